This is an optimization exercise on Yosys and OpenROAD, whose aim is small area, a short achievable clock period and few clock cycles, not a production implementation. At most, simulation tests tie the RTL to the original design; equivalence was not proved. The runs stand in the order in which they began. Some may have run side by side, so a run need not build on the results above it, and the first need not be the original design. The series may have gaps, and a smaller design here may also do less where the tests do not look. The RTL of runs 4 to 10, 13, 16, 18, 21, 22, 25 and 26 was laid out without a check of its function.

### design/flow/config.mk
export PLATFORM = sky130hd
export DESIGN_NAME = alu_md
export DESIGN_NICKNAME = alu_md
export VERILOG_FILES = /design/flow/design.v
export SDC_FILE = /design/flow/constraint.sdc
export NUM_CORES = 4
export LEC_CHECK = 0
export CAP_MARGIN = 20
export CORE_MARGIN = 2
export CORE_UTILIZATION = 40
export SLEW_MARGIN = 20
### design/flow/run.sh
#!/bin/bash
# synth_recipe.tcl (not shown) runs the flow's synth.tcl, then flattens the netlist and writes it again
# the make line also repeats each setting of config.mk as NAME=value (left out here)
make -C /OpenROAD-flow-scripts/flow DESIGN_CONFIG=/design/flow/config.mk WORK_HOME=/design/flow/orfs CLKGATE_MAP_FILE= SYNTH_SCRIPT=/design/flow/synth_recipe.tcl finish
### design/flow/constraint.sdc
create_clock -name core_clock -period 6.0 [get_ports {clk}]
set_input_delay 1.2000 -clock core_clock [delete_from_list [all_inputs] [get_ports {clk}]]
set_output_delay 1.2000 -clock core_clock [all_outputs]
set_load 0.01 [all_outputs]
### design/flow/design.v
module alu_md #(
  parameter int unsigned WIDTH = 32,
  parameter int unsigned SAW   = 5,
  parameter int unsigned CW    = 6
) (
  input  logic             clk,
  input  logic             reset,
  input  logic [WIDTH-1:0] RSbus,
  input  logic [WIDTH-1:0] RTbus,
  input  logic [WIDTH-1:0] Imm,
  input  logic             UseImm,
  input  logic [7:0]       SEL,
  input  logic             Start,
  input  logic             ReadLabel,
  input  logic             WriteLabel,
  output logic [WIDTH-1:0] ALUout,
  output logic [WIDTH-1:0] HI,
  output logic [WIDTH-1:0] LO,
  output logic             Busy,
  output logic             Done
);
  localparam int unsigned DW = 2 * WIDTH;
  localparam logic [7:0] SEL_ADD   = 8'h00;
  localparam logic [7:0] SEL_AND   = 8'h01;
  localparam logic [7:0] SEL_XOR   = 8'h02;
  localparam logic [7:0] SEL_OR    = 8'h03;
  localparam logic [7:0] SEL_NOR   = 8'h04;
  localparam logic [7:0] SEL_SUB   = 8'h05;
  localparam logic [7:0] SEL_SLTU  = 8'h06;
  localparam logic [7:0] SEL_SLT   = 8'h07;
  localparam logic [7:0] SEL_SRA   = 8'h08;
  localparam logic [7:0] SEL_SRL   = 8'h09;
  localparam logic [7:0] SEL_SLL   = 8'h0A;
  localparam logic [7:0] SEL_MULT  = 8'h10;
  localparam logic [7:0] SEL_MULTU = 8'h11;
  localparam logic [7:0] SEL_DIV   = 8'h12;
  localparam logic [7:0] SEL_DIVU  = 8'h13;
  localparam logic [7:0] SEL_MFHI  = 8'h14;
  localparam logic [7:0] SEL_MFLO  = 8'h15;
  localparam logic [7:0] SEL_MTHI  = 8'h16;
  localparam logic [7:0] SEL_MTLO  = 8'h17;
  typedef enum logic [1:0] {S_IDLE, S_MUL, S_DIV, S_FIX} state_t;
  state_t           state, state_nxt;
  logic [CW-1:0]    cnt, cnt_nxt;
  logic [DW-1:0]    acc, acc_nxt;
  logic [WIDTH-1:0] opa, opa_nxt;
  logic [WIDTH-1:0] dvd, dvd_nxt;
  logic             neg_q, neg_q_nxt;
  logic             neg_r, neg_r_nxt;
  logic             dz, dz_nxt;
  logic             is_div, is_div_nxt;
  logic [WIDTH-1:0] alu_nxt, hi_nxt, lo_nxt;
  logic             busy_nxt, done_nxt;
  logic [WIDTH-1:0] y;
  logic [SAW-1:0]   sa;
  logic             op_sgn;
  logic [WIDTH-1:0] x_mag, y_mag;
  logic [WIDTH:0]   mul_sum;
  logic [DW-1:0]    mul_acc;
  logic [WIDTH:0]   div_sh, div_diff;
  logic [DW-1:0]    div_acc;
  logic [WIDTH-1:0] fix_q, fix_r;
  logic [DW-1:0]    fix_p;
  logic             unused_labels;
  function automatic logic [WIDTH-1:0] neg_w(input logic [WIDTH-1:0] v);
    neg_w = (~v) + WIDTH'(1);
  endfunction
  assign unused_labels = ReadLabel ^ WriteLabel;
  assign y      = UseImm ? Imm : (SEL[7] ? RSbus : RTbus);
  assign sa     = UseImm ? Imm[SAW+5:6] : RSbus[SAW-1:0];
  assign op_sgn = (SEL == SEL_MULT) || (SEL == SEL_DIV);
  assign x_mag  = (op_sgn && RSbus[WIDTH-1]) ? neg_w(RSbus) : RSbus;
  assign y_mag  = (op_sgn && y[WIDTH-1]) ? neg_w(y) : y;
  assign mul_sum = {1'b0, acc[DW-1:WIDTH]} + {1'b0, (acc[0] ? opa : '0)};
  assign mul_acc = {mul_sum, acc[WIDTH-1:1]};
  assign div_sh   = {acc[DW-1:WIDTH], acc[WIDTH-1]};
  assign div_diff = div_sh - {1'b0, opa};
  assign div_acc  = div_diff[WIDTH] ? {div_sh[WIDTH-1:0], acc[WIDTH-2:0], 1'b0}
                                    : {div_diff[WIDTH-1:0], acc[WIDTH-2:0], 1'b1};
  assign fix_q = neg_q ? neg_w(acc[WIDTH-1:0]) : acc[WIDTH-1:0];
  assign fix_r = neg_r ? neg_w(acc[DW-1:WIDTH]) : acc[DW-1:WIDTH];
  assign fix_p = neg_q ? ((~acc) + DW'(1)) : acc;
  always_ff @(posedge clk or posedge reset) begin
    if (reset) state <= S_IDLE;
    else       state <= state_nxt;
  end
  always_comb begin
    state_nxt = state;
    case (state)
      S_IDLE: begin
        if (Start && (SEL == SEL_MULT || SEL == SEL_MULTU))    state_nxt = S_MUL;
        else if (Start && (SEL == SEL_DIV || SEL == SEL_DIVU)) state_nxt = S_DIV;
      end
      S_MUL:   if (cnt == CW'(1)) state_nxt = S_FIX;
      S_DIV:   if (cnt == CW'(1)) state_nxt = S_FIX;
      S_FIX:   state_nxt = S_IDLE;
      default: state_nxt = S_IDLE;
    endcase
  end
  always_comb begin
    alu_nxt    = ALUout;
    hi_nxt     = HI;
    lo_nxt     = LO;
    done_nxt   = 1'b0;
    busy_nxt   = (state_nxt != S_IDLE);
    cnt_nxt    = cnt;
    acc_nxt    = acc;
    opa_nxt    = opa;
    dvd_nxt    = dvd;
    neg_q_nxt  = neg_q;
    neg_r_nxt  = neg_r;
    dz_nxt     = dz;
    is_div_nxt = is_div;
    case (state)
      S_IDLE: begin
        if (Start) begin
          done_nxt = 1'b1;
          case (SEL)
            SEL_ADD:  alu_nxt = RSbus + y;
            SEL_AND:  alu_nxt = RSbus & y;
            SEL_XOR:  alu_nxt = RSbus ^ y;
            SEL_OR:   alu_nxt = RSbus | y;
            SEL_NOR:  alu_nxt = ~(RSbus | y);
            SEL_SUB:  alu_nxt = RSbus - y;
            SEL_SLTU: alu_nxt = WIDTH'(RSbus < y);
            SEL_SLT:  alu_nxt = WIDTH'($signed(RSbus) < $signed(y));
            SEL_SRA:  alu_nxt = $unsigned($signed(RTbus) >>> sa);
            SEL_SRL:  alu_nxt = RTbus >> sa;
            SEL_SLL:  alu_nxt = RTbus << sa;
            SEL_MFHI: alu_nxt = HI;
            SEL_MFLO: alu_nxt = LO;
            SEL_MTHI: hi_nxt  = RSbus;
            SEL_MTLO: lo_nxt  = RSbus;
            SEL_MULT, SEL_MULTU: begin
              done_nxt   = 1'b0;
              opa_nxt    = x_mag;
              acc_nxt    = {{WIDTH{1'b0}}, y_mag};
              neg_q_nxt  = op_sgn & (RSbus[WIDTH-1] ^ y[WIDTH-1]);
              neg_r_nxt  = 1'b0;
              dz_nxt     = 1'b0;
              is_div_nxt = 1'b0;
              cnt_nxt    = CW'(WIDTH);
            end
            SEL_DIV, SEL_DIVU: begin
              done_nxt   = 1'b0;
              opa_nxt    = y_mag;
              acc_nxt    = {{WIDTH{1'b0}}, x_mag};
              neg_q_nxt  = op_sgn & (RSbus[WIDTH-1] ^ y[WIDTH-1]);
              neg_r_nxt  = op_sgn & RSbus[WIDTH-1];
              dz_nxt     = (y == '0);
              dvd_nxt    = RSbus;
              is_div_nxt = 1'b1;
              cnt_nxt    = CW'(WIDTH);
            end
            default:  alu_nxt = '0;
          endcase
        end
      end
      S_MUL: begin
        acc_nxt = mul_acc;
        cnt_nxt = cnt - CW'(1);
      end
      S_DIV: begin
        acc_nxt = div_acc;
        cnt_nxt = cnt - CW'(1);
      end
      S_FIX: begin
        done_nxt = 1'b1;
        if (is_div && dz) begin
          lo_nxt = '1;
          hi_nxt = dvd;
        end else if (is_div) begin
          lo_nxt = fix_q;
          hi_nxt = fix_r;
        end else begin
          lo_nxt = fix_p[WIDTH-1:0];
          hi_nxt = fix_p[DW-1:WIDTH];
        end
      end
      default: ;
    endcase
  end
  always_ff @(posedge clk or posedge reset) begin
    if (reset) begin
      ALUout <= '0;
      HI     <= '0;
      LO     <= '0;
      Busy   <= 1'b0;
      Done   <= 1'b0;
      cnt    <= '0;
      acc    <= '0;
      opa    <= '0;
      dvd    <= '0;
      neg_q  <= 1'b0;
      neg_r  <= 1'b0;
      dz     <= 1'b0;
      is_div <= 1'b0;
    end else begin
      ALUout <= alu_nxt;
      HI     <= hi_nxt;
      LO     <= lo_nxt;
      Busy   <= busy_nxt;
      Done   <= done_nxt;
      cnt    <= cnt_nxt;
      acc    <= acc_nxt;
      opa    <= opa_nxt;
      dvd    <= dvd_nxt;
      neg_q  <= neg_q_nxt;
      neg_r  <= neg_r_nxt;
      dz     <= dz_nxt;
      is_div <= is_div_nxt;
    end
  end
endmodule
==> summary.txt, run 1 <==
Status
  • Result of the run: complete, no violations

Routing
  • Number of remaining DRC errors: 0
  • Via count: 29.8k
  • Vias per cell: 6.32
  • First DRT Iteration DRCs: 3660
  • Count of nets left with antenna violations after detail routing: 0
  • Routed wire per std cell: 27.1 um
  • Total Routed Length: 128 mm
  • Number of iterations in the first detailed-routing pass: 7

Synthesis
  • Post-synthesis sequential area ratio: 0.218
  • Post-synth EDFFs: 0
  • Synth Register Bits: 238
  • Cells taking the most area after synthesis: sky130_fd_sc_hd__dfrtp_1 (22%), sky130_fd_sc_hd__ha_1 (8.1%), sky130_fd_sc_hd__o21ai_0 (6.9%)
  • Yosys warns: 1
  • Cells after synthesis: 3708
  • Net count after synthesis: 3999
  • Post-synthesis cell type with the largest combined area: sky130_fd_sc_hd__dfrtp_1
  • Predominant post-synthesis flop cell: sky130_fd_sc_hd__dfrtp_1
  • Synth top area share: 0.218
  • Mapped Avg Cell Area: 7.36 sq um
  • Count of different cell masters after synthesis: 97
  • Netlist area before placement: 27300 sq um
  • Synth async-reset ratio: 1.00

STA
  • Final Hold Violating Endpoints: 0
  • Clock skew after layout: 0.0450 ns
  • Unrepaired setup endpoints after global routing: no
  • Worst-margin pin slew: 1.02 ns
  • Relative slew margins: 0.305
  • Final critical path time including I/O delays and setup: 5.34 ns
  • Slew Viols, Final: 0
  • Total negative slack: 0 ns
  • F_max: 187 MHz
  • Tcrit/Tclk final: 0.890
  • Total of endpoints with negative setup slack in the final report: 0

CTS
  • CTS hold repair buffers: 0
  • Clock transition at the registers of the reported paths: 0.06 ns
  • Number of CTS-inserted buffers: 31
  • Worst-case clock buffer depth: 3
  • H-tree depth reported by CTS: 1
  • Number of instances resized during post-cts repair: 0
  • Clock tree from TritonCTS: built
  • CTS root buf: sky130_fd_sc_hd__clkbuf_16
  • Clock net sink count: 238
  • Skew-Pair Late Insertion Delay: 0.62 ns
  • Number of post-CTS setup repair buffers: 0

Worst hold path
  • Hold crit path type: reg -> reg
  • Worst Min Path Start: dvd[30]

Cells and area
  • Non-filler cells in the finished layout: 4723
  • Fraction of layout instances using a drive strength above 1: 0.0766
  • Area occupied by multi-input gates: 19700 sq um
  • Synth-to-layout area growth: 16.2%
  • Final non-filler cell area: 31700 sq um
  • Register area: 5960 sq um
  • Final net count: 4116
  • Fill cell total of the finished layout: 6803

Setup path
  • Buffer and inverter count on the worst path: 2
  • CP startpoint: RTbus[0]
  • Data arrival time of the critical path: 5.84 ns
  • Delay of the slowest cell on the worst path: 0.72 ns
  • Top cell by count, worst path: sky130_fd_sc_hd__o21ai_0
  • Critical path data required time: 6.50 ns
  • Critical register-to-register path startpoint: acc[31]
  • Critical path, cell by cell: clkdlybuf4s50_1 > mux2_2 > mux2i_1 > inv_1 > ha_1 > fa_1 > a21o_1 > a211o_1 > a211oi_1 > o21ai_1 > or4_1 > a31oi_1 > o21ai_0 > xnor2_1 > o21ai_0 > o32a_1
  • Slowest stage cell on the critical path: sky130_fd_sc_hd__or4_1
  • Crit start category: input pin
  • Maximum fanout along the worst path: 4
  • Kind of cell adding the most delay to the critical path: compound AO/OA/AOI/OAI gates
  • Worst setup path category: in -> reg
  • Critical Path Sink Type: flop

GRT
  • Vias in the first global route: 28.0k
  • Initial antenna violation count: 2
  • Overall track demand over capacity in global routing: 0.354
  • Wire length of the first global-routing pass: 188 mm
  • Total congestion overflow after global routing: 0
  • Pin count of the biggest net entering global routing: 117

Placed design
  • Count of placed standard cells including taps: 4664
  • Weighted congestion at the end of routability-driven global placement: 1.05
  • Post-DP HPWL: 101 mm
  • # port buffers: 205
  • Instance area after placement: 30600 sq um

Floorplanning
  • Standard cell core area: 67400 sq um
  • Initial Util: 0.405
  • Area enclosed by the die boundary: 70300 sq um
  • Number of core rows: 95
  • Die boundary height: 265 um
  • IO Count: 208
  • Floorplan die width: 265 um

Run
  • Maxcap violations: 0
logic make-up after synthesis:
| family | Yosys count | synth area share |
|---|---|---|
| multiplexers | 190 | 0.0755 |
| adder cells (fa/ha/maj) | 181 | 0.0841 |
| buffers and inverters | 422 | 0.0632 |
| XOR/XNOR | 188 | 0.0604 |
| AND/OR/NAND/NOR | 1170 | 0.191 |
| AO/OA/AOI/OAI | 1319 | 0.307 |
| flip-flops | 238 | 0.218 |
through the flow:
stage | setup slack [ns] | hold slack, ns | util
CTS | 0.776 | 0.480 | 0.470
global route | 0.480 | 0.505 | 0.470
finish | 0.660 | 0.479 | 0.470
detailed placement | 0.134 | 0.466 | 0.454
global placement | 0.119 | 0.456 | 0.454
floorplan | 0.734 | 0.445 | -
registers in the layout (all words and copies together) (netlist names):
| name | cells |
|---|---|
| ALUout | 32 |
| neg_r | 1 |
| cnt | 6 |
| Busy | 1 |
| dvd | 32 |
| dz | 1 |
| opa | 32 |
| acc | 64 |
| HI | 32 |
| is_div | 1 |
| state | 2 |
| LO | 32 |
| Done | 1 |
| neg_q | 1 |
tightest hold or removal path, stage by stage, from the launching register on:
cell	delay [ns]
sky130_fd_sc_hd__dfrtp_1	0.34
sky130_fd_sc_hd__nand2_1	0.04
sky130_fd_sc_hd__o21ai_0	0.06
cells in the mapped netlist, drive strengths merged (8+ instances only):
master,number
nor2b,18
a221oi,44
xnor2,159
nor2,354
o41ai,19
nand3,84
or3,34
mux2,11
o211ai,54
nor4,21
a22o,23
or2,16
a31oi,48
a22oi,52
inv,144
buf,71
o21ai,408
a21oi,308
and2,13
o32a,9
o221ai,15
o31a,8
nor3,64
o22ai,53
ha,177
xor2,29
nand2b,19
a21o,52
clkbuf,206
nand2,453
mux4,9
or4,18
mux2i,170
a221o,17
nand4,32
o31ai,35
o21a,34
a211oi,35
dfrtp,238
and3,24
o21bai,23
final timing paths:
kind,slack [ns],end,cells past startpoint
setup / recovery,0.66,ALUout[30],16
hold / removal,0.48,dvd[30],2
setup reg to reg,1.74,acc[43],14
hold reg to reg,0.48,dvd[30],2
max in group asynchronous,3.82,ALUout[2],3
min in group asynchronous,1.02,acc[50],2
per-layer routing:
metal / global-route usage / share of wire / vias to the layer above / routed length, um
li1: - / - / 13800 / -
met1: 0.474 / 0.42 / 14300 / 54100
met2: 0.560 / 0.44 / 1467 / 56400
met3: 0.0520 / 0.080 / 256 / 10300
met4: 0.168 / 0.056 / 0 / 7200
met5: 0 / 0 / - / 0
area by class of cell:
class	instances	area share
clock buffers	39	0.0267
flip-flops and latches	238	0.188
repair buffers	361	0.103
multi-input cells	3048	0.623
diodes	1	0.0000789
inverters	145	0.0173
well taps	873	0.0345
clock inverters	18	0.00821
cells in the final DEF (no fill, tap or decap), drive strengths merged, types with 64 or more instances in the layout:
cell type	count
nand2	453
o21ai	408
nor2	354
a21oi	308
dfrtp	238
clkdlybuf4s50	203
ha	177
mux2i	170
xnor2	159
buf	158
inv	145
nand3	84
nor3	64
Testbench counts, summed over its fixed seeds: cycles 66,476.
Power of run 1 is not shown: the default activity estimate is doubtful for this run.
==> inputs of run 2 (changes only) <==
==> design/flow/design.v (replaced) <==
module alu_md #(
  parameter int unsigned WIDTH = 32,
  parameter int unsigned SAW   = 5,
  parameter int unsigned CW    = 6
) (
  input  logic             clk,
  input  logic             reset,
  input  logic [WIDTH-1:0] RSbus,
  input  logic [WIDTH-1:0] RTbus,
  input  logic [WIDTH-1:0] Imm,
  input  logic             UseImm,
  input  logic [7:0]       SEL,
  input  logic             Start,
  input  logic             ReadLabel,
  input  logic             WriteLabel,
  output logic [WIDTH-1:0] ALUout,
  output logic [WIDTH-1:0] HI,
  output logic [WIDTH-1:0] LO,
  output logic             Busy,
  output logic             Done
);
  typedef enum logic [2:0] {S_IDLE, S_MUL, S_MULX, S_DALN, S_DIV, S_FIXQ, S_FIXR} state_t;
  state_t      state, state_nxt;
  logic [32:0] opa;       
  logic [4:0]  cnt;
  logic        hx;        
  logic        yb;        
  logic        ext;       
  logic        negq, negr;
  logic        unused_labels;
  assign unused_labels = ReadLabel ^ WriteLabel;
  logic [31:0] y;
  logic [4:0]  sa;
  logic        accept;
  logic        op_mul, op_div, op_sgn;
  assign y      = UseImm ? Imm : RTbus;    
  assign sa     = UseImm ? Imm[10:6] : RSbus[4:0];
  assign accept = Start && (state == S_IDLE);
  assign op_mul = (SEL == 8'h10) || (SEL == 8'h11);
  assign op_div = (SEL == 8'h12) || (SEL == 8'h13);
  assign op_sgn = ~SEL[0];
  logic        sub;
  logic [32:0] sum;
  logic        slt, sltu;
  assign sub  = (SEL[2:0] == 3'd5) || (SEL[2:1] == 2'b11);
  assign sum  = {1'b0, RSbus} + {1'b0, y ^ {32{sub}}} + {32'b0, sub};
  assign sltu = ~sum[32];
  assign slt  = (RSbus[31] ^ y[31]) ? RSbus[31] : sum[31];
  logic        daln;
  logic [31:0] shsrc;
  logic        sh_l, sh_a;
  logic [4:0]  shamt, famt;
  logic [30:0] fa;
  logic [31:0] fb, shout;
  logic [62:0] fcat;
  logic [4:0]  dshift;
  assign daln  = (state == S_DALN);
  assign shsrc = daln ? opa[31:0] : RTbus;
  assign sh_l  = daln | SEL[1];
  assign sh_a  = ~SEL[0] & RTbus[31];
  assign shamt = daln ? dshift : sa;
  assign famt  = sh_l ? ~shamt : shamt;
  assign fa    = sh_l ? shsrc[31:1] : {31{sh_a}};
  assign fb    = sh_l ? {shsrc[0], 31'b0} : shsrc;
  assign fcat  = {fa, fb} >> famt;
  assign shout = fcat[31:0];
  logic [31:0] alu_res;
  logic        alu_we;
  always_comb begin
    alu_we  = 1'b1;
    alu_res = '0;
    case (SEL)
      8'h00, 8'h05: alu_res = sum[31:0];
      8'h01:        alu_res = RSbus & y;
      8'h02:        alu_res = RSbus ^ y;
      8'h03:        alu_res = RSbus | y;
      8'h04:        alu_res = ~(RSbus | y);
      8'h06:        alu_res = {31'b0, sltu};
      8'h07:        alu_res = {31'b0, slt};
      8'h08, 8'h09, 8'h0A: alu_res = shout;
      8'h14:        alu_res = HI;
      8'h15:        alu_res = LO;
      8'h10, 8'h11, 8'h12, 8'h13, 8'h16, 8'h17: alu_we = 1'b0;
      default:      alu_res = '0;
    endcase
  end
  logic [31:0] rs_mag, y_mag;
  logic        y_zero;
  assign rs_mag = (op_sgn && RSbus[31]) ? (~RSbus + 32'd1) : RSbus;
  assign y_mag  = (op_sgn && y[31]) ? (~y + 32'd1) : y;
  assign y_zero = (y == 32'b0);
  function automatic logic [5:0] bitlen(input logic [31:0] v);
    bitlen = 6'd0;
    for (int i = 0; i < 32; i++) if (v[i]) bitlen = 6'(i + 1);
  endfunction
  logic [5:0] ln, ld, ldiff;
  assign ln     = bitlen(HI);
  assign ld     = bitlen(opa[31:0]);
  assign ldiff  = ln - ld;
  assign dshift = ldiff[4:0];
  logic [4:0]  bb;           
  logic        fix;
  logic [36:0] av, x37, pp0, pp1, cv, sv, cc;
  logic [36:0] s37;
  logic        one0, two0, neg0, one1, two1, neg1;
  always_comb begin
    case (state)
      S_MUL:   bb = {LO[3:0], yb};
      S_MULX:  bb = 5'b00010;       
      S_DIV:   bb = 5'b11110;       
      default: bb = 5'b00000;
    endcase
  end
  assign fix  = (state == S_FIXQ) || (state == S_FIXR);
  assign one0 = bb[1] ^ bb[0];
  assign two0 = (bb[2] & ~bb[1] & ~bb[0]) | (~bb[2] & bb[1] & bb[0]);
  assign neg0 = bb[2];
  assign one1 = bb[3] ^ bb[2];
  assign two1 = (bb[4] & ~bb[3] & ~bb[2]) | (~bb[4] & bb[3] & bb[2]);
  assign neg1 = bb[4];
  assign x37 = {{4{opa[32]}}, opa};
  assign pp0 = (({37{one0}} & x37) | ({37{two0}} & {x37[35:0], 1'b0})) ^ {37{neg0}};
  assign pp1 = (({37{one1}} & {x37[34:0], 2'b0}) | ({37{two1}} & {x37[33:0], 3'b0}))
               ^ {37{neg1}};
  always_comb begin
    case (state)
      S_FIXQ:  av = ~{5'b0, LO};
      S_FIXR:  av = ~{5'b0, HI};
      default: av = {{4{hx}}, hx, HI};
    endcase
  end
  assign sv  = av ^ pp0 ^ pp1;
  assign cv  = (av & pp0) | (av & pp1) | (pp0 & pp1);
  assign cc  = {cv[35:0], neg1};
  assign s37 = sv + cc + {36'b0, (neg0 | fix)};
  logic dborrow;
  assign dborrow = s37[36];
  logic [31:0] alu_nxt, hi_nxt, lo_nxt;
  logic [32:0] opa_nxt;
  logic [4:0]  cnt_nxt;
  logic        hx_nxt, yb_nxt, ext_nxt, negq_nxt, negr_nxt, done_nxt;
  always_comb begin
    state_nxt = state;
    alu_nxt   = ALUout;
    hi_nxt    = HI;
    lo_nxt    = LO;
    opa_nxt   = opa;
    cnt_nxt   = cnt;
    hx_nxt    = hx;
    yb_nxt    = yb;
    ext_nxt   = ext;
    negq_nxt  = negq;
    negr_nxt  = negr;
    done_nxt  = 1'b0;
    case (state)
      S_IDLE: begin
        if (Start) begin
          if (alu_we) alu_nxt = alu_res;
          if (SEL == 8'h16) hi_nxt = RSbus;
          if (SEL == 8'h17) lo_nxt = RSbus;
          done_nxt = 1'b1;
          if (op_mul) begin
            done_nxt  = 1'b0;
            state_nxt = S_MUL;
            hi_nxt    = '0;
            hx_nxt    = 1'b0;
            lo_nxt    = y;
            yb_nxt    = 1'b0;
            opa_nxt   = {op_sgn & RSbus[31], RSbus};
            cnt_nxt   = 5'd7;
            ext_nxt   = ~op_sgn & y[31];
          end
          if (op_div) begin
            if (y_zero) begin
              hi_nxt = RSbus;
              lo_nxt = '1;
            end else begin
              done_nxt  = 1'b0;
              state_nxt = S_DALN;
              hi_nxt    = rs_mag;
              hx_nxt    = 1'b0;
              lo_nxt    = '0;
              opa_nxt   = {1'b0, y_mag};
              negq_nxt  = op_sgn & (RSbus[31] ^ y[31]);
              negr_nxt  = op_sgn & RSbus[31];
            end
          end
        end
      end
      S_MUL: begin
        {hx_nxt, hi_nxt} = s37[36:4];
        lo_nxt  = {s37[3:0], LO[31:4]};
        yb_nxt  = LO[3];
        cnt_nxt = cnt - 5'd1;
        if (cnt == 5'd0) begin
          if (ext) state_nxt = S_MULX;
          else begin
            state_nxt = S_IDLE;
            done_nxt  = 1'b1;
          end
        end
      end
      S_MULX: begin
        hi_nxt    = s37[31:0];
        state_nxt = S_IDLE;
        done_nxt  = 1'b1;
      end
      S_DALN: begin
        if (ln < ld) begin
          if (negr) state_nxt = S_FIXR;
          else begin
            state_nxt = S_IDLE;
            done_nxt  = 1'b1;
          end
        end else begin
          state_nxt = S_DIV;
          opa_nxt   = {1'b0, shout};
          cnt_nxt   = dshift;
        end
      end
      S_DIV: begin
        if (!dborrow) hi_nxt = s37[31:0];
        lo_nxt  = {LO[30:0], ~dborrow};
        opa_nxt = {1'b0, opa[32:1]};
        cnt_nxt = cnt - 5'd1;
        if (cnt == 5'd0) begin
          if (negq) state_nxt = S_FIXQ;
          else if (negr) state_nxt = S_FIXR;
          else begin
            state_nxt = S_IDLE;
            done_nxt  = 1'b1;
          end
        end
      end
      S_FIXQ: begin
        lo_nxt = s37[31:0];
        if (negr) state_nxt = S_FIXR;
        else begin
          state_nxt = S_IDLE;
          done_nxt  = 1'b1;
        end
      end
      S_FIXR: begin
        hi_nxt    = s37[31:0];
        state_nxt = S_IDLE;
        done_nxt  = 1'b1;
      end
      default: state_nxt = S_IDLE;
    endcase
  end
  always_ff @(posedge clk or posedge reset) begin
    if (reset) begin
      state  <= S_IDLE;
      ALUout <= '0;
      HI     <= '0;
      LO     <= '0;
      Busy   <= 1'b0;
      Done   <= 1'b0;
    end else begin
      state  <= state_nxt;
      ALUout <= alu_nxt;
      HI     <= hi_nxt;
      LO     <= lo_nxt;
      Busy   <= (state_nxt != S_IDLE);
      Done   <= done_nxt;
    end
  end
  always_ff @(posedge clk) begin
    opa  <= opa_nxt;
    cnt  <= cnt_nxt;
    hx   <= hx_nxt;
    yb   <= yb_nxt;
    ext  <= ext_nxt;
    negq <= negq_nxt;
    negr <= negr_nxt;
  end
endmodule
==> run 2 against run 1 <==
Synthesized cell count decreased by 9.9%. Fmax is 6.7% lower. Count of clock-buffer cells in the layout is 21 lower. Still clean.
==> summary.txt, run 2 <==
Status
  • Result of the run: complete, no violations

Floorplanning
  • Die boundary height: 252 um (-5.0%)
  • Area enclosed by the die boundary: 63400 sq um (-9.8%)
  • Number of core rows: 90 (-5.3%)
  • Floorplan die width: 252 um (-5.0%)
  • IO Count: 208 (unchanged)
  • Initial Util: 0.406 (+0.000821)
  • Standard cell core area: 60600 sq um (-10%)

Cells and area
  • Synth-to-layout area growth: 19.3%
  • Number of flip-flops in the largest register: 33 (-48%)
  • Final net count: 3838 (-6.8%)
  • Final non-filler cell area: 29300 sq um (-7.6%)
  • Post-layout utilization of the core: 0.484 (+0.0133)
  • Most common library cell in the layout ignoring fill and taps: sky130_fd_sc_hd__nand2_1
  • Most flop-heavy register: opa
  • Fraction of layout instances using a drive strength above 1: 0.118 (+0.0418)
  • Top library cells by usage in the layout, fill and taps aside: sky130_fd_sc_hd__nand2_1 (351), sky130_fd_sc_hd__a21oi_1 (289), sky130_fd_sc_hd__buf_4 (258)

Setup path
  • Worst setup path category: reg -> reg
  • Critical register-to-register path endpoint: HI[6]
  • Delay of the slowest cell on the worst path: 0.48 ns (-0.24 ns)
  • Reg2Reg Depth: 23 (+9)
  • Data arrival time of the critical path: 6.15 ns (+0.31 ns)
  • Buffer and inverter count on the worst path: 3 (+1)
  • Critical Path Sink Type: flop
  • Internal reg-to-reg setup slack: 0.28 ns (-1.46 ns)
  • Crit start category: flop
  • Critical register-to-register path startpoint: state[1]
  • Critical path data required time: 6.43 ns (-0.07 ns)
  • Slowest stage cell on the critical path: sky130_fd_sc_hd__dfrtp_1
  • Maximum fanout along the worst path: 51 (+47)
  • Kind of cell adding the most delay to the critical path: compound AO/OA/AOI/OAI gates
  • Critical path, cell by cell: clkinvlp_4 > nor2_1 > a31oi_1 > o21ai_2 > nand2_1 > xor2_2 > ha_1 > nand2b_1 > a211oi_2 > o21bai_1 > fa_1 > a21o_1 > a311o_1 > a32o_1 > a21oi_2 > o22ai_2 > o21ai_2 > nand4_1 > o211ai_1 > buf_12 > buf_4 > a211oi_1 > a21oi_1
  • Top cell by count, worst path: sky130_fd_sc_hd__o21ai_2

Synthesis
  • Yosys warns: 1 (unchanged)
  • Count leader, synth: sky130_fd_sc_hd__nand2_1
  • Predominant post-synthesis flop cell: sky130_fd_sc_hd__dfrtp_1
  • Post-synth EDFFs: 43 (+43)
  • Cells after synthesis: 3340 (-9.9%)
  • Commonest cells in the synthesized netlist: sky130_fd_sc_hd__nand2_1 (352), sky130_fd_sc_hd__a21oi_1 (291), sky130_fd_sc_hd__nor2_1 (238)
  • Post-synthesis cell type with the largest combined area: sky130_fd_sc_hd__dfrtp_1
  • Synth async-reset ratio: 0.701 (-0.299)
  • Synth top area share: 0.103 (-0.115)
  • Netlist area before placement: 24600 sq um (-9.9%)
  • Synth Register Bits: 144 (-39%)
  • Cells taking the most area after synthesis: sky130_fd_sc_hd__dfrtp_1 (10%), sky130_fd_sc_hd__ha_1 (7.1%), sky130_fd_sc_hd__xnor2_1 (6.7%)
  • Post-synthesis sequential area ratio: 0.155 (-0.0629)
  • Count of different cell masters after synthesis: 97 (unchanged)
  • Net count after synthesis: 3629 (-9.3%)
  • Mapped Avg Cell Area: 7.36 sq um (about the same)

STA
  • F_max: 175 MHz (-6.7%)
  • Worst-margin pin slew: 1.09 ns (+0.0729 ns)
  • Final Hold Violating Endpoints: 0 (unchanged)
  • Slew Viols, Final: 0 (unchanged)
  • Total negative slack: 0 ns (unchanged)
  • Crit path setup slack, layout: 0.279 ns (-0.381 ns)
  • Clock skew after layout: 0.0193 ns (-0.0257 ns)
  • Relative slew margins: 0.271 (-0.0340)
  • Final critical path time including I/O delays and setup: 5.72 ns (+0.381 ns)
  • Total of endpoints with negative setup slack in the final report: 0 (unchanged)
  • Tcrit/Tclk final: 0.954 (+0.0635)

CTS
  • Clock net sink count: 144 (-39%)
  • Worst-case clock buffer depth: 2 (-1)
  • Number of CTS-inserted buffers: 17 (-45%)
  • Clock transition at the registers of the reported paths: 0.08 ns (+0.02 ns)
  • Skew-Pair Late Insertion Delay: 0.51 ns (-0.11 ns)
  • CTS root buf: sky130_fd_sc_hd__clkbuf_16
  • H-tree depth reported by CTS: 4 (+3)
  • Clock tree from TritonCTS: built
  • Number of post-CTS setup repair buffers: 0 (unchanged)

Worst hold path
  • Hold Crit Endpoint: ALUout[19]
  • Hold crit path type: reg -> reg
  • Worst Min Path Start: ALUout[19]
  • Worst hold path stage count: 2 (unchanged)

GRT
  • Initial antenna violation count: 1 (-1)
  • Vias in the first global route: 27.5k (-1.5%)
  • Pin count of the biggest net entering global routing: 70 (-40%)
  • Total congestion overflow after global routing: 0 (unchanged)
  • Overall track demand over capacity in global routing: 0.421 (+0.0672)
  • Wire length of the first global-routing pass: 195 mm (+3.6%)

Placed design
  • Dpl ws: 0.0931 ns (-0.0407 ns)
  • Instance area after placement: 28600 sq um (-6.3%)
  • Post-DP HPWL: 107 mm (+5.8%)
  • # port buffers: 205 (unchanged)
  • Weighted congestion at the end of routability-driven global placement: 1.06 (+1.1%)

Routing
  • Vias per cell: 6.80 (+7.7%)
  • Routed wire per std cell: 31.4 um (+16%)
  • Count of nets left with antenna violations after detail routing: 0 (unchanged)
  • Number of iterations in the first detailed-routing pass: 6 (-1)
  • Number of remaining DRC errors: 0 (unchanged)
  • Via count: 29.6k (-0.94%)
  • First DRT Iteration DRCs: 4354 (+19%)
  • Total Routed Length: 137 mm (+6.8%)

Run
  • Maxcap violations: 0 (unchanged)
==> run 2: cell types whose count changed after synthesis, moves of 41 or more <==
cell,before,now
sky130_fd_sc_hd__o21ai_0,378,231
sky130_fd_sc_hd__inv_1,143,184
sky130_fd_sc_hd__a22oi_1,52,112
sky130_fd_sc_hd__nand2_1,453,352
sky130_fd_sc_hd__nor2_1,354,238
sky130_fd_sc_hd__nand3_1,84,43
sky130_fd_sc_hd__a211oi_1,35,104
sky130_fd_sc_hd__dfrtp_1,238,101
sky130_fd_sc_hd__mux2i_1,167,125
sky130_fd_sc_hd__edfxtp_1,0,43
==> run 2: cell type report <==
type                       count  area (sq um)
multi-input combinational   2727         19100
clock buffer                  18           429
sequential                   144          3820
fill                        6290         31300
antenna                        1          2.50
clock inverter                14           169
timing repair buffer         471          4130
tap                          782           978
inverter                     188           712
==> run 2: through the flow <==
step / instances / hold slack [ns]
5_1_grt: 4344 / 0.532
3_3_place_gp: 4312 / 0.472
6_report: 4345 / 0.501
3_5_place_dp: 4312 / 0.487
2_1_floorplan: 3340 / 0.505
4_1_cts: 4344 / 0.502
==> run 2: repair_timing <==
action | in CTS | in global routing
hold buffers | 0 | 0
resized for setup | 0 | 10
endpoints found under the setup margin | 0 | 60
==> run 2: worst register-to-register path, stage by stage, from the launching register on <==
cell and delay (ns):
sky130_fd_sc_hd__dfrtp_1 0.48, sky130_fd_sc_hd__clkinvlp_4 0.25, sky130_fd_sc_hd__nor2_1 0.19, sky130_fd_sc_hd__a31oi_1 0.07
sky130_fd_sc_hd__o21ai_2 0.16, sky130_fd_sc_hd__nand2_1 0.11, sky130_fd_sc_hd__xor2_2 0.25, sky130_fd_sc_hd__ha_1 0.31
sky130_fd_sc_hd__nand2b_1 0.17, sky130_fd_sc_hd__a211oi_2 0.31, sky130_fd_sc_hd__o21bai_1 0.12, sky130_fd_sc_hd__fa_1 0.48
sky130_fd_sc_hd__a21o_1 0.20, sky130_fd_sc_hd__a311o_1 0.43, sky130_fd_sc_hd__a32o_1 0.35, sky130_fd_sc_hd__a21oi_2 0.27
sky130_fd_sc_hd__o22ai_2 0.21, sky130_fd_sc_hd__o21ai_2 0.24, sky130_fd_sc_hd__nand4_1 0.11, sky130_fd_sc_hd__o211ai_1 0.20
sky130_fd_sc_hd__buf_12 0.27, sky130_fd_sc_hd__buf_4 0.26, sky130_fd_sc_hd__a211oi_1 0.05, sky130_fd_sc_hd__a21oi_1 0.16
==> run 2: routing by layer <==
metal | part of all wire | vias to the layer above | global-route usage
met5 | 0 | - | 0
met4 | 0.082 | 0 | 0.276
met3 | 0.13 | 506 | 0.127
met2 | 0.40 | 2118 | 0.601
met1 | 0.39 | 14100 | 0.547
li1 | - | 12800 | -
==> run 2: worst max path at each step <==
stage	startpoint	end	slack, ns	cells past startpoint
after global routing	state[1]	HI[13]	-0.01	22
after global placement	state[1]	HI[13]	0.16	22
final	state[1]	HI[6]	0.28	23
after CTS	state[1]	HI[3]	0.06	21
after detailed placement	state[1]	HI[3]	0.09	21
after floorplan	state[1]	HI[0]	0.17	22
==> run 2: logic make-up (layout without fill, tap and decap cells) <==
group / after synthesis / after routing / share of synthesized area
xor+xnor: 212 / 212 / 0.0756
compound gates: 1266 / 1266 / 0.345
flops: 144 / 144 / 0.155
mux: 178 / 178 / 0.0815
buf+inv: 469 / 691 / 0.0752
other cells: 0 / 1 / 0
simple gates: 892 / 892 / 0.165
fa+ha+maj: 179 / 179 / 0.103
Testbench counts for the RTL of run 2, summed over its fixed seeds: cycles 22,614.
Power of run 2 is not shown: the default activity estimate is doubtful for this run.
==> inputs of run 3 (changes only) <==
--- a/design/flow/config.mk
+++ b/design/flow/config.mk
@@ -5,6 +5,7 @@
 export SDC_FILE = /design/flow/constraint.sdc
 export NUM_CORES = 4
 export LEC_CHECK = 0
+export ABC_AREA = 1
 export CAP_MARGIN = 20
 export CORE_MARGIN = 2
 export CORE_UTILIZATION = 40
==> run 3 against run 2 <==
Synthesized cell count up 12%. Wire length down 7.2%. Fmax up 0.83%. Clock skew down 0.0024 ns. Sequential cell count unchanged.
==> summary.txt, run 3 <==
Synthesis
  • Predominant post-synthesis flop cell: sky130_fd_sc_hd__dfrtp_1
  • Post-synthesis cell type with the largest combined area: sky130_fd_sc_hd__nand2_1
  • Synth Register Bits: 144 (unchanged)
  • Post-synthesis sequential area ratio: 0.163 (+0.00708)
  • Count of different cell masters after synthesis: 74 (-24%)
  • Netlist area before placement: 23500 sq um (-4.4%)
  • Synth async-reset ratio: 0.701 (unchanged)
  • Mapped Avg Cell Area: 6.30 sq um (-14%)
  • Net count after synthesis: 4019 (+11%)
  • Cells after synthesis: 3730 (+12%)
  • Synth top area share: 0.143 (+0.0401)
  • Commonest cells in the synthesized netlist: sky130_fd_sc_hd__nand2_1 (895), sky130_fd_sc_hd__inv_1 (396), sky130_fd_sc_hd__o21ai_0 (311)
  • Cells taking the most area after synthesis: sky130_fd_sc_hd__nand2_1 (14%), sky130_fd_sc_hd__dfrtp_1 (11%), sky130_fd_sc_hd__ha_1 (7.5%)
  • Yosys warns: 1 (unchanged)
  • Count leader, synth: sky130_fd_sc_hd__nand2_1
  • Post-synth EDFFs: 43 (unchanged)

Setup path
  • Top cell by count, worst path: sky130_fd_sc_hd__nand2_1
  • Delay of the slowest cell on the worst path: 0.50 ns (+0.02 ns)
  • Data arrival time of the critical path: 6.06 ns (-0.09 ns)
  • Slowest stage cell on the critical path: sky130_fd_sc_hd__fa_1
  • Critical Path Sink Type: flop
  • Crit start category: flop
  • Worst setup path category: reg -> reg
  • Critical path data required time: 6.38 ns (-0.05 ns)
  • Maximum fanout along the worst path: 16 (-69%)

Cells and area
  • Area occupied by multi-input gates: 17300 sq um (-9.4%)
  • Top library cells by usage in the layout, fill and taps aside: sky130_fd_sc_hd__nand2_1 (892), sky130_fd_sc_hd__inv_1 (394), sky130_fd_sc_hd__o21ai_0 (303)
  • Fill cell total of the finished layout: 6279 (-0.17%)
  • Most common library cell in the layout ignoring fill and taps: sky130_fd_sc_hd__nand2_1
  • Most flop-heavy register: opa
  • Synth-to-layout area growth: 21.7%
  • Register area: 3820 sq um (unchanged)
  • Fraction of layout instances using a drive strength above 1: 0.111 (-0.00728)
  • Post-layout utilization of the core: 0.494 (+0.00996)
  • Final net count: 4305 (+12%)
  • Final non-filler cell area: 28600 sq um (-2.4%)
  • Number of flip-flops in the largest register: 33 (unchanged)

Floorplanning
  • Die boundary height: 246 um (-2.2%)
  • Floorplan die width: 246 um (-2.2%)
  • Area enclosed by the die boundary: 60700 sq um (-4.3%)
  • IO Count: 208 (unchanged)
  • Number of core rows: 88 (-2.2%)
  • Standard cell core area: 57900 sq um (-4.4%)
  • Initial Util: 0.406 (about the same)

Routing
  • First DRT Iteration DRCs: 4258 (-2.2%)
  • Count of nets left with antenna violations after detail routing: 0 (unchanged)
  • Number of iterations in the first detailed-routing pass: 8 (+2)
  • Routed wire per std cell: 26.4 um (-16%)
  • Total Routed Length: 127 mm (-7.2%)
  • Number of remaining DRC errors: 0 (unchanged)
  • Via count: 29.5k (-0.26%)
  • Vias per cell: 6.15 (-9.6%)

CTS
  • H-tree depth reported by CTS: 4 (unchanged)
  • Clock net sink count: 144 (unchanged)
  • CTS root buf: sky130_fd_sc_hd__clkbuf_16
  • Clock transition at the registers of the reported paths: 0.07 ns (about the same)
  • Clock tree from TritonCTS: built
  • Skew-Pair Late Insertion Delay: 0.50 ns (about the same)
  • Worst-case clock buffer depth: 2 (unchanged)
  • Number of CTS-inserted buffers: 17 (unchanged)

Placed design
  • # port buffers: 205 (unchanged)
  • Weighted congestion at the end of routability-driven global placement: 1.03 (-2.7%)
  • Instance area after placement: 27900 sq um (-2.7%)
  • Post-DP HPWL: 101 mm (-5.3%)
  • Dpl ws: 0.228 ns (+0.135 ns)

STA
  • Worst-margin pin slew: 1.24 ns (+0.143 ns)
  • Final Hold Violating Endpoints: 0 (unchanged)
  • Final critical path time including I/O delays and setup: 5.67 ns (-0.0469 ns)
  • Slew Viols, Final: 0 (unchanged)
  • Total of endpoints with negative setup slack in the final report: 0 (unchanged)
  • Clock skew after layout: 0.0169 ns (-0.00242 ns)
  • Tcrit/Tclk final: 0.946 (-0.00782)
  • Crit path setup slack, layout: 0.325 ns (+0.0469 ns)
  • Relative slew margins: 0.171 (-0.100)
  • Hold_ws: 0.482 ns (-0.0193 ns)
  • F_max: 176 MHz (+0.83%)

GRT
  • Total congestion overflow after global routing: 0 (unchanged)
  • Wire length of the first global-routing pass: 182 mm (-6.8%)
  • Pin count of the biggest net entering global routing: 60 (-14%)
  • Overall track demand over capacity in global routing: 0.409 (-0.0120)
  • Vias in the first global route: 26.9k (-2.2%)
  • Initial antenna violation count: 8 (+7)

Worst hold path
  • Hold crit path type: reg -> reg

Status
  • Result of the run: complete, no violations

Run
  • Maxcap violations: 0 (unchanged)
## run 3: cell count changes in the layout (fill, tap and decap cells not counted), sizes merged, moves of 51 or more
cell | before | now
a211oi | 105 | 26
a21oi | 294 | 243
a22oi | 112 | 6
inv | 195 | 429
mux2i | 128 | 15
nand2 | 352 | 903
nand3 | 43 | 135
o211ai | 33 | 84
o21ai | 255 | 427
o22ai | 52 | 151
xnor2 | 188 | 40
xor2 | 24 | 124
## run 3: repair_timing
item / 4_1_cts / 5_1_grt
setup endpoints to repair: 0 / 78
setup buffers: 0 / 2
resized for setup: 0 / 33
hold buffers: 0 / 0
## run 3: critical path, delay by kind of cell, from the launching register on
| kind | cells | cell delay [ns] |
|---|---|---|
| AND/OR/NAND/NOR | 36 | 2.50 |
| AO/OA/AOI/OAI | 5 | 0.92 |
| adder cells (fa/ha/maj) | 2 | 0.70 |
| buffers and inverters | 5 | 0.65 |
| flip-flops | 1 | 0.47 |
| XOR/XNOR | 1 | 0.27 |
## run 3: cell families after synthesis
kind of cell / count (synthesis) / share of synthesized area
mux: 15 / 0.00639
simple gates: 1450 / 0.258
xor+xnor: 164 / 0.0618
buf+inv: 646 / 0.111
fa+ha+maj: 179 / 0.108
flops: 144 / 0.163
compound gates: 1132 / 0.293
## run 3: routing by layer
metal	wire length (um)	part of all wire	track usage
met4	8660	0.068	0.235
met1	51500	0.41	0.556
met2	51800	0.41	0.592
met3	14600	0.12	0.0905
met5	51	0.00040	0
## run 3: layout make-up
class,instances,area share
inverter,437,0.0579
clock inverter,13,0.00346
antenna,1,0.0000875
tap,765,0.0335
clock buffer,19,0.0155
sequential,144,0.134
timing repair buffer,476,0.152
multi-input combinational,2940,0.604
## run 3: path summary, 6_finish.rpt
path                            start          to  slack (ns)  cells after the start
setup / recovery                HI[2]  ALUout[12]        0.33                     49
hold / removal             ALUout[12]  ALUout[12]        0.48                      2
setup reg to reg                HI[2]  ALUout[12]        0.33                     49
hold reg to reg            ALUout[12]  ALUout[12]        0.48                      2
max in group asynchronous       reset       HI[2]        3.58                      3
min in group asynchronous       reset      HI[11]        1.13                      2
## run 3: metrics by stage
| step | TNS [ns] | instances |
|---|---|---|
| after detailed placement | 0 | 4758 |
| final | 0 | 4795 |
| after floorplan | 0 | 3730 |
| after global placement | 0 | 4758 |
| after CTS | 0 | 4790 |
| after global routing | -0.00460 | 4795 |
Power of run 3 is not shown: default switching activity piles up to over one toggle a cycle in this logic, so the estimate is an artifact.
==> inputs of run 4 (changes only) <==
--- a/design/flow/design.v
+++ b/design/flow/design.v
@@ -26,6 +26,7 @@
   logic        hx;        
   logic        yb;        
   logic        ext;       
+  logic        shrt;      
   logic        negq, negr;
   logic        unused_labels;
   assign unused_labels = ReadLabel ^ WriteLabel;
@@ -43,7 +44,9 @@
   logic [32:0] sum;
   logic        slt, sltu;
   assign sub  = (SEL[2:0] == 3'd5) || (SEL[2:1] == 2'b11);
-  assign sum  = {1'b0, RSbus} + {1'b0, y ^ {32{sub}}} + {32'b0, sub};
+  logic [33:0] sumc;
+  assign sumc = {1'b0, RSbus, 1'b1} + {1'b0, y ^ {32{sub}}, sub};
+  assign sum  = sumc[33:1];
   assign sltu = ~sum[32];
   assign slt  = (RSbus[31] ^ y[31]) ? RSbus[31] : sum[31];
   logic        daln;
@@ -132,12 +135,15 @@
   assign sv  = av ^ pp0 ^ pp1;
   assign cv  = (av & pp0) | (av & pp1) | (pp0 & pp1);
   assign cc  = {cv[35:0], neg1};
-  assign s37 = sv + cc + {36'b0, (neg0 | fix)};
+  logic [37:0] s38;
+  assign s38 = {sv, 1'b1} + {cc, (neg0 | fix)};
+  assign s37 = s38[37:1];
   logic dborrow;
   assign dborrow = s37[36];
   logic [31:0] alu_nxt, hi_nxt, lo_nxt;
   logic [32:0] opa_nxt;
   logic [4:0]  cnt_nxt;
+  logic        shrt_nxt;
   logic        hx_nxt, yb_nxt, ext_nxt, negq_nxt, negr_nxt, done_nxt;
   always_comb begin
     state_nxt = state;
@@ -149,6 +155,7 @@
     hx_nxt    = hx;
     yb_nxt    = yb;
     ext_nxt   = ext;
+    shrt_nxt  = shrt;
     negq_nxt  = negq;
     negr_nxt  = negr;
     done_nxt  = 1'b0;
@@ -167,7 +174,8 @@
             lo_nxt    = y;
             yb_nxt    = 1'b0;
             opa_nxt   = {op_sgn & RSbus[31], RSbus};
-            cnt_nxt   = 5'd7;
+            shrt_nxt  = (y[31:15] == 17'h0) || (op_sgn && (y[31:15] == 17'h1ffff));
+            cnt_nxt   = shrt_nxt ? 5'd3 : 5'd7;
             ext_nxt   = ~op_sgn & y[31];
           end
           if (op_div) begin
@@ -193,6 +201,10 @@
         yb_nxt  = LO[3];
         cnt_nxt = cnt - 5'd1;
         if (cnt == 5'd0) begin
+          if (shrt) begin
+            hi_nxt = {{15{s37[36]}}, s37[36:20]};
+            lo_nxt = {s37[19:0], LO[31:20]};
+          end
           if (ext) state_nxt = S_MULX;
           else begin
             state_nxt = S_IDLE;
@@ -271,6 +283,7 @@
     hx   <= hx_nxt;
     yb   <= yb_nxt;
     ext  <= ext_nxt;
+    shrt <= shrt_nxt;
     negq <= negq_nxt;
     negr <= negr_nxt;
   end
--- a/design/flow/config.mk
+++ b/design/flow/config.mk
@@ -5,7 +5,6 @@
 export SDC_FILE = /design/flow/constraint.sdc
 export NUM_CORES = 4
 export LEC_CHECK = 0
-export ABC_AREA = 1
 export CAP_MARGIN = 20
 export CORE_MARGIN = 2
 export CORE_UTILIZATION = 40
==> run 4 against run 3 <==
Still clean on timing, DRC and antenna. Register-to-register slack got worse by 0.11 ns. Worst hold slack improved by 0.070 ns. Synthesized area grew 8.1%. Die area up 7.9%. Highest routed layer unchanged.
==> summary.txt, run 4 <==
Floorplanning
  • Initial Util: 0.403 (-0.00242)
  • Number of core rows: 92 (+4.5%)
  • Standard cell core area: 63000 sq um (+8.7%)
  • Floorplan die width: 256 um (+3.9%)
  • Area enclosed by the die boundary: 65500 sq um (+7.9%)
  • Die boundary height: 256 um (+3.9%)
  • IO Count: 208 (unchanged)

Placed design
  • Instance area after placement: 30500 sq um (+9.4%)
  • Weighted congestion at the end of routability-driven global placement: 1.07 (+3.6%)
  • # port buffers: 205 (unchanged)
  • Post-DP HPWL: 121 mm (+19%)

Synthesis
  • Yosys warns: 1 (unchanged)
  • Post-synth EDFFs: 44 (+2.3%)
  • Predominant post-synthesis flop cell: sky130_fd_sc_hd__dfrtp_1
  • Netlist area before placement: 25400 sq um (+8.1%)
  • Synth top area share: 0.0995 (-0.0434)
  • Post-synthesis cell type with the largest combined area: sky130_fd_sc_hd__dfrtp_1
  • Count leader, synth: sky130_fd_sc_hd__nand2_1
  • Cells after synthesis: 3440 (-7.8%)
  • Mapped Avg Cell Area: 7.38 sq um (+17%)
  • Post-synthesis sequential area ratio: 0.152 (-0.0110)
  • Synth Register Bits: 145 (+0.69%)
  • Commonest cells in the synthesized netlist: sky130_fd_sc_hd__nand2_1 (358), sky130_fd_sc_hd__a21oi_1 (317), sky130_fd_sc_hd__nor2_1 (268)
  • Cells taking the most area after synthesis: sky130_fd_sc_hd__dfrtp_1 (10%), sky130_fd_sc_hd__ha_1 (7.0%), sky130_fd_sc_hd__a21oi_1 (6.2%)
  • Count of different cell masters after synthesis: 110 (+49%)
  • Net count after synthesis: 3729 (-7.2%)
  • Synth async-reset ratio: 0.697 (-0.00484)

GRT
  • Overall track demand over capacity in global routing: 0.446 (+0.0371)
  • Vias in the first global route: 29.1k (+8.1%)
  • Wire length of the first global-routing pass: 212 mm (+17%)
  • Initial antenna violation count: 6 (-2)
  • Total congestion overflow after global routing: 0 (unchanged)
  • Pin count of the biggest net entering global routing: 70 (+17%)

CTS
  • Number of CTS-inserted buffers: 17 (unchanged)
  • H-tree depth reported by CTS: 4 (unchanged)
  • CTS root buf: sky130_fd_sc_hd__clkbuf_16
  • Skew-Pair Late Insertion Delay: 0.51 ns (about the same)
  • CTS hold repair buffers: 0 (unchanged)
  • Worst-case clock buffer depth: 2 (unchanged)
  • Clock transition at the registers of the reported paths: 0.07 ns (about the same)
  • Clock tree from TritonCTS: built
  • Clock net sink count: 145 (+0.69%)

Setup path
  • Data arrival time of the critical path: 6.16 ns (+0.10 ns)
  • Critical path, cell by cell: nand2b_1 > a21oi_1 > o21bai_1 > a21oi_1 > o21bai_1 > a21oi_1 > o31ai_1 > a221o_1 > a21oi_1 > o41ai_2 > buf_4 > ha_1 > inv_1 > fa_1 > xor2_1 > nor2_1 > a21o_2 > buf_4 > mux2i_1 > o211ai_1 > nor2_1 > nor3_1 > a21oi_1 > a221o_1
  • CP startpoint: HI[1]
  • Critical Path Sink Type: flop
  • Delay of the slowest cell on the worst path: 0.75 ns (+0.25 ns)
  • Critical register-to-register path endpoint: opa[10]
  • Maximum fanout along the worst path: 8 (-8)
  • Crit start category: flop
  • Endpoint of the worst setup timing path: opa[10]
  • Critical Path Stages: 24 (-51%)
  • Worst setup path category: reg -> reg
  • Critical path data required time: 6.37 ns (about the same)
  • Slowest stage cell on the critical path: sky130_fd_sc_hd__a21oi_1
  • Critical register-to-register path startpoint: HI[1]
  • Kind of cell adding the most delay to the critical path: compound AO/OA/AOI/OAI gates
  • Internal reg-to-reg setup slack: 0.21 ns (-0.11 ns)
  • Reg2Reg Depth: 24 (-51%)
  • Top cell by count, worst path: sky130_fd_sc_hd__a21oi_1
  • Buffer and inverter count on the worst path: 3 (-2)

STA
  • Total of endpoints with negative setup slack in the final report: 0 (unchanged)
  • F_max: 173 MHz (-1.9%)
  • Tcrit/Tclk final: 0.964 (+0.0186)
  • Total negative slack: 0 ns (unchanged)
  • Final Hold Violating Endpoints: 0 (unchanged)
  • Hold_ws: 0.552 ns (+0.0696 ns)
  • Slew Viols, Final: 0 (unchanged)
  • Worst-margin pin slew: 1.12 ns (-0.116 ns)
  • Clock skew after layout: 0.0172 ns (+0.000284 ns)
  • Final critical path time including I/O delays and setup: 5.79 ns (+0.112 ns)
  • Relative slew margins: 0.253 (+0.0822)

Worst hold path
  • Hold crit path type: reg -> reg

Run
  • Maxcap violations: 0 (unchanged)

Cells and area
  • Final net count: 4061 (-5.7%)
  • Number of flip-flops in the largest register: 33 (unchanged)
  • Top library cells by usage in the layout, fill and taps aside: sky130_fd_sc_hd__buf_4 (388), sky130_fd_sc_hd__nand2_1 (358), sky130_fd_sc_hd__a21oi_1 (312)
  • Most flop-heavy register: opa
  • Most common library cell in the layout ignoring fill and taps: sky130_fd_sc_hd__buf_4
  • Final non-filler cell area: 31200 sq um (+9.2%)
  • Synth-to-layout area growth: 22.9%
  • Post-layout utilization of the core: 0.496 (+0.00210)
  • Fraction of layout instances using a drive strength above 1: 0.153 (+0.0418)

Status
  • Result of the run: complete, no violations

Routing
  • First DRT Iteration DRCs: 5056 (+19%)
  • Total Routed Length: 151 mm (+19%)
  • Number of iterations in the first detailed-routing pass: 11 (+3)
  • Routed wire per std cell: 32.6 um (+23%)
  • Number of remaining DRC errors: 0 (unchanged)
  • Count of nets left with antenna violations after detail routing: 0 (unchanged)
  • Via count: 31.2k (+5.7%)
  • Vias per cell: 6.73 (+9.4%)
==> run 4: changes by cell type in the layout (fill, tap and decap cells not counted), moves of 83 or more <==
cell / before / now
sky130_fd_sc_hd__mux2i_1: 15 / 150
sky130_fd_sc_hd__o21ai_0: 303 / 220
sky130_fd_sc_hd__xnor2_1: 39 / 139
sky130_fd_sc_hd__o21ai_1: 99 / 11
sky130_fd_sc_hd__nand2_1: 892 / 358
sky130_fd_sc_hd__inv_1: 394 / 176
sky130_fd_sc_hd__buf_4: 248 / 388
sky130_fd_sc_hd__a22oi_1: 6 / 107
==> run 4: how the worst min path moves through the flow <==
stage | depth (start not counted) | to | startpoint
2_1_floorplan | 2 | ALUout[2] | ALUout[2]
3_3_place_gp | 1 | ALUout[10] | ALUout[10]
3_5_place_dp | 1 | ALUout[10] | ALUout[10]
4_1_cts | 1 | ALUout[10] | ALUout[10]
5_1_grt | 1 | ALUout[10] | ALUout[10]
6_report | 1 | ALUout[10] | ALUout[10]
==> run 4: logic make-up (layout without fill, tap and decap cells) <==
| logic type | after synthesis | in the layout | share of synthesized area |
|---|---|---|---|
| compound gates | 1261 | 1261 | 0.334 |
| simple gates | 951 | 951 | 0.171 |
| buf+inv | 473 | 818 | 0.0747 |
| xor+xnor | 221 | 221 | 0.0775 |
| mux | 210 | 210 | 0.0920 |
| fa+ha+maj | 179 | 179 | 0.0991 |
| flops | 145 | 145 | 0.152 |
| other cells | 0 | 2 | 0 |
==> run 4: cell type report <==
class / count / area [sq um]
Clock buffer: 21 / 460
Tap cell: 846 / 1060
Timing Repair Buffer: 603 / 5150
Antenna cell: 2 / 5.00
Clock inverter: 11 / 153
Sequential cell: 145 / 3850
Multi-Input combinational cell: 2822 / 19800
Fill cell: 6444 / 31800
Inverter: 183 / 689
==> run 4: timing repair <==
item	4_1_cts	5_1_grt
setup buffers	0	9
resized for setup	1	6
endpoints found under the hold margin	0	0
pin swaps	0	0
endpoints found under the setup margin	1	57
==> run 4: stage by stage <==
stage                     setup slack, ns  cells
after floorplan                     0.524   3440
after global placement            0.00782   4590
after detailed placement           0.0286   4590
after CTS                          0.0946   4622
after global routing              -0.0149   4631
final                               0.214   4633
==> run 4: per-layer routing <==
| metal | GRT usage | wire length (um) | up-vias |
|---|---|---|---|
| met1 | 0.578 | 59400 | 15000 |
| met2 | 0.648 | 61400 | 2161 |
| met5 | 0 | 13 | - |
| li1 | - | - | 13400 |
| met3 | 0.140 | 19000 | 526 |
| met4 | 0.262 | 11200 | 2 |
Power of run 4 is not shown: the default activity estimate is doubtful for this run.
==> inputs of run 5 (changes only) <==
--- a/design/flow/config.mk
+++ b/design/flow/config.mk
@@ -8,4 +8,5 @@
 export CAP_MARGIN = 20
 export CORE_MARGIN = 2
 export CORE_UTILIZATION = 40
+export SETUP_SLACK_MARGIN = 2.5
 export SLEW_MARGIN = 20
==> run 5 against run 4 <==
Critical endpoint is now opa[31]. The layout now fails its checks (max-capacitance violations, max-slew violations). Wire length up 4.3%. Fmax up 9.7%. Largest cell class unchanged. Core utilization up 8.8 points. Register-to-register slack better by 0.51 ns.
==> summary.txt, run 5 <==
Status
  • Result of the run: finished with violations
  • Violated Checks: max-capacitance violations, max-slew violations

Cells and area
  • Most common library cell in the layout ignoring fill and taps: sky130_fd_sc_hd__buf_4
  • Area occupied by multi-input gates: 23500 sq um (+18%)
  • Number of flip-flops in the largest register: 33 (unchanged)
  • Fill cell total of the finished layout: 5640 (-12%)
  • Register area: 3860 sq um (+0.26%)
  • Synth-to-layout area growth: 44.8%
  • Top library cells by usage in the layout, fill and taps aside: sky130_fd_sc_hd__buf_4 (389), sky130_fd_sc_hd__nand2_1 (330), sky130_fd_sc_hd__a21oi_1 (237)
  • Fraction of layout instances using a drive strength above 1: 0.303 (+0.150)
  • Most flop-heavy register: opa
  • Final net count: 4205 (+3.5%)

Setup path
  • Critical path, cell by cell: inv_1 > a21oi_1 > o21bai_1 > a21oi_1 > o21bai_1 > a21oi_1 > nor2_1 > a311oi_1 > ha_4 > inv_2 > fa_2 > xor2_4 > nor2_2 > buf_4 > a21oi_4 > a221oi_2 > or3_1 > a32oi_2 > buf_4 > mux2i_4 > o21a_4 > a221o_1
  • Top cell by count, worst path: sky130_fd_sc_hd__a21oi_1
  • Worst setup path category: reg -> reg
  • Maximum fanout along the worst path: 9 (+1)
  • Data arrival time of the critical path: 5.53 ns (-0.63 ns)
  • Delay of the slowest cell on the worst path: 0.66 ns (-0.09 ns)
  • Critical path data required time: 6.25 ns (-0.12 ns)
  • Critical Path Sink Type: flop
  • Kind of cell adding the most delay to the critical path: compound AO/OA/AOI/OAI gates
  • Crit start category: flop
  • Slowest stage cell on the critical path: sky130_fd_sc_hd__edfxtp_1
  • Buffer and inverter count on the worst path: 4 (+1)

STA
  • F_max: 190 MHz (+9.7%)
  • Final Hold Violating Endpoints: 0 (unchanged)
  • Unrepaired setup endpoints after global routing: yes
  • Total of endpoints with negative setup slack in the final report: 0 (unchanged)
  • Final critical path time including I/O delays and setup: 5.28 ns (-0.511 ns)
  • Relative slew margins: -0.0581 (-0.311)
  • Clock skew after layout: 0.0218 ns (+0.00460 ns)
  • Tcrit/Tclk final: 0.879 (-0.0851)
  • Worst-margin pin slew: 1.58 ns (+0.456 ns)
  • Total negative slack: 0 ns (unchanged)
  • Slew Viols, Final: 6 (+6)

CTS
  • CTS root buf: sky130_fd_sc_hd__clkbuf_16
  • Clock transition at the registers of the reported paths: 0.07 ns (about the same)
  • Clock net sink count: 145 (unchanged)
  • Worst-case clock buffer depth: 2 (unchanged)
  • H-tree depth reported by CTS: 4 (unchanged)
  • Number of CTS-inserted buffers: 17 (unchanged)
  • Skew-Pair Late Insertion Delay: 0.51 ns (about the same)
  • Clock tree from TritonCTS: built

Floorplanning
  • Die boundary height: 256 um (unchanged)
  • Standard cell core area: 63000 sq um (unchanged)
  • IO Count: 208 (unchanged)
  • Floorplan die width: 256 um (unchanged)
  • Area enclosed by the die boundary: 65500 sq um (unchanged)
  • Number of core rows: 92 (unchanged)
  • Initial Util: 0.403 (unchanged)

GRT
  • Vias in the first global route: 30.5k (+4.8%)
  • Wire length of the first global-routing pass: 216 mm (+1.8%)
  • Overall track demand over capacity in global routing: 0.450 (+0.00374)
  • Initial antenna violation count: 5 (-1)
  • Total congestion overflow after global routing: 0 (unchanged)
  • Pin count of the biggest net entering global routing: 55 (-21%)

Synthesis
  • Cells after synthesis: 3440 (unchanged)
  • Post-synthesis sequential area ratio: 0.152 (unchanged)
  • Netlist area before placement: 25400 sq um (unchanged)
  • Synth async-reset ratio: 0.697 (unchanged)
  • Yosys warns: 1 (unchanged)
  • Count leader, synth: sky130_fd_sc_hd__nand2_1
  • Cells taking the most area after synthesis: sky130_fd_sc_hd__dfrtp_1 (10%), sky130_fd_sc_hd__ha_1 (7.0%), sky130_fd_sc_hd__a21oi_1 (6.2%)
  • Count of different cell masters after synthesis: 110 (unchanged)
  • Predominant post-synthesis flop cell: sky130_fd_sc_hd__dfrtp_1
  • Post-synth EDFFs: 44 (unchanged)
  • Post-synthesis cell type with the largest combined area: sky130_fd_sc_hd__dfrtp_1
  • Synth top area share: 0.0995 (unchanged)
  • Synth Register Bits: 145 (unchanged)
  • Commonest cells in the synthesized netlist: sky130_fd_sc_hd__nand2_1 (358), sky130_fd_sc_hd__a21oi_1 (317), sky130_fd_sc_hd__nor2_1 (268)
  • Net count after synthesis: 3729 (unchanged)
  • Mapped Avg Cell Area: 7.38 sq um (unchanged)

Routing
  • Count of nets left with antenna violations after detail routing: 0 (unchanged)
  • Number of remaining DRC errors: 0 (unchanged)
  • Total Routed Length: 158 mm (+4.3%)
  • Vias per cell: 6.95 (+3.3%)
  • Number of iterations in the first detailed-routing pass: 14 (+3)
  • Via count: 33.2k (+6.5%)
  • Routed wire per std cell: 33.0 um (+1.2%)
  • First DRT Iteration DRCs: 5763 (+14%)

Placed design
  • Weighted congestion at the end of routability-driven global placement: 1.15 (+7.0%)
  • Post-DP HPWL: 113 mm (-6.4%)
  • # port buffers: 205 (unchanged)

Run
  • Maxcap violations: 1 (+1)

Worst hold path
  • Hold crit path type: reg -> reg
## run 5: area by class of cell
| class | instances | share of cell area |
|---|---|---|
| Inverter | 183 | 0.0193 |
| Tap cell | 846 | 0.0288 |
| Clock inverter | 14 | 0.00493 |
| Multi-Input combinational cell | 2830 | 0.639 |
| Sequential cell | 145 | 0.105 |
| Clock buffer | 18 | 0.0119 |
| Timing Repair Buffer | 739 | 0.191 |
| Antenna cell | 4 | 0.000272 |
## run 5: repair_timing
item / CTS / global route
setup endpoints to repair: 179 / 179
setup buffers: 204 / 61
cloned: 12 / 3
hold endpoints to repair: 0 / 0
hold buffers: 0 / 0
resized for setup: 403 / 220
pin swaps: 158 / 142
## run 5: cell families after synthesis
logic type,share of synthesized area
multiplexers,0.0920
XOR/XNOR,0.0775
AND/OR/NAND/NOR,0.171
adder cells (fa/ha/maj),0.0991
AO/OA/AOI/OAI,0.334
buffers and inverters,0.0747
flip-flops,0.152
## run 5: layer usage
metal  vias up  share of wire  global-route usage
met3       827           0.15               0.179
met5         -        0.00079                   0
met2      2775           0.40               0.642
met1     15800           0.36               0.557
li1      13800              -                   -
met4         6          0.092               0.297
## run 5: through the flow
step	utilization	hold WS (ns)	cell area, sq um	cells	setup slack [ns]
floorplan	-	0.535	27200	3440	1.16
global placement	0.488	0.525	30700	4461	0.505
detailed placement	0.488	0.535	30700	4461	0.523
CTS	0.558	0.549	35100	4709	0.753
global route	0.584	0.556	36800	4776	0.602
finish	0.584	0.542	36800	4779	0.724
## run 5: final timing paths
path	start	endpoint	slack, ns	cells after the start
max in group asynchronous	reset	ALUout[2]	4.13	3
hold / removal	ALUout[3]	ALUout[3]	0.54	1
setup reg to reg	opa[20]	opa[31]	0.72	22
hold reg to reg	ALUout[3]	ALUout[3]	0.54	1
setup / recovery	opa[20]	opa[31]	0.72	22
min in group asynchronous	reset	HI[19]	1.26	3
Power of run 5 is not shown: the default activity estimate is doubtful for this run.
==> inputs of run 6 (changes only) <==
==> design/flow/design.v (replaced) <==
module alu_md #(
  parameter int unsigned WIDTH = 32,
  parameter int unsigned SAW   = 5,
  parameter int unsigned CW    = 6
) (
  input  logic             clk,
  input  logic             reset,
  input  logic [WIDTH-1:0] RSbus,
  input  logic [WIDTH-1:0] RTbus,
  input  logic [WIDTH-1:0] Imm,
  input  logic             UseImm,
  input  logic [7:0]       SEL,
  input  logic             Start,
  input  logic             ReadLabel,
  input  logic             WriteLabel,
  output logic [WIDTH-1:0] ALUout,
  output logic [WIDTH-1:0] HI,
  output logic [WIDTH-1:0] LO,
  output logic             Busy,
  output logic             Done
);
  logic        s_mul, s_mulx, s_daln, s_div, s_fixq, s_fixr;
  logic [33:0] opa;       
  logic [4:0]  cnt;
  logic        last;      
  logic        hx;        
  logic        ext;       
  logic        shrt;      
  logic        negq, negr;
  logic [5:0]  nclz;      
  logic [4:0]  dclz;      
  logic        dneg;      
  logic        dvneg;     
  logic        one0, two0, neg0, one1, two1, neg1;    
  logic        unused_labels;
  assign unused_labels = ReadLabel ^ WriteLabel;
  logic [31:0] y;
  logic [4:0]  sa;
  logic        accept;
  logic        op_mul, op_div, op_sgn;
  assign y      = UseImm ? Imm : RTbus;    
  assign sa     = UseImm ? Imm[10:6] : RSbus[4:0];
  assign accept = Start & ~Busy;
  assign op_mul = (SEL == 8'h10) || (SEL == 8'h11);
  assign op_div = (SEL == 8'h12) || (SEL == 8'h13);
  assign op_sgn = ~SEL[0];
  logic        sub;
  logic [33:0] sumc;
  logic [32:0] sum;
  logic        slt, sltu;
  assign sub  = (SEL[2:0] == 3'd5) || (SEL[2:1] == 2'b11);
  assign sumc = {1'b0, RSbus, 1'b1} + {1'b0, y ^ {32{sub}}, sub};
  assign sum  = sumc[33:1];
  assign sltu = ~sum[32];
  assign slt  = (RSbus[31] ^ y[31]) ? RSbus[31] : sum[31];
  logic [31:0] shsrc;
  logic        sh_l, sh_a;
  logic [4:0]  shamt, famt;
  logic [31:0] fa, fb;
  logic [63:0] fcat;
  logic [32:0] shout;
  assign shsrc = s_daln ? opa[31:0] : RTbus;
  assign sh_l  = s_daln | SEL[1];
  assign sh_a  = ~SEL[0] & RTbus[31];
  assign shamt = s_daln ? sdiff[4:0] : sa;
  assign famt  = sh_l ? ~shamt : shamt;
  assign fa    = sh_l ? {s_daln & dvneg, shsrc[31:1]} : {32{sh_a}};
  assign fb    = sh_l ? {shsrc[0], 31'b0} : shsrc;
  assign fcat  = {fa, fb} >> famt;
  assign shout = fcat[32:0];
  logic [31:0] alu_res;
  logic        alu_we;
  always_comb begin
    alu_we  = 1'b1;
    alu_res = '0;
    case (SEL)
      8'h00, 8'h05: alu_res = sum[31:0];
      8'h01:        alu_res = RSbus & y;
      8'h02:        alu_res = RSbus ^ y;
      8'h03:        alu_res = RSbus | y;
      8'h04:        alu_res = ~(RSbus | y);
      8'h06:        alu_res = {31'b0, sltu};
      8'h07:        alu_res = {31'b0, slt};
      8'h08, 8'h09, 8'h0A: alu_res = shout[31:0];
      8'h14:        alu_res = HI;
      8'h15:        alu_res = LO;
      8'h10, 8'h11, 8'h12, 8'h13, 8'h16, 8'h17: alu_we = 1'b0;
      default:      alu_res = '0;
    endcase
  end
  logic y_short;
  assign y_short = (y[31:15] == 17'h0) || (op_sgn && (y[31:15] == 17'h1ffff));
  function automatic logic [2:0] booth(input logic b1, input logic b0, input logic bm);
    booth[2] = b0 ^ bm;                                    
    booth[1] = (b1 & ~b0 & ~bm) | (~b1 & b0 & bm);         
    booth[0] = b1;                                         
  endfunction
  function automatic logic [5:0] clz32(input logic [31:0] v);
    logic [15:0] z1; logic [15:0]     c1;
    logic [7:0]  z2; logic [7:0][1:0] c2;
    logic [3:0]  z3; logic [3:0][2:0] c3;
    logic [1:0]  z4; logic [1:0][3:0] c4;
    for (int i = 0; i < 16; i++) begin
      z1[i] = ~(v[2*i+1] | v[2*i]);
      c1[i] = ~v[2*i+1];
    end
    for (int i = 0; i < 8; i++) begin
      z2[i] = z1[2*i+1] & z1[2*i];
      c2[i] = z1[2*i+1] ? {1'b1, c1[2*i]} : {1'b0, c1[2*i+1]};
    end
    for (int i = 0; i < 4; i++) begin
      z3[i] = z2[2*i+1] & z2[2*i];
      c3[i] = z2[2*i+1] ? {1'b1, c2[2*i]} : {1'b0, c2[2*i+1]};
    end
    for (int i = 0; i < 2; i++) begin
      z4[i] = z3[2*i+1] & z3[2*i];
      c4[i] = z3[2*i+1] ? {1'b1, c3[2*i]} : {1'b0, c3[2*i+1]};
    end
    clz32 = (z4[1] & z4[0]) ? 6'd32 : (z4[1] ? {2'b01, c4[0]} : {2'b00, c4[1]});
  endfunction
  logic        y_zero, negn, negd;
  logic [5:0]  clzn, clzd;
  assign negn   = op_sgn & RSbus[31];
  assign negd   = op_sgn & y[31];
  assign y_zero = (y == 32'b0);
  assign clzn   = clz32(RSbus ^ {32{negn}});
  assign clzd   = clz32(y ^ {32{negd}});
  logic [6:0] sdiff;
  assign sdiff = {2'b0, dclz} - {1'b0, nclz} + {6'b0, dneg};
  logic [36:0] av, x37, pp0, pp1, cv, sv, cc;
  logic [37:0] s38;
  logic [36:0] s37;
  logic        fix, dborrow;
  assign fix = s_fixq | s_fixr | (s_daln & negr);
  assign x37 = {{3{opa[33]}}, opa};
  assign pp0 = (({37{one0}} & x37) | ({37{two0}} & {x37[35:0], 1'b0})) ^ {37{neg0}};
  assign pp1 = (({37{one1}} & {x37[34:0], 2'b0}) | ({37{two1}} & {x37[33:0], 3'b0}))
               ^ {37{neg1}};
  always_comb begin
    if (s_fixq)      av = ~{5'b0, LO};
    else if (s_fixr | s_daln) av = ~{5'b0, HI};
    else             av = {{4{hx}}, hx, HI};
  end
  assign sv      = av ^ pp0 ^ pp1;
  assign cv      = (av & pp0) | (av & pp1) | (pp0 & pp1);
  assign cc      = {cv[35:0], neg1};
  assign s38     = {sv, 1'b1} + {cc, (neg0 | fix)};
  assign s37     = s38[37:1];
  assign dborrow = s37[36];
  logic [31:0] alu_nxt, hi_nxt, lo_nxt;
  logic [33:0] opa_nxt;
  logic [4:0]  cnt_nxt, dclz_nxt;
  logic [5:0]  nclz_nxt;
  logic [5:0]  bctl_nxt;
  logic        n_mul, n_mulx, n_daln, n_div, n_fixq, n_fixr;
  logic        last_nxt, hx_nxt, ext_nxt, shrt_nxt, negq_nxt, negr_nxt, dneg_nxt, dvneg_nxt, done_nxt;
  always_comb begin
    {n_mul, n_mulx, n_daln, n_div, n_fixq, n_fixr} = 6'b0;
    alu_nxt  = ALUout;
    hi_nxt   = HI;
    lo_nxt   = LO;
    opa_nxt  = opa;
    cnt_nxt  = cnt;
    last_nxt = last;
    hx_nxt   = hx;
    ext_nxt  = ext;
    shrt_nxt = shrt;
    negq_nxt = negq;
    negr_nxt = negr;
    nclz_nxt = nclz;
    dclz_nxt = dclz;
    dneg_nxt = dneg;
    dvneg_nxt = dvneg;
    bctl_nxt = 6'b0;
    done_nxt = 1'b0;
    if (accept) begin
      if (alu_we) alu_nxt = alu_res;
      if (SEL == 8'h16) hi_nxt = RSbus;
      if (SEL == 8'h17) lo_nxt = RSbus;
      done_nxt = 1'b1;
      if (op_mul) begin
        done_nxt = 1'b0;
        n_mul    = 1'b1;
        hi_nxt   = '0;
        hx_nxt   = 1'b0;
        lo_nxt   = y;
        opa_nxt  = {{2{op_sgn & RSbus[31]}}, RSbus};
        shrt_nxt = y_short;
        cnt_nxt  = y_short ? 5'd3 : 5'd7;
        last_nxt = 1'b0;
        ext_nxt  = ~op_sgn & y[31];
        bctl_nxt = {booth(y[1], y[0], 1'b0), booth(y[3], y[2], y[1])};
      end
      if (op_div) begin
        if (y_zero) begin
          hi_nxt = RSbus;
          lo_nxt = '1;
        end else begin
          done_nxt = 1'b0;
          n_daln   = 1'b1;
          hi_nxt   = RSbus;
          hx_nxt   = 1'b0;
          lo_nxt   = '0;
          opa_nxt  = {{2{negd}}, y};
          dvneg_nxt = negd;
          negq_nxt = negn ^ negd;
          negr_nxt = negn;
          nclz_nxt = clzn;
          dclz_nxt = clzd[5] ? 5'd31 : clzd[4:0];
          dneg_nxt = negn;
        end
      end
    end
    if (s_mul) begin
      {hx_nxt, hi_nxt} = s37[36:4];
      lo_nxt   = {s37[3:0], LO[31:4]};
      cnt_nxt  = cnt - 5'd1;
      last_nxt = (cnt == 5'd1);
      bctl_nxt = {booth(LO[5], LO[4], LO[3]), booth(LO[7], LO[6], LO[5])};
      if (last) begin
        if (shrt) begin
          hi_nxt = {{15{s37[36]}}, s37[36:20]};
          lo_nxt = {s37[19:0], LO[31:20]};
        end
        if (ext) begin
          n_mulx   = 1'b1;
          bctl_nxt = 6'b100_000;    
        end else done_nxt = 1'b1;
      end else n_mul = 1'b1;
    end
    if (s_mulx) begin
      hi_nxt   = s37[31:0];
      done_nxt = 1'b1;
    end
    if (s_daln) begin
      if (sdiff[6]) begin
        done_nxt = 1'b1;
      end else begin
        if (negr) hi_nxt = s37[31:0];
        n_div    = 1'b1;
        opa_nxt  = {dvneg, shout};
        cnt_nxt  = sdiff[4:0];
        last_nxt = (sdiff[4:0] == 5'd0);
        bctl_nxt = {2'b10, ~dvneg, 3'b000};    
      end
    end
    if (s_div) begin
      if (!dborrow) hi_nxt = s37[31:0];
      lo_nxt   = {LO[30:0], ~dborrow};
      opa_nxt  = {opa[33], opa[33:1]};
      cnt_nxt  = cnt - 5'd1;
      last_nxt = (cnt == 5'd1);
      bctl_nxt = {one0, two0, neg0, 3'b000};
      if (last) begin
        bctl_nxt = 6'b0;
        if (negq) n_fixq = 1'b1;
        else if (negr) n_fixr = 1'b1;
        else done_nxt = 1'b1;
      end else n_div = 1'b1;
    end
    if (s_fixq) begin
      lo_nxt = s37[31:0];
      if (negr) n_fixr = 1'b1;
      else done_nxt = 1'b1;
    end
    if (s_fixr) begin
      hi_nxt   = s37[31:0];
      done_nxt = 1'b1;
    end
  end
  always_ff @(posedge clk or posedge reset) begin
    if (reset) begin
      ALUout <= '0;
      HI     <= '0;
      LO     <= '0;
      Busy   <= 1'b0;
      Done   <= 1'b0;
      s_mul  <= 1'b0;
      s_mulx <= 1'b0;
      s_daln <= 1'b0;
      s_div  <= 1'b0;
      s_fixq <= 1'b0;
      s_fixr <= 1'b0;
    end else begin
      ALUout <= alu_nxt;
      HI     <= hi_nxt;
      LO     <= lo_nxt;
      Busy   <= n_mul | n_mulx | n_daln | n_div | n_fixq | n_fixr;
      Done   <= done_nxt;
      s_mul  <= n_mul;
      s_mulx <= n_mulx;
      s_daln <= n_daln;
      s_div  <= n_div;
      s_fixq <= n_fixq;
      s_fixr <= n_fixr;
    end
  end
  always_ff @(posedge clk) begin
    opa  <= opa_nxt;
    cnt  <= cnt_nxt;
    last <= last_nxt;
    hx   <= hx_nxt;
    ext  <= ext_nxt;
    shrt <= shrt_nxt;
    negq <= negq_nxt;
    negr <= negr_nxt;
    nclz <= nclz_nxt;
    dclz <= dclz_nxt;
    dneg <= dneg_nxt;
    dvneg <= dvneg_nxt;
    {one0, two0, neg0, one1, two1, neg1} <= bctl_nxt;
  end
endmodule
--- a/design/flow/config.mk
+++ b/design/flow/config.mk
@@ -5,8 +5,8 @@
 export SDC_FILE = /design/flow/constraint.sdc
 export NUM_CORES = 4
 export LEC_CHECK = 0
+export ABC_AREA = 1
 export CAP_MARGIN = 20
 export CORE_MARGIN = 2
 export CORE_UTILIZATION = 40
-export SETUP_SLACK_MARGIN = 2.5
 export SLEW_MARGIN = 20
==> run 6 against run 5 <==
The run now finishes clean. Core utilization down 12 points. First-iteration DRC count down 1.6%. Count of clock-buffer cells in the layout down 1. Sequential share of layout area grew 3.0 points.
==> summary.txt, run 6 <==
Synthesis
  • Multiplexer share of the synthesized area: 0 (-0.0920)
  • Mapped Avg Cell Area: 5.78 sq um (-22%)
  • Count leader, synth: sky130_fd_sc_hd__nand2_1
  • Predominant post-synthesis flop cell: sky130_fd_sc_hd__dfrtp_1
  • Post-synth EDFFs: 21 (-52%)
  • Synth top area share: 0.195 (+0.0956)
  • Basic-gate share of the synthesized area counting and, or, nand and nor cells: 0.390 (+0.219)
  • Dominant combinational cell family by area after synthesis: simple AND/OR/NAND/NOR gates
  • Net count after synthesis: 4861 (+30%)
  • Xor/xnor cell area share of the yosys netlist: 0.0418 (-0.0357)
  • Cells taking the most area after synthesis: sky130_fd_sc_hd__nand2_1 (20%), sky130_fd_sc_hd__nand3_1 (13%), sky130_fd_sc_hd__dfrtp_1 (9.9%)
  • Synth Register Bits: 167 (+15%)
  • Yosys warns: 1 (unchanged)
  • Post-synthesis compound-gate area fraction: 0.206 (-0.128)
  • Count of different cell masters after synthesis: 61 (-45%)
  • Cells after synthesis: 4567 (+33%)
  • Adder-cell share of the synthesized area: 0.0977 (-0.00139)
  • Post-synthesis cell type with the largest combined area: sky130_fd_sc_hd__nand2_1
  • Post-synthesis sequential area ratio: 0.154 (+0.00279)
  • Commonest cells in the synthesized netlist: sky130_fd_sc_hd__nand2_1 (1372), sky130_fd_sc_hd__nand3_1 (668), sky130_fd_sc_hd__inv_1 (468)
  • Synth async-reset ratio: 0.623 (-0.0738)
  • Netlist area before placement: 26400 sq um (+3.9%)

Placed design
  • Weighted congestion at the end of routability-driven global placement: 1.06 (-7.5%)
  • # port buffers: 205 (unchanged)
  • Post-DP HPWL: 122 mm (+8.2%)

Setup path
  • Delay of the slowest cell on the worst path: 0.84 ns (+0.18 ns)
  • Data arrival time of the critical path: 5.80 ns (+0.27 ns)
  • Critical path, cell by cell: nor2_1 > nand2_2 > buf_4 > o21ai_0 > fa_1 > inv_1 > ha_1 > a21oi_1 > o21ai_0 > a21oi_1 > nand2_1 > nand2_1 > nand4_1 > nand3_1 > nand2_2 > inv_2 > buf_12 > nor2_1 > a21oi_1
  • Worst setup path category: reg -> reg
  • Reg2Reg Depth: 19 (-14%)
  • Critical path data required time: 6.42 ns (+0.17 ns)
  • Top cell by count, worst path: sky130_fd_sc_hd__a21oi_1
  • Slowest stage cell on the critical path: sky130_fd_sc_hd__o21ai_0
  • Maximum fanout along the worst path: 25 (+16)
  • Crit start category: flop
  • Critical Path Sink Type: flop

STA
  • Clock skew after layout: 0.0358 ns (+0.0140 ns)
  • Unrepaired setup endpoints after global routing: no
  • F_max: 186 MHz (-1.9%)
  • Total of endpoints with negative setup slack in the final report: 0 (unchanged)
  • Total negative slack: 0 ns (unchanged)
  • Tcrit/Tclk final: 0.896 (+0.0169)
  • Final Hold Violating Endpoints: 0 (unchanged)
  • Relative slew margins: 0.145 (+0.203)
  • Worst-margin pin slew: 1.27 ns (-0.302 ns)
  • Final critical path time including I/O delays and setup: 5.38 ns (+0.101 ns)
  • Slew Viols, Final: 0 (-6)
  • Hold_ws: 0.469 ns (-0.0731 ns)

Floorplanning
  • IO Count: 208 (unchanged)
  • Standard cell core area: 65500 sq um (+4.0%)
  • Die boundary height: 261 um (+1.9%)
  • Area enclosed by the die boundary: 68100 sq um (+3.9%)
  • Number of core rows: 94 (+2.2%)
  • Initial Util: 0.403 (about the same)
  • Floorplan die width: 261 um (+1.9%)

Status
  • Result of the run: complete, no violations

Routing
  • Routed wire per std cell: 27.5 um (-17%)
  • Total Routed Length: 153 mm (-3.0%)
  • Number of iterations in the first detailed-routing pass: 7 (-7)
  • Count of nets left with antenna violations after detail routing: 0 (unchanged)
  • Via count: 34.3k (+3.2%)
  • First DRT Iteration DRCs: 5670 (-1.6%)
  • Number of remaining DRC errors: 0 (unchanged)
  • Vias per cell: 6.17 (-11%)

GRT
  • Initial antenna violation count: 11 (+6)
  • Pin count of the biggest net entering global routing: 94 (+71%)
  • Vias in the first global route: 30.6k (+0.14%)
  • Total congestion overflow after global routing: 0 (unchanged)
  • Wire length of the first global-routing pass: 214 mm (-0.80%)
  • Overall track demand over capacity in global routing: 0.438 (-0.0122)

CTS
  • Number of CTS-inserted buffers: 17 (unchanged)
  • CTS hold repair buffers: 0 (unchanged)
  • Clock tree from TritonCTS: built
  • Clock net sink count: 167 (+15%)
  • Clock transition at the registers of the reported paths: 0.08 ns (about the same)
  • Worst-case clock buffer depth: 2 (unchanged)
  • Number of post-CTS setup repair buffers: 0 (-100%)
  • H-tree depth reported by CTS: 4 (unchanged)
  • CTS root buf: sky130_fd_sc_hd__clkbuf_16
  • Skew-Pair Late Insertion Delay: 0.51 ns (about the same)
  • Number of instances resized during post-cts repair: 0 (-100%)

Cells and area
  • Top library cells by usage in the layout, fill and taps aside: sky130_fd_sc_hd__nand2_1 (1369), sky130_fd_sc_hd__nand3_1 (668), sky130_fd_sc_hd__inv_1 (467)
  • Most common library cell in the layout ignoring fill and taps: sky130_fd_sc_hd__nand2_1
  • Most flop-heavy register: opa
  • Final net count: 4966 (+18%)
  • Number of flip-flops in the largest register: 34 (+3.0%)
  • Fraction of layout instances using a drive strength above 1: 0.0493 (-0.254)
  • Synth-to-layout area growth: 14.2%

Worst hold path
  • Worst hold path stage count: 2 (+1)
  • Hold crit path type: reg -> reg

Run
  • Maxcap violations: 0 (-1)
## run 6: final timing paths
kind                          from  endpoint  slack [ns]
hold reg to reg            opa[21]   opa[20]        0.47
min in group asynchronous    reset     LO[6]        1.23
hold / removal             opa[21]   opa[20]        0.47
setup reg to reg            s_fixr    HI[16]        0.62
max in group asynchronous    reset    LO[28]        3.61
setup / recovery            s_fixr    HI[16]        0.62
## run 6: worst max-delay path: cells and delay by family, from the launching register on
kind	cells	cell delay, ns
adders and majority gates	2	0.72
buffers and inverters	4	0.77
and+or+nand+nor	8	1.54
DFF	1	0.42
AOI/OAI and AO/OA	5	1.83
## run 6: layout make-up
class | instances | area (sq um)
fillers | 7253 | 35400
multi-input cells | 3671 | 19500
flip-flops and latches | 167 | 4080
repair buffers | 329 | 3050
inverters | 486 | 1830
well taps | 864 | 1080
clock buffers | 17 | 425
clock inverters | 14 | 198
diodes | 5 | 12.5
## run 6: kinds of logic after synthesis
| group | count (synthesis) |
|---|---|
| DFF | 167 |
| adders and majority gates | 184 |
| and+or+nand+nor | 2432 |
| buffers and inverters | 729 |
| xor gates and xnor gates | 126 |
| AOI/OAI and AO/OA | 929 |
## run 6: metal layers
metal / track usage / up-vias / routed length, um
met5: 0 / - / 46
li1: - / 15500 / -
met1: 0.597 / 16100 / 62300
met3: 0.142 / 378 / 20900
met4: 0.224 / 6 / 8730
met2: 0.609 / 2280 / 60800
## run 6: per-stage QoR
step / worst slack [ns] / instance area, sq um / utilization / std cells
2_1_floorplan: 2.07 / 26400 / - / 4567
3_3_place_gp: 0.714 / 29500 / 0.450 / 5517
3_5_place_dp: 0.708 / 29500 / 0.450 / 5517
4_1_cts: 1.12 / 30100 / 0.460 / 5548
5_1_grt: 0.599 / 30100 / 0.460 / 5548
6_report: 0.623 / 30100 / 0.460 / 5553
Power of run 6 is not shown: the default activity estimate is doubtful for this run.
==> inputs of run 7 (changes only) <==
--- a/design/flow/design.v
+++ b/design/flow/design.v
@@ -25,7 +25,7 @@
   logic        last;      
   logic        hx;        
   logic        ext;       
-  logic        shrt;      
+  logic [1:0]  mcls;      
   logic        negq, negr;
   logic [5:0]  nclz;      
   logic [4:0]  dclz;      
@@ -88,8 +88,22 @@
       default:      alu_res = '0;
     endcase
   end
-  logic y_short;
-  assign y_short = (y[31:15] == 17'h0) || (op_sgn && (y[31:15] == 17'h1ffff));
+  function automatic logic [1:0] mclass(input logic [31:0] v, input logic sg);
+    logic f8, f16, f24;
+    f8  = (v[31:7]  == 25'h0) || (sg && (v[31:7]  == 25'h1ffffff));
+    f16 = (v[31:15] == 17'h0) || (sg && (v[31:15] == 17'h1ffff));
+    f24 = (v[31:23] == 9'h0)  || (sg && (v[31:23] == 9'h1ff));
+    mclass = f8 ? 2'd0 : f16 ? 2'd1 : f24 ? 2'd2 : 2'd3;
+  endfunction
+  logic [1:0]  y_cls, rs_cls, m_cls;
+  logic        mswap;
+  logic [31:0] mplier, mcand;
+  assign y_cls  = mclass(y, op_sgn);
+  assign rs_cls = mclass(RSbus, op_sgn);
+  assign mswap  = rs_cls < y_cls;
+  assign m_cls  = mswap ? rs_cls : y_cls;
+  assign mplier = mswap ? RSbus : y;
+  assign mcand  = mswap ? y : RSbus;
   function automatic logic [2:0] booth(input logic b1, input logic b0, input logic bm);
     booth[2] = b0 ^ bm;                                    
     booth[1] = (b1 & ~b0 & ~bm) | (~b1 & b0 & bm);         
@@ -152,8 +166,9 @@
   logic [4:0]  cnt_nxt, dclz_nxt;
   logic [5:0]  nclz_nxt;
   logic [5:0]  bctl_nxt;
+  logic [1:0]  mcls_nxt;
   logic        n_mul, n_mulx, n_daln, n_div, n_fixq, n_fixr;
-  logic        last_nxt, hx_nxt, ext_nxt, shrt_nxt, negq_nxt, negr_nxt, dneg_nxt, dvneg_nxt, done_nxt;
+  logic        last_nxt, hx_nxt, ext_nxt, negq_nxt, negr_nxt, dneg_nxt, dvneg_nxt, done_nxt;
   always_comb begin
     {n_mul, n_mulx, n_daln, n_div, n_fixq, n_fixr} = 6'b0;
     alu_nxt  = ALUout;
@@ -164,7 +179,7 @@
     last_nxt = last;
     hx_nxt   = hx;
     ext_nxt  = ext;
-    shrt_nxt = shrt;
+    mcls_nxt = mcls;
     negq_nxt = negq;
     negr_nxt = negr;
     nclz_nxt = nclz;
@@ -183,13 +198,13 @@
         n_mul    = 1'b1;
         hi_nxt   = '0;
         hx_nxt   = 1'b0;
-        lo_nxt   = y;
-        opa_nxt  = {{2{op_sgn & RSbus[31]}}, RSbus};
-        shrt_nxt = y_short;
-        cnt_nxt  = y_short ? 5'd3 : 5'd7;
+        lo_nxt   = mplier;
+        opa_nxt  = {{2{op_sgn & mcand[31]}}, mcand};
+        mcls_nxt = m_cls;
+        cnt_nxt  = {2'b0, m_cls, 1'b1};
         last_nxt = 1'b0;
-        ext_nxt  = ~op_sgn & y[31];
-        bctl_nxt = {booth(y[1], y[0], 1'b0), booth(y[3], y[2], y[1])};
+        ext_nxt  = ~op_sgn & mplier[31];
+        bctl_nxt = {booth(mplier[1], mplier[0], 1'b0), booth(mplier[3], mplier[2], mplier[1])};
       end
       if (op_div) begin
         if (y_zero) begin
@@ -218,10 +233,21 @@
       last_nxt = (cnt == 5'd1);
       bctl_nxt = {booth(LO[5], LO[4], LO[3]), booth(LO[7], LO[6], LO[5])};
       if (last) begin
-        if (shrt) begin
-          hi_nxt = {{15{s37[36]}}, s37[36:20]};
-          lo_nxt = {s37[19:0], LO[31:20]};
-        end
+        case (mcls)
+          2'd0: begin
+            hi_nxt = {{23{s37[36]}}, s37[36:28]};
+            lo_nxt = {s37[27:0], LO[31:28]};
+          end
+          2'd1: begin
+            hi_nxt = {{15{s37[36]}}, s37[36:20]};
+            lo_nxt = {s37[19:0], LO[31:20]};
+          end
+          2'd2: begin
+            hi_nxt = {{7{s37[36]}}, s37[36:12]};
+            lo_nxt = {s37[11:0], LO[31:12]};
+          end
+          default: ;
+        endcase
         if (ext) begin
           n_mulx   = 1'b1;
           bctl_nxt = 6'b100_000;    
@@ -301,7 +327,7 @@
     last <= last_nxt;
     hx   <= hx_nxt;
     ext  <= ext_nxt;
-    shrt <= shrt_nxt;
+    mcls <= mcls_nxt;
     negq <= negq_nxt;
     negr <= negr_nxt;
     nclz <= nclz_nxt;
==> run 7 against run 6 <==
Still clean on timing, DRC and antenna. Non-clock buffer count increased by 20. Critical endpoint is now LO[28]. Clock skew decreased by 0.018 ns. Die area increased by 3.6%. Sequential cell count increased by 1.
==> summary.txt, run 7 <==
Status
  • Result of the run: complete, no violations

STA
  • F_max: 186 MHz (about the same)
  • Unrepaired setup endpoints after global routing: no
  • Final critical path time including I/O delays and setup: 5.38 ns (-0.00138 ns)
  • Slew Viols, Final: 0 (unchanged)
  • Total negative slack: 0 ns (unchanged)
  • Hold_ws: 0.461 ns (-0.00814 ns)
  • Relative slew margins: 0.197 (+0.0527)
  • Final Hold Violating Endpoints: 0 (unchanged)
  • Tcrit/Tclk final: 0.896 (about the same)
  • Clock skew after layout: 0.0181 ns (-0.0177 ns)
  • Total of endpoints with negative setup slack in the final report: 0 (unchanged)
  • Worst-margin pin slew: 1.20 ns (-0.0735 ns)

Cells and area
  • Synth-to-layout area growth: 13.9%
  • Top library cells by usage in the layout, fill and taps aside: sky130_fd_sc_hd__nand2_1 (1331), sky130_fd_sc_hd__nand3_1 (589), sky130_fd_sc_hd__inv_1 (524)
  • Most flop-heavy register: opa
  • Most common library cell in the layout ignoring fill and taps: sky130_fd_sc_hd__nand2_1
  • Fraction of layout instances using a drive strength above 1: 0.0591 (+0.00977)
  • Number of flip-flops in the largest register: 34 (unchanged)
  • Final net count: 5123 (+3.2%)

Synthesis
  • Cells after synthesis: 4714 (+3.2%)
  • Net count after synthesis: 5010 (+3.1%)
  • Cells taking the most area after synthesis: sky130_fd_sc_hd__nand2_1 (18%), sky130_fd_sc_hd__nand3_1 (11%), sky130_fd_sc_hd__dfrtp_1 (9.5%)
  • Commonest cells in the synthesized netlist: sky130_fd_sc_hd__nand2_1 (1331), sky130_fd_sc_hd__nand3_1 (589), sky130_fd_sc_hd__inv_1 (526)
  • Yosys warns: 1 (unchanged)
  • Count leader, synth: sky130_fd_sc_hd__nand2_1
  • Netlist area before placement: 27400 sq um (+3.7%)
  • Post-synthesis sequential area ratio: 0.150 (-0.00440)
  • Synth async-reset ratio: 0.619 (-0.00371)
  • Post-synth EDFFs: 22 (+4.8%)
  • Synth Register Bits: 168 (+0.60%)
  • Synth top area share: 0.183 (-0.0126)
  • Post-synthesis cell type with the largest combined area: sky130_fd_sc_hd__nand2_1
  • Mapped Avg Cell Area: 5.81 sq um (+0.46%)
  • Count of different cell masters after synthesis: 65 (+6.6%)
  • Predominant post-synthesis flop cell: sky130_fd_sc_hd__dfrtp_1

Floorplanning
  • Die boundary height: 266 um (+1.8%)
  • Standard cell core area: 67500 sq um (+3.1%)
  • IO Count: 208 (unchanged)
  • Number of core rows: 95 (+1.1%)
  • Area enclosed by the die boundary: 70500 sq um (+3.6%)
  • Floorplan die width: 266 um (+1.8%)
  • Initial Util: 0.405 (+0.00247)

GRT
  • Initial antenna violation count: 4 (-7)
  • Vias in the first global route: 32.5k (+6.3%)
  • Pin count of the biggest net entering global routing: 77 (-18%)
  • Overall track demand over capacity in global routing: 0.457 (+0.0198)
  • Wire length of the first global-routing pass: 232 mm (+8.4%)
  • Total congestion overflow after global routing: 0 (unchanged)

Routing
  • Number of iterations in the first detailed-routing pass: 7 (unchanged)
  • Via count: 36.0k (+5.1%)
  • Number of remaining DRC errors: 0 (unchanged)
  • Count of nets left with antenna violations after detail routing: 0 (unchanged)
  • First DRT Iteration DRCs: 6554 (+16%)
  • Routed wire per std cell: 29.1 um (+5.6%)
  • Total Routed Length: 166 mm (+8.7%)
  • Vias per cell: 6.30 (+2.1%)

Setup path
  • Critical Path Sink Type: flop
  • Maximum fanout along the worst path: 23 (-8.0%)
  • Data arrival time of the critical path: 5.78 ns (-0.02 ns)
  • Crit start category: flop
  • Worst setup path category: reg -> reg
  • Critical path data required time: 6.40 ns (-0.02 ns)
  • Reg2Reg Depth: 20 (+1)

Placed design
  • # port buffers: 205 (unchanged)
  • Post-DP HPWL: 132 mm (+7.7%)
  • Weighted congestion at the end of routability-driven global placement: 1.13 (+6.5%)

CTS
  • Skew-Pair Late Insertion Delay: 0.52 ns (about the same)
  • Worst-case clock buffer depth: 2 (unchanged)
  • Clock net sink count: 168 (+0.60%)
  • Number of post-CTS setup repair buffers: 0 (unchanged)
  • Clock transition at the registers of the reported paths: 0.09 ns (about the same)
  • CTS hold repair buffers: 0 (unchanged)
  • Clock tree from TritonCTS: built
  • Number of CTS-inserted buffers: 17 (unchanged)
  • Number of instances resized during post-cts repair: 0 (unchanged)
  • H-tree depth reported by CTS: 4 (unchanged)
  • CTS root buf: sky130_fd_sc_hd__clkbuf_16

Run
  • Maxcap violations: 0 (unchanged)

Worst hold path
  • Hold crit path type: reg -> reg
  • Worst hold path stage count: 2 (unchanged)
==> run 7: cell types whose count changed in the layout (fill, tap and decap cells not counted), moves of 19 or more <==
| cell | delta |
|---|---|
| sky130_fd_sc_hd__a21oi_1 | +42 |
| sky130_fd_sc_hd__buf_4 | +23 |
| sky130_fd_sc_hd__o22ai_1 | -19 |
| sky130_fd_sc_hd__nand3_1 | -79 |
| sky130_fd_sc_hd__o221ai_1 | +50 |
| sky130_fd_sc_hd__nand2_1 | -38 |
| sky130_fd_sc_hd__o21ai_0 | +55 |
| sky130_fd_sc_hd__nor2_1 | +24 |
| sky130_fd_sc_hd__inv_1 | +57 |
| sky130_fd_sc_hd__xnor2_1 | +23 |
==> run 7: routing by layer <==
metal	wire length [um]	global-route usage
met5	110	0
met4	11800	0.266
met3	24300	0.151
met2	64100	0.630
met1	65700	0.617
==> run 7: cell type report <==
class | count | area [sq um]
timing repair buffer | 349 | 3170
clock buffer | 17 | 425
fill | 7466 | 36300
inverter | 555 | 2100
clock inverter | 15 | 166
multi-input combinational | 3736 | 20100
sequential | 168 | 4110
tap | 873 | 1090
antenna | 3 | 7.51
==> run 7: per-stage QoR <==
step / instances / util / area (sq um) / worst slack (ns)
after floorplan: 4714 / - / 27400 / 1.55
after global routing: 5713 / 0.462 / 31200 / 0.353
final: 5716 / 0.462 / 31200 / 0.624
after detailed placement: 5681 / 0.453 / 30600 / 0.738
after CTS: 5713 / 0.462 / 31200 / 0.877
after global placement: 5681 / 0.453 / 30600 / 0.800
==> run 7: path summary, 6_finish.rpt <==
kind / from / endpoint / slack [ns]
worst min-delay path: opa[22] / opa[21] / 0.46
max in group asynchronous: reset / ALUout[24] / 3.95
worst min register to register: opa[22] / opa[21] / 0.46
worst max-delay path: s_fixr / LO[28] / 0.62
worst max register to register: s_fixr / LO[28] / 0.62
min in group asynchronous: reset / LO[18] / 1.05
==> run 7: cells by family (layout without fill, tap and decap cells) <==
logic type / after synthesis / after routing / synth area share
AO/OA/AOI/OAI: 1046 / 1046 / 0.224
XOR/XNOR: 158 / 158 / 0.0506
adder cells (fa/ha/maj): 186 / 186 / 0.0952
buffers and inverters: 810 / 936 / 0.118
flip-flops: 168 / 168 / 0.150
other: 0 / 3 / 0
AND/OR/NAND/NOR: 2346 / 2346 / 0.362
==> run 7: critical path: stages (launching register included) <==
cell	delay (ns)
sky130_fd_sc_hd__dfrtp_1	0.43
sky130_fd_sc_hd__nor2_1	0.11
sky130_fd_sc_hd__buf_4	0.20
sky130_fd_sc_hd__nand2_1	0.44
sky130_fd_sc_hd__buf_4	0.35
sky130_fd_sc_hd__nand2_1	0.07
sky130_fd_sc_hd__o21ai_0	0.16
sky130_fd_sc_hd__fa_1	0.53
sky130_fd_sc_hd__inv_1	0.05
sky130_fd_sc_hd__ha_1	0.34
sky130_fd_sc_hd__a21oi_1	0.23
sky130_fd_sc_hd__nand2_1	0.16
sky130_fd_sc_hd__a21boi_0	0.42
sky130_fd_sc_hd__xor2_1	0.73
sky130_fd_sc_hd__inv_1	0.33
sky130_fd_sc_hd__nand2_1	0.13
sky130_fd_sc_hd__nand3_1	0.08
sky130_fd_sc_hd__o21bai_1	0.17
sky130_fd_sc_hd__nand3_1	0.10
sky130_fd_sc_hd__nand3_1	0.14
sky130_fd_sc_hd__nand2_1	0.06
Power of run 7 is not shown: the default activity estimate is doubtful for this run.
==> inputs of run 8 (changes only) <==
--- a/design/flow/config.mk
+++ b/design/flow/config.mk
@@ -9,4 +9,5 @@
 export CAP_MARGIN = 20
 export CORE_MARGIN = 2
 export CORE_UTILIZATION = 40
+export SETUP_SLACK_MARGIN = 1.2
 export SLEW_MARGIN = 20
==> run 8 against run 7 <==
Cell area grew 1.1%. Sequential cell count did not move. Synthesized area unchanged. Clock skew is essentially flat. Synthesized cell count stayed put. Critical endpoint is now opa[31]. Largest cell class unchanged.
==> summary.txt, run 8 <==
Cells and area
  • Top library cells by usage in the layout, fill and taps aside: sky130_fd_sc_hd__nand2_1 (1327), sky130_fd_sc_hd__nand3_1 (588), sky130_fd_sc_hd__inv_1 (521)
  • Number of flip-flops in the largest register: 34 (unchanged)
  • Fraction of layout instances using a drive strength above 1: 0.0687 (+0.00960)
  • Final net count: 5131 (+0.16%)
  • Synth-to-layout area growth: 15.2%
  • Most common library cell in the layout ignoring fill and taps: sky130_fd_sc_hd__nand2_1
  • Most flop-heavy register: opa
  • Fill cell total of the finished layout: 7435 (-0.42%)

Synthesis
  • Multiplexer share of the synthesized area: 0 (unchanged)
  • Commonest cells in the synthesized netlist: sky130_fd_sc_hd__nand2_1 (1331), sky130_fd_sc_hd__nand3_1 (589), sky130_fd_sc_hd__inv_1 (526)
  • Net count after synthesis: 5010 (unchanged)
  • Mapped Avg Cell Area: 5.81 sq um (unchanged)
  • Basic-gate share of the synthesized area counting and, or, nand and nor cells: 0.362 (unchanged)
  • Count of different cell masters after synthesis: 65 (unchanged)
  • Synth async-reset ratio: 0.619 (unchanged)
  • Post-synth EDFFs: 22 (unchanged)
  • Predominant post-synthesis flop cell: sky130_fd_sc_hd__dfrtp_1
  • Adder-cell share of the synthesized area: 0.0952 (unchanged)
  • Synth top area share: 0.183 (unchanged)
  • Cells after synthesis: 4714 (unchanged)
  • Count leader, synth: sky130_fd_sc_hd__nand2_1
  • Xor/xnor cell area share of the yosys netlist: 0.0506 (unchanged)
  • Post-synthesis cell type with the largest combined area: sky130_fd_sc_hd__nand2_1
  • Netlist area before placement: 27400 sq um (unchanged)
  • Synth Register Bits: 168 (unchanged)
  • Yosys warns: 1 (unchanged)
  • Post-synthesis compound-gate area fraction: 0.224 (unchanged)
  • Post-synthesis sequential area ratio: 0.150 (unchanged)
  • Dominant combinational cell family by area after synthesis: simple AND/OR/NAND/NOR gates
  • Cells taking the most area after synthesis: sky130_fd_sc_hd__nand2_1 (18%), sky130_fd_sc_hd__nand3_1 (11%), sky130_fd_sc_hd__dfrtp_1 (9.5%)

CTS
  • CTS hold repair buffers: 0 (unchanged)
  • Clock tree from TritonCTS: built
  • Clock net sink count: 168 (unchanged)
  • Skew-Pair Late Insertion Delay: 0.52 ns (about the same)
  • CTS root buf: sky130_fd_sc_hd__clkbuf_16
  • Number of CTS-inserted buffers: 17 (unchanged)
  • H-tree depth reported by CTS: 4 (unchanged)
  • Clock transition at the registers of the reported paths: 0.08 ns (about the same)
  • Worst-case clock buffer depth: 2 (unchanged)

STA
  • Unrepaired setup endpoints after global routing: no
  • Final Hold Violating Endpoints: 0 (unchanged)
  • Final critical path time including I/O delays and setup: 4.80 ns (-0.576 ns)
  • Clock skew after layout: 0.0184 ns (+0.000361 ns)
  • Worst-margin pin slew: 1.20 ns (-0.000609 ns)
  • Total negative slack: 0 ns (unchanged)
  • F_max: 208 MHz (+12%)
  • Relative slew margins: 0.198 (+0.000407)
  • Slew Viols, Final: 0 (unchanged)
  • Tcrit/Tclk final: 0.800 (-0.0961)
  • Total of endpoints with negative setup slack in the final report: 0 (unchanged)

GRT
  • Pin count of the biggest net entering global routing: 77 (unchanged)
  • Total congestion overflow after global routing: 0 (unchanged)
  • Met3 usage: 0.153 (+0.00148)
  • Fraction of met1 tracks used by global routing: 0.618 (+0.000814)
  • Vias in the first global route: 32.5k (+0.065%)
  • Gr busiest metal: met2
  • Overall track demand over capacity in global routing: 0.458 (+0.000494)
  • Initial antenna violation count: 5 (+1)
  • Wire length of the first global-routing pass: 232 mm (about the same)
  • Grt met2 use: 0.631 (+0.00170)

Placed design
  • Post-DP HPWL: 132 mm (unchanged)
  • Weighted congestion at the end of routability-driven global placement: 1.13 (unchanged)
  • # port buffers: 205 (unchanged)

Setup path
  • Maximum fanout along the worst path: 31 (+35%)
  • Critical Path Sink Type: flop
  • Critical path, cell by cell: clkdlybuf4s50_1 > inv_1 > nand4_1 > nor2_1 > nand2_1 > and2_1 > ha_1 > nand2_2 > nand2_4 > nand2_4 > inv_4 > a211oi_1 > o21ai_0 > nand2_1 > nand2_1
  • Buffer and inverter count on the worst path: 3 (-1)
  • Slowest stage cell on the critical path: sky130_fd_sc_hd__clkdlybuf4s50_1
  • Data arrival time of the critical path: 5.25 ns (-0.53 ns)
  • Crit start category: input pin
  • Kind of cell adding the most delay to the critical path: buffers and inverters
  • Top cell by count, worst path: sky130_fd_sc_hd__nand2_1
  • Worst setup path category: in -> reg
  • Critical path data required time: 6.45 ns (+0.05 ns)
  • Delay of the slowest cell on the worst path: 0.69 ns (-0.04 ns)

Floorplanning
  • Initial Util: 0.405 (unchanged)
  • Die boundary height: 266 um (unchanged)
  • Standard cell core area: 67500 sq um (unchanged)
  • Area enclosed by the die boundary: 70500 sq um (unchanged)
  • IO Count: 208 (unchanged)
  • Number of core rows: 95 (unchanged)
  • Floorplan die width: 266 um (unchanged)

Routing
  • Number of iterations in the first detailed-routing pass: 8 (+1)
  • Total Routed Length: 167 mm (+0.40%)
  • Count of nets left with antenna violations after detail routing: 0 (unchanged)
  • Via count: 36.1k (+0.19%)
  • First DRT Iteration DRCs: 6601 (+0.72%)
  • Routed wire per std cell: 29.1 um (+0.24%)
  • Number of remaining DRC errors: 0 (unchanged)
  • Vias per cell: 6.30 (about the same)

Run
  • Maxcap violations: 0 (unchanged)

Status
  • Result of the run: complete, no violations

Worst hold path
  • Hold crit path type: reg -> reg
run 8: changes by cell type in the layout (fill, tap and decap cells not counted), moves of 8 or more:
cell and change:
sky130_fd_sc_hd__xor2_2 +9, sky130_fd_sc_hd__xor2_1 -10, sky130_fd_sc_hd__o21ai_1 +8, sky130_fd_sc_hd__o21ai_0 -8
run 8: routing by layer:
metal  routed length, um  share of wire  vias up
met5                  59        0.00035        -
met4               11700          0.070        8
met3               24600           0.15      548
met2               64600           0.39     2809
met1               65800           0.39    16700
li1                    -              -    16000
run 8: worst register-to-register path: stages, from the launching register on:
cell and delay, ns:
sky130_fd_sc_hd__edfxtp_1 0.46, sky130_fd_sc_hd__inv_1 0.17, sky130_fd_sc_hd__ha_1 0.31, sky130_fd_sc_hd__inv_1 0.04
sky130_fd_sc_hd__ha_1 0.20, sky130_fd_sc_hd__fa_1 0.74, sky130_fd_sc_hd__nor2_1 0.10, sky130_fd_sc_hd__nor2_1 0.11
sky130_fd_sc_hd__o21a_2 0.15, sky130_fd_sc_hd__buf_4 0.58, sky130_fd_sc_hd__nand3_1 0.32, sky130_fd_sc_hd__nand3_1 0.15
sky130_fd_sc_hd__nand2_1 0.09, sky130_fd_sc_hd__o21ai_0 0.36, sky130_fd_sc_hd__nand2_1 0.13, sky130_fd_sc_hd__nand3_1 0.26
sky130_fd_sc_hd__nand4_1 0.24, sky130_fd_sc_hd__nand2_1 0.12, sky130_fd_sc_hd__nand2_1 0.05
run 8: final timing paths:
| kind | start | end | slack, ns | cells past startpoint |
|---|---|---|---|---|
| max reg2reg | dneg | ALUout[5] | 1.30 | 18 |
| max | RSbus[22] | opa[31] | 1.20 | 15 |
| min | opa[22] | opa[21] | 0.47 | 2 |
| max in group asynchronous | reset | ALUout[24] | 3.94 | 3 |
| min reg2reg | opa[22] | opa[21] | 0.47 | 2 |
| min in group asynchronous | reset | LO[18] | 1.06 | 2 |
run 8: per-stage QoR:
stage | util | area [sq um] | setup slack (ns) | instances | hold slack, ns
3_3_place_gp | 0.453 | 30600 | 0.800 | 5681 | 0.448
6_report | 0.467 | 31500 | 1.20 | 5725 | 0.466
5_1_grt | 0.467 | 31500 | 1.18 | 5721 | 0.481
4_1_cts | 0.462 | 31200 | 1.22 | 5713 | 0.463
3_5_place_dp | 0.453 | 30600 | 0.738 | 5681 | 0.461
2_1_floorplan | - | 27400 | 1.55 | 4714 | 0.435
run 8: cell type report:
class / count / area, sq um / area share
well taps: 873 / 1090 / 0.0346
inverters: 555 / 2110 / 0.0669
repair buffers: 355 / 3250 / 0.103
clock buffers: 17 / 425 / 0.0135
repair inverters: 2 / 15.0 / 0.000476
multi-input cells: 3736 / 20400 / 0.646
clock inverters: 15 / 166 / 0.00528
diodes: 4 / 10.0 / 0.000317
flip-flops and latches: 168 / 4110 / 0.130
run 8: kinds of logic after synthesis:
logic type      count (synthesis)
compound gates               1046
xor+xnor                      158
fa+ha+maj                     186
buf+inv                       810
flops                         168
simple gates                 2346
run 8: repair_timing:
item,CTS,global route
pin swaps,0,1
endpoints found under the hold margin,0,0
endpoints found under the setup margin,49,73
gates resized for setup,10,60
setup buffers,0,6
gates cloned,0,2
Power of run 8 is not shown: the default activity estimate is doubtful for this run.
==> inputs of run 9 (changes only) <==
--- a/design/flow/design.v
+++ b/design/flow/design.v
@@ -53,21 +53,27 @@
   assign sum  = sumc[33:1];
   assign sltu = ~sum[32];
   assign slt  = (RSbus[31] ^ y[31]) ? RSbus[31] : sum[31];
+  function automatic logic [32:0] rev33(input logic [32:0] v);
+    for (int i = 0; i < 33; i++) rev33[i] = v[32-i];
+  endfunction
   logic [31:0] shsrc;
-  logic        sh_l, sh_a;
-  logic [4:0]  shamt, famt;
-  logic [31:0] fa, fb;
-  logic [63:0] fcat;
-  logic [32:0] shout;
+  logic        sh_l, fill;
+  logic [4:0]  shamt;
+  logic [32:0] shin, shr, shout;
   assign shsrc = s_daln ? opa[31:0] : RTbus;
   assign sh_l  = s_daln | SEL[1];
-  assign sh_a  = ~SEL[0] & RTbus[31];
+  assign fill  = ~sh_l & ~SEL[0] & RTbus[31];
   assign shamt = s_daln ? sdiff[4:0] : sa;
-  assign famt  = sh_l ? ~shamt : shamt;
-  assign fa    = sh_l ? {s_daln & dvneg, shsrc[31:1]} : {32{sh_a}};
-  assign fb    = sh_l ? {shsrc[0], 31'b0} : shsrc;
-  assign fcat  = {fa, fb} >> famt;
-  assign shout = fcat[32:0];
+  assign shin  = sh_l ? rev33({s_daln & dvneg, shsrc}) : {fill, shsrc};
+  always_comb begin
+    shr = shin;
+    if (shamt[4]) shr = {{16{fill}}, shr[32:16]};
+    if (shamt[3]) shr = {{8{fill}},  shr[32:8]};
+    if (shamt[2]) shr = {{4{fill}},  shr[32:4]};
+    if (shamt[1]) shr = {{2{fill}},  shr[32:2]};
+    if (shamt[0]) shr = {fill,       shr[32:1]};
+  end
+  assign shout = sh_l ? rev33(shr) : shr;
   logic [31:0] alu_res;
   logic        alu_we;
   always_comb begin
--- a/design/flow/config.mk
+++ b/design/flow/config.mk
@@ -9,5 +9,5 @@
 export CAP_MARGIN = 20
 export CORE_MARGIN = 2
 export CORE_UTILIZATION = 40
-export SETUP_SLACK_MARGIN = 1.2
+export SETUP_SLACK_MARGIN = 1.6
 export SLEW_MARGIN = 20
==> run 9 against run 8 <==
Wire length decreased by 6.2%. Cell count decreased by 4.1%. Largest cell class unchanged. Sequential cell count unchanged. Worst setup slack improved by 0.44 ns. Worst hold slack improved by 0.017 ns. Die area decreased by 4.2%. Global-route usage decreased by 0.81 points. Register-to-register slack improved by 0.34 ns. Critical endpoint is now HI[10]. Fmax increased by 10%. First-iteration DRC count decreased by 29%. Cell area decreased by 0.52%. Still clean on timing, DRC and antenna.
==> summary.txt, run 9 <==
Cells and area
  • Final net count: 4916 (-4.2%)
  • Area occupied by multi-input gates: 20000 sq um (-1.9%)
  • Fill cell total of the finished layout: 7133 (-4.1%)
  • Register area: 4110 sq um (unchanged)
  • Number of flip-flops in the largest register: 34 (unchanged)
  • Fraction of layout instances using a drive strength above 1: 0.103 (+0.0338)
  • Top library cells by usage in the layout, fill and taps aside: sky130_fd_sc_hd__nand2_1 (1141), sky130_fd_sc_hd__inv_1 (471), sky130_fd_sc_hd__nand3_1 (446)
  • Most flop-heavy register: opa
  • Synth-to-layout area growth: 19.6%
  • Most common library cell in the layout ignoring fill and taps: sky130_fd_sc_hd__nand2_1

CTS
  • Clock transition at the registers of the reported paths: 0.08 ns (about the same)
  • Number of CTS-inserted buffers: 17 (unchanged)
  • CTS root buf: sky130_fd_sc_hd__clkbuf_16
  • CTS hold repair buffers: 0 (unchanged)
  • Clock tree from TritonCTS: built
  • Worst-case clock buffer depth: 2 (unchanged)
  • H-tree depth reported by CTS: 4 (unchanged)
  • Clock net sink count: 168 (unchanged)
  • Skew-Pair Late Insertion Delay: 0.53 ns (about the same)

Synthesis
  • Commonest cells in the synthesized netlist: sky130_fd_sc_hd__nand2_1 (1163), sky130_fd_sc_hd__inv_1 (496), sky130_fd_sc_hd__nand3_1 (459)
  • Post-synthesis sequential area ratio: 0.157 (+0.00660)
  • Post-synth EDFFs: 22 (unchanged)
  • Count of different cell masters after synthesis: 68 (+4.6%)
  • Count leader, synth: sky130_fd_sc_hd__nand2_1
  • Synth Register Bits: 168 (unchanged)
  • Cells after synthesis: 4442 (-5.8%)
  • Cells taking the most area after synthesis: sky130_fd_sc_hd__nand2_1 (17%), sky130_fd_sc_hd__dfrtp_1 (9.9%), sky130_fd_sc_hd__nand3_1 (8.8%)
  • Predominant post-synthesis flop cell: sky130_fd_sc_hd__dfrtp_1
  • Synth async-reset ratio: 0.619 (unchanged)
  • Mapped Avg Cell Area: 5.90 sq um (+1.6%)
  • Post-synthesis cell type with the largest combined area: sky130_fd_sc_hd__nand2_1
  • Yosys warns: 1 (unchanged)
  • Netlist area before placement: 26200 sq um (-4.2%)
  • Net count after synthesis: 4738 (-5.4%)
  • Synth top area share: 0.167 (-0.0160)

STA
  • F_max: 230 MHz (+10%)
  • Final Hold Violating Endpoints: 0 (unchanged)
  • Worst-margin pin slew: 1.24 ns (+0.0371 ns)
  • Clock skew after layout: 0.0280 ns (+0.00962 ns)
  • Relative slew margins: 0.174 (-0.0236)
  • Total negative slack: 0 ns (unchanged)
  • Slew Viols, Final: 0 (unchanged)
  • Final critical path time including I/O delays and setup: 4.36 ns (-0.444 ns)
  • Unrepaired setup endpoints after global routing: yes
  • Tcrit/Tclk final: 0.726 (-0.0740)
  • Total of endpoints with negative setup slack in the final report: 0 (unchanged)

Floorplanning
  • IO Count: 208 (unchanged)
  • Initial Util: 0.406 (+0.000536)
  • Standard cell core area: 64600 sq um (-4.3%)
  • Number of core rows: 93 (-2.1%)
  • Area enclosed by the die boundary: 67600 sq um (-4.2%)
  • Die boundary height: 260 um (-2.1%)
  • Floorplan die width: 260 um (-2.1%)

Worst hold path
  • Hold crit path type: reg -> reg

Routing
  • Number of iterations in the first detailed-routing pass: 8 (unchanged)
  • Uppermost layer routed: met5
  • Met1 Routed Length: 59.2 mm (-10%)
  • Count of nets left with antenna violations after detail routing: 0 (unchanged)
  • Total Routed Length: 156 mm (-6.2%)
  • First DRT Iteration DRCs: 4716 (-29%)
  • Routed wire per std cell: 28.5 um (-2.2%)
  • Routed length on met2: 66.2 mm (+2.4%)
  • Vias per cell: 6.19 (-1.8%)
  • Via count: 34.0k (-5.8%)
  • Number of remaining DRC errors: 0 (unchanged)
  • Met3 wirelength from detailed routing: 16.7 mm (-32%)

GRT
  • Wire length of the first global-routing pass: 219 mm (-5.9%)
  • Overall track demand over capacity in global routing: 0.450 (-0.00813)
  • Vias in the first global route: 30.9k (-5.1%)
  • Initial antenna violation count: 5 (unchanged)
  • Total congestion overflow after global routing: 0 (unchanged)
  • Pin count of the biggest net entering global routing: 74 (-3.9%)

Setup path
  • Buffer and inverter count on the worst path: 4 (+1)
  • Worst setup path category: reg -> reg
  • Crit start category: flop
  • Slowest stage cell on the critical path: sky130_fd_sc_hd__fa_1
  • Critical path data required time: 6.41 ns (-0.04 ns)
  • Maximum fanout along the worst path: 46 (+48%)
  • Critical Path Sink Type: flop
  • Data arrival time of the critical path: 4.76 ns (-0.49 ns)
  • Kind of cell adding the most delay to the critical path: simple AND/OR/NAND/NOR gates
  • Delay of the slowest cell on the worst path: 0.53 ns (-0.16 ns)
  • Top cell by count, worst path: sky130_fd_sc_hd__nand2_1

Placed design
  • Weighted congestion at the end of routability-driven global placement: 1.11 (-1.4%)
  • # port buffers: 205 (unchanged)
  • Post-DP HPWL: 122 mm (-7.4%)

Run
  • Maxcap violations: 0 (unchanged)

Status
  • Result of the run: complete, no violations
## run 9: changes by cell type after synthesis, sizes merged, moves of 17 or more
cell	delta
nand3	-131
a21oi	-34
o21ai	+80
inv	-37
nand2	-172
xor2	-17
buf	-17
## run 9: repair_timing
| item | CTS | global route |
|---|---|---|
| resized for setup | 76 | 194 |
| pin swaps | 5 | 21 |
| endpoints found under the setup margin | 116 | 126 |
| setup buffers | 14 | 22 |
| cloned | 2 | 2 |
## run 9: cell families after synthesis
family,synth area share
AOI/OAI and AO/OA,0.248
buffers and inverters,0.113
and+or+nand+nor,0.335
xor gates and xnor gates,0.0478
adders and majority gates,0.0994
DFF,0.157
## run 9: layout make-up
type,count,share of cell area
Inverter,520,0.0649
Timing Repair Buffer,390,0.116
Sequential cell,168,0.131
Clock inverter,13,0.00371
Multi-Input combinational cell,3523,0.637
Tap cell,855,0.0341
Clock buffer,19,0.0138
Antenna cell,4,0.000319
## run 9: worst paths after layout
| path | cells after the start | slack (ns) | to | start |
|---|---|---|---|---|
| max | 26 | 1.64 | HI[10] | s_fixq |
| min | 2 | 0.48 | ALUout[22] | ALUout[22] |
| max reg2reg | 26 | 1.64 | HI[10] | s_fixq |
| min reg2reg | 2 | 0.48 | ALUout[22] | ALUout[22] |
| max in group asynchronous | 3 | 3.76 | s_fixr | reset |
| min in group asynchronous | 2 | 1.18 | ALUout[25] | reset |
## run 9: worst min-delay path, stage by stage (launching register included)
cell and delay [ns]:
sky130_fd_sc_hd__dfrtp_1 0.35, sky130_fd_sc_hd__nand2_1 0.05, sky130_fd_sc_hd__nand2_1 0.06
## run 9: metrics by stage
step	hold slack, ns	setup WS, ns	cell area [sq um]	instances	utilization
6_report	0.483	1.64	31400	5492	0.486
5_1_grt	0.503	1.48	31400	5489	0.486
4_1_cts	0.483	1.49	30500	5464	0.472
3_5_place_dp	0.465	0.698	29500	5416	0.457
3_3_place_gp	0.465	0.669	29500	5416	0.457
2_1_floorplan	0.432	1.74	26200	4442	-
## run 9: per-layer routing
layer  global-route usage  vias to the layer above
met5                    0                        -
li1                     -                    15300
met1                0.559                    15800
met2                0.679                     2317
met4                0.330                        4
met3                0.104                      528
Power of run 9 is not shown: the default activity estimate is doubtful for this run.
==> inputs of run 10 (changes only) <==
--- a/design/flow/config.mk
+++ b/design/flow/config.mk
@@ -9,5 +9,5 @@
 export CAP_MARGIN = 20
 export CORE_MARGIN = 2
 export CORE_UTILIZATION = 40
-export SETUP_SLACK_MARGIN = 1.6
+export SETUP_SLACK_MARGIN = 2.0
 export SLEW_MARGIN = 20
==> run 10 against run 9 <==
Worst hold slack worse by 0.017 ns. Fmax up 4.4%. Wire length up 3.5%. Non-clock buffer count up 110. Count of clock-buffer cells in the layout down 2. Largest cell class unchanged.
==> summary.txt, run 10 <==
Status
  • Result of the run: complete, no violations

Synthesis
  • Cells after synthesis: 4442 (unchanged)
  • Netlist area before placement: 26200 sq um (unchanged)
  • Commonest cells in the synthesized netlist: sky130_fd_sc_hd__nand2_1 (1163), sky130_fd_sc_hd__inv_1 (496), sky130_fd_sc_hd__nand3_1 (459)
  • Cells taking the most area after synthesis: sky130_fd_sc_hd__nand2_1 (17%), sky130_fd_sc_hd__dfrtp_1 (9.9%), sky130_fd_sc_hd__nand3_1 (8.8%)
  • Synth async-reset ratio: 0.619 (unchanged)
  • Synth Register Bits: 168 (unchanged)
  • Count leader, synth: sky130_fd_sc_hd__nand2_1
  • Post-synth EDFFs: 22 (unchanged)
  • Net count after synthesis: 4738 (unchanged)
  • Count of different cell masters after synthesis: 68 (unchanged)
  • Predominant post-synthesis flop cell: sky130_fd_sc_hd__dfrtp_1
  • Post-synthesis sequential area ratio: 0.157 (unchanged)
  • Mapped Avg Cell Area: 5.90 sq um (unchanged)
  • Post-synthesis cell type with the largest combined area: sky130_fd_sc_hd__nand2_1
  • Yosys warns: 1 (unchanged)
  • Synth top area share: 0.167 (unchanged)

Placed design
  • # port buffers: 205 (unchanged)
  • Instance area after placement: 29400 sq um (-0.30%)
  • Weighted congestion at the end of routability-driven global placement: 1.09 (-1.9%)
  • Post-DP HPWL: 120 mm (-1.2%)

STA
  • Unrepaired setup endpoints after global routing: yes
  • Slew Viols, Final: 0 (unchanged)
  • Relative slew margins: 0.320 (+0.146)
  • Worst-margin pin slew: 1.02 ns (-0.219 ns)
  • Total negative slack: 0 ns (unchanged)
  • Final Hold Violating Endpoints: 0 (unchanged)
  • Tcrit/Tclk final: 0.695 (-0.0305)
  • Final critical path time including I/O delays and setup: 4.17 ns (-0.183 ns)
  • Total of endpoints with negative setup slack in the final report: 0 (unchanged)
  • F_max: 240 MHz (+4.4%)
  • Clock skew after layout: 0.0316 ns (+0.00355 ns)
  • Hold_ws: 0.466 ns (-0.0167 ns)

CTS
  • H-tree depth reported by CTS: 4 (unchanged)
  • Clock transition at the registers of the reported paths: 0.08 ns (about the same)
  • Clock tree from TritonCTS: built
  • Worst-case clock buffer depth: 2 (unchanged)
  • Skew-Pair Late Insertion Delay: 0.54 ns (about the same)
  • Number of CTS-inserted buffers: 17 (unchanged)
  • CTS hold repair buffers: 0 (unchanged)
  • Clock net sink count: 168 (unchanged)
  • CTS root buf: sky130_fd_sc_hd__clkbuf_16

Cells and area
  • Final net count: 5033 (+2.4%)
  • Most common library cell in the layout ignoring fill and taps: sky130_fd_sc_hd__nand2_1
  • Final non-filler cell area: 34800 sq um (+11%)
  • Post-layout utilization of the core: 0.540 (+0.0539)
  • Fraction of layout instances using a drive strength above 1: 0.195 (+0.0926)
  • Synth-to-layout area growth: 32.9%
  • Fill cell total of the finished layout: 6586 (-7.7%)
  • Number of flip-flops in the largest register: 34 (unchanged)
  • Top library cells by usage in the layout, fill and taps aside: sky130_fd_sc_hd__nand2_1 (1042), sky130_fd_sc_hd__inv_1 (445), sky130_fd_sc_hd__nand3_1 (397)
  • Most flop-heavy register: opa

Setup path
  • Top cell by count, worst path: sky130_fd_sc_hd__nand2_1
  • Reg2Reg Depth: 24 (-7.7%)
  • Maximum fanout along the worst path: 8 (-83%)
  • Critical path, cell by cell: buf_12 > buf_12 > clkbuf_16 > o21ai_1 > nand2_1 > o21ai_2 > inv_1 > fa_1 > ha_4 > a21oi_4 > o21a_1 > o21ai_1 > nand2_1 > nand2_1 > nand2_1 > nand4_1 > nand2_2 > buf_6 > nand2_4 > nand2_4 > buf_6 > buf_12 > a21oi_2 > a22o_1
  • Critical register-to-register path endpoint: HI[24]
  • Critical Path Sink Type: flop
  • Crit start category: flop
  • Slowest stage cell on the critical path: sky130_fd_sc_hd__fa_1
  • Internal reg-to-reg setup slack: 1.83 ns (+0.18 ns)
  • Delay of the slowest cell on the worst path: 0.49 ns (-0.04 ns)
  • Data arrival time of the critical path: 4.58 ns (-0.18 ns)
  • Critical register-to-register path startpoint: s_fixq
  • Worst setup path category: reg -> reg
  • Critical path data required time: 6.41 ns (about the same)

Routing
  • Via count: 35.7k (+4.9%)
  • Number of iterations in the first detailed-routing pass: 9 (+1)
  • Total Routed Length: 162 mm (+3.5%)
  • Number of remaining DRC errors: 0 (unchanged)
  • First DRT Iteration DRCs: 5732 (+22%)
  • Routed wire per std cell: 28.9 um (+1.4%)
  • Vias per cell: 6.36 (+2.7%)
  • Count of nets left with antenna violations after detail routing: 0 (unchanged)

Floorplanning
  • Number of core rows: 93 (unchanged)
  • Standard cell core area: 64600 sq um (unchanged)
  • Die boundary height: 260 um (unchanged)
  • Initial Util: 0.406 (unchanged)
  • IO Count: 208 (unchanged)
  • Area enclosed by the die boundary: 67600 sq um (unchanged)
  • Floorplan die width: 260 um (unchanged)

GRT
  • Wire length of the first global-routing pass: 224 mm (+2.3%)
  • Overall track demand over capacity in global routing: 0.457 (+0.00754)
  • Pin count of the biggest net entering global routing: 69 (-6.8%)
  • Total congestion overflow after global routing: 0 (unchanged)
  • Initial antenna violation count: 6 (+1)
  • Vias in the first global route: 31.7k (+2.6%)

Run
  • Maxcap violations: 0 (unchanged)

Worst hold path
  • Hold crit path type: reg -> reg
  • Hold Crit Endpoint: opa[16]
  • Worst hold path stage count: 2 (unchanged)
  • Worst Min Path Start: opa[17]
run 10: cell type report:
class	instances	area, sq um	share of cell area
Antenna cell	3	7.51	0.000215
Clock buffer	17	425	0.0122
Clock inverter	15	151	0.00434
Inverter	520	2080	0.0596
Multi-Input combinational cell	3527	22000	0.630
Sequential cell	168	4110	0.118
Tap cell	855	1070	0.0307
Timing Repair Buffer	500	5020	0.144
Timing Repair inverter	3	20.0	0.000574
run 10: what timing repair did:
action	CTS	global route
pin swaps	57	160
gates resized for setup	400	456
setup endpoints to repair	140	138
setup buffers	63	79
gates cloned	14	14
run 10: worst max path at each step:
stage | from | endpoint | slack (ns) | cells after the start
after floorplan | s_daln | HI[5] | 2.00 | 25
after global placement | s_fixr | LO[29] | 0.87 | 21
after detailed placement | s_fixr | HI[20] | 0.81 | 24
after CTS | s_fixr | LO[23] | 1.90 | 25
after global routing | s_fixq | HI[14] | 1.74 | 25
final | s_fixq | HI[24] | 1.83 | 24
run 10: metrics by stage:
stage | worst slack [ns] | std cells
finish | 1.83 | 5608
global route | 1.74 | 5605
CTS | 1.90 | 5511
detailed placement | 0.808 | 5402
global placement | 0.872 | 5402
floorplan | 2.00 | 4442
run 10: worst max-delay path: cells and delay by family (launching register included):
family / cells / cell delay [ns]
buffers and inverters: 7 / 1.02
AOI/OAI and AO/OA: 7 / 0.95
and+or+nand+nor: 8 / 0.85
adders and majority gates: 2 / 0.79
DFF: 1 / 0.44
run 10: per-layer routing:
layer | global-route usage | vias up | wire, um
met5 | 0 | - | 48
met4 | 0.370 | 6 | 17100
met3 | 0.115 | 764 | 19600
li1 | - | 15600 | -
met1 | 0.564 | 16500 | 59300
met2 | 0.674 | 2829 | 66000
run 10: logic make-up after synthesis:
kind of cell    after synthesis  share of synthesized area
xor+xnor                    143                     0.0478
compound gates             1116                      0.248
buf+inv                     752                      0.113
simple gates               2077                      0.335
flops                       168                      0.157
fa+ha+maj                   186                     0.0994
Power of run 10 is not shown: default switching activity piles up to over one toggle a cycle in this logic, so the estimate is an artifact.
==> inputs of run 11 (changes only) <==
--- a/design/flow/design.v
+++ b/design/flow/design.v
@@ -27,9 +27,8 @@
   logic        ext;       
   logic [1:0]  mcls;      
   logic        negq, negr;
-  logic [5:0]  nclz;      
-  logic [4:0]  dclz;      
-  logic        dneg;      
+  logic [4:0]  dsh;       
+  logic        zq;        
   logic        dvneg;     
   logic        one0, two0, neg0, one1, two1, neg1;    
   logic        unused_labels;
@@ -63,7 +62,7 @@
   assign shsrc = s_daln ? opa[31:0] : RTbus;
   assign sh_l  = s_daln | SEL[1];
   assign fill  = ~sh_l & ~SEL[0] & RTbus[31];
-  assign shamt = s_daln ? sdiff[4:0] : sa;
+  assign shamt = s_daln ? dsh : sa;
   assign shin  = sh_l ? rev33({s_daln & dvneg, shsrc}) : {fill, shsrc};
   always_comb begin
     shr = shin;
@@ -146,7 +145,7 @@
   assign clzn   = clz32(RSbus ^ {32{negn}});
   assign clzd   = clz32(y ^ {32{negd}});
   logic [6:0] sdiff;
-  assign sdiff = {2'b0, dclz} - {1'b0, nclz} + {6'b0, dneg};
+  assign sdiff = {2'b0, (clzd[5] ? 5'd31 : clzd[4:0])} - {1'b0, clzn} + {6'b0, negn};
   logic [36:0] av, x37, pp0, pp1, cv, sv, cc;
   logic [37:0] s38;
   logic [36:0] s37;
@@ -169,12 +168,12 @@
   assign dborrow = s37[36];
   logic [31:0] alu_nxt, hi_nxt, lo_nxt;
   logic [33:0] opa_nxt;
-  logic [4:0]  cnt_nxt, dclz_nxt;
-  logic [5:0]  nclz_nxt;
+  logic [4:0]  cnt_nxt, dsh_nxt;
+  logic        zq_nxt;
   logic [5:0]  bctl_nxt;
   logic [1:0]  mcls_nxt;
   logic        n_mul, n_mulx, n_daln, n_div, n_fixq, n_fixr;
-  logic        last_nxt, hx_nxt, ext_nxt, negq_nxt, negr_nxt, dneg_nxt, dvneg_nxt, done_nxt;
+  logic        last_nxt, hx_nxt, ext_nxt, negq_nxt, negr_nxt, dvneg_nxt, done_nxt;
   always_comb begin
     {n_mul, n_mulx, n_daln, n_div, n_fixq, n_fixr} = 6'b0;
     alu_nxt  = ALUout;
@@ -188,9 +187,8 @@
     mcls_nxt = mcls;
     negq_nxt = negq;
     negr_nxt = negr;
-    nclz_nxt = nclz;
-    dclz_nxt = dclz;
-    dneg_nxt = dneg;
+    dsh_nxt  = dsh;
+    zq_nxt   = zq;
     dvneg_nxt = dvneg;
     bctl_nxt = 6'b0;
     done_nxt = 1'b0;
@@ -226,9 +224,8 @@
           dvneg_nxt = negd;
           negq_nxt = negn ^ negd;
           negr_nxt = negn;
-          nclz_nxt = clzn;
-          dclz_nxt = clzd[5] ? 5'd31 : clzd[4:0];
-          dneg_nxt = negn;
+          dsh_nxt  = sdiff[4:0];
+          zq_nxt   = sdiff[6];
         end
       end
     end
@@ -265,14 +262,14 @@
       done_nxt = 1'b1;
     end
     if (s_daln) begin
-      if (sdiff[6]) begin
+      if (zq) begin
         done_nxt = 1'b1;
       end else begin
         if (negr) hi_nxt = s37[31:0];
         n_div    = 1'b1;
         opa_nxt  = {dvneg, shout};
-        cnt_nxt  = sdiff[4:0];
-        last_nxt = (sdiff[4:0] == 5'd0);
+        cnt_nxt  = dsh;
+        last_nxt = (dsh == 5'd0);
         bctl_nxt = {2'b10, ~dvneg, 3'b000};    
       end
     end
@@ -336,9 +333,8 @@
     mcls <= mcls_nxt;
     negq <= negq_nxt;
     negr <= negr_nxt;
-    nclz <= nclz_nxt;
-    dclz <= dclz_nxt;
-    dneg <= dneg_nxt;
+    dsh  <= dsh_nxt;
+    zq   <= zq_nxt;
     dvneg <= dvneg_nxt;
     {one0, two0, neg0, one1, two1, neg1} <= bctl_nxt;
   end
==> design/flow/flow/run.sh (new file) <==
#!/bin/bash
# The standard layout (standard.sh), with two ORFS settings changed: the port buffers use
# buf_2 instead of the default delay-buffer cell, and timing repair may resize a cell to any
# footprint. Each tool's output goes to the ORFS logs under orfs/logs; make's output to
# standard.log.
export BUFFER_PORTS_ARGS="-buffer_cell sky130_fd_sc_hd__buf_2"
bash standard.sh MATCH_CELL_FOOTPRINT=0 finish > standard.log 2>&1
==> design/flow/standard.sh (new file) <==
#!/bin/bash
# synth_recipe.tcl (not shown) runs the flow's synth.tcl, then flattens the netlist and writes it again
# the make line also repeats each setting of config.mk as NAME=value (left out here)
make -C /OpenROAD-flow-scripts/flow DESIGN_CONFIG=/design/flow/config.mk WORK_HOME=/design/flow/orfs CLKGATE_MAP_FILE= SYNTH_SCRIPT=/design/flow/synth_recipe.tcl "${@:-finish}"
removed: design/flow/run.sh
==> run 11 against run 10 <==
Core utilization down 4.0 points. Clock skew shrank 0.0098 ns. Critical path depth is 2 lower. Synthesized area grew 2.3%. Non-clock buffer count down 43. Register-to-register slack better by 0.02 ns. Critical path type unchanged.
==> summary.txt, run 11 <==
Status
  • Result of the run: complete, no violations

Floorplanning
  • Die boundary height: 263 um (+1.1%)
  • IO Count: 208 (unchanged)
  • Initial Util: 0.406 (about the same)
  • Floorplan die width: 263 um (+1.1%)
  • Standard cell core area: 66100 sq um (+2.4%)
  • Number of core rows: 94 (+1.1%)
  • Area enclosed by the die boundary: 69100 sq um (+2.3%)

Synthesis
  • Count leader, synth: sky130_fd_sc_hd__nand2_1
  • Yosys warns: 1 (unchanged)
  • Netlist area before placement: 26800 sq um (+2.3%)
  • Dominant combinational cell family by area after synthesis: simple AND/OR/NAND/NOR gates
  • Predominant post-synthesis flop cell: sky130_fd_sc_hd__dfrtp_1
  • Post-synthesis sequential area ratio: 0.147 (-0.00913)
  • Basic-gate share of the synthesized area counting and, or, nand and nor cells: 0.345 (+0.0102)
  • Multiplexer share of the synthesized area: 0.000746 (+0.000746)
  • Adder-cell share of the synthesized area: 0.0971 (-0.00224)
  • Post-synthesis compound-gate area fraction: 0.244 (-0.00381)
  • Cells after synthesis: 4611 (+3.8%)
  • Post-synthesis cell type with the largest combined area: sky130_fd_sc_hd__nand2_1
  • Post-synth EDFFs: 17 (-23%)
  • Commonest cells in the synthesized netlist: sky130_fd_sc_hd__nand2_1 (1335), sky130_fd_sc_hd__inv_1 (497), sky130_fd_sc_hd__nand3_1 (407)
  • Net count after synthesis: 4907 (+3.6%)
  • Mapped Avg Cell Area: 5.82 sq um (-1.4%)
  • Synth top area share: 0.187 (+0.0203)
  • Cells taking the most area after synthesis: sky130_fd_sc_hd__nand2_1 (19%), sky130_fd_sc_hd__dfrtp_1 (9.7%), sky130_fd_sc_hd__nand3_1 (7.6%)
  • Count of different cell masters after synthesis: 70 (+2.9%)
  • Synth async-reset ratio: 0.638 (+0.0190)
  • Synth Register Bits: 163 (-3.0%)
  • Xor/xnor cell area share of the yosys netlist: 0.0483 (+0.000556)

GRT
  • Wire length of the first global-routing pass: 228 mm (+2.0%)
  • Pin count of the biggest net entering global routing: 69 (unchanged)
  • Vias in the first global route: 32.6k (+2.9%)
  • Overall track demand over capacity in global routing: 0.451 (-0.00586)
  • Total congestion overflow after global routing: 0 (unchanged)
  • Initial antenna violation count: 7 (+1)

STA
  • Total negative slack: 0 ns (unchanged)
  • Slew Viols, Final: 0 (unchanged)
  • Final Hold Violating Endpoints: 0 (unchanged)
  • Clock skew after layout: 0.0218 ns (-0.00979 ns)
  • F_max: 241 MHz (+0.53%)
  • Tcrit/Tclk final: 0.692 (-0.00363)
  • Unrepaired setup endpoints after global routing: yes
  • Total of endpoints with negative setup slack in the final report: 0 (unchanged)
  • Hold_ws: 0.456 ns (-0.0107 ns)
  • Worst-margin pin slew: 1.07 ns (+0.0532 ns)
  • Relative slew margins: 0.283 (-0.0373)
  • Final critical path time including I/O delays and setup: 4.15 ns (-0.0218 ns)

Cells and area
  • Fill cell total of the finished layout: 7152 (+8.6%)
  • Synth-to-layout area growth: 23.2%
  • Final net count: 5152 (+2.4%)
  • Non-filler cells in the finished layout: 5739 (+2.3%)
  • Register area: 3970 sq um (-3.6%)
  • Most common library cell in the layout ignoring fill and taps: sky130_fd_sc_hd__nand2_1
  • Area occupied by multi-input gates: 21800 sq um (-0.76%)
  • Number of flip-flops in the largest register: 34 (unchanged)
  • Fraction of layout instances using a drive strength above 1: 0.198 (+0.00303)
  • Top library cells by usage in the layout, fill and taps aside: sky130_fd_sc_hd__nand2_1 (1277), sky130_fd_sc_hd__inv_1 (458), sky130_fd_sc_hd__nand3_1 (395)
  • Final non-filler cell area: 33000 sq um (-5.2%)
  • Most flop-heavy register: opa

Routing
  • Count of nets left with antenna violations after detail routing: 0 (unchanged)
  • Routed wire per std cell: 28.5 um (-1.4%)
  • Via count: 36.3k (+1.9%)
  • First DRT Iteration DRCs: 6422 (+12%)
  • Number of iterations in the first detailed-routing pass: 10 (+1)
  • Total Routed Length: 163 mm (+0.91%)
  • Vias per cell: 6.33 (-0.41%)
  • Number of remaining DRC errors: 0 (unchanged)

CTS
  • Number of CTS-inserted buffers: 17 (unchanged)
  • Clock tree from TritonCTS: built
  • Clock net sink count: 163 (-3.0%)
  • Clock transition at the registers of the reported paths: 0.07 ns (about the same)
  • Skew-Pair Late Insertion Delay: 0.52 ns (-0.02 ns)
  • CTS root buf: sky130_fd_sc_hd__clkbuf_16
  • CTS hold repair buffers: 0 (unchanged)
  • H-tree depth reported by CTS: 4 (unchanged)
  • Worst-case clock buffer depth: 2 (unchanged)

Placed design
  • Post-DP HPWL: 123 mm (+2.0%)
  • Instance area after placement: 28700 sq um (-2.6%)
  • # port buffers: 205 (unchanged)
  • Weighted congestion at the end of routability-driven global placement: 1.13 (+3.6%)
  • Count of placed standard cells including taps: 5532 (+2.4%)

Setup path
  • Delay of the slowest cell on the worst path: 0.47 ns (-0.02 ns)
  • Critical path data required time: 6.43 ns (+0.02 ns)
  • Reg2Reg Depth: 22 (-8.3%)
  • Data arrival time of the critical path: 4.59 ns (about the same)
  • Worst setup path category: reg -> reg
  • Crit start category: flop
  • Maximum fanout along the worst path: 15 (+7)
  • Slowest stage cell on the critical path: sky130_fd_sc_hd__dfrtp_2
  • Critical Path Sink Type: flop
  • Critical path, cell by cell: nor3_4 > inv_4 > buf_8 > o21ai_2 > fa_1 > inv_1 > ha_4 > a21oi_2 > o21a_1 > o21ai_2 > a21oi_2 > nand2_2 > nand3_2 > nand2_1 > nand2_2 > inv_2 > o21ai_4 > nand2_8 > buf_16 > a21oi_4 > nand2_1 > o21ai_1

Worst hold path
  • Hold crit path type: reg -> reg
  • Worst hold path stage count: 2 (unchanged)

Run
  • Maxcap violations: 0 (unchanged)
[run 11: changes by cell type in the layout (fill, tap and decap cells not counted), sizes merged, moves of 42 or more]
cell / before / now
nand2: 1188 / 1382
o22ai: 150 / 108
a21oi: 255 / 323
nand3: 462 / 412
clkdlybuf4s50: 188 / 0
buf: 284 / 444
[run 11: worst max-delay path, delay by kind of cell (launching register included)]
kind                       cells  cell delay (ns)
and+or+nand+nor                7             0.85
DFF                            1             0.47
AOI/OAI and AO/OA              8             1.27
adders and majority gates      2             0.70
buffers and inverters          5             0.74
[run 11: per-layer routing]
| layer | vias to the layer above | part of all wire | global-route usage |
|---|---|---|---|
| met1 | 16900 | 0.38 | 0.593 |
| met4 | 0 | 0.075 | 0.263 |
| li1 | 15900 | - | - |
| met2 | 2906 | 0.40 | 0.642 |
| met3 | 693 | 0.15 | 0.148 |
| met5 | - | 0 | 0 |
[run 11: layout make-up]
class                      count  area share
clock inverter                13     0.00307
timing repair buffer         457       0.104
inverter                     531      0.0644
multi-input combinational   3678       0.660
antenna                        6    0.000454
clock buffer                  19      0.0134
sequential                   163       0.120
timing repair inverter         8     0.00216
tap                          864      0.0327
[run 11: cells by family (layout without fill, tap and decap cells)]
group           count (synthesis)  after routing
compound gates               1139           1139
xor+xnor                      148            148
fa+ha+maj                     186            186
buf+inv                       774           1028
flops                         163            163
mux                             2              2
other cells                     0              6
simple gates                 2199           2203
[run 11: through the flow]
step            util  setup WS (ns)
2_1_floorplan      -           1.90
3_3_place_gp   0.434          0.653
3_5_place_dp   0.434          0.663
4_1_cts        0.476           1.92
5_1_grt        0.500           1.68
6_report       0.500           1.85
[run 11: worst paths after layout]
path	start	endpoint	slack (ns)
worst max-delay path	s_fixq	HI[31]	1.85
worst min-delay path	opa[30]	opa[29]	0.46
worst max register to register	s_fixq	HI[31]	1.85
worst min register to register	opa[30]	opa[29]	0.46
max in group asynchronous	reset	s_mul	4.42
min in group asynchronous	reset	LO[17]	0.60
[run 11: what timing repair did]
| item | CTS | global route |
|---|---|---|
| resized for setup | 361 | 264 |
| pin swaps | 53 | 58 |
| endpoints found under the setup margin | 152 | 125 |
| gates cloned | 18 | 7 |
| setup buffers | 74 | 69 |
Testbench counts for the RTL of run 11, summed over its fixed seeds: cycles 19,622.
Power of run 11 is not shown: the default activity estimate is doubtful for this run.
==> inputs of run 12 (changes only) <==
==> design/flow/run.sh (new file) <==
#!/bin/bash
# synth_recipe.tcl (not shown) runs the flow's synth.tcl, then flattens the netlist and writes it again
# the make line also repeats each setting of config.mk as NAME=value (left out here)
make -C /OpenROAD-flow-scripts/flow DESIGN_CONFIG=/design/flow/config.mk WORK_HOME=/design/flow/orfs CLKGATE_MAP_FILE= SYNTH_SCRIPT=/design/flow/synth_recipe.tcl finish
--- a/design/flow/config.mk
+++ b/design/flow/config.mk
@@ -9,5 +9,5 @@
 export CAP_MARGIN = 20
 export CORE_MARGIN = 2
 export CORE_UTILIZATION = 40
-export SETUP_SLACK_MARGIN = 2.0
+export SETUP_SLACK_MARGIN = 1.6
 export SLEW_MARGIN = 20
removed: design/flow/flow/run.sh
removed: design/flow/standard.sh
==> run 12 against run 11 <==
Still clean on timing, DRC and antenna. Cell count decreased by 0.37%. Via count decreased by 1.3%. Register-to-register slack got worse by 0.26 ns. Synthesized cell count unchanged. Core utilization about the same. Clock skew increased by 0.018 ns. Worst hold slack got worse by 0.021 ns. Fmax decreased by 6.0%. Count of clock-buffer cells in the layout decreased by 2. Largest cell class unchanged.
==> summary.txt, run 12 <==
Setup path
  • Crit start category: flop
  • Critical path data required time: 6.45 ns (+0.02 ns)
  • Data arrival time of the critical path: 4.86 ns (+0.27 ns)
  • Internal reg-to-reg setup slack: 1.59 ns (-0.26 ns)
  • Worst setup path category: reg -> reg
  • Critical Path Sink Type: flop
  • Kind of cell adding the most delay to the critical path: compound AO/OA/AOI/OAI gates
  • Reg2Reg Depth: 19 (-14%)
  • Critical register-to-register path endpoint: HI[1]
  • Buffer and inverter count on the worst path: 4 (-1)
  • Critical register-to-register path startpoint: s_fixq
  • Critical path, cell by cell: nor3_2 > bufinv_8 > buf_12 > o21ai_2 > fa_1 > inv_1 > ha_2 > a21oi_2 > o21ai_0 > a21oi_1 > nand2_1 > a21o_1 > nand3_1 > o21ai_1 > xnor2_1 > buf_4 > o21ai_0 > nand3_1 > a21oi_1
  • Delay of the slowest cell on the worst path: 0.50 ns (+0.03 ns)
  • Slowest stage cell on the critical path: sky130_fd_sc_hd__dfrtp_2
  • Maximum fanout along the worst path: 31 (+16)

STA
  • Final critical path time including I/O delays and setup: 4.41 ns (+0.265 ns)
  • F_max: 227 MHz (-6.0%)
  • Clock skew after layout: 0.0399 ns (+0.0181 ns)
  • Relative slew margins: 0.286 (+0.00339)
  • Hold_ws: 0.435 ns (-0.0207 ns)
  • Worst-margin pin slew: 1.07 ns (-0.00230 ns)
  • Total negative slack: 0 ns (unchanged)
  • Total of endpoints with negative setup slack in the final report: 0 (unchanged)
  • Tcrit/Tclk final: 0.736 (+0.0441)
  • Final Hold Violating Endpoints: 0 (unchanged)
  • Slew Viols, Final: 0 (unchanged)
  • Unrepaired setup endpoints after global routing: yes

Worst hold path
  • Hold Crit Endpoint: opa[29]
  • Hold crit path type: reg -> reg
  • Worst Min Path Start: opa[30]
  • Worst hold path stage count: 2 (unchanged)

Synthesis
  • Multiplexer share of the synthesized area: 0.000746 (unchanged)
  • Synth Register Bits: 163 (unchanged)
  • Commonest cells in the synthesized netlist: sky130_fd_sc_hd__nand2_1 (1335), sky130_fd_sc_hd__inv_1 (497), sky130_fd_sc_hd__nand3_1 (407)
  • Cells taking the most area after synthesis: sky130_fd_sc_hd__nand2_1 (19%), sky130_fd_sc_hd__dfrtp_1 (9.7%), sky130_fd_sc_hd__nand3_1 (7.6%)
  • Post-synthesis cell type with the largest combined area: sky130_fd_sc_hd__nand2_1
  • Synth async-reset ratio: 0.638 (unchanged)
  • Count leader, synth: sky130_fd_sc_hd__nand2_1
  • Count of different cell masters after synthesis: 70 (unchanged)
  • Net count after synthesis: 4907 (unchanged)
  • Post-synthesis sequential area ratio: 0.147 (unchanged)
  • Basic-gate share of the synthesized area counting and, or, nand and nor cells: 0.345 (unchanged)
  • Cells after synthesis: 4611 (unchanged)
  • Xor/xnor cell area share of the yosys netlist: 0.0483 (unchanged)
  • Yosys warns: 1 (unchanged)
  • Adder-cell share of the synthesized area: 0.0971 (unchanged)
  • Mapped Avg Cell Area: 5.82 sq um (unchanged)
  • Predominant post-synthesis flop cell: sky130_fd_sc_hd__dfrtp_1
  • Synth top area share: 0.187 (unchanged)
  • Post-synth EDFFs: 17 (unchanged)
  • Post-synthesis compound-gate area fraction: 0.244 (unchanged)
  • Dominant combinational cell family by area after synthesis: simple AND/OR/NAND/NOR gates
  • Netlist area before placement: 26800 sq um (unchanged)

Placed design
  • Post-DP HPWL: 130 mm (+6.2%)
  • Count of placed standard cells including taps: 5601 (+1.2%)
  • Weighted congestion at the end of routability-driven global placement: 1.06 (-6.1%)
  • # port buffers: 205 (unchanged)

CTS
  • Clock net sink count: 163 (unchanged)
  • Clock transition at the registers of the reported paths: 0.09 ns (+0.02 ns)
  • Number of CTS-inserted buffers: 17 (unchanged)
  • Clock tree from TritonCTS: built
  • CTS root buf: sky130_fd_sc_hd__clkbuf_16
  • Skew-Pair Late Insertion Delay: 0.54 ns (+0.02 ns)
  • H-tree depth reported by CTS: 4 (unchanged)
  • Worst-case clock buffer depth: 2 (unchanged)

Routing
  • First DRT Iteration DRCs: 6061 (-5.6%)
  • Vias per cell: 6.27 (-0.92%)
  • Count of nets left with antenna violations after detail routing: 0 (unchanged)
  • Total Routed Length: 168 mm (+2.6%)
  • Routed wire per std cell: 29.3 um (+2.9%)
  • Via count: 35.9k (-1.3%)
  • Number of remaining DRC errors: 0 (unchanged)
  • Number of iterations in the first detailed-routing pass: 7 (-3)

GRT
  • Total congestion overflow after global routing: 0 (unchanged)
  • Pin count of the biggest net entering global routing: 65 (-5.8%)
  • Wire length of the first global-routing pass: 231 mm (+1.2%)
  • Initial antenna violation count: 4 (-3)
  • Overall track demand over capacity in global routing: 0.462 (+0.0105)
  • Vias in the first global route: 31.8k (-2.4%)

Floorplanning
  • Area enclosed by the die boundary: 69100 sq um (unchanged)
  • Floorplan die width: 263 um (unchanged)
  • Die boundary height: 263 um (unchanged)
  • IO Count: 208 (unchanged)
  • Initial Util: 0.406 (unchanged)
  • Number of core rows: 94 (unchanged)
  • Standard cell core area: 66100 sq um (unchanged)

Cells and area
  • Post-layout utilization of the core: 0.500 (about the same)
  • Area occupied by multi-input gates: 21000 sq um (-3.7%)
  • Most flop-heavy register: opa
  • Top library cells by usage in the layout, fill and taps aside: sky130_fd_sc_hd__nand2_1 (1307), sky130_fd_sc_hd__inv_1 (470), sky130_fd_sc_hd__nand3_1 (401)
  • Non-filler cells in the finished layout: 5718 (-0.37%)
  • Number of flip-flops in the largest register: 34 (unchanged)
  • Fraction of layout instances using a drive strength above 1: 0.131 (-0.0671)
  • Synth-to-layout area growth: 23.2% (about the same)
  • Most common library cell in the layout ignoring fill and taps: sky130_fd_sc_hd__nand2_1
  • Fill cell total of the finished layout: 7142 (-0.14%)
  • Register area: 3960 sq um (-0.16%)
  • Final net count: 5135 (-0.33%)

Status
  • Result of the run: complete, no violations

Run
  • Maxcap violations: 0 (unchanged)
-- run 12: cell count changes in the layout (fill, tap and decap cells not counted), sizes merged, moves of 2 or more --
cell and delta:
buf -207, clkbuf -7, clkdlybuf4s50 +187, clkinvlp -9, diode -4, dlygate4sd2 +2, dlymetal6s2s +13, inv +6
nand2 -3
-- run 12: how the worst max path moves through the flow --
stage	start	to	slack, ns	cells after the start
5_1_grt	s_fixq	LO[31]	1.54	23
3_3_place_gp	SEL[0]	zq	0.53	20
3_5_place_dp	SEL[0]	zq	0.49	20
6_report	s_fixq	HI[1]	1.59	19
4_1_cts	s_fixq	LO[31]	1.53	24
2_1_floorplan	RSbus[31]	zq	1.64	19
-- run 12: stage by stage --
step                      setup slack (ns)  instance area [sq um]
after floorplan                       1.64                  26800
after global placement               0.532                  30200
after detailed placement             0.490                  30200
after CTS                             1.53                  31400
after global routing                  1.54                  33000
final                                 1.59                  33000
-- run 12: kinds of logic after synthesis --
family / Yosys count
simple gates: 2199
mux: 2
fa+ha+maj: 186
buf+inv: 774
compound gates: 1139
flops: 163
xor+xnor: 148
-- run 12: area by class of cell --
type,instances,share of cell area
multi-input combinational,3674,0.635
timing repair buffer,448,0.130
sequential,163,0.120
inverter,531,0.0630
tap,864,0.0327
clock buffer,17,0.0129
clock inverter,15,0.00553
timing repair inverter,4,0.000871
antenna,2,0.000151
-- run 12: worst min-delay path, stage by stage, from the launching register on --
cell	delay [ns]
sky130_fd_sc_hd__dfxtp_1	0.31
sky130_fd_sc_hd__nand2_1	0.05
sky130_fd_sc_hd__nand2_1	0.04
-- run 12: routing by layer --
metal,share of wire,global-route usage,vias to the layer above
met3,0.14,0.143,513
met5,0.00014,0,-
li1,-,-,15800
met4,0.061,0.236,4
met1,0.40,0.627,16800
met2,0.40,0.654,2724
-- run 12: timing repair --
| item | CTS | global route |
|---|---|---|
| setup buffers | 18 | 51 |
| hold buffers | 0 | 0 |
| pin swaps | 14 | 41 |
| resized for setup | 127 | 279 |
| setup endpoints to repair | 68 | 98 |
| gates cloned | 6 | 8 |
Power of run 12 is not shown: the default activity estimate is doubtful for this run.
==> inputs of run 13 (changes only) <==
--- a/design/flow/design.v
+++ b/design/flow/design.v
@@ -44,12 +44,10 @@
   assign op_div = (SEL == 8'h12) || (SEL == 8'h13);
   assign op_sgn = ~SEL[0];
   logic        sub;
-  logic [33:0] sumc;
   logic [32:0] sum;
   logic        slt, sltu;
   assign sub  = (SEL[2:0] == 3'd5) || (SEL[2:1] == 2'b11);
-  assign sumc = {1'b0, RSbus, 1'b1} + {1'b0, y ^ {32{sub}}, sub};
-  assign sum  = sumc[33:1];
+  assign sum  = s37[32:0];       
   assign sltu = ~sum[32];
   assign slt  = (RSbus[31] ^ y[31]) ? RSbus[31] : sum[31];
   function automatic logic [32:0] rev33(input logic [32:0] v);
@@ -163,7 +161,12 @@
   assign sv      = av ^ pp0 ^ pp1;
   assign cv      = (av & pp0) | (av & pp1) | (pp0 & pp1);
   assign cc      = {cv[35:0], neg1};
-  assign s38     = {sv, 1'b1} + {cc, (neg0 | fix)};
+  logic [36:0] adda, addb;
+  logic        addc;
+  assign adda    = Busy ? sv : {5'b0, RSbus};
+  assign addb    = Busy ? cc : {5'b0, y ^ {32{sub}}};
+  assign addc    = Busy ? (neg0 | fix) : sub;
+  assign s38     = {adda, 1'b1} + {addb, addc};
   assign s37     = s38[37:1];
   assign dborrow = s37[36];
   logic [31:0] alu_nxt, hi_nxt, lo_nxt;
==> run 13 against run 12 <==
Still clean on timing, DRC and antenna. Worst setup slack improved by 0.0096 ns. Global-route usage increased by 5.3 points. Sequential share of layout area decreased by 0.33 points. Register-to-register slack about the same. Critical path type unchanged. Critical endpoint is now ALUout[20]. Largest cell class unchanged.
==> summary.txt, run 13 <==
Status
  • Result of the run: complete, no violations

Synthesis
  • Cells taking the most area after synthesis: sky130_fd_sc_hd__nand2_1 (18%), sky130_fd_sc_hd__dfrtp_1 (10%), sky130_fd_sc_hd__nand3_1 (7.6%)
  • Synth async-reset ratio: 0.638 (unchanged)
  • Yosys warns: 1 (unchanged)
  • Cells after synthesis: 4386 (-4.9%)
  • Predominant post-synthesis flop cell: sky130_fd_sc_hd__dfrtp_1
  • Commonest cells in the synthesized netlist: sky130_fd_sc_hd__nand2_1 (1227), sky130_fd_sc_hd__inv_1 (464), sky130_fd_sc_hd__nand3_1 (388)
  • Synth Register Bits: 163 (unchanged)
  • Synth top area share: 0.181 (-0.00553)
  • Net count after synthesis: 4650 (-5.2%)
  • Post-synthesis sequential area ratio: 0.156 (+0.00823)
  • Count leader, synth: sky130_fd_sc_hd__nand2_1
  • Netlist area before placement: 25400 sq um (-5.3%)
  • Post-synth EDFFs: 17 (unchanged)
  • Count of different cell masters after synthesis: 60 (-14%)
  • Post-synthesis cell type with the largest combined area: sky130_fd_sc_hd__nand2_1
  • Mapped Avg Cell Area: 5.79 sq um (-0.43%)

STA
  • Unrepaired setup endpoints after global routing: yes
  • Total of endpoints with negative setup slack in the final report: 0 (unchanged)
  • Final critical path time including I/O delays and setup: 4.41 ns (-0.00964 ns)
  • Final Hold Violating Endpoints: 0 (unchanged)
  • Relative slew margins: 0.133 (-0.153)
  • Total negative slack: 0 ns (unchanged)
  • Clock skew after layout: 0.0405 ns (+0.000662 ns)
  • F_max: 227 MHz (+0.22%)
  • Tcrit/Tclk final: 0.734 (-0.00161)
  • Slew Viols, Final: 0 (unchanged)
  • Worst-margin pin slew: 1.29 ns (+0.218 ns)

Cells and area
  • Fraction of layout instances using a drive strength above 1: 0.197 (+0.0658)
  • Top library cells by usage in the layout, fill and taps aside: sky130_fd_sc_hd__nand2_1 (1147), sky130_fd_sc_hd__inv_1 (412), sky130_fd_sc_hd__nand3_1 (372)
  • Register area: 3970 sq um (+0.16%)
  • Synth-to-layout area growth: 33.9%
  • Final net count: 5006 (-2.5%)
  • Most flop-heavy register: opa
  • Fill cell total of the finished layout: 6601 (-7.6%)
  • Post-layout utilization of the core: 0.540 (+0.0405)
  • Most common library cell in the layout ignoring fill and taps: sky130_fd_sc_hd__nand2_1
  • Area occupied by multi-input gates: 20800 sq um (-0.97%)
  • Number of flip-flops in the largest register: 34 (unchanged)

CTS
  • Skew-Pair Late Insertion Delay: 0.54 ns (about the same)
  • CTS hold repair buffers: 0 (unchanged)
  • Clock tree from TritonCTS: built
  • Worst-case clock buffer depth: 2 (unchanged)
  • Clock net sink count: 163 (unchanged)
  • Number of CTS-inserted buffers: 17 (unchanged)
  • CTS root buf: sky130_fd_sc_hd__clkbuf_16
  • H-tree depth reported by CTS: 4 (unchanged)
  • Clock transition at the registers of the reported paths: 0.09 ns (about the same)

Routing
  • Total Routed Length: 177 mm (+5.4%)
  • Number of iterations in the first detailed-routing pass: 9 (+2)
  • First DRT Iteration DRCs: 6347 (+4.7%)
  • Vias per cell: 6.45 (+2.8%)
  • Number of remaining DRC errors: 0 (unchanged)
  • Routed wire per std cell: 31.5 um (+7.5%)
  • Via count: 36.2k (+0.83%)
  • Count of nets left with antenna violations after detail routing: 0 (unchanged)

Setup path
  • CP startpoint: neg0
  • Critical Path Sink Type: flop
  • Crit start category: flop
  • Worst setup path category: reg -> reg
  • Data arrival time of the critical path: 4.78 ns (-0.08 ns)
  • Reg2Reg Depth: 21 (+2)
  • Critical register-to-register path endpoint: ALUout[20]
  • Critical register-to-register path startpoint: neg0
  • Maximum fanout along the worst path: 7 (-77%)
  • Internal reg-to-reg setup slack: 1.59 ns (about the same)
  • Critical path data required time: 6.38 ns (-0.07 ns)

GRT
  • Overall track demand over capacity in global routing: 0.515 (+0.0528)
  • Met3 usage: 0.182 (+0.0391)
  • Grt met2 use: 0.706 (+0.0521)
  • Gr busiest metal: met2
  • Initial antenna violation count: 19 (+15)
  • Fraction of met1 tracks used by global routing: 0.658 (+0.0307)
  • Wire length of the first global-routing pass: 240 mm (+4.0%)
  • Vias in the first global route: 32.1k (+0.88%)
  • Pin count of the biggest net entering global routing: 65 (unchanged)
  • Total congestion overflow after global routing: 0 (unchanged)

Floorplanning
  • Number of core rows: 92 (-2.1%)
  • Area enclosed by the die boundary: 65500 sq um (-5.2%)
  • Standard cell core area: 63000 sq um (-4.7%)
  • IO Count: 208 (unchanged)
  • Die boundary height: 256 um (-2.6%)
  • Floorplan die width: 256 um (-2.6%)
  • Initial Util: 0.403 (-0.00232)

Placed design
  • Post-DP HPWL: 136 mm (+4.1%)
  • # port buffers: 205 (unchanged)
  • Weighted congestion at the end of routability-driven global placement: 1.17 (+9.8%)

Run
  • Maxcap violations: 0 (unchanged)

Worst hold path
  • Hold crit path type: reg -> reg
  • Worst Min Path Start: opa[18]
  • Worst hold path stage count: 2 (unchanged)
  • Hold Crit Endpoint: opa[17]
==> run 13: critical path, cell delays in order (launching register included) <==
cell and delay [ns]:
sky130_fd_sc_hd__edfxtp_1 0.52, sky130_fd_sc_hd__clkinvlp_4 0.30, sky130_fd_sc_hd__buf_6 0.20, sky130_fd_sc_hd__buf_12 0.14
sky130_fd_sc_hd__xor2_2 0.18, sky130_fd_sc_hd__fa_1 0.59, sky130_fd_sc_hd__o21ai_2 0.11, sky130_fd_sc_hd__ha_4 0.37
sky130_fd_sc_hd__nand2_4 0.08, sky130_fd_sc_hd__nor2_4 0.10, sky130_fd_sc_hd__inv_2 0.05, sky130_fd_sc_hd__nor2_4 0.14
sky130_fd_sc_hd__inv_2 0.06, sky130_fd_sc_hd__nor3_4 0.18, sky130_fd_sc_hd__buf_4 0.13, sky130_fd_sc_hd__a21oi_1 0.06
sky130_fd_sc_hd__or2_2 0.30, sky130_fd_sc_hd__nand2_4 0.09, sky130_fd_sc_hd__buf_6 0.13, sky130_fd_sc_hd__o211ai_1 0.22
sky130_fd_sc_hd__a21oi_1 0.19, sky130_fd_sc_hd__o21ai_0 0.08
==> run 13: final cells by class <==
cell class	instances	area share
multi-input combinational	3470	0.611
timing repair buffer	590	0.166
sequential	163	0.117
inverter	497	0.0571
tap	846	0.0311
clock buffer	17	0.0125
clock inverter	15	0.00460
timing repair inverter	3	0.000772
antenna	7	0.000515
==> run 13: cells by family after synthesis <==
group                    Yosys count  synth area share
AO/OA/AOI/OAI                   1166             0.271
XOR/XNOR                         125            0.0431
adder cells (fa/ha/maj)          154            0.0871
buffers and inverters            753             0.115
flip-flops                       163             0.156
AND/OR/NAND/NOR                 2025             0.328
==> run 13: worst max path at each step <==
stage / endpoint / cells after the start / slack, ns
after floorplan: zq / 25 / 1.52
after global placement: HI[19] / 22 / 0.33
after detailed placement: HI[0] / 21 / 0.31
after CTS: HI[13] / 21 / 1.58
after global routing: HI[10] / 22 / 1.52
final: ALUout[20] / 21 / 1.59
==> run 13: metal layers <==
metal  vias to the layer above  wire [um]
li1                      15400          -
met1                     16900      65700
met2                      3086      68000
met3                       766      25800
met4                        18      17000
met5                         -        177
==> run 13: repair_timing <==
action,in CTS,in global routing
cloned,5,7
pin swaps,53,170
setup buffers,28,56
setup endpoints to repair,106,134
resized for setup,321,443
==> run 13: metrics by stage <==
stage | area (sq um) | setup WS [ns] | hold WS [ns] | std cells
floorplan | 25400 | 1.52 | 0.435 | 4386
global placement | 29900 | 0.332 | 0.445 | 5473
detailed placement | 29900 | 0.313 | 0.447 | 5473
CTS | 31800 | 1.58 | 0.447 | 5538
global route | 34000 | 1.52 | 0.490 | 5601
finish | 34000 | 1.59 | 0.455 | 5608
Power of run 13 is not shown: the default activity estimate is doubtful for this run.
==> inputs of run 14 (changes only) <==
--- a/design/flow/design.v
+++ b/design/flow/design.v
@@ -44,10 +44,12 @@
   assign op_div = (SEL == 8'h12) || (SEL == 8'h13);
   assign op_sgn = ~SEL[0];
   logic        sub;
+  logic [33:0] sumc;
   logic [32:0] sum;
   logic        slt, sltu;
   assign sub  = (SEL[2:0] == 3'd5) || (SEL[2:1] == 2'b11);
-  assign sum  = s37[32:0];       
+  assign sumc = {1'b0, RSbus, 1'b1} + {1'b0, y ^ {32{sub}}, sub};
+  assign sum  = sumc[33:1];
   assign sltu = ~sum[32];
   assign slt  = (RSbus[31] ^ y[31]) ? RSbus[31] : sum[31];
   function automatic logic [32:0] rev33(input logic [32:0] v);
@@ -161,12 +163,7 @@
   assign sv      = av ^ pp0 ^ pp1;
   assign cv      = (av & pp0) | (av & pp1) | (pp0 & pp1);
   assign cc      = {cv[35:0], neg1};
-  logic [36:0] adda, addb;
-  logic        addc;
-  assign adda    = Busy ? sv : {5'b0, RSbus};
-  assign addb    = Busy ? cc : {5'b0, y ^ {32{sub}}};
-  assign addc    = Busy ? (neg0 | fix) : sub;
-  assign s38     = {adda, 1'b1} + {addb, addc};
+  assign s38     = {sv, 1'b1} + {cc, (neg0 | fix)};
   assign s37     = s38[37:1];
   assign dborrow = s37[36];
   logic [31:0] alu_nxt, hi_nxt, lo_nxt;
==> design/flow/flow/run.sh (new file) <==
#!/bin/bash
# The standard layout (standard.sh), with two ORFS settings changed: the port buffers use
# buf_2 instead of the default delay-buffer cell, and timing repair may resize a cell to any
# footprint. Each tool's output goes to the ORFS logs under orfs/logs; make's output to
# standard.log.
export BUFFER_PORTS_ARGS="-buffer_cell sky130_fd_sc_hd__buf_2"
bash standard.sh MATCH_CELL_FOOTPRINT=0 finish > standard.log 2>&1
==> design/flow/standard.sh (new file) <==
#!/bin/bash
# synth_recipe.tcl (not shown) runs the flow's synth.tcl, then flattens the netlist and writes it again
# the make line also repeats each setting of config.mk as NAME=value (left out here)
make -C /OpenROAD-flow-scripts/flow DESIGN_CONFIG=/design/flow/config.mk WORK_HOME=/design/flow/orfs CLKGATE_MAP_FILE= SYNTH_SCRIPT=/design/flow/synth_recipe.tcl "${@:-finish}"
removed: design/flow/run.sh
==> run 14 against run 13 <==
Largest cell class unchanged. Worst setup slack about the same. Count of clock-buffer cells in the layout up 1. Core utilization down 7.0 points. Still clean on timing, DRC and antenna. Cell count up 0.34%. Critical endpoint is now LO[13].
==> summary.txt, run 14 <==
Status
  • Result of the run: complete, no violations

CTS
  • CTS root buf: sky130_fd_sc_hd__clkbuf_16
  • H-tree depth reported by CTS: 4 (unchanged)
  • Clock tree from TritonCTS: built
  • Number of CTS-inserted buffers: 17 (unchanged)
  • CTS hold repair buffers: 0 (unchanged)
  • Skew-Pair Late Insertion Delay: 0.52 ns (-0.02 ns)
  • Clock transition at the registers of the reported paths: 0.08 ns (about the same)
  • Worst-case clock buffer depth: 2 (unchanged)
  • Clock net sink count: 163 (unchanged)

Routing
  • Number of iterations in the first detailed-routing pass: 11 (+2)
  • Via count: 35.4k (-2.1%)
  • Vias per cell: 6.29 (-2.5%)
  • Routed wire per std cell: 28.6 um (-9.1%)
  • Count of nets left with antenna violations after detail routing: 0 (unchanged)
  • Total Routed Length: 161 mm (-8.7%)
  • Number of remaining DRC errors: 0 (unchanged)
  • First DRT Iteration DRCs: 6296 (-0.80%)

Setup path
  • Critical Path Stages: 20 (-4.8%)
  • Critical Path Sink Type: flop
  • Reg2Reg Depth: 20 (-4.8%)
  • Maximum fanout along the worst path: 52 (+45)
  • Critical register-to-register path startpoint: s_daln
  • Worst setup path category: reg -> reg
  • Data arrival time of the critical path: 4.86 ns (+0.08 ns)
  • Critical register-to-register path endpoint: LO[13]
  • Endpoint of the worst setup timing path: LO[13]
  • Kind of cell adding the most delay to the critical path: compound AO/OA/AOI/OAI gates
  • Crit start category: flop
  • Delay of the slowest cell on the worst path: 0.53 ns (-0.06 ns)
  • Internal reg-to-reg setup slack: 1.59 ns (about the same)
  • Critical path, cell by cell: clkbuf_8 > nor2_4 > xnor2_1 > o21ai_1 > fa_1 > inv_1 > ha_1 > a21oi_2 > o21ai_2 > a21oi_1 > nand2_1 > xor2_1 > inv_1 > o221ai_1 > a21oi_1 > nand2_1 > nand2_1 > nand2_1 > nand2_1 > nand2_1
  • CP startpoint: s_daln
  • Buffer and inverter count on the worst path: 3 (-4)
  • Top cell by count, worst path: sky130_fd_sc_hd__nand2_1
  • Critical path data required time: 6.45 ns (+0.07 ns)
  • Slowest stage cell on the critical path: sky130_fd_sc_hd__fa_1

GRT
  • Fraction of met1 tracks used by global routing: 0.589 (-0.0690)
  • Gr busiest metal: met2
  • Grt met2 use: 0.623 (-0.0827)
  • Met3 usage: 0.138 (-0.0437)
  • Overall track demand over capacity in global routing: 0.441 (-0.0737)
  • Pin count of the biggest net entering global routing: 69 (+6.2%)
  • Vias in the first global route: 31.8k (-0.82%)
  • Wire length of the first global-routing pass: 222 mm (-7.5%)
  • Initial antenna violation count: 4 (-15)
  • Total congestion overflow after global routing: 0 (unchanged)

Synthesis
  • Yosys warns: 1 (unchanged)
  • Predominant post-synthesis flop cell: sky130_fd_sc_hd__dfrtp_1
  • Synth top area share: 0.187 (+0.00553)
  • Netlist area before placement: 26800 sq um (+5.6%)
  • Adder-cell share of the synthesized area: 0.0971 (+0.0100)
  • Mapped Avg Cell Area: 5.82 sq um (+0.43%)
  • Post-synthesis cell type with the largest combined area: sky130_fd_sc_hd__nand2_1
  • Count of different cell masters after synthesis: 70 (+17%)
  • Net count after synthesis: 4907 (+5.5%)
  • Basic-gate share of the synthesized area counting and, or, nand and nor cells: 0.345 (+0.0175)
  • Cells after synthesis: 4611 (+5.1%)
  • Multiplexer share of the synthesized area: 0.000746 (+0.000746)
  • Post-synthesis compound-gate area fraction: 0.244 (-0.0272)
  • Commonest cells in the synthesized netlist: sky130_fd_sc_hd__nand2_1 (1335), sky130_fd_sc_hd__inv_1 (497), sky130_fd_sc_hd__nand3_1 (407)
  • Synth async-reset ratio: 0.638 (unchanged)
  • Count leader, synth: sky130_fd_sc_hd__nand2_1
  • Xor/xnor cell area share of the yosys netlist: 0.0483 (+0.00523)
  • Synth Register Bits: 163 (unchanged)
  • Dominant combinational cell family by area after synthesis: simple AND/OR/NAND/NOR gates
  • Cells taking the most area after synthesis: sky130_fd_sc_hd__nand2_1 (19%), sky130_fd_sc_hd__dfrtp_1 (9.7%), sky130_fd_sc_hd__nand3_1 (7.6%)
  • Post-synthesis sequential area ratio: 0.147 (-0.00823)
  • Post-synth EDFFs: 17 (unchanged)

Floorplanning
  • Number of core rows: 94 (+2.2%)
  • Initial Util: 0.406 (+0.00232)
  • Standard cell core area: 66100 sq um (+5.0%)
  • Floorplan die width: 263 um (+2.7%)
  • Area enclosed by the die boundary: 69100 sq um (+5.5%)
  • Die boundary height: 263 um (+2.7%)
  • IO Count: 208 (unchanged)

Cells and area
  • Most common library cell in the layout ignoring fill and taps: sky130_fd_sc_hd__nand2_1
  • Fraction of layout instances using a drive strength above 1: 0.149 (-0.0477)
  • Synth-to-layout area growth: 15.8%
  • Top library cells by usage in the layout, fill and taps aside: sky130_fd_sc_hd__nand2_1 (1314), sky130_fd_sc_hd__inv_1 (480), sky130_fd_sc_hd__nand3_1 (403)
  • Most flop-heavy register: opa
  • Number of flip-flops in the largest register: 34 (unchanged)
  • Final non-filler cell area: 31100 sq um (-8.7%)
  • Final net count: 5043 (+0.74%)

STA
  • Relative slew margins: 0.211 (+0.0787)
  • F_max: 227 MHz (about the same)
  • Clock skew after layout: 0.0251 ns (-0.0154 ns)
  • Final critical path time including I/O delays and setup: 4.41 ns (+0.000120 ns)
  • Slew Viols, Final: 0 (unchanged)
  • Unrepaired setup endpoints after global routing: yes
  • Final Hold Violating Endpoints: 0 (unchanged)
  • Worst-margin pin slew: 1.18 ns (-0.106 ns)
  • Hold_ws: 0.442 ns (-0.0131 ns)
  • Total negative slack: 0 ns (unchanged)
  • Total of endpoints with negative setup slack in the final report: 0 (unchanged)
  • Tcrit/Tclk final: 0.734 (about the same)

Placed design
  • # port buffers: 205 (unchanged)
  • Post-DP HPWL: 123 mm (-9.1%)
  • Weighted congestion at the end of routability-driven global placement: 1.12 (-3.9%)
  • Instance area after placement: 28600 sq um (-4.3%)

Worst hold path
  • Worst Min Path Start: opa[30]
  • Hold crit path type: reg -> reg

Run
  • Maxcap violations: 0 (unchanged)
run 14: cell count changes after synthesis, moves of 13 or more:
| cell | before | now |
|---|---|---|
| sky130_fd_sc_hd__nand2_2 | 9 | 35 |
| sky130_fd_sc_hd__inv_1 | 464 | 497 |
| sky130_fd_sc_hd__o211ai_2 | 15 | 0 |
| sky130_fd_sc_hd__nand2_1 | 1227 | 1335 |
| sky130_fd_sc_hd__o22ai_1 | 139 | 108 |
| sky130_fd_sc_hd__clkbuf_1 | 181 | 149 |
| sky130_fd_sc_hd__o211ai_1 | 98 | 57 |
| sky130_fd_sc_hd__o21ai_0 | 356 | 383 |
| sky130_fd_sc_hd__nand3_1 | 388 | 407 |
| sky130_fd_sc_hd__o21ai_1 | 78 | 97 |
| sky130_fd_sc_hd__xnor2_1 | 7 | 26 |
| sky130_fd_sc_hd__nor2_1 | 306 | 292 |
| sky130_fd_sc_hd__a31oi_1 | 9 | 22 |
| sky130_fd_sc_hd__ha_1 | 116 | 149 |
run 14: worst min-delay path by stage:
stage,end,slack (ns),cells after the start
finish,opa[29],0.44,2
global route,opa[29],0.47,2
CTS,opa[29],0.45,2
detailed placement,opa[29],0.44,2
global placement,opa[29],0.43,2
floorplan,opa[29],0.42,2
run 14: worst reg2reg max path, stage by stage (launching register included):
cell and delay [ns]:
sky130_fd_sc_hd__dfrtp_2 0.43, sky130_fd_sc_hd__clkbuf_8 0.29, sky130_fd_sc_hd__nor2_4 0.25, sky130_fd_sc_hd__xnor2_1 0.14, sky130_fd_sc_hd__o21ai_1 0.11, sky130_fd_sc_hd__fa_1 0.53
sky130_fd_sc_hd__inv_1 0.06, sky130_fd_sc_hd__ha_1 0.37, sky130_fd_sc_hd__a21oi_2 0.24, sky130_fd_sc_hd__o21ai_2 0.08, sky130_fd_sc_hd__a21oi_1 0.18, sky130_fd_sc_hd__nand2_1 0.12
sky130_fd_sc_hd__xor2_1 0.47, sky130_fd_sc_hd__inv_1 0.21, sky130_fd_sc_hd__o221ai_1 0.34, sky130_fd_sc_hd__a21oi_1 0.12, sky130_fd_sc_hd__nand2_1 0.09, sky130_fd_sc_hd__nand2_1 0.05
sky130_fd_sc_hd__nand2_1 0.13, sky130_fd_sc_hd__nand2_1 0.07, sky130_fd_sc_hd__nand2_1 0.06
run 14: stage by stage:
| step | instances | utilization | setup WS [ns] |
|---|---|---|---|
| floorplan | 4611 | - | 1.61 |
| global placement | 5529 | 0.433 | 0.559 |
| detailed placement | 5529 | 0.433 | 0.529 |
| CTS | 5579 | 0.449 | 1.54 |
| global route | 5624 | 0.470 | 1.55 |
| finish | 5627 | 0.470 | 1.59 |
run 14: cells by family after synthesis:
| logic type | after synthesis |
|---|---|
| AND/OR/NAND/NOR | 2199 |
| AO/OA/AOI/OAI | 1139 |
| buffers and inverters | 774 |
| adder cells (fa/ha/maj) | 186 |
| flip-flops | 163 |
| XOR/XNOR | 148 |
| multiplexers | 2 |
run 14: what timing repair did:
item	4_1_cts	5_1_grt
resized for setup	109	248
setup endpoints to repair	69	105
gates cloned	6	11
setup buffers	12	34
pin swaps	5	29
endpoints found under the hold margin	0	0
run 14: final cells by class:
| cell class | instances | area, sq um |
|---|---|---|
| Clock buffer | 18 | 439 |
| Antenna cell | 3 | 7.51 |
| Inverter | 531 | 2090 |
| Timing Repair inverter | 4 | 32.5 |
| Timing Repair Buffer | 355 | 2480 |
| Multi-Input combinational cell | 3675 | 20800 |
| Sequential cell | 163 | 3960 |
| Clock inverter | 14 | 141 |
| Fill cell | 7375 | 35000 |
| Tap cell | 864 | 1080 |
run 14: metal layers:
metal  vias to the layer above  wire length (um)
met4                         6             10500
met3                       511             22700
met1                     16600             63400
met2                      2603             64600
li1                      15700                 -
met5                         -                32
Testbench counts for the RTL of run 14, summed over its fixed seeds: cycles 19,622.
Power of run 14 is not shown: the default activity estimate is doubtful for this run.
==> inputs of run 15 (changes only) <==
==> design/flow/flow/run.sh (replaced) <==
#!/bin/bash
# The standard layout (standard.sh), with two ORFS settings changed: the port buffers use
# buf_1 instead of the default delay-buffer cell, and timing repair may resize a cell to any
# footprint. Each tool's output goes to the ORFS logs under orfs/logs; make's output to
# standard.log.
export BUFFER_PORTS_ARGS="-buffer_cell sky130_fd_sc_hd__buf_1"
bash standard.sh MATCH_CELL_FOOTPRINT=0 finish > standard.log 2>&1
==> run 15 against run 14 <==
Cell area shrank 1.9%. Critical endpoint is now HI[31]. Wire length is 1.3% lower. Sequential share of layout area is 0.26 points higher. Cell count grew 0.14%. Fmax fell by 0.23%. Register-to-register slack hardly changed. Worst hold slack improved by 0.020 ns. Count of clock-buffer cells in the layout is 1 lower. Synthesized area unchanged. Clock skew fell by 0.0073 ns. Core utilization decreased by 0.91 points.
==> summary.txt, run 15 <==
Status
  • Result of the run: complete, no violations

STA
  • Clock skew after layout: 0.0178 ns (-0.00731 ns)
  • Hold_ws: 0.462 ns (+0.0203 ns)
  • Tcrit/Tclk final: 0.736 (+0.00172)
  • Final critical path time including I/O delays and setup: 4.42 ns (+0.0103 ns)
  • F_max: 226 MHz (-0.23%)
  • Worst-margin pin slew: 1.20 ns (+0.0146 ns)
  • Final Hold Violating Endpoints: 0 (unchanged)
  • Relative slew margins: 0.202 (-0.00976)
  • Slew Viols, Final: 0 (unchanged)
  • Total of endpoints with negative setup slack in the final report: 0 (unchanged)
  • Total negative slack: 0 ns (unchanged)
  • Unrepaired setup endpoints after global routing: yes

Setup path
  • Delay of the slowest cell on the worst path: 0.50 ns (-0.03 ns)
  • Critical path, cell by cell: buf_4 > clkbuf_16 > o21ai_0 > nand2_1 > o21ai_1 > fa_1 > inv_1 > ha_1 > nand2_1 > nor2_1 > nand2_1 > nand2_1 > a221oi_2 > nand2_1 > nand2_2 > inv_1 > o21ai_4 > nand2_8 > buf_12 > a21oi_2 > nand2_1 > o21ai_1
  • Crit start category: flop
  • Reg2Reg Depth: 22 (+10%)
  • Data arrival time of the critical path: 4.83 ns (-0.03 ns)
  • Maximum fanout along the worst path: 21 (-60%)
  • Worst setup path category: reg -> reg
  • Top cell by count, worst path: sky130_fd_sc_hd__nand2_1
  • Critical path data required time: 6.42 ns (-0.03 ns)
  • Internal reg-to-reg setup slack: 1.58 ns (about the same)
  • Slowest stage cell on the critical path: sky130_fd_sc_hd__fa_1
  • Critical Path Sink Type: flop

CTS
  • Clock net sink count: 163 (unchanged)
  • CTS hold repair buffers: 0 (unchanged)
  • Number of CTS-inserted buffers: 17 (unchanged)
  • H-tree depth reported by CTS: 4 (unchanged)
  • Skew-Pair Late Insertion Delay: 0.50 ns (-0.02 ns)
  • Clock tree from TritonCTS: built
  • CTS root buf: sky130_fd_sc_hd__clkbuf_16
  • Clock transition at the registers of the reported paths: 0.07 ns (about the same)
  • Worst-case clock buffer depth: 2 (unchanged)

Synthesis
  • Net count after synthesis: 4907 (unchanged)
  • Post-synthesis cell type with the largest combined area: sky130_fd_sc_hd__nand2_1
  • Post-synth EDFFs: 17 (unchanged)
  • Yosys warns: 1 (unchanged)
  • Cells after synthesis: 4611 (unchanged)
  • Synth async-reset ratio: 0.638 (unchanged)
  • Count of different cell masters after synthesis: 70 (unchanged)
  • Post-synthesis sequential area ratio: 0.147 (unchanged)
  • Mapped Avg Cell Area: 5.82 sq um (unchanged)
  • Predominant post-synthesis flop cell: sky130_fd_sc_hd__dfrtp_1
  • Cells taking the most area after synthesis: sky130_fd_sc_hd__nand2_1 (19%), sky130_fd_sc_hd__dfrtp_1 (9.7%), sky130_fd_sc_hd__nand3_1 (7.6%)
  • Count leader, synth: sky130_fd_sc_hd__nand2_1
  • Synth top area share: 0.187 (unchanged)
  • Netlist area before placement: 26800 sq um (unchanged)
  • Synth Register Bits: 163 (unchanged)
  • Commonest cells in the synthesized netlist: sky130_fd_sc_hd__nand2_1 (1335), sky130_fd_sc_hd__inv_1 (497), sky130_fd_sc_hd__nand3_1 (407)

Cells and area
  • Synth-to-layout area growth: 13.6%
  • Fill cell total of the finished layout: 7388 (+0.18%)
  • Number of flip-flops in the largest register: 34 (unchanged)
  • Most common library cell in the layout ignoring fill and taps: sky130_fd_sc_hd__nand2_1
  • Most flop-heavy register: opa
  • Final net count: 5049 (+0.12%)
  • Top library cells by usage in the layout, fill and taps aside: sky130_fd_sc_hd__nand2_1 (1318), sky130_fd_sc_hd__inv_1 (484), sky130_fd_sc_hd__nand3_1 (403)
  • Fraction of layout instances using a drive strength above 1: 0.101 (-0.0480)

Worst hold path
  • Worst hold path stage count: 2 (unchanged)
  • Hold crit path type: reg -> reg

GRT
  • Wire length of the first global-routing pass: 221 mm (-0.50%)
  • Vias in the first global route: 31.4k (-1.5%)
  • Pin count of the biggest net entering global routing: 69 (unchanged)
  • Total congestion overflow after global routing: 0 (unchanged)
  • Overall track demand over capacity in global routing: 0.438 (-0.00303)
  • Initial antenna violation count: 2 (-2)

Routing
  • Count of nets left with antenna violations after detail routing: 0 (unchanged)
  • Total Routed Length: 159 mm (-1.3%)
  • Number of remaining DRC errors: 0 (unchanged)
  • Via count: 35.3k (-0.19%)
  • Vias per cell: 6.27 (-0.33%)
  • Routed wire per std cell: 28.2 um (-1.4%)
  • First DRT Iteration DRCs: 6602 (+4.9%)
  • Number of iterations in the first detailed-routing pass: 9 (-2)

Floorplanning
  • Die boundary height: 263 um (unchanged)
  • Floorplan die width: 263 um (unchanged)
  • Standard cell core area: 66100 sq um (unchanged)
  • Area enclosed by the die boundary: 69100 sq um (unchanged)
  • IO Count: 208 (unchanged)
  • Initial Util: 0.406 (unchanged)
  • Number of core rows: 94 (unchanged)

Placed design
  • # port buffers: 205 (unchanged)
  • Post-DP HPWL: 123 mm (-0.42%)
  • Weighted congestion at the end of routability-driven global placement: 1.13 (+0.68%)

Run
  • Maxcap violations: 0 (unchanged)
==> run 15: cell count changes in the layout (fill, tap and decap cells not counted), moves of 8 or more <==
cell	previous run	this run
sky130_fd_sc_hd__buf_1	0	197
sky130_fd_sc_hd__buf_2	202	1
sky130_fd_sc_hd__buf_4	121	133
sky130_fd_sc_hd__ha_1	121	132
sky130_fd_sc_hd__ha_4	12	4
sky130_fd_sc_hd__nor2_1	261	270
sky130_fd_sc_hd__nor2_2	29	20
sky130_fd_sc_hd__o21ai_0	316	335
sky130_fd_sc_hd__o21ai_1	124	115
sky130_fd_sc_hd__o21ai_4	24	8
==> run 15: metrics by stage <==
step	worst slack (ns)	utilization	std cells	area [sq um]
floorplan	1.61	-	4611	26800
global placement	0.576	0.431	5555	28500
detailed placement	0.534	0.431	5555	28500
CTS	1.61	0.447	5597	29500
global route	1.51	0.461	5630	30500
finish	1.58	0.461	5635	30500
==> run 15: final timing paths <==
| kind | endpoint | from |
|---|---|---|
| setup / recovery | HI[31] | s_fixq |
| hold / removal | opa[29] | opa[30] |
| setup reg to reg | HI[31] | s_fixq |
| hold reg to reg | opa[29] | opa[30] |
| max in group asynchronous | ALUout[10] | reset |
| min in group asynchronous | LO[25] | reset |
==> run 15: repair_timing <==
action / 4_1_cts / 5_1_grt
gates cloned: 4 / 9
setup buffers: 6 / 24
pin swaps: 4 / 19
resized for setup: 112 / 172
setup endpoints to repair: 69 / 101
==> run 15: routing by layer <==
layer	wire length [um]	vias to the layer above	GRT usage
met2	63500	2767	0.619
met1	61800	16300	0.588
met5	0	-	0
li1	-	15700	-
met3	22900	552	0.131
met4	11000	0	0.248
==> run 15: worst max-delay path: cells and delay by family (launching register included) <==
| kind | cells | cell delay [ns] |
|---|---|---|
| AOI/OAI and AO/OA | 6 | 1.33 |
| adders and majority gates | 2 | 0.84 |
| buffers and inverters | 5 | 0.76 |
| DFF | 1 | 0.45 |
| and+or+nand+nor | 9 | 0.94 |
==> run 15: kinds of logic after synthesis <==
family | Yosys count | synth area share
AO/OA/AOI/OAI | 1139 | 0.244
XOR/XNOR | 148 | 0.0483
adder cells (fa/ha/maj) | 186 | 0.0971
buffers and inverters | 774 | 0.117
flip-flops | 163 | 0.147
multiplexers | 2 | 0.000746
AND/OR/NAND/NOR | 2199 | 0.345
==> run 15: area by class of cell <==
class | instances | area, sq um | share of cell area
repair buffers | 360 | 2210 | 0.0725
repair inverters | 6 | 48.8 | 0.00160
inverters | 531 | 2070 | 0.0679
flip-flops and latches | 163 | 3970 | 0.130
multi-input cells | 3674 | 20500 | 0.673
clock buffers | 17 | 425 | 0.0140
diodes | 5 | 12.5 | 0.000411
well taps | 864 | 1080 | 0.0355
clock inverters | 15 | 145 | 0.00476
Power of run 15 is not shown: the default activity estimate is doubtful for this run.
==> inputs of run 16 (changes only) <==
--- a/design/flow/design.v
+++ b/design/flow/design.v
@@ -28,7 +28,6 @@
   logic [1:0]  mcls;      
   logic        negq, negr;
   logic [4:0]  dsh;       
-  logic        zq;        
   logic        dvneg;     
   logic        one0, two0, neg0, one1, two1, neg1;    
   logic        unused_labels;
@@ -47,7 +46,7 @@
   logic [33:0] sumc;
   logic [32:0] sum;
   logic        slt, sltu;
-  assign sub  = (SEL[2:0] == 3'd5) || (SEL[2:1] == 2'b11);
+  assign sub  = SEL[2];    
   assign sumc = {1'b0, RSbus, 1'b1} + {1'b0, y ^ {32{sub}}, sub};
   assign sum  = sumc[33:1];
   assign sltu = ~sum[32];
@@ -169,7 +168,6 @@
   logic [31:0] alu_nxt, hi_nxt, lo_nxt;
   logic [33:0] opa_nxt;
   logic [4:0]  cnt_nxt, dsh_nxt;
-  logic        zq_nxt;
   logic [5:0]  bctl_nxt;
   logic [1:0]  mcls_nxt;
   logic        n_mul, n_mulx, n_daln, n_div, n_fixq, n_fixr;
@@ -188,10 +186,25 @@
     negq_nxt = negq;
     negr_nxt = negr;
     dsh_nxt  = dsh;
-    zq_nxt   = zq;
     dvneg_nxt = dvneg;
     bctl_nxt = 6'b0;
     done_nxt = 1'b0;
+    dsh_nxt = sdiff[4:0];
+    if (!Busy) begin
+      hx_nxt    = 1'b0;
+      mcls_nxt  = m_cls;
+      cnt_nxt   = {2'b0, m_cls, 1'b1};
+      last_nxt  = 1'b0;
+      ext_nxt   = ~op_sgn & mplier[31];
+      dvneg_nxt = negd;
+      negq_nxt  = negn ^ negd;
+      negr_nxt  = negn;
+      if (op_div) opa_nxt = {{2{negd}}, y};
+      else begin
+        opa_nxt  = {{2{op_sgn & mcand[31]}}, mcand};
+        bctl_nxt = {booth(mplier[1], mplier[0], 1'b0), booth(mplier[3], mplier[2], mplier[1])};
+      end
+    end
     if (accept) begin
       if (alu_we) alu_nxt = alu_res;
       if (SEL == 8'h16) hi_nxt = RSbus;
@@ -201,31 +214,14 @@
         done_nxt = 1'b0;
         n_mul    = 1'b1;
         hi_nxt   = '0;
-        hx_nxt   = 1'b0;
         lo_nxt   = mplier;
-        opa_nxt  = {{2{op_sgn & mcand[31]}}, mcand};
-        mcls_nxt = m_cls;
-        cnt_nxt  = {2'b0, m_cls, 1'b1};
-        last_nxt = 1'b0;
-        ext_nxt  = ~op_sgn & mplier[31];
-        bctl_nxt = {booth(mplier[1], mplier[0], 1'b0), booth(mplier[3], mplier[2], mplier[1])};
       end
       if (op_div) begin
-        if (y_zero) begin
-          hi_nxt = RSbus;
-          lo_nxt = '1;
-        end else begin
+        hi_nxt = RSbus;
+        lo_nxt = {32{y_zero}};
+        if (!y_zero && !sdiff[6]) begin
           done_nxt = 1'b0;
           n_daln   = 1'b1;
-          hi_nxt   = RSbus;
-          hx_nxt   = 1'b0;
-          lo_nxt   = '0;
-          opa_nxt  = {{2{negd}}, y};
-          dvneg_nxt = negd;
-          negq_nxt = negn ^ negd;
-          negr_nxt = negn;
-          dsh_nxt  = sdiff[4:0];
-          zq_nxt   = sdiff[6];
         end
       end
     end
@@ -262,9 +258,7 @@
       done_nxt = 1'b1;
     end
     if (s_daln) begin
-      if (zq) begin
-        done_nxt = 1'b1;
-      end else begin
+      begin
         if (negr) hi_nxt = s37[31:0];
         n_div    = 1'b1;
         opa_nxt  = {dvneg, shout};
@@ -334,7 +328,6 @@
     negq <= negq_nxt;
     negr <= negr_nxt;
     dsh  <= dsh_nxt;
-    zq   <= zq_nxt;
     dvneg <= dvneg_nxt;
     {one0, two0, neg0, one1, two1, neg1} <= bctl_nxt;
   end
==> run 16 against run 15 <==
Worst hold slack better by 0.019 ns. Register-to-register slack hardly changed. Sequential share of layout area is 0.80 points higher. Wire length is 2.2% lower. Critical path depth is 7 lower. Synthesized cell count is 7.1% lower. Non-clock buffer count is 80 higher. Critical endpoint is now ALUout[19]. Worst setup slack worse by 0.032 ns. Die area is 3.0% lower.
==> summary.txt, run 16 <==
Status
  • Result of the run: complete, no violations

STA
  • Clock skew after layout: 0.0183 ns (+0.000557 ns)
  • F_max: 225 MHz (-0.72%)
  • Final Hold Violating Endpoints: 0 (unchanged)
  • Slew Viols, Final: 0 (unchanged)
  • Tcrit/Tclk final: 0.741 (+0.00535)
  • Relative slew margins: 0.208 (+0.00678)
  • Worst-margin pin slew: 1.18 ns (-0.0132 ns)
  • Total negative slack: 0 ns (unchanged)
  • Total of endpoints with negative setup slack in the final report: 0 (unchanged)
  • Final critical path time including I/O delays and setup: 4.45 ns (+0.0321 ns)
  • Unrepaired setup endpoints after global routing: yes

Routing
  • Via count: 33.9k (-4.1%)
  • Number of remaining DRC errors: 0 (unchanged)
  • Count of nets left with antenna violations after detail routing: 0 (unchanged)
  • First DRT Iteration DRCs: 5372 (-19%)
  • Routed wire per std cell: 28.9 um (+2.3%)
  • Number of iterations in the first detailed-routing pass: 9 (unchanged)
  • Vias per cell: 6.29 (+0.31%)
  • Total Routed Length: 156 mm (-2.2%)

Setup path
  • Worst setup path category: in -> reg
  • Critical path data required time: 6.40 ns (-0.02 ns)
  • Kind of cell adding the most delay to the critical path: buffers and inverters
  • Critical path, cell by cell: buf_1 > inv_1 > nor2_1 > inv_1 > nor2_1 > inv_1 > nor2_1 > inv_1 > o22ai_1 > a21oi_1 > o21ai_0 > a221oi_1 > nand3_1 > nand2_1 > nand2_1
  • Crit start category: input pin
  • Slowest stage cell on the critical path: sky130_fd_sc_hd__inv_1
  • Buffer and inverter count on the worst path: 5 (unchanged)
  • Data arrival time of the critical path: 4.85 ns (+0.02 ns)
  • Maximum fanout along the worst path: 22 (+4.8%)
  • Delay of the slowest cell on the worst path: 0.80 ns (+0.30 ns)
  • Critical Path Sink Type: flop
  • Top cell by count, worst path: sky130_fd_sc_hd__inv_1

Cells and area
  • Fill cell total of the finished layout: 6961 (-5.8%)
  • Post-layout utilization of the core: 0.480 (+0.0193)
  • Synth-to-layout area growth: 18.8%
  • Final net count: 4811 (-4.7%)
  • Most flop-heavy register: opa
  • Fraction of layout instances using a drive strength above 1: 0.131 (+0.0302)
  • Register area: 4270 sq um (+7.7%)
  • Top library cells by usage in the layout, fill and taps aside: sky130_fd_sc_hd__nand2_1 (1096), sky130_fd_sc_hd__inv_1 (470), sky130_fd_sc_hd__nand3_1 (326)
  • Most common library cell in the layout ignoring fill and taps: sky130_fd_sc_hd__nand2_1
  • Number of flip-flops in the largest register: 34 (unchanged)
  • Area occupied by multi-input gates: 19900 sq um (-2.8%)

CTS
  • Worst-case clock buffer depth: 2 (unchanged)
  • Number of CTS-inserted buffers: 17 (unchanged)
  • H-tree depth reported by CTS: 4 (unchanged)
  • Clock tree from TritonCTS: built
  • CTS root buf: sky130_fd_sc_hd__clkbuf_16
  • Clock transition at the registers of the reported paths: 0.08 ns (about the same)
  • Skew-Pair Late Insertion Delay: 0.52 ns (+0.02 ns)
  • CTS hold repair buffers: 0 (unchanged)
  • Clock net sink count: 162 (-0.61%)

Worst hold path
  • Hold crit path type: reg -> reg

GRT
  • Wire length of the first global-routing pass: 215 mm (-2.8%)
  • Initial antenna violation count: 5 (+3)
  • Vias in the first global route: 30.3k (-3.4%)
  • Pin count of the biggest net entering global routing: 60 (-13%)
  • Overall track demand over capacity in global routing: 0.446 (+0.00784)
  • Total congestion overflow after global routing: 0 (unchanged)

Synthesis
  • Synth Register Bits: 162 (-0.61%)
  • Post-synthesis cell type with the largest combined area: sky130_fd_sc_hd__nand2_1
  • Mapped Avg Cell Area: 6.07 sq um (+4.4%)
  • Commonest cells in the synthesized netlist: sky130_fd_sc_hd__nand2_1 (1128), sky130_fd_sc_hd__inv_1 (487), sky130_fd_sc_hd__o21ai_0 (349)
  • Predominant post-synthesis flop cell: sky130_fd_sc_hd__dfrtp_1
  • Net count after synthesis: 4577 (-6.7%)
  • Count leader, synth: sky130_fd_sc_hd__nand2_1
  • Yosys warns: 1 (unchanged)
  • Post-synthesis sequential area ratio: 0.164 (+0.0166)
  • Netlist area before placement: 26000 sq um (-3.0%)
  • Cells taking the most area after synthesis: sky130_fd_sc_hd__nand2_1 (16%), sky130_fd_sc_hd__dfrtp_1 (10%), sky130_fd_sc_hd__ha_1 (7.1%)
  • Cells after synthesis: 4282 (-7.1%)
  • Synth top area share: 0.163 (-0.0240)
  • Count of different cell masters after synthesis: 75 (+7.1%)
  • Synth async-reset ratio: 0.642 (+0.00394)
  • Post-synth EDFFs: 50 (+33)

Floorplanning
  • Floorplan die width: 259 um (-1.5%)
  • IO Count: 208 (unchanged)
  • Die boundary height: 259 um (-1.5%)
  • Number of core rows: 93 (-1.1%)
  • Initial Util: 0.404 (-0.00166)
  • Standard cell core area: 64300 sq um (-2.6%)
  • Area enclosed by the die boundary: 67100 sq um (-3.0%)

Placed design
  • Post-DP HPWL: 121 mm (-1.4%)
  • Weighted congestion at the end of routability-driven global placement: 1.10 (-2.8%)
  • # port buffers: 205 (unchanged)

Run
  • Maxcap violations: 0 (unchanged)
[run 16: changes by cell type in the layout (fill, tap and decap cells not counted), moves of 16 or more]
cell                       delta
sky130_fd_sc_hd__xor2_1      +29
sky130_fd_sc_hd__dfxtp_1     -29
sky130_fd_sc_hd__nand2_1    -222
sky130_fd_sc_hd__nand3_1     -77
sky130_fd_sc_hd__nor2_1      -28
sky130_fd_sc_hd__edfxtp_1    +33
sky130_fd_sc_hd__o21ai_2     -16
sky130_fd_sc_hd__buf_4       +61
[run 16: stage by stage]
step / worst slack (ns) / instance area (sq um) / instances / hold slack [ns]
2_1_floorplan: 1.60 / 26100 / 4282 / 0.480
3_3_place_gp: 0.487 / 28100 / 5265 / 0.462
4_1_cts: 1.60 / 29400 / 5329 / 0.484
6_report: 1.55 / 30900 / 5386 / 0.481
3_5_place_dp: 0.496 / 28100 / 5265 / 0.463
5_1_grt: 1.42 / 30900 / 5384 / 0.508
[run 16: final cells by class]
cell class / instances / share of cell area
tap: 855 / 0.0346
timing repair buffer: 440 / 0.0987
clock inverter: 15 / 0.00559
sequential: 162 / 0.138
multi-input combinational: 3380 / 0.645
clock buffer: 17 / 0.0138
timing repair inverter: 1 / 0.000162
antenna: 2 / 0.000162
inverter: 514 / 0.0638
[run 16: cell families after synthesis]
| kind of cell | count (synthesis) | synth area share |
|---|---|---|
| buf+inv | 740 | 0.115 |
| mux | 3 | 0.00115 |
| xor+xnor | 167 | 0.0565 |
| flops | 162 | 0.164 |
| fa+ha+maj | 185 | 0.0997 |
| simple gates | 1877 | 0.304 |
| compound gates | 1148 | 0.259 |
[run 16: final timing paths]
| path | from | endpoint | slack (ns) | cells past startpoint |
|---|---|---|---|---|
| setup / recovery | SEL[2] | ALUout[19] | 1.55 | 15 |
| hold / removal | ALUout[28] | ALUout[28] | 0.48 | 2 |
| setup reg to reg | HI[1] | HI[8] | 1.58 | 24 |
| hold reg to reg | ALUout[28] | ALUout[28] | 0.48 | 2 |
| max in group asynchronous | reset | s_daln | 3.90 | 3 |
| min in group asynchronous | reset | LO[2] | 0.80 | 2 |
[run 16: repair_timing]
item	in CTS	in global routing
endpoints found under the setup margin	59	115
endpoints found under the hold margin	0	0
setup buffers	29	46
pin swaps	13	64
resized for setup	107	220
gates cloned	3	8
[run 16: per-layer routing]
layer  vias up  share of wire  GRT usage
met3       497           0.14      0.148
met4        10          0.068      0.247
met1     16100           0.39      0.592
met2      2441           0.40      0.631
li1      14800              -          -
met5         -        0.00066          0
[run 16: worst min-delay path, cell delays in order, from the launching register on]
cell,delay [ns]
sky130_fd_sc_hd__dfrtp_1,0.34
sky130_fd_sc_hd__nand2_1,0.05
sky130_fd_sc_hd__nand2_1,0.06
Power of run 16 is not shown: the default activity estimate is doubtful for this run.
==> inputs of run 17 (changes only) <==
--- a/design/flow/design.v
+++ b/design/flow/design.v
@@ -28,6 +28,7 @@
   logic [1:0]  mcls;      
   logic        negq, negr;
   logic [4:0]  dsh;       
+  logic        zq;        
   logic        dvneg;     
   logic        one0, two0, neg0, one1, two1, neg1;    
   logic        unused_labels;
@@ -168,6 +169,7 @@
   logic [31:0] alu_nxt, hi_nxt, lo_nxt;
   logic [33:0] opa_nxt;
   logic [4:0]  cnt_nxt, dsh_nxt;
+  logic        zq_nxt;
   logic [5:0]  bctl_nxt;
   logic [1:0]  mcls_nxt;
   logic        n_mul, n_mulx, n_daln, n_div, n_fixq, n_fixr;
@@ -186,10 +188,12 @@
     negq_nxt = negq;
     negr_nxt = negr;
     dsh_nxt  = dsh;
+    zq_nxt   = zq;
     dvneg_nxt = dvneg;
     bctl_nxt = 6'b0;
     done_nxt = 1'b0;
     dsh_nxt = sdiff[4:0];
+    zq_nxt  = sdiff[6];
     if (!Busy) begin
       hx_nxt    = 1'b0;
       mcls_nxt  = m_cls;
@@ -217,11 +221,14 @@
         lo_nxt   = mplier;
       end
       if (op_div) begin
-        hi_nxt = RSbus;
-        lo_nxt = {32{y_zero}};
-        if (!y_zero && !sdiff[6]) begin
+        if (y_zero) begin
+          hi_nxt = RSbus;
+          lo_nxt = '1;
+        end else begin
           done_nxt = 1'b0;
           n_daln   = 1'b1;
+          hi_nxt   = RSbus;
+          lo_nxt   = '0;
         end
       end
     end
@@ -258,7 +265,9 @@
       done_nxt = 1'b1;
     end
     if (s_daln) begin
-      begin
+      if (zq) begin
+        done_nxt = 1'b1;
+      end else begin
         if (negr) hi_nxt = s37[31:0];
         n_div    = 1'b1;
         opa_nxt  = {dvneg, shout};
@@ -328,6 +337,7 @@
     negq <= negq_nxt;
     negr <= negr_nxt;
     dsh  <= dsh_nxt;
+    zq   <= zq_nxt;
     dvneg <= dvneg_nxt;
     {one0, two0, neg0, one1, two1, neg1} <= bctl_nxt;
   end
==> run 17 against run 16 <==
Still clean on timing, DRC and antenna. Cell area decreased by 2.1%. Cell count grew 2.4%. First-iteration DRC count is 4.1% lower. Worst hold slack improved by 0.0018 ns. Die area hardly changed. Synthesized area grew 0.10%. Sequential cell count rose by 1. Wire length up 0.91%. Global-route usage rose by 0.77 points. Via count about the same. Register-to-register slack better by 0.07 ns.
==> summary.txt, run 17 <==
Synthesis
  • Commonest cells in the synthesized netlist: sky130_fd_sc_hd__nand2_1 (1211), sky130_fd_sc_hd__inv_1 (505), sky130_fd_sc_hd__nand3_1 (440)
  • Netlist area before placement: 26000 sq um (+0.10%)
  • Yosys warns: 1 (unchanged)
  • Mapped Avg Cell Area: 5.83 sq um (-4.0%)
  • Count of different cell masters after synthesis: 66 (-12%)
  • Count leader, synth: sky130_fd_sc_hd__nand2_1
  • Post-synthesis sequential area ratio: 0.150 (-0.0144)
  • Synth top area share: 0.175 (+0.0118)
  • Cells after synthesis: 4465 (+4.3%)
  • Cells taking the most area after synthesis: sky130_fd_sc_hd__nand2_1 (17%), sky130_fd_sc_hd__dfrtp_1 (10%), sky130_fd_sc_hd__nand3_1 (8.5%)
  • Post-synthesis cell type with the largest combined area: sky130_fd_sc_hd__nand2_1
  • Synth async-reset ratio: 0.638 (-0.00394)
  • Predominant post-synthesis flop cell: sky130_fd_sc_hd__dfrtp_1
  • Net count after synthesis: 4761 (+4.0%)
  • Post-synth EDFFs: 11 (-78%)
  • Synth Register Bits: 163 (+0.62%)

STA
  • Unrepaired setup endpoints after global routing: yes
  • Final Hold Violating Endpoints: 0 (unchanged)
  • F_max: 230 MHz (+2.3%)
  • Tcrit/Tclk final: 0.725 (-0.0163)
  • Relative slew margins: 0.254 (+0.0458)
  • Total of endpoints with negative setup slack in the final report: 0 (unchanged)
  • Final critical path time including I/O delays and setup: 4.35 ns (-0.0981 ns)
  • Slew Viols, Final: 0 (unchanged)
  • Worst-margin pin slew: 1.12 ns (-0.0655 ns)
  • Clock skew after layout: 0.0346 ns (+0.0162 ns)
  • Total negative slack: 0 ns (unchanged)

Cells and area
  • Number of flip-flops in the largest register: 34 (unchanged)
  • Antenna diodes: 0 (-2)
  • Fill cell total of the finished layout: 7197 (+3.4%)
  • Synth-to-layout area growth: 16.3%
  • Most common library cell in the layout ignoring fill and taps: sky130_fd_sc_hd__nand2_1
  • Top library cells by usage in the layout, fill and taps aside: sky130_fd_sc_hd__nand2_1 (1169), sky130_fd_sc_hd__inv_1 (484), sky130_fd_sc_hd__nand3_1 (433)
  • Fraction of layout instances using a drive strength above 1: 0.111 (-0.0208)
  • Final net count: 4942 (+2.7%)
  • Most flop-heavy register: opa

Floorplanning
  • Number of core rows: 93 (unchanged)
  • IO Count: 208 (unchanged)
  • Area enclosed by the die boundary: 67100 sq um (about the same)
  • Floorplan die width: 259 um (about the same)
  • Die boundary height: 259 um (about the same)
  • Initial Util: 0.405 (+0.000408)
  • Standard cell core area: 64300 sq um (unchanged)

Placed design
  • # port buffers: 205 (unchanged)
  • Weighted congestion at the end of routability-driven global placement: 1.09 (-0.95%)
  • Post-DP HPWL: 124 mm (+2.3%)

Routing
  • First DRT Iteration DRCs: 5154 (-4.1%)
  • Count of nets left with antenna violations after detail routing: 0 (unchanged)
  • Via count: 33.9k (+0.032%)
  • Vias per cell: 6.15 (-2.3%)
  • Number of remaining DRC errors: 0 (unchanged)
  • Total Routed Length: 157 mm (+0.91%)
  • Number of iterations in the first detailed-routing pass: 9 (unchanged)
  • Routed wire per std cell: 28.5 um (-1.4%)

CTS
  • Clock transition at the registers of the reported paths: 0.08 ns (about the same)
  • Clock tree from TritonCTS: built
  • H-tree depth reported by CTS: 4 (unchanged)
  • Clock net sink count: 163 (+0.62%)
  • CTS root buf: sky130_fd_sc_hd__clkbuf_16
  • Skew-Pair Late Insertion Delay: 0.52 ns (about the same)
  • Number of CTS-inserted buffers: 17 (unchanged)
  • Worst-case clock buffer depth: 2 (unchanged)

Setup path
  • Buffer and inverter count on the worst path: 5 (unchanged)
  • Kind of cell adding the most delay to the critical path: simple AND/OR/NAND/NOR gates
  • Maximum fanout along the worst path: 26 (+18%)
  • Crit start category: flop
  • Critical path data required time: 6.38 ns (-0.02 ns)
  • Data arrival time of the critical path: 4.73 ns (-0.12 ns)
  • Critical Path Sink Type: flop
  • Delay of the slowest cell on the worst path: 0.49 ns (-0.31 ns)
  • Top cell by count, worst path: sky130_fd_sc_hd__nand2_4
  • Slowest stage cell on the critical path: sky130_fd_sc_hd__fa_1
  • Worst setup path category: reg -> reg
  • Critical path, cell by cell: nor2_4 > buf_6 > buf_6 > xor2_1 > a21oi_2 > fa_1 > inv_1 > ha_4 > a21oi_2 > o21ai_1 > a21oi_1 > nand2_1 > nand2_1 > nand3_4 > or2_4 > nand2_4 > nand2_4 > nand2_4 > clkinvlp_4 > buf_12 > o211ai_1 > o21ai_0

GRT
  • Overall track demand over capacity in global routing: 0.453 (+0.00773)
  • Pin count of the biggest net entering global routing: 69 (+15%)
  • Wire length of the first global-routing pass: 219 mm (+2.0%)
  • Vias in the first global route: 30.3k (+0.066%)
  • Total congestion overflow after global routing: 0 (unchanged)
  • Initial antenna violation count: 2 (-3)

Status
  • Result of the run: complete, no violations

Worst hold path
  • Hold crit path type: reg -> reg

Run
  • Maxcap violations: 0 (unchanged)
-- run 17: changes by cell type after synthesis, sizes merged, moves of 11 or more --
cell    before   now
a21oi      335   307
a221oi      28    16
buf         89    77
clkbuf     137   159
dfxtp        8    48
edfxtp      50    11
nand2     1155  1225
nand3      339   440
nor2       281   299
o22ai      105   116
or2         23    42
-- run 17: path summary, 6_finish.rpt --
path	start	to	slack, ns	cells past startpoint
hold reg to reg	ALUout[13]	ALUout[13]	0.48	2
min in group asynchronous	reset	LO[26]	0.84	2
max in group asynchronous	reset	ALUout[17]	3.96	3
setup reg to reg	s_fixr	HI[28]	1.65	22
setup / recovery	s_fixr	HI[28]	1.65	22
hold / removal	ALUout[13]	ALUout[13]	0.48	2
-- run 17: cell type report --
| cell class | count | area (sq um) | share of cell area |
|---|---|---|---|
| clock buffers | 17 | 425 | 0.0141 |
| clock inverters | 15 | 170 | 0.00562 |
| inverters | 519 | 1980 | 0.0655 |
| multi-input cells | 3547 | 20300 | 0.671 |
| flip-flops and latches | 163 | 3900 | 0.129 |
| well taps | 855 | 1070 | 0.0353 |
| repair buffers | 398 | 2430 | 0.0802 |
-- run 17: tightest hold or removal path, cell delays in order (launching register included) --
cell and delay [ns]:
sky130_fd_sc_hd__dfrtp_1 0.35, sky130_fd_sc_hd__nand2_1 0.06, sky130_fd_sc_hd__nand2_1 0.05
-- run 17: what timing repair did --
action	4_1_cts	5_1_grt
resized for setup	99	240
pin swaps	7	28
hold buffers	0	0
setup endpoints to repair	71	122
setup buffers	14	18
gates cloned	3	1
-- run 17: metrics by stage --
stage	setup WS (ns)	hold slack, ns	std cells	util	cell area [sq um]
6_report	1.65	0.483	5514	0.470	30300
5_1_grt	1.56	0.508	5514	0.470	30300
4_1_cts	1.53	0.485	5495	0.454	29200
3_5_place_dp	0.707	0.463	5446	0.437	28100
3_3_place_gp	0.669	0.462	5446	0.437	28100
2_1_floorplan	1.62	0.467	4465	-	26000
-- run 17: logic make-up (layout without fill, tap and decap cells) --
group                    after synthesis  after routing  share of synthesized area
adder cells (fa/ha/maj)              186            186                      0.100
XOR/XNOR                             159            159                     0.0535
flip-flops                           163            163                      0.150
AO/OA/AOI/OAI                       1102           1102                      0.245
buffers and inverters                755            949                      0.113
multiplexers                           2              2                   0.000769
AND/OR/NAND/NOR                     2098           2098                      0.338
-- run 17: per-layer routing --
metal / global-route usage / vias to the layer above / part of all wire
met5: 0 / - / 0.000045
met4: 0.322 / 2 / 0.088
met3: 0.0865 / 492 / 0.11
met2: 0.676 / 2196 / 0.41
met1: 0.587 / 15900 / 0.39
li1: - / 15300 / -
Testbench counts for the RTL of run 17, summed over its fixed seeds: cycles 19,622.
Power of run 17 is not shown: the default activity estimate is doubtful for this run.
==> inputs of run 18 (changes only) <==
--- a/design/flow/design.v
+++ b/design/flow/design.v
@@ -28,7 +28,6 @@
   logic [1:0]  mcls;      
   logic        negq, negr;
   logic [4:0]  dsh;       
-  logic        zq;        
   logic        dvneg;     
   logic        one0, two0, neg0, one1, two1, neg1;    
   logic        unused_labels;
@@ -169,7 +168,6 @@
   logic [31:0] alu_nxt, hi_nxt, lo_nxt;
   logic [33:0] opa_nxt;
   logic [4:0]  cnt_nxt, dsh_nxt;
-  logic        zq_nxt;
   logic [5:0]  bctl_nxt;
   logic [1:0]  mcls_nxt;
   logic        n_mul, n_mulx, n_daln, n_div, n_fixq, n_fixr;
@@ -188,12 +186,10 @@
     negq_nxt = negq;
     negr_nxt = negr;
     dsh_nxt  = dsh;
-    zq_nxt   = zq;
     dvneg_nxt = dvneg;
     bctl_nxt = 6'b0;
     done_nxt = 1'b0;
     dsh_nxt = sdiff[4:0];
-    zq_nxt  = sdiff[6];
     if (!Busy) begin
       hx_nxt    = 1'b0;
       mcls_nxt  = m_cls;
@@ -221,14 +217,11 @@
         lo_nxt   = mplier;
       end
       if (op_div) begin
-        if (y_zero) begin
-          hi_nxt = RSbus;
-          lo_nxt = '1;
-        end else begin
+        hi_nxt = RSbus;
+        lo_nxt = {32{y_zero}};
+        if (!y_zero && !sdiff[6]) begin
           done_nxt = 1'b0;
           n_daln   = 1'b1;
-          hi_nxt   = RSbus;
-          lo_nxt   = '0;
         end
       end
     end
@@ -265,9 +258,7 @@
       done_nxt = 1'b1;
     end
     if (s_daln) begin
-      if (zq) begin
-        done_nxt = 1'b1;
-      end else begin
+      begin
         if (negr) hi_nxt = s37[31:0];
         n_div    = 1'b1;
         opa_nxt  = {dvneg, shout};
@@ -337,7 +328,6 @@
     negq <= negq_nxt;
     negr <= negr_nxt;
     dsh  <= dsh_nxt;
-    zq   <= zq_nxt;
     dvneg <= dvneg_nxt;
     {one0, two0, neg0, one1, two1, neg1} <= bctl_nxt;
   end
--- a/design/flow/config.mk
+++ b/design/flow/config.mk
@@ -9,5 +9,5 @@
 export CAP_MARGIN = 20
 export CORE_MARGIN = 2
 export CORE_UTILIZATION = 40
-export SETUP_SLACK_MARGIN = 1.6
+export SETUP_SLACK_MARGIN = 1.8
 export SLEW_MARGIN = 20
==> run 18 against run 17 <==
Die area about the same. Via count decreased by 0.49%. Cell count decreased by 1.4%. Register-to-register slack improved by 0.03 ns. Highest routed layer unchanged.
==> summary.txt, run 18 <==
Status
  • Result of the run: complete, no violations

CTS
  • Clock tree from TritonCTS: built
  • Clock net sink count: 162 (-0.61%)
  • Number of CTS-inserted buffers: 17 (unchanged)
  • CTS hold repair buffers: 0 (unchanged)
  • CTS root buf: sky130_fd_sc_hd__clkbuf_16
  • Clock transition at the registers of the reported paths: 0.08 ns (about the same)
  • Worst-case clock buffer depth: 2 (unchanged)
  • Skew-Pair Late Insertion Delay: 0.52 ns (about the same)
  • H-tree depth reported by CTS: 4 (unchanged)

Cells and area
  • Synth-to-layout area growth: 26.0%
  • Antenna diodes: 0 (unchanged)
  • Post-layout utilization of the core: 0.509 (+0.0390)
  • Most flop-heavy register: opa
  • Top library cells by usage in the layout, fill and taps aside: sky130_fd_sc_hd__nand2_1 (1049), sky130_fd_sc_hd__inv_1 (444), sky130_fd_sc_hd__nand3_1 (321)
  • Fraction of layout instances using a drive strength above 1: 0.183 (+0.0723)
  • Most common library cell in the layout ignoring fill and taps: sky130_fd_sc_hd__nand2_1
  • Number of flip-flops in the largest register: 34 (unchanged)
  • Final net count: 4865 (-1.6%)

Synthesis
  • Predominant post-synthesis flop cell: sky130_fd_sc_hd__dfrtp_1
  • Basic-gate share of the synthesized area counting and, or, nand and nor cells: 0.304 (-0.0340)
  • Xor/xnor cell area share of the yosys netlist: 0.0565 (+0.00304)
  • Synth top area share: 0.163 (-0.0118)
  • Synth Register Bits: 162 (-0.61%)
  • Post-synthesis cell type with the largest combined area: sky130_fd_sc_hd__nand2_1
  • Count leader, synth: sky130_fd_sc_hd__nand2_1
  • Post-synthesis compound-gate area fraction: 0.259 (+0.0145)
  • Cells taking the most area after synthesis: sky130_fd_sc_hd__nand2_1 (16%), sky130_fd_sc_hd__dfrtp_1 (10%), sky130_fd_sc_hd__ha_1 (7.1%)
  • Cells after synthesis: 4282 (-4.1%)
  • Adder-cell share of the synthesized area: 0.0997 (-0.000380)
  • Netlist area before placement: 26000 sq um (-0.10%)
  • Multiplexer share of the synthesized area: 0.00115 (+0.000386)
  • Commonest cells in the synthesized netlist: sky130_fd_sc_hd__nand2_1 (1128), sky130_fd_sc_hd__inv_1 (487), sky130_fd_sc_hd__o21ai_0 (349)
  • Count of different cell masters after synthesis: 75 (+14%)
  • Yosys warns: 1 (unchanged)
  • Mapped Avg Cell Area: 6.07 sq um (+4.2%)
  • Post-synthesis sequential area ratio: 0.164 (+0.0144)
  • Post-synth EDFFs: 50 (+39)
  • Synth async-reset ratio: 0.642 (+0.00394)
  • Net count after synthesis: 4577 (-3.9%)
  • Dominant combinational cell family by area after synthesis: simple AND/OR/NAND/NOR gates

Floorplanning
  • Number of core rows: 93 (unchanged)
  • Area enclosed by the die boundary: 67100 sq um (about the same)
  • Die boundary height: 259 um (about the same)
  • IO Count: 208 (unchanged)
  • Standard cell core area: 64300 sq um (unchanged)
  • Floorplan die width: 259 um (about the same)
  • Initial Util: 0.404 (-0.000408)

Run
  • Maxcap violations: 0 (unchanged)

Setup path
  • Slowest stage cell on the critical path: sky130_fd_sc_hd__fa_2
  • Worst setup path category: reg -> reg
  • Critical path data required time: 6.37 ns (about the same)
  • Delay of the slowest cell on the worst path: 0.62 ns (+0.13 ns)
  • Critical path, cell by cell: nor2_4 > buf_12 > buf_12 > buf_4 > xor2_2 > o21ai_1 > buf_4 > fa_2 > ha_4 > nand2_4 > nor2_4 > buf_4 > a21oi_2 > nor2_2 > nor2_2 > nand4_1 > nand3_1 > buf_4 > o21ai_0 > o211ai_1 > a22oi_2
  • Kind of cell adding the most delay to the critical path: simple AND/OR/NAND/NOR gates
  • Critical Path Sink Type: flop
  • Crit start category: flop
  • Data arrival time of the critical path: 4.70 ns (-0.03 ns)
  • Internal reg-to-reg setup slack: 1.68 ns (+0.03 ns)
  • Top cell by count, worst path: sky130_fd_sc_hd__buf_4
  • Maximum fanout along the worst path: 7 (-73%)
  • Buffer and inverter count on the worst path: 6 (+1)

Placed design
  • Weighted congestion at the end of routability-driven global placement: 1.09 (+0.73%)
  • Post-DP HPWL: 119 mm (-3.6%)
  • # port buffers: 205 (unchanged)

Routing
  • Number of remaining DRC errors: 0 (unchanged)
  • First DRT Iteration DRCs: 5310 (+3.0%)
  • Total Routed Length: 155 mm (-1.5%)
  • Number of iterations in the first detailed-routing pass: 7 (-2)
  • Count of nets left with antenna violations after detail routing: 0 (unchanged)
  • Vias per cell: 6.20 (+0.90%)
  • Routed wire per std cell: 28.4 um (-0.13%)
  • Via count: 33.7k (-0.49%)

STA
  • F_max: 231 MHz (+0.64%)
  • Clock skew after layout: 0.0232 ns (-0.0114 ns)
  • Final critical path time including I/O delays and setup: 4.32 ns (-0.0275 ns)
  • Hold_ws: 0.481 ns (-0.00199 ns)
  • Total of endpoints with negative setup slack in the final report: 0 (unchanged)
  • Unrepaired setup endpoints after global routing: yes
  • Worst-margin pin slew: 1.25 ns (+0.128 ns)
  • Slew Viols, Final: 0 (unchanged)
  • Tcrit/Tclk final: 0.720 (-0.00459)
  • Relative slew margins: 0.169 (-0.0851)
  • Total negative slack: 0 ns (unchanged)
  • Final Hold Violating Endpoints: 0 (unchanged)

GRT
  • Total congestion overflow after global routing: 0 (unchanged)
  • Vias in the first global route: 30.6k (+0.84%)
  • Initial antenna violation count: 8 (+6)
  • Pin count of the biggest net entering global routing: 61 (-12%)
  • Overall track demand over capacity in global routing: 0.445 (-0.00842)
  • Wire length of the first global-routing pass: 215 mm (-1.9%)

Worst hold path
  • Hold crit path type: reg -> reg
-- run 18: what timing repair did --
action                     in CTS  in global routing
setup endpoints to repair     113                 97
gates cloned                    8                  9
resized for setup             222                376
pin swaps                      61                123
setup buffers                  76                 59
-- run 18: cell families (layout without fill, tap and decap cells) --
group,after synthesis,count (layout)
XOR/XNOR,167,167
flip-flops,162,162
buffers and inverters,740,1040
AND/OR/NAND/NOR,1877,1878
multiplexers,3,3
AO/OA/AOI/OAI,1148,1148
adder cells (fa/ha/maj),185,185
-- run 18: worst register-to-register path, stage by stage, from the launching register on --
cell and delay, ns:
sky130_fd_sc_hd__dfrtp_1 0.41, sky130_fd_sc_hd__nor2_4 0.13, sky130_fd_sc_hd__buf_12 0.16, sky130_fd_sc_hd__buf_12 0.15
sky130_fd_sc_hd__buf_4 0.12, sky130_fd_sc_hd__xor2_2 0.13, sky130_fd_sc_hd__o21ai_1 0.08, sky130_fd_sc_hd__buf_4 0.18
sky130_fd_sc_hd__fa_2 0.62, sky130_fd_sc_hd__ha_4 0.23, sky130_fd_sc_hd__nand2_4 0.11, sky130_fd_sc_hd__nor2_4 0.06
sky130_fd_sc_hd__buf_4 0.13, sky130_fd_sc_hd__a21oi_2 0.17, sky130_fd_sc_hd__nor2_2 0.05, sky130_fd_sc_hd__nor2_2 0.13
sky130_fd_sc_hd__nand4_1 0.30, sky130_fd_sc_hd__nand3_1 0.23, sky130_fd_sc_hd__buf_4 0.18, sky130_fd_sc_hd__o21ai_0 0.10
sky130_fd_sc_hd__o211ai_1 0.46, sky130_fd_sc_hd__a22oi_2 0.09
-- run 18: path summary, 6_finish.rpt --
check                             endpoint  startpoint  cells after the start
worst min register to register  ALUout[30]  ALUout[30]                      2
worst max register to register      HI[15]      s_fixr                     21
max in group asynchronous           s_daln       reset                      3
worst max-delay path                HI[15]      s_fixr                     21
min in group asynchronous           LO[19]       reset                      2
worst min-delay path            ALUout[30]  ALUout[30]                      2
-- run 18: area by class of cell --
class	instances	area (sq um)
repair inverters	4	28.8
flip-flops and latches	162	4280
inverters	514	2010
multi-input cells	3381	21300
repair buffers	490	3530
well taps	855	1070
fillers	6851	31600
clock inverters	14	159
clock buffers	18	439
-- run 18: metal layers --
metal / up-vias / GRT usage / part of all wire
li1: 15000 / - / -
met3: 484 / 0.140 / 0.14
met2: 2433 / 0.633 / 0.40
met4: 8 / 0.235 / 0.065
met5: - / 0 / 0.00036
met1: 15800 / 0.598 / 0.39
-- run 18: per-stage QoR --
stage	setup WS (ns)	instance area, sq um	instances
after global placement	0.498	28200	5251
after global routing	1.56	32800	5438
final	1.68	32800	5438
after CTS	1.79	30600	5367
after detailed placement	0.547	28200	5251
after floorplan	1.77	26400	4282
Power of run 18 is not shown: the default activity estimate is doubtful for this run.
==> inputs of run 19 (changes only) <==
--- a/design/flow/design.v
+++ b/design/flow/design.v
@@ -28,6 +28,7 @@
   logic [1:0]  mcls;      
   logic        negq, negr;
   logic [4:0]  dsh;       
+  logic        zq;        
   logic        dvneg;     
   logic        one0, two0, neg0, one1, two1, neg1;    
   logic        unused_labels;
@@ -168,6 +169,7 @@
   logic [31:0] alu_nxt, hi_nxt, lo_nxt;
   logic [33:0] opa_nxt;
   logic [4:0]  cnt_nxt, dsh_nxt;
+  logic        zq_nxt;
   logic [5:0]  bctl_nxt;
   logic [1:0]  mcls_nxt;
   logic        n_mul, n_mulx, n_daln, n_div, n_fixq, n_fixr;
@@ -186,10 +188,12 @@
     negq_nxt = negq;
     negr_nxt = negr;
     dsh_nxt  = dsh;
+    zq_nxt   = zq;
     dvneg_nxt = dvneg;
     bctl_nxt = 6'b0;
     done_nxt = 1'b0;
     dsh_nxt = sdiff[4:0];
+    zq_nxt  = sdiff[6];
     if (!Busy) begin
       hx_nxt    = 1'b0;
       mcls_nxt  = m_cls;
@@ -217,11 +221,14 @@
         lo_nxt   = mplier;
       end
       if (op_div) begin
-        hi_nxt = RSbus;
-        lo_nxt = {32{y_zero}};
-        if (!y_zero && !sdiff[6]) begin
+        if (y_zero) begin
+          hi_nxt = RSbus;
+          lo_nxt = '1;
+        end else begin
           done_nxt = 1'b0;
           n_daln   = 1'b1;
+          hi_nxt   = RSbus;
+          lo_nxt   = '0;
         end
       end
     end
@@ -258,7 +265,9 @@
       done_nxt = 1'b1;
     end
     if (s_daln) begin
-      begin
+      if (zq) begin
+        done_nxt = 1'b1;
+      end else begin
         if (negr) hi_nxt = s37[31:0];
         n_div    = 1'b1;
         opa_nxt  = {dvneg, shout};
@@ -328,6 +337,7 @@
     negq <= negq_nxt;
     negr <= negr_nxt;
     dsh  <= dsh_nxt;
+    zq   <= zq_nxt;
     dvneg <= dvneg_nxt;
     {one0, two0, neg0, one1, two1, neg1} <= bctl_nxt;
   end
--- a/design/flow/config.mk
+++ b/design/flow/config.mk
@@ -9,5 +9,5 @@
 export CAP_MARGIN = 20
 export CORE_MARGIN = 2
 export CORE_UTILIZATION = 40
-export SETUP_SLACK_MARGIN = 1.8
+export SETUP_SLACK_MARGIN = 1.4
 export SLEW_MARGIN = 20
==> run 19 against run 18 <==
Still clean. Cell area is 11% lower. Via count shrank 0.77%. First-iteration DRC count decreased by 5.9%. Count of clock-buffer cells in the layout fell by 1. Worst setup slack got worse by 0.20 ns. Fmax decreased by 4.3%. Sequential share of layout area rose by 0.28 points. Wire length rose by 0.64%. Synthesized area rose by 0.10%.
==> summary.txt, run 19 <==
Status
  • Result of the run: complete, no violations

Cells and area
  • Final net count: 4920 (+1.1%)
  • Fraction of layout instances using a drive strength above 1: 0.0807 (-0.102)
  • Register area: 3900 sq um (-8.9%)
  • Number of flip-flops in the largest register: 34 (unchanged)
  • Most flop-heavy register: opa
  • Most common library cell in the layout ignoring fill and taps: sky130_fd_sc_hd__nand2_1
  • Fill cell total of the finished layout: 7300 (+6.6%)
  • Antenna diodes: 0 (unchanged)
  • Area occupied by multi-input gates: 19600 sq um (-8.0%)
  • Top library cells by usage in the layout, fill and taps aside: sky130_fd_sc_hd__nand2_1 (1196), sky130_fd_sc_hd__inv_1 (494), sky130_fd_sc_hd__nand3_1 (437)
  • Synth-to-layout area growth: 12.3%

Synthesis
  • Netlist area before placement: 26000 sq um (+0.10%)
  • Post-synthesis sequential area ratio: 0.150 (-0.0144)
  • Count leader, synth: sky130_fd_sc_hd__nand2_1
  • Cells after synthesis: 4465 (+4.3%)
  • Count of different cell masters after synthesis: 66 (-12%)
  • Synth Register Bits: 163 (+0.62%)
  • Commonest cells in the synthesized netlist: sky130_fd_sc_hd__nand2_1 (1211), sky130_fd_sc_hd__inv_1 (505), sky130_fd_sc_hd__nand3_1 (440)
  • Yosys warns: 1 (unchanged)
  • Post-synthesis cell type with the largest combined area: sky130_fd_sc_hd__nand2_1
  • Post-synth EDFFs: 11 (-78%)
  • Predominant post-synthesis flop cell: sky130_fd_sc_hd__dfrtp_1
  • Synth async-reset ratio: 0.638 (-0.00394)
  • Mapped Avg Cell Area: 5.83 sq um (-4.0%)
  • Net count after synthesis: 4761 (+4.0%)
  • Synth top area share: 0.175 (+0.0118)
  • Cells taking the most area after synthesis: sky130_fd_sc_hd__nand2_1 (17%), sky130_fd_sc_hd__dfrtp_1 (10%), sky130_fd_sc_hd__nand3_1 (8.5%)

Placed design
  • Post-DP HPWL: 124 mm (+3.8%)
  • # port buffers: 205 (unchanged)
  • Weighted congestion at the end of routability-driven global placement: 1.09 (-0.72%)

Floorplanning
  • Floorplan die width: 259 um (about the same)
  • Die boundary height: 259 um (about the same)
  • Initial Util: 0.405 (+0.000408)
  • Area enclosed by the die boundary: 67100 sq um (about the same)
  • Number of core rows: 93 (unchanged)
  • Standard cell core area: 64300 sq um (unchanged)
  • IO Count: 208 (unchanged)

CTS
  • Worst-case clock buffer depth: 2 (unchanged)
  • Skew-Pair Late Insertion Delay: 0.53 ns (about the same)
  • CTS root buf: sky130_fd_sc_hd__clkbuf_16
  • CTS hold repair buffers: 0 (unchanged)
  • Clock transition at the registers of the reported paths: 0.08 ns (about the same)
  • Clock net sink count: 163 (+0.62%)
  • H-tree depth reported by CTS: 4 (unchanged)
  • Number of CTS-inserted buffers: 17 (unchanged)
  • Clock tree from TritonCTS: built

GRT
  • Total congestion overflow after global routing: 0 (unchanged)
  • Vias in the first global route: 30.2k (-1.2%)
  • Wire length of the first global-routing pass: 218 mm (+1.5%)
  • Overall track demand over capacity in global routing: 0.452 (+0.00673)
  • Pin count of the biggest net entering global routing: 69 (+13%)
  • Initial antenna violation count: 2 (-6)

Routing
  • Number of iterations in the first detailed-routing pass: 10 (+3)
  • Vias per cell: 6.09 (-1.7%)
  • Routed wire per std cell: 28.3 um (-0.35%)
  • First DRT Iteration DRCs: 4998 (-5.9%)
  • Via count: 33.5k (-0.77%)
  • Total Routed Length: 156 mm (+0.64%)
  • Number of remaining DRC errors: 0 (unchanged)
  • Count of nets left with antenna violations after detail routing: 0 (unchanged)

STA
  • Final critical path time including I/O delays and setup: 4.52 ns (+0.197 ns)
  • Total negative slack: 0 ns (unchanged)
  • F_max: 221 MHz (-4.3%)
  • Clock skew after layout: 0.0388 ns (+0.0156 ns)
  • Relative slew margins: 0.280 (+0.111)
  • Slew Viols, Final: 0 (unchanged)
  • Tcrit/Tclk final: 0.753 (+0.0328)
  • Total of endpoints with negative setup slack in the final report: 0 (unchanged)
  • Worst-margin pin slew: 1.08 ns (-0.166 ns)
  • Unrepaired setup endpoints after global routing: yes
  • Final Hold Violating Endpoints: 0 (unchanged)

Setup path
  • Worst setup path category: reg -> reg
  • CP startpoint: s_fixq
  • Critical Path Sink Type: flop
  • Slowest stage cell on the critical path: sky130_fd_sc_hd__fa_1
  • Crit start category: flop
  • Delay of the slowest cell on the worst path: 0.50 ns (-0.12 ns)
  • Data arrival time of the critical path: 4.88 ns (+0.18 ns)
  • Reg2Reg Depth: 22 (+4.8%)
  • Critical register-to-register path startpoint: s_fixq
  • Critical path data required time: 6.36 ns (about the same)
  • Maximum fanout along the worst path: 30 (+23)
  • Top cell by count, worst path: sky130_fd_sc_hd__nand2_1
  • Critical path, cell by cell: inv_2 > buf_12 > nor2_1 > a21oi_2 > fa_1 > inv_1 > ha_1 > a21oi_2 > o21ai_0 > a21oi_1 > nand2_1 > nand2_1 > nand3_2 > or2_1 > nand3_1 > nand2_2 > inv_4 > nand3_2 > nand2_1 > nand2_1 > nand2_1 > o21ai_0

Worst hold path
  • Worst Min Path Start: ALUout[13]
  • Worst hold path stage count: 2 (unchanged)
  • Hold crit path type: reg -> reg

Run
  • Maxcap violations: 0 (unchanged)
## run 19: repair_timing
action | 4_1_cts | 5_1_grt
setup endpoints to repair | 40 | 93
pin swaps | 2 | 7
setup buffers | 2 | 11
gates cloned | 1 | 0
gates resized for setup | 36 | 92
## run 19: kinds of logic after synthesis
logic type               synth area share
AND/OR/NAND/NOR                     0.338
AO/OA/AOI/OAI                       0.245
buffers and inverters               0.113
adder cells (fa/ha/maj)             0.100
flip-flops                          0.150
XOR/XNOR                           0.0535
multiplexers                     0.000769
## run 19: path summary, 6_finish.rpt
path                            slack, ns    endpoint
worst max-delay path                 1.48       HI[8]
worst min-delay path                 0.48  ALUout[13]
worst max register to register       1.48       HI[8]
worst min register to register       0.48  ALUout[13]
max in group asynchronous            3.96  ALUout[17]
min in group asynchronous            0.84      LO[12]
## run 19: layout make-up
type	instances	area share
inverters	519	0.0673
clock buffers	17	0.0145
multi-input cells	3547	0.669
well taps	855	0.0366
clock inverters	15	0.00582
repair buffers	376	0.0733
flip-flops and latches	163	0.133
## run 19: worst max-delay path, delay by kind of cell (launching register included)
kind | cells | cell delay (ns)
AOI/OAI and AO/OA | 5 | 1.04
adders and majority gates | 2 | 0.79
buffers and inverters | 4 | 0.69
DFF | 1 | 0.42
and+or+nand+nor | 11 | 1.40
## run 19: metal layers
layer / track usage / vias up / share of wire
li1: - / 15300 / -
met1: 0.588 / 15600 / 0.40
met2: 0.670 / 2129 / 0.41
met3: 0.0844 / 458 / 0.10
met4: 0.322 / 4 / 0.086
met5: 0 / - / 0.00013
## run 19: per-stage QoR
stage,instance area [sq um],cells,utilization,setup slack [ns],hold slack (ns)
floorplan,26000,4465,-,1.62,0.467
global placement,28100,5446,0.437,0.669,0.462
detailed placement,28100,5446,0.437,0.707,0.463
CTS,28900,5481,0.449,1.41,0.485
global route,29200,5492,0.454,1.32,0.508
finish,29200,5492,0.454,1.48,0.483
Testbench counts for the RTL of run 19, summed over its fixed seeds: cycles 19,622.
Power of run 19 is not shown: the default activity estimate is doubtful for this run.
==> inputs of run 20 (changes only) <==
--- a/design/flow/config.mk
+++ b/design/flow/config.mk
@@ -9,5 +9,5 @@
 export CAP_MARGIN = 20
 export CORE_MARGIN = 2
 export CORE_UTILIZATION = 40
-export SETUP_SLACK_MARGIN = 1.4
+export SETUP_SLACK_MARGIN = 1.7
 export SLEW_MARGIN = 20
==> run 20 against run 19 <==
Still clean on timing, DRC and antenna. Non-clock buffer count grew 48. Largest cell class unchanged. Critical path depth shrank 3. Clock skew shrank 0.0057 ns.
==> summary.txt, run 20 <==
Cells and area
  • Fill cell total of the finished layout: 7050 (-3.4%)
  • Register area: 3900 sq um (+0.13%)
  • Synth-to-layout area growth: 18.6%
  • Most common library cell in the layout ignoring fill and taps: sky130_fd_sc_hd__nand2_1
  • Area occupied by multi-input gates: 20400 sq um (+4.3%)
  • Most flop-heavy register: opa
  • Fraction of layout instances using a drive strength above 1: 0.124 (+0.0429)
  • Final net count: 4971 (+1.0%)
  • Number of flip-flops in the largest register: 34 (unchanged)
  • Top library cells by usage in the layout, fill and taps aside: sky130_fd_sc_hd__nand2_1 (1172), sky130_fd_sc_hd__inv_1 (483), sky130_fd_sc_hd__nand3_1 (431)

Status
  • Result of the run: complete, no violations

Routing
  • Routed wire per std cell: 28.8 um (+1.6%)
  • Vias per cell: 6.16 (+1.1%)
  • Met3 wirelength from detailed routing: 16.3 mm (+1.6%)
  • Routed length on met2: 64.8 mm (+0.99%)
  • Count of nets left with antenna violations after detail routing: 0 (unchanged)
  • Number of remaining DRC errors: 0 (unchanged)
  • Via count: 34.2k (+2.1%)
  • First DRT Iteration DRCs: 4601 (-7.9%)
  • Uppermost layer routed: met4
  • Number of iterations in the first detailed-routing pass: 8 (-2)
  • Total Routed Length: 160 mm (+2.6%)
  • Met1 Routed Length: 62.5 mm (+0.92%)

Synthesis
  • Cells after synthesis: 4465 (unchanged)
  • Synth async-reset ratio: 0.638 (unchanged)
  • Commonest cells in the synthesized netlist: sky130_fd_sc_hd__nand2_1 (1211), sky130_fd_sc_hd__inv_1 (505), sky130_fd_sc_hd__nand3_1 (440)
  • Multiplexer share of the synthesized area: 0.000769 (unchanged)
  • Count leader, synth: sky130_fd_sc_hd__nand2_1
  • Post-synthesis cell type with the largest combined area: sky130_fd_sc_hd__nand2_1
  • Yosys warns: 1 (unchanged)
  • Synth top area share: 0.175 (unchanged)
  • Post-synth EDFFs: 11 (unchanged)
  • Net count after synthesis: 4761 (unchanged)
  • Post-synthesis sequential area ratio: 0.150 (unchanged)
  • Basic-gate share of the synthesized area counting and, or, nand and nor cells: 0.338 (unchanged)
  • Adder-cell share of the synthesized area: 0.100 (unchanged)
  • Synth Register Bits: 163 (unchanged)
  • Netlist area before placement: 26000 sq um (unchanged)
  • Dominant combinational cell family by area after synthesis: simple AND/OR/NAND/NOR gates
  • Cells taking the most area after synthesis: sky130_fd_sc_hd__nand2_1 (17%), sky130_fd_sc_hd__dfrtp_1 (10%), sky130_fd_sc_hd__nand3_1 (8.5%)
  • Predominant post-synthesis flop cell: sky130_fd_sc_hd__dfrtp_1
  • Mapped Avg Cell Area: 5.83 sq um (unchanged)
  • Post-synthesis compound-gate area fraction: 0.245 (unchanged)
  • Count of different cell masters after synthesis: 66 (unchanged)
  • Xor/xnor cell area share of the yosys netlist: 0.0535 (unchanged)

Run
  • Maxcap violations: 0 (unchanged)

Floorplanning
  • Initial Util: 0.405 (unchanged)
  • IO Count: 208 (unchanged)
  • Die boundary height: 259 um (unchanged)
  • Number of core rows: 93 (unchanged)
  • Area enclosed by the die boundary: 67100 sq um (unchanged)
  • Floorplan die width: 259 um (unchanged)
  • Standard cell core area: 64300 sq um (unchanged)

CTS
  • Skew-Pair Late Insertion Delay: 0.53 ns (about the same)
  • Worst-case clock buffer depth: 2 (unchanged)
  • Clock net sink count: 163 (unchanged)
  • Number of CTS-inserted buffers: 17 (unchanged)
  • H-tree depth reported by CTS: 4 (unchanged)
  • CTS root buf: sky130_fd_sc_hd__clkbuf_16
  • Clock transition at the registers of the reported paths: 0.10 ns (+0.02 ns)
  • Clock tree from TritonCTS: built
  • CTS hold repair buffers: 0 (unchanged)

STA
  • Relative slew margins: 0.261 (-0.0187)
  • Final critical path time including I/O delays and setup: 4.25 ns (-0.271 ns)
  • F_max: 235 MHz (+6.4%)
  • Final Hold Violating Endpoints: 0 (unchanged)
  • Slew Viols, Final: 0 (unchanged)
  • Unrepaired setup endpoints after global routing: yes
  • Tcrit/Tclk final: 0.708 (-0.0452)
  • Total of endpoints with negative setup slack in the final report: 0 (unchanged)
  • Worst-margin pin slew: 1.11 ns (+0.0266 ns)
  • Total negative slack: 0 ns (unchanged)
  • Clock skew after layout: 0.0331 ns (-0.00574 ns)

Setup path
  • Critical Path Sink Type: flop
  • Kind of cell adding the most delay to the critical path: compound AO/OA/AOI/OAI gates
  • Buffer and inverter count on the worst path: 4 (unchanged)
  • Critical path, cell by cell: inv_1 > o21ai_2 > nand2_1 > o21ai_4 > inv_1 > fa_1 > xor2_1 > nand3_1 > nand2_4 > a21oi_4 > o21ai_4 > xor2_1 > inv_1 > buf_4 > o21ai_0 > o211ai_1 > nand3_1 > nand2_1 > nand2_1
  • Maximum fanout along the worst path: 4 (-87%)
  • Worst setup path category: reg -> reg
  • Delay of the slowest cell on the worst path: 0.50 ns (about the same)
  • Crit start category: flop
  • Slowest stage cell on the critical path: sky130_fd_sc_hd__dfrtp_2
  • Critical path data required time: 6.45 ns (+0.09 ns)
  • Data arrival time of the critical path: 4.70 ns (-0.18 ns)

Placed design
  • Post-DP HPWL: 125 mm (+1.3%)
  • Weighted congestion at the end of routability-driven global placement: 1.11 (+2.1%)
  • # port buffers: 205 (unchanged)

GRT
  • Total congestion overflow after global routing: 0 (unchanged)
  • Vias in the first global route: 30.7k (+1.7%)
  • Overall track demand over capacity in global routing: 0.460 (+0.00852)
  • Pin count of the biggest net entering global routing: 75 (+8.7%)
  • Wire length of the first global-routing pass: 222 mm (+1.7%)
  • Initial antenna violation count: 1 (-1)

Worst hold path
  • Hold crit path type: reg -> reg
## run 20: cell counts after synthesis
Identical to the previous run, type by type.
## run 20: cell families (layout without fill, tap and decap cells)
| family | count (synthesis) | in the layout |
|---|---|---|
| xor+xnor | 159 | 159 |
| buf+inv | 755 | 978 |
| fa+ha+maj | 186 | 186 |
| compound gates | 1102 | 1102 |
| mux | 2 | 2 |
| simple gates | 2098 | 2098 |
| flops | 163 | 163 |
| other cells | 0 | 1 |
## run 20: area by class of cell
cell class              instances  share of cell area
multi-input cells            3547               0.661
repair buffers                424              0.0915
diodes                          1           0.0000810
repair inverters                3            0.000729
well taps                     855              0.0346
clock buffers                  17              0.0138
inverters                     519              0.0652
flip-flops and latches        163               0.126
clock inverters                15             0.00665
## run 20: path summary, 6_finish.rpt
path	end	cells past startpoint	start	slack, ns
max reg2reg	LO[10]	19	HI[0]	1.75
min	ALUout[16]	2	ALUout[16]	0.48
min reg2reg	ALUout[16]	2	ALUout[16]	0.48
min in group asynchronous	LO[31]	2	reset	0.84
max	LO[10]	19	HI[0]	1.75
max in group asynchronous	ALUout[23]	3	reset	3.99
## run 20: tightest hold or removal path, stage by stage, from the launching register on
cell,delay [ns]
sky130_fd_sc_hd__dfrtp_1,0.34
sky130_fd_sc_hd__nand2_1,0.05
sky130_fd_sc_hd__nand2_1,0.05
## run 20: through the flow
| stage | hold WS, ns | instances | area (sq um) | utilization | setup WS (ns) |
|---|---|---|---|---|---|
| global route | 0.497 | 5543 | 30900 | 0.480 | 1.61 |
| global placement | 0.460 | 5445 | 28100 | 0.437 | 0.593 |
| detailed placement | 0.463 | 5445 | 28100 | 0.437 | 0.596 |
| CTS | 0.484 | 5506 | 29600 | 0.460 | 1.67 |
| floorplan | 0.467 | 4465 | 26000 | - | 1.71 |
| finish | 0.478 | 5544 | 30900 | 0.480 | 1.75 |
## run 20: what timing repair did
action | 4_1_cts | 5_1_grt
setup buffers | 21 | 33
gates resized for setup | 152 | 246
gates cloned | 8 | 4
endpoints found under the setup margin | 107 | 125
pin swaps | 9 | 47
## run 20: routing by layer
metal	vias to the layer above	global-route usage
li1	15300	-
met1	16000	0.594
met2	2333	0.671
met3	483	0.0864
met4	0	0.366
met5	-	0
Power of run 20 is not shown: the default activity estimate is doubtful for this run.
==> inputs of run 21 (changes only) <==
--- a/design/flow/design.v
+++ b/design/flow/design.v
@@ -93,20 +93,20 @@
       default:      alu_res = '0;
     endcase
   end
-  function automatic logic [1:0] mclass(input logic [31:0] v, input logic sg);
-    logic f8, f16, f24;
-    f8  = (v[31:7]  == 25'h0) || (sg && (v[31:7]  == 25'h1ffffff));
-    f16 = (v[31:15] == 17'h0) || (sg && (v[31:15] == 17'h1ffff));
-    f24 = (v[31:23] == 9'h0)  || (sg && (v[31:23] == 9'h1ff));
-    mclass = f8 ? 2'd0 : f16 ? 2'd1 : f24 ? 2'd2 : 2'd3;
+  function automatic logic [2:0] mfits(input logic [31:0] v, input logic sg);
+    mfits[0] = (v[31:7]  == 25'h0) || (sg && (v[31:7]  == 25'h1ffffff));
+    mfits[1] = (v[31:15] == 17'h0) || (sg && (v[31:15] == 17'h1ffff));
+    mfits[2] = (v[31:23] == 9'h0)  || (sg && (v[31:23] == 9'h1ff));
   endfunction
-  logic [1:0]  y_cls, rs_cls, m_cls;
+  logic [2:0]  y_fit, rs_fit, m_fit;
+  logic [1:0]  m_cls;
   logic        mswap;
   logic [31:0] mplier, mcand;
-  assign y_cls  = mclass(y, op_sgn);
-  assign rs_cls = mclass(RSbus, op_sgn);
-  assign mswap  = rs_cls < y_cls;
-  assign m_cls  = mswap ? rs_cls : y_cls;
+  assign y_fit  = UseImm ? mfits(Imm, op_sgn) : mfits(RTbus, op_sgn);
+  assign rs_fit = mfits(RSbus, op_sgn);
+  assign mswap  = |(rs_fit & ~y_fit);
+  assign m_fit  = rs_fit | y_fit;
+  assign m_cls  = m_fit[0] ? 2'd0 : m_fit[1] ? 2'd1 : m_fit[2] ? 2'd2 : 2'd3;
   assign mplier = mswap ? RSbus : y;
   assign mcand  = mswap ? y : RSbus;
   function automatic logic [2:0] booth(input logic b1, input logic b0, input logic bm);
@@ -155,15 +155,16 @@
   assign pp0 = (({37{one0}} & x37) | ({37{two0}} & {x37[35:0], 1'b0})) ^ {37{neg0}};
   assign pp1 = (({37{one1}} & {x37[34:0], 2'b0}) | ({37{two1}} & {x37[33:0], 3'b0}))
                ^ {37{neg1}};
-  always_comb begin
-    if (s_fixq)      av = ~{5'b0, LO};
-    else if (s_fixr | s_daln) av = ~{5'b0, HI};
-    else             av = {{4{hx}}, hx, HI};
-  end
+  assign av = {{4{hx}}, hx, HI};
   assign sv      = av ^ pp0 ^ pp1;
   assign cv      = (av & pp0) | (av & pp1) | (pp0 & pp1);
   assign cc      = {cv[35:0], neg1};
-  assign s38     = {sv, 1'b1} + {cc, (neg0 | fix)};
+  logic [31:0] fixv;
+  logic [36:0] adda, addb;
+  assign fixv    = s_fixq ? LO : HI;
+  assign adda    = sv & {37{~fix}};
+  assign addb    = fix ? ~{5'b0, fixv} : cc;
+  assign s38     = {adda, 1'b1} + {addb, (neg0 | fix)};
   assign s37     = s38[37:1];
   assign dborrow = s37[36];
   logic [31:0] alu_nxt, hi_nxt, lo_nxt;
--- a/design/flow/config.mk
+++ b/design/flow/config.mk
@@ -9,5 +9,5 @@
 export CAP_MARGIN = 20
 export CORE_MARGIN = 2
 export CORE_UTILIZATION = 40
-export SETUP_SLACK_MARGIN = 1.7
+export SETUP_SLACK_MARGIN = 1.6
 export SLEW_MARGIN = 20
==> run 21 against run 20 <==
Still clean on timing, DRC and antenna. Cell area fell by 2.4%. Global-route usage up 0.34 points. Highest routed layer is now met5. Largest cell class unchanged. Worst setup slack worse by 0.28 ns.
==> summary.txt, run 21 <==
STA
  • Final Hold Violating Endpoints: 0 (unchanged)
  • Final critical path time including I/O delays and setup: 4.53 ns (+0.279 ns)
  • Clock skew after layout: 0.0177 ns (-0.0154 ns)
  • Relative slew margins: 0.150 (-0.112)
  • Total negative slack: 0 ns (unchanged)
  • Tcrit/Tclk final: 0.755 (+0.0466)
  • Worst-margin pin slew: 1.24 ns (+0.138 ns)
  • F_max: 221 MHz (-6.2%)
  • Unrepaired setup endpoints after global routing: yes
  • Slew Viols, Final: 0 (unchanged)
  • Total of endpoints with negative setup slack in the final report: 0 (unchanged)

GRT
  • Vias in the first global route: 31.1k (+1.3%)
  • Total congestion overflow after global routing: 0 (unchanged)
  • Wire length of the first global-routing pass: 226 mm (+1.9%)
  • Initial antenna violation count: 10 (+9)
  • Pin count of the biggest net entering global routing: 69 (-8.0%)
  • Overall track demand over capacity in global routing: 0.464 (+0.00339)

Synthesis
  • Netlist area before placement: 26500 sq um (+2.0%)
  • Mapped Avg Cell Area: 5.77 sq um (-1.1%)
  • Post-synthesis sequential area ratio: 0.147 (-0.00289)
  • Predominant post-synthesis flop cell: sky130_fd_sc_hd__dfrtp_1
  • Cells taking the most area after synthesis: sky130_fd_sc_hd__nand2_1 (18%), sky130_fd_sc_hd__dfrtp_1 (9.8%), sky130_fd_sc_hd__nand3_1 (9.7%)
  • Yosys warns: 1 (unchanged)
  • Post-synthesis cell type with the largest combined area: sky130_fd_sc_hd__nand2_1
  • Post-synth EDFFs: 11 (unchanged)
  • Cells after synthesis: 4603 (+3.1%)
  • Net count after synthesis: 4897 (+2.9%)
  • Count of different cell masters after synthesis: 63 (-4.5%)
  • Count leader, synth: sky130_fd_sc_hd__nand2_1
  • Commonest cells in the synthesized netlist: sky130_fd_sc_hd__nand2_1 (1294), sky130_fd_sc_hd__nand3_1 (514), sky130_fd_sc_hd__inv_1 (485)
  • Synth async-reset ratio: 0.638 (unchanged)
  • Synth top area share: 0.183 (+0.00836)
  • Synth Register Bits: 163 (unchanged)

CTS
  • Number of CTS-inserted buffers: 17 (unchanged)
  • Clock transition at the registers of the reported paths: 0.08 ns (-0.02 ns)
  • Worst-case clock buffer depth: 2 (unchanged)
  • Clock net sink count: 163 (unchanged)
  • H-tree depth reported by CTS: 4 (unchanged)
  • Skew-Pair Late Insertion Delay: 0.51 ns (-0.02 ns)
  • Clock tree from TritonCTS: built
  • CTS root buf: sky130_fd_sc_hd__clkbuf_16

Cells and area
  • Post-layout utilization of the core: 0.458 (-0.0215)
  • Most flop-heavy register: opa
  • Top library cells by usage in the layout, fill and taps aside: sky130_fd_sc_hd__nand2_1 (1267), sky130_fd_sc_hd__nand3_1 (514), sky130_fd_sc_hd__inv_1 (477)
  • Fraction of layout instances using a drive strength above 1: 0.0805 (-0.0430)
  • Number of flip-flops in the largest register: 34 (unchanged)
  • Most common library cell in the layout ignoring fill and taps: sky130_fd_sc_hd__nand2_1
  • Final net count: 5053 (+1.6%)
  • Non-filler cells in the finished layout: 5641 (+1.7%)
  • Synth-to-layout area growth: 13.5%

Placed design
  • Count of placed standard cells including taps: 5565 (+2.2%)
  • # port buffers: 205 (unchanged)
  • Post-DP HPWL: 131 mm (+4.6%)
  • Weighted congestion at the end of routability-driven global placement: 1.14 (+3.0%)

Setup path
  • Critical Path Sink Type: flop
  • Critical path, cell by cell: buf_12 > buf_12 > o21ai_1 > xor2_1 > ha_1 > nand2_1 > nor4_1 > nand2_1 > nand2_1 > a21boi_0 > or2_2 > nand3_1 > nand4_1 > nand2_1 > nand2_1
  • Critical path data required time: 6.40 ns (-0.05 ns)
  • Crit start category: input pin
  • Data arrival time of the critical path: 4.93 ns (+0.23 ns)
  • Delay of the slowest cell on the worst path: 0.71 ns (+0.21 ns)
  • Maximum fanout along the worst path: 22 (+18)
  • Kind of cell adding the most delay to the critical path: simple AND/OR/NAND/NOR gates
  • Buffer and inverter count on the worst path: 2 (-2)
  • Top cell by count, worst path: sky130_fd_sc_hd__nand2_1
  • Worst setup path category: in -> reg
  • Slowest stage cell on the critical path: sky130_fd_sc_hd__o21ai_1

Floorplanning
  • Standard cell core area: 65700 sq um (+2.2%)
  • Floorplan die width: 262 um (+0.97%)
  • Area enclosed by the die boundary: 68400 sq um (+1.9%)
  • Die boundary height: 262 um (+0.97%)
  • Number of core rows: 94 (+1.1%)
  • IO Count: 208 (unchanged)
  • Initial Util: 0.404 (-0.000796)

Routing
  • Number of remaining DRC errors: 0 (unchanged)
  • Number of iterations in the first detailed-routing pass: 8 (unchanged)
  • Vias per cell: 6.20 (+0.71%)
  • First DRT Iteration DRCs: 6013 (+31%)
  • Total Routed Length: 163 mm (+2.3%)
  • Routed wire per std cell: 29.0 um (+0.58%)
  • Via count: 35.0k (+2.5%)
  • Count of nets left with antenna violations after detail routing: 0 (unchanged)

Worst hold path
  • Hold crit path type: reg -> reg

Status
  • Result of the run: complete, no violations

Run
  • Maxcap violations: 0 (unchanged)
run 21: cell count changes in the layout (fill, tap and decap cells not counted), moves of 17 or more:
cell	delta
sky130_fd_sc_hd__nand2_1	+95
sky130_fd_sc_hd__nor2_1	+87
sky130_fd_sc_hd__nand3_1	+83
sky130_fd_sc_hd__buf_4	-42
sky130_fd_sc_hd__o21ai_0	-32
sky130_fd_sc_hd__a21oi_1	+29
sky130_fd_sc_hd__a21oi_2	-29
sky130_fd_sc_hd__a31oi_1	+29
sky130_fd_sc_hd__o21ai_1	-28
sky130_fd_sc_hd__o22ai_1	+21
sky130_fd_sc_hd__xor2_1	-21
sky130_fd_sc_hd__nand2_2	-19
sky130_fd_sc_hd__nor2_2	-17
run 21: what timing repair did:
action                                  4_1_cts  5_1_grt
pin swaps                                     3       18
hold buffers                                  0        0
setup buffers                                12       19
gates resized for setup                      45      129
gates cloned                                  0        8
endpoints found under the setup margin       55       81
run 21: layer usage:
metal / share of wire / global-route usage
met5: 0.00039 / 0
met4: 0.058 / 0.217
met1: 0.40 / 0.623
met2: 0.40 / 0.671
met3: 0.14 / 0.147
run 21: final timing paths:
| check | slack [ns] | startpoint | to | cells after the start |
|---|---|---|---|---|
| hold reg to reg | 0.48 | ALUout[5] | ALUout[5] | 2 |
| hold / removal | 0.48 | ALUout[5] | ALUout[5] | 2 |
| setup reg to reg | 1.63 | one0 | HI[0] | 27 |
| max in group asynchronous | 3.98 | reset | HI[30] | 3 |
| setup / recovery | 1.47 | UseImm | ALUout[16] | 15 |
| min in group asynchronous | 0.91 | reset | LO[19] | 2 |
run 21: metrics by stage:
| stage | hold slack [ns] | worst slack [ns] | instance area, sq um |
|---|---|---|---|
| after global placement | 0.456 | 0.633 | 28400 |
| after global routing | 0.501 | 1.48 | 30100 |
| after detailed placement | 0.463 | 0.668 | 28400 |
| after floorplan | 0.436 | 1.64 | 26500 |
| after CTS | 0.483 | 1.55 | 29300 |
| final | 0.479 | 1.47 | 30100 |
run 21: cells by family after synthesis:
family | count (synthesis) | synth area share
adders and majority gates | 184 | 0.0975
DFF | 163 | 0.147
and+or+nand+nor | 2312 | 0.365
buffers and inverters | 749 | 0.112
AOI/OAI and AO/OA | 1063 | 0.235
xor gates and xnor gates | 132 | 0.0436
run 21: worst reg2reg max path, cell delays in order (launching register included):
cell	delay, ns
sky130_fd_sc_hd__edfxtp_1	0.40
sky130_fd_sc_hd__clkinvlp_4	0.14
sky130_fd_sc_hd__buf_12	0.16
sky130_fd_sc_hd__buf_12	0.14
sky130_fd_sc_hd__o22ai_1	0.21
sky130_fd_sc_hd__xor2_1	0.26
sky130_fd_sc_hd__fa_1	0.45
sky130_fd_sc_hd__inv_1	0.06
sky130_fd_sc_hd__nor2_1	0.07
sky130_fd_sc_hd__ha_4	0.33
sky130_fd_sc_hd__nand2_1	0.14
sky130_fd_sc_hd__nor2_4	0.13
sky130_fd_sc_hd__nor3b_2	0.19
sky130_fd_sc_hd__nand2_2	0.10
sky130_fd_sc_hd__nand2_2	0.10
sky130_fd_sc_hd__nand2_1	0.09
sky130_fd_sc_hd__nand2_2	0.10
sky130_fd_sc_hd__nand2_1	0.09
sky130_fd_sc_hd__nand2_1	0.09
sky130_fd_sc_hd__nand2_1	0.06
sky130_fd_sc_hd__nand2_2	0.11
sky130_fd_sc_hd__inv_2	0.07
sky130_fd_sc_hd__nand2_4	0.09
sky130_fd_sc_hd__nand3_4	0.11
sky130_fd_sc_hd__buf_12	0.17
sky130_fd_sc_hd__buf_12	0.14
sky130_fd_sc_hd__a21oi_1	0.17
sky130_fd_sc_hd__a21boi_2	0.10
run 21: area by class of cell:
class	instances	area, sq um
Fill cell	7277	35600
Multi-Input combinational cell	3691	20200
Sequential cell	163	3900
Timing Repair Buffer	376	2370
Inverter	510	1950
Tap cell	864	1080
Clock buffer	22	539
Clock inverter	10	93.8
Antenna cell	5	12.5
Power of run 21 is not shown: the default activity estimate is doubtful for this run.
==> inputs of run 22 (changes only) <==
--- a/design/flow/design.v
+++ b/design/flow/design.v
@@ -155,16 +155,15 @@
   assign pp0 = (({37{one0}} & x37) | ({37{two0}} & {x37[35:0], 1'b0})) ^ {37{neg0}};
   assign pp1 = (({37{one1}} & {x37[34:0], 2'b0}) | ({37{two1}} & {x37[33:0], 3'b0}))
                ^ {37{neg1}};
-  assign av = {{4{hx}}, hx, HI};
+  always_comb begin
+    if (s_fixq)      av = ~{5'b0, LO};
+    else if (s_fixr | s_daln) av = ~{5'b0, HI};
+    else             av = {{4{hx}}, hx, HI};
+  end
   assign sv      = av ^ pp0 ^ pp1;
   assign cv      = (av & pp0) | (av & pp1) | (pp0 & pp1);
   assign cc      = {cv[35:0], neg1};
-  logic [31:0] fixv;
-  logic [36:0] adda, addb;
-  assign fixv    = s_fixq ? LO : HI;
-  assign adda    = sv & {37{~fix}};
-  assign addb    = fix ? ~{5'b0, fixv} : cc;
-  assign s38     = {adda, 1'b1} + {addb, (neg0 | fix)};
+  assign s38     = {sv, 1'b1} + {cc, (neg0 | fix)};
   assign s37     = s38[37:1];
   assign dborrow = s37[36];
   logic [31:0] alu_nxt, hi_nxt, lo_nxt;
==> run 22 against run 21 <==
Wire length down 2.9%. Count of clock-buffer cells in the layout decreased by 2. Via count is 0.18% lower. First-iteration DRC count fell by 14%. Worst setup slack gained 0.18 ns. Worst hold slack improved by 0.0013 ns. Synthesized cell count about the same. Critical path depth up 5. Core utilization is 0.089 points higher. Die area is 0.61% higher. Synthesized area grew 0.62%.
==> summary.txt, run 22 <==
Synthesis
  • Mapped Avg Cell Area: 5.80 sq um (+0.58%)
  • Yosys warns: 1 (unchanged)
  • Cells after synthesis: 4605 (+0.043%)
  • Netlist area before placement: 26700 sq um (+0.62%)
  • Synth top area share: 0.177 (-0.00633)
  • Commonest cells in the synthesized netlist: sky130_fd_sc_hd__nand2_1 (1257), sky130_fd_sc_hd__inv_1 (516), sky130_fd_sc_hd__nand3_1 (485)
  • Net count after synthesis: 4899 (+0.041%)
  • Post-synthesis sequential area ratio: 0.146 (-0.000907)
  • Count leader, synth: sky130_fd_sc_hd__nand2_1
  • Post-synthesis cell type with the largest combined area: sky130_fd_sc_hd__nand2_1
  • Synth async-reset ratio: 0.638 (unchanged)
  • Cells taking the most area after synthesis: sky130_fd_sc_hd__nand2_1 (18%), sky130_fd_sc_hd__dfrtp_1 (9.7%), sky130_fd_sc_hd__nand3_1 (9.1%)
  • Synth Register Bits: 163 (unchanged)
  • Count of different cell masters after synthesis: 71 (+13%)
  • Post-synth EDFFs: 11 (unchanged)
  • Predominant post-synthesis flop cell: sky130_fd_sc_hd__dfrtp_1

Routing
  • Routed wire per std cell: 28.1 um (-3.0%)
  • Routed length on met2: 64.1 mm (-2.9%)
  • Uppermost layer routed: met4
  • Met3 wirelength from detailed routing: 18.3 mm (-21%)
  • Total Routed Length: 159 mm (-2.9%)
  • First DRT Iteration DRCs: 5167 (-14%)
  • Vias per cell: 6.19 (-0.22%)
  • Number of iterations in the first detailed-routing pass: 7 (-1)
  • Number of remaining DRC errors: 0 (unchanged)
  • Count of nets left with antenna violations after detail routing: 0 (unchanged)
  • Met1 Routed Length: 61.0 mm (-5.8%)
  • Via count: 34.9k (-0.18%)

Cells and area
  • Synth-to-layout area growth: 13.5% (about the same)
  • Final net count: 5060 (+0.14%)
  • Most flop-heavy register: opa
  • Antenna diodes: 0 (-5)
  • Final non-filler cell area: 30300 sq um (+0.55%)
  • Most common library cell in the layout ignoring fill and taps: sky130_fd_sc_hd__nand2_1
  • Number of flip-flops in the largest register: 34 (unchanged)
  • Top library cells by usage in the layout, fill and taps aside: sky130_fd_sc_hd__nand2_1 (1227), sky130_fd_sc_hd__inv_1 (510), sky130_fd_sc_hd__nand3_1 (478)
  • Fraction of layout instances using a drive strength above 1: 0.0912 (+0.0108)

GRT
  • Wire length of the first global-routing pass: 224 mm (-0.86%)
  • Overall track demand over capacity in global routing: 0.445 (-0.0192)
  • Pin count of the biggest net entering global routing: 66 (-4.3%)
  • Initial antenna violation count: 3 (-7)
  • Total congestion overflow after global routing: 0 (unchanged)
  • Vias in the first global route: 31.8k (+2.0%)

CTS
  • H-tree depth reported by CTS: 4 (unchanged)
  • Clock tree from TritonCTS: built
  • CTS hold repair buffers: 0 (unchanged)
  • Clock net sink count: 163 (unchanged)
  • Clock transition at the registers of the reported paths: 0.08 ns (about the same)
  • Skew-Pair Late Insertion Delay: 0.51 ns (about the same)
  • CTS root buf: sky130_fd_sc_hd__clkbuf_16
  • Number of CTS-inserted buffers: 17 (unchanged)
  • Worst-case clock buffer depth: 2 (unchanged)

Floorplanning
  • Die boundary height: 262 um (+0.31%)
  • IO Count: 208 (unchanged)
  • Area enclosed by the die boundary: 68900 sq um (+0.61%)
  • Initial Util: 0.405 (+0.00106)
  • Standard cell core area: 66000 sq um (+0.36%)
  • Number of core rows: 94 (unchanged)
  • Floorplan die width: 262 um (+0.31%)

STA
  • Worst-margin pin slew: 1.17 ns (-0.0706 ns)
  • Unrepaired setup endpoints after global routing: yes
  • Final critical path time including I/O delays and setup: 4.34 ns (-0.184 ns)
  • Relative slew margins: 0.218 (+0.0684)
  • Total of endpoints with negative setup slack in the final report: 0 (unchanged)
  • Total negative slack: 0 ns (unchanged)
  • Clock skew after layout: 0.0185 ns (+0.000787 ns)
  • F_max: 230 MHz (+4.2%)
  • Slew Viols, Final: 0 (unchanged)
  • Final Hold Violating Endpoints: 0 (unchanged)
  • Tcrit/Tclk final: 0.724 (-0.0306)

Run
  • Maxcap violations: 0 (unchanged)

Setup path
  • Critical path data required time: 6.42 ns (+0.02 ns)
  • Critical register-to-register path startpoint: s_fixr
  • Worst setup path category: reg -> reg
  • Maximum fanout along the worst path: 22 (unchanged)
  • Reg2Reg Depth: 20 (-26%)
  • Critical Path Sink Type: flop
  • Crit start category: flop
  • CP startpoint: s_fixr
  • Data arrival time of the critical path: 4.77 ns (-0.16 ns)
  • Internal reg-to-reg setup slack: 1.66 ns (+0.03 ns)

Placed design
  • Post-DP HPWL: 126 mm (-3.7%)
  • Instance area after placement: 28700 sq um (+0.92%)
  • Weighted congestion at the end of routability-driven global placement: 1.14 (about the same)
  • # port buffers: 205 (unchanged)

Status
  • Result of the run: complete, no violations

Worst hold path
  • Worst hold path stage count: 2 (unchanged)
  • Hold crit path type: reg -> reg
  • Worst Min Path Start: ALUout[16]
-- run 22: cell type report --
cell class                 instances  area, sq um
timing repair buffer             376         2230
fill                            7362        35700
inverter                         542         2100
clock buffer                      20          458
clock inverter                    12          109
sequential                       163         3900
tap                              864         1080
multi-input combinational       3666        20400
-- run 22: timing repair --
action / CTS / global route
endpoints found under the setup margin: 59 / 71
hold endpoints to repair: 0 / 0
gates resized for setup: 76 / 137
pin swaps: 5 / 12
cloned: 0 / 2
setup buffers: 4 / 27
-- run 22: metal layers --
metal	track usage	vias to the layer above
li1	-	15700
met1	0.566	16200
met2	0.636	2477
met3	0.110	560
met4	0.358	0
met5	0	-
-- run 22: metrics by stage --
step	utilization	setup slack [ns]	hold slack, ns	std cells
3_3_place_gp	0.435	0.795	0.458	5578
4_1_cts	0.448	1.57	0.480	5614
3_5_place_dp	0.435	0.842	0.458	5578
2_1_floorplan	-	1.63	0.436	4605
5_1_grt	0.459	1.50	0.491	5643
6_report	0.459	1.66	0.480	5643
-- run 22: logic make-up (layout without fill, tap and decap cells) --
family / after synthesis / after routing / synth area share
DFF: 163 / 163 / 0.146
xor gates and xnor gates: 169 / 169 / 0.0554
and+or+nand+nor: 2262 / 2262 / 0.357
muxes: 3 / 3 / 0.00112
adders and majority gates: 184 / 184 / 0.0966
AOI/OAI and AO/OA: 1048 / 1048 / 0.229
buffers and inverters: 776 / 950 / 0.115
-- run 22: worst max-delay path, cell delays in order (launching register included) --
cell	delay [ns]
sky130_fd_sc_hd__dfrtp_2	0.46
sky130_fd_sc_hd__nor2_4	0.12
sky130_fd_sc_hd__buf_12	0.16
sky130_fd_sc_hd__buf_4	0.16
sky130_fd_sc_hd__xor2_1	0.23
sky130_fd_sc_hd__o21ai_0	0.11
sky130_fd_sc_hd__buf_4	0.17
sky130_fd_sc_hd__fa_1	0.39
sky130_fd_sc_hd__ha_2	0.36
sky130_fd_sc_hd__a21oi_2	0.19
sky130_fd_sc_hd__a21boi_2	0.23
sky130_fd_sc_hd__and2_2	0.22
sky130_fd_sc_hd__nor2_1	0.06
sky130_fd_sc_hd__nor2_2	0.18
sky130_fd_sc_hd__nand4_1	0.28
sky130_fd_sc_hd__nand3_4	0.22
sky130_fd_sc_hd__nand2_8	0.10
sky130_fd_sc_hd__clkinv_8	0.15
sky130_fd_sc_hd__buf_12	0.17
sky130_fd_sc_hd__nor2_1	0.07
sky130_fd_sc_hd__a21oi_1	0.19
-- run 22: worst paths after layout --
| path | to |
|---|---|
| worst max-delay path | HI[3] |
| worst min-delay path | ALUout[16] |
| worst max register to register | HI[3] |
| worst min register to register | ALUout[16] |
| max in group asynchronous | LO[28] |
| min in group asynchronous | ALUout[15] |
Power of run 22 is not shown: the default activity estimate is doubtful for this run.
==> inputs of run 23 (changes only) <==
--- a/design/flow/design.v
+++ b/design/flow/design.v
@@ -93,20 +93,20 @@
       default:      alu_res = '0;
     endcase
   end
-  function automatic logic [2:0] mfits(input logic [31:0] v, input logic sg);
-    mfits[0] = (v[31:7]  == 25'h0) || (sg && (v[31:7]  == 25'h1ffffff));
-    mfits[1] = (v[31:15] == 17'h0) || (sg && (v[31:15] == 17'h1ffff));
-    mfits[2] = (v[31:23] == 9'h0)  || (sg && (v[31:23] == 9'h1ff));
+  function automatic logic [1:0] mclass(input logic [31:0] v, input logic sg);
+    logic f8, f16, f24;
+    f8  = (v[31:7]  == 25'h0) || (sg && (v[31:7]  == 25'h1ffffff));
+    f16 = (v[31:15] == 17'h0) || (sg && (v[31:15] == 17'h1ffff));
+    f24 = (v[31:23] == 9'h0)  || (sg && (v[31:23] == 9'h1ff));
+    mclass = f8 ? 2'd0 : f16 ? 2'd1 : f24 ? 2'd2 : 2'd3;
   endfunction
-  logic [2:0]  y_fit, rs_fit, m_fit;
-  logic [1:0]  m_cls;
+  logic [1:0]  y_cls, rs_cls, m_cls;
   logic        mswap;
   logic [31:0] mplier, mcand;
-  assign y_fit  = UseImm ? mfits(Imm, op_sgn) : mfits(RTbus, op_sgn);
-  assign rs_fit = mfits(RSbus, op_sgn);
-  assign mswap  = |(rs_fit & ~y_fit);
-  assign m_fit  = rs_fit | y_fit;
-  assign m_cls  = m_fit[0] ? 2'd0 : m_fit[1] ? 2'd1 : m_fit[2] ? 2'd2 : 2'd3;
+  assign y_cls  = mclass(y, op_sgn);
+  assign rs_cls = mclass(RSbus, op_sgn);
+  assign mswap  = rs_cls < y_cls;
+  assign m_cls  = mswap ? rs_cls : y_cls;
   assign mplier = mswap ? RSbus : y;
   assign mcand  = mswap ? y : RSbus;
   function automatic logic [2:0] booth(input logic b1, input logic b0, input logic bm);
--- a/design/flow/config.mk
+++ b/design/flow/config.mk
@@ -8,6 +8,7 @@
 export ABC_AREA = 1
 export CAP_MARGIN = 20
 export CORE_MARGIN = 2
-export CORE_UTILIZATION = 40
+export CORE_UTILIZATION = 48
+export PLACE_DENSITY = 0.65
 export SETUP_SLACK_MARGIN = 1.6
 export SLEW_MARGIN = 20
==> run 23 against run 22 <==
Die area down 19%. Fmax down 3.2%. First-iteration DRC count up 9.5%. Global-route usage up 5.4 points. Sequential share of layout area up 0.26 points. Clock skew up 0.023 ns. Register-to-register slack worse by 0.14 ns. Critical path depth up 1. Synthesized area down 2.5%.
==> summary.txt, run 23 <==
Status
  • Result of the run: complete, no violations

Synthesis
  • Commonest cells in the synthesized netlist: sky130_fd_sc_hd__nand2_1 (1211), sky130_fd_sc_hd__inv_1 (505), sky130_fd_sc_hd__nand3_1 (440)
  • Count of different cell masters after synthesis: 66 (-7.0%)
  • Mapped Avg Cell Area: 5.83 sq um (+0.52%)
  • Cells after synthesis: 4465 (-3.0%)
  • Post-synthesis sequential area ratio: 0.150 (+0.00380)
  • Net count after synthesis: 4761 (-2.8%)
  • Yosys warns: 1 (unchanged)
  • Synth async-reset ratio: 0.638 (unchanged)
  • Post-synth EDFFs: 11 (unchanged)
  • Synth Register Bits: 163 (unchanged)
  • Netlist area before placement: 26000 sq um (-2.5%)
  • Post-synthesis cell type with the largest combined area: sky130_fd_sc_hd__nand2_1
  • Count leader, synth: sky130_fd_sc_hd__nand2_1
  • Synth top area share: 0.175 (-0.00203)
  • Cells taking the most area after synthesis: sky130_fd_sc_hd__nand2_1 (17%), sky130_fd_sc_hd__dfrtp_1 (10%), sky130_fd_sc_hd__nand3_1 (8.5%)
  • Predominant post-synthesis flop cell: sky130_fd_sc_hd__dfrtp_1

STA
  • Relative slew margins: 0.248 (+0.0294)
  • Clock skew after layout: 0.0420 ns (+0.0235 ns)
  • Final Hold Violating Endpoints: 0 (unchanged)
  • Unrepaired setup endpoints after global routing: yes
  • Tcrit/Tclk final: 0.748 (+0.0240)
  • F_max: 223 MHz (-3.2%)
  • Total negative slack: 0 ns (unchanged)
  • Worst-margin pin slew: 1.12 ns (-0.0477 ns)
  • Slew Viols, Final: 0 (unchanged)
  • Final critical path time including I/O delays and setup: 4.49 ns (+0.144 ns)
  • Total of endpoints with negative setup slack in the final report: 0 (unchanged)

Floorplanning
  • Standard cell core area: 53700 sq um (-19%)
  • Number of core rows: 85 (-9.6%)
  • IO Count: 208 (unchanged)
  • Die boundary height: 237 um (-9.7%)
  • Floorplan die width: 237 um (-9.7%)
  • Area enclosed by the die boundary: 56100 sq um (-19%)
  • Initial Util: 0.485 (+0.0799)

Cells and area
  • Number of flip-flops in the largest register: 34 (unchanged)
  • Most common library cell in the layout ignoring fill and taps: sky130_fd_sc_hd__nand2_1
  • Most flop-heavy register: opa
  • Fraction of layout instances using a drive strength above 1: 0.0953 (+0.00409)
  • Final net count: 4920 (-2.8%)
  • Synth-to-layout area growth: 14.1%
  • Top library cells by usage in the layout, fill and taps aside: sky130_fd_sc_hd__nand2_1 (1192), sky130_fd_sc_hd__inv_1 (493), sky130_fd_sc_hd__nand3_1 (435)

CTS
  • Clock tree from TritonCTS: built
  • Number of CTS-inserted buffers: 17 (unchanged)
  • Clock transition at the registers of the reported paths: 0.08 ns (about the same)
  • Worst-case clock buffer depth: 2 (unchanged)
  • CTS root buf: sky130_fd_sc_hd__clkbuf_16
  • Skew-Pair Late Insertion Delay: 0.52 ns (about the same)
  • CTS hold repair buffers: 0 (unchanged)
  • Clock net sink count: 163 (unchanged)
  • H-tree depth reported by CTS: 4 (unchanged)

Routing
  • Vias per cell: 6.42 (+3.7%)
  • First DRT Iteration DRCs: 5659 (+9.5%)
  • Number of remaining DRC errors: 0 (unchanged)
  • Routed wire per std cell: 27.3 um (-2.9%)
  • Total Routed Length: 146 mm (-8.2%)
  • Via count: 34.2k (-2.0%)
  • Count of nets left with antenna violations after detail routing: 0 (unchanged)
  • Number of iterations in the first detailed-routing pass: 8 (+1)

GRT
  • Wire length of the first global-routing pass: 204 mm (-9.0%)
  • Vias in the first global route: 29.9k (-5.7%)
  • Total congestion overflow after global routing: 0 (unchanged)
  • Pin count of the biggest net entering global routing: 75 (+14%)
  • Overall track demand over capacity in global routing: 0.498 (+0.0539)
  • Initial antenna violation count: 3 (unchanged)

Setup path
  • Delay of the slowest cell on the worst path: 0.51 ns (+0.05 ns)
  • Worst setup path category: reg -> reg
  • Crit start category: flop
  • Critical Path Sink Type: flop
  • Maximum fanout along the worst path: 8 (-64%)
  • Critical path data required time: 6.38 ns (-0.04 ns)
  • Critical path, cell by cell: inv_1 > o21ai_1 > nand2_1 > o21ai_2 > fa_1 > inv_1 > ha_2 > a21oi_1 > o21ai_1 > nand2_1 > o211ai_1 > a21oi_2 > nand3_2 > or2_4 > nand2_2 > nand2_2 > nand2_4 > clkinvlp_4 > buf_12 > o21ai_0 > o22ai_1
  • Slowest stage cell on the critical path: sky130_fd_sc_hd__dfrtp_1
  • Data arrival time of the critical path: 4.86 ns (+0.09 ns)

Placed design
  • Weighted congestion at the end of routability-driven global placement: 1.13 (-1.5%)
  • Post-DP HPWL: 113 mm (-11%)
  • # port buffers: 205 (unchanged)

Run
  • Maxcap violations: 0 (unchanged)

Worst hold path
  • Hold crit path type: reg -> reg
## run 23: cell count changes after synthesis, sizes merged, moves of 10 or more
cell and delta:
nor2 -64, o21ai +49, nand3 -46, nand2 -35
inv -22, o211ai +19, or2 +17, o21bai -15
xor2 -14, clkbuf +13, buf -11, nand4 -10
nor3 -10
## run 23: what timing repair did
item | in CTS | in global routing
hold endpoints to repair | 0 | 0
setup buffers | 15 | 17
cloned | 1 | 9
resized for setup | 67 | 190
setup endpoints to repair | 67 | 121
pin swaps | 4 | 25
## run 23: area by class of cell
type / instances / area (sq um)
Antenna cell: 1 / 2.50
Clock buffer: 18 / 439
Clock inverter: 14 / 156
Fill cell: 5777 / 24000
Inverter: 519 / 2010
Multi-Input combinational cell: 3547 / 20000
Sequential cell: 163 / 3900
Tap cell: 696 / 871
Timing Repair Buffer: 373 / 2320
Timing Repair inverter: 3 / 25.0
## run 23: kinds of logic (layout without fill, tap and decap cells)
group,Yosys count,after routing,synth area share
simple gates,2098,2098,0.338
buf+inv,755,927,0.113
fa+ha+maj,186,186,0.100
compound gates,1102,1102,0.245
flops,163,163,0.150
other cells,0,1,0
xor+xnor,159,159,0.0535
mux,2,2,0.000769
## run 23: routing by layer
metal	global-route usage	vias up	routed length, um
met3	0.125	694	18600
met1	0.637	15500	54200
li1	-	15300	-
met5	0	-	21
met2	0.698	2749	56800
met4	0.425	4	15900
## run 23: worst max-delay path, delay by kind of cell (launching register included)
kind | cells | cell delay [ns]
AOI/OAI and AO/OA | 8 | 1.35
DFF | 1 | 0.51
and+or+nand+nor | 7 | 1.01
buffers and inverters | 4 | 0.68
adders and majority gates | 2 | 0.79
## run 23: worst paths after layout
| path | slack, ns | startpoint | endpoint | cells after the start |
|---|---|---|---|---|
| worst max-delay path | 1.51 | HI[31] | HI[31] | 21 |
| worst min-delay path | 0.48 | ALUout[12] | ALUout[12] | 2 |
| worst max register to register | 1.51 | HI[31] | HI[31] | 21 |
| worst min register to register | 0.48 | ALUout[12] | ALUout[12] | 2 |
| max in group asynchronous | 4.00 | reset | ALUout[18] | 3 |
| min in group asynchronous | 0.84 | reset | LO[19] | 2 |
## run 23: per-stage QoR
stage / hold slack [ns] / util / instances / instance area, sq um / worst slack (ns)
floorplan: 0.467 / - / 4465 / 26000 / 1.62
global placement: 0.461 / 0.517 / 5259 / 27800 / 0.633
detailed placement: 0.463 / 0.517 / 5259 / 27800 / 0.627
CTS: 0.484 / 0.534 / 5307 / 28700 / 1.52
global route: 0.501 / 0.553 / 5333 / 29700 / 1.44
finish: 0.478 / 0.553 / 5334 / 29700 / 1.51
Testbench counts for the RTL of run 23, summed over its fixed seeds: cycles 19,622.
Power of run 23 is not shown: the default activity estimate is doubtful for this run.
==> inputs of run 24 (changes only) <==
--- a/design/flow/config.mk
+++ b/design/flow/config.mk
@@ -8,7 +8,7 @@
 export ABC_AREA = 1
 export CAP_MARGIN = 20
 export CORE_MARGIN = 2
-export CORE_UTILIZATION = 48
-export PLACE_DENSITY = 0.65
+export CORE_UTILIZATION = 40
+export PLACE_DENSITY = 0.7
 export SETUP_SLACK_MARGIN = 1.6
 export SLEW_MARGIN = 20
==> run 24 against run 23 <==
Still clean. Worst setup slack improved by 0.070 ns. Global-route usage fell by 5.4 points. Die area rose by 20%.
==> summary.txt, run 24 <==
Setup path
  • Worst setup path category: reg -> reg
  • Slowest stage cell on the critical path: sky130_fd_sc_hd__fa_1
  • Reg2Reg Depth: 23 (+9.5%)
  • Critical register-to-register path endpoint: HI[14]
  • Delay of the slowest cell on the worst path: 0.50 ns (about the same)
  • CP startpoint: s_daln
  • Crit start category: flop
  • Critical register-to-register path startpoint: s_daln
  • Top cell by count, worst path: sky130_fd_sc_hd__nand2_1
  • Critical Path Sink Type: flop
  • Critical path, cell by cell: nor2_4 > buf_4 > clkbuf_16 > xor2_1 > a21oi_2 > fa_1 > inv_1 > ha_2 > a21oi_2 > o21ai_1 > a21oi_1 > nand2_1 > nand2_1 > nand3_2 > or2_4 > nand2_2 > nand2_4 > nand2_4 > clkinvlp_4 > buf_12 > clkbuf_16 > nand2_1 > o21ai_0
  • Internal reg-to-reg setup slack: 1.58 ns (+0.07 ns)
  • Critical path data required time: 6.37 ns (about the same)
  • Data arrival time of the critical path: 4.79 ns (-0.07 ns)
  • Endpoint of the worst setup timing path: HI[14]
  • Maximum fanout along the worst path: 8 (unchanged)

STA
  • Total of endpoints with negative setup slack in the final report: 0 (unchanged)
  • Final Hold Violating Endpoints: 0 (unchanged)
  • Tcrit/Tclk final: 0.736 (-0.0117)
  • Hold_ws: 0.479 ns (+0.000909 ns)
  • Clock skew after layout: 0.0184 ns (-0.0236 ns)
  • Slew Viols, Final: 0 (unchanged)
  • Total negative slack: 0 ns (unchanged)
  • Unrepaired setup endpoints after global routing: yes
  • Relative slew margins: 0.222 (-0.0258)
  • Final critical path time including I/O delays and setup: 4.42 ns (-0.0701 ns)
  • F_max: 226 MHz (+1.6%)
  • Worst-margin pin slew: 1.17 ns (+0.0412 ns)

Routing
  • Total Routed Length: 155 mm (+6.7%)
  • Vias per cell: 6.16 (-4.0%)
  • Number of remaining DRC errors: 0 (unchanged)
  • Number of iterations in the first detailed-routing pass: 6 (-2)
  • Via count: 34.1k (-0.52%)
  • Count of nets left with antenna violations after detail routing: 0 (unchanged)
  • Routed wire per std cell: 28.1 um (+2.9%)
  • First DRT Iteration DRCs: 5220 (-7.8%)

Cells and area
  • Most common library cell in the layout ignoring fill and taps: sky130_fd_sc_hd__nand2_1
  • Final net count: 4955 (+0.71%)
  • Synth-to-layout area growth: 15.7%
  • Post-layout utilization of the core: 0.468 (-0.0851)
  • Fill cell total of the finished layout: 7064 (+22%)
  • Fraction of layout instances using a drive strength above 1: 0.106 (+0.0108)
  • Antenna diodes: 0 (-1)
  • Most flop-heavy register: opa
  • Number of flip-flops in the largest register: 34 (unchanged)
  • Top library cells by usage in the layout, fill and taps aside: sky130_fd_sc_hd__nand2_1 (1190), sky130_fd_sc_hd__inv_1 (488), sky130_fd_sc_hd__nand3_1 (435)

Synthesis
  • Mapped Avg Cell Area: 5.83 sq um (unchanged)
  • Synth Register Bits: 163 (unchanged)
  • Netlist area before placement: 26000 sq um (unchanged)
  • Net count after synthesis: 4761 (unchanged)
  • Cells taking the most area after synthesis: sky130_fd_sc_hd__nand2_1 (17%), sky130_fd_sc_hd__dfrtp_1 (10%), sky130_fd_sc_hd__nand3_1 (8.5%)
  • Synth async-reset ratio: 0.638 (unchanged)
  • Commonest cells in the synthesized netlist: sky130_fd_sc_hd__nand2_1 (1211), sky130_fd_sc_hd__inv_1 (505), sky130_fd_sc_hd__nand3_1 (440)
  • Post-synthesis cell type with the largest combined area: sky130_fd_sc_hd__nand2_1
  • Count of different cell masters after synthesis: 66 (unchanged)
  • Post-synth EDFFs: 11 (unchanged)
  • Post-synthesis sequential area ratio: 0.150 (unchanged)
  • Yosys warns: 1 (unchanged)
  • Count leader, synth: sky130_fd_sc_hd__nand2_1
  • Predominant post-synthesis flop cell: sky130_fd_sc_hd__dfrtp_1
  • Synth top area share: 0.175 (unchanged)
  • Cells after synthesis: 4465 (unchanged)

GRT
  • Pin count of the biggest net entering global routing: 75 (unchanged)
  • Vias in the first global route: 30.3k (+1.1%)
  • Total congestion overflow after global routing: 0 (unchanged)
  • Initial antenna violation count: 3 (unchanged)
  • Wire length of the first global-routing pass: 215 mm (+5.8%)
  • Overall track demand over capacity in global routing: 0.445 (-0.0537)

CTS
  • H-tree depth reported by CTS: 4 (unchanged)
  • Clock transition at the registers of the reported paths: 0.08 ns (about the same)
  • CTS root buf: sky130_fd_sc_hd__clkbuf_16
  • Clock net sink count: 163 (unchanged)
  • CTS hold repair buffers: 0 (unchanged)
  • Worst-case clock buffer depth: 2 (unchanged)
  • Skew-Pair Late Insertion Delay: 0.50 ns (-0.02 ns)
  • Clock tree from TritonCTS: built
  • Number of CTS-inserted buffers: 17 (unchanged)

Worst hold path
  • Hold crit path type: reg -> reg
  • Worst Min Path Start: ALUout[14]
  • Worst hold path stage count: 2 (unchanged)

Floorplanning
  • Standard cell core area: 64300 sq um (+20%)
  • Floorplan die width: 259 um (+9.4%)
  • Area enclosed by the die boundary: 67100 sq um (+20%)
  • Initial Util: 0.405 (-0.0801)
  • IO Count: 208 (unchanged)
  • Die boundary height: 259 um (+9.4%)
  • Number of core rows: 93 (+9.4%)

Status
  • Result of the run: complete, no violations

Placed design
  • Weighted congestion at the end of routability-driven global placement: 1.13 (+0.48%)
  • Post-DP HPWL: 122 mm (+8.4%)
  • # port buffers: 205 (unchanged)

Run
  • Maxcap violations: 0 (unchanged)
run 24: critical path: cells and delay by family (launching register included):
| family | cells | cell delay [ns] |
|---|---|---|
| buffers and inverters | 6 | 0.90 |
| xor gates and xnor gates | 1 | 0.08 |
| and+or+nand+nor | 9 | 1.15 |
| adders and majority gates | 2 | 0.82 |
| AOI/OAI and AO/OA | 5 | 0.91 |
| DFF | 1 | 0.42 |
run 24: layout make-up:
type                    instances  area [sq um]  area share
flip-flops and latches        163          3900       0.130
repair inverters                3          20.0    0.000665
inverters                     519          2000      0.0665
repair buffers                408          2560      0.0851
clock inverters                12          96.3     0.00320
well taps                     855          1070      0.0355
clock buffers                  20           458      0.0152
multi-input cells            3547         20000       0.664
run 24: repair_timing:
action	CTS	global route
pin swaps	3	22
setup buffers	12	29
gates resized for setup	84	182
endpoints found under the setup margin	76	102
hold endpoints to repair	0	0
cloned	4	6
run 24: logic make-up after synthesis:
logic type	after synthesis	share of synthesized area
AND/OR/NAND/NOR	2098	0.338
multiplexers	2	0.000769
AO/OA/AOI/OAI	1102	0.245
adder cells (fa/ha/maj)	186	0.100
flip-flops	163	0.150
buffers and inverters	755	0.113
XOR/XNOR	159	0.0535
run 24: stage by stage:
| stage | cells | setup WS [ns] | cell area, sq um |
|---|---|---|---|
| 2_1_floorplan | 4465 | 1.62 | 26000 |
| 3_3_place_gp | 5444 | 0.576 | 28200 |
| 3_5_place_dp | 5444 | 0.609 | 28200 |
| 4_1_cts | 5492 | 1.60 | 29100 |
| 5_1_grt | 5527 | 1.52 | 30100 |
| 6_report | 5527 | 1.58 | 30100 |
run 24: worst min path at each step:
stage	slack (ns)	end
floorplan	0.47	s_fixq
finish	0.48	ALUout[14]
detailed placement	0.46	ALUout[14]
global route	0.50	ALUout[28]
global placement	0.46	ALUout[21]
CTS	0.48	ALUout[29]
run 24: metal layers:
metal  track usage  vias up  share of wire  routed length (um)
li1              -    15300              -                   -
met1         0.574    15700           0.38               59700
met2         0.638     2452           0.40               62100
met3        0.0997      553           0.12               18000
met4         0.349        4          0.099               15400
met5             0        -        0.00017                  27
Power of run 24 is not shown: the default activity estimate is doubtful for this run.
==> inputs of run 25 (changes only) <==
--- a/design/flow/design.v
+++ b/design/flow/design.v
@@ -31,6 +31,7 @@
   logic        zq;        
   logic        dvneg;     
   logic        one0, two0, neg0, one1, two1, neg1;    
+  logic        av_nhi, av_nlo, fixc;    
   logic        unused_labels;
   assign unused_labels = ReadLabel ^ WriteLabel;
   logic [31:0] y;
@@ -150,14 +151,14 @@
   logic [37:0] s38;
   logic [36:0] s37;
   logic        fix, dborrow;
-  assign fix = s_fixq | s_fixr | (s_daln & negr);
+  assign fix = fixc;
   assign x37 = {{3{opa[33]}}, opa};
   assign pp0 = (({37{one0}} & x37) | ({37{two0}} & {x37[35:0], 1'b0})) ^ {37{neg0}};
   assign pp1 = (({37{one1}} & {x37[34:0], 2'b0}) | ({37{two1}} & {x37[33:0], 3'b0}))
                ^ {37{neg1}};
   always_comb begin
-    if (s_fixq)      av = ~{5'b0, LO};
-    else if (s_fixr | s_daln) av = ~{5'b0, HI};
+    if (av_nlo)      av = ~{5'b0, LO};
+    else if (av_nhi) av = ~{5'b0, HI};
     else             av = {{4{hx}}, hx, HI};
   end
   assign sv      = av ^ pp0 ^ pp1;
@@ -340,5 +341,8 @@
     zq   <= zq_nxt;
     dvneg <= dvneg_nxt;
     {one0, two0, neg0, one1, two1, neg1} <= bctl_nxt;
+    av_nlo <= n_fixq;
+    av_nhi <= n_fixr | n_daln;
+    fixc   <= n_fixq | n_fixr | (n_daln & negr_nxt);
   end
 endmodule
--- a/design/flow/config.mk
+++ b/design/flow/config.mk
@@ -9,6 +9,5 @@
 export CAP_MARGIN = 20
 export CORE_MARGIN = 2
 export CORE_UTILIZATION = 40
-export PLACE_DENSITY = 0.7
 export SETUP_SLACK_MARGIN = 1.6
 export SLEW_MARGIN = 20
==> run 25 against run 24 <==
Cell count up 1.3%. Synthesized area up 1.8%. Sequential cell count up 3. Clock skew up 0.011 ns. Critical path depth down 6. Worst hold slack better by 0.0038 ns. Register-to-register slack better by 0.02 ns. Critical path type unchanged. Via count up 0.59%. Still clean.
==> summary.txt, run 25 <==
Status
  • Result of the run: complete, no violations

Routing
  • Routed wire per std cell: 26.6 um (-5.2%)
  • Count of nets left with antenna violations after detail routing: 0 (unchanged)
  • Total Routed Length: 149 mm (-4.0%)
  • Via count: 34.3k (+0.59%)
  • Number of remaining DRC errors: 0 (unchanged)
  • First DRT Iteration DRCs: 5372 (+2.9%)
  • Number of iterations in the first detailed-routing pass: 8 (+2)
  • Vias per cell: 6.12 (-0.67%)

Floorplanning
  • Number of core rows: 94 (+1.1%)
  • Initial Util: 0.404 (-0.000893)
  • Floorplan die width: 261 um (+0.87%)
  • Die boundary height: 261 um (+0.87%)
  • Standard cell core area: 65600 sq um (+2.0%)
  • Area enclosed by the die boundary: 68300 sq um (+1.7%)
  • IO Count: 208 (unchanged)

Cells and area
  • Final net count: 5015 (+1.2%)
  • Number of flip-flops in the largest register: 34 (unchanged)
  • Post-layout utilization of the core: 0.460 (-0.00810)
  • Fraction of layout instances using a drive strength above 1: 0.0981 (-0.00811)
  • Synth-to-layout area growth: 14.0%
  • Most flop-heavy register: opa
  • Most common library cell in the layout ignoring fill and taps: sky130_fd_sc_hd__nand2_1
  • Top library cells by usage in the layout, fill and taps aside: sky130_fd_sc_hd__nand2_1 (1248), sky130_fd_sc_hd__inv_1 (508), sky130_fd_sc_hd__nand3_1 (426)

STA
  • Total negative slack: 0 ns (unchanged)
  • Clock skew after layout: 0.0293 ns (+0.0109 ns)
  • Slew Viols, Final: 0 (unchanged)
  • Crit path setup slack, layout: 1.60 ns (+0.0201 ns)
  • Tcrit/Tclk final: 0.733 (-0.00334)
  • Total of endpoints with negative setup slack in the final report: 0 (unchanged)
  • Final critical path time including I/O delays and setup: 4.40 ns (-0.0200 ns)
  • Relative slew margins: 0.338 (+0.116)
  • F_max: 227 MHz (+0.46%)
  • Unrepaired setup endpoints after global routing: yes
  • Worst-margin pin slew: 0.991 ns (-0.175 ns)
  • Final Hold Violating Endpoints: 0 (unchanged)

Run
  • Maxcap violations: 0 (unchanged)

Setup path
  • Maximum fanout along the worst path: 47 (+39)
  • Data arrival time of the critical path: 4.84 ns (+0.05 ns)
  • Worst setup path category: reg -> reg
  • Critical path data required time: 6.45 ns (+0.08 ns)
  • Crit start category: flop
  • Critical Path Sink Type: flop

CTS
  • Clock net sink count: 166 (+1.8%)
  • Clock transition at the registers of the reported paths: 0.08 ns (about the same)
  • H-tree depth reported by CTS: 4 (unchanged)
  • CTS hold repair buffers: 0 (unchanged)
  • CTS root buf: sky130_fd_sc_hd__clkbuf_16
  • Clock tree from TritonCTS: built
  • Worst-case clock buffer depth: 2 (unchanged)
  • Skew-Pair Late Insertion Delay: 0.52 ns (+0.02 ns)
  • Number of CTS-inserted buffers: 17 (unchanged)

Synthesis
  • Synth top area share: 0.179 (+0.00406)
  • Post-synthesis cell type with the largest combined area: sky130_fd_sc_hd__nand2_1
  • Synth async-reset ratio: 0.627 (-0.0115)
  • Post-synth EDFFs: 10 (-1)
  • Count of different cell masters after synthesis: 68 (+3.0%)
  • Yosys warns: 1 (unchanged)
  • Net count after synthesis: 4846 (+1.8%)
  • Mapped Avg Cell Area: 5.82 sq um (-0.14%)
  • Netlist area before placement: 26500 sq um (+1.8%)
  • Cells taking the most area after synthesis: sky130_fd_sc_hd__nand2_1 (18%), sky130_fd_sc_hd__dfrtp_1 (9.8%), sky130_fd_sc_hd__nand3_1 (8.2%)
  • Post-synthesis sequential area ratio: 0.149 (-0.000704)
  • Cells after synthesis: 4550 (+1.9%)
  • Count leader, synth: sky130_fd_sc_hd__nand2_1
  • Commonest cells in the synthesized netlist: sky130_fd_sc_hd__nand2_1 (1261), sky130_fd_sc_hd__inv_1 (514), sky130_fd_sc_hd__nand3_1 (433)
  • Predominant post-synthesis flop cell: sky130_fd_sc_hd__dfrtp_1
  • Synth Register Bits: 166 (+1.8%)

GRT
  • Vias in the first global route: 30.4k (+0.27%)
  • Initial antenna violation count: 7 (+4)
  • Pin count of the biggest net entering global routing: 69 (-8.0%)
  • Wire length of the first global-routing pass: 209 mm (-3.2%)
  • Overall track demand over capacity in global routing: 0.423 (-0.0213)
  • Total congestion overflow after global routing: 0 (unchanged)

Placed design
  • # port buffers: 205 (unchanged)
  • Post-DP HPWL: 118 mm (-3.5%)
  • Weighted congestion at the end of routability-driven global placement: 1.10 (-3.1%)
  • Dpl ws: 0.558 ns (-0.0512 ns)

Worst hold path
  • Hold crit path type: reg -> reg
## run 25: cell count changes in the layout (fill, tap and decap cells not counted), moves of 14 or more
cell	previous run	this run
sky130_fd_sc_hd__nand2_1	1190	1248
sky130_fd_sc_hd__nor2_1	277	308
sky130_fd_sc_hd__o211ai_1	77	49
sky130_fd_sc_hd__buf_4	181	161
sky130_fd_sc_hd__inv_1	488	508
sky130_fd_sc_hd__o21ai_0	357	376
sky130_fd_sc_hd__a31oi_1	8	22
sky130_fd_sc_hd__nand4_1	38	24
## run 25: critical path, stage by stage, from the launching register on
cell	delay, ns
sky130_fd_sc_hd__dfxtp_4	0.52
sky130_fd_sc_hd__inv_16	0.13
sky130_fd_sc_hd__o21ai_0	0.24
sky130_fd_sc_hd__buf_4	0.20
sky130_fd_sc_hd__fa_1	0.43
sky130_fd_sc_hd__ha_1	0.42
sky130_fd_sc_hd__nand2_1	0.14
sky130_fd_sc_hd__o21ai_1	0.23
sky130_fd_sc_hd__buf_4	0.18
sky130_fd_sc_hd__xor2_1	0.61
sky130_fd_sc_hd__inv_1	0.28
sky130_fd_sc_hd__o221ai_1	0.42
sky130_fd_sc_hd__a21oi_1	0.15
sky130_fd_sc_hd__nand2_1	0.12
sky130_fd_sc_hd__nand2_1	0.05
sky130_fd_sc_hd__nand2_1	0.05
sky130_fd_sc_hd__nand2_1	0.06
sky130_fd_sc_hd__nand2_1	0.05
## run 25: timing repair
item                                    CTS  global route
gates cloned                              3             4
setup buffers                             6            20
endpoints found under the setup margin   65           100
resized for setup                        73           149
pin swaps                                 1            18
## run 25: final timing paths
check,depth (start not counted),slack (ns),to,from
max,17,1.60,LO[7],av_nlo
min,2,0.48,ALUout[23],ALUout[23]
max reg2reg,17,1.60,LO[7],av_nlo
min reg2reg,2,0.48,ALUout[23],ALUout[23]
max in group asynchronous,3,3.96,ALUout[20],reset
min in group asynchronous,2,0.91,LO[12],reset
## run 25: metrics by stage
| stage | cells | instance area [sq um] | hold slack [ns] |
|---|---|---|---|
| 6_report | 5597 | 30200 | 0.483 |
| 5_1_grt | 5596 | 30200 | 0.506 |
| 4_1_cts | 5572 | 29400 | 0.484 |
| 3_5_place_dp | 5531 | 28500 | 0.464 |
| 3_3_place_gp | 5531 | 28500 | 0.463 |
| 2_1_floorplan | 4550 | 26500 | 0.440 |
## run 25: kinds of logic (layout without fill, tap and decap cells)
kind of cell             Yosys count  after routing  share of synthesized area
adder cells (fa/ha/maj)          186            186                     0.0983
multiplexers                       1              1                   0.000378
XOR/XNOR                         163            163                     0.0539
AND/OR/NAND/NOR                 2174           2174                      0.345
flip-flops                       166            166                      0.149
other                              0              1                          0
buffers and inverters            779            961                      0.117
AO/OA/AOI/OAI                   1081           1081                      0.236
## run 25: layer usage
layer | routed length (um) | global-route usage
met1 | 59600 | 0.581
met2 | 59500 | 0.600
met3 | 20900 | 0.125
met4 | 8990 | 0.209
met5 | 13 | 0
## run 25: cell type report
cell class                      instances  area, sq um
Inverter                              544         2110
Fill cell                            7366        35400
Clock inverter                         13          184
Timing Repair Buffer                  379         2200
Antenna cell                            1         2.50
Clock buffer                           19          433
Timing Repair inverter                  6         38.8
Sequential cell                       166         3960
Multi-Input combinational cell       3605        20200
Tap cell                              864         1080
Power of run 25 is not shown: the default activity estimate is doubtful for this run.
==> inputs of run 26 (changes only) <==
--- a/design/flow/config.mk
+++ b/design/flow/config.mk
@@ -9,5 +9,5 @@
 export CAP_MARGIN = 20
 export CORE_MARGIN = 2
 export CORE_UTILIZATION = 40
-export SETUP_SLACK_MARGIN = 1.6
+export SETUP_SLACK_MARGIN = 1.7
 export SLEW_MARGIN = 20
==> run 26 against run 25 <==
Critical path depth is 4 higher. Critical path type unchanged. Critical endpoint is now HI[10]. Wire length increased by 3.1%. First-iteration DRC count rose by 9.0%.
==> summary.txt, run 26 <==
CTS
  • Clock net sink count: 166 (unchanged)
  • CTS hold repair buffers: 0 (unchanged)
  • Clock transition at the registers of the reported paths: 0.09 ns (about the same)
  • Worst-case clock buffer depth: 2 (unchanged)
  • CTS root buf: sky130_fd_sc_hd__clkbuf_16
  • Clock tree from TritonCTS: built
  • H-tree depth reported by CTS: 4 (unchanged)
  • Skew-Pair Late Insertion Delay: 0.53 ns (about the same)
  • Number of CTS-inserted buffers: 17 (unchanged)

Placed design
  • # port buffers: 205 (unchanged)
  • Post-DP HPWL: 121 mm (+2.7%)
  • Weighted congestion at the end of routability-driven global placement: 1.12 (+1.8%)
  • Instance area after placement: 28600 sq um (+0.44%)
  • Count of placed standard cells including taps: 5547 (+0.29%)

Cells and area
  • Synth-to-layout area growth: 17.2%
  • Fraction of layout instances using a drive strength above 1: 0.123 (+0.0253)
  • Top library cells by usage in the layout, fill and taps aside: sky130_fd_sc_hd__nand2_1 (1229), sky130_fd_sc_hd__inv_1 (502), sky130_fd_sc_hd__nand3_1 (426)
  • Number of flip-flops in the largest register: 34 (unchanged)
  • Non-filler cells in the finished layout: 5634 (+0.66%)
  • Most common library cell in the layout ignoring fill and taps: sky130_fd_sc_hd__nand2_1
  • Most flop-heavy register: opa
  • Register area: 3960 sq um (about the same)
  • Area occupied by multi-input gates: 20700 sq um (+2.6%)
  • Final net count: 5051 (+0.72%)
  • Final non-filler cell area: 31100 sq um (+2.9%)
  • Fill cell total of the finished layout: 7271 (-1.3%)

STA
  • Total of endpoints with negative setup slack in the final report: 0 (unchanged)
  • Tcrit/Tclk final: 0.714 (-0.0192)
  • F_max: 234 MHz (+2.7%)
  • Total negative slack: 0 ns (unchanged)
  • Slew Viols, Final: 0 (unchanged)
  • Final critical path time including I/O delays and setup: 4.28 ns (-0.115 ns)
  • Relative slew margins: 0.288 (-0.0502)
  • Worst-margin pin slew: 1.06 ns (+0.0700 ns)
  • Unrepaired setup endpoints after global routing: yes
  • Clock skew after layout: 0.0239 ns (-0.00539 ns)
  • Final Hold Violating Endpoints: 0 (unchanged)

Setup path
  • Critical Path Sink Type: flop
  • Critical path, cell by cell: buf_4 > buf_4 > xor2_1 > a21oi_2 > fa_1 > inv_1 > ha_2 > nand2_1 > nand2_1 > a31oi_1 > nand2_2 > a21oi_4 > o21ai_2 > nand3_1 > nand3b_1 > nand3_1 > o21ai_1 > nor2_2 > o21ai_1 > nand2_1 > nand2_1
  • Internal reg-to-reg setup slack: 1.72 ns (+0.12 ns)
  • Kind of cell adding the most delay to the critical path: simple AND/OR/NAND/NOR gates
  • Critical path data required time: 6.43 ns (-0.02 ns)
  • Worst setup path category: reg -> reg
  • Maximum fanout along the worst path: 7 (-85%)
  • Critical register-to-register path startpoint: av_nhi
  • Buffer and inverter count on the worst path: 3 (-1)
  • Data arrival time of the critical path: 4.71 ns (-0.13 ns)
  • Top cell by count, worst path: sky130_fd_sc_hd__nand2_1
  • Delay of the slowest cell on the worst path: 0.51 ns (-0.10 ns)
  • Slowest stage cell on the critical path: sky130_fd_sc_hd__fa_1
  • Reg2Reg Depth: 21 (+4)
  • Critical register-to-register path endpoint: HI[10]
  • Crit start category: flop

Routing
  • First DRT Iteration DRCs: 5856 (+9.0%)
  • Routed wire per std cell: 27.3 um (+2.5%)
  • Number of iterations in the first detailed-routing pass: 6 (-2)
  • Total Routed Length: 154 mm (+3.1%)
  • Via count: 34.5k (+0.63%)
  • Number of remaining DRC errors: 0 (unchanged)
  • Count of nets left with antenna violations after detail routing: 0 (unchanged)
  • Vias per cell: 6.12 (about the same)

Floorplanning
  • Die boundary height: 261 um (unchanged)
  • Standard cell core area: 65600 sq um (unchanged)
  • Floorplan die width: 261 um (unchanged)
  • Initial Util: 0.404 (unchanged)
  • Number of core rows: 94 (unchanged)
  • Area enclosed by the die boundary: 68300 sq um (unchanged)
  • IO Count: 208 (unchanged)

Synthesis
  • Netlist area before placement: 26500 sq um (unchanged)
  • Post-synth EDFFs: 10 (unchanged)
  • Net count after synthesis: 4846 (unchanged)
  • Count leader, synth: sky130_fd_sc_hd__nand2_1
  • Mapped Avg Cell Area: 5.82 sq um (unchanged)
  • Yosys warns: 1 (unchanged)
  • Synth async-reset ratio: 0.627 (unchanged)
  • Cells after synthesis: 4550 (unchanged)
  • Post-synthesis cell type with the largest combined area: sky130_fd_sc_hd__nand2_1
  • Count of different cell masters after synthesis: 68 (unchanged)
  • Synth Register Bits: 166 (unchanged)
  • Post-synthesis sequential area ratio: 0.149 (unchanged)
  • Commonest cells in the synthesized netlist: sky130_fd_sc_hd__nand2_1 (1261), sky130_fd_sc_hd__inv_1 (514), sky130_fd_sc_hd__nand3_1 (433)
  • Synth top area share: 0.179 (unchanged)
  • Predominant post-synthesis flop cell: sky130_fd_sc_hd__dfrtp_1
  • Cells taking the most area after synthesis: sky130_fd_sc_hd__nand2_1 (18%), sky130_fd_sc_hd__dfrtp_1 (9.8%), sky130_fd_sc_hd__nand3_1 (8.2%)

Worst hold path
  • Worst hold path stage count: 2 (unchanged)
  • Hold crit path type: reg -> reg
  • Worst Min Path Start: opa[29]
  • Hold Crit Endpoint: opa[28]

Run
  • Maxcap violations: 0 (unchanged)

Status
  • Result of the run: complete, no violations

GRT
  • Pin count of the biggest net entering global routing: 69 (unchanged)
  • Wire length of the first global-routing pass: 213 mm (+2.4%)
  • Initial antenna violation count: 7 (unchanged)
  • Vias in the first global route: 30.8k (+1.3%)
  • Total congestion overflow after global routing: 0 (unchanged)
  • Overall track demand over capacity in global routing: 0.435 (+0.0120)
[run 26: cell counts after synthesis]
Identical to the previous run, type by type.
[run 26: logic make-up after synthesis]
group | Yosys count | share of synthesized area
simple gates | 2174 | 0.345
xor+xnor | 163 | 0.0539
compound gates | 1081 | 0.236
mux | 1 | 0.000378
fa+ha+maj | 186 | 0.0983
buf+inv | 779 | 0.117
flops | 166 | 0.149
[run 26: worst max-delay path by stage]
stage / start / cells after the start / slack [ns] / to
2_1_floorplan: neg1 / 21 / 1.70 / HI[29]
3_3_place_gp: UseImm / 25 / 0.68 / zq
3_5_place_dp: UseImm / 25 / 0.60 / zq
4_1_cts: UseImm / 22 / 1.70 / zq
5_1_grt: one0 / 23 / 1.59 / HI[1]
6_report: av_nhi / 21 / 1.72 / HI[10]
[run 26: layout make-up]
type,instances,area share
multi-input cells,3605,0.666
flip-flops and latches,166,0.128
repair buffers,416,0.0829
inverters,544,0.0682
well taps,864,0.0348
clock buffers,17,0.0137
clock inverters,15,0.00491
repair inverters,5,0.00129
diodes,2,0.000161
[run 26: routing by layer]
metal  global-route usage  share of wire
met5                    0        0.00031
met2                0.622           0.40
met3                0.113           0.13
met4                0.213          0.059
met1                0.604           0.41
[run 26: worst min-delay path, cell delays in order (launching register included)]
cell	delay, ns
sky130_fd_sc_hd__dfxtp_1	0.33
sky130_fd_sc_hd__nand2_1	0.05
sky130_fd_sc_hd__o21ai_1	0.05
[run 26: timing repair]
action / CTS / global route
gates cloned: 5 / 3
resized for setup: 114 / 249
pin swaps: 5 / 45
setup endpoints to repair: 77 / 95
setup buffers: 19 / 26
[run 26: stage by stage]
stage | hold WS [ns] | utilization | setup WS, ns
3_5_place_dp | 0.462 | 0.436 | 0.601
5_1_grt | 0.498 | 0.473 | 1.59
3_3_place_gp | 0.462 | 0.436 | 0.682
6_report | 0.477 | 0.473 | 1.72
2_1_floorplan | 0.440 | - | 1.70
4_1_cts | 0.473 | 0.453 | 1.70
Power of run 26 is not shown: the default activity estimate is doubtful for this run.

## what the ideal ports hide
Ports are ideal in the flow. The routed layouts listed here were re-timed in OpenROAD.
Step 1, drivers: a clkbuf_16 drives clk and a buf_2 each remaining input, both assumed.
Step 2 also shifts input and output timing later by t, the mid clock arrival at the registers, as if the neighbouring blocks saw the same clock.
Three values: ideal, step 1, step 2; two values: the first two.
run | t (ns) | setup WS [ns] | worst setup path after step 2
run 1 | 0.653 | 0.660 / 0.691 / 0.038 | input to register
run 2 | 0.567 | 0.279 / 0.279 / 0.279 | register to register
run 3 | 0.558 | 0.325 / 0.325 / 0.291 | input to register
run 4 | 0.561 | 0.214 / 0.214 / 0.110 | input to register
run 5 | 0.565 | 0.724 / 0.724 / 0.552 | input to register
run 6 | 0.557 | 0.623 / 0.623 / 0.411 | input to register
run 7 | 0.577 | 0.624 / 0.624 / 0.438 | input to register
run 8 | 0.572 | 1.201 / 1.243 / 0.671 | input to register
run 9 | 0.589 | 1.645 / 1.645 / 1.115 | input to register
run 10 | 0.595 | 1.828 / 1.828 / 1.446 | input to register
run 11 | 0.566 | 1.850 / 1.850 / 1.333 | input to register
run 12 | 0.583 | 1.585 / 1.585 / 1.079 | input to register
run 13 | 0.583 | 1.595 / 1.595 / 1.060 | input to register
run 14 | 0.574 | 1.595 / 1.595 / 1.112 | input to register
run 15 | 0.549 | 1.584 / 1.584 / 1.158 | input to register
run 16 | 0.577 | 1.552 / 1.579 / 1.002 | input to register
run 17 | 0.565 | 1.650 / 1.650 / 1.134 | input to register
run 18 | 0.573 | 1.678 / 1.627 / 1.055 | input to register
run 19 | 0.571 | 1.481 / 1.481 / 1.033 | input to register
run 20 | 0.583 | 1.752 / 1.752 / 1.290 | input to register
run 21 | 0.567 | 1.473 / 1.495 / 0.928 | input to register
run 22 | 0.573 | 1.656 / 1.656 / 1.161 | input to register
run 23 | 0.568 | 1.512 / 1.512 / 1.117 | input to register
run 24 | 0.556 | 1.582 / 1.582 / 1.154 | input to register
run 25 | 0.577 | 1.602 / 1.602 / 1.083 | input to register
run 26 | 0.584 | 1.717 / 1.717 / 1.247 | input to register
For run 18, which loses most, drivers alone change the setup slack by -0.051 ns; drivers and shift together by -0.623 ns.
